Background: an optimization exercise with open tools, aiming at small area, a short achievable clock period and few clock cycles per item. Do not read the settings as production practice.
Where RTL was checked, it was by simulation tests only, not by an equivalence proof against the original.
The runs stand in the order in which they began. Some may have run side by side, so a run need not build on the results above it, and the first need not be the original design.
Not every run is shown, and edits may drop behaviour that the tests do not exercise.
No functional check of the RTL was part of runs 4 to 8, 11 and 14.
Power is estimated from default activity; no workload was simulated.

--- design/flow/constraint.sdc ---
create_clock -name core_clock -period 10.0 [get_ports {clk}]
set_input_delay 2.0000 -clock core_clock [delete_from_list [all_inputs] [get_ports {clk}]]
set_output_delay 2.0000 -clock core_clock [all_outputs]
set_load 0.01 [all_outputs]
--- design/flow/design.v ---
`timescale 1ns/10ps
package systolic_pkg;
    typedef logic signed [16-1:0]   data_t;
    typedef logic signed [8-1:0] weight_t;
    typedef logic signed [32-1:0]  accum_t;
    typedef logic [6-1:0]          wb_addr_t;
    typedef logic [32-1:0]          wb_data_t;
    typedef enum logic [2:0] {
        IDLE,
        CLEAR,
        FEED,
        DRAIN,
        DONE
    } seq_state_t;
endpackage
`timescale 1ns/10ps
module mac_unit (
    input  logic    clk,
    input  logic    rst_n,
    input  logic    enable,
    input  logic    clear_accum,
    input  systolic_pkg::data_t   data_in,
    input  systolic_pkg::weight_t weight_in,
    output systolic_pkg::accum_t  accum_out,
    output logic    valid_out
);
    systolic_pkg::accum_t product;
    systolic_pkg::accum_t accum_q;
    logic   valid_q;
    assign product = systolic_pkg::accum_t'(data_in) * systolic_pkg::accum_t'(weight_in);
    always_ff @(posedge clk or negedge rst_n) begin
        if (!rst_n) begin
            accum_q <= '0;
            valid_q <= 1'b0;
        end else if (clear_accum) begin
            accum_q <= '0;
            valid_q <= 1'b0;
        end else if (enable) begin
            accum_q <= accum_q + product;
            valid_q <= 1'b1;
        end else begin
            valid_q <= 1'b0;
        end
    end
    assign accum_out = accum_q;
    assign valid_out = valid_q;
endmodule
`timescale 1ns/10ps
module processing_element (
    input  logic    clk,
    input  logic    rst_n,
    input  logic    enable,
    input  logic    clear_accum,
    input  systolic_pkg::data_t   data_in,
    input  logic    data_valid_in,
    output systolic_pkg::data_t   data_out,
    output logic    data_valid_out,
    input  systolic_pkg::weight_t weight_in,
    input  logic    weight_valid_in,
    output systolic_pkg::weight_t weight_out,
    output logic    weight_valid_out,
    output systolic_pkg::accum_t  accum_out,
    output logic    result_valid
);
    logic    mac_en;
    systolic_pkg::data_t   mac_data;
    systolic_pkg::weight_t mac_weight;
    systolic_pkg::data_t   data_q;
    systolic_pkg::weight_t weight_q;
    logic    data_valid_q;
    logic    weight_valid_q;
    assign mac_en     = enable && data_valid_in && weight_valid_in;
    assign mac_data   = mac_en ? data_in : '0;
    assign mac_weight = mac_en ? weight_in : '0;
    always_ff @(posedge clk) begin
        if (enable) begin
            data_q   <= data_in;
            weight_q <= weight_in;
        end
    end
    always_ff @(posedge clk or negedge rst_n) begin
        if (!rst_n) begin
            data_valid_q   <= 1'b0;
            weight_valid_q <= 1'b0;
        end else begin
            data_valid_q   <= enable && data_valid_in;
            weight_valid_q <= enable && weight_valid_in;
        end
    end
    assign data_out         = data_q;
    assign data_valid_out   = data_valid_q;
    assign weight_out       = weight_q;
    assign weight_valid_out = weight_valid_q;
    mac_unit u_mac (
        .clk         (clk),
        .rst_n       (rst_n),
        .enable      (mac_en),
        .clear_accum (clear_accum),
        .data_in     (mac_data),
        .weight_in   (mac_weight),
        .accum_out   (accum_out),
        .valid_out   (result_valid)
    );
endmodule
`timescale 1ns/10ps
module systolic_array (
    input  logic              clk,
    input  logic              rst_n,
    input  logic              enable,
    input  logic              clear_accum,
    input  systolic_pkg::data_t [4-1:0] west_data,
    input  logic [4-1:0]  west_valid,
    input  systolic_pkg::weight_t [4-1:0] north_weight,
    input  logic [4-1:0]  north_valid,
    output systolic_pkg::accum_t [4*4-1:0] accum,
    output logic              corner_valid
);
    systolic_pkg::data_t   h_data  [4][4+1];
    logic    h_valid [4][4+1];
    systolic_pkg::weight_t v_weight [4+1][4];
    logic    v_valid  [4+1][4];
    logic    res_valid [4*4];
    for (genvar e = 0; e < 4; e++) begin : g_edge
        assign h_data[e][0]   = west_data[e];
        assign h_valid[e][0]  = west_valid[e];
        assign v_weight[0][e] = north_weight[e];
        assign v_valid[0][e]  = north_valid[e];
    end
    for (genvar i = 0; i < 4; i++) begin : g_row
        for (genvar j = 0; j < 4; j++) begin : g_col
            processing_element u_pe (
                .clk              (clk),
                .rst_n            (rst_n),
                .enable           (enable),
                .clear_accum      (clear_accum),
                .data_in          (h_data[i][j]),
                .data_valid_in    (h_valid[i][j]),
                .data_out         (h_data[i][j+1]),
                .data_valid_out   (h_valid[i][j+1]),
                .weight_in        (v_weight[i][j]),
                .weight_valid_in  (v_valid[i][j]),
                .weight_out       (v_weight[i+1][j]),
                .weight_valid_out (v_valid[i+1][j]),
                .accum_out        (accum[i*4+j]),
                .result_valid     (res_valid[i*4+j])
            );
        end
    end
    assign corner_valid = res_valid[4*4-1];
endmodule
`timescale 1ns/10ps
module skew_feeder (
    input  logic              clk,
    input  logic              rst_n,
    input  logic              feed_valid,
    input  systolic_pkg::data_t [4-1:0] row_data,
    input  systolic_pkg::weight_t [4-1:0] col_weight,
    output systolic_pkg::data_t [4-1:0] west_data,
    output logic [4-1:0]  west_valid,
    output systolic_pkg::weight_t [4-1:0] north_weight,
    output logic [4-1:0]  north_valid
);
    for (genvar g = 0; g < 4; g++) begin : g_lane
        if (g == 0) begin : g_pass
            assign west_data[g]    = row_data[g];
            assign west_valid[g]   = feed_valid;
            assign north_weight[g] = col_weight[g];
            assign north_valid[g]  = feed_valid;
        end else begin : g_delay
            systolic_pkg::data_t   d_q [g];
            systolic_pkg::weight_t w_q [g];
            logic    v_q [g];
            always_ff @(posedge clk) begin
                d_q[0] <= row_data[g];
                w_q[0] <= col_weight[g];
                for (int s = 1; s < g; s++) begin
                    d_q[s] <= d_q[s-1];
                    w_q[s] <= w_q[s-1];
                end
            end
            always_ff @(posedge clk or negedge rst_n) begin
                if (!rst_n) begin
                    for (int s = 0; s < g; s++) begin
                        v_q[s] <= 1'b0;
                    end
                end else begin
                    v_q[0] <= feed_valid;
                    for (int s = 1; s < g; s++) begin
                        v_q[s] <= v_q[s-1];
                    end
                end
            end
            assign west_data[g]    = d_q[g-1];
            assign west_valid[g]   = v_q[g-1];
            assign north_weight[g] = w_q[g-1];
            assign north_valid[g]  = v_q[g-1];
        end
    end
endmodule
`timescale 1ns/10ps
module wb_systolic_ctrl (
    input  logic      clk,
    input  logic      rst_n,
    input  logic      wb_cyc,
    input  logic      wb_stb,
    input  logic      wb_we,
    input  systolic_pkg::wb_addr_t  wb_adr,
    input  systolic_pkg::wb_data_t  wb_dat_w,
    output systolic_pkg::wb_data_t  wb_dat_r,
    output logic      wb_ack,
    output logic      enable,
    output logic      clear_accum,
    output logic      feed_valid,
    output systolic_pkg::data_t [4-1:0] row_data,
    output systolic_pkg::weight_t [4-1:0] col_weight,
    input  systolic_pkg::accum_t [4*4-1:0] accum,
    input  logic      corner_valid
);
    localparam int IDX_W = $clog2(4);
    localparam int NN_W  = 2 * IDX_W;
    localparam systolic_pkg::wb_addr_t A_BASE   = systolic_pkg::wb_addr_t'(0);
    localparam systolic_pkg::wb_addr_t B_BASE   = systolic_pkg::wb_addr_t'(16);
    localparam systolic_pkg::wb_addr_t C_BASE   = systolic_pkg::wb_addr_t'(48);
    localparam systolic_pkg::wb_addr_t CTRL_ADR = systolic_pkg::wb_addr_t'(32);
    localparam systolic_pkg::wb_addr_t STAT_ADR = systolic_pkg::wb_addr_t'(33);
    localparam systolic_pkg::wb_addr_t MAT_SZ   = systolic_pkg::wb_addr_t'(4 * 4);
    localparam logic [IDX_W-1:0] K_LAST = IDX_W'(4 - 1);
    systolic_pkg::seq_state_t       state;
    logic [IDX_W-1:0] k_idx;
    logic [IDX_W-1:0] drain_cnt;
    logic             busy;
    logic             done;
    logic             wb_access;
    logic             wr_en;
    logic             start;
    systolic_pkg::data_t   a_reg [4*4];
    systolic_pkg::weight_t b_reg [4*4];
    systolic_pkg::wb_addr_t         a_off;
    systolic_pkg::wb_addr_t         b_off;
    systolic_pkg::wb_addr_t         c_off;
    logic             a_hit;
    logic             b_hit;
    logic             c_hit;
    assign a_off = wb_adr - A_BASE;
    assign b_off = wb_adr - B_BASE;
    assign c_off = wb_adr - C_BASE;
    assign a_hit = a_off < MAT_SZ;
    assign b_hit = b_off < MAT_SZ;
    assign c_hit = c_off < MAT_SZ;
    assign wb_access = wb_cyc && wb_stb && !wb_ack;
    assign wr_en     = wb_access && wb_we;
    assign start     = wr_en && !busy && (wb_adr == CTRL_ADR) && wb_dat_w[0];
    always_ff @(posedge clk or negedge rst_n) begin
        if (!rst_n) begin
            wb_ack <= 1'b0;
        end else begin
            wb_ack <= wb_access;
        end
    end
    always_ff @(posedge clk or negedge rst_n) begin
        if (!rst_n) begin
            for (int e = 0; e < 4 * 4; e++) begin
                a_reg[e] <= '0;
                b_reg[e] <= '0;
            end
        end else if (wr_en && !busy) begin
            if (a_hit) begin
                a_reg[a_off[NN_W-1:0]] <= systolic_pkg::data_t'(wb_dat_w);
            end
            if (b_hit) begin
                b_reg[b_off[NN_W-1:0]] <= systolic_pkg::weight_t'(wb_dat_w);
            end
        end
    end
    always_comb begin
        wb_dat_r = '0;
        if (a_hit) begin
            wb_dat_r = systolic_pkg::wb_data_t'($signed(a_reg[a_off[NN_W-1:0]]));
        end else if (b_hit) begin
            wb_dat_r = systolic_pkg::wb_data_t'($signed(b_reg[b_off[NN_W-1:0]]));
        end else if (wb_adr == STAT_ADR) begin
            wb_dat_r = {{(32-2){1'b0}}, done, busy};
        end else if (c_hit) begin
            wb_dat_r = accum[c_off[NN_W-1:0]];
        end
    end
    always_ff @(posedge clk or negedge rst_n) begin
        if (!rst_n) begin
            state     <= systolic_pkg::IDLE;
            k_idx     <= '0;
            drain_cnt <= '0;
        end else begin
            case (state)
                systolic_pkg::IDLE, systolic_pkg::DONE: begin
                    if (start) begin
                        state <= systolic_pkg::CLEAR;
                    end
                end
                systolic_pkg::CLEAR: begin
                    state <= systolic_pkg::FEED;
                    k_idx <= '0;
                end
                systolic_pkg::FEED: begin
                    if (k_idx == K_LAST) begin
                        state     <= systolic_pkg::DRAIN;
                        drain_cnt <= '0;
                    end else begin
                        k_idx <= k_idx + 1'b1;
                    end
                end
                systolic_pkg::DRAIN: begin
                    if (corner_valid) begin
                        if (drain_cnt == K_LAST) begin
                            state <= systolic_pkg::DONE;
                        end else begin
                            drain_cnt <= drain_cnt + 1'b1;
                        end
                    end
                end
                default: state <= systolic_pkg::IDLE;
            endcase
        end
    end
    assign busy        = (state == systolic_pkg::CLEAR) || (state == systolic_pkg::FEED) || (state == systolic_pkg::DRAIN);
    assign done        = (state == systolic_pkg::DONE);
    assign clear_accum = (state == systolic_pkg::CLEAR);
    assign feed_valid  = (state == systolic_pkg::FEED);
    assign enable      = (state == systolic_pkg::FEED) || (state == systolic_pkg::DRAIN);
    for (genvar g = 0; g < 4; g++) begin : g_vec
        assign row_data[g]   = a_reg[{IDX_W'(g), k_idx}];
        assign col_weight[g] = b_reg[{k_idx, IDX_W'(g)}];
    end
endmodule
`timescale 1ns/10ps
module systolic_top (
    input  logic     clk,
    input  logic     rst_n,
    input  logic     wb_cyc,
    input  logic     wb_stb,
    input  logic     wb_we,
    input  logic [5:0]  wb_adr,
    input  logic [31:0] wb_dat_w,
    output logic [31:0] wb_dat_r,
    output logic     wb_ack
);
    logic              enable;
    logic              clear_accum;
    logic              feed_valid;
    systolic_pkg::data_t [4-1:0] row_data;
    systolic_pkg::weight_t [4-1:0] col_weight;
    systolic_pkg::data_t [4-1:0] west_data;
    logic [4-1:0]  west_valid;
    systolic_pkg::weight_t [4-1:0] north_weight;
    logic [4-1:0]  north_valid;
    systolic_pkg::accum_t [4*4-1:0] accum;
    logic              corner_valid;
    wb_systolic_ctrl u_ctrl (
        .clk          (clk),
        .rst_n        (rst_n),
        .wb_cyc       (wb_cyc),
        .wb_stb       (wb_stb),
        .wb_we        (wb_we),
        .wb_adr       (wb_adr),
        .wb_dat_w     (wb_dat_w),
        .wb_dat_r     (wb_dat_r),
        .wb_ack       (wb_ack),
        .enable       (enable),
        .clear_accum  (clear_accum),
        .feed_valid   (feed_valid),
        .row_data     (row_data),
        .col_weight   (col_weight),
        .accum        (accum),
        .corner_valid (corner_valid)
    );
    skew_feeder u_feeder (
        .clk          (clk),
        .rst_n        (rst_n),
        .feed_valid   (feed_valid),
        .row_data     (row_data),
        .col_weight   (col_weight),
        .west_data    (west_data),
        .west_valid   (west_valid),
        .north_weight (north_weight),
        .north_valid  (north_valid)
    );
    systolic_array u_array (
        .clk          (clk),
        .rst_n        (rst_n),
        .enable       (enable),
        .clear_accum  (clear_accum),
        .west_data    (west_data),
        .west_valid   (west_valid),
        .north_weight (north_weight),
        .north_valid  (north_valid),
        .accum        (accum),
        .corner_valid (corner_valid)
    );
endmodule
--- design/flow/config.mk ---
export PLATFORM = sky130hd
export DESIGN_NAME = systolic_top
export DESIGN_NICKNAME = systolic_top
export VERILOG_FILES = /design/flow/design.v
export SDC_FILE = /design/flow/constraint.sdc
export NUM_CORES = 4
export LEC_CHECK = 0
export CAP_MARGIN = 20
export CORE_MARGIN = 2
export CORE_UTILIZATION = 40
export SLEW_MARGIN = 20
--- design/flow/run.sh ---
#!/bin/bash
# synth_recipe.tcl (not shown) runs the flow's synth.tcl, then flattens the netlist and writes it again
# the make line also repeats each setting of config.mk as NAME=value (left out here)
make -C /OpenROAD-flow-scripts/flow DESIGN_CONFIG=/design/flow/config.mk WORK_HOME=/design/flow/orfs CLKGATE_MAP_FILE= SYNTH_SCRIPT=/design/flow/synth_recipe.tcl finish
==> report_table.html, run 1 <==
<table>
<tr><th>Metric</th><th>Value</th></tr>
<tr><th colspan="2">Power</th></tr>
<tr><td>Fraction of power spent switching nets</td><td>about 47%</td></tr>
<tr><td>Power per cell area</td><td>~170 nW/µm²</td></tr>
<tr><td>Portion of total power attributed to combinational logic</td><td>a little under half</td></tr>
<tr><td>Reported net switching power</td><td>0.0140 W</td></tr>
<tr><td>Leakage power total</td><td>90.0 nW</td></tr>
<tr><td>Total internal power</td><td>0.0155 W</td></tr>
<tr><td>Worst vdd ir</td><td>0.000161 V</td></tr>
<tr><td>Clock Power Share</td><td>21.8%</td></tr>
<tr><td>Sequential cell fraction of total power</td><td>31.4%</td></tr>
<tr><th colspan="2">STA</th></tr>
<tr><td>Final setup TNS</td><td>0 ns</td></tr>
<tr><td>Number of setup violations in the final report</td><td>0</td></tr>
<tr><td>Number of hold violations in the final report</td><td>0</td></tr>
<tr><td>Highest achievable clock rate</td><td>0.116 GHz</td></tr>
<tr><td>Final setup skew</td><td>approximately 0.14 ns</td></tr>
<tr><td>RSZ-0062 raised after global routing</td><td>false</td></tr>
<tr><td>Shortest period the worst path allows</td><td>roughly 8.6 ns</td></tr>
<tr><td>Worst Hold Slack</td><td>0.325 ns</td></tr>
<tr><td>Measured slew at the worst slew-check pin</td><td>1.20 ns</td></tr>
<tr><td>Worst slew margin relative to its limit</td><td>19.4%</td></tr>
<tr><td>Period Utilization, post-route</td><td>between 80% and 90%</td></tr>
<tr><td>Final Max Tran Viols</td><td>0</td></tr>
<tr><th colspan="2">Detailed routing</th></tr>
<tr><td>DR vias</td><td>113,637</td></tr>
<tr><td>Post-detailed-route via-to-cell ratio</td><td>5.46</td></tr>
<tr><td>Wire per inst</td><td>22.4 µm</td></tr>
<tr><td>Initial DRC count</td><td>9,782</td></tr>
<tr><td>Antenna-violating nets left</td><td>0</td></tr>
<tr><td>Wire length after detailed routing</td><td>466,000 µm</td></tr>
<tr><td>Drt drc</td><td>0</td></tr>
<tr><td>First-pass iteration count of the detailed router</td><td>6</td></tr>
<tr><th colspan="2">Worst setup path</th></tr>
<tr><td>Critical register-to-register path startpoint</td><td>u_ctrl.state[2]$_DFFE_PN0P_</td></tr>
<tr><td>CP Class</td><td>flip-flop to flip-flop</td></tr>
<tr><td>Cells on worst reg2reg path</td><td>25</td></tr>
<tr><td>Critical Path Fanout Max</td><td>between 40 and 50</td></tr>
<tr><td>Cell with the biggest individual delay on the critical path</td><td>and2_0</td></tr>
<tr><td>Category of the worst setup path launch point</td><td>flip-flop</td></tr>
<tr><td>R2r endpoint</td><td>u_array.g_row[1].g_col[2].u_pe.u_mac.accum_q[31]$_DFFE_PN0P_</td></tr>
<tr><td>Delay of the slowest critical-path stage</td><td>0.80 ns</td></tr>
<tr><td>Worst R2R Setup Slack</td><td>1.38 ns</td></tr>
<tr><td>Worst path arrival time</td><td>9.30 ns</td></tr>
<tr><td>WP data required</td><td>between 10 and 15 ns</td></tr>
<tr><td>Worst setup EP type</td><td>flip-flop</td></tr>
<tr><td>Category of cells accounting for the largest share of critical-path delay</td><td>adder cells</td></tr>
<tr><td>Count of buffering cells on the critical path with inverters included</td><td>5</td></tr>
<tr><th colspan="2">Finish</th></tr>
<tr><td>Max reg flops</td><td>512</td></tr>
<tr><td>Share of cells above drive strength 1</td><td>around 7.6%</td></tr>
<tr><td>Count of nets after finishing</td><td>19,084</td></tr>
<tr><td>Filler cells</td><td>around 38,000</td></tr>
<tr><td>Post-synthesis to final-layout area growth</td><td>7.87%</td></tr>
<tr><th colspan="2">Clocking</th></tr>
<tr><td>Deepest level of the CTS H-tree</td><td>4</td></tr>
<tr><td>Clock-pin slew of the registers on the worst-case setup and hold paths</td><td>0.07 ns</td></tr>
<tr><td>Post-CTS Setup Bufs</td><td>0</td></tr>
<tr><td>Clock tree from TritonCTS</td><td>done</td></tr>
<tr><td>Root buffer selected by CTS</td><td>clkbuf_16</td></tr>
<tr><td>Post-cts repair resize count</td><td>0</td></tr>
<tr><td>TritonCTS Sinks</td><td>1,350</td></tr>
<tr><td>Clock buffers created by TritonCTS</td><td>around 170</td></tr>
<tr><td>Insertion delay to the later sink of the worst-skew pair</td><td>0.96 ns</td></tr>
<tr><td>Clock Path Buffers</td><td>4</td></tr>
<tr><td>CTS Hold Bufs</td><td>0</td></tr>
<tr><th colspan="2">Die</th></tr>
<tr><td>Core footprint</td><td>between 300,000 and 400,000 µm²</td></tr>
<tr><td>Number of standard-cell rows in the floorplan</td><td>230</td></tr>
<tr><td>Vertical die dimension</td><td>about 630 µm</td></tr>
<tr><td>I/O pin cnt</td><td>76</td></tr>
<tr><td>Starting density of the core</td><td>40.2%</td></tr>
<tr><td>Floorplan die width</td><td>633 µm</td></tr>
<tr><td>Area of the die</td><td>between 400,000 and 500,000 µm²</td></tr>
<tr><th colspan="2">Synth</th></tr>
<tr><td>Most common cell in the netlist</td><td>inv_1</td></tr>
<tr><td>Post-Synthesis Mean Instance Area</td><td>10.1 µm²</td></tr>
<tr><td>Synthesized instance count</td><td>15,576</td></tr>
<tr><td>Syn Std Cell Area</td><td>158,000 µm²</td></tr>
<tr><td>Top cells by area, synth</td><td>fa_1 (32%), dfrtp_1 (15%), ha_1 (8.9%)</td></tr>
<tr><td>Distinct cells, synth</td><td>90</td></tr>
<tr><td>Net count after synthesis</td><td>a little under 20,000</td></tr>
<tr><td>Number of flops mapped to enable cells by yosys</td><td>about 290</td></tr>
<tr><td>Synthesis Warnings</td><td>25</td></tr>
<tr><td>Yosys top cell area share</td><td>about 32%</td></tr>
<tr><td>Proportion of synthesized flip-flops having asynchronous set or reset</td><td>68.0%</td></tr>
<tr><td>Cell types with the highest counts after synthesis</td><td>inv_1 (3,137), fa_1 (2,561), and3_1 (1,139)</td></tr>
<tr><td>Seq cells post-synth</td><td>1,350</td></tr>
<tr><td>Leading area contributor after synthesis</td><td>fa_1</td></tr>
<tr><td>Most used flip-flop cell after synthesis</td><td>dfrtp_1</td></tr>
<tr><td>Register area share after synthesis</td><td>21.8%</td></tr>
<tr><th colspan="2">Min path</th></tr>
<tr><td>Cells on Worst Hold Path</td><td>0</td></tr>
<tr><td>Worst Min Path Start</td><td>u_feeder.g_lane[3].g_delay.w_q[1][1]$_DFF_P_</td></tr>
<tr><td>Worst min-delay path endpoint</td><td>u_feeder.g_lane[3].g_delay.w_q[2][1]$_DFF_P_</td></tr>
<tr><td>Hold crit path type</td><td>flip-flop to flip-flop</td></tr>
<tr><th colspan="2">Placed design</th></tr>
<tr><td>Final HPWL from detailed placement</td><td>369,000 µm</td></tr>
<tr><td>RD Place Congestion</td><td>0.943</td></tr>
<tr><td>Port Buf Inserts</td><td>59</td></tr>
<tr><th colspan="2">GRT</th></tr>
<tr><td>Global-route congestion overflow total</td><td>0</td></tr>
<tr><td>Pin count of the biggest net entering global routing</td><td>approximately 140</td></tr>
<tr><td>GRT Total Usage</td><td>23.7%</td></tr>
<tr><td>First-pass GRT wire length</td><td>727,000 µm</td></tr>
<tr><td>Antenna violations before repair</td><td>76</td></tr>
<tr><td>Vias in the first global route</td><td>117,834</td></tr>
<tr><th colspan="2">Flow run</th></tr>
<tr><td>Max Cap Viol</td><td>0</td></tr>
<tr><th colspan="2">Run status</th></tr>
<tr><td>Status</td><td>no timing/DRC/antenna violations</td></tr>
</table>
## layout by cell type, fill, tap and decap left out, drive strengths merged, types with 50 or more instances in the layout
master,synthesis,routed
o21bai,58,58
dfrtp,918,918
nor2,532,532
a22oi,293,293
xnor2,284,284
a22o,68,68
a21o,145,145
or2,50,50
nand2b,82,82
o31ai,84,84
xor2,189,189
nand4,55,55
a21oi,379,379
nor3,75,75
a211oi,52,52
fa,2561,2561
diode,0,95
and2,109,109
clkinv,3,56
dfxtp,144,144
buf,69,213
inv,3138,3151
ha,1124,1124
clkbuf,577,207
mux2,383,383
o21ai,579,579
and3,1139,1139
nand2,1019,1019
mux4,160,160
edfxtp,288,288
nand3,536,536
## metrics by stage
stage	setup slack (ns)	cells	util [%]	instance area [µm²]	total power (W)
finish	1.38	20807	43.4	171000	0.0295
global route	0.813	20775	43.4	170000	0.0317
CTS	1.34	20710	43.3	170000	0.0295
detailed placement	1.36	20407	41.9	165000	0.0229
global placement	1.34	20407	41.9	165000	0.0228
floorplan	0.263	15576	-	158000	0.0178
## area by class of cell
cell class              instances  area, µm²  area share [%]
flip-flops and latches       1350      34500            20.2
clock inverters                96       1070           0.630
multi-input cells           10439     110000            64.3
inverters                    3141      11800            6.92
clock buffers                 207       4610            2.70
repair buffers                259       2200            1.29
diodes                         95        238           0.139
well taps                    5220       6530            3.83
## routing by layer
metal | vias to the layer above | wire length [µm] | GRT usage [%]
met5 | - | 257 | 0
met4 | 38 | 22200 | 9.90
met3 | 845 | 37700 | 4.33
met2 | 3863 | 209000 | 37.1
met1 | 58620 | 197000 | 32.4
li1 | 50271 | - | -
## worst register-to-register path: stages, from the launching register on
cell and delay (ns):
dfrtp_1 0.53, nand2b_1 0.33, inv_8 0.35, buf_4 0.48, and3_4 0.47, and2_0 0.81, nand2_1 0.17, fa_1 0.52
inv_1 0.05, fa_1 0.47, fa_1 0.52, fa_1 0.50, inv_1 0.05, fa_1 0.51, inv_1 0.05, ha_1 0.32
o21ai_0 0.13, o21ai_0 0.14, a21oi_1 0.47, o21ai_0 0.41, a21o_1 0.28, nor3_1 0.25, o21ai_0 0.19, a31oi_1 0.24
xnor2_1 0.13, o21ai_0 0.08
## worst max path at each step
stage                                      from                                                           end  slack [ns]  depth (start not counted)
global route        u_ctrl.state[2]$_DFFE_PN0P_  u_array.g_row[1].g_col[0].u_pe.u_mac.accum_q[30]$_DFFE_PN0P_        0.81                         24
global placement    u_ctrl.state[2]$_DFFE_PN0P_  u_array.g_row[3].g_col[1].u_pe.u_mac.accum_q[29]$_DFFE_PN0P_        1.34                         24
floorplan           u_ctrl.state[2]$_DFFE_PN0P_  u_array.g_row[0].g_col[1].u_pe.u_mac.accum_q[30]$_DFFE_PN0P_        0.26                         29
finish              u_ctrl.state[2]$_DFFE_PN0P_  u_array.g_row[1].g_col[2].u_pe.u_mac.accum_q[31]$_DFFE_PN0P_        1.38                         25
detailed placement  u_ctrl.state[2]$_DFFE_PN0P_  u_array.g_row[3].g_col[1].u_pe.u_mac.accum_q[29]$_DFFE_PN0P_        1.36                         24
CTS                 u_ctrl.state[2]$_DFFE_PN0P_  u_array.g_row[3].g_col[1].u_pe.u_mac.accum_q[29]$_DFFE_PN0P_        1.34                         24
## logic make-up (layout without fill, tap and decap cells)
| group | count (synthesis) | count (layout) | share of synthesized area, % |
|---|---|---|---|
| XOR/XNOR | 473 | 473 | 2.62 |
| flip-flops | 1350 | 1350 | 21.8 |
| multiplexers | 570 | 570 | 5.18 |
| other | 0 | 95 | 0 |
| AND/OR/NAND/NOR | 3732 | 3732 | 11.9 |
| AO/OA/AOI/OAI | 1979 | 1979 | 8.14 |
| buffers and inverters | 3787 | 3703 | 9.02 |
| adder cells (fa/ha/maj) | 3685 | 3685 | 41.3 |
## power groups by stage
stage	Combinational [W]	Sequential, W	Clock [W]
floorplan	0.00989	0.00792	0
global placement	0.0135	0.00926	0
detailed placement	0.0136	0.00926	0
CTS	0.0138	0.00918	0.00653
global route	0.0156	0.00935	0.00673
finish	0.0138	0.00925	0.00643
Testbench counts, summed over its fixed seeds: cycles 42,240, jobs 384.
==> inputs of run 2 (changes only) <==
==> design/flow/design.v (replaced) <==
`timescale 1ns/10ps
module dot4_tree (
    input  logic [15:0] a0,
    input  logic [15:0] a1,
    input  logic [15:0] a2,
    input  logic [15:0] a3,
    input  logic [15:0] one,
    input  logic [15:0] two,
    input  logic [15:0] neg,
    output logic [25:0] sum_row,
    output logic [25:0] carry_row
);
    wire r0_0_0 = (one[0] & a0[0]) ^ neg[0];
    wire r0_0_1 = ((one[0] & a0[1]) | (two[0] & a0[0])) ^ neg[0];
    wire r0_0_2 = ((one[0] & a0[2]) | (two[0] & a0[1])) ^ neg[0];
    wire r0_0_3 = ((one[0] & a0[3]) | (two[0] & a0[2])) ^ neg[0];
    wire r0_0_4 = ((one[0] & a0[4]) | (two[0] & a0[3])) ^ neg[0];
    wire r0_0_5 = ((one[0] & a0[5]) | (two[0] & a0[4])) ^ neg[0];
    wire r0_0_6 = ((one[0] & a0[6]) | (two[0] & a0[5])) ^ neg[0];
    wire r0_0_7 = ((one[0] & a0[7]) | (two[0] & a0[6])) ^ neg[0];
    wire r0_0_8 = ((one[0] & a0[8]) | (two[0] & a0[7])) ^ neg[0];
    wire r0_0_9 = ((one[0] & a0[9]) | (two[0] & a0[8])) ^ neg[0];
    wire r0_0_10 = ((one[0] & a0[10]) | (two[0] & a0[9])) ^ neg[0];
    wire r0_0_11 = ((one[0] & a0[11]) | (two[0] & a0[10])) ^ neg[0];
    wire r0_0_12 = ((one[0] & a0[12]) | (two[0] & a0[11])) ^ neg[0];
    wire r0_0_13 = ((one[0] & a0[13]) | (two[0] & a0[12])) ^ neg[0];
    wire r0_0_14 = ((one[0] & a0[14]) | (two[0] & a0[13])) ^ neg[0];
    wire r0_0_15 = ((one[0] & a0[15]) | (two[0] & a0[14])) ^ neg[0];
    wire r0_0_16 = ((one[0] & a0[15]) | (two[0] & a0[15])) ^ neg[0];
    wire r0_1_0 = (one[1] & a0[0]) ^ neg[1];
    wire r0_1_1 = ((one[1] & a0[1]) | (two[1] & a0[0])) ^ neg[1];
    wire r0_1_2 = ((one[1] & a0[2]) | (two[1] & a0[1])) ^ neg[1];
    wire r0_1_3 = ((one[1] & a0[3]) | (two[1] & a0[2])) ^ neg[1];
    wire r0_1_4 = ((one[1] & a0[4]) | (two[1] & a0[3])) ^ neg[1];
    wire r0_1_5 = ((one[1] & a0[5]) | (two[1] & a0[4])) ^ neg[1];
    wire r0_1_6 = ((one[1] & a0[6]) | (two[1] & a0[5])) ^ neg[1];
    wire r0_1_7 = ((one[1] & a0[7]) | (two[1] & a0[6])) ^ neg[1];
    wire r0_1_8 = ((one[1] & a0[8]) | (two[1] & a0[7])) ^ neg[1];
    wire r0_1_9 = ((one[1] & a0[9]) | (two[1] & a0[8])) ^ neg[1];
    wire r0_1_10 = ((one[1] & a0[10]) | (two[1] & a0[9])) ^ neg[1];
    wire r0_1_11 = ((one[1] & a0[11]) | (two[1] & a0[10])) ^ neg[1];
    wire r0_1_12 = ((one[1] & a0[12]) | (two[1] & a0[11])) ^ neg[1];
    wire r0_1_13 = ((one[1] & a0[13]) | (two[1] & a0[12])) ^ neg[1];
    wire r0_1_14 = ((one[1] & a0[14]) | (two[1] & a0[13])) ^ neg[1];
    wire r0_1_15 = ((one[1] & a0[15]) | (two[1] & a0[14])) ^ neg[1];
    wire r0_1_16 = ((one[1] & a0[15]) | (two[1] & a0[15])) ^ neg[1];
    wire r0_2_0 = (one[2] & a0[0]) ^ neg[2];
    wire r0_2_1 = ((one[2] & a0[1]) | (two[2] & a0[0])) ^ neg[2];
    wire r0_2_2 = ((one[2] & a0[2]) | (two[2] & a0[1])) ^ neg[2];
    wire r0_2_3 = ((one[2] & a0[3]) | (two[2] & a0[2])) ^ neg[2];
    wire r0_2_4 = ((one[2] & a0[4]) | (two[2] & a0[3])) ^ neg[2];
    wire r0_2_5 = ((one[2] & a0[5]) | (two[2] & a0[4])) ^ neg[2];
    wire r0_2_6 = ((one[2] & a0[6]) | (two[2] & a0[5])) ^ neg[2];
    wire r0_2_7 = ((one[2] & a0[7]) | (two[2] & a0[6])) ^ neg[2];
    wire r0_2_8 = ((one[2] & a0[8]) | (two[2] & a0[7])) ^ neg[2];
    wire r0_2_9 = ((one[2] & a0[9]) | (two[2] & a0[8])) ^ neg[2];
    wire r0_2_10 = ((one[2] & a0[10]) | (two[2] & a0[9])) ^ neg[2];
    wire r0_2_11 = ((one[2] & a0[11]) | (two[2] & a0[10])) ^ neg[2];
    wire r0_2_12 = ((one[2] & a0[12]) | (two[2] & a0[11])) ^ neg[2];
    wire r0_2_13 = ((one[2] & a0[13]) | (two[2] & a0[12])) ^ neg[2];
    wire r0_2_14 = ((one[2] & a0[14]) | (two[2] & a0[13])) ^ neg[2];
    wire r0_2_15 = ((one[2] & a0[15]) | (two[2] & a0[14])) ^ neg[2];
    wire r0_2_16 = ((one[2] & a0[15]) | (two[2] & a0[15])) ^ neg[2];
    wire r0_3_0 = (one[3] & a0[0]) ^ neg[3];
    wire r0_3_1 = ((one[3] & a0[1]) | (two[3] & a0[0])) ^ neg[3];
    wire r0_3_2 = ((one[3] & a0[2]) | (two[3] & a0[1])) ^ neg[3];
    wire r0_3_3 = ((one[3] & a0[3]) | (two[3] & a0[2])) ^ neg[3];
    wire r0_3_4 = ((one[3] & a0[4]) | (two[3] & a0[3])) ^ neg[3];
    wire r0_3_5 = ((one[3] & a0[5]) | (two[3] & a0[4])) ^ neg[3];
    wire r0_3_6 = ((one[3] & a0[6]) | (two[3] & a0[5])) ^ neg[3];
    wire r0_3_7 = ((one[3] & a0[7]) | (two[3] & a0[6])) ^ neg[3];
    wire r0_3_8 = ((one[3] & a0[8]) | (two[3] & a0[7])) ^ neg[3];
    wire r0_3_9 = ((one[3] & a0[9]) | (two[3] & a0[8])) ^ neg[3];
    wire r0_3_10 = ((one[3] & a0[10]) | (two[3] & a0[9])) ^ neg[3];
    wire r0_3_11 = ((one[3] & a0[11]) | (two[3] & a0[10])) ^ neg[3];
    wire r0_3_12 = ((one[3] & a0[12]) | (two[3] & a0[11])) ^ neg[3];
    wire r0_3_13 = ((one[3] & a0[13]) | (two[3] & a0[12])) ^ neg[3];
    wire r0_3_14 = ((one[3] & a0[14]) | (two[3] & a0[13])) ^ neg[3];
    wire r0_3_15 = ((one[3] & a0[15]) | (two[3] & a0[14])) ^ neg[3];
    wire r0_3_16 = ((one[3] & a0[15]) | (two[3] & a0[15])) ^ neg[3];
    wire r1_0_0 = (one[4] & a1[0]) ^ neg[4];
    wire r1_0_1 = ((one[4] & a1[1]) | (two[4] & a1[0])) ^ neg[4];
    wire r1_0_2 = ((one[4] & a1[2]) | (two[4] & a1[1])) ^ neg[4];
    wire r1_0_3 = ((one[4] & a1[3]) | (two[4] & a1[2])) ^ neg[4];
    wire r1_0_4 = ((one[4] & a1[4]) | (two[4] & a1[3])) ^ neg[4];
    wire r1_0_5 = ((one[4] & a1[5]) | (two[4] & a1[4])) ^ neg[4];
    wire r1_0_6 = ((one[4] & a1[6]) | (two[4] & a1[5])) ^ neg[4];
    wire r1_0_7 = ((one[4] & a1[7]) | (two[4] & a1[6])) ^ neg[4];
    wire r1_0_8 = ((one[4] & a1[8]) | (two[4] & a1[7])) ^ neg[4];
    wire r1_0_9 = ((one[4] & a1[9]) | (two[4] & a1[8])) ^ neg[4];
    wire r1_0_10 = ((one[4] & a1[10]) | (two[4] & a1[9])) ^ neg[4];
    wire r1_0_11 = ((one[4] & a1[11]) | (two[4] & a1[10])) ^ neg[4];
    wire r1_0_12 = ((one[4] & a1[12]) | (two[4] & a1[11])) ^ neg[4];
    wire r1_0_13 = ((one[4] & a1[13]) | (two[4] & a1[12])) ^ neg[4];
    wire r1_0_14 = ((one[4] & a1[14]) | (two[4] & a1[13])) ^ neg[4];
    wire r1_0_15 = ((one[4] & a1[15]) | (two[4] & a1[14])) ^ neg[4];
    wire r1_0_16 = ((one[4] & a1[15]) | (two[4] & a1[15])) ^ neg[4];
    wire r1_1_0 = (one[5] & a1[0]) ^ neg[5];
    wire r1_1_1 = ((one[5] & a1[1]) | (two[5] & a1[0])) ^ neg[5];
    wire r1_1_2 = ((one[5] & a1[2]) | (two[5] & a1[1])) ^ neg[5];
    wire r1_1_3 = ((one[5] & a1[3]) | (two[5] & a1[2])) ^ neg[5];
    wire r1_1_4 = ((one[5] & a1[4]) | (two[5] & a1[3])) ^ neg[5];
    wire r1_1_5 = ((one[5] & a1[5]) | (two[5] & a1[4])) ^ neg[5];
    wire r1_1_6 = ((one[5] & a1[6]) | (two[5] & a1[5])) ^ neg[5];
    wire r1_1_7 = ((one[5] & a1[7]) | (two[5] & a1[6])) ^ neg[5];
    wire r1_1_8 = ((one[5] & a1[8]) | (two[5] & a1[7])) ^ neg[5];
    wire r1_1_9 = ((one[5] & a1[9]) | (two[5] & a1[8])) ^ neg[5];
    wire r1_1_10 = ((one[5] & a1[10]) | (two[5] & a1[9])) ^ neg[5];
    wire r1_1_11 = ((one[5] & a1[11]) | (two[5] & a1[10])) ^ neg[5];
    wire r1_1_12 = ((one[5] & a1[12]) | (two[5] & a1[11])) ^ neg[5];
    wire r1_1_13 = ((one[5] & a1[13]) | (two[5] & a1[12])) ^ neg[5];
    wire r1_1_14 = ((one[5] & a1[14]) | (two[5] & a1[13])) ^ neg[5];
    wire r1_1_15 = ((one[5] & a1[15]) | (two[5] & a1[14])) ^ neg[5];
    wire r1_1_16 = ((one[5] & a1[15]) | (two[5] & a1[15])) ^ neg[5];
    wire r1_2_0 = (one[6] & a1[0]) ^ neg[6];
    wire r1_2_1 = ((one[6] & a1[1]) | (two[6] & a1[0])) ^ neg[6];
    wire r1_2_2 = ((one[6] & a1[2]) | (two[6] & a1[1])) ^ neg[6];
    wire r1_2_3 = ((one[6] & a1[3]) | (two[6] & a1[2])) ^ neg[6];
    wire r1_2_4 = ((one[6] & a1[4]) | (two[6] & a1[3])) ^ neg[6];
    wire r1_2_5 = ((one[6] & a1[5]) | (two[6] & a1[4])) ^ neg[6];
    wire r1_2_6 = ((one[6] & a1[6]) | (two[6] & a1[5])) ^ neg[6];
    wire r1_2_7 = ((one[6] & a1[7]) | (two[6] & a1[6])) ^ neg[6];
    wire r1_2_8 = ((one[6] & a1[8]) | (two[6] & a1[7])) ^ neg[6];
    wire r1_2_9 = ((one[6] & a1[9]) | (two[6] & a1[8])) ^ neg[6];
    wire r1_2_10 = ((one[6] & a1[10]) | (two[6] & a1[9])) ^ neg[6];
    wire r1_2_11 = ((one[6] & a1[11]) | (two[6] & a1[10])) ^ neg[6];
    wire r1_2_12 = ((one[6] & a1[12]) | (two[6] & a1[11])) ^ neg[6];
    wire r1_2_13 = ((one[6] & a1[13]) | (two[6] & a1[12])) ^ neg[6];
    wire r1_2_14 = ((one[6] & a1[14]) | (two[6] & a1[13])) ^ neg[6];
    wire r1_2_15 = ((one[6] & a1[15]) | (two[6] & a1[14])) ^ neg[6];
    wire r1_2_16 = ((one[6] & a1[15]) | (two[6] & a1[15])) ^ neg[6];
    wire r1_3_0 = (one[7] & a1[0]) ^ neg[7];
    wire r1_3_1 = ((one[7] & a1[1]) | (two[7] & a1[0])) ^ neg[7];
    wire r1_3_2 = ((one[7] & a1[2]) | (two[7] & a1[1])) ^ neg[7];
    wire r1_3_3 = ((one[7] & a1[3]) | (two[7] & a1[2])) ^ neg[7];
    wire r1_3_4 = ((one[7] & a1[4]) | (two[7] & a1[3])) ^ neg[7];
    wire r1_3_5 = ((one[7] & a1[5]) | (two[7] & a1[4])) ^ neg[7];
    wire r1_3_6 = ((one[7] & a1[6]) | (two[7] & a1[5])) ^ neg[7];
    wire r1_3_7 = ((one[7] & a1[7]) | (two[7] & a1[6])) ^ neg[7];
    wire r1_3_8 = ((one[7] & a1[8]) | (two[7] & a1[7])) ^ neg[7];
    wire r1_3_9 = ((one[7] & a1[9]) | (two[7] & a1[8])) ^ neg[7];
    wire r1_3_10 = ((one[7] & a1[10]) | (two[7] & a1[9])) ^ neg[7];
    wire r1_3_11 = ((one[7] & a1[11]) | (two[7] & a1[10])) ^ neg[7];
    wire r1_3_12 = ((one[7] & a1[12]) | (two[7] & a1[11])) ^ neg[7];
    wire r1_3_13 = ((one[7] & a1[13]) | (two[7] & a1[12])) ^ neg[7];
    wire r1_3_14 = ((one[7] & a1[14]) | (two[7] & a1[13])) ^ neg[7];
    wire r1_3_15 = ((one[7] & a1[15]) | (two[7] & a1[14])) ^ neg[7];
    wire r1_3_16 = ((one[7] & a1[15]) | (two[7] & a1[15])) ^ neg[7];
    wire r2_0_0 = (one[8] & a2[0]) ^ neg[8];
    wire r2_0_1 = ((one[8] & a2[1]) | (two[8] & a2[0])) ^ neg[8];
    wire r2_0_2 = ((one[8] & a2[2]) | (two[8] & a2[1])) ^ neg[8];
    wire r2_0_3 = ((one[8] & a2[3]) | (two[8] & a2[2])) ^ neg[8];
    wire r2_0_4 = ((one[8] & a2[4]) | (two[8] & a2[3])) ^ neg[8];
    wire r2_0_5 = ((one[8] & a2[5]) | (two[8] & a2[4])) ^ neg[8];
    wire r2_0_6 = ((one[8] & a2[6]) | (two[8] & a2[5])) ^ neg[8];
    wire r2_0_7 = ((one[8] & a2[7]) | (two[8] & a2[6])) ^ neg[8];
    wire r2_0_8 = ((one[8] & a2[8]) | (two[8] & a2[7])) ^ neg[8];
    wire r2_0_9 = ((one[8] & a2[9]) | (two[8] & a2[8])) ^ neg[8];
    wire r2_0_10 = ((one[8] & a2[10]) | (two[8] & a2[9])) ^ neg[8];
    wire r2_0_11 = ((one[8] & a2[11]) | (two[8] & a2[10])) ^ neg[8];
    wire r2_0_12 = ((one[8] & a2[12]) | (two[8] & a2[11])) ^ neg[8];
    wire r2_0_13 = ((one[8] & a2[13]) | (two[8] & a2[12])) ^ neg[8];
    wire r2_0_14 = ((one[8] & a2[14]) | (two[8] & a2[13])) ^ neg[8];
    wire r2_0_15 = ((one[8] & a2[15]) | (two[8] & a2[14])) ^ neg[8];
    wire r2_0_16 = ((one[8] & a2[15]) | (two[8] & a2[15])) ^ neg[8];
    wire r2_1_0 = (one[9] & a2[0]) ^ neg[9];
    wire r2_1_1 = ((one[9] & a2[1]) | (two[9] & a2[0])) ^ neg[9];
    wire r2_1_2 = ((one[9] & a2[2]) | (two[9] & a2[1])) ^ neg[9];
    wire r2_1_3 = ((one[9] & a2[3]) | (two[9] & a2[2])) ^ neg[9];
    wire r2_1_4 = ((one[9] & a2[4]) | (two[9] & a2[3])) ^ neg[9];
    wire r2_1_5 = ((one[9] & a2[5]) | (two[9] & a2[4])) ^ neg[9];
    wire r2_1_6 = ((one[9] & a2[6]) | (two[9] & a2[5])) ^ neg[9];
    wire r2_1_7 = ((one[9] & a2[7]) | (two[9] & a2[6])) ^ neg[9];
    wire r2_1_8 = ((one[9] & a2[8]) | (two[9] & a2[7])) ^ neg[9];
    wire r2_1_9 = ((one[9] & a2[9]) | (two[9] & a2[8])) ^ neg[9];
    wire r2_1_10 = ((one[9] & a2[10]) | (two[9] & a2[9])) ^ neg[9];
    wire r2_1_11 = ((one[9] & a2[11]) | (two[9] & a2[10])) ^ neg[9];
    wire r2_1_12 = ((one[9] & a2[12]) | (two[9] & a2[11])) ^ neg[9];
    wire r2_1_13 = ((one[9] & a2[13]) | (two[9] & a2[12])) ^ neg[9];
    wire r2_1_14 = ((one[9] & a2[14]) | (two[9] & a2[13])) ^ neg[9];
    wire r2_1_15 = ((one[9] & a2[15]) | (two[9] & a2[14])) ^ neg[9];
    wire r2_1_16 = ((one[9] & a2[15]) | (two[9] & a2[15])) ^ neg[9];
    wire r2_2_0 = (one[10] & a2[0]) ^ neg[10];
    wire r2_2_1 = ((one[10] & a2[1]) | (two[10] & a2[0])) ^ neg[10];
    wire r2_2_2 = ((one[10] & a2[2]) | (two[10] & a2[1])) ^ neg[10];
    wire r2_2_3 = ((one[10] & a2[3]) | (two[10] & a2[2])) ^ neg[10];
    wire r2_2_4 = ((one[10] & a2[4]) | (two[10] & a2[3])) ^ neg[10];
    wire r2_2_5 = ((one[10] & a2[5]) | (two[10] & a2[4])) ^ neg[10];
    wire r2_2_6 = ((one[10] & a2[6]) | (two[10] & a2[5])) ^ neg[10];
    wire r2_2_7 = ((one[10] & a2[7]) | (two[10] & a2[6])) ^ neg[10];
    wire r2_2_8 = ((one[10] & a2[8]) | (two[10] & a2[7])) ^ neg[10];
    wire r2_2_9 = ((one[10] & a2[9]) | (two[10] & a2[8])) ^ neg[10];
    wire r2_2_10 = ((one[10] & a2[10]) | (two[10] & a2[9])) ^ neg[10];
    wire r2_2_11 = ((one[10] & a2[11]) | (two[10] & a2[10])) ^ neg[10];
    wire r2_2_12 = ((one[10] & a2[12]) | (two[10] & a2[11])) ^ neg[10];
    wire r2_2_13 = ((one[10] & a2[13]) | (two[10] & a2[12])) ^ neg[10];
    wire r2_2_14 = ((one[10] & a2[14]) | (two[10] & a2[13])) ^ neg[10];
    wire r2_2_15 = ((one[10] & a2[15]) | (two[10] & a2[14])) ^ neg[10];
    wire r2_2_16 = ((one[10] & a2[15]) | (two[10] & a2[15])) ^ neg[10];
    wire r2_3_0 = (one[11] & a2[0]) ^ neg[11];
    wire r2_3_1 = ((one[11] & a2[1]) | (two[11] & a2[0])) ^ neg[11];
    wire r2_3_2 = ((one[11] & a2[2]) | (two[11] & a2[1])) ^ neg[11];
    wire r2_3_3 = ((one[11] & a2[3]) | (two[11] & a2[2])) ^ neg[11];
    wire r2_3_4 = ((one[11] & a2[4]) | (two[11] & a2[3])) ^ neg[11];
    wire r2_3_5 = ((one[11] & a2[5]) | (two[11] & a2[4])) ^ neg[11];
    wire r2_3_6 = ((one[11] & a2[6]) | (two[11] & a2[5])) ^ neg[11];
    wire r2_3_7 = ((one[11] & a2[7]) | (two[11] & a2[6])) ^ neg[11];
    wire r2_3_8 = ((one[11] & a2[8]) | (two[11] & a2[7])) ^ neg[11];
    wire r2_3_9 = ((one[11] & a2[9]) | (two[11] & a2[8])) ^ neg[11];
    wire r2_3_10 = ((one[11] & a2[10]) | (two[11] & a2[9])) ^ neg[11];
    wire r2_3_11 = ((one[11] & a2[11]) | (two[11] & a2[10])) ^ neg[11];
    wire r2_3_12 = ((one[11] & a2[12]) | (two[11] & a2[11])) ^ neg[11];
    wire r2_3_13 = ((one[11] & a2[13]) | (two[11] & a2[12])) ^ neg[11];
    wire r2_3_14 = ((one[11] & a2[14]) | (two[11] & a2[13])) ^ neg[11];
    wire r2_3_15 = ((one[11] & a2[15]) | (two[11] & a2[14])) ^ neg[11];
    wire r2_3_16 = ((one[11] & a2[15]) | (two[11] & a2[15])) ^ neg[11];
    wire r3_0_0 = (one[12] & a3[0]) ^ neg[12];
    wire r3_0_1 = ((one[12] & a3[1]) | (two[12] & a3[0])) ^ neg[12];
    wire r3_0_2 = ((one[12] & a3[2]) | (two[12] & a3[1])) ^ neg[12];
    wire r3_0_3 = ((one[12] & a3[3]) | (two[12] & a3[2])) ^ neg[12];
    wire r3_0_4 = ((one[12] & a3[4]) | (two[12] & a3[3])) ^ neg[12];
    wire r3_0_5 = ((one[12] & a3[5]) | (two[12] & a3[4])) ^ neg[12];
    wire r3_0_6 = ((one[12] & a3[6]) | (two[12] & a3[5])) ^ neg[12];
    wire r3_0_7 = ((one[12] & a3[7]) | (two[12] & a3[6])) ^ neg[12];
    wire r3_0_8 = ((one[12] & a3[8]) | (two[12] & a3[7])) ^ neg[12];
    wire r3_0_9 = ((one[12] & a3[9]) | (two[12] & a3[8])) ^ neg[12];
    wire r3_0_10 = ((one[12] & a3[10]) | (two[12] & a3[9])) ^ neg[12];
    wire r3_0_11 = ((one[12] & a3[11]) | (two[12] & a3[10])) ^ neg[12];
    wire r3_0_12 = ((one[12] & a3[12]) | (two[12] & a3[11])) ^ neg[12];
    wire r3_0_13 = ((one[12] & a3[13]) | (two[12] & a3[12])) ^ neg[12];
    wire r3_0_14 = ((one[12] & a3[14]) | (two[12] & a3[13])) ^ neg[12];
    wire r3_0_15 = ((one[12] & a3[15]) | (two[12] & a3[14])) ^ neg[12];
    wire r3_0_16 = ((one[12] & a3[15]) | (two[12] & a3[15])) ^ neg[12];
    wire r3_1_0 = (one[13] & a3[0]) ^ neg[13];
    wire r3_1_1 = ((one[13] & a3[1]) | (two[13] & a3[0])) ^ neg[13];
    wire r3_1_2 = ((one[13] & a3[2]) | (two[13] & a3[1])) ^ neg[13];
    wire r3_1_3 = ((one[13] & a3[3]) | (two[13] & a3[2])) ^ neg[13];
    wire r3_1_4 = ((one[13] & a3[4]) | (two[13] & a3[3])) ^ neg[13];
    wire r3_1_5 = ((one[13] & a3[5]) | (two[13] & a3[4])) ^ neg[13];
    wire r3_1_6 = ((one[13] & a3[6]) | (two[13] & a3[5])) ^ neg[13];
    wire r3_1_7 = ((one[13] & a3[7]) | (two[13] & a3[6])) ^ neg[13];
    wire r3_1_8 = ((one[13] & a3[8]) | (two[13] & a3[7])) ^ neg[13];
    wire r3_1_9 = ((one[13] & a3[9]) | (two[13] & a3[8])) ^ neg[13];
    wire r3_1_10 = ((one[13] & a3[10]) | (two[13] & a3[9])) ^ neg[13];
    wire r3_1_11 = ((one[13] & a3[11]) | (two[13] & a3[10])) ^ neg[13];
    wire r3_1_12 = ((one[13] & a3[12]) | (two[13] & a3[11])) ^ neg[13];
    wire r3_1_13 = ((one[13] & a3[13]) | (two[13] & a3[12])) ^ neg[13];
    wire r3_1_14 = ((one[13] & a3[14]) | (two[13] & a3[13])) ^ neg[13];
    wire r3_1_15 = ((one[13] & a3[15]) | (two[13] & a3[14])) ^ neg[13];
    wire r3_1_16 = ((one[13] & a3[15]) | (two[13] & a3[15])) ^ neg[13];
    wire r3_2_0 = (one[14] & a3[0]) ^ neg[14];
    wire r3_2_1 = ((one[14] & a3[1]) | (two[14] & a3[0])) ^ neg[14];
    wire r3_2_2 = ((one[14] & a3[2]) | (two[14] & a3[1])) ^ neg[14];
    wire r3_2_3 = ((one[14] & a3[3]) | (two[14] & a3[2])) ^ neg[14];
    wire r3_2_4 = ((one[14] & a3[4]) | (two[14] & a3[3])) ^ neg[14];
    wire r3_2_5 = ((one[14] & a3[5]) | (two[14] & a3[4])) ^ neg[14];
    wire r3_2_6 = ((one[14] & a3[6]) | (two[14] & a3[5])) ^ neg[14];
    wire r3_2_7 = ((one[14] & a3[7]) | (two[14] & a3[6])) ^ neg[14];
    wire r3_2_8 = ((one[14] & a3[8]) | (two[14] & a3[7])) ^ neg[14];
    wire r3_2_9 = ((one[14] & a3[9]) | (two[14] & a3[8])) ^ neg[14];
    wire r3_2_10 = ((one[14] & a3[10]) | (two[14] & a3[9])) ^ neg[14];
    wire r3_2_11 = ((one[14] & a3[11]) | (two[14] & a3[10])) ^ neg[14];
    wire r3_2_12 = ((one[14] & a3[12]) | (two[14] & a3[11])) ^ neg[14];
    wire r3_2_13 = ((one[14] & a3[13]) | (two[14] & a3[12])) ^ neg[14];
    wire r3_2_14 = ((one[14] & a3[14]) | (two[14] & a3[13])) ^ neg[14];
    wire r3_2_15 = ((one[14] & a3[15]) | (two[14] & a3[14])) ^ neg[14];
    wire r3_2_16 = ((one[14] & a3[15]) | (two[14] & a3[15])) ^ neg[14];
    wire r3_3_0 = (one[15] & a3[0]) ^ neg[15];
    wire r3_3_1 = ((one[15] & a3[1]) | (two[15] & a3[0])) ^ neg[15];
    wire r3_3_2 = ((one[15] & a3[2]) | (two[15] & a3[1])) ^ neg[15];
    wire r3_3_3 = ((one[15] & a3[3]) | (two[15] & a3[2])) ^ neg[15];
    wire r3_3_4 = ((one[15] & a3[4]) | (two[15] & a3[3])) ^ neg[15];
    wire r3_3_5 = ((one[15] & a3[5]) | (two[15] & a3[4])) ^ neg[15];
    wire r3_3_6 = ((one[15] & a3[6]) | (two[15] & a3[5])) ^ neg[15];
    wire r3_3_7 = ((one[15] & a3[7]) | (two[15] & a3[6])) ^ neg[15];
    wire r3_3_8 = ((one[15] & a3[8]) | (two[15] & a3[7])) ^ neg[15];
    wire r3_3_9 = ((one[15] & a3[9]) | (two[15] & a3[8])) ^ neg[15];
    wire r3_3_10 = ((one[15] & a3[10]) | (two[15] & a3[9])) ^ neg[15];
    wire r3_3_11 = ((one[15] & a3[11]) | (two[15] & a3[10])) ^ neg[15];
    wire r3_3_12 = ((one[15] & a3[12]) | (two[15] & a3[11])) ^ neg[15];
    wire r3_3_13 = ((one[15] & a3[13]) | (two[15] & a3[12])) ^ neg[15];
    wire r3_3_14 = ((one[15] & a3[14]) | (two[15] & a3[13])) ^ neg[15];
    wire r3_3_15 = ((one[15] & a3[15]) | (two[15] & a3[14])) ^ neg[15];
    wire r3_3_16 = ((one[15] & a3[15]) | (two[15] & a3[15])) ^ neg[15];
    wire fs0 = neg[0] ^ neg[4] ^ neg[8];
    wire fc0 = (neg[0] & neg[4]) | (neg[0] & neg[8]) | (neg[4] & neg[8]);
    wire fs1 = neg[12] ^ r0_0_0 ^ r1_0_0;
    wire fc1 = (neg[12] & r0_0_0) | (neg[12] & r1_0_0) | (r0_0_0 & r1_0_0);
    wire fs2 = r2_0_0 ^ r3_0_0 ^ fs0;
    wire fc2 = (r2_0_0 & r3_0_0) | (r2_0_0 & fs0) | (r3_0_0 & fs0);
    wire fs3 = r0_0_1 ^ r1_0_1 ^ r2_0_1;
    wire fc3 = (r0_0_1 & r1_0_1) | (r0_0_1 & r2_0_1) | (r1_0_1 & r2_0_1);
    wire fs4 = r3_0_1 ^ fc0 ^ fc1;
    wire fc4 = (r3_0_1 & fc0) | (r3_0_1 & fc1) | (fc0 & fc1);
    wire hs0 = fs3 ^ fc2;
    wire hc0 = fs3 & fc2;
    wire fs5 = neg[1] ^ neg[5] ^ neg[9];
    wire fc5 = (neg[1] & neg[5]) | (neg[1] & neg[9]) | (neg[5] & neg[9]);
    wire fs6 = neg[13] ^ r0_0_2 ^ r0_1_0;
    wire fc6 = (neg[13] & r0_0_2) | (neg[13] & r0_1_0) | (r0_0_2 & r0_1_0);
    wire fs7 = r1_0_2 ^ r1_1_0 ^ r2_0_2;
    wire fc7 = (r1_0_2 & r1_1_0) | (r1_0_2 & r2_0_2) | (r1_1_0 & r2_0_2);
    wire fs8 = r2_1_0 ^ r3_0_2 ^ r3_1_0;
    wire fc8 = (r2_1_0 & r3_0_2) | (r2_1_0 & r3_1_0) | (r3_0_2 & r3_1_0);
    wire fs9 = fs5 ^ fc3 ^ fs6;
    wire fc9 = (fs5 & fc3) | (fs5 & fs6) | (fc3 & fs6);
    wire fs10 = fs7 ^ fs8 ^ hc0;
    wire fc10 = (fs7 & fs8) | (fs7 & hc0) | (fs8 & hc0);
    wire hs1 = fc4 ^ fs9;
    wire hc1 = fc4 & fs9;
    wire fs11 = r0_0_3 ^ r0_1_1 ^ r1_0_3;
    wire fc11 = (r0_0_3 & r0_1_1) | (r0_0_3 & r1_0_3) | (r0_1_1 & r1_0_3);
    wire fs12 = r1_1_1 ^ r2_0_3 ^ r2_1_1;
    wire fc12 = (r1_1_1 & r2_0_3) | (r1_1_1 & r2_1_1) | (r2_0_3 & r2_1_1);
    wire fs13 = r3_0_3 ^ r3_1_1 ^ fc5;
    wire fc13 = (r3_0_3 & r3_1_1) | (r3_0_3 & fc5) | (r3_1_1 & fc5);
    wire fs14 = fc6 ^ fc7 ^ fc8;
    wire fc14 = (fc6 & fc7) | (fc6 & fc8) | (fc7 & fc8);
    wire fs15 = fs11 ^ fs12 ^ fs13;
    wire fc15 = (fs11 & fs12) | (fs11 & fs13) | (fs12 & fs13);
    wire fs16 = fc9 ^ fs14 ^ fs15;
    wire fc16 = (fc9 & fs14) | (fc9 & fs15) | (fs14 & fs15);
    wire hs2 = hc1 ^ fc10;
    wire hc2 = hc1 & fc10;
    wire fs17 = neg[2] ^ neg[6] ^ neg[10];
    wire fc17 = (neg[2] & neg[6]) | (neg[2] & neg[10]) | (neg[6] & neg[10]);
    wire fs18 = neg[14] ^ r0_0_4 ^ r0_1_2;
    wire fc18 = (neg[14] & r0_0_4) | (neg[14] & r0_1_2) | (r0_0_4 & r0_1_2);
    wire fs19 = r0_2_0 ^ r1_0_4 ^ r1_1_2;
    wire fc19 = (r0_2_0 & r1_0_4) | (r0_2_0 & r1_1_2) | (r1_0_4 & r1_1_2);
    wire fs20 = r1_2_0 ^ r2_0_4 ^ r2_1_2;
    wire fc20 = (r1_2_0 & r2_0_4) | (r1_2_0 & r2_1_2) | (r2_0_4 & r2_1_2);
    wire fs21 = r2_2_0 ^ r3_0_4 ^ r3_1_2;
    wire fc21 = (r2_2_0 & r3_0_4) | (r2_2_0 & r3_1_2) | (r3_0_4 & r3_1_2);
    wire fs22 = r3_2_0 ^ fs17 ^ fc11;
    wire fc22 = (r3_2_0 & fs17) | (r3_2_0 & fc11) | (fs17 & fc11);
    wire fs23 = fc12 ^ fs18 ^ fs19;
    wire fc23 = (fc12 & fs18) | (fc12 & fs19) | (fs18 & fs19);
    wire fs24 = fs20 ^ fs21 ^ fc13;
    wire fc24 = (fs20 & fs21) | (fs20 & fc13) | (fs21 & fc13);
    wire fs25 = fc14 ^ fs22 ^ fs23;
    wire fc25 = (fc14 & fs22) | (fc14 & fs23) | (fs22 & fs23);
    wire fs26 = fc15 ^ fs24 ^ fs25;
    wire fc26 = (fc15 & fs24) | (fc15 & fs25) | (fs24 & fs25);
    wire hs3 = fc16 ^ hc2;
    wire hc3 = fc16 & hc2;
    wire fs27 = r0_0_5 ^ r0_1_3 ^ r0_2_1;
    wire fc27 = (r0_0_5 & r0_1_3) | (r0_0_5 & r0_2_1) | (r0_1_3 & r0_2_1);
    wire fs28 = r1_0_5 ^ r1_1_3 ^ r1_2_1;
    wire fc28 = (r1_0_5 & r1_1_3) | (r1_0_5 & r1_2_1) | (r1_1_3 & r1_2_1);
    wire fs29 = r2_0_5 ^ r2_1_3 ^ r2_2_1;
    wire fc29 = (r2_0_5 & r2_1_3) | (r2_0_5 & r2_2_1) | (r2_1_3 & r2_2_1);
    wire fs30 = r3_0_5 ^ r3_1_3 ^ r3_2_1;
    wire fc30 = (r3_0_5 & r3_1_3) | (r3_0_5 & r3_2_1) | (r3_1_3 & r3_2_1);
    wire fs31 = fc17 ^ fc18 ^ fc19;
    wire fc31 = (fc17 & fc18) | (fc17 & fc19) | (fc18 & fc19);
    wire fs32 = fc20 ^ fc21 ^ fs27;
    wire fc32 = (fc20 & fc21) | (fc20 & fs27) | (fc21 & fs27);
    wire fs33 = fs28 ^ fs29 ^ fs30;
    wire fc33 = (fs28 & fs29) | (fs28 & fs30) | (fs29 & fs30);
    wire fs34 = fc22 ^ fc23 ^ fs31;
    wire fc34 = (fc22 & fc23) | (fc22 & fs31) | (fc23 & fs31);
    wire fs35 = fs32 ^ fs33 ^ fc24;
    wire fc35 = (fs32 & fs33) | (fs32 & fc24) | (fs33 & fc24);
    wire fs36 = fc25 ^ fs34 ^ fs35;
    wire fc36 = (fc25 & fs34) | (fc25 & fs35) | (fs34 & fs35);
    wire hs4 = fc26 ^ hc3;
    wire hc4 = fc26 & hc3;
    wire fs37 = neg[3] ^ neg[7] ^ neg[11];
    wire fc37 = (neg[3] & neg[7]) | (neg[3] & neg[11]) | (neg[7] & neg[11]);
    wire fs38 = neg[15] ^ r0_0_6 ^ r0_1_4;
    wire fc38 = (neg[15] & r0_0_6) | (neg[15] & r0_1_4) | (r0_0_6 & r0_1_4);
    wire fs39 = r0_2_2 ^ r0_3_0 ^ r1_0_6;
    wire fc39 = (r0_2_2 & r0_3_0) | (r0_2_2 & r1_0_6) | (r0_3_0 & r1_0_6);
    wire fs40 = r1_1_4 ^ r1_2_2 ^ r1_3_0;
    wire fc40 = (r1_1_4 & r1_2_2) | (r1_1_4 & r1_3_0) | (r1_2_2 & r1_3_0);
    wire fs41 = r2_0_6 ^ r2_1_4 ^ r2_2_2;
    wire fc41 = (r2_0_6 & r2_1_4) | (r2_0_6 & r2_2_2) | (r2_1_4 & r2_2_2);
    wire fs42 = r2_3_0 ^ r3_0_6 ^ r3_1_4;
    wire fc42 = (r2_3_0 & r3_0_6) | (r2_3_0 & r3_1_4) | (r3_0_6 & r3_1_4);
    wire fs43 = r3_2_2 ^ r3_3_0 ^ fs37;
    wire fc43 = (r3_2_2 & r3_3_0) | (r3_2_2 & fs37) | (r3_3_0 & fs37);
    wire fs44 = fc27 ^ fc28 ^ fc29;
    wire fc44 = (fc27 & fc28) | (fc27 & fc29) | (fc28 & fc29);
    wire fs45 = fc30 ^ fs38 ^ fs39;
    wire fc45 = (fc30 & fs38) | (fc30 & fs39) | (fs38 & fs39);
    wire fs46 = fs40 ^ fs41 ^ fs42;
    wire fc46 = (fs40 & fs41) | (fs40 & fs42) | (fs41 & fs42);
    wire fs47 = fs43 ^ fc31 ^ fc32;
    wire fc47 = (fs43 & fc31) | (fs43 & fc32) | (fc31 & fc32);
    wire fs48 = fc33 ^ fs44 ^ fs45;
    wire fc48 = (fc33 & fs44) | (fc33 & fs45) | (fs44 & fs45);
    wire fs49 = fs46 ^ fc34 ^ fs47;
    wire fc49 = (fs46 & fc34) | (fs46 & fs47) | (fc34 & fs47);
    wire fs50 = fs48 ^ fc35 ^ fs49;
    wire fc50 = (fs48 & fc35) | (fs48 & fs49) | (fc35 & fs49);
    wire hs5 = fc36 ^ hc4;
    wire hc5 = fc36 & hc4;
    wire fs51 = r0_0_7 ^ r0_1_5 ^ r0_2_3;
    wire fc51 = (r0_0_7 & r0_1_5) | (r0_0_7 & r0_2_3) | (r0_1_5 & r0_2_3);
    wire fs52 = r0_3_1 ^ r1_0_7 ^ r1_1_5;
    wire fc52 = (r0_3_1 & r1_0_7) | (r0_3_1 & r1_1_5) | (r1_0_7 & r1_1_5);
    wire fs53 = r1_2_3 ^ r1_3_1 ^ r2_0_7;
    wire fc53 = (r1_2_3 & r1_3_1) | (r1_2_3 & r2_0_7) | (r1_3_1 & r2_0_7);
    wire fs54 = r2_1_5 ^ r2_2_3 ^ r2_3_1;
    wire fc54 = (r2_1_5 & r2_2_3) | (r2_1_5 & r2_3_1) | (r2_2_3 & r2_3_1);
    wire fs55 = r3_0_7 ^ r3_1_5 ^ r3_2_3;
    wire fc55 = (r3_0_7 & r3_1_5) | (r3_0_7 & r3_2_3) | (r3_1_5 & r3_2_3);
    wire fs56 = r3_3_1 ^ fc37 ^ fc38;
    wire fc56 = (r3_3_1 & fc37) | (r3_3_1 & fc38) | (fc37 & fc38);
    wire fs57 = fc39 ^ fc40 ^ fc41;
    wire fc57 = (fc39 & fc40) | (fc39 & fc41) | (fc40 & fc41);
    wire fs58 = fc42 ^ fs51 ^ fs52;
    wire fc58 = (fc42 & fs51) | (fc42 & fs52) | (fs51 & fs52);
    wire fs59 = fs53 ^ fs54 ^ fs55;
    wire fc59 = (fs53 & fs54) | (fs53 & fs55) | (fs54 & fs55);
    wire fs60 = fc43 ^ fc44 ^ fc45;
    wire fc60 = (fc43 & fc44) | (fc43 & fc45) | (fc44 & fc45);
    wire fs61 = fc46 ^ fs56 ^ fs57;
    wire fc61 = (fc46 & fs56) | (fc46 & fs57) | (fs56 & fs57);
    wire fs62 = fs58 ^ fs59 ^ fc47;
    wire fc62 = (fs58 & fs59) | (fs58 & fc47) | (fs59 & fc47);
    wire fs63 = fc48 ^ fs60 ^ fs61;
    wire fc63 = (fc48 & fs60) | (fc48 & fs61) | (fs60 & fs61);
    wire fs64 = fc49 ^ fs62 ^ fs63;
    wire fc64 = (fc49 & fs62) | (fc49 & fs63) | (fs62 & fs63);
    wire hs6 = fc50 ^ fs64;
    wire hc6 = fc50 & fs64;
    wire fs65 = r0_0_8 ^ r0_1_6 ^ r0_2_4;
    wire fc65 = (r0_0_8 & r0_1_6) | (r0_0_8 & r0_2_4) | (r0_1_6 & r0_2_4);
    wire fs66 = r0_3_2 ^ r1_0_8 ^ r1_1_6;
    wire fc66 = (r0_3_2 & r1_0_8) | (r0_3_2 & r1_1_6) | (r1_0_8 & r1_1_6);
    wire fs67 = r1_2_4 ^ r1_3_2 ^ r2_0_8;
    wire fc67 = (r1_2_4 & r1_3_2) | (r1_2_4 & r2_0_8) | (r1_3_2 & r2_0_8);
    wire fs68 = r2_1_6 ^ r2_2_4 ^ r2_3_2;
    wire fc68 = (r2_1_6 & r2_2_4) | (r2_1_6 & r2_3_2) | (r2_2_4 & r2_3_2);
    wire fs69 = r3_0_8 ^ r3_1_6 ^ r3_2_4;
    wire fc69 = (r3_0_8 & r3_1_6) | (r3_0_8 & r3_2_4) | (r3_1_6 & r3_2_4);
    wire fs70 = r3_3_2 ^ fc51 ^ fc52;
    wire fc70 = (r3_3_2 & fc51) | (r3_3_2 & fc52) | (fc51 & fc52);
    wire fs71 = fc53 ^ fc54 ^ fc55;
    wire fc71 = (fc53 & fc54) | (fc53 & fc55) | (fc54 & fc55);
    wire fs72 = fs65 ^ fs66 ^ fs67;
    wire fc72 = (fs65 & fs66) | (fs65 & fs67) | (fs66 & fs67);
    wire fs73 = fs68 ^ fs69 ^ fc56;
    wire fc73 = (fs68 & fs69) | (fs68 & fc56) | (fs69 & fc56);
    wire fs74 = fc57 ^ fc58 ^ fc59;
    wire fc74 = (fc57 & fc58) | (fc57 & fc59) | (fc58 & fc59);
    wire fs75 = fs70 ^ fs71 ^ fs72;
    wire fc75 = (fs70 & fs71) | (fs70 & fs72) | (fs71 & fs72);
    wire fs76 = fc60 ^ fc61 ^ fs73;
    wire fc76 = (fc60 & fc61) | (fc60 & fs73) | (fc61 & fs73);
    wire fs77 = fs74 ^ fs75 ^ fc62;
    wire fc77 = (fs74 & fs75) | (fs74 & fc62) | (fs75 & fc62);
    wire fs78 = fc63 ^ fs76 ^ fc64;
    wire fc78 = (fc63 & fs76) | (fc63 & fc64) | (fs76 & fc64);
    wire hs7 = fs77 ^ hc6;
    wire hc7 = fs77 & hc6;
    wire fs79 = r0_0_9 ^ r0_1_7 ^ r0_2_5;
    wire fc79 = (r0_0_9 & r0_1_7) | (r0_0_9 & r0_2_5) | (r0_1_7 & r0_2_5);
    wire fs80 = r0_3_3 ^ r1_0_9 ^ r1_1_7;
    wire fc80 = (r0_3_3 & r1_0_9) | (r0_3_3 & r1_1_7) | (r1_0_9 & r1_1_7);
    wire fs81 = r1_2_5 ^ r1_3_3 ^ r2_0_9;
    wire fc81 = (r1_2_5 & r1_3_3) | (r1_2_5 & r2_0_9) | (r1_3_3 & r2_0_9);
    wire fs82 = r2_1_7 ^ r2_2_5 ^ r2_3_3;
    wire fc82 = (r2_1_7 & r2_2_5) | (r2_1_7 & r2_3_3) | (r2_2_5 & r2_3_3);
    wire fs83 = r3_0_9 ^ r3_1_7 ^ r3_2_5;
    wire fc83 = (r3_0_9 & r3_1_7) | (r3_0_9 & r3_2_5) | (r3_1_7 & r3_2_5);
    wire fs84 = r3_3_3 ^ fc65 ^ fc66;
    wire fc84 = (r3_3_3 & fc65) | (r3_3_3 & fc66) | (fc65 & fc66);
    wire fs85 = fc67 ^ fc68 ^ fc69;
    wire fc85 = (fc67 & fc68) | (fc67 & fc69) | (fc68 & fc69);
    wire fs86 = fs79 ^ fs80 ^ fs81;
    wire fc86 = (fs79 & fs80) | (fs79 & fs81) | (fs80 & fs81);
    wire fs87 = fs82 ^ fs83 ^ fc70;
    wire fc87 = (fs82 & fs83) | (fs82 & fc70) | (fs83 & fc70);
    wire fs88 = fc71 ^ fc72 ^ fs84;
    wire fc88 = (fc71 & fc72) | (fc71 & fs84) | (fc72 & fs84);
    wire fs89 = fs85 ^ fs86 ^ fc73;
    wire fc89 = (fs85 & fs86) | (fs85 & fc73) | (fs86 & fc73);
    wire fs90 = fc74 ^ fc75 ^ fs87;
    wire fc90 = (fc74 & fc75) | (fc74 & fs87) | (fc75 & fs87);
    wire fs91 = fs88 ^ fc76 ^ fs89;
    wire fc91 = (fs88 & fc76) | (fs88 & fs89) | (fc76 & fs89);
    wire fs92 = fs90 ^ fc77 ^ fs91;
    wire fc92 = (fs90 & fc77) | (fs90 & fs91) | (fc77 & fs91);
    wire hs8 = fc78 ^ fs92;
    wire hc8 = fc78 & fs92;
    wire fs93 = r0_0_10 ^ r0_1_8 ^ r0_2_6;
    wire fc93 = (r0_0_10 & r0_1_8) | (r0_0_10 & r0_2_6) | (r0_1_8 & r0_2_6);
    wire fs94 = r0_3_4 ^ r1_0_10 ^ r1_1_8;
    wire fc94 = (r0_3_4 & r1_0_10) | (r0_3_4 & r1_1_8) | (r1_0_10 & r1_1_8);
    wire fs95 = r1_2_6 ^ r1_3_4 ^ r2_0_10;
    wire fc95 = (r1_2_6 & r1_3_4) | (r1_2_6 & r2_0_10) | (r1_3_4 & r2_0_10);
    wire fs96 = r2_1_8 ^ r2_2_6 ^ r2_3_4;
    wire fc96 = (r2_1_8 & r2_2_6) | (r2_1_8 & r2_3_4) | (r2_2_6 & r2_3_4);
    wire fs97 = r3_0_10 ^ r3_1_8 ^ r3_2_6;
    wire fc97 = (r3_0_10 & r3_1_8) | (r3_0_10 & r3_2_6) | (r3_1_8 & r3_2_6);
    wire fs98 = r3_3_4 ^ fc79 ^ fc80;
    wire fc98 = (r3_3_4 & fc79) | (r3_3_4 & fc80) | (fc79 & fc80);
    wire fs99 = fc81 ^ fc82 ^ fc83;
    wire fc99 = (fc81 & fc82) | (fc81 & fc83) | (fc82 & fc83);
    wire fs100 = fs93 ^ fs94 ^ fs95;
    wire fc100 = (fs93 & fs94) | (fs93 & fs95) | (fs94 & fs95);
    wire fs101 = fs96 ^ fs97 ^ fc84;
    wire fc101 = (fs96 & fs97) | (fs96 & fc84) | (fs97 & fc84);
    wire fs102 = fc85 ^ fc86 ^ fs98;
    wire fc102 = (fc85 & fc86) | (fc85 & fs98) | (fc86 & fs98);
    wire fs103 = fs99 ^ fs100 ^ fc87;
    wire fc103 = (fs99 & fs100) | (fs99 & fc87) | (fs100 & fc87);
    wire fs104 = fc88 ^ fs101 ^ fs102;
    wire fc104 = (fc88 & fs101) | (fc88 & fs102) | (fs101 & fs102);
    wire fs105 = fc89 ^ fc90 ^ fs103;
    wire fc105 = (fc89 & fc90) | (fc89 & fs103) | (fc90 & fs103);
    wire fs106 = fs104 ^ fc91 ^ fs105;
    wire fc106 = (fs104 & fc91) | (fs104 & fs105) | (fc91 & fs105);
    wire hs9 = fc92 ^ fs106;
    wire hc9 = fc92 & fs106;
    wire fs107 = r0_0_11 ^ r0_1_9 ^ r0_2_7;
    wire fc107 = (r0_0_11 & r0_1_9) | (r0_0_11 & r0_2_7) | (r0_1_9 & r0_2_7);
    wire fs108 = r0_3_5 ^ r1_0_11 ^ r1_1_9;
    wire fc108 = (r0_3_5 & r1_0_11) | (r0_3_5 & r1_1_9) | (r1_0_11 & r1_1_9);
    wire fs109 = r1_2_7 ^ r1_3_5 ^ r2_0_11;
    wire fc109 = (r1_2_7 & r1_3_5) | (r1_2_7 & r2_0_11) | (r1_3_5 & r2_0_11);
    wire fs110 = r2_1_9 ^ r2_2_7 ^ r2_3_5;
    wire fc110 = (r2_1_9 & r2_2_7) | (r2_1_9 & r2_3_5) | (r2_2_7 & r2_3_5);
    wire fs111 = r3_0_11 ^ r3_1_9 ^ r3_2_7;
    wire fc111 = (r3_0_11 & r3_1_9) | (r3_0_11 & r3_2_7) | (r3_1_9 & r3_2_7);
    wire fs112 = r3_3_5 ^ fc93 ^ fc94;
    wire fc112 = (r3_3_5 & fc93) | (r3_3_5 & fc94) | (fc93 & fc94);
    wire fs113 = fc95 ^ fc96 ^ fc97;
    wire fc113 = (fc95 & fc96) | (fc95 & fc97) | (fc96 & fc97);
    wire fs114 = fs107 ^ fs108 ^ fs109;
    wire fc114 = (fs107 & fs108) | (fs107 & fs109) | (fs108 & fs109);
    wire fs115 = fs110 ^ fs111 ^ fc98;
    wire fc115 = (fs110 & fs111) | (fs110 & fc98) | (fs111 & fc98);
    wire fs116 = fc99 ^ fc100 ^ fs112;
    wire fc116 = (fc99 & fc100) | (fc99 & fs112) | (fc100 & fs112);
    wire fs117 = fs113 ^ fs114 ^ fc101;
    wire fc117 = (fs113 & fs114) | (fs113 & fc101) | (fs114 & fc101);
    wire fs118 = fc102 ^ fs115 ^ fs116;
    wire fc118 = (fc102 & fs115) | (fc102 & fs116) | (fs115 & fs116);
    wire fs119 = fc103 ^ fc104 ^ fs117;
    wire fc119 = (fc103 & fc104) | (fc103 & fs117) | (fc104 & fs117);
    wire fs120 = fs118 ^ fc105 ^ fs119;
    wire fc120 = (fs118 & fc105) | (fs118 & fs119) | (fc105 & fs119);
    wire hs10 = fc106 ^ fs120;
    wire hc10 = fc106 & fs120;
    wire fs121 = r0_0_12 ^ r0_1_10 ^ r0_2_8;
    wire fc121 = (r0_0_12 & r0_1_10) | (r0_0_12 & r0_2_8) | (r0_1_10 & r0_2_8);
    wire fs122 = r0_3_6 ^ r1_0_12 ^ r1_1_10;
    wire fc122 = (r0_3_6 & r1_0_12) | (r0_3_6 & r1_1_10) | (r1_0_12 & r1_1_10);
    wire fs123 = r1_2_8 ^ r1_3_6 ^ r2_0_12;
    wire fc123 = (r1_2_8 & r1_3_6) | (r1_2_8 & r2_0_12) | (r1_3_6 & r2_0_12);
    wire fs124 = r2_1_10 ^ r2_2_8 ^ r2_3_6;
    wire fc124 = (r2_1_10 & r2_2_8) | (r2_1_10 & r2_3_6) | (r2_2_8 & r2_3_6);
    wire fs125 = r3_0_12 ^ r3_1_10 ^ r3_2_8;
    wire fc125 = (r3_0_12 & r3_1_10) | (r3_0_12 & r3_2_8) | (r3_1_10 & r3_2_8);
    wire fs126 = r3_3_6 ^ fc107 ^ fc108;
    wire fc126 = (r3_3_6 & fc107) | (r3_3_6 & fc108) | (fc107 & fc108);
    wire fs127 = fc109 ^ fc110 ^ fc111;
    wire fc127 = (fc109 & fc110) | (fc109 & fc111) | (fc110 & fc111);
    wire fs128 = fs121 ^ fs122 ^ fs123;
    wire fc128 = (fs121 & fs122) | (fs121 & fs123) | (fs122 & fs123);
    wire fs129 = fs124 ^ fs125 ^ fc112;
    wire fc129 = (fs124 & fs125) | (fs124 & fc112) | (fs125 & fc112);
    wire fs130 = fc113 ^ fc114 ^ fs126;
    wire fc130 = (fc113 & fc114) | (fc113 & fs126) | (fc114 & fs126);
    wire fs131 = fs127 ^ fs128 ^ fc115;
    wire fc131 = (fs127 & fs128) | (fs127 & fc115) | (fs128 & fc115);
    wire fs132 = fc116 ^ fs129 ^ fs130;
    wire fc132 = (fc116 & fs129) | (fc116 & fs130) | (fs129 & fs130);
    wire fs133 = fc117 ^ fc118 ^ fs131;
    wire fc133 = (fc117 & fc118) | (fc117 & fs131) | (fc118 & fs131);
    wire fs134 = fs132 ^ fc119 ^ fs133;
    wire fc134 = (fs132 & fc119) | (fs132 & fs133) | (fc119 & fs133);
    wire hs11 = fc120 ^ fs134;
    wire hc11 = fc120 & fs134;
    wire fs135 = r0_0_13 ^ r0_1_11 ^ r0_2_9;
    wire fc135 = (r0_0_13 & r0_1_11) | (r0_0_13 & r0_2_9) | (r0_1_11 & r0_2_9);
    wire fs136 = r0_3_7 ^ r1_0_13 ^ r1_1_11;
    wire fc136 = (r0_3_7 & r1_0_13) | (r0_3_7 & r1_1_11) | (r1_0_13 & r1_1_11);
    wire fs137 = r1_2_9 ^ r1_3_7 ^ r2_0_13;
    wire fc137 = (r1_2_9 & r1_3_7) | (r1_2_9 & r2_0_13) | (r1_3_7 & r2_0_13);
    wire fs138 = r2_1_11 ^ r2_2_9 ^ r2_3_7;
    wire fc138 = (r2_1_11 & r2_2_9) | (r2_1_11 & r2_3_7) | (r2_2_9 & r2_3_7);
    wire fs139 = r3_0_13 ^ r3_1_11 ^ r3_2_9;
    wire fc139 = (r3_0_13 & r3_1_11) | (r3_0_13 & r3_2_9) | (r3_1_11 & r3_2_9);
    wire fs140 = r3_3_7 ^ fc121 ^ fc122;
    wire fc140 = (r3_3_7 & fc121) | (r3_3_7 & fc122) | (fc121 & fc122);
    wire fs141 = fc123 ^ fc124 ^ fc125;
    wire fc141 = (fc123 & fc124) | (fc123 & fc125) | (fc124 & fc125);
    wire fs142 = fs135 ^ fs136 ^ fs137;
    wire fc142 = (fs135 & fs136) | (fs135 & fs137) | (fs136 & fs137);
    wire fs143 = fs138 ^ fs139 ^ fc126;
    wire fc143 = (fs138 & fs139) | (fs138 & fc126) | (fs139 & fc126);
    wire fs144 = fc127 ^ fc128 ^ fs140;
    wire fc144 = (fc127 & fc128) | (fc127 & fs140) | (fc128 & fs140);
    wire fs145 = fs141 ^ fs142 ^ fc129;
    wire fc145 = (fs141 & fs142) | (fs141 & fc129) | (fs142 & fc129);
    wire fs146 = fc130 ^ fs143 ^ fs144;
    wire fc146 = (fc130 & fs143) | (fc130 & fs144) | (fs143 & fs144);
    wire fs147 = fc131 ^ fc132 ^ fs145;
    wire fc147 = (fc131 & fc132) | (fc131 & fs145) | (fc132 & fs145);
    wire fs148 = fs146 ^ fc133 ^ fs147;
    wire fc148 = (fs146 & fc133) | (fs146 & fs147) | (fc133 & fs147);
    wire hs12 = fc134 ^ fs148;
    wire hc12 = fc134 & fs148;
    wire fs149 = r0_0_14 ^ r0_1_12 ^ r0_2_10;
    wire fc149 = (r0_0_14 & r0_1_12) | (r0_0_14 & r0_2_10) | (r0_1_12 & r0_2_10);
    wire fs150 = r0_3_8 ^ r1_0_14 ^ r1_1_12;
    wire fc150 = (r0_3_8 & r1_0_14) | (r0_3_8 & r1_1_12) | (r1_0_14 & r1_1_12);
    wire fs151 = r1_2_10 ^ r1_3_8 ^ r2_0_14;
    wire fc151 = (r1_2_10 & r1_3_8) | (r1_2_10 & r2_0_14) | (r1_3_8 & r2_0_14);
    wire fs152 = r2_1_12 ^ r2_2_10 ^ r2_3_8;
    wire fc152 = (r2_1_12 & r2_2_10) | (r2_1_12 & r2_3_8) | (r2_2_10 & r2_3_8);
    wire fs153 = r3_0_14 ^ r3_1_12 ^ r3_2_10;
    wire fc153 = (r3_0_14 & r3_1_12) | (r3_0_14 & r3_2_10) | (r3_1_12 & r3_2_10);
    wire fs154 = r3_3_8 ^ fc135 ^ fc136;
    wire fc154 = (r3_3_8 & fc135) | (r3_3_8 & fc136) | (fc135 & fc136);
    wire fs155 = fc137 ^ fc138 ^ fc139;
    wire fc155 = (fc137 & fc138) | (fc137 & fc139) | (fc138 & fc139);
    wire fs156 = fs149 ^ fs150 ^ fs151;
    wire fc156 = (fs149 & fs150) | (fs149 & fs151) | (fs150 & fs151);
    wire fs157 = fs152 ^ fs153 ^ fc140;
    wire fc157 = (fs152 & fs153) | (fs152 & fc140) | (fs153 & fc140);
    wire fs158 = fc141 ^ fc142 ^ fs154;
    wire fc158 = (fc141 & fc142) | (fc141 & fs154) | (fc142 & fs154);
    wire fs159 = fs155 ^ fs156 ^ fc143;
    wire fc159 = (fs155 & fs156) | (fs155 & fc143) | (fs156 & fc143);
    wire fs160 = fc144 ^ fs157 ^ fs158;
    wire fc160 = (fc144 & fs157) | (fc144 & fs158) | (fs157 & fs158);
    wire fs161 = fc145 ^ fc146 ^ fs159;
    wire fc161 = (fc145 & fc146) | (fc145 & fs159) | (fc146 & fs159);
    wire fs162 = fs160 ^ fc147 ^ fs161;
    wire fc162 = (fs160 & fc147) | (fs160 & fs161) | (fc147 & fs161);
    wire hs13 = fc148 ^ fs162;
    wire hc13 = fc148 & fs162;
    wire fs163 = r0_0_15 ^ r0_1_13 ^ r0_2_11;
    wire fc163 = (r0_0_15 & r0_1_13) | (r0_0_15 & r0_2_11) | (r0_1_13 & r0_2_11);
    wire fs164 = r0_3_9 ^ r1_0_15 ^ r1_1_13;
    wire fc164 = (r0_3_9 & r1_0_15) | (r0_3_9 & r1_1_13) | (r1_0_15 & r1_1_13);
    wire fs165 = r1_2_11 ^ r1_3_9 ^ r2_0_15;
    wire fc165 = (r1_2_11 & r1_3_9) | (r1_2_11 & r2_0_15) | (r1_3_9 & r2_0_15);
    wire fs166 = r2_1_13 ^ r2_2_11 ^ r2_3_9;
    wire fc166 = (r2_1_13 & r2_2_11) | (r2_1_13 & r2_3_9) | (r2_2_11 & r2_3_9);
    wire fs167 = r3_0_15 ^ r3_1_13 ^ r3_2_11;
    wire fc167 = (r3_0_15 & r3_1_13) | (r3_0_15 & r3_2_11) | (r3_1_13 & r3_2_11);
    wire fs168 = r3_3_9 ^ fc149 ^ fc150;
    wire fc168 = (r3_3_9 & fc149) | (r3_3_9 & fc150) | (fc149 & fc150);
    wire fs169 = fc151 ^ fc152 ^ fc153;
    wire fc169 = (fc151 & fc152) | (fc151 & fc153) | (fc152 & fc153);
    wire fs170 = fs163 ^ fs164 ^ fs165;
    wire fc170 = (fs163 & fs164) | (fs163 & fs165) | (fs164 & fs165);
    wire fs171 = fs166 ^ fs167 ^ fc154;
    wire fc171 = (fs166 & fs167) | (fs166 & fc154) | (fs167 & fc154);
    wire fs172 = fc155 ^ fc156 ^ fs168;
    wire fc172 = (fc155 & fc156) | (fc155 & fs168) | (fc156 & fs168);
    wire fs173 = fs169 ^ fs170 ^ fc157;
    wire fc173 = (fs169 & fs170) | (fs169 & fc157) | (fs170 & fc157);
    wire fs174 = fc158 ^ fs171 ^ fs172;
    wire fc174 = (fc158 & fs171) | (fc158 & fs172) | (fs171 & fs172);
    wire fs175 = fc159 ^ fc160 ^ fs173;
    wire fc175 = (fc159 & fc160) | (fc159 & fs173) | (fc160 & fs173);
    wire fs176 = fs174 ^ fc161 ^ fs175;
    wire fc176 = (fs174 & fc161) | (fs174 & fs175) | (fc161 & fs175);
    wire hs14 = fc162 ^ fs176;
    wire hc14 = fc162 & fs176;
    wire fs177 = ~r0_0_16 ^ r0_1_14 ^ r0_2_12;
    wire fc177 = (~r0_0_16 & r0_1_14) | (~r0_0_16 & r0_2_12) | (r0_1_14 & r0_2_12);
    wire fs178 = r0_3_10 ^ ~r1_0_16 ^ r1_1_14;
    wire fc178 = (r0_3_10 & ~r1_0_16) | (r0_3_10 & r1_1_14) | (~r1_0_16 & r1_1_14);
    wire fs179 = r1_2_12 ^ r1_3_10 ^ ~r2_0_16;
    wire fc179 = (r1_2_12 & r1_3_10) | (r1_2_12 & ~r2_0_16) | (r1_3_10 & ~r2_0_16);
    wire fs180 = r2_1_14 ^ r2_2_12 ^ r2_3_10;
    wire fc180 = (r2_1_14 & r2_2_12) | (r2_1_14 & r2_3_10) | (r2_2_12 & r2_3_10);
    wire fs181 = ~r3_0_16 ^ r3_1_14 ^ r3_2_12;
    wire fc181 = (~r3_0_16 & r3_1_14) | (~r3_0_16 & r3_2_12) | (r3_1_14 & r3_2_12);
    wire fs182 = r3_3_10 ^ fc163 ^ fc164;
    wire fc182 = (r3_3_10 & fc163) | (r3_3_10 & fc164) | (fc163 & fc164);
    wire fs183 = fc165 ^ fc166 ^ fc167;
    wire fc183 = (fc165 & fc166) | (fc165 & fc167) | (fc166 & fc167);
    wire fs184 = fs177 ^ fs178 ^ fs179;
    wire fc184 = (fs177 & fs178) | (fs177 & fs179) | (fs178 & fs179);
    wire fs185 = fs180 ^ fs181 ^ fc168;
    wire fc185 = (fs180 & fs181) | (fs180 & fc168) | (fs181 & fc168);
    wire fs186 = fc169 ^ fc170 ^ fs182;
    wire fc186 = (fc169 & fc170) | (fc169 & fs182) | (fc170 & fs182);
    wire fs187 = fs183 ^ fs184 ^ fc171;
    wire fc187 = (fs183 & fs184) | (fs183 & fc171) | (fs184 & fc171);
    wire fs188 = fc172 ^ fs185 ^ fs186;
    wire fc188 = (fc172 & fs185) | (fc172 & fs186) | (fs185 & fs186);
    wire fs189 = fc173 ^ fc174 ^ fs187;
    wire fc189 = (fc173 & fc174) | (fc173 & fs187) | (fc174 & fs187);
    wire fs190 = fs188 ^ fc175 ^ fs189;
    wire fc190 = (fs188 & fc175) | (fs188 & fs189) | (fc175 & fs189);
    wire hs15 = fc176 ^ fs190;
    wire hc15 = fc176 & fs190;
    wire fs191 = r0_1_15 ^ r0_2_13 ^ r0_3_11;
    wire fc191 = (r0_1_15 & r0_2_13) | (r0_1_15 & r0_3_11) | (r0_2_13 & r0_3_11);
    wire fs192 = r1_1_15 ^ r1_2_13 ^ r1_3_11;
    wire fc192 = (r1_1_15 & r1_2_13) | (r1_1_15 & r1_3_11) | (r1_2_13 & r1_3_11);
    wire fs193 = r2_1_15 ^ r2_2_13 ^ r2_3_11;
    wire fc193 = (r2_1_15 & r2_2_13) | (r2_1_15 & r2_3_11) | (r2_2_13 & r2_3_11);
    wire fs194 = r3_1_15 ^ r3_2_13 ^ r3_3_11;
    wire fc194 = (r3_1_15 & r3_2_13) | (r3_1_15 & r3_3_11) | (r3_2_13 & r3_3_11);
    wire fs195 = fc177 ^ fc178 ^ fc179;
    wire fc195 = (fc177 & fc178) | (fc177 & fc179) | (fc178 & fc179);
    wire fs196 = fc180 ^ fc181 ^ fs191;
    wire fc196 = (fc180 & fc181) | (fc180 & fs191) | (fc181 & fs191);
    wire fs197 = fs192 ^ fs193 ^ fs194;
    wire fc197 = (fs192 & fs193) | (fs192 & fs194) | (fs193 & fs194);
    wire fs198 = fc182 ^ fc183 ^ fc184;
    wire fc198 = (fc182 & fc183) | (fc182 & fc184) | (fc183 & fc184);
    wire fs199 = fs195 ^ fs196 ^ fs197;
    wire fc199 = (fs195 & fs196) | (fs195 & fs197) | (fs196 & fs197);
    wire fs200 = fc185 ^ fc186 ^ fs198;
    wire fc200 = (fc185 & fc186) | (fc185 & fs198) | (fc186 & fs198);
    wire fs201 = fs199 ^ fc187 ^ fc188;
    wire fc201 = (fs199 & fc187) | (fs199 & fc188) | (fc187 & fc188);
    wire fs202 = fs200 ^ fc189 ^ fs201;
    wire fc202 = (fs200 & fc189) | (fs200 & fs201) | (fc189 & fs201);
    wire hs16 = fc190 ^ fs202;
    wire hc16 = fc190 & fs202;
    wire fs203 = 1'b1 ^ ~r0_1_16 ^ r0_2_14;
    wire fc203 = (1'b1 & ~r0_1_16) | (1'b1 & r0_2_14) | (~r0_1_16 & r0_2_14);
    wire fs204 = r0_3_12 ^ ~r1_1_16 ^ r1_2_14;
    wire fc204 = (r0_3_12 & ~r1_1_16) | (r0_3_12 & r1_2_14) | (~r1_1_16 & r1_2_14);
    wire fs205 = r1_3_12 ^ ~r2_1_16 ^ r2_2_14;
    wire fc205 = (r1_3_12 & ~r2_1_16) | (r1_3_12 & r2_2_14) | (~r2_1_16 & r2_2_14);
    wire fs206 = r2_3_12 ^ ~r3_1_16 ^ r3_2_14;
    wire fc206 = (r2_3_12 & ~r3_1_16) | (r2_3_12 & r3_2_14) | (~r3_1_16 & r3_2_14);
    wire fs207 = r3_3_12 ^ fc191 ^ fc192;
    wire fc207 = (r3_3_12 & fc191) | (r3_3_12 & fc192) | (fc191 & fc192);
    wire fs208 = fc193 ^ fc194 ^ fs203;
    wire fc208 = (fc193 & fc194) | (fc193 & fs203) | (fc194 & fs203);
    wire fs209 = fs204 ^ fs205 ^ fs206;
    wire fc209 = (fs204 & fs205) | (fs204 & fs206) | (fs205 & fs206);
    wire fs210 = fc195 ^ fc196 ^ fc197;
    wire fc210 = (fc195 & fc196) | (fc195 & fc197) | (fc196 & fc197);
    wire fs211 = fs207 ^ fs208 ^ fs209;
    wire fc211 = (fs207 & fs208) | (fs207 & fs209) | (fs208 & fs209);
    wire fs212 = fc198 ^ fc199 ^ fs210;
    wire fc212 = (fc198 & fc199) | (fc198 & fs210) | (fc199 & fs210);
    wire fs213 = fs211 ^ fc200 ^ fs212;
    wire fc213 = (fs211 & fc200) | (fs211 & fs212) | (fc200 & fs212);
    wire fs214 = fc201 ^ fs213 ^ fc202;
    wire fc214 = (fc201 & fs213) | (fc201 & fc202) | (fs213 & fc202);
    wire fs215 = 1'b1 ^ r0_2_15 ^ r0_3_13;
    wire fc215 = (1'b1 & r0_2_15) | (1'b1 & r0_3_13) | (r0_2_15 & r0_3_13);
    wire fs216 = r1_2_15 ^ r1_3_13 ^ r2_2_15;
    wire fc216 = (r1_2_15 & r1_3_13) | (r1_2_15 & r2_2_15) | (r1_3_13 & r2_2_15);
    wire fs217 = r2_3_13 ^ r3_2_15 ^ r3_3_13;
    wire fc217 = (r2_3_13 & r3_2_15) | (r2_3_13 & r3_3_13) | (r3_2_15 & r3_3_13);
    wire fs218 = fc203 ^ fc204 ^ fc205;
    wire fc218 = (fc203 & fc204) | (fc203 & fc205) | (fc204 & fc205);
    wire fs219 = fc206 ^ fs215 ^ fs216;
    wire fc219 = (fc206 & fs215) | (fc206 & fs216) | (fs215 & fs216);
    wire fs220 = fs217 ^ fc207 ^ fc208;
    wire fc220 = (fs217 & fc207) | (fs217 & fc208) | (fc207 & fc208);
    wire fs221 = fc209 ^ fs218 ^ fs219;
    wire fc221 = (fc209 & fs218) | (fc209 & fs219) | (fs218 & fs219);
    wire fs222 = fc210 ^ fc211 ^ fs220;
    wire fc222 = (fc210 & fc211) | (fc210 & fs220) | (fc211 & fs220);
    wire fs223 = fs221 ^ fc212 ^ fs222;
    wire fc223 = (fs221 & fc212) | (fs221 & fs222) | (fc212 & fs222);
    wire hs17 = fc213 ^ fs223;
    wire hc17 = fc213 & fs223;
    wire fs224 = ~r0_2_16 ^ r0_3_14 ^ ~r1_2_16;
    wire fc224 = (~r0_2_16 & r0_3_14) | (~r0_2_16 & ~r1_2_16) | (r0_3_14 & ~r1_2_16);
    wire fs225 = r1_3_14 ^ ~r2_2_16 ^ r2_3_14;
    wire fc225 = (r1_3_14 & ~r2_2_16) | (r1_3_14 & r2_3_14) | (~r2_2_16 & r2_3_14);
    wire fs226 = ~r3_2_16 ^ r3_3_14 ^ fc215;
    wire fc226 = (~r3_2_16 & r3_3_14) | (~r3_2_16 & fc215) | (r3_3_14 & fc215);
    wire fs227 = fc216 ^ fc217 ^ fs224;
    wire fc227 = (fc216 & fc217) | (fc216 & fs224) | (fc217 & fs224);
    wire fs228 = fs225 ^ fc218 ^ fc219;
    wire fc228 = (fs225 & fc218) | (fs225 & fc219) | (fc218 & fc219);
    wire fs229 = fs226 ^ fs227 ^ fc220;
    wire fc229 = (fs226 & fs227) | (fs226 & fc220) | (fs227 & fc220);
    wire fs230 = fc221 ^ fs228 ^ fc222;
    wire fc230 = (fc221 & fs228) | (fc221 & fc222) | (fs228 & fc222);
    wire fs231 = fs229 ^ fc223 ^ fs230;
    wire fc231 = (fs229 & fc223) | (fs229 & fs230) | (fc223 & fs230);
    wire fs232 = 1'b1 ^ r0_3_15 ^ r1_3_15;
    wire fc232 = (1'b1 & r0_3_15) | (1'b1 & r1_3_15) | (r0_3_15 & r1_3_15);
    wire fs233 = r2_3_15 ^ r3_3_15 ^ fc224;
    wire fc233 = (r2_3_15 & r3_3_15) | (r2_3_15 & fc224) | (r3_3_15 & fc224);
    wire fs234 = fc225 ^ fs232 ^ fc226;
    wire fc234 = (fc225 & fs232) | (fc225 & fc226) | (fs232 & fc226);
    wire fs235 = fc227 ^ fs233 ^ fc228;
    wire fc235 = (fc227 & fs233) | (fc227 & fc228) | (fs233 & fc228);
    wire fs236 = fs234 ^ fc229 ^ fs235;
    wire fc236 = (fs234 & fc229) | (fs234 & fs235) | (fc229 & fs235);
    wire hs18 = fc230 ^ fs236;
    wire hc18 = fc230 & fs236;
    wire fs237 = ~r0_3_16 ^ ~r1_3_16 ^ ~r2_3_16;
    wire fc237 = (~r0_3_16 & ~r1_3_16) | (~r0_3_16 & ~r2_3_16) | (~r1_3_16 & ~r2_3_16);
    wire fs238 = ~r3_3_16 ^ fc232 ^ fs237;
    wire fc238 = (~r3_3_16 & fc232) | (~r3_3_16 & fs237) | (fc232 & fs237);
    wire fs239 = fc233 ^ fs238 ^ fc234;
    wire fc239 = (fc233 & fs238) | (fc233 & fc234) | (fs238 & fc234);
    wire fs240 = fc235 ^ fs239 ^ fc236;
    wire fc240 = (fc235 & fs239) | (fc235 & fc236) | (fs239 & fc236);
    wire fs241 = 1'b1 ^ fc237 ^ fc238;
    wire fc241 = (1'b1 & fc237) | (1'b1 & fc238) | (fc237 & fc238);
    wire hs19 = fs241 ^ fc239;
    wire hc19 = fs241 & fc239;
    assign sum_row   = {1'b1, fc241, fc240, hc18, fc231, hc17, fc214, hc16, hc15, hc14, hc13, hc12, hc11, hc10, hc9, hc8, hc7, fs78, hc5, fs50, fs36, fs26, fs16, fs10, fs4, fs1};
    assign carry_row = {1'b0, hc19, hs19, fs240, hs18, fs231, hs17, fs214, hs16, hs15, hs14, hs13, hs12, hs11, hs10, hs9, hs8, hs7, hs6, hs5, hs4, hs3, hs2, hs1, hs0, fs2};
endmodule
`timescale 1ns/10ps
module systolic_top (
    input  logic     clk,
    input  logic     rst_n,
    input  logic     wb_cyc,
    input  logic     wb_stb,
    input  logic     wb_we,
    input  logic [5:0]  wb_adr,
    input  logic [31:0] wb_dat_w,
    output logic [31:0] wb_dat_r,
    output logic     wb_ack
);
    logic        req;
    logic        wr;
    logic        start;
    logic        lock;
    assign req   = wb_cyc && wb_stb && !wb_ack;
    assign wr    = req && wb_we && !lock;
    assign start = wr && (wb_adr == 6'd32) && wb_dat_w[0];
    always_ff @(posedge clk or negedge rst_n) begin
        if (!rst_n) begin
            wb_ack <= 1'b0;
        end else begin
            wb_ack <= req;
        end
    end
    logic [15:0] a_mem [16];
    logic [7:0]  b_mem [16];
    logic [15:0] a_vld;
    logic [15:0] b_vld;
    always_ff @(posedge clk) begin
        if (wr && wb_adr[5:4] == 2'd0) begin
            a_mem[wb_adr[3:0]] <= wb_dat_w[15:0];
        end
        if (wr && wb_adr[5:4] == 2'd1) begin
            b_mem[wb_adr[3:0]] <= wb_dat_w[7:0];
        end
    end
    always_ff @(posedge clk or negedge rst_n) begin
        if (!rst_n) begin
            a_vld <= '0;
            b_vld <= '0;
        end else begin
            if (wr && wb_adr[5:4] == 2'd0) begin
                a_vld[wb_adr[3:0]] <= 1'b1;
            end
            if (wr && wb_adr[5:4] == 2'd1) begin
                b_vld[wb_adr[3:0]] <= 1'b1;
            end
        end
    end
    logic        run;
    logic [3:0]  fcnt;
    logic        op_v;
    logic        cs_v;
    logic        st_busy;
    logic        st_done;
    logic        c_vld;
    always_ff @(posedge clk or negedge rst_n) begin
        if (!rst_n) begin
            run     <= 1'b0;
            fcnt    <= '0;
            op_v    <= 1'b0;
            cs_v    <= 1'b0;
            st_busy <= 1'b0;
            st_done <= 1'b0;
            c_vld   <= 1'b0;
        end else begin
            op_v <= start || run;
            cs_v <= op_v;
            if (start) begin
                run     <= 1'b1;
                fcnt    <= 4'd1;
                st_busy <= 1'b1;
                st_done <= 1'b0;
                c_vld   <= 1'b1;
            end
            if (run) begin
                fcnt <= fcnt + 1'b1;
                if (fcnt == 4'd15) begin
                    run <= 1'b0;
                    st_busy <= 1'b0;
                    st_done <= 1'b1;
                end
            end
        end
    end
    assign lock = op_v || cs_v;
    logic [15:0] op_a [4];
    logic [15:0] op_one;
    logic [15:0] op_two;
    logic [15:0] op_neg;
    always_ff @(posedge clk) begin
        for (int k = 0; k < 4; k++) begin
            logic [7:0] b;
            logic [8:0] bx;
            op_a[k] <= a_mem[{fcnt[3:2], 2'(k)}];
            b = (a_vld[{fcnt[3:2], 2'(k)}] && b_vld[{2'(k), fcnt[1:0]}]) ?
                b_mem[{2'(k), fcnt[1:0]}] : 8'd0;
            bx = {b, 1'b0};
            for (int m = 0; m < 4; m++) begin
                op_one[4*k+m] <= bx[2*m+1] ^ bx[2*m];
                op_two[4*k+m] <= (bx[2*m+2] && !bx[2*m+1] && !bx[2*m]) ||
                                 (!bx[2*m+2] && bx[2*m+1] && bx[2*m]);
                op_neg[4*k+m] <= bx[2*m+2];
            end
        end
    end
    logic [25:0] tree_s;
    logic [25:0] tree_c;
    logic [25:0] cs_s;
    logic [25:0] cs_c;
    dot4_tree u_tree (
        .a0        (op_a[0]),
        .a1        (op_a[1]),
        .a2        (op_a[2]),
        .a3        (op_a[3]),
        .one       (op_one),
        .two       (op_two),
        .neg       (op_neg),
        .sum_row   (tree_s),
        .carry_row (tree_c)
    );
    always_ff @(posedge clk) begin
        cs_s <= tree_s;
        cs_c <= tree_c;
    end
    logic [25:0] c_q [16];
    always_ff @(posedge clk) begin
        if (cs_v) begin
            for (int e = 0; e < 15; e++) begin
                c_q[e] <= c_q[e+1];
            end
            c_q[15] <= cs_s + cs_c;
        end
    end
    logic [25:0] rd_d;
    logic [25:0] rd_q;
    always_comb begin
        rd_d = '0;
        case (wb_adr[5:4])
            2'd0: if (a_vld[wb_adr[3:0]]) begin
                rd_d = 26'($signed(a_mem[wb_adr[3:0]]));
            end
            2'd1: if (b_vld[wb_adr[3:0]]) begin
                rd_d = 26'($signed(b_mem[wb_adr[3:0]]));
            end
            2'd2: if (wb_adr[3:0] == 4'd1) begin
                rd_d = {24'd0, st_done, st_busy};
            end
            default: if (c_vld) begin
                rd_d = c_q[wb_adr[3:0]];
            end
        endcase
    end
    always_ff @(posedge clk) begin
        rd_q <= rd_d;
    end
    assign wb_dat_r = {{6{rd_q[25]}}, rd_q};
endmodule
==> design/flow/flow/run.sh (new file) <==
#!/bin/bash
set -euo pipefail
bash standard.sh SETUP_SLACK_MARGIN=6.5 finish > standard_flow.log 2>&1
==> design/flow/standard.sh (new file) <==
#!/bin/bash
# synth_recipe.tcl (not shown) runs the flow's synth.tcl, then flattens the netlist and writes it again
# the make line also repeats each setting of config.mk as NAME=value (left out here)
make -C /OpenROAD-flow-scripts/flow DESIGN_CONFIG=/design/flow/config.mk WORK_HOME=/design/flow/orfs CLKGATE_MAP_FILE= SYNTH_SCRIPT=/design/flow/synth_recipe.tcl "${@:-finish}"
--- a/design/flow/config.mk
+++ b/design/flow/config.mk
@@ -7,2 +7,3 @@
 export LEC_CHECK = 0
+export ABC_CLOCK_PERIOD_IN_PS = 3000
 export CAP_MARGIN = 20
removed: design/flow/run.sh
==> run 2 against run 1 <==
Compared with the run above:
- critical path depth decreased by 11
- cell count fell by 74%
- highest routed layer unchanged
- clock skew fell by 0.12 ns
- non-clock buffer count grew 32
- power decreased by 61%
==> report_table.html, run 2 <==
<table>
<tr><th>Metric</th><th>Value</th></tr>
<tr><th colspan="2">Die</th></tr>
<tr><td>Floorplan die width</td><td>approximately 360 µm</td></tr>
<tr><td>I/O pin cnt</td><td>76</td></tr>
<tr><td>Number of standard-cell rows in the floorplan</td><td>131</td></tr>
<tr><td>Core footprint</td><td>128,000 µm²</td></tr>
<tr><td>Vertical die dimension</td><td>363 µm</td></tr>
<tr><td>Area of the die</td><td>132,000 µm²</td></tr>
<tr><td>Starting density of the core</td><td>40.4%</td></tr>
<tr><th colspan="2">Worst setup path</th></tr>
<tr><td>Crit. Startpoint</td><td>op_one[2]$_DFF_P_</td></tr>
<tr><td>Count of buffering cells on the critical path with inverters included</td><td>5</td></tr>
<tr><td>WP data required</td><td>between 10 and 15 ns</td></tr>
<tr><td>Category of cells accounting for the largest share of critical-path delay</td><td>adder cells</td></tr>
<tr><td>Worst setup EP type</td><td>flip-flop</td></tr>
<tr><td>Series of cell instances along the critical path</td><td>buf_12 &gt; a22oi_2 &gt; xnor2_2 &gt; fa_2 &gt; fa_1 &gt; inv_2 &gt; fa_1 &gt; inv_1 &gt; fa_2 &gt; fa_1 &gt; inv_2 &gt; fa_2 &gt; inv_2 &gt; fa_2</td></tr>
<tr><td>Most numerous cell on the critical path</td><td>fa_2</td></tr>
<tr><td>Category of the worst setup path launch point</td><td>flip-flop</td></tr>
<tr><td>Number of cells on the critical path</td><td>14</td></tr>
<tr><td>Cells on worst reg2reg path</td><td>14</td></tr>
<tr><td>R2r endpoint</td><td>cs_c[18]$_DFF_P_</td></tr>
<tr><td>Critical Path Fanout Max</td><td>4</td></tr>
<tr><td>Capturing instance or port of the critical path</td><td>cs_c[18]$_DFF_P_</td></tr>
<tr><td>CP Class</td><td>flip-flop to flip-flop</td></tr>
<tr><td>Worst R2R Setup Slack</td><td>just under 6 ns</td></tr>
<tr><td>Worst path arrival time</td><td>between 4 and 5 ns</td></tr>
<tr><td>Delay of the slowest critical-path stage</td><td>~0.52 ns</td></tr>
<tr><td>Critical register-to-register path startpoint</td><td>op_one[2]$_DFF_P_</td></tr>
<tr><td>Cell with the biggest individual delay on the critical path</td><td>fa_1</td></tr>
<tr><th colspan="2">Synth</th></tr>
<tr><td>Syn Std Cell Area</td><td>51,700 µm²</td></tr>
<tr><td>Most common cell in the netlist</td><td>edfxtp_1</td></tr>
<tr><td>Post-Synthesis Mean Instance Area</td><td>between 10 and 15 µm²</td></tr>
<tr><td>Proportion of synthesized flip-flops having asynchronous set or reset</td><td>4.17%</td></tr>
<tr><td>Leading area contributor after synthesis</td><td>edfxtp_1</td></tr>
<tr><td>Distinct cells, synth</td><td>78</td></tr>
<tr><td>Register area share after synthesis</td><td>55.9%</td></tr>
<tr><td>Synthesis Warnings</td><td>5</td></tr>
<tr><td>Net count after synthesis</td><td>3,867</td></tr>
<tr><td>Yosys top cell area share</td><td>46.5%</td></tr>
<tr><td>Most used flip-flop cell after synthesis</td><td>edfxtp_1</td></tr>
<tr><td>Synthesized instance count</td><td>3,530</td></tr>
<tr><td>Top cells by area, synth</td><td>edfxtp_1 (46%), mux4_2 (10%), fa_1 (9.3%)</td></tr>
<tr><td>Cell types with the highest counts after synthesis</td><td>edfxtp_1 (800), a22oi_1 (281), inv_1 (262)</td></tr>
<tr><td>Seq cells post-synth</td><td>1,031</td></tr>
<tr><td>Number of flops mapped to enable cells by yosys</td><td>800</td></tr>
<tr><th colspan="2">Detailed routing</th></tr>
<tr><td>Initial DRC count</td><td>roughly 3,800</td></tr>
<tr><td>First-pass iteration count of the detailed router</td><td>8</td></tr>
<tr><td>Drt drc</td><td>0</td></tr>
<tr><td>Wire per inst</td><td>~28 µm</td></tr>
<tr><td>Post-detailed-route via-to-cell ratio</td><td>5.90</td></tr>
<tr><td>DR vias</td><td>31,728</td></tr>
<tr><td>Antenna-violating nets left</td><td>0</td></tr>
<tr><td>Wire length after detailed routing</td><td>149,000 µm</td></tr>
<tr><th colspan="2">STA</th></tr>
<tr><td>Highest achievable clock rate</td><td>about 0.24 GHz</td></tr>
<tr><td>Period Utilization, post-route</td><td>41.2%</td></tr>
<tr><td>Final Max Tran Viols</td><td>0</td></tr>
<tr><td>Worst slew margin relative to its limit</td><td>28.2%</td></tr>
<tr><td>Number of setup violations in the final report</td><td>0</td></tr>
<tr><td>Measured slew at the worst slew-check pin</td><td>approximately 1.1 ns</td></tr>
<tr><td>Final setup skew</td><td>0.0277 ns</td></tr>
<tr><td>Final setup TNS</td><td>0 ns</td></tr>
<tr><td>Number of hold violations in the final report</td><td>0</td></tr>
<tr><td>Shortest period the worst path allows</td><td>4.12 ns</td></tr>
<tr><td>RSZ-0062 raised after global routing</td><td>true</td></tr>
<tr><th colspan="2">Clocking</th></tr>
<tr><td>Root buffer selected by CTS</td><td>clkbuf_16</td></tr>
<tr><td>Clock buffers created by TritonCTS</td><td>106</td></tr>
<tr><td>Deepest level of the CTS H-tree</td><td>3</td></tr>
<tr><td>Insertion delay to the later sink of the worst-skew pair</td><td>~0.70 ns</td></tr>
<tr><td>TritonCTS Sinks</td><td>1,031</td></tr>
<tr><td>Clock tree from TritonCTS</td><td>done</td></tr>
<tr><td>Clock-pin slew of the registers on the worst-case setup and hold paths</td><td>0.07 ns</td></tr>
<tr><td>Clock Path Buffers</td><td>3</td></tr>
<tr><th colspan="2">Finish</th></tr>
<tr><td>Top register by number of flip-flops</td><td>c_q</td></tr>
<tr><td>Count of nets after finishing</td><td>around 4,000</td></tr>
<tr><td>Commonest non-fill, non-tap cells in the layout</td><td>edfxtp_1 (800), mux4_2 (235), a22oi_1 (218)</td></tr>
<tr><td>Post-synthesis to final-layout area growth</td><td>19.5%</td></tr>
<tr><td>Final instance count without filler cells</td><td>between 5,000 and 6,000</td></tr>
<tr><td>Most common library cell in the layout ignoring fill and taps</td><td>edfxtp_1</td></tr>
<tr><td>Antenna Diode Count</td><td>0</td></tr>
<tr><td>Share of cells above drive strength 1</td><td>roughly 30%</td></tr>
<tr><td>Max reg flops</td><td>416</td></tr>
<tr><td>Filler cells</td><td>approximately 11,000</td></tr>
<tr><td>Finished Core Util</td><td>approximately half</td></tr>
<tr><td>Final Cell Area</td><td>61,700 µm²</td></tr>
<tr><th colspan="2">Min path</th></tr>
<tr><td>Cells on Worst Hold Path</td><td>0</td></tr>
<tr><td>Hold crit path type</td><td>flip-flop to flip-flop</td></tr>
<tr><th colspan="2">Flow run</th></tr>
<tr><td>Max Cap Viol</td><td>0</td></tr>
<tr><th colspan="2">Placed design</th></tr>
<tr><td>Port Buf Inserts</td><td>59</td></tr>
<tr><td>Cell Area, Placed</td><td>between 50,000 and 60,000 µm²</td></tr>
<tr><td>Final HPWL from detailed placement</td><td>roughly 95,000 µm</td></tr>
<tr><td>Placed Cells</td><td>4,993</td></tr>
<tr><td>RD Place Congestion</td><td>0.904</td></tr>
<tr><th colspan="2">GRT</th></tr>
<tr><td>Antenna violations before repair</td><td>2</td></tr>
<tr><td>GRT Total Usage</td><td>~22%</td></tr>
<tr><td>Global-route congestion overflow total</td><td>0</td></tr>
<tr><td>First-pass GRT wire length</td><td>~220,000 µm</td></tr>
<tr><td>Vias in the first global route</td><td>approximately 31,000</td></tr>
<tr><td>Pin count of the biggest net entering global routing</td><td>81</td></tr>
<tr><th colspan="2">Power</th></tr>
<tr><td>Sequential cell fraction of total power</td><td>47.4%</td></tr>
<tr><td>Power per cell area</td><td>~190 nW/µm²</td></tr>
<tr><td>Worst vdd ir</td><td>0.000144 V</td></tr>
<tr><td>Reported net switching power</td><td>between 0.003 and 0.004 W</td></tr>
<tr><td>Total internal power</td><td>between 0.008 and 0.009 W</td></tr>
<tr><td>Portion of total power attributed to combinational logic</td><td>~18%</td></tr>
<tr><td>Clock Power Share</td><td>34.7%</td></tr>
<tr><td>Design Power</td><td>0.0116 W</td></tr>
<tr><td>Leakage power total</td><td>~21 nW</td></tr>
<tr><td>Fraction of power spent switching nets</td><td>29.9%</td></tr>
<tr><th colspan="2">Run status</th></tr>
<tr><td>Status</td><td>no timing/DRC/antenna violations</td></tr>
</table>
run 2: repair_timing:
item,CTS,global route
setup endpoints to repair,563,318
resized for setup,438,179
hold buffers,0,0
pin swaps,121,94
gates cloned,15,7
setup buffers,128,35
run 2: routing by layer:
layer  GRT usage [%]  wire length [µm]  vias to the layer above
li1                -                 -                    13408
met3            3.58             10900                      282
met1            30.7             61500                    16604
met4            7.01              5240                        2
met2            35.7             71200                     1432
met5               0                13                        -
run 2: cell families after synthesis:
family	synth area share, %
buf+inv	4.41
mux	11.0
flops	55.9
simple gates	3.34
xor+xnor	5.19
compound gates	9.62
fa+ha+maj	10.6
run 2: how the worst min path moves through the flow:
stage                               from  slack (ns)        endpoint
after floorplan           op_v$_DFF_PN0_        0.35  cs_v$_DFF_PN0_
after global placement    op_v$_DFF_PN0_        0.36  cs_v$_DFF_PN0_
after detailed placement  op_v$_DFF_PN0_        0.36  cs_v$_DFF_PN0_
after CTS                 op_v$_DFF_PN0_        0.38  cs_v$_DFF_PN0_
after global routing      op_v$_DFF_PN0_        0.40  cs_v$_DFF_PN0_
final                     op_v$_DFF_PN0_        0.38  cs_v$_DFF_PN0_
run 2: worst reg2reg max path: cells and delay by family, from the launching register on:
family | cells | cell delay (ns)
XOR/XNOR | 1 | 0.10
flip-flops | 1 | 0.39
AO/OA/AOI/OAI | 1 | 0.19
buffers and inverters | 5 | 0.34
adder cells (fa/ha/maj) | 7 | 2.97
run 2: area by class of cell:
class | instances | area (µm²) | area share, %
tap | 1662 | 2080 | 3.37
clock buffer | 151 | 2980 | 4.83
timing repair buffer | 291 | 3730 | 6.04
multi-input combinational | 1929 | 22200 | 35.9
inverter | 265 | 1040 | 1.68
sequential | 1031 | 29100 | 47.2
clock inverter | 51 | 576 | 0.932
run 2: per-stage QoR:
stage               worst slack, ns  hold WS (ns)
CTS                            5.94         0.378
global route                   5.79         0.395
global placement               4.16         0.361
finish                         5.88         0.376
detailed placement             4.15         0.362
floorplan                      5.70         0.354
run 2: power groups by stage:
| stage | Sequential [W] | Combinational, W | Clock (W) |
|---|---|---|---|
| after floorplan | 0.00505 | 0.00159 | 0 |
| after global placement | 0.00547 | 0.00188 | 0 |
| after detailed placement | 0.00547 | 0.00189 | 0 |
| after CTS | 0.00544 | 0.00201 | 0.00409 |
| after global routing | 0.00551 | 0.00223 | 0.00426 |
| final | 0.00549 | 0.00207 | 0.00402 |
Testbench counts for the RTL of run 2, summed over its fixed seeds: cycles 43,776, jobs 384.
==> inputs of run 3 (changes only) <==
==> design/flow/run.sh (new file) <==
#!/bin/bash
# synth_recipe.tcl (not shown) runs the flow's synth.tcl, then flattens the netlist and writes it again
# the make line also repeats each setting of config.mk as NAME=value (left out here)
make -C /OpenROAD-flow-scripts/flow DESIGN_CONFIG=/design/flow/config.mk WORK_HOME=/design/flow/orfs CLKGATE_MAP_FILE= SYNTH_SCRIPT=/design/flow/synth_recipe.tcl finish
--- a/design/flow/config.mk
+++ b/design/flow/config.mk
@@ -11,2 +11,3 @@
 export CORE_UTILIZATION = 40
+export SETUP_SLACK_MARGIN = 5
 export SLEW_MARGIN = 20
removed: design/flow/flow/run.sh
removed: design/flow/standard.sh
==> run 3 against run 2 <==
Compared with the run above:
- worst setup slack worse by 0.82 ns
- register-to-register slack worse by 0.71 ns
- global-route usage decreased by 1.4 points
- clock skew grew 0.0088 ns
- core utilization is 3.5 points lower
- combinational power shrank 12%
- area after synthesis stayed put
- design area decreased by 7.3%
- non-clock buffer count shrank 178
- count of clock-buffer cells in the layout shrank 8
- first-iteration DRC count shrank 15%
- highest routed layer unchanged
==> report_table.html, run 3 <==
<table>
<tr><th>Metric</th><th>Value</th></tr>
<tr><th colspan="2">Worst setup path</th></tr>
<tr><td>CP Class</td><td>input pin to flip-flop</td></tr>
<tr><td>Critical Path Fanout Max</td><td>48</td></tr>
<tr><td>WP data required</td><td>10.30 ns</td></tr>
<tr><td>Worst path arrival time</td><td>5.24 ns</td></tr>
<tr><td>Category of the worst setup path launch point</td><td>input pin</td></tr>
<tr><td>Worst setup EP type</td><td>flip-flop</td></tr>
<tr><th colspan="2">Clocking</th></tr>
<tr><td>TritonCTS Sinks</td><td>1,031</td></tr>
<tr><td>Clock-pin slew of the registers on the worst-case setup and hold paths</td><td>0.06 ns</td></tr>
<tr><td>Insertion delay to the later sink of the worst-skew pair</td><td>roughly 0.7 ns</td></tr>
<tr><td>Clock Path Buffers</td><td>3</td></tr>
<tr><td>Clock tree from TritonCTS</td><td>done</td></tr>
<tr><td>Clock buffers created by TritonCTS</td><td>104</td></tr>
<tr><td>Deepest level of the CTS H-tree</td><td>3</td></tr>
<tr><td>Root buffer selected by CTS</td><td>clkbuf_16</td></tr>
<tr><th colspan="2">Power</th></tr>
<tr><td>Leakage power total</td><td>19.5 nW</td></tr>
<tr><td>Portion of total power attributed to combinational logic</td><td>16.2%</td></tr>
<tr><td>Worst vdd ir</td><td>0.000148 V</td></tr>
<tr><td>Fraction of power spent switching nets</td><td>29.1%</td></tr>
<tr><td>Clock Power Share</td><td>35.7%</td></tr>
<tr><td>Sequential cell fraction of total power</td><td>between 40 and 50%</td></tr>
<tr><td>Reported net switching power</td><td>0.00328 W</td></tr>
<tr><td>Total internal power</td><td>about 0.008 W</td></tr>
<tr><td>Power per cell area</td><td>197 nW/µm²</td></tr>
<tr><th colspan="2">Synth</th></tr>
<tr><td>Post-Synthesis Mean Instance Area</td><td>14.6 µm²</td></tr>
<tr><td>Most used flip-flop cell after synthesis</td><td>edfxtp_1</td></tr>
<tr><td>Synthesized instance count</td><td>3,530</td></tr>
<tr><td>Net count after synthesis</td><td>3,867</td></tr>
<tr><td>Proportion of synthesized flip-flops having asynchronous set or reset</td><td>under 10%</td></tr>
<tr><td>Syn Std Cell Area</td><td>51,700 µm²</td></tr>
<tr><td>Distinct cells, synth</td><td>78</td></tr>
<tr><td>Top cells by area, synth</td><td>edfxtp_1 (46%), mux4_2 (10%), fa_1 (9.3%)</td></tr>
<tr><td>Synthesis Warnings</td><td>5</td></tr>
<tr><td>Register area share after synthesis</td><td>55.9%</td></tr>
<tr><td>Most common cell in the netlist</td><td>edfxtp_1</td></tr>
<tr><td>Seq cells post-synth</td><td>1,031</td></tr>
<tr><td>Yosys top cell area share</td><td>between 40% and 50%</td></tr>
<tr><td>Cell types with the highest counts after synthesis</td><td>edfxtp_1 (800), a22oi_1 (281), inv_1 (262)</td></tr>
<tr><td>Number of flops mapped to enable cells by yosys</td><td>800</td></tr>
<tr><td>Leading area contributor after synthesis</td><td>edfxtp_1</td></tr>
<tr><th colspan="2">STA</th></tr>
<tr><td>Number of hold violations in the final report</td><td>0</td></tr>
<tr><td>Period Utilization, post-route</td><td>49.4%</td></tr>
<tr><td>Worst Hold Slack</td><td>0.376 ns</td></tr>
<tr><td>Worst slew margin relative to its limit</td><td>26.9%</td></tr>
<tr><td>Final setup TNS</td><td>0 ns</td></tr>
<tr><td>Final setup skew</td><td>0.0365 ns</td></tr>
<tr><td>Shortest period the worst path allows</td><td>4.94 ns</td></tr>
<tr><td>RSZ-0062 raised after global routing</td><td>true</td></tr>
<tr><td>Measured slew at the worst slew-check pin</td><td>1.09 ns</td></tr>
<tr><td>Highest achievable clock rate</td><td>around 0.20 GHz</td></tr>
<tr><td>Number of setup violations in the final report</td><td>0</td></tr>
<tr><td>Final Max Tran Viols</td><td>0</td></tr>
<tr><th colspan="2">GRT</th></tr>
<tr><td>GRT Total Usage</td><td>about a fifth</td></tr>
<tr><td>Pin count of the biggest net entering global routing</td><td>167</td></tr>
<tr><td>Vias in the first global route</td><td>~31,000</td></tr>
<tr><td>Antenna violations before repair</td><td>3</td></tr>
<tr><td>Global-route congestion overflow total</td><td>0</td></tr>
<tr><td>First-pass GRT wire length</td><td>204,000 µm</td></tr>
<tr><th colspan="2">Detailed routing</th></tr>
<tr><td>Post-detailed-route via-to-cell ratio</td><td>5.82</td></tr>
<tr><td>First-pass iteration count of the detailed router</td><td>8</td></tr>
<tr><td>Initial DRC count</td><td>3,204</td></tr>
<tr><td>Drt drc</td><td>0</td></tr>
<tr><td>Antenna-violating nets left</td><td>0</td></tr>
<tr><td>DR vias</td><td>about 30,000</td></tr>
<tr><td>Wire per inst</td><td>~26 µm</td></tr>
<tr><td>Wire length after detailed routing</td><td>between 100,000 and 150,000 µm</td></tr>
<tr><th colspan="2">Finish</th></tr>
<tr><td>Finished Core Util</td><td>44.7%</td></tr>
<tr><td>Commonest non-fill, non-tap cells in the layout</td><td>edfxtp_1 (800), a22oi_1 (281), inv_1 (261)</td></tr>
<tr><td>Final instance count without filler cells</td><td>5,196</td></tr>
<tr><td>Most common library cell in the layout ignoring fill and taps</td><td>edfxtp_1</td></tr>
<tr><td>Max reg flops</td><td>416</td></tr>
<tr><td>Count of nets after finishing</td><td>3,780</td></tr>
<tr><td>Top register by number of flip-flops</td><td>c_q</td></tr>
<tr><td>Share of cells above drive strength 1</td><td>14.9%</td></tr>
<tr><td>Post-synthesis to final-layout area growth</td><td>10.7%</td></tr>
<tr><td>Final Cell Area</td><td>57,200 µm²</td></tr>
<tr><th colspan="2">Die</th></tr>
<tr><td>Core footprint</td><td>128,000 µm²</td></tr>
<tr><td>Floorplan die width</td><td>363 µm</td></tr>
<tr><td>Area of the die</td><td>132,000 µm²</td></tr>
<tr><td>Starting density of the core</td><td>40.4%</td></tr>
<tr><td>Number of standard-cell rows in the floorplan</td><td>131</td></tr>
<tr><td>I/O pin cnt</td><td>76</td></tr>
<tr><td>Vertical die dimension</td><td>about 360 µm</td></tr>
<tr><th colspan="2">Placed design</th></tr>
<tr><td>Final HPWL from detailed placement</td><td>94,200 µm</td></tr>
<tr><td>Cell Area, Placed</td><td>53,600 µm²</td></tr>
<tr><td>RD Place Congestion</td><td>0.896</td></tr>
<tr><td>Placed Cells</td><td>roughly 5,000</td></tr>
<tr><td>Port Buf Inserts</td><td>59</td></tr>
<tr><th colspan="2">Flow run</th></tr>
<tr><td>Max Cap Viol</td><td>0</td></tr>
<tr><th colspan="2">Run status</th></tr>
<tr><td>Status</td><td>no timing/DRC/antenna violations</td></tr>
<tr><th colspan="2">Min path</th></tr>
<tr><td>Hold crit path type</td><td>flip-flop to flip-flop</td></tr>
</table>
==> run 3: worst paths after layout <==
path	slack, ns	startpoint	depth (start not counted)	to
max	5.06	wb_adr[3]	5	b_mem[13][0]$_DFFE_PP_
min	0.38	op_v$_DFF_PN0_	0	cs_v$_DFF_PN0_
max reg2reg	5.17	op_neg[9]$_DFF_P_	12	cs_c[15]$_DFF_P_
min reg2reg	0.38	op_v$_DFF_PN0_	0	cs_v$_DFF_PN0_
max in group asynchronous	8.28	rst_n	1	cs_v$_DFF_PN0_
min in group asynchronous	1.30	rst_n	1	st_done$_DFF_PN0_
==> run 3: metal layers <==
metal / routed length [µm] / track usage [%] / vias up
met4: 3390 / 5.55 / 2
met1: 57500 / 29.0 / 15741
met2: 64800 / 33.3 / 1304
met5: 13 / 0 / -
met3: 10800 / 3.76 / 199
li1: - / - / 13016
==> run 3: critical path, cell delays in order <==
cell     delay, ns
buf_4         0.32
buf_4         0.59
buf_4         0.59
nand2_1       0.71
nor2_1        0.92
==> run 3: layout make-up <==
class	count	area, µm²
Clock inverter	52	599
Tap cell	1662	2080
Timing Repair Buffer	113	1010
Sequential cell	1031	28900
Inverter	265	1000
Fill cell	11235	70600
Clock buffer	143	2950
Multi-Input combinational cell	1928	20700
Antenna cell	2	5.00
==> run 3: kinds of logic after synthesis <==
group                    share of synthesized area, %
adder cells (fa/ha/maj)                          10.6
multiplexers                                     11.0
AND/OR/NAND/NOR                                  3.34
buffers and inverters                            4.41
flip-flops                                       55.9
AO/OA/AOI/OAI                                    9.62
XOR/XNOR                                         5.19
==> run 3: stage by stage <==
step / power (W) / setup slack, ns
after global placement: 0.00732 / 3.88
final: 0.0113 / 5.06
after CTS: 0.0113 / 4.99
after global routing: 0.0117 / 4.91
after floorplan: 0.00662 / 4.81
after detailed placement: 0.00734 / 3.83
==> run 3: what timing repair did <==
| action | CTS | global route |
|---|---|---|
| setup buffers | 0 | 6 |
| hold buffers | 0 | 0 |
| resized for setup | 4 | 7 |
| setup endpoints to repair | 23 | 56 |
| cloned | 0 | 0 |
| pin swaps | 0 | 1 |
==> run 3: power groups by stage <==
stage | Clock [W] | Sequential [W] | Combinational, W
final | 0.00402 | 0.00543 | 0.00183
after global routing | 0.00424 | 0.00546 | 0.00199
after CTS | 0.00409 | 0.00541 | 0.00184
after detailed placement | 0 | 0.00550 | 0.00184
after global placement | 0 | 0.00550 | 0.00182
after floorplan | 0 | 0.00505 | 0.00157
==> inputs of run 4 (changes only) <==
==> design/flow/design.v (replaced) <==
`timescale 1ns/10ps
module dot4_tree (
    input  logic [15:0] a0,
    input  logic [15:0] a1,
    input  logic [15:0] a2,
    input  logic [15:0] a3,
    input  logic [15:0] one,
    input  logic [15:0] two,
    input  logic [15:0] neg,
    output logic [103:0] rows
);
    wire r0_0_0 = (one[0] & a0[0]) ^ neg[0];
    wire r0_0_1 = ((one[0] & a0[1]) | (two[0] & a0[0])) ^ neg[0];
    wire r0_0_2 = ((one[0] & a0[2]) | (two[0] & a0[1])) ^ neg[0];
    wire r0_0_3 = ((one[0] & a0[3]) | (two[0] & a0[2])) ^ neg[0];
    wire r0_0_4 = ((one[0] & a0[4]) | (two[0] & a0[3])) ^ neg[0];
    wire r0_0_5 = ((one[0] & a0[5]) | (two[0] & a0[4])) ^ neg[0];
    wire r0_0_6 = ((one[0] & a0[6]) | (two[0] & a0[5])) ^ neg[0];
    wire r0_0_7 = ((one[0] & a0[7]) | (two[0] & a0[6])) ^ neg[0];
    wire r0_0_8 = ((one[0] & a0[8]) | (two[0] & a0[7])) ^ neg[0];
    wire r0_0_9 = ((one[0] & a0[9]) | (two[0] & a0[8])) ^ neg[0];
    wire r0_0_10 = ((one[0] & a0[10]) | (two[0] & a0[9])) ^ neg[0];
    wire r0_0_11 = ((one[0] & a0[11]) | (two[0] & a0[10])) ^ neg[0];
    wire r0_0_12 = ((one[0] & a0[12]) | (two[0] & a0[11])) ^ neg[0];
    wire r0_0_13 = ((one[0] & a0[13]) | (two[0] & a0[12])) ^ neg[0];
    wire r0_0_14 = ((one[0] & a0[14]) | (two[0] & a0[13])) ^ neg[0];
    wire r0_0_15 = ((one[0] & a0[15]) | (two[0] & a0[14])) ^ neg[0];
    wire r0_0_16 = ((one[0] & a0[15]) | (two[0] & a0[15])) ^ neg[0];
    wire r0_1_0 = (one[1] & a0[0]) ^ neg[1];
    wire r0_1_1 = ((one[1] & a0[1]) | (two[1] & a0[0])) ^ neg[1];
    wire r0_1_2 = ((one[1] & a0[2]) | (two[1] & a0[1])) ^ neg[1];
    wire r0_1_3 = ((one[1] & a0[3]) | (two[1] & a0[2])) ^ neg[1];
    wire r0_1_4 = ((one[1] & a0[4]) | (two[1] & a0[3])) ^ neg[1];
    wire r0_1_5 = ((one[1] & a0[5]) | (two[1] & a0[4])) ^ neg[1];
    wire r0_1_6 = ((one[1] & a0[6]) | (two[1] & a0[5])) ^ neg[1];
    wire r0_1_7 = ((one[1] & a0[7]) | (two[1] & a0[6])) ^ neg[1];
    wire r0_1_8 = ((one[1] & a0[8]) | (two[1] & a0[7])) ^ neg[1];
    wire r0_1_9 = ((one[1] & a0[9]) | (two[1] & a0[8])) ^ neg[1];
    wire r0_1_10 = ((one[1] & a0[10]) | (two[1] & a0[9])) ^ neg[1];
    wire r0_1_11 = ((one[1] & a0[11]) | (two[1] & a0[10])) ^ neg[1];
    wire r0_1_12 = ((one[1] & a0[12]) | (two[1] & a0[11])) ^ neg[1];
    wire r0_1_13 = ((one[1] & a0[13]) | (two[1] & a0[12])) ^ neg[1];
    wire r0_1_14 = ((one[1] & a0[14]) | (two[1] & a0[13])) ^ neg[1];
    wire r0_1_15 = ((one[1] & a0[15]) | (two[1] & a0[14])) ^ neg[1];
    wire r0_1_16 = ((one[1] & a0[15]) | (two[1] & a0[15])) ^ neg[1];
    wire r0_2_0 = (one[2] & a0[0]) ^ neg[2];
    wire r0_2_1 = ((one[2] & a0[1]) | (two[2] & a0[0])) ^ neg[2];
    wire r0_2_2 = ((one[2] & a0[2]) | (two[2] & a0[1])) ^ neg[2];
    wire r0_2_3 = ((one[2] & a0[3]) | (two[2] & a0[2])) ^ neg[2];
    wire r0_2_4 = ((one[2] & a0[4]) | (two[2] & a0[3])) ^ neg[2];
    wire r0_2_5 = ((one[2] & a0[5]) | (two[2] & a0[4])) ^ neg[2];
    wire r0_2_6 = ((one[2] & a0[6]) | (two[2] & a0[5])) ^ neg[2];
    wire r0_2_7 = ((one[2] & a0[7]) | (two[2] & a0[6])) ^ neg[2];
    wire r0_2_8 = ((one[2] & a0[8]) | (two[2] & a0[7])) ^ neg[2];
    wire r0_2_9 = ((one[2] & a0[9]) | (two[2] & a0[8])) ^ neg[2];
    wire r0_2_10 = ((one[2] & a0[10]) | (two[2] & a0[9])) ^ neg[2];
    wire r0_2_11 = ((one[2] & a0[11]) | (two[2] & a0[10])) ^ neg[2];
    wire r0_2_12 = ((one[2] & a0[12]) | (two[2] & a0[11])) ^ neg[2];
    wire r0_2_13 = ((one[2] & a0[13]) | (two[2] & a0[12])) ^ neg[2];
    wire r0_2_14 = ((one[2] & a0[14]) | (two[2] & a0[13])) ^ neg[2];
    wire r0_2_15 = ((one[2] & a0[15]) | (two[2] & a0[14])) ^ neg[2];
    wire r0_2_16 = ((one[2] & a0[15]) | (two[2] & a0[15])) ^ neg[2];
    wire r0_3_0 = (one[3] & a0[0]) ^ neg[3];
    wire r0_3_1 = ((one[3] & a0[1]) | (two[3] & a0[0])) ^ neg[3];
    wire r0_3_2 = ((one[3] & a0[2]) | (two[3] & a0[1])) ^ neg[3];
    wire r0_3_3 = ((one[3] & a0[3]) | (two[3] & a0[2])) ^ neg[3];
    wire r0_3_4 = ((one[3] & a0[4]) | (two[3] & a0[3])) ^ neg[3];
    wire r0_3_5 = ((one[3] & a0[5]) | (two[3] & a0[4])) ^ neg[3];
    wire r0_3_6 = ((one[3] & a0[6]) | (two[3] & a0[5])) ^ neg[3];
    wire r0_3_7 = ((one[3] & a0[7]) | (two[3] & a0[6])) ^ neg[3];
    wire r0_3_8 = ((one[3] & a0[8]) | (two[3] & a0[7])) ^ neg[3];
    wire r0_3_9 = ((one[3] & a0[9]) | (two[3] & a0[8])) ^ neg[3];
    wire r0_3_10 = ((one[3] & a0[10]) | (two[3] & a0[9])) ^ neg[3];
    wire r0_3_11 = ((one[3] & a0[11]) | (two[3] & a0[10])) ^ neg[3];
    wire r0_3_12 = ((one[3] & a0[12]) | (two[3] & a0[11])) ^ neg[3];
    wire r0_3_13 = ((one[3] & a0[13]) | (two[3] & a0[12])) ^ neg[3];
    wire r0_3_14 = ((one[3] & a0[14]) | (two[3] & a0[13])) ^ neg[3];
    wire r0_3_15 = ((one[3] & a0[15]) | (two[3] & a0[14])) ^ neg[3];
    wire r0_3_16 = ((one[3] & a0[15]) | (two[3] & a0[15])) ^ neg[3];
    wire r1_0_0 = (one[4] & a1[0]) ^ neg[4];
    wire r1_0_1 = ((one[4] & a1[1]) | (two[4] & a1[0])) ^ neg[4];
    wire r1_0_2 = ((one[4] & a1[2]) | (two[4] & a1[1])) ^ neg[4];
    wire r1_0_3 = ((one[4] & a1[3]) | (two[4] & a1[2])) ^ neg[4];
    wire r1_0_4 = ((one[4] & a1[4]) | (two[4] & a1[3])) ^ neg[4];
    wire r1_0_5 = ((one[4] & a1[5]) | (two[4] & a1[4])) ^ neg[4];
    wire r1_0_6 = ((one[4] & a1[6]) | (two[4] & a1[5])) ^ neg[4];
    wire r1_0_7 = ((one[4] & a1[7]) | (two[4] & a1[6])) ^ neg[4];
    wire r1_0_8 = ((one[4] & a1[8]) | (two[4] & a1[7])) ^ neg[4];
    wire r1_0_9 = ((one[4] & a1[9]) | (two[4] & a1[8])) ^ neg[4];
    wire r1_0_10 = ((one[4] & a1[10]) | (two[4] & a1[9])) ^ neg[4];
    wire r1_0_11 = ((one[4] & a1[11]) | (two[4] & a1[10])) ^ neg[4];
    wire r1_0_12 = ((one[4] & a1[12]) | (two[4] & a1[11])) ^ neg[4];
    wire r1_0_13 = ((one[4] & a1[13]) | (two[4] & a1[12])) ^ neg[4];
    wire r1_0_14 = ((one[4] & a1[14]) | (two[4] & a1[13])) ^ neg[4];
    wire r1_0_15 = ((one[4] & a1[15]) | (two[4] & a1[14])) ^ neg[4];
    wire r1_0_16 = ((one[4] & a1[15]) | (two[4] & a1[15])) ^ neg[4];
    wire r1_1_0 = (one[5] & a1[0]) ^ neg[5];
    wire r1_1_1 = ((one[5] & a1[1]) | (two[5] & a1[0])) ^ neg[5];
    wire r1_1_2 = ((one[5] & a1[2]) | (two[5] & a1[1])) ^ neg[5];
    wire r1_1_3 = ((one[5] & a1[3]) | (two[5] & a1[2])) ^ neg[5];
    wire r1_1_4 = ((one[5] & a1[4]) | (two[5] & a1[3])) ^ neg[5];
    wire r1_1_5 = ((one[5] & a1[5]) | (two[5] & a1[4])) ^ neg[5];
    wire r1_1_6 = ((one[5] & a1[6]) | (two[5] & a1[5])) ^ neg[5];
    wire r1_1_7 = ((one[5] & a1[7]) | (two[5] & a1[6])) ^ neg[5];
    wire r1_1_8 = ((one[5] & a1[8]) | (two[5] & a1[7])) ^ neg[5];
    wire r1_1_9 = ((one[5] & a1[9]) | (two[5] & a1[8])) ^ neg[5];
    wire r1_1_10 = ((one[5] & a1[10]) | (two[5] & a1[9])) ^ neg[5];
    wire r1_1_11 = ((one[5] & a1[11]) | (two[5] & a1[10])) ^ neg[5];
    wire r1_1_12 = ((one[5] & a1[12]) | (two[5] & a1[11])) ^ neg[5];
    wire r1_1_13 = ((one[5] & a1[13]) | (two[5] & a1[12])) ^ neg[5];
    wire r1_1_14 = ((one[5] & a1[14]) | (two[5] & a1[13])) ^ neg[5];
    wire r1_1_15 = ((one[5] & a1[15]) | (two[5] & a1[14])) ^ neg[5];
    wire r1_1_16 = ((one[5] & a1[15]) | (two[5] & a1[15])) ^ neg[5];
    wire r1_2_0 = (one[6] & a1[0]) ^ neg[6];
    wire r1_2_1 = ((one[6] & a1[1]) | (two[6] & a1[0])) ^ neg[6];
    wire r1_2_2 = ((one[6] & a1[2]) | (two[6] & a1[1])) ^ neg[6];
    wire r1_2_3 = ((one[6] & a1[3]) | (two[6] & a1[2])) ^ neg[6];
    wire r1_2_4 = ((one[6] & a1[4]) | (two[6] & a1[3])) ^ neg[6];
    wire r1_2_5 = ((one[6] & a1[5]) | (two[6] & a1[4])) ^ neg[6];
    wire r1_2_6 = ((one[6] & a1[6]) | (two[6] & a1[5])) ^ neg[6];
    wire r1_2_7 = ((one[6] & a1[7]) | (two[6] & a1[6])) ^ neg[6];
    wire r1_2_8 = ((one[6] & a1[8]) | (two[6] & a1[7])) ^ neg[6];
    wire r1_2_9 = ((one[6] & a1[9]) | (two[6] & a1[8])) ^ neg[6];
    wire r1_2_10 = ((one[6] & a1[10]) | (two[6] & a1[9])) ^ neg[6];
    wire r1_2_11 = ((one[6] & a1[11]) | (two[6] & a1[10])) ^ neg[6];
    wire r1_2_12 = ((one[6] & a1[12]) | (two[6] & a1[11])) ^ neg[6];
    wire r1_2_13 = ((one[6] & a1[13]) | (two[6] & a1[12])) ^ neg[6];
    wire r1_2_14 = ((one[6] & a1[14]) | (two[6] & a1[13])) ^ neg[6];
    wire r1_2_15 = ((one[6] & a1[15]) | (two[6] & a1[14])) ^ neg[6];
    wire r1_2_16 = ((one[6] & a1[15]) | (two[6] & a1[15])) ^ neg[6];
    wire r1_3_0 = (one[7] & a1[0]) ^ neg[7];
    wire r1_3_1 = ((one[7] & a1[1]) | (two[7] & a1[0])) ^ neg[7];
    wire r1_3_2 = ((one[7] & a1[2]) | (two[7] & a1[1])) ^ neg[7];
    wire r1_3_3 = ((one[7] & a1[3]) | (two[7] & a1[2])) ^ neg[7];
    wire r1_3_4 = ((one[7] & a1[4]) | (two[7] & a1[3])) ^ neg[7];
    wire r1_3_5 = ((one[7] & a1[5]) | (two[7] & a1[4])) ^ neg[7];
    wire r1_3_6 = ((one[7] & a1[6]) | (two[7] & a1[5])) ^ neg[7];
    wire r1_3_7 = ((one[7] & a1[7]) | (two[7] & a1[6])) ^ neg[7];
    wire r1_3_8 = ((one[7] & a1[8]) | (two[7] & a1[7])) ^ neg[7];
    wire r1_3_9 = ((one[7] & a1[9]) | (two[7] & a1[8])) ^ neg[7];
    wire r1_3_10 = ((one[7] & a1[10]) | (two[7] & a1[9])) ^ neg[7];
    wire r1_3_11 = ((one[7] & a1[11]) | (two[7] & a1[10])) ^ neg[7];
    wire r1_3_12 = ((one[7] & a1[12]) | (two[7] & a1[11])) ^ neg[7];
    wire r1_3_13 = ((one[7] & a1[13]) | (two[7] & a1[12])) ^ neg[7];
    wire r1_3_14 = ((one[7] & a1[14]) | (two[7] & a1[13])) ^ neg[7];
    wire r1_3_15 = ((one[7] & a1[15]) | (two[7] & a1[14])) ^ neg[7];
    wire r1_3_16 = ((one[7] & a1[15]) | (two[7] & a1[15])) ^ neg[7];
    wire r2_0_0 = (one[8] & a2[0]) ^ neg[8];
    wire r2_0_1 = ((one[8] & a2[1]) | (two[8] & a2[0])) ^ neg[8];
    wire r2_0_2 = ((one[8] & a2[2]) | (two[8] & a2[1])) ^ neg[8];
    wire r2_0_3 = ((one[8] & a2[3]) | (two[8] & a2[2])) ^ neg[8];
    wire r2_0_4 = ((one[8] & a2[4]) | (two[8] & a2[3])) ^ neg[8];
    wire r2_0_5 = ((one[8] & a2[5]) | (two[8] & a2[4])) ^ neg[8];
    wire r2_0_6 = ((one[8] & a2[6]) | (two[8] & a2[5])) ^ neg[8];
    wire r2_0_7 = ((one[8] & a2[7]) | (two[8] & a2[6])) ^ neg[8];
    wire r2_0_8 = ((one[8] & a2[8]) | (two[8] & a2[7])) ^ neg[8];
    wire r2_0_9 = ((one[8] & a2[9]) | (two[8] & a2[8])) ^ neg[8];
    wire r2_0_10 = ((one[8] & a2[10]) | (two[8] & a2[9])) ^ neg[8];
    wire r2_0_11 = ((one[8] & a2[11]) | (two[8] & a2[10])) ^ neg[8];
    wire r2_0_12 = ((one[8] & a2[12]) | (two[8] & a2[11])) ^ neg[8];
    wire r2_0_13 = ((one[8] & a2[13]) | (two[8] & a2[12])) ^ neg[8];
    wire r2_0_14 = ((one[8] & a2[14]) | (two[8] & a2[13])) ^ neg[8];
    wire r2_0_15 = ((one[8] & a2[15]) | (two[8] & a2[14])) ^ neg[8];
    wire r2_0_16 = ((one[8] & a2[15]) | (two[8] & a2[15])) ^ neg[8];
    wire r2_1_0 = (one[9] & a2[0]) ^ neg[9];
    wire r2_1_1 = ((one[9] & a2[1]) | (two[9] & a2[0])) ^ neg[9];
    wire r2_1_2 = ((one[9] & a2[2]) | (two[9] & a2[1])) ^ neg[9];
    wire r2_1_3 = ((one[9] & a2[3]) | (two[9] & a2[2])) ^ neg[9];
    wire r2_1_4 = ((one[9] & a2[4]) | (two[9] & a2[3])) ^ neg[9];
    wire r2_1_5 = ((one[9] & a2[5]) | (two[9] & a2[4])) ^ neg[9];
    wire r2_1_6 = ((one[9] & a2[6]) | (two[9] & a2[5])) ^ neg[9];
    wire r2_1_7 = ((one[9] & a2[7]) | (two[9] & a2[6])) ^ neg[9];
    wire r2_1_8 = ((one[9] & a2[8]) | (two[9] & a2[7])) ^ neg[9];
    wire r2_1_9 = ((one[9] & a2[9]) | (two[9] & a2[8])) ^ neg[9];
    wire r2_1_10 = ((one[9] & a2[10]) | (two[9] & a2[9])) ^ neg[9];
    wire r2_1_11 = ((one[9] & a2[11]) | (two[9] & a2[10])) ^ neg[9];
    wire r2_1_12 = ((one[9] & a2[12]) | (two[9] & a2[11])) ^ neg[9];
    wire r2_1_13 = ((one[9] & a2[13]) | (two[9] & a2[12])) ^ neg[9];
    wire r2_1_14 = ((one[9] & a2[14]) | (two[9] & a2[13])) ^ neg[9];
    wire r2_1_15 = ((one[9] & a2[15]) | (two[9] & a2[14])) ^ neg[9];
    wire r2_1_16 = ((one[9] & a2[15]) | (two[9] & a2[15])) ^ neg[9];
    wire r2_2_0 = (one[10] & a2[0]) ^ neg[10];
    wire r2_2_1 = ((one[10] & a2[1]) | (two[10] & a2[0])) ^ neg[10];
    wire r2_2_2 = ((one[10] & a2[2]) | (two[10] & a2[1])) ^ neg[10];
    wire r2_2_3 = ((one[10] & a2[3]) | (two[10] & a2[2])) ^ neg[10];
    wire r2_2_4 = ((one[10] & a2[4]) | (two[10] & a2[3])) ^ neg[10];
    wire r2_2_5 = ((one[10] & a2[5]) | (two[10] & a2[4])) ^ neg[10];
    wire r2_2_6 = ((one[10] & a2[6]) | (two[10] & a2[5])) ^ neg[10];
    wire r2_2_7 = ((one[10] & a2[7]) | (two[10] & a2[6])) ^ neg[10];
    wire r2_2_8 = ((one[10] & a2[8]) | (two[10] & a2[7])) ^ neg[10];
    wire r2_2_9 = ((one[10] & a2[9]) | (two[10] & a2[8])) ^ neg[10];
    wire r2_2_10 = ((one[10] & a2[10]) | (two[10] & a2[9])) ^ neg[10];
    wire r2_2_11 = ((one[10] & a2[11]) | (two[10] & a2[10])) ^ neg[10];
    wire r2_2_12 = ((one[10] & a2[12]) | (two[10] & a2[11])) ^ neg[10];
    wire r2_2_13 = ((one[10] & a2[13]) | (two[10] & a2[12])) ^ neg[10];
    wire r2_2_14 = ((one[10] & a2[14]) | (two[10] & a2[13])) ^ neg[10];
    wire r2_2_15 = ((one[10] & a2[15]) | (two[10] & a2[14])) ^ neg[10];
    wire r2_2_16 = ((one[10] & a2[15]) | (two[10] & a2[15])) ^ neg[10];
    wire r2_3_0 = (one[11] & a2[0]) ^ neg[11];
    wire r2_3_1 = ((one[11] & a2[1]) | (two[11] & a2[0])) ^ neg[11];
    wire r2_3_2 = ((one[11] & a2[2]) | (two[11] & a2[1])) ^ neg[11];
    wire r2_3_3 = ((one[11] & a2[3]) | (two[11] & a2[2])) ^ neg[11];
    wire r2_3_4 = ((one[11] & a2[4]) | (two[11] & a2[3])) ^ neg[11];
    wire r2_3_5 = ((one[11] & a2[5]) | (two[11] & a2[4])) ^ neg[11];
    wire r2_3_6 = ((one[11] & a2[6]) | (two[11] & a2[5])) ^ neg[11];
    wire r2_3_7 = ((one[11] & a2[7]) | (two[11] & a2[6])) ^ neg[11];
    wire r2_3_8 = ((one[11] & a2[8]) | (two[11] & a2[7])) ^ neg[11];
    wire r2_3_9 = ((one[11] & a2[9]) | (two[11] & a2[8])) ^ neg[11];
    wire r2_3_10 = ((one[11] & a2[10]) | (two[11] & a2[9])) ^ neg[11];
    wire r2_3_11 = ((one[11] & a2[11]) | (two[11] & a2[10])) ^ neg[11];
    wire r2_3_12 = ((one[11] & a2[12]) | (two[11] & a2[11])) ^ neg[11];
    wire r2_3_13 = ((one[11] & a2[13]) | (two[11] & a2[12])) ^ neg[11];
    wire r2_3_14 = ((one[11] & a2[14]) | (two[11] & a2[13])) ^ neg[11];
    wire r2_3_15 = ((one[11] & a2[15]) | (two[11] & a2[14])) ^ neg[11];
    wire r2_3_16 = ((one[11] & a2[15]) | (two[11] & a2[15])) ^ neg[11];
    wire r3_0_0 = (one[12] & a3[0]) ^ neg[12];
    wire r3_0_1 = ((one[12] & a3[1]) | (two[12] & a3[0])) ^ neg[12];
    wire r3_0_2 = ((one[12] & a3[2]) | (two[12] & a3[1])) ^ neg[12];
    wire r3_0_3 = ((one[12] & a3[3]) | (two[12] & a3[2])) ^ neg[12];
    wire r3_0_4 = ((one[12] & a3[4]) | (two[12] & a3[3])) ^ neg[12];
    wire r3_0_5 = ((one[12] & a3[5]) | (two[12] & a3[4])) ^ neg[12];
    wire r3_0_6 = ((one[12] & a3[6]) | (two[12] & a3[5])) ^ neg[12];
    wire r3_0_7 = ((one[12] & a3[7]) | (two[12] & a3[6])) ^ neg[12];
    wire r3_0_8 = ((one[12] & a3[8]) | (two[12] & a3[7])) ^ neg[12];
    wire r3_0_9 = ((one[12] & a3[9]) | (two[12] & a3[8])) ^ neg[12];
    wire r3_0_10 = ((one[12] & a3[10]) | (two[12] & a3[9])) ^ neg[12];
    wire r3_0_11 = ((one[12] & a3[11]) | (two[12] & a3[10])) ^ neg[12];
    wire r3_0_12 = ((one[12] & a3[12]) | (two[12] & a3[11])) ^ neg[12];
    wire r3_0_13 = ((one[12] & a3[13]) | (two[12] & a3[12])) ^ neg[12];
    wire r3_0_14 = ((one[12] & a3[14]) | (two[12] & a3[13])) ^ neg[12];
    wire r3_0_15 = ((one[12] & a3[15]) | (two[12] & a3[14])) ^ neg[12];
    wire r3_0_16 = ((one[12] & a3[15]) | (two[12] & a3[15])) ^ neg[12];
    wire r3_1_0 = (one[13] & a3[0]) ^ neg[13];
    wire r3_1_1 = ((one[13] & a3[1]) | (two[13] & a3[0])) ^ neg[13];
    wire r3_1_2 = ((one[13] & a3[2]) | (two[13] & a3[1])) ^ neg[13];
    wire r3_1_3 = ((one[13] & a3[3]) | (two[13] & a3[2])) ^ neg[13];
    wire r3_1_4 = ((one[13] & a3[4]) | (two[13] & a3[3])) ^ neg[13];
    wire r3_1_5 = ((one[13] & a3[5]) | (two[13] & a3[4])) ^ neg[13];
    wire r3_1_6 = ((one[13] & a3[6]) | (two[13] & a3[5])) ^ neg[13];
    wire r3_1_7 = ((one[13] & a3[7]) | (two[13] & a3[6])) ^ neg[13];
    wire r3_1_8 = ((one[13] & a3[8]) | (two[13] & a3[7])) ^ neg[13];
    wire r3_1_9 = ((one[13] & a3[9]) | (two[13] & a3[8])) ^ neg[13];
    wire r3_1_10 = ((one[13] & a3[10]) | (two[13] & a3[9])) ^ neg[13];
    wire r3_1_11 = ((one[13] & a3[11]) | (two[13] & a3[10])) ^ neg[13];
    wire r3_1_12 = ((one[13] & a3[12]) | (two[13] & a3[11])) ^ neg[13];
    wire r3_1_13 = ((one[13] & a3[13]) | (two[13] & a3[12])) ^ neg[13];
    wire r3_1_14 = ((one[13] & a3[14]) | (two[13] & a3[13])) ^ neg[13];
    wire r3_1_15 = ((one[13] & a3[15]) | (two[13] & a3[14])) ^ neg[13];
    wire r3_1_16 = ((one[13] & a3[15]) | (two[13] & a3[15])) ^ neg[13];
    wire r3_2_0 = (one[14] & a3[0]) ^ neg[14];
    wire r3_2_1 = ((one[14] & a3[1]) | (two[14] & a3[0])) ^ neg[14];
    wire r3_2_2 = ((one[14] & a3[2]) | (two[14] & a3[1])) ^ neg[14];
    wire r3_2_3 = ((one[14] & a3[3]) | (two[14] & a3[2])) ^ neg[14];
    wire r3_2_4 = ((one[14] & a3[4]) | (two[14] & a3[3])) ^ neg[14];
    wire r3_2_5 = ((one[14] & a3[5]) | (two[14] & a3[4])) ^ neg[14];
    wire r3_2_6 = ((one[14] & a3[6]) | (two[14] & a3[5])) ^ neg[14];
    wire r3_2_7 = ((one[14] & a3[7]) | (two[14] & a3[6])) ^ neg[14];
    wire r3_2_8 = ((one[14] & a3[8]) | (two[14] & a3[7])) ^ neg[14];
    wire r3_2_9 = ((one[14] & a3[9]) | (two[14] & a3[8])) ^ neg[14];
    wire r3_2_10 = ((one[14] & a3[10]) | (two[14] & a3[9])) ^ neg[14];
    wire r3_2_11 = ((one[14] & a3[11]) | (two[14] & a3[10])) ^ neg[14];
    wire r3_2_12 = ((one[14] & a3[12]) | (two[14] & a3[11])) ^ neg[14];
    wire r3_2_13 = ((one[14] & a3[13]) | (two[14] & a3[12])) ^ neg[14];
    wire r3_2_14 = ((one[14] & a3[14]) | (two[14] & a3[13])) ^ neg[14];
    wire r3_2_15 = ((one[14] & a3[15]) | (two[14] & a3[14])) ^ neg[14];
    wire r3_2_16 = ((one[14] & a3[15]) | (two[14] & a3[15])) ^ neg[14];
    wire r3_3_0 = (one[15] & a3[0]) ^ neg[15];
    wire r3_3_1 = ((one[15] & a3[1]) | (two[15] & a3[0])) ^ neg[15];
    wire r3_3_2 = ((one[15] & a3[2]) | (two[15] & a3[1])) ^ neg[15];
    wire r3_3_3 = ((one[15] & a3[3]) | (two[15] & a3[2])) ^ neg[15];
    wire r3_3_4 = ((one[15] & a3[4]) | (two[15] & a3[3])) ^ neg[15];
    wire r3_3_5 = ((one[15] & a3[5]) | (two[15] & a3[4])) ^ neg[15];
    wire r3_3_6 = ((one[15] & a3[6]) | (two[15] & a3[5])) ^ neg[15];
    wire r3_3_7 = ((one[15] & a3[7]) | (two[15] & a3[6])) ^ neg[15];
    wire r3_3_8 = ((one[15] & a3[8]) | (two[15] & a3[7])) ^ neg[15];
    wire r3_3_9 = ((one[15] & a3[9]) | (two[15] & a3[8])) ^ neg[15];
    wire r3_3_10 = ((one[15] & a3[10]) | (two[15] & a3[9])) ^ neg[15];
    wire r3_3_11 = ((one[15] & a3[11]) | (two[15] & a3[10])) ^ neg[15];
    wire r3_3_12 = ((one[15] & a3[12]) | (two[15] & a3[11])) ^ neg[15];
    wire r3_3_13 = ((one[15] & a3[13]) | (two[15] & a3[12])) ^ neg[15];
    wire r3_3_14 = ((one[15] & a3[14]) | (two[15] & a3[13])) ^ neg[15];
    wire r3_3_15 = ((one[15] & a3[15]) | (two[15] & a3[14])) ^ neg[15];
    wire r3_3_16 = ((one[15] & a3[15]) | (two[15] & a3[15])) ^ neg[15];
    wire fs0 = neg[0] ^ neg[4] ^ neg[8];
    wire fc0 = (neg[0] & neg[4]) | (neg[0] & neg[8]) | (neg[4] & neg[8]);
    wire fs1 = neg[12] ^ r0_0_0 ^ r1_0_0;
    wire fc1 = (neg[12] & r0_0_0) | (neg[12] & r1_0_0) | (r0_0_0 & r1_0_0);
    wire fs2 = r0_0_1 ^ r1_0_1 ^ r2_0_1;
    wire fc2 = (r0_0_1 & r1_0_1) | (r0_0_1 & r2_0_1) | (r1_0_1 & r2_0_1);
    wire fs3 = neg[1] ^ neg[5] ^ neg[9];
    wire fc3 = (neg[1] & neg[5]) | (neg[1] & neg[9]) | (neg[5] & neg[9]);
    wire fs4 = neg[13] ^ r0_0_2 ^ r0_1_0;
    wire fc4 = (neg[13] & r0_0_2) | (neg[13] & r0_1_0) | (r0_0_2 & r0_1_0);
    wire fs5 = r1_0_2 ^ r1_1_0 ^ r2_0_2;
    wire fc5 = (r1_0_2 & r1_1_0) | (r1_0_2 & r2_0_2) | (r1_1_0 & r2_0_2);
    wire fs6 = r2_1_0 ^ r3_0_2 ^ r3_1_0;
    wire fc6 = (r2_1_0 & r3_0_2) | (r2_1_0 & r3_1_0) | (r3_0_2 & r3_1_0);
    wire hs0 = fs3 ^ fc2;
    wire hc0 = fs3 & fc2;
    wire fs7 = r0_0_3 ^ r0_1_1 ^ r1_0_3;
    wire fc7 = (r0_0_3 & r0_1_1) | (r0_0_3 & r1_0_3) | (r0_1_1 & r1_0_3);
    wire fs8 = r1_1_1 ^ r2_0_3 ^ r2_1_1;
    wire fc8 = (r1_1_1 & r2_0_3) | (r1_1_1 & r2_1_1) | (r2_0_3 & r2_1_1);
    wire fs9 = r3_0_3 ^ r3_1_1 ^ fc3;
    wire fc9 = (r3_0_3 & r3_1_1) | (r3_0_3 & fc3) | (r3_1_1 & fc3);
    wire fs10 = fc4 ^ fc5 ^ fc6;
    wire fc10 = (fc4 & fc5) | (fc4 & fc6) | (fc5 & fc6);
    wire hs1 = fs7 ^ fs8;
    wire hc1 = fs7 & fs8;
    wire fs11 = neg[2] ^ neg[6] ^ neg[10];
    wire fc11 = (neg[2] & neg[6]) | (neg[2] & neg[10]) | (neg[6] & neg[10]);
    wire fs12 = neg[14] ^ r0_0_4 ^ r0_1_2;
    wire fc12 = (neg[14] & r0_0_4) | (neg[14] & r0_1_2) | (r0_0_4 & r0_1_2);
    wire fs13 = r0_2_0 ^ r1_0_4 ^ r1_1_2;
    wire fc13 = (r0_2_0 & r1_0_4) | (r0_2_0 & r1_1_2) | (r1_0_4 & r1_1_2);
    wire fs14 = r1_2_0 ^ r2_0_4 ^ r2_1_2;
    wire fc14 = (r1_2_0 & r2_0_4) | (r1_2_0 & r2_1_2) | (r2_0_4 & r2_1_2);
    wire fs15 = r2_2_0 ^ r3_0_4 ^ r3_1_2;
    wire fc15 = (r2_2_0 & r3_0_4) | (r2_2_0 & r3_1_2) | (r3_0_4 & r3_1_2);
    wire fs16 = r3_2_0 ^ fs11 ^ fc7;
    wire fc16 = (r3_2_0 & fs11) | (r3_2_0 & fc7) | (fs11 & fc7);
    wire fs17 = fc8 ^ fs12 ^ fs13;
    wire fc17 = (fc8 & fs12) | (fc8 & fs13) | (fs12 & fs13);
    wire fs18 = fs14 ^ fs15 ^ fc9;
    wire fc18 = (fs14 & fs15) | (fs14 & fc9) | (fs15 & fc9);
    wire hs2 = hc1 ^ fc10;
    wire hc2 = hc1 & fc10;
    wire fs19 = r0_0_5 ^ r0_1_3 ^ r0_2_1;
    wire fc19 = (r0_0_5 & r0_1_3) | (r0_0_5 & r0_2_1) | (r0_1_3 & r0_2_1);
    wire fs20 = r1_0_5 ^ r1_1_3 ^ r1_2_1;
    wire fc20 = (r1_0_5 & r1_1_3) | (r1_0_5 & r1_2_1) | (r1_1_3 & r1_2_1);
    wire fs21 = r2_0_5 ^ r2_1_3 ^ r2_2_1;
    wire fc21 = (r2_0_5 & r2_1_3) | (r2_0_5 & r2_2_1) | (r2_1_3 & r2_2_1);
    wire fs22 = r3_0_5 ^ r3_1_3 ^ r3_2_1;
    wire fc22 = (r3_0_5 & r3_1_3) | (r3_0_5 & r3_2_1) | (r3_1_3 & r3_2_1);
    wire fs23 = fc11 ^ fc12 ^ fc13;
    wire fc23 = (fc11 & fc12) | (fc11 & fc13) | (fc12 & fc13);
    wire fs24 = fc14 ^ fc15 ^ fs19;
    wire fc24 = (fc14 & fc15) | (fc14 & fs19) | (fc15 & fs19);
    wire fs25 = fs20 ^ fs21 ^ fs22;
    wire fc25 = (fs20 & fs21) | (fs20 & fs22) | (fs21 & fs22);
    wire fs26 = fc16 ^ fc17 ^ fs23;
    wire fc26 = (fc16 & fc17) | (fc16 & fs23) | (fc17 & fs23);
    wire hs3 = fs24 ^ fs25;
    wire hc3 = fs24 & fs25;
    wire fs27 = neg[3] ^ neg[7] ^ neg[11];
    wire fc27 = (neg[3] & neg[7]) | (neg[3] & neg[11]) | (neg[7] & neg[11]);
    wire fs28 = neg[15] ^ r0_0_6 ^ r0_1_4;
    wire fc28 = (neg[15] & r0_0_6) | (neg[15] & r0_1_4) | (r0_0_6 & r0_1_4);
    wire fs29 = r0_2_2 ^ r0_3_0 ^ r1_0_6;
    wire fc29 = (r0_2_2 & r0_3_0) | (r0_2_2 & r1_0_6) | (r0_3_0 & r1_0_6);
    wire fs30 = r1_1_4 ^ r1_2_2 ^ r1_3_0;
    wire fc30 = (r1_1_4 & r1_2_2) | (r1_1_4 & r1_3_0) | (r1_2_2 & r1_3_0);
    wire fs31 = r2_0_6 ^ r2_1_4 ^ r2_2_2;
    wire fc31 = (r2_0_6 & r2_1_4) | (r2_0_6 & r2_2_2) | (r2_1_4 & r2_2_2);
    wire fs32 = r2_3_0 ^ r3_0_6 ^ r3_1_4;
    wire fc32 = (r2_3_0 & r3_0_6) | (r2_3_0 & r3_1_4) | (r3_0_6 & r3_1_4);
    wire fs33 = r3_2_2 ^ r3_3_0 ^ fs27;
    wire fc33 = (r3_2_2 & r3_3_0) | (r3_2_2 & fs27) | (r3_3_0 & fs27);
    wire fs34 = fc19 ^ fc20 ^ fc21;
    wire fc34 = (fc19 & fc20) | (fc19 & fc21) | (fc20 & fc21);
    wire fs35 = fc22 ^ fs28 ^ fs29;
    wire fc35 = (fc22 & fs28) | (fc22 & fs29) | (fs28 & fs29);
    wire fs36 = fs30 ^ fs31 ^ fs32;
    wire fc36 = (fs30 & fs31) | (fs30 & fs32) | (fs31 & fs32);
    wire fs37 = fs33 ^ fc23 ^ fc24;
    wire fc37 = (fs33 & fc23) | (fs33 & fc24) | (fc23 & fc24);
    wire fs38 = fc25 ^ fs34 ^ fs35;
    wire fc38 = (fc25 & fs34) | (fc25 & fs35) | (fs34 & fs35);
    wire hs4 = fs36 ^ hc3;
    wire hc4 = fs36 & hc3;
    wire fs39 = r0_0_7 ^ r0_1_5 ^ r0_2_3;
    wire fc39 = (r0_0_7 & r0_1_5) | (r0_0_7 & r0_2_3) | (r0_1_5 & r0_2_3);
    wire fs40 = r0_3_1 ^ r1_0_7 ^ r1_1_5;
    wire fc40 = (r0_3_1 & r1_0_7) | (r0_3_1 & r1_1_5) | (r1_0_7 & r1_1_5);
    wire fs41 = r1_2_3 ^ r1_3_1 ^ r2_0_7;
    wire fc41 = (r1_2_3 & r1_3_1) | (r1_2_3 & r2_0_7) | (r1_3_1 & r2_0_7);
    wire fs42 = r2_1_5 ^ r2_2_3 ^ r2_3_1;
    wire fc42 = (r2_1_5 & r2_2_3) | (r2_1_5 & r2_3_1) | (r2_2_3 & r2_3_1);
    wire fs43 = r3_0_7 ^ r3_1_5 ^ r3_2_3;
    wire fc43 = (r3_0_7 & r3_1_5) | (r3_0_7 & r3_2_3) | (r3_1_5 & r3_2_3);
    wire fs44 = r3_3_1 ^ fc27 ^ fc28;
    wire fc44 = (r3_3_1 & fc27) | (r3_3_1 & fc28) | (fc27 & fc28);
    wire fs45 = fc29 ^ fc30 ^ fc31;
    wire fc45 = (fc29 & fc30) | (fc29 & fc31) | (fc30 & fc31);
    wire fs46 = fc32 ^ fs39 ^ fs40;
    wire fc46 = (fc32 & fs39) | (fc32 & fs40) | (fs39 & fs40);
    wire fs47 = fs41 ^ fs42 ^ fs43;
    wire fc47 = (fs41 & fs42) | (fs41 & fs43) | (fs42 & fs43);
    wire fs48 = fc33 ^ fc34 ^ fc35;
    wire fc48 = (fc33 & fc34) | (fc33 & fc35) | (fc34 & fc35);
    wire fs49 = fc36 ^ fs44 ^ fs45;
    wire fc49 = (fc36 & fs44) | (fc36 & fs45) | (fs44 & fs45);
    wire fs50 = fs46 ^ fs47 ^ fc37;
    wire fc50 = (fs46 & fs47) | (fs46 & fc37) | (fs47 & fc37);
    wire hs5 = fc38 ^ fs48;
    wire hc5 = fc38 & fs48;
    wire fs51 = r0_0_8 ^ r0_1_6 ^ r0_2_4;
    wire fc51 = (r0_0_8 & r0_1_6) | (r0_0_8 & r0_2_4) | (r0_1_6 & r0_2_4);
    wire fs52 = r0_3_2 ^ r1_0_8 ^ r1_1_6;
    wire fc52 = (r0_3_2 & r1_0_8) | (r0_3_2 & r1_1_6) | (r1_0_8 & r1_1_6);
    wire fs53 = r1_2_4 ^ r1_3_2 ^ r2_0_8;
    wire fc53 = (r1_2_4 & r1_3_2) | (r1_2_4 & r2_0_8) | (r1_3_2 & r2_0_8);
    wire fs54 = r2_1_6 ^ r2_2_4 ^ r2_3_2;
    wire fc54 = (r2_1_6 & r2_2_4) | (r2_1_6 & r2_3_2) | (r2_2_4 & r2_3_2);
    wire fs55 = r3_0_8 ^ r3_1_6 ^ r3_2_4;
    wire fc55 = (r3_0_8 & r3_1_6) | (r3_0_8 & r3_2_4) | (r3_1_6 & r3_2_4);
    wire fs56 = r3_3_2 ^ fc39 ^ fc40;
    wire fc56 = (r3_3_2 & fc39) | (r3_3_2 & fc40) | (fc39 & fc40);
    wire fs57 = fc41 ^ fc42 ^ fc43;
    wire fc57 = (fc41 & fc42) | (fc41 & fc43) | (fc42 & fc43);
    wire fs58 = fs51 ^ fs52 ^ fs53;
    wire fc58 = (fs51 & fs52) | (fs51 & fs53) | (fs52 & fs53);
    wire fs59 = fs54 ^ fs55 ^ fc44;
    wire fc59 = (fs54 & fs55) | (fs54 & fc44) | (fs55 & fc44);
    wire fs60 = fc45 ^ fc46 ^ fc47;
    wire fc60 = (fc45 & fc46) | (fc45 & fc47) | (fc46 & fc47);
    wire fs61 = fs56 ^ fs57 ^ fs58;
    wire fc61 = (fs56 & fs57) | (fs56 & fs58) | (fs57 & fs58);
    wire fs62 = fc48 ^ fc49 ^ fs59;
    wire fc62 = (fc48 & fc49) | (fc48 & fs59) | (fc49 & fs59);
    wire hs6 = fs60 ^ fs61;
    wire hc6 = fs60 & fs61;
    wire fs63 = r0_0_9 ^ r0_1_7 ^ r0_2_5;
    wire fc63 = (r0_0_9 & r0_1_7) | (r0_0_9 & r0_2_5) | (r0_1_7 & r0_2_5);
    wire fs64 = r0_3_3 ^ r1_0_9 ^ r1_1_7;
    wire fc64 = (r0_3_3 & r1_0_9) | (r0_3_3 & r1_1_7) | (r1_0_9 & r1_1_7);
    wire fs65 = r1_2_5 ^ r1_3_3 ^ r2_0_9;
    wire fc65 = (r1_2_5 & r1_3_3) | (r1_2_5 & r2_0_9) | (r1_3_3 & r2_0_9);
    wire fs66 = r2_1_7 ^ r2_2_5 ^ r2_3_3;
    wire fc66 = (r2_1_7 & r2_2_5) | (r2_1_7 & r2_3_3) | (r2_2_5 & r2_3_3);
    wire fs67 = r3_0_9 ^ r3_1_7 ^ r3_2_5;
    wire fc67 = (r3_0_9 & r3_1_7) | (r3_0_9 & r3_2_5) | (r3_1_7 & r3_2_5);
    wire fs68 = r3_3_3 ^ fc51 ^ fc52;
    wire fc68 = (r3_3_3 & fc51) | (r3_3_3 & fc52) | (fc51 & fc52);
    wire fs69 = fc53 ^ fc54 ^ fc55;
    wire fc69 = (fc53 & fc54) | (fc53 & fc55) | (fc54 & fc55);
    wire fs70 = fs63 ^ fs64 ^ fs65;
    wire fc70 = (fs63 & fs64) | (fs63 & fs65) | (fs64 & fs65);
    wire fs71 = fs66 ^ fs67 ^ fc56;
    wire fc71 = (fs66 & fs67) | (fs66 & fc56) | (fs67 & fc56);
    wire fs72 = fc57 ^ fc58 ^ fs68;
    wire fc72 = (fc57 & fc58) | (fc57 & fs68) | (fc58 & fs68);
    wire fs73 = fs69 ^ fs70 ^ fc59;
    wire fc73 = (fs69 & fs70) | (fs69 & fc59) | (fs70 & fc59);
    wire fs74 = fc60 ^ fc61 ^ fs71;
    wire fc74 = (fc60 & fc61) | (fc60 & fs71) | (fc61 & fs71);
    wire hs7 = fs72 ^ hc6;
    wire hc7 = fs72 & hc6;
    wire fs75 = r0_0_10 ^ r0_1_8 ^ r0_2_6;
    wire fc75 = (r0_0_10 & r0_1_8) | (r0_0_10 & r0_2_6) | (r0_1_8 & r0_2_6);
    wire fs76 = r0_3_4 ^ r1_0_10 ^ r1_1_8;
    wire fc76 = (r0_3_4 & r1_0_10) | (r0_3_4 & r1_1_8) | (r1_0_10 & r1_1_8);
    wire fs77 = r1_2_6 ^ r1_3_4 ^ r2_0_10;
    wire fc77 = (r1_2_6 & r1_3_4) | (r1_2_6 & r2_0_10) | (r1_3_4 & r2_0_10);
    wire fs78 = r2_1_8 ^ r2_2_6 ^ r2_3_4;
    wire fc78 = (r2_1_8 & r2_2_6) | (r2_1_8 & r2_3_4) | (r2_2_6 & r2_3_4);
    wire fs79 = r3_0_10 ^ r3_1_8 ^ r3_2_6;
    wire fc79 = (r3_0_10 & r3_1_8) | (r3_0_10 & r3_2_6) | (r3_1_8 & r3_2_6);
    wire fs80 = r3_3_4 ^ fc63 ^ fc64;
    wire fc80 = (r3_3_4 & fc63) | (r3_3_4 & fc64) | (fc63 & fc64);
    wire fs81 = fc65 ^ fc66 ^ fc67;
    wire fc81 = (fc65 & fc66) | (fc65 & fc67) | (fc66 & fc67);
    wire fs82 = fs75 ^ fs76 ^ fs77;
    wire fc82 = (fs75 & fs76) | (fs75 & fs77) | (fs76 & fs77);
    wire fs83 = fs78 ^ fs79 ^ fc68;
    wire fc83 = (fs78 & fs79) | (fs78 & fc68) | (fs79 & fc68);
    wire fs84 = fc69 ^ fc70 ^ fs80;
    wire fc84 = (fc69 & fc70) | (fc69 & fs80) | (fc70 & fs80);
    wire fs85 = fs81 ^ fs82 ^ fc71;
    wire fc85 = (fs81 & fs82) | (fs81 & fc71) | (fs82 & fc71);
    wire fs86 = fc72 ^ fs83 ^ fs84;
    wire fc86 = (fc72 & fs83) | (fc72 & fs84) | (fs83 & fs84);
    wire hs8 = fc73 ^ fc74;
    wire hc8 = fc73 & fc74;
    wire fs87 = r0_0_11 ^ r0_1_9 ^ r0_2_7;
    wire fc87 = (r0_0_11 & r0_1_9) | (r0_0_11 & r0_2_7) | (r0_1_9 & r0_2_7);
    wire fs88 = r0_3_5 ^ r1_0_11 ^ r1_1_9;
    wire fc88 = (r0_3_5 & r1_0_11) | (r0_3_5 & r1_1_9) | (r1_0_11 & r1_1_9);
    wire fs89 = r1_2_7 ^ r1_3_5 ^ r2_0_11;
    wire fc89 = (r1_2_7 & r1_3_5) | (r1_2_7 & r2_0_11) | (r1_3_5 & r2_0_11);
    wire fs90 = r2_1_9 ^ r2_2_7 ^ r2_3_5;
    wire fc90 = (r2_1_9 & r2_2_7) | (r2_1_9 & r2_3_5) | (r2_2_7 & r2_3_5);
    wire fs91 = r3_0_11 ^ r3_1_9 ^ r3_2_7;
    wire fc91 = (r3_0_11 & r3_1_9) | (r3_0_11 & r3_2_7) | (r3_1_9 & r3_2_7);
    wire fs92 = r3_3_5 ^ fc75 ^ fc76;
    wire fc92 = (r3_3_5 & fc75) | (r3_3_5 & fc76) | (fc75 & fc76);
    wire fs93 = fc77 ^ fc78 ^ fc79;
    wire fc93 = (fc77 & fc78) | (fc77 & fc79) | (fc78 & fc79);
    wire fs94 = fs87 ^ fs88 ^ fs89;
    wire fc94 = (fs87 & fs88) | (fs87 & fs89) | (fs88 & fs89);
    wire fs95 = fs90 ^ fs91 ^ fc80;
    wire fc95 = (fs90 & fs91) | (fs90 & fc80) | (fs91 & fc80);
    wire fs96 = fc81 ^ fc82 ^ fs92;
    wire fc96 = (fc81 & fc82) | (fc81 & fs92) | (fc82 & fs92);
    wire fs97 = fs93 ^ fs94 ^ fc83;
    wire fc97 = (fs93 & fs94) | (fs93 & fc83) | (fs94 & fc83);
    wire fs98 = fc84 ^ fs95 ^ fs96;
    wire fc98 = (fc84 & fs95) | (fc84 & fs96) | (fs95 & fs96);
    wire hs9 = fc85 ^ fc86;
    wire hc9 = fc85 & fc86;
    wire fs99 = r0_0_12 ^ r0_1_10 ^ r0_2_8;
    wire fc99 = (r0_0_12 & r0_1_10) | (r0_0_12 & r0_2_8) | (r0_1_10 & r0_2_8);
    wire fs100 = r0_3_6 ^ r1_0_12 ^ r1_1_10;
    wire fc100 = (r0_3_6 & r1_0_12) | (r0_3_6 & r1_1_10) | (r1_0_12 & r1_1_10);
    wire fs101 = r1_2_8 ^ r1_3_6 ^ r2_0_12;
    wire fc101 = (r1_2_8 & r1_3_6) | (r1_2_8 & r2_0_12) | (r1_3_6 & r2_0_12);
    wire fs102 = r2_1_10 ^ r2_2_8 ^ r2_3_6;
    wire fc102 = (r2_1_10 & r2_2_8) | (r2_1_10 & r2_3_6) | (r2_2_8 & r2_3_6);
    wire fs103 = r3_0_12 ^ r3_1_10 ^ r3_2_8;
    wire fc103 = (r3_0_12 & r3_1_10) | (r3_0_12 & r3_2_8) | (r3_1_10 & r3_2_8);
    wire fs104 = r3_3_6 ^ fc87 ^ fc88;
    wire fc104 = (r3_3_6 & fc87) | (r3_3_6 & fc88) | (fc87 & fc88);
    wire fs105 = fc89 ^ fc90 ^ fc91;
    wire fc105 = (fc89 & fc90) | (fc89 & fc91) | (fc90 & fc91);
    wire fs106 = fs99 ^ fs100 ^ fs101;
    wire fc106 = (fs99 & fs100) | (fs99 & fs101) | (fs100 & fs101);
    wire fs107 = fs102 ^ fs103 ^ fc92;
    wire fc107 = (fs102 & fs103) | (fs102 & fc92) | (fs103 & fc92);
    wire fs108 = fc93 ^ fc94 ^ fs104;
    wire fc108 = (fc93 & fc94) | (fc93 & fs104) | (fc94 & fs104);
    wire fs109 = fs105 ^ fs106 ^ fc95;
    wire fc109 = (fs105 & fs106) | (fs105 & fc95) | (fs106 & fc95);
    wire fs110 = fc96 ^ fs107 ^ fs108;
    wire fc110 = (fc96 & fs107) | (fc96 & fs108) | (fs107 & fs108);
    wire hs10 = fc97 ^ fc98;
    wire hc10 = fc97 & fc98;
    wire fs111 = r0_0_13 ^ r0_1_11 ^ r0_2_9;
    wire fc111 = (r0_0_13 & r0_1_11) | (r0_0_13 & r0_2_9) | (r0_1_11 & r0_2_9);
    wire fs112 = r0_3_7 ^ r1_0_13 ^ r1_1_11;
    wire fc112 = (r0_3_7 & r1_0_13) | (r0_3_7 & r1_1_11) | (r1_0_13 & r1_1_11);
    wire fs113 = r1_2_9 ^ r1_3_7 ^ r2_0_13;
    wire fc113 = (r1_2_9 & r1_3_7) | (r1_2_9 & r2_0_13) | (r1_3_7 & r2_0_13);
    wire fs114 = r2_1_11 ^ r2_2_9 ^ r2_3_7;
    wire fc114 = (r2_1_11 & r2_2_9) | (r2_1_11 & r2_3_7) | (r2_2_9 & r2_3_7);
    wire fs115 = r3_0_13 ^ r3_1_11 ^ r3_2_9;
    wire fc115 = (r3_0_13 & r3_1_11) | (r3_0_13 & r3_2_9) | (r3_1_11 & r3_2_9);
    wire fs116 = r3_3_7 ^ fc99 ^ fc100;
    wire fc116 = (r3_3_7 & fc99) | (r3_3_7 & fc100) | (fc99 & fc100);
    wire fs117 = fc101 ^ fc102 ^ fc103;
    wire fc117 = (fc101 & fc102) | (fc101 & fc103) | (fc102 & fc103);
    wire fs118 = fs111 ^ fs112 ^ fs113;
    wire fc118 = (fs111 & fs112) | (fs111 & fs113) | (fs112 & fs113);
    wire fs119 = fs114 ^ fs115 ^ fc104;
    wire fc119 = (fs114 & fs115) | (fs114 & fc104) | (fs115 & fc104);
    wire fs120 = fc105 ^ fc106 ^ fs116;
    wire fc120 = (fc105 & fc106) | (fc105 & fs116) | (fc106 & fs116);
    wire fs121 = fs117 ^ fs118 ^ fc107;
    wire fc121 = (fs117 & fs118) | (fs117 & fc107) | (fs118 & fc107);
    wire fs122 = fc108 ^ fs119 ^ fs120;
    wire fc122 = (fc108 & fs119) | (fc108 & fs120) | (fs119 & fs120);
    wire hs11 = fc109 ^ fc110;
    wire hc11 = fc109 & fc110;
    wire fs123 = r0_0_14 ^ r0_1_12 ^ r0_2_10;
    wire fc123 = (r0_0_14 & r0_1_12) | (r0_0_14 & r0_2_10) | (r0_1_12 & r0_2_10);
    wire fs124 = r0_3_8 ^ r1_0_14 ^ r1_1_12;
    wire fc124 = (r0_3_8 & r1_0_14) | (r0_3_8 & r1_1_12) | (r1_0_14 & r1_1_12);
    wire fs125 = r1_2_10 ^ r1_3_8 ^ r2_0_14;
    wire fc125 = (r1_2_10 & r1_3_8) | (r1_2_10 & r2_0_14) | (r1_3_8 & r2_0_14);
    wire fs126 = r2_1_12 ^ r2_2_10 ^ r2_3_8;
    wire fc126 = (r2_1_12 & r2_2_10) | (r2_1_12 & r2_3_8) | (r2_2_10 & r2_3_8);
    wire fs127 = r3_0_14 ^ r3_1_12 ^ r3_2_10;
    wire fc127 = (r3_0_14 & r3_1_12) | (r3_0_14 & r3_2_10) | (r3_1_12 & r3_2_10);
    wire fs128 = r3_3_8 ^ fc111 ^ fc112;
    wire fc128 = (r3_3_8 & fc111) | (r3_3_8 & fc112) | (fc111 & fc112);
    wire fs129 = fc113 ^ fc114 ^ fc115;
    wire fc129 = (fc113 & fc114) | (fc113 & fc115) | (fc114 & fc115);
    wire fs130 = fs123 ^ fs124 ^ fs125;
    wire fc130 = (fs123 & fs124) | (fs123 & fs125) | (fs124 & fs125);
    wire fs131 = fs126 ^ fs127 ^ fc116;
    wire fc131 = (fs126 & fs127) | (fs126 & fc116) | (fs127 & fc116);
    wire fs132 = fc117 ^ fc118 ^ fs128;
    wire fc132 = (fc117 & fc118) | (fc117 & fs128) | (fc118 & fs128);
    wire fs133 = fs129 ^ fs130 ^ fc119;
    wire fc133 = (fs129 & fs130) | (fs129 & fc119) | (fs130 & fc119);
    wire fs134 = fc120 ^ fs131 ^ fs132;
    wire fc134 = (fc120 & fs131) | (fc120 & fs132) | (fs131 & fs132);
    wire hs12 = fc121 ^ fc122;
    wire hc12 = fc121 & fc122;
    wire fs135 = r0_0_15 ^ r0_1_13 ^ r0_2_11;
    wire fc135 = (r0_0_15 & r0_1_13) | (r0_0_15 & r0_2_11) | (r0_1_13 & r0_2_11);
    wire fs136 = r0_3_9 ^ r1_0_15 ^ r1_1_13;
    wire fc136 = (r0_3_9 & r1_0_15) | (r0_3_9 & r1_1_13) | (r1_0_15 & r1_1_13);
    wire fs137 = r1_2_11 ^ r1_3_9 ^ r2_0_15;
    wire fc137 = (r1_2_11 & r1_3_9) | (r1_2_11 & r2_0_15) | (r1_3_9 & r2_0_15);
    wire fs138 = r2_1_13 ^ r2_2_11 ^ r2_3_9;
    wire fc138 = (r2_1_13 & r2_2_11) | (r2_1_13 & r2_3_9) | (r2_2_11 & r2_3_9);
    wire fs139 = r3_0_15 ^ r3_1_13 ^ r3_2_11;
    wire fc139 = (r3_0_15 & r3_1_13) | (r3_0_15 & r3_2_11) | (r3_1_13 & r3_2_11);
    wire fs140 = r3_3_9 ^ fc123 ^ fc124;
    wire fc140 = (r3_3_9 & fc123) | (r3_3_9 & fc124) | (fc123 & fc124);
    wire fs141 = fc125 ^ fc126 ^ fc127;
    wire fc141 = (fc125 & fc126) | (fc125 & fc127) | (fc126 & fc127);
    wire fs142 = fs135 ^ fs136 ^ fs137;
    wire fc142 = (fs135 & fs136) | (fs135 & fs137) | (fs136 & fs137);
    wire fs143 = fs138 ^ fs139 ^ fc128;
    wire fc143 = (fs138 & fs139) | (fs138 & fc128) | (fs139 & fc128);
    wire fs144 = fc129 ^ fc130 ^ fs140;
    wire fc144 = (fc129 & fc130) | (fc129 & fs140) | (fc130 & fs140);
    wire fs145 = fs141 ^ fs142 ^ fc131;
    wire fc145 = (fs141 & fs142) | (fs141 & fc131) | (fs142 & fc131);
    wire fs146 = fc132 ^ fs143 ^ fs144;
    wire fc146 = (fc132 & fs143) | (fc132 & fs144) | (fs143 & fs144);
    wire hs13 = fc133 ^ fc134;
    wire hc13 = fc133 & fc134;
    wire fs147 = ~r0_0_16 ^ r0_1_14 ^ r0_2_12;
    wire fc147 = (~r0_0_16 & r0_1_14) | (~r0_0_16 & r0_2_12) | (r0_1_14 & r0_2_12);
    wire fs148 = r0_3_10 ^ ~r1_0_16 ^ r1_1_14;
    wire fc148 = (r0_3_10 & ~r1_0_16) | (r0_3_10 & r1_1_14) | (~r1_0_16 & r1_1_14);
    wire fs149 = r1_2_12 ^ r1_3_10 ^ ~r2_0_16;
    wire fc149 = (r1_2_12 & r1_3_10) | (r1_2_12 & ~r2_0_16) | (r1_3_10 & ~r2_0_16);
    wire fs150 = r2_1_14 ^ r2_2_12 ^ r2_3_10;
    wire fc150 = (r2_1_14 & r2_2_12) | (r2_1_14 & r2_3_10) | (r2_2_12 & r2_3_10);
    wire fs151 = ~r3_0_16 ^ r3_1_14 ^ r3_2_12;
    wire fc151 = (~r3_0_16 & r3_1_14) | (~r3_0_16 & r3_2_12) | (r3_1_14 & r3_2_12);
    wire fs152 = r3_3_10 ^ fc135 ^ fc136;
    wire fc152 = (r3_3_10 & fc135) | (r3_3_10 & fc136) | (fc135 & fc136);
    wire fs153 = fc137 ^ fc138 ^ fc139;
    wire fc153 = (fc137 & fc138) | (fc137 & fc139) | (fc138 & fc139);
    wire fs154 = fs147 ^ fs148 ^ fs149;
    wire fc154 = (fs147 & fs148) | (fs147 & fs149) | (fs148 & fs149);
    wire fs155 = fs150 ^ fs151 ^ fc140;
    wire fc155 = (fs150 & fs151) | (fs150 & fc140) | (fs151 & fc140);
    wire fs156 = fc141 ^ fc142 ^ fs152;
    wire fc156 = (fc141 & fc142) | (fc141 & fs152) | (fc142 & fs152);
    wire fs157 = fs153 ^ fs154 ^ fc143;
    wire fc157 = (fs153 & fs154) | (fs153 & fc143) | (fs154 & fc143);
    wire fs158 = fc144 ^ fs155 ^ fs156;
    wire fc158 = (fc144 & fs155) | (fc144 & fs156) | (fs155 & fs156);
    wire hs14 = fc145 ^ fc146;
    wire hc14 = fc145 & fc146;
    wire fs159 = r0_1_15 ^ r0_2_13 ^ r0_3_11;
    wire fc159 = (r0_1_15 & r0_2_13) | (r0_1_15 & r0_3_11) | (r0_2_13 & r0_3_11);
    wire fs160 = r1_1_15 ^ r1_2_13 ^ r1_3_11;
    wire fc160 = (r1_1_15 & r1_2_13) | (r1_1_15 & r1_3_11) | (r1_2_13 & r1_3_11);
    wire fs161 = r2_1_15 ^ r2_2_13 ^ r2_3_11;
    wire fc161 = (r2_1_15 & r2_2_13) | (r2_1_15 & r2_3_11) | (r2_2_13 & r2_3_11);
    wire fs162 = r3_1_15 ^ r3_2_13 ^ r3_3_11;
    wire fc162 = (r3_1_15 & r3_2_13) | (r3_1_15 & r3_3_11) | (r3_2_13 & r3_3_11);
    wire fs163 = fc147 ^ fc148 ^ fc149;
    wire fc163 = (fc147 & fc148) | (fc147 & fc149) | (fc148 & fc149);
    wire fs164 = fc150 ^ fc151 ^ fs159;
    wire fc164 = (fc150 & fc151) | (fc150 & fs159) | (fc151 & fs159);
    wire fs165 = fs160 ^ fs161 ^ fs162;
    wire fc165 = (fs160 & fs161) | (fs160 & fs162) | (fs161 & fs162);
    wire fs166 = fc152 ^ fc153 ^ fc154;
    wire fc166 = (fc152 & fc153) | (fc152 & fc154) | (fc153 & fc154);
    wire fs167 = fs163 ^ fs164 ^ fs165;
    wire fc167 = (fs163 & fs164) | (fs163 & fs165) | (fs164 & fs165);
    wire fs168 = fc155 ^ fc156 ^ fs166;
    wire fc168 = (fc155 & fc156) | (fc155 & fs166) | (fc156 & fs166);
    wire hs15 = fs167 ^ fc157;
    wire hc15 = fs167 & fc157;
    wire fs169 = 1'b1 ^ ~r0_1_16 ^ r0_2_14;
    wire fc169 = (1'b1 & ~r0_1_16) | (1'b1 & r0_2_14) | (~r0_1_16 & r0_2_14);
    wire fs170 = r0_3_12 ^ ~r1_1_16 ^ r1_2_14;
    wire fc170 = (r0_3_12 & ~r1_1_16) | (r0_3_12 & r1_2_14) | (~r1_1_16 & r1_2_14);
    wire fs171 = r1_3_12 ^ ~r2_1_16 ^ r2_2_14;
    wire fc171 = (r1_3_12 & ~r2_1_16) | (r1_3_12 & r2_2_14) | (~r2_1_16 & r2_2_14);
    wire fs172 = r2_3_12 ^ ~r3_1_16 ^ r3_2_14;
    wire fc172 = (r2_3_12 & ~r3_1_16) | (r2_3_12 & r3_2_14) | (~r3_1_16 & r3_2_14);
    wire fs173 = r3_3_12 ^ fc159 ^ fc160;
    wire fc173 = (r3_3_12 & fc159) | (r3_3_12 & fc160) | (fc159 & fc160);
    wire fs174 = fc161 ^ fc162 ^ fs169;
    wire fc174 = (fc161 & fc162) | (fc161 & fs169) | (fc162 & fs169);
    wire fs175 = fs170 ^ fs171 ^ fs172;
    wire fc175 = (fs170 & fs171) | (fs170 & fs172) | (fs171 & fs172);
    wire fs176 = fc163 ^ fc164 ^ fc165;
    wire fc176 = (fc163 & fc164) | (fc163 & fc165) | (fc164 & fc165);
    wire fs177 = fs173 ^ fs174 ^ fs175;
    wire fc177 = (fs173 & fs174) | (fs173 & fs175) | (fs174 & fs175);
    wire fs178 = fc166 ^ fc167 ^ fs176;
    wire fc178 = (fc166 & fc167) | (fc166 & fs176) | (fc167 & fs176);
    wire fs179 = 1'b1 ^ r0_2_15 ^ r0_3_13;
    wire fc179 = (1'b1 & r0_2_15) | (1'b1 & r0_3_13) | (r0_2_15 & r0_3_13);
    wire fs180 = r1_2_15 ^ r1_3_13 ^ r2_2_15;
    wire fc180 = (r1_2_15 & r1_3_13) | (r1_2_15 & r2_2_15) | (r1_3_13 & r2_2_15);
    wire fs181 = r2_3_13 ^ r3_2_15 ^ r3_3_13;
    wire fc181 = (r2_3_13 & r3_2_15) | (r2_3_13 & r3_3_13) | (r3_2_15 & r3_3_13);
    wire fs182 = fc169 ^ fc170 ^ fc171;
    wire fc182 = (fc169 & fc170) | (fc169 & fc171) | (fc170 & fc171);
    wire fs183 = fc172 ^ fs179 ^ fs180;
    wire fc183 = (fc172 & fs179) | (fc172 & fs180) | (fs179 & fs180);
    wire fs184 = fs181 ^ fc173 ^ fc174;
    wire fc184 = (fs181 & fc173) | (fs181 & fc174) | (fc173 & fc174);
    wire fs185 = fc175 ^ fs182 ^ fs183;
    wire fc185 = (fc175 & fs182) | (fc175 & fs183) | (fs182 & fs183);
    wire hs16 = fc176 ^ fc177;
    wire hc16 = fc176 & fc177;
    wire fs186 = ~r0_2_16 ^ r0_3_14 ^ ~r1_2_16;
    wire fc186 = (~r0_2_16 & r0_3_14) | (~r0_2_16 & ~r1_2_16) | (r0_3_14 & ~r1_2_16);
    wire fs187 = r1_3_14 ^ ~r2_2_16 ^ r2_3_14;
    wire fc187 = (r1_3_14 & ~r2_2_16) | (r1_3_14 & r2_3_14) | (~r2_2_16 & r2_3_14);
    wire fs188 = ~r3_2_16 ^ r3_3_14 ^ fc179;
    wire fc188 = (~r3_2_16 & r3_3_14) | (~r3_2_16 & fc179) | (r3_3_14 & fc179);
    wire fs189 = fc180 ^ fc181 ^ fs186;
    wire fc189 = (fc180 & fc181) | (fc180 & fs186) | (fc181 & fs186);
    wire fs190 = fs187 ^ fc182 ^ fc183;
    wire fc190 = (fs187 & fc182) | (fs187 & fc183) | (fc182 & fc183);
    wire fs191 = fs188 ^ fs189 ^ fc184;
    wire fc191 = (fs188 & fs189) | (fs188 & fc184) | (fs189 & fc184);
    wire fs192 = 1'b1 ^ r0_3_15 ^ r1_3_15;
    wire fc192 = (1'b1 & r0_3_15) | (1'b1 & r1_3_15) | (r0_3_15 & r1_3_15);
    wire fs193 = r2_3_15 ^ r3_3_15 ^ fc186;
    wire fc193 = (r2_3_15 & r3_3_15) | (r2_3_15 & fc186) | (r3_3_15 & fc186);
    wire fs194 = fc187 ^ fs192 ^ fc188;
    wire fc194 = (fc187 & fs192) | (fc187 & fc188) | (fs192 & fc188);
    wire hs17 = fc189 ^ fs193;
    wire hc17 = fc189 & fs193;
    wire fs195 = ~r0_3_16 ^ ~r1_3_16 ^ ~r2_3_16;
    wire fc195 = (~r0_3_16 & ~r1_3_16) | (~r0_3_16 & ~r2_3_16) | (~r1_3_16 & ~r2_3_16);
    wire fs196 = ~r3_3_16 ^ fc192 ^ fs195;
    wire fc196 = (~r3_3_16 & fc192) | (~r3_3_16 & fs195) | (fc192 & fs195);
    assign rows[25:0] = {1'b1, 1'b0, 1'b1, fc193, fc190, fc185, fs184, fs177, fc158, fs157, fs145, fs133, fs121, fs109, fs97, fs85, fc62, hc5, fs49, fc26, fc18, fs16, fs9, fs4, r3_0_1, r2_0_0};
    assign rows[51:26] = {1'b0, 1'b0, fc195, hc17, fs194, fs190, fs185, fc168, fs168, fs158, fs146, fs134, fs122, fs110, fs98, fs86, fs73, fc50, hc4, fs37, hc2, fs17, hc0, fs5, fc0, r3_0_0};
    assign rows[77:52] = {1'b0, 1'b0, fc196, fc194, fc191, hc16, fc178, hc15, hc14, hc13, hc12, hc11, hc10, hc9, hc8, hc7, fs74, fs62, fs50, fs38, fs26, fs18, fs10, fs6, fc1, fs0};
    assign rows[103:78] = {1'b0, 1'b0, 1'b0, fs196, hs17, fs191, hs16, fs178, hs15, hs14, hs13, hs12, hs11, hs10, hs9, hs8, hs7, hs6, hs5, hs4, hs3, hs2, hs1, hs0, fs2, fs1};
endmodule
module rows_add (
    input  logic [103:0] rows,
    output logic [25:0] sum
);
    wire [25:0] row0 = rows[25:0];
    wire [25:0] row1 = rows[51:26];
    wire [25:0] row2 = rows[77:52];
    wire [25:0] row3 = rows[103:78];
    wire ffs0 = row0[0] ^ row1[0] ^ row2[0];
    wire ffc0 = (row0[0] & row1[0]) | (row0[0] & row2[0]) | (row1[0] & row2[0]);
    wire ffs1 = row0[1] ^ row1[1] ^ row2[1];
    wire ffc1 = (row0[1] & row1[1]) | (row0[1] & row2[1]) | (row1[1] & row2[1]);
    wire fhs0 = row3[1] ^ ffc0;
    wire fhc0 = row3[1] & ffc0;
    wire ffs2 = row0[2] ^ row1[2] ^ row2[2];
    wire ffc2 = (row0[2] & row1[2]) | (row0[2] & row2[2]) | (row1[2] & row2[2]);
    wire ffs3 = row3[2] ^ ffc1 ^ ffs2;
    wire ffc3 = (row3[2] & ffc1) | (row3[2] & ffs2) | (ffc1 & ffs2);
    wire ffs4 = row0[3] ^ row1[3] ^ row2[3];
    wire ffc4 = (row0[3] & row1[3]) | (row0[3] & row2[3]) | (row1[3] & row2[3]);
    wire ffs5 = row3[3] ^ ffc2 ^ ffs4;
    wire ffc5 = (row3[3] & ffc2) | (row3[3] & ffs4) | (ffc2 & ffs4);
    wire ffs6 = row0[4] ^ row1[4] ^ row2[4];
    wire ffc6 = (row0[4] & row1[4]) | (row0[4] & row2[4]) | (row1[4] & row2[4]);
    wire ffs7 = row3[4] ^ ffc4 ^ ffs6;
    wire ffc7 = (row3[4] & ffc4) | (row3[4] & ffs6) | (ffc4 & ffs6);
    wire ffs8 = row0[5] ^ row1[5] ^ row2[5];
    wire ffc8 = (row0[5] & row1[5]) | (row0[5] & row2[5]) | (row1[5] & row2[5]);
    wire ffs9 = row3[5] ^ ffc6 ^ ffs8;
    wire ffc9 = (row3[5] & ffc6) | (row3[5] & ffs8) | (ffc6 & ffs8);
    wire ffs10 = row0[6] ^ row1[6] ^ row2[6];
    wire ffc10 = (row0[6] & row1[6]) | (row0[6] & row2[6]) | (row1[6] & row2[6]);
    wire ffs11 = row3[6] ^ ffc8 ^ ffs10;
    wire ffc11 = (row3[6] & ffc8) | (row3[6] & ffs10) | (ffc8 & ffs10);
    wire ffs12 = row0[7] ^ row1[7] ^ row2[7];
    wire ffc12 = (row0[7] & row1[7]) | (row0[7] & row2[7]) | (row1[7] & row2[7]);
    wire ffs13 = row3[7] ^ ffc10 ^ ffs12;
    wire ffc13 = (row3[7] & ffc10) | (row3[7] & ffs12) | (ffc10 & ffs12);
    wire ffs14 = row0[8] ^ row1[8] ^ row2[8];
    wire ffc14 = (row0[8] & row1[8]) | (row0[8] & row2[8]) | (row1[8] & row2[8]);
    wire ffs15 = row3[8] ^ ffc12 ^ ffs14;
    wire ffc15 = (row3[8] & ffc12) | (row3[8] & ffs14) | (ffc12 & ffs14);
    wire ffs16 = row0[9] ^ row1[9] ^ row2[9];
    wire ffc16 = (row0[9] & row1[9]) | (row0[9] & row2[9]) | (row1[9] & row2[9]);
    wire ffs17 = row3[9] ^ ffc14 ^ ffs16;
    wire ffc17 = (row3[9] & ffc14) | (row3[9] & ffs16) | (ffc14 & ffs16);
    wire ffs18 = row0[10] ^ row1[10] ^ row2[10];
    wire ffc18 = (row0[10] & row1[10]) | (row0[10] & row2[10]) | (row1[10] & row2[10]);
    wire ffs19 = row3[10] ^ ffc16 ^ ffs18;
    wire ffc19 = (row3[10] & ffc16) | (row3[10] & ffs18) | (ffc16 & ffs18);
    wire ffs20 = row0[11] ^ row1[11] ^ row2[11];
    wire ffc20 = (row0[11] & row1[11]) | (row0[11] & row2[11]) | (row1[11] & row2[11]);
    wire ffs21 = row3[11] ^ ffc18 ^ ffs20;
    wire ffc21 = (row3[11] & ffc18) | (row3[11] & ffs20) | (ffc18 & ffs20);
    wire ffs22 = row0[12] ^ row1[12] ^ row2[12];
    wire ffc22 = (row0[12] & row1[12]) | (row0[12] & row2[12]) | (row1[12] & row2[12]);
    wire ffs23 = row3[12] ^ ffc20 ^ ffs22;
    wire ffc23 = (row3[12] & ffc20) | (row3[12] & ffs22) | (ffc20 & ffs22);
    wire ffs24 = row0[13] ^ row1[13] ^ row2[13];
    wire ffc24 = (row0[13] & row1[13]) | (row0[13] & row2[13]) | (row1[13] & row2[13]);
    wire ffs25 = row3[13] ^ ffc22 ^ ffs24;
    wire ffc25 = (row3[13] & ffc22) | (row3[13] & ffs24) | (ffc22 & ffs24);
    wire ffs26 = row0[14] ^ row1[14] ^ row2[14];
    wire ffc26 = (row0[14] & row1[14]) | (row0[14] & row2[14]) | (row1[14] & row2[14]);
    wire ffs27 = row3[14] ^ ffc24 ^ ffs26;
    wire ffc27 = (row3[14] & ffc24) | (row3[14] & ffs26) | (ffc24 & ffs26);
    wire ffs28 = row0[15] ^ row1[15] ^ row2[15];
    wire ffc28 = (row0[15] & row1[15]) | (row0[15] & row2[15]) | (row1[15] & row2[15]);
    wire ffs29 = row3[15] ^ ffc26 ^ ffs28;
    wire ffc29 = (row3[15] & ffc26) | (row3[15] & ffs28) | (ffc26 & ffs28);
    wire ffs30 = row0[16] ^ row1[16] ^ row2[16];
    wire ffc30 = (row0[16] & row1[16]) | (row0[16] & row2[16]) | (row1[16] & row2[16]);
    wire ffs31 = row3[16] ^ ffc28 ^ ffs30;
    wire ffc31 = (row3[16] & ffc28) | (row3[16] & ffs30) | (ffc28 & ffs30);
    wire ffs32 = row0[17] ^ row1[17] ^ row2[17];
    wire ffc32 = (row0[17] & row1[17]) | (row0[17] & row2[17]) | (row1[17] & row2[17]);
    wire ffs33 = row3[17] ^ ffc30 ^ ffs32;
    wire ffc33 = (row3[17] & ffc30) | (row3[17] & ffs32) | (ffc30 & ffs32);
    wire ffs34 = row0[18] ^ row1[18] ^ row2[18];
    wire ffc34 = (row0[18] & row1[18]) | (row0[18] & row2[18]) | (row1[18] & row2[18]);
    wire ffs35 = row3[18] ^ ffc32 ^ ffs34;
    wire ffc35 = (row3[18] & ffc32) | (row3[18] & ffs34) | (ffc32 & ffs34);
    wire ffs36 = row0[19] ^ row1[19] ^ row2[19];
    wire ffc36 = (row0[19] & row1[19]) | (row0[19] & row2[19]) | (row1[19] & row2[19]);
    wire ffs37 = row3[19] ^ ffc34 ^ ffs36;
    wire ffc37 = (row3[19] & ffc34) | (row3[19] & ffs36) | (ffc34 & ffs36);
    wire ffs38 = row0[20] ^ row1[20] ^ row2[20];
    wire ffc38 = (row0[20] & row1[20]) | (row0[20] & row2[20]) | (row1[20] & row2[20]);
    wire ffs39 = row3[20] ^ ffc36 ^ ffs38;
    wire ffc39 = (row3[20] & ffc36) | (row3[20] & ffs38) | (ffc36 & ffs38);
    wire ffs40 = row0[21] ^ row1[21] ^ row2[21];
    wire ffc40 = (row0[21] & row1[21]) | (row0[21] & row2[21]) | (row1[21] & row2[21]);
    wire ffs41 = row3[21] ^ ffc38 ^ ffs40;
    wire ffc41 = (row3[21] & ffc38) | (row3[21] & ffs40) | (ffc38 & ffs40);
    wire ffs42 = row0[22] ^ row1[22] ^ row2[22];
    wire ffc42 = (row0[22] & row1[22]) | (row0[22] & row2[22]) | (row1[22] & row2[22]);
    wire ffs43 = row3[22] ^ ffc40 ^ ffs42;
    wire ffc43 = (row3[22] & ffc40) | (row3[22] & ffs42) | (ffc40 & ffs42);
    wire ffs44 = row0[23] ^ row1[23] ^ row2[23];
    wire ffc44 = (row0[23] & row1[23]) | (row0[23] & row2[23]) | (row1[23] & row2[23]);
    wire fhs1 = ffc42 ^ ffs44;
    wire fhc1 = ffc42 & ffs44;
    wire [25:0] xa = {row0[25], ffc44, ffc43, ffc41, ffc39, ffc37, ffc35, ffc33, ffc31, ffc29, ffc27, ffc25, ffc23, ffc21, ffc19, ffc17, ffc15, ffc13, ffc11, ffc9, ffc7, ffc5, ffc3, fhc0, ffs1, row3[0]};
    wire [25:0] xb = {1'b0, fhc1, fhs1, ffs43, ffs41, ffs39, ffs37, ffs35, ffs33, ffs31, ffs29, ffs27, ffs25, ffs23, ffs21, ffs19, ffs17, ffs15, ffs13, ffs11, ffs9, ffs7, ffs5, ffs3, fhs0, ffs0};
    assign sum = xa + xb;
endmodule
`timescale 1ns/10ps
module systolic_top (
    input  logic     clk,
    input  logic     rst_n,
    input  logic     wb_cyc,
    input  logic     wb_stb,
    input  logic     wb_we,
    input  logic [5:0]  wb_adr,
    input  logic [31:0] wb_dat_w,
    output logic [31:0] wb_dat_r,
    output logic     wb_ack
);
    logic        req;
    logic        wr;
    logic        start;
    logic        lock;
    assign req   = wb_cyc && wb_stb && !wb_ack;
    assign wr    = req && wb_we && !lock;
    assign start = wr && (wb_adr == 6'd32) && wb_dat_w[0];
    always_ff @(posedge clk or negedge rst_n) begin
        if (!rst_n) begin
            wb_ack <= 1'b0;
        end else begin
            wb_ack <= req;
        end
    end
    logic        w_a;
    logic        w_b;
    logic [3:0]  w_idx;
    logic [15:0] w_dat;
    always_ff @(posedge clk or negedge rst_n) begin
        if (!rst_n) begin
            w_a <= 1'b0;
            w_b <= 1'b0;
        end else begin
            w_a <= wr && wb_adr[5:4] == 2'd0;
            w_b <= wr && wb_adr[5:4] == 2'd1;
        end
    end
    always_ff @(posedge clk) begin
        w_idx <= wb_adr[3:0];
        w_dat <= wb_dat_w[15:0];
    end
    logic [15:0] a_mem [16];
    logic [7:0]  b_mem [16];
    logic [15:0] a_vld;
    logic [15:0] b_vld;
    always_ff @(posedge clk) begin
        if (w_a) begin
            a_mem[w_idx] <= w_dat;
        end
        if (w_b) begin
            b_mem[w_idx] <= w_dat[7:0];
        end
    end
    always_ff @(posedge clk or negedge rst_n) begin
        if (!rst_n) begin
            a_vld <= '0;
            b_vld <= '0;
        end else begin
            if (w_a) begin
                a_vld[w_idx] <= 1'b1;
            end
            if (w_b) begin
                b_vld[w_idx] <= 1'b1;
            end
        end
    end
    logic        run;
    logic [3:0]  fcnt;
    logic        op_v;
    logic        cs_v;
    logic        st_busy;
    logic        st_done;
    logic        c_vld;
    always_ff @(posedge clk or negedge rst_n) begin
        if (!rst_n) begin
            run     <= 1'b0;
            fcnt    <= '0;
            op_v    <= 1'b0;
            cs_v    <= 1'b0;
            st_busy <= 1'b0;
            st_done <= 1'b0;
            c_vld   <= 1'b0;
        end else begin
            op_v <= start || run;
            cs_v <= op_v;
            if (start) begin
                run     <= 1'b1;
                fcnt    <= 4'd1;
                st_busy <= 1'b1;
                st_done <= 1'b0;
                c_vld   <= 1'b1;
            end
            if (run) begin
                fcnt <= fcnt + 1'b1;
                if (fcnt == 4'd15) begin
                    run <= 1'b0;
                    st_busy <= 1'b0;
                    st_done <= 1'b1;
                end
            end
        end
    end
    assign lock = op_v || cs_v;
    logic [15:0] op_a [4];
    logic [15:0] op_one;
    logic [15:0] op_two;
    logic [15:0] op_neg;
    always_ff @(posedge clk) begin
        for (int k = 0; k < 4; k++) begin
            logic [7:0] b;
            logic [8:0] bx;
            op_a[k] <= a_mem[{fcnt[3:2], 2'(k)}];
            b = (a_vld[{fcnt[3:2], 2'(k)}] && b_vld[{2'(k), fcnt[1:0]}]) ?
                b_mem[{2'(k), fcnt[1:0]}] : 8'd0;
            bx = {b, 1'b0};
            for (int m = 0; m < 4; m++) begin
                op_one[4*k+m] <= bx[2*m+1] ^ bx[2*m];
                op_two[4*k+m] <= (bx[2*m+2] && !bx[2*m+1] && !bx[2*m]) ||
                                 (!bx[2*m+2] && bx[2*m+1] && bx[2*m]);
                op_neg[4*k+m] <= bx[2*m+2];
            end
        end
    end
    localparam int ROWS = 4;
    logic [ROWS*26-1:0] tree_rows;
    logic [ROWS*26-1:0] cs_rows;
    logic [25:0]        cs_sum;
    dot4_tree u_tree (
        .a0   (op_a[0]),
        .a1   (op_a[1]),
        .a2   (op_a[2]),
        .a3   (op_a[3]),
        .one  (op_one),
        .two  (op_two),
        .neg  (op_neg),
        .rows (tree_rows)
    );
    always_ff @(posedge clk) begin
        cs_rows <= tree_rows;
    end
    rows_add u_add (
        .rows (cs_rows),
        .sum  (cs_sum)
    );
    logic [25:0] c_q [16];
    always_ff @(posedge clk) begin
        if (cs_v) begin
            for (int e = 0; e < 15; e++) begin
                c_q[e] <= c_q[e+1];
            end
            c_q[15] <= cs_sum;
        end
    end
    logic [25:0] rd_d;
    logic [25:0] rd_q;
    always_comb begin
        rd_d = '0;
        case (wb_adr[5:4])
            2'd0: if (a_vld[wb_adr[3:0]]) begin
                rd_d = 26'($signed(a_mem[wb_adr[3:0]]));
            end
            2'd1: if (b_vld[wb_adr[3:0]]) begin
                rd_d = 26'($signed(b_mem[wb_adr[3:0]]));
            end
            2'd2: if (wb_adr[3:0] == 4'd1) begin
                rd_d = {24'd0, st_done, st_busy};
            end
            default: if (c_vld) begin
                rd_d = c_q[wb_adr[3:0]];
            end
        endcase
    end
    always_ff @(posedge clk) begin
        rd_q <= rd_d;
    end
    assign wb_dat_r = {{6{rd_q[25]}}, rd_q};
endmodule
==> design/flow/flow/run.sh (new file) <==
#!/bin/bash
set -euo pipefail
bash standard.sh SETUP_SLACK_MARGIN=6.5 finish > standard_flow.log 2>&1
==> design/flow/standard.sh (new file) <==
#!/bin/bash
# synth_recipe.tcl (not shown) runs the flow's synth.tcl, then flattens the netlist and writes it again
# the make line also repeats each setting of config.mk as NAME=value (left out here)
make -C /OpenROAD-flow-scripts/flow DESIGN_CONFIG=/design/flow/config.mk WORK_HOME=/design/flow/orfs CLKGATE_MAP_FILE= SYNTH_SCRIPT=/design/flow/synth_recipe.tcl "${@:-finish}"
--- a/design/flow/config.mk
+++ b/design/flow/config.mk
@@ -11,3 +11,2 @@
 export CORE_UTILIZATION = 40
-export SETUP_SLACK_MARGIN = 5
 export SLEW_MARGIN = 20
removed: design/flow/run.sh
==> run 4 against run 3 <==
Compared with the run above:
- still clean
- hold slack improved by 0.0013 ns
- sequential share of layout area fell by 0.60 points
- worst setup slack improved by 1.4 ns
- sequential power rose by 6.1%
- critical path type unchanged
- critical endpoint is now rd_q[10]$_DFF_P_
- largest power group unchanged
==> report_table.html, run 4 <==
<table>
<tr><th>Metric</th><th>Value</th></tr>
<tr><th colspan="2">Synth</th></tr>
<tr><td>Cell types with the highest counts after synthesis</td><td>edfxtp_1 (800), inv_1 (298), a22oi_1 (290)</td></tr>
<tr><td>Most common cell in the netlist</td><td>edfxtp_1</td></tr>
<tr><td>Post-Synthesis Mean Instance Area</td><td>14.6 µm²</td></tr>
<tr><td>Post-synthesis share of cell area spent on xor and xnor gates</td><td>5.01%</td></tr>
<tr><td>Top cells by area, synth</td><td>edfxtp_1 (45%), mux4_2 (9.6%), dfxtp_1 (9.4%)</td></tr>
<tr><td>Proportion of synthesized flip-flops having asynchronous set or reset</td><td>4.10%</td></tr>
<tr><td>Net count after synthesis</td><td>about 4,000</td></tr>
<tr><td>Seq cells post-synth</td><td>1,097</td></tr>
<tr><td>Register area share after synthesis</td><td>56.2%</td></tr>
<tr><td>Share of the synthesized area in compound gates (AO/OA/AOI/OAI)</td><td>9.18%</td></tr>
<tr><td>Largest family of logic cells by synthesized area</td><td>multiplexers</td></tr>
<tr><td>Distinct cells, synth</td><td>83</td></tr>
<tr><td>Adder and majority cell fraction of the synthesized area</td><td>10.2%</td></tr>
<tr><td>Yosys top cell area share</td><td>44.8%</td></tr>
<tr><td>Simple-Gate Fraction of Synth Area</td><td>3.55%</td></tr>
<tr><td>Number of flops mapped to enable cells by yosys</td><td>800</td></tr>
<tr><td>Leading area contributor after synthesis</td><td>edfxtp_1</td></tr>
<tr><td>Most used flip-flop cell after synthesis</td><td>edfxtp_1</td></tr>
<tr><td>Syn Std Cell Area</td><td>53,700 µm²</td></tr>
<tr><td>Synthesis Warnings</td><td>5</td></tr>
<tr><td>Synthesized instance count</td><td>3,675</td></tr>
<tr><td>Mux cell area share after synthesis</td><td>11.2%</td></tr>
<tr><th colspan="2">STA</th></tr>
<tr><td>Final setup skew</td><td>0.0720 ns</td></tr>
<tr><td>RSZ-0062 raised after global routing</td><td>false</td></tr>
<tr><td>Shortest period the worst path allows</td><td>3.51 ns</td></tr>
<tr><td>Min setup slack post-route</td><td>6.49 ns</td></tr>
<tr><td>Final setup TNS</td><td>0 ns</td></tr>
<tr><td>Number of setup violations in the final report</td><td>0</td></tr>
<tr><td>Period Utilization, post-route</td><td>roughly a third</td></tr>
<tr><td>Measured slew at the worst slew-check pin</td><td>around 1.3 ns</td></tr>
<tr><td>Worst slew margin relative to its limit</td><td>14.6%</td></tr>
<tr><td>Final Max Tran Viols</td><td>0</td></tr>
<tr><td>Number of hold violations in the final report</td><td>0</td></tr>
<tr><td>Highest achievable clock rate</td><td>0.285 GHz</td></tr>
<tr><th colspan="2">Finish</th></tr>
<tr><td>Count of nets after finishing</td><td>between 3,000 and 4,000</td></tr>
<tr><td>Top register by number of flip-flops</td><td>c_q</td></tr>
<tr><td>Post-synthesis to final-layout area growth</td><td>13.0%</td></tr>
<tr><td>Share of cells above drive strength 1</td><td>18.0%</td></tr>
<tr><td>Max reg flops</td><td>416</td></tr>
<tr><td>Commonest non-fill, non-tap cells in the layout</td><td>edfxtp_1 (800), inv_1 (296), a22oi_1 (290)</td></tr>
<tr><td>Most common library cell in the layout ignoring fill and taps</td><td>edfxtp_1</td></tr>
<tr><th colspan="2">Clocking</th></tr>
<tr><td>Insertion delay to the later sink of the worst-skew pair</td><td>0.78 ns</td></tr>
<tr><td>Clock-pin slew of the registers on the worst-case setup and hold paths</td><td>approximately 0.06 ns</td></tr>
<tr><td>Clock Path Buffers</td><td>3</td></tr>
<tr><td>Deepest level of the CTS H-tree</td><td>3</td></tr>
<tr><td>TritonCTS Sinks</td><td>approximately 1,100</td></tr>
<tr><td>Root buffer selected by CTS</td><td>clkbuf_16</td></tr>
<tr><td>CTS Hold Bufs</td><td>0</td></tr>
<tr><td>Clock buffers created by TritonCTS</td><td>114</td></tr>
<tr><td>Clock tree from TritonCTS</td><td>done</td></tr>
<tr><th colspan="2">GRT</th></tr>
<tr><td>Pin count of the biggest net entering global routing</td><td>194</td></tr>
<tr><td>Antenna violations before repair</td><td>6</td></tr>
<tr><td>Met1 demand-to-capacity share in global routing</td><td>30.8%</td></tr>
<tr><td>Global-route congestion overflow total</td><td>0</td></tr>
<tr><td>Vias in the first global route</td><td>32,238</td></tr>
<tr><td>GR peak layer</td><td>met2</td></tr>
<tr><td>First-pass GRT wire length</td><td>roughly 220,000 µm</td></tr>
<tr><td>Met3 capacity usage during global routing</td><td>approximately 4.0%</td></tr>
<tr><td>GRT Total Usage</td><td>~22%</td></tr>
<tr><td>Met2 Track Usage GR</td><td>between 30% and 40%</td></tr>
<tr><th colspan="2">Die</th></tr>
<tr><td>I/O pin cnt</td><td>76</td></tr>
<tr><td>Starting density of the core</td><td>40.3%</td></tr>
<tr><td>Floorplan die width</td><td>~370 µm</td></tr>
<tr><td>Area of the die</td><td>137,000 µm²</td></tr>
<tr><td>Number of standard-cell rows in the floorplan</td><td>134</td></tr>
<tr><td>Core footprint</td><td>133,000 µm²</td></tr>
<tr><td>Vertical die dimension</td><td>370 µm</td></tr>
<tr><th colspan="2">Power</th></tr>
<tr><td>Leakage power total</td><td>21.4 nW</td></tr>
<tr><td>Design Power</td><td>roughly 0.012 W</td></tr>
<tr><td>Power per cell area</td><td>203 nW/µm²</td></tr>
<tr><td>Worst vdd ir</td><td>approximately 0.00016 V</td></tr>
<tr><th colspan="2">Placed design</th></tr>
<tr><td>Pre-CTS setup slack</td><td>4.50 ns</td></tr>
<tr><td>Port Buf Inserts</td><td>59</td></tr>
<tr><td>RD Place Congestion</td><td>0.877</td></tr>
<tr><td>Final HPWL from detailed placement</td><td>100,000 µm</td></tr>
<tr><th colspan="2">Worst setup path</th></tr>
<tr><td>R2r endpoint</td><td>cs_rows[92]$_DFF_P_</td></tr>
<tr><td>Series of cell instances along the critical path</td><td>buf_16 &gt; buf_16 &gt; mux4_2 &gt; mux4_2 &gt; and2_4 &gt; or3_1</td></tr>
<tr><td>Cells on worst reg2reg path</td><td>8</td></tr>
<tr><td>Delay of the slowest critical-path stage</td><td>approximately 0.60 ns</td></tr>
<tr><td>Critical register-to-register path startpoint</td><td>op_neg[4]$_DFF_P_</td></tr>
<tr><td>Capturing instance or port of the critical path</td><td>rd_q[10]$_DFF_P_</td></tr>
<tr><td>Worst path arrival time</td><td>~4.1 ns</td></tr>
<tr><td>Critical Path Fanout Max</td><td>7</td></tr>
<tr><td>CP Class</td><td>input pin to flip-flop</td></tr>
<tr><td>Category of the worst setup path launch point</td><td>input pin</td></tr>
<tr><td>Worst setup EP type</td><td>flip-flop</td></tr>
<tr><td>Crit. Startpoint</td><td>wb_adr[0]</td></tr>
<tr><td>WP data required</td><td>10.59 ns</td></tr>
<tr><td>Worst R2R Setup Slack</td><td>6.62 ns</td></tr>
<tr><td>Cell with the biggest individual delay on the critical path</td><td>mux4_2</td></tr>
<tr><th colspan="2">Min path</th></tr>
<tr><td>Hold crit path type</td><td>flip-flop to flip-flop</td></tr>
<tr><td>Worst Min Path Start</td><td>op_v$_DFF_PN0_</td></tr>
<tr><th colspan="2">Detailed routing</th></tr>
<tr><td>First-pass iteration count of the detailed router</td><td>6</td></tr>
<tr><td>DR vias</td><td>31,923</td></tr>
<tr><td>Wire length after detailed routing</td><td>150,000 µm</td></tr>
<tr><td>Initial DRC count</td><td>roughly 4,000</td></tr>
<tr><td>Wire per inst</td><td>27.1 µm</td></tr>
<tr><td>Antenna-violating nets left</td><td>0</td></tr>
<tr><td>Post-detailed-route via-to-cell ratio</td><td>around 5.8</td></tr>
<tr><td>Drt drc</td><td>0</td></tr>
<tr><th colspan="2">Flow run</th></tr>
<tr><td>Max Cap Viol</td><td>0</td></tr>
<tr><th colspan="2">Run status</th></tr>
<tr><td>Status</td><td>no timing/DRC/antenna violations</td></tr>
</table>
run 4: changes by cell type after synthesis, moves of 25 or more:
cell      change
dfxtp_1      +64
inv_1        +36
clkbuf_1     -33
buf_1        -32
mux2i_1      +29
buf_2        +25
run 4: kinds of logic after synthesis:
kind of cell    count (synthesis)
simple gates                  391
xor+xnor                      307
compound gates                689
flops                        1097
fa+ha+maj                     294
mux                           304
buf+inv                       593
run 4: layer usage:
metal | routed length [µm] | up-vias
li1 | - | 13592
met1 | 63300 | 16595
met2 | 69800 | 1507
met3 | 12700 | 223
met4 | 4080 | 6
met5 | 38 | -
run 4: what timing repair did:
action,CTS,global route
gates resized for setup,137,42
setup buffers,15,8
setup endpoints to repair,97,35
gates cloned,10,3
pin swaps,3,9
run 4: power breakdown:
| part | total [W] | internal [W] | switching, W |
|---|---|---|---|
| clock | 0.00438 | 0.00253 | 0.00185 |
| sequential | 0.00576 | 0.00517 | 0.000587 |
| combinational | 0.00219 | 0.000957 | 0.00124 |
run 4: stage by stage:
stage	util, %	instance area, µm²	hold WS [ns]	std cells
after floorplan	-	53800	0.354	3675
after global placement	41.8	55700	0.359	5273
after detailed placement	41.8	55700	0.366	5273
after CTS	45.3	60400	0.375	5514
after global routing	45.5	60700	0.391	5525
final	45.5	60700	0.378	5526
run 4: worst max-delay path: cells and delay by family:
| family | cells | cell delay [ns] |
|---|---|---|
| multiplexers | 2 | 1.12 |
| buffers and inverters | 2 | 0.32 |
| AND/OR/NAND/NOR | 2 | 0.64 |
run 4: layout make-up:
class,count,area (µm²)
clock buffers,170,3330
well taps,1768,2210
fillers,11637,72600
diodes,1,2.50
flip-flops and latches,1097,30300
repair buffers,159,1820
multi-input cells,1985,21300
clock inverters,46,604
inverters,300,1140
run 4: how the worst min path moves through the flow:
stage	end	slack [ns]	cells past startpoint
after floorplan	cs_v$_DFF_PN0_	0.35	0
after global routing	cs_v$_DFF_PN0_	0.39	0
after global placement	cs_v$_DFF_PN0_	0.36	0
after CTS	c_q[9][0]$_DFFE_PP_	0.37	0
final	cs_v$_DFF_PN0_	0.38	0
after detailed placement	cs_v$_DFF_PN0_	0.37	0
==> inputs of run 5 (changes only) <==
--- a/design/flow/design.v
+++ b/design/flow/design.v
@@ -981,18 +981,20 @@
     logic [25:0] rd_q;
+    logic [15:0] sel_a;
+    logic [15:0] sel_b;
+    logic [15:0] sel_c;
     always_comb begin
+        for (int w = 0; w < 16; w++) begin
+            sel_a[w] = (wb_adr == 6'(w)) && a_vld[w];
+            sel_b[w] = (wb_adr == 6'(16 + w)) && b_vld[w];
+            sel_c[w] = (wb_adr == 6'(48 + w)) && c_vld;
+        end
         rd_d = '0;
-        case (wb_adr[5:4])
-            2'd0: if (a_vld[wb_adr[3:0]]) begin
-                rd_d = 26'($signed(a_mem[wb_adr[3:0]]));
-            end
-            2'd1: if (b_vld[wb_adr[3:0]]) begin
-                rd_d = 26'($signed(b_mem[wb_adr[3:0]]));
-            end
-            2'd2: if (wb_adr[3:0] == 4'd1) begin
-                rd_d = {24'd0, st_done, st_busy};
-            end
-            default: if (c_vld) begin
-                rd_d = c_q[wb_adr[3:0]];
-            end
-        endcase
+        for (int w = 0; w < 16; w++) begin
+            rd_d = rd_d | ({26{sel_a[w]}} & 26'($signed(a_mem[w])))
+                        | ({26{sel_b[w]}} & 26'($signed(b_mem[w])))
+                        | ({26{sel_c[w]}} & c_q[w]);
+        end
+        if (wb_adr == 6'd33) begin
+            rd_d[1:0] = {st_done, st_busy};
+        end
     end
==> run 5 against run 4 <==
Compared with the run above:
- die area is 5.2% lower
- largest power group unchanged
- synthesized cell count is 5.4% lower
- core utilization is 0.52 points higher
- sequential power hardly changed
- first-iteration DRC count is 35% higher
- count of clock-buffer cells in the layout is 14 lower
- global-route usage is 4.7 points higher
- register-to-register slack worse by 0.64 ns
- hold slack hardly changed
- wire length is 17% higher
- via count is 2.2% higher
==> report_table.html, run 5 <==
<table>
<tr><th>Metric</th><th>Value</th></tr>
<tr><th colspan="2">Finish</th></tr>
<tr><td>Top register by number of flip-flops</td><td>c_q</td></tr>
<tr><td>Count of nets after finishing</td><td>3,787</td></tr>
<tr><td>Final instance count without filler cells</td><td>5,202</td></tr>
<tr><td>Most common library cell in the layout ignoring fill and taps</td><td>edfxtp_1</td></tr>
<tr><td>Max reg flops</td><td>416</td></tr>
<tr><td>Post-synthesis to final-layout area growth</td><td>14.0%</td></tr>
<tr><td>Commonest non-fill, non-tap cells in the layout</td><td>edfxtp_1 (800), a22oi_1 (414), fa_1 (239)</td></tr>
<tr><td>Share of cells above drive strength 1</td><td>about 17%</td></tr>
<tr><th colspan="2">Power</th></tr>
<tr><td>Design Power</td><td>0.0124 W</td></tr>
<tr><td>Leakage power total</td><td>roughly 20 nW</td></tr>
<tr><td>Power per cell area</td><td>~210 nW/µm²</td></tr>
<tr><td>Worst vdd ir</td><td>~0.00018 V</td></tr>
<tr><th colspan="2">Die</th></tr>
<tr><td>Core footprint</td><td>126,000 µm²</td></tr>
<tr><td>Starting density of the core</td><td>40.4%</td></tr>
<tr><td>Vertical die dimension</td><td>around 360 µm</td></tr>
<tr><td>Area of the die</td><td>130,000 µm²</td></tr>
<tr><td>Floorplan die width</td><td>361 µm</td></tr>
<tr><td>I/O pin cnt</td><td>76</td></tr>
<tr><td>Number of standard-cell rows in the floorplan</td><td>130</td></tr>
<tr><th colspan="2">GRT</th></tr>
<tr><td>GRT Total Usage</td><td>between 20% and 30%</td></tr>
<tr><td>Global-route congestion overflow total</td><td>0</td></tr>
<tr><td>First-pass GRT wire length</td><td>around 240,000 µm</td></tr>
<tr><td>Pin count of the biggest net entering global routing</td><td>170</td></tr>
<tr><td>Vias in the first global route</td><td>32,773</td></tr>
<tr><td>Antenna violations before repair</td><td>11</td></tr>
<tr><th colspan="2">Synth</th></tr>
<tr><td>Post-synthesis share of cell area spent on xor and xnor gates</td><td>5.25%</td></tr>
<tr><td>Distinct cells, synth</td><td>69</td></tr>
<tr><td>Most common cell in the netlist</td><td>edfxtp_1</td></tr>
<tr><td>Most used flip-flop cell after synthesis</td><td>edfxtp_1</td></tr>
<tr><td>Seq cells post-synth</td><td>1,097</td></tr>
<tr><td>Synthesis Warnings</td><td>5</td></tr>
<tr><td>Largest family of logic cells by synthesized area</td><td>compound AO/OA/AOI/OAI gates</td></tr>
<tr><td>Simple-Gate Fraction of Synth Area</td><td>4.41%</td></tr>
<tr><td>Share of the synthesized area in compound gates (AO/OA/AOI/OAI)</td><td>11.7%</td></tr>
<tr><td>Register area share after synthesis</td><td>59.4%</td></tr>
<tr><td>Top cells by area, synth</td><td>edfxtp_1 (47%), dfxtp_1 (9.9%), fa_1 (9.4%)</td></tr>
<tr><td>Post-Synthesis Mean Instance Area</td><td>14.6 µm²</td></tr>
<tr><td>Adder and majority cell fraction of the synthesized area</td><td>between 10 and 15%</td></tr>
<tr><td>Syn Std Cell Area</td><td>50,800 µm²</td></tr>
<tr><td>Net count after synthesis</td><td>3,815</td></tr>
<tr><td>Leading area contributor after synthesis</td><td>edfxtp_1</td></tr>
<tr><td>Number of flops mapped to enable cells by yosys</td><td>800</td></tr>
<tr><td>Synthesized instance count</td><td>3,478</td></tr>
<tr><td>Mux cell area share after synthesis</td><td>4.64%</td></tr>
<tr><td>Cell types with the highest counts after synthesis</td><td>edfxtp_1 (800), a22oi_1 (420), dfxtp_1 (252)</td></tr>
<tr><td>Proportion of synthesized flip-flops having asynchronous set or reset</td><td>under 10%</td></tr>
<tr><td>Yosys top cell area share</td><td>about 47%</td></tr>
<tr><th colspan="2">Clocking</th></tr>
<tr><td>Clock tree from TritonCTS</td><td>done</td></tr>
<tr><td>Insertion delay to the later sink of the worst-skew pair</td><td>0.74 ns</td></tr>
<tr><td>Root buffer selected by CTS</td><td>clkbuf_16</td></tr>
<tr><td>TritonCTS Sinks</td><td>1,097</td></tr>
<tr><td>Clock Path Buffers</td><td>3</td></tr>
<tr><td>Deepest level of the CTS H-tree</td><td>3</td></tr>
<tr><td>Clock-pin slew of the registers on the worst-case setup and hold paths</td><td>0.06 ns</td></tr>
<tr><td>CTS Hold Bufs</td><td>0</td></tr>
<tr><td>Clock buffers created by TritonCTS</td><td>approximately 110</td></tr>
<tr><th colspan="2">Worst setup path</th></tr>
<tr><td>Cells on worst reg2reg path</td><td>11</td></tr>
<tr><td>WP data required</td><td>roughly 10 ns</td></tr>
<tr><td>Worst R2R Setup Slack</td><td>5.98 ns</td></tr>
<tr><td>Crit. Startpoint</td><td>cs_rows[54]$_DFF_P_</td></tr>
<tr><td>CP Class</td><td>flip-flop to flip-flop</td></tr>
<tr><td>Category of the worst setup path launch point</td><td>flip-flop</td></tr>
<tr><td>Worst path arrival time</td><td>4.45 ns</td></tr>
<tr><td>R2r endpoint</td><td>c_q[15][24]$_DFFE_PP_</td></tr>
<tr><td>Worst setup EP type</td><td>flip-flop</td></tr>
<tr><td>Critical Path Fanout Max</td><td>2</td></tr>
<tr><td>Critical register-to-register path startpoint</td><td>cs_rows[54]$_DFF_P_</td></tr>
<tr><th colspan="2">Placed design</th></tr>
<tr><td>Final HPWL from detailed placement</td><td>111,000 µm</td></tr>
<tr><td>RD Place Congestion</td><td>0.916</td></tr>
<tr><td>Port Buf Inserts</td><td>59</td></tr>
<tr><td>Pre-CTS setup slack</td><td>4.40 ns</td></tr>
<tr><td>Placed Cells</td><td>between 4,000 and 5,000</td></tr>
<tr><th colspan="2">Detailed routing</th></tr>
<tr><td>Wire per inst</td><td>33.7 µm</td></tr>
<tr><td>Post-detailed-route via-to-cell ratio</td><td>6.27</td></tr>
<tr><td>Drt drc</td><td>0</td></tr>
<tr><td>DR vias</td><td>around 33,000</td></tr>
<tr><td>Antenna-violating nets left</td><td>0</td></tr>
<tr><td>Wire length after detailed routing</td><td>175,000 µm</td></tr>
<tr><td>Initial DRC count</td><td>about 5,400</td></tr>
<tr><td>First-pass iteration count of the detailed router</td><td>9</td></tr>
<tr><th colspan="2">STA</th></tr>
<tr><td>Shortest period the worst path allows</td><td>4.02 ns</td></tr>
<tr><td>Min setup slack post-route</td><td>approximately 6 ns</td></tr>
<tr><td>Number of hold violations in the final report</td><td>0</td></tr>
<tr><td>Worst slew margin relative to its limit</td><td>about 15%</td></tr>
<tr><td>Final Max Tran Viols</td><td>0</td></tr>
<tr><td>Measured slew at the worst slew-check pin</td><td>1.28 ns</td></tr>
<tr><td>RSZ-0062 raised after global routing</td><td>true</td></tr>
<tr><td>Number of setup violations in the final report</td><td>0</td></tr>
<tr><td>Highest achievable clock rate</td><td>0.249 GHz</td></tr>
<tr><td>Period Utilization, post-route</td><td>about two fifths</td></tr>
<tr><td>Final setup TNS</td><td>0 ns</td></tr>
<tr><td>Final setup skew</td><td>roughly 0.083 ns</td></tr>
<tr><td>Worst Hold Slack</td><td>0.378 ns</td></tr>
<tr><th colspan="2">Min path</th></tr>
<tr><td>Worst Min Path Start</td><td>c_q[11][12]$_DFFE_PP_</td></tr>
<tr><td>Cells on Worst Hold Path</td><td>0</td></tr>
<tr><td>Worst min-delay path endpoint</td><td>c_q[10][12]$_DFFE_PP_</td></tr>
<tr><td>Hold crit path type</td><td>flip-flop to flip-flop</td></tr>
<tr><th colspan="2">Run status</th></tr>
<tr><td>Status</td><td>no timing/DRC/antenna violations</td></tr>
<tr><th colspan="2">Flow run</th></tr>
<tr><td>Max Cap Viol</td><td>0</td></tr>
</table>
[run 5: worst max path at each step]
stage	cells after the start	to	slack (ns)
final	11	c_q[15][24]$_DFFE_PP_	5.98
after global routing	10	c_q[15][24]$_DFFE_PP_	5.88
after CTS	11	c_q[15][24]$_DFFE_PP_	5.94
after detailed placement	9	rd_q[22]$_DFF_P_	4.40
after global placement	9	rd_q[16]$_DFF_P_	4.44
after floorplan	11	rd_q[17]$_DFF_P_	6.12
[run 5: report_power, final]
group          leakage, nW  switching [W]  internal, W  total [W]
clock network         1.72        0.00184      0.00225    0.00409
logic                 8.53        0.00157      0.00100    0.00257
registers             9.90       0.000597      0.00518    0.00577
[run 5: cells by family (layout without fill, tap and decap cells)]
logic type,Yosys count,in the layout
flops,1097,1097
compound gates,774,774
buf+inv,477,542
simple gates,421,425
xor+xnor,305,305
fa+ha+maj,294,294
mux,110,110
other cells,0,5
[run 5: worst max-delay path, stage by stage (launching register included)]
cell      delay [ns]
dfxtp_2         0.32
fa_1            0.56
fa_1            0.46
ha_4            0.26
nor2b_4         0.12
o31a_1          0.37
o311ai_2        0.31
o211ai_1        0.15
buf_4           0.19
a211oi_4        0.29
nor2_2          0.09
o311ai_4        0.61
[run 5: routing by layer]
| metal | share of wire, % | up-vias | track usage, % | routed length (µm) |
|---|---|---|---|---|
| li1 | - | 13099 | - | - |
| met1 | 38 | 16673 | 35.3 | 65900 |
| met2 | 43 | 2334 | 38.7 | 76100 |
| met3 | 12 | 514 | 7.12 | 21200 |
| met4 | 6.7 | 14 | 15.4 | 11800 |
| met5 | 0.16 | - | 0.259 | 284 |
[run 5: what timing repair did]
item | 4_1_cts | 5_1_grt
setup endpoints to repair | 115 | 54
pin swaps | 35 | 29
setup buffers | 24 | 15
gates cloned | 2 | 3
resized for setup | 225 | 69
[run 5: metrics by stage]
step / util (%) / instance area [µm²]
finish: 46.0 / 58000
global route: 46.0 / 57900
CTS: 45.7 / 57500
detailed placement: 42.2 / 53100
global placement: 42.2 / 53100
floorplan: - / 51600
[run 5: layout make-up]
type	count	area, µm²
Multi-Input combinational cell	1908	19900
Fill cell	11060	67900
Sequential cell	1097	30300
Inverter	173	654
Clock inverter	52	479
Tap cell	1650	2060
Timing Repair Buffer	161	1540
Antenna cell	5	12.5
Clock buffer	156	3060
==> inputs of run 6 (changes only) <==
--- a/design/flow/design.v
+++ b/design/flow/design.v
@@ -850,19 +850,2 @@
     end
-    logic        w_a;
-    logic        w_b;
-    logic [3:0]  w_idx;
-    logic [15:0] w_dat;
-    always_ff @(posedge clk or negedge rst_n) begin
-        if (!rst_n) begin
-            w_a <= 1'b0;
-            w_b <= 1'b0;
-        end else begin
-            w_a <= wr && wb_adr[5:4] == 2'd0;
-            w_b <= wr && wb_adr[5:4] == 2'd1;
-        end
-    end
-    always_ff @(posedge clk) begin
-        w_idx <= wb_adr[3:0];
-        w_dat <= wb_dat_w[15:0];
-    end
     logic [15:0] a_mem [16];
@@ -872,7 +855,7 @@
     always_ff @(posedge clk) begin
-        if (w_a) begin
-            a_mem[w_idx] <= w_dat;
+        if (wr && wb_adr[5:4] == 2'd0) begin
+            a_mem[wb_adr[3:0]] <= wb_dat_w[15:0];
         end
-        if (w_b) begin
-            b_mem[w_idx] <= w_dat[7:0];
+        if (wr && wb_adr[5:4] == 2'd1) begin
+            b_mem[wb_adr[3:0]] <= wb_dat_w[7:0];
         end
@@ -884,7 +867,7 @@
         end else begin
-            if (w_a) begin
-                a_vld[w_idx] <= 1'b1;
+            if (wr && wb_adr[5:4] == 2'd0) begin
+                a_vld[wb_adr[3:0]] <= 1'b1;
             end
-            if (w_b) begin
-                b_vld[w_idx] <= 1'b1;
+            if (wr && wb_adr[5:4] == 2'd1) begin
+                b_vld[wb_adr[3:0]] <= 1'b1;
             end
==> run 6 against run 5 <==
Compared with the run above:
- still clean on timing, DRC and antenna
- register-to-register slack improved by 0.25 ns
- hold slack improved by 0.011 ns
- sequential cell count fell by 22
- non-clock buffer count rose by 106
- synthesized cell count fell by 0.58%
- area after synthesis fell by 1.0%
- sequential power fell by 1%
- clock power rose by 2%
- core utilization rose by 1.2 points
- largest cell class unchanged
- largest power group unchanged
- highest routed layer unchanged
==> report_table.html, run 6 <==
<table>
<tr><th>Metric</th><th>Value</th></tr>
<tr><th colspan="2">Run status</th></tr>
<tr><td>Status</td><td>no timing/DRC/antenna violations</td></tr>
<tr><th colspan="2">Clocking</th></tr>
<tr><td>Insertion delay to the later sink of the worst-skew pair</td><td>0.72 ns</td></tr>
<tr><td>Clock Path Buffers</td><td>3</td></tr>
<tr><td>Root buffer selected by CTS</td><td>clkbuf_16</td></tr>
<tr><td>Clock buffers created by TritonCTS</td><td>between 100 and 150</td></tr>
<tr><td>TritonCTS Sinks</td><td>approximately 1,100</td></tr>
<tr><td>Clock-pin slew of the registers on the worst-case setup and hold paths</td><td>0.06 ns</td></tr>
<tr><td>Deepest level of the CTS H-tree</td><td>3</td></tr>
<tr><td>Clock tree from TritonCTS</td><td>done</td></tr>
<tr><th colspan="2">STA</th></tr>
<tr><td>Number of setup violations in the final report</td><td>0</td></tr>
<tr><td>Final setup skew</td><td>0.0403 ns</td></tr>
<tr><td>Period Utilization, post-route</td><td>38.7%</td></tr>
<tr><td>Worst slew margin relative to its limit</td><td>22.7%</td></tr>
<tr><td>Final setup TNS</td><td>0 ns</td></tr>
<tr><td>Highest achievable clock rate</td><td>roughly 0.26 GHz</td></tr>
<tr><td>Final Max Tran Viols</td><td>0</td></tr>
<tr><td>Shortest period the worst path allows</td><td>3.87 ns</td></tr>
<tr><td>Min setup slack post-route</td><td>6.13 ns</td></tr>
<tr><td>RSZ-0062 raised after global routing</td><td>true</td></tr>
<tr><td>Measured slew at the worst slew-check pin</td><td>~1.2 ns</td></tr>
<tr><td>Number of hold violations in the final report</td><td>0</td></tr>
<tr><th colspan="2">Detailed routing</th></tr>
<tr><td>Post-detailed-route via-to-cell ratio</td><td>6.24</td></tr>
<tr><td>Wire per inst</td><td>32.5 µm</td></tr>
<tr><td>First-pass iteration count of the detailed router</td><td>6</td></tr>
<tr><td>Antenna-violating nets left</td><td>0</td></tr>
<tr><td>DR vias</td><td>about 33,000</td></tr>
<tr><td>Wire length after detailed routing</td><td>172,000 µm</td></tr>
<tr><td>Initial DRC count</td><td>5,006</td></tr>
<tr><td>Drt drc</td><td>0</td></tr>
<tr><th colspan="2">Finish</th></tr>
<tr><td>Final Cell Area</td><td>59,100 µm²</td></tr>
<tr><td>Commonest non-fill, non-tap cells in the layout</td><td>edfxtp_1 (800), a22oi_1 (461), fa_1 (236)</td></tr>
<tr><td>Most common library cell in the layout ignoring fill and taps</td><td>edfxtp_1</td></tr>
<tr><td>Share of cells above drive strength 1</td><td>20.2%</td></tr>
<tr><td>Filler cells</td><td>10,727</td></tr>
<tr><td>Count of nets after finishing</td><td>3,883</td></tr>
<tr><td>Sequential cell area in the final layout</td><td>29,800 µm²</td></tr>
<tr><td>Max reg flops</td><td>416</td></tr>
<tr><td>Area taken by multi-input logic gates</td><td>20,100 µm²</td></tr>
<tr><td>Post-synthesis to final-layout area growth</td><td>17.5%</td></tr>
<tr><td>Top register by number of flip-flops</td><td>c_q</td></tr>
<tr><th colspan="2">Power</th></tr>
<tr><td>Portion of total power attributed to combinational logic</td><td>around 20%</td></tr>
<tr><td>Clock Power Share</td><td>33.5%</td></tr>
<tr><td>Reported net switching power</td><td>0.00393 W</td></tr>
<tr><td>Worst vdd ir</td><td>0.000255 V</td></tr>
<tr><td>Leakage power total</td><td>roughly 21 nW</td></tr>
<tr><td>Power per cell area</td><td>210 nW/µm²</td></tr>
<tr><td>Total internal power</td><td>0.00846 W</td></tr>
<tr><td>Sequential cell fraction of total power</td><td>46.1%</td></tr>
<tr><td>Fraction of power spent switching nets</td><td>31.7%</td></tr>
<tr><th colspan="2">GRT</th></tr>
<tr><td>Antenna violations before repair</td><td>9</td></tr>
<tr><td>GRT Total Usage</td><td>26.3%</td></tr>
<tr><td>Met3 capacity usage during global routing</td><td>between 7 and 8%</td></tr>
<tr><td>GR peak layer</td><td>met2</td></tr>
<tr><td>Met1 demand-to-capacity share in global routing</td><td>between 30% and 40%</td></tr>
<tr><td>Vias in the first global route</td><td>about 33,000</td></tr>
<tr><td>Met2 Track Usage GR</td><td>about two fifths</td></tr>
<tr><td>Global-route congestion overflow total</td><td>0</td></tr>
<tr><td>First-pass GRT wire length</td><td>240,000 µm</td></tr>
<tr><td>Pin count of the biggest net entering global routing</td><td>82</td></tr>
<tr><th colspan="2">Worst setup path</th></tr>
<tr><td>Delay of the slowest critical-path stage</td><td>0.50 ns</td></tr>
<tr><td>Category of the worst setup path launch point</td><td>input pin</td></tr>
<tr><td>Most numerous cell on the critical path</td><td>buf_12</td></tr>
<tr><td>Worst path arrival time</td><td>4.46 ns</td></tr>
<tr><td>Count of buffering cells on the critical path with inverters included</td><td>5</td></tr>
<tr><td>R2r endpoint</td><td>c_q[15][24]$_DFFE_PP_</td></tr>
<tr><td>Category of cells accounting for the largest share of critical-path delay</td><td>simple AND/OR/NAND/NOR gates</td></tr>
<tr><td>Cell with the biggest individual delay on the critical path</td><td>and4_1</td></tr>
<tr><td>Critical Path Fanout Max</td><td>8</td></tr>
<tr><td>Cells on worst reg2reg path</td><td>11</td></tr>
<tr><td>Worst setup EP type</td><td>flip-flop</td></tr>
<tr><td>Series of cell instances along the critical path</td><td>buf_12 &gt; inv_6 &gt; ha_4 &gt; and3b_2 &gt; and4_1 &gt; nand2_1 &gt; nand2_1 &gt; nor3_4 &gt; buf_12 &gt; nand4_4 &gt; buf_12 &gt; buf_16 &gt; or3_1</td></tr>
<tr><td>Critical register-to-register path startpoint</td><td>cs_rows[12]$_DFF_P_</td></tr>
<tr><td>WP data required</td><td>10.59 ns</td></tr>
<tr><td>Worst R2R Setup Slack</td><td>6.23 ns</td></tr>
<tr><td>CP Class</td><td>input pin to flip-flop</td></tr>
<tr><th colspan="2">Placed design</th></tr>
<tr><td>Final HPWL from detailed placement</td><td>~110,000 µm</td></tr>
<tr><td>RD Place Congestion</td><td>0.913</td></tr>
<tr><td>Cell Area, Placed</td><td>between 50,000 and 60,000 µm²</td></tr>
<tr><td>Pre-CTS setup slack</td><td>3.30 ns</td></tr>
<tr><td>Port Buf Inserts</td><td>59</td></tr>
<tr><th colspan="2">Min path</th></tr>
<tr><td>Worst Min Path Start</td><td>op_v$_DFF_PN0_</td></tr>
<tr><td>Cells on Worst Hold Path</td><td>0</td></tr>
<tr><td>Hold crit path type</td><td>flip-flop to flip-flop</td></tr>
<tr><td>Worst min-delay path endpoint</td><td>cs_v$_DFF_PN0_</td></tr>
<tr><th colspan="2">Die</th></tr>
<tr><td>Number of standard-cell rows in the floorplan</td><td>130</td></tr>
<tr><td>Starting density of the core</td><td>40.2%</td></tr>
<tr><td>Vertical die dimension</td><td>359 µm</td></tr>
<tr><td>Floorplan die width</td><td>359 µm</td></tr>
<tr><td>Area of the die</td><td>129,000 µm²</td></tr>
<tr><td>Core footprint</td><td>125,000 µm²</td></tr>
<tr><td>I/O pin cnt</td><td>76</td></tr>
<tr><th colspan="2">Synth</th></tr>
<tr><td>Adder and majority cell fraction of the synthesized area</td><td>10.9%</td></tr>
<tr><td>Most used flip-flop cell after synthesis</td><td>edfxtp_1</td></tr>
<tr><td>Simple-Gate Fraction of Synth Area</td><td>about 4.6%</td></tr>
<tr><td>Share of the synthesized area in compound gates (AO/OA/AOI/OAI)</td><td>around an eighth</td></tr>
<tr><td>Most common cell in the netlist</td><td>edfxtp_1</td></tr>
<tr><td>Net count after synthesis</td><td>between 3,000 and 4,000</td></tr>
<tr><td>Proportion of synthesized flip-flops having asynchronous set or reset</td><td>4.00%</td></tr>
<tr><td>Leading area contributor after synthesis</td><td>edfxtp_1</td></tr>
<tr><td>Register area share after synthesis</td><td>59.1%</td></tr>
<tr><td>Number of flops mapped to enable cells by yosys</td><td>800</td></tr>
<tr><td>Largest family of logic cells by synthesized area</td><td>compound AO/OA/AOI/OAI gates</td></tr>
<tr><td>Syn Std Cell Area</td><td>50,300 µm²</td></tr>
<tr><td>Synthesis Warnings</td><td>5</td></tr>
<tr><td>Yosys top cell area share</td><td>a little under half</td></tr>
<tr><td>Distinct cells, synth</td><td>73</td></tr>
<tr><td>Mux cell area share after synthesis</td><td>between 4 and 5%</td></tr>
<tr><td>Top cells by area, synth</td><td>edfxtp_1 (48%), fa_1 (9.5%), dfxtp_1 (9.2%)</td></tr>
<tr><td>Synthesized instance count</td><td>3,458</td></tr>
<tr><td>Cell types with the highest counts after synthesis</td><td>edfxtp_1 (800), a22oi_1 (466), fa_1 (239)</td></tr>
<tr><td>Seq cells post-synth</td><td>between 1,000 and 1,500</td></tr>
<tr><td>Post-Synthesis Mean Instance Area</td><td>14.5 µm²</td></tr>
<tr><td>Post-synthesis share of cell area spent on xor and xnor gates</td><td>5.29%</td></tr>
<tr><th colspan="2">Flow run</th></tr>
<tr><td>Max Cap Viol</td><td>0</td></tr>
</table>
[run 6: cell count changes after synthesis, moves of 27 or more]
cell / previous run / this run
a22oi_1: 420 / 466
a22o_1: 109 / 77
a21o_1: 7 / 37
a221oi_1: 107 / 77
nor2_1: 86 / 114
nand4_1: 36 / 63
[run 6: cell type report]
type	count	share of cell area, %
sequential	1075	50.4
multi-input combinational	1918	34.1
clock buffer	143	5.03
timing repair buffer	267	4.71
tap	1650	3.49
inverter	179	1.16
clock inverter	54	1.10
antenna	5	0.0212
[run 6: worst max-delay path by stage]
| stage | startpoint | end | slack [ns] | depth (start not counted) |
|---|---|---|---|---|
| floorplan | cs_v$_DFF_PN0_ | b_mem[12][0]$_DFFE_PP_ | 5.83 | 6 |
| global placement | wb_adr[2] | rd_q[24]$_DFF_P_ | 3.36 | 8 |
| detailed placement | wb_adr[2] | rd_q[19]$_DFF_P_ | 3.30 | 8 |
| CTS | wb_adr[0] | rd_q[21]$_DFF_P_ | 6.22 | 13 |
| global route | wb_adr[0] | rd_q[21]$_DFF_P_ | 6.12 | 13 |
| finish | wb_adr[0] | rd_q[18]$_DFF_P_ | 6.13 | 13 |
[run 6: metal layers]
layer  up-vias  share of wire [%]
met1     16836                 38
met5         -              0.035
met3       515                 13
met2      2379                 44
li1      13282                  -
met4        10                5.1
[run 6: through the flow]
| step | utilization, % | total power, W | hold slack, ns | std cells |
|---|---|---|---|---|
| after CTS | 46.4 | 0.0123 | 0.390 | 5237 |
| final | 47.2 | 0.0124 | 0.389 | 5291 |
| after global routing | 47.2 | 0.0127 | 0.397 | 5287 |
| after floorplan | - | 0.00680 | 0.354 | 3458 |
| after global placement | 42.0 | 0.00798 | 0.368 | 4943 |
| after detailed placement | 42.0 | 0.00798 | 0.376 | 4943 |
[run 6: worst reg2reg max path: stages (launching register included)]
cell and delay, ns:
dfxtp_1 0.32, fa_1 0.56, fa_2 0.47, ha_4 0.30, and4_1 0.21, o2111a_1 0.23, o21ai_4 0.09, a2111o_1 0.51
a21oi_4 0.20, buf_4 0.16, nand4b_1 0.15, o311ai_4 0.22
[run 6: timing repair]
action,CTS,global route
gates resized for setup,283,122
gates cloned,1,2
pin swaps,93,62
hold buffers,0,0
endpoints found under the setup margin,589,333
setup buffers,96,47
[run 6: power groups by stage]
stage               Combinational (W)  Sequential (W)  Clock [W]
finish                        0.00253         0.00571    0.00416
global route                  0.00265         0.00574    0.00435
CTS                           0.00243         0.00569    0.00419
detailed placement            0.00220         0.00579          0
global placement              0.00219         0.00578          0
floorplan                     0.00151         0.00528          0
[run 6: cell families (layout without fill, tap and decap cells)]
kind of cell / count (synthesis) / count (layout)
simple gates: 436 / 436
buf+inv: 465 / 643
compound gates: 772 / 772
other cells: 0 / 5
xor+xnor: 304 / 304
fa+ha+maj: 294 / 294
mux: 112 / 112
flops: 1075 / 1075
==> inputs of run 7 (changes only) <==
==> design/flow/design.v: back to that of run 4 <==
--- a/design/flow/config.mk
+++ b/design/flow/config.mk
@@ -11,2 +11,4 @@
 export CORE_UTILIZATION = 40
+export CTS_CLUSTER_DIAMETER = 120
+export CTS_CLUSTER_SIZE = 30
 export SLEW_MARGIN = 20
==> run 7 against run 6 <==
Compared with the run above:
- critical path depth is 6 lower
- first-iteration DRC count is 20% lower
- synthesized cell count is 6.3% higher
- maximum frequency is 8.8% higher
- power is 17% lower
- critical path type unchanged
- critical endpoint is now rd_q[11]$_DFF_P_
- largest cell class unchanged
==> report_table.html, run 7 <==
<table>
<tr><th>Metric</th><th>Value</th></tr>
<tr><th colspan="2">Worst setup path</th></tr>
<tr><td>Critical register-to-register path startpoint</td><td>op_neg[4]$_DFF_P_</td></tr>
<tr><td>CP Class</td><td>input pin to flip-flop</td></tr>
<tr><td>Capturing instance or port of the critical path</td><td>rd_q[11]$_DFF_P_</td></tr>
<tr><td>Cells on worst reg2reg path</td><td>8</td></tr>
<tr><td>Category of the worst setup path launch point</td><td>input pin</td></tr>
<tr><td>Worst path arrival time</td><td>about 4.1 ns</td></tr>
<tr><td>Worst R2R Setup Slack</td><td>6.61 ns</td></tr>
<tr><td>WP data required</td><td>approximately 11 ns</td></tr>
<tr><td>Critical Path Fanout Max</td><td>7</td></tr>
<tr><td>Worst setup EP type</td><td>flip-flop</td></tr>
<tr><td>Crit. Startpoint</td><td>wb_adr[0]</td></tr>
<tr><td>R2r endpoint</td><td>cs_rows[92]$_DFF_P_</td></tr>
<tr><th colspan="2">Power</th></tr>
<tr><td>Worst vdd ir</td><td>0.000132 V</td></tr>
<tr><td>Design Power</td><td>0.0103 W</td></tr>
<tr><td>Leakage power total</td><td>20.3 nW</td></tr>
<tr><td>Power per cell area</td><td>176 nW/µm²</td></tr>
<tr><th colspan="2">STA</th></tr>
<tr><td>Final Max Tran Viols</td><td>0</td></tr>
<tr><td>Measured slew at the worst slew-check pin</td><td>1.24 ns</td></tr>
<tr><td>Number of hold violations in the final report</td><td>0</td></tr>
<tr><td>RSZ-0062 raised after global routing</td><td>true</td></tr>
<tr><td>Final setup TNS</td><td>0 ns</td></tr>
<tr><td>Final setup skew</td><td>0.0567 ns</td></tr>
<tr><td>Period Utilization, post-route</td><td>35.6%</td></tr>
<tr><td>Worst slew margin relative to its limit</td><td>17.6%</td></tr>
<tr><td>Highest achievable clock rate</td><td>0.281 GHz</td></tr>
<tr><td>Shortest period the worst path allows</td><td>3.56 ns</td></tr>
<tr><td>Number of setup violations in the final report</td><td>0</td></tr>
<tr><th colspan="2">Die</th></tr>
<tr><td>Floorplan die width</td><td>370 µm</td></tr>
<tr><td>Core footprint</td><td>133,000 µm²</td></tr>
<tr><td>Starting density of the core</td><td>40.3%</td></tr>
<tr><td>Number of standard-cell rows in the floorplan</td><td>~130</td></tr>
<tr><td>Area of the die</td><td>137,000 µm²</td></tr>
<tr><td>I/O pin cnt</td><td>76</td></tr>
<tr><td>Vertical die dimension</td><td>370 µm</td></tr>
<tr><th colspan="2">GRT</th></tr>
<tr><td>Pin count of the biggest net entering global routing</td><td>roughly 190</td></tr>
<tr><td>Antenna violations before repair</td><td>8</td></tr>
<tr><td>GRT Total Usage</td><td>~21%</td></tr>
<tr><td>Vias in the first global route</td><td>31,397</td></tr>
<tr><td>First-pass GRT wire length</td><td>218,000 µm</td></tr>
<tr><td>Global-route congestion overflow total</td><td>0</td></tr>
<tr><th colspan="2">Finish</th></tr>
<tr><td>Share of cells above drive strength 1</td><td>about 16%</td></tr>
<tr><td>Post-synthesis to final-layout area growth</td><td>8.82%</td></tr>
<tr><td>Top register by number of flip-flops</td><td>c_q</td></tr>
<tr><td>Count of nets after finishing</td><td>approximately 3,900</td></tr>
<tr><td>Max reg flops</td><td>about 420</td></tr>
<tr><td>Most common library cell in the layout ignoring fill and taps</td><td>edfxtp_1</td></tr>
<tr><td>Commonest non-fill, non-tap cells in the layout</td><td>edfxtp_1 (800), inv_1 (296), a22oi_1 (290)</td></tr>
<tr><td>Filler cells</td><td>11,830</td></tr>
<tr><th colspan="2">Detailed routing</th></tr>
<tr><td>Drt drc</td><td>0</td></tr>
<tr><td>Post-detailed-route via-to-cell ratio</td><td>5.83</td></tr>
<tr><td>Wire length after detailed routing</td><td>149,000 µm</td></tr>
<tr><td>First-pass iteration count of the detailed router</td><td>6</td></tr>
<tr><td>Initial DRC count</td><td>4,019</td></tr>
<tr><td>DR vias</td><td>31,521</td></tr>
<tr><td>Wire per inst</td><td>~27 µm</td></tr>
<tr><td>Antenna-violating nets left</td><td>0</td></tr>
<tr><th colspan="2">Flow run</th></tr>
<tr><td>Max Cap Viol</td><td>0</td></tr>
<tr><th colspan="2">Synth</th></tr>
<tr><td>Post-Synthesis Mean Instance Area</td><td>14.6 µm²</td></tr>
<tr><td>Distinct cells, synth</td><td>83</td></tr>
<tr><td>Top cells by area, synth</td><td>edfxtp_1 (45%), mux4_2 (9.6%), dfxtp_1 (9.4%)</td></tr>
<tr><td>Yosys top cell area share</td><td>44.8%</td></tr>
<tr><td>Leading area contributor after synthesis</td><td>edfxtp_1</td></tr>
<tr><td>Synthesized instance count</td><td>between 3,000 and 4,000</td></tr>
<tr><td>Net count after synthesis</td><td>4,012</td></tr>
<tr><td>Cell types with the highest counts after synthesis</td><td>edfxtp_1 (800), inv_1 (298), a22oi_1 (290)</td></tr>
<tr><td>Register area share after synthesis</td><td>56.2%</td></tr>
<tr><td>Number of flops mapped to enable cells by yosys</td><td>800</td></tr>
<tr><td>Synthesis Warnings</td><td>5</td></tr>
<tr><td>Seq cells post-synth</td><td>between 1,000 and 1,500</td></tr>
<tr><td>Most common cell in the netlist</td><td>edfxtp_1</td></tr>
<tr><td>Proportion of synthesized flip-flops having asynchronous set or reset</td><td>4.10%</td></tr>
<tr><td>Most used flip-flop cell after synthesis</td><td>edfxtp_1</td></tr>
<tr><td>Syn Std Cell Area</td><td>53,700 µm²</td></tr>
<tr><th colspan="2">Clocking</th></tr>
<tr><td>Insertion delay to the later sink of the worst-skew pair</td><td>0.69 ns</td></tr>
<tr><td>CTS Hold Bufs</td><td>0</td></tr>
<tr><td>Clock-pin slew of the registers on the worst-case setup and hold paths</td><td>0.12 ns</td></tr>
<tr><td>Root buffer selected by CTS</td><td>clkbuf_16</td></tr>
<tr><td>TritonCTS Sinks</td><td>1,097</td></tr>
<tr><td>Clock tree from TritonCTS</td><td>done</td></tr>
<tr><td>Clock buffers created by TritonCTS</td><td>44</td></tr>
<tr><td>Clock Path Buffers</td><td>3</td></tr>
<tr><td>Deepest level of the CTS H-tree</td><td>2</td></tr>
<tr><th colspan="2">Placed design</th></tr>
<tr><td>Port Buf Inserts</td><td>59</td></tr>
<tr><td>RD Place Congestion</td><td>0.877</td></tr>
<tr><td>Final HPWL from detailed placement</td><td>100,000 µm</td></tr>
<tr><th colspan="2">Min path</th></tr>
<tr><td>Hold crit path type</td><td>flip-flop to flip-flop</td></tr>
<tr><td>Worst Min Path Start</td><td>op_v$_DFF_PN0_</td></tr>
<tr><th colspan="2">Run status</th></tr>
<tr><td>Status</td><td>no timing/DRC/antenna violations</td></tr>
</table>
[run 7: cell type report]
class	instances	area, µm²	share of cell area (%)
Inverter	300	1140	1.96
Clock inverter	9	160	0.274
Timing Repair Buffer	177	2100	3.59
Clock buffer	73	1210	2.07
Antenna cell	2	5.00	0.00857
Multi-Input combinational cell	1985	21300	36.5
Sequential cell	1097	30300	51.8
Tap cell	1768	2210	3.79
[run 7: how the worst min path moves through the flow]
stage          depth (start not counted)        endpoint
2_1_floorplan                          0  cs_v$_DFF_PN0_
3_3_place_gp                           0  cs_v$_DFF_PN0_
3_5_place_dp                           0  cs_v$_DFF_PN0_
4_1_cts                                0  cs_v$_DFF_PN0_
5_1_grt                                0  cs_v$_DFF_PN0_
6_report                               0  cs_v$_DFF_PN0_
[run 7: repair_timing]
item | CTS | global route
endpoints found under the setup margin | 92 | 33
endpoints found under the hold margin | 0 | 0
resized for setup | 153 | 47
pin swaps | 6 | 7
cloned | 13 | 3
setup buffers | 25 | 13
[run 7: kinds of logic (layout without fill, tap and decap cells)]
kind of cell,Yosys count,in the layout,share of synthesized area (%)
muxes,304,304,11.2
AOI/OAI and AO/OA,689,689,9.18
buffers and inverters,593,559,4.66
and+or+nand+nor,391,391,3.55
xor gates and xnor gates,307,307,5.01
DFF,1097,1097,56.2
other,0,2,0
adders and majority gates,294,294,10.2
[run 7: power by group]
group | leakage [nW] | switching, W | internal, W
sequential | 9.91 | 0.000588 | 0.00517
clock | 0.649 | 0.00143 | 0.000896
combinational | 9.72 | 0.00124 | 0.000975
total | 20.3 | 0.00326 | 0.00704
[run 7: worst max-delay path, cell delays in order]
cell and delay (ns):
buf_16 0.12, buf_12 0.14, buf_16 0.14, mux4_2 0.51, mux4_2 0.65, nor2b_4 0.22, or3_1 0.29
[run 7: per-stage QoR]
step / instances / utilization [%] / worst slack [ns] / hold WS (ns) / area (µm²)
after floorplan: 3675 / - / 6.20 / 0.354 / 53800
after global placement: 5273 / 41.8 / 4.53 / 0.359 / 55700
after detailed placement: 5273 / 41.8 / 4.50 / 0.366 / 55700
after CTS: 5393 / 43.6 / 6.45 / 0.366 / 58100
after global routing: 5409 / 43.8 / 6.45 / 0.371 / 58400
final: 5411 / 43.8 / 6.44 / 0.361 / 58400
[run 7: metal layers]
layer  vias up  track usage, %  routed length [µm]  part of all wire, %
met5         -               0                  12               0.0081
met4         2            4.22                2940                  2.0
met3       151            2.79               12000                  8.1
met2      1436            34.7               70600                   48
met1     16515            31.1               63000                   42
li1      13417               -                   -                    -
==> inputs of run 8 (changes only) <==
--- a/design/flow/design.v
+++ b/design/flow/design.v
@@ -933,10 +933,29 @@
     logic [15:0] op_neg;
+    logic [3:0]  row_sel;
+    logic [3:0]  col_sel;
+    always_comb begin
+        for (int x = 0; x < 4; x++) begin
+            row_sel[x] = (fcnt[3:2] == 2'(x));
+            col_sel[x] = (fcnt[1:0] == 2'(x));
+        end
+    end
     always_ff @(posedge clk) begin
         for (int k = 0; k < 4; k++) begin
-            logic [7:0] b;
-            logic [8:0] bx;
-            op_a[k] <= a_mem[{fcnt[3:2], 2'(k)}];
-            b = (a_vld[{fcnt[3:2], 2'(k)}] && b_vld[{2'(k), fcnt[1:0]}]) ?
-                b_mem[{2'(k), fcnt[1:0]}] : 8'd0;
-            bx = {b, 1'b0};
+            logic [15:0] a;
+            logic        av;
+            logic [7:0]  b;
+            logic        bv;
+            logic [8:0]  bx;
+            a  = '0;
+            av = 1'b0;
+            b  = '0;
+            bv = 1'b0;
+            for (int x = 0; x < 4; x++) begin
+                a  = a  | ({16{row_sel[x]}} & a_mem[4*x + k]);
+                av = av | (row_sel[x] & a_vld[4*x + k]);
+                b  = b  | ({8{col_sel[x]}} & b_mem[4*k + x]);
+                bv = bv | (col_sel[x] & b_vld[4*k + x]);
+            end
+            op_a[k] <= a;
+            bx = {((av && bv) ? b : 8'd0), 1'b0};
             for (int m = 0; m < 4; m++) begin
@@ -979,25 +998,40 @@
     end
+    logic [15:0] sel_a;
+    logic [15:0] sel_b;
+    logic [15:0] sel_c;
     logic [25:0] rd_d;
+    logic        sb_d;
+    logic        sab_d;
     logic [25:0] rd_q;
+    logic        sb_q;
+    logic        sab_q;
     always_comb begin
+        logic sa;
+        for (int w = 0; w < 16; w++) begin
+            sel_a[w] = (wb_adr == 6'(w)) && a_vld[w];
+            sel_b[w] = (wb_adr == 6'(16 + w)) && b_vld[w];
+            sel_c[w] = (wb_adr == 6'(48 + w)) && c_vld;
+        end
         rd_d = '0;
-        case (wb_adr[5:4])
-            2'd0: if (a_vld[wb_adr[3:0]]) begin
-                rd_d = 26'($signed(a_mem[wb_adr[3:0]]));
-            end
-            2'd1: if (b_vld[wb_adr[3:0]]) begin
-                rd_d = 26'($signed(b_mem[wb_adr[3:0]]));
-            end
-            2'd2: if (wb_adr[3:0] == 4'd1) begin
-                rd_d = {24'd0, st_done, st_busy};
-            end
-            default: if (c_vld) begin
-                rd_d = c_q[wb_adr[3:0]];
-            end
-        endcase
+        sa   = 1'b0;
+        sb_d = 1'b0;
+        for (int w = 0; w < 16; w++) begin
+            rd_d = rd_d | ({26{sel_a[w]}} & {10'd0, a_mem[w]})
+                        | ({26{sel_b[w]}} & {18'd0, b_mem[w]})
+                        | ({26{sel_c[w]}} & c_q[w]);
+            sa   = sa   | (sel_a[w] & a_mem[w][15]);
+            sb_d = sb_d | (sel_b[w] & b_mem[w][7]);
+        end
+        if (wb_adr == 6'd33) begin
+            rd_d[1:0] = {st_done, st_busy};
+        end
+        sab_d = sa || sb_d;
     end
     always_ff @(posedge clk) begin
-        rd_q <= rd_d;
+        rd_q  <= rd_d;
+        sb_q  <= sb_d;
+        sab_q <= sab_d;
     end
-    assign wb_dat_r = {{6{rd_q[25]}}, rd_q};
+    assign wb_dat_r = {{6{rd_q[25]}}, rd_q[25:16], rd_q[15:8] | {8{sb_q}}, rd_q[7:0]} |
+                      {{16{sab_q}}, 16'd0};
 endmodule
--- a/design/flow/config.mk
+++ b/design/flow/config.mk
@@ -12,3 +12,3 @@
 export CTS_CLUSTER_DIAMETER = 120
-export CTS_CLUSTER_SIZE = 30
+export CTS_CLUSTER_SIZE = 24
 export SLEW_MARGIN = 20
==> run 8 against run 7 <==
Compared with the run above:
- still clean on timing, DRC and antenna
- first-iteration DRC count up 38%
- hold slack better by 0.090 ns
- non-clock buffer count up 30
- maximum frequency down 1.2%
- sequential power up 0.9%
- sequential share of layout area up 1.7 points
- worst setup slack worse by 0.042 ns
- die area down 5.1%
- cell count down 4.5%
- critical path depth up 2
- global-route usage up 3.8 points
- core utilization up 1.2 points
- critical path type unchanged
- critical endpoint is now sab_q$_DFF_P_
- highest routed layer unchanged
==> report_table.html, run 8 <==
<table>
<tr><th>Metric</th><th>Value</th></tr>
<tr><th colspan="2">Run status</th></tr>
<tr><td>Status</td><td>no timing/DRC/antenna violations</td></tr>
<tr><th colspan="2">Placed design</th></tr>
<tr><td>Placed Cells</td><td>4,978</td></tr>
<tr><td>Pre-CTS setup slack</td><td>about 4.3 ns</td></tr>
<tr><td>RD Place Congestion</td><td>about 0.94</td></tr>
<tr><td>Final HPWL from detailed placement</td><td>109,000 µm</td></tr>
<tr><td>Port Buf Inserts</td><td>59</td></tr>
<tr><th colspan="2">Detailed routing</th></tr>
<tr><td>First-pass iteration count of the detailed router</td><td>7</td></tr>
<tr><td>Post-detailed-route via-to-cell ratio</td><td>6.34</td></tr>
<tr><td>Wire per inst</td><td>around 33 µm</td></tr>
<tr><td>Drt drc</td><td>0</td></tr>
<tr><td>Wire length after detailed routing</td><td>between 150,000 and 200,000 µm</td></tr>
<tr><td>DR vias</td><td>32,803</td></tr>
<tr><td>Initial DRC count</td><td>about 5,600</td></tr>
<tr><td>Antenna-violating nets left</td><td>0</td></tr>
<tr><th colspan="2">STA</th></tr>
<tr><td>Period Utilization, post-route</td><td>36.0%</td></tr>
<tr><td>Min setup slack post-route</td><td>~6.4 ns</td></tr>
<tr><td>Measured slew at the worst slew-check pin</td><td>1.23 ns</td></tr>
<tr><td>Shortest period the worst path allows</td><td>3.60 ns</td></tr>
<tr><td>Highest achievable clock rate</td><td>roughly 0.28 GHz</td></tr>
<tr><td>RSZ-0062 raised after global routing</td><td>true</td></tr>
<tr><td>Number of hold violations in the final report</td><td>0</td></tr>
<tr><td>Final Max Tran Viols</td><td>0</td></tr>
<tr><td>Final setup TNS</td><td>0 ns</td></tr>
<tr><td>Worst slew margin relative to its limit</td><td>17.6%</td></tr>
<tr><td>Number of setup violations in the final report</td><td>0</td></tr>
<tr><td>Final setup skew</td><td>0.0591 ns</td></tr>
<tr><th colspan="2">Synth</th></tr>
<tr><td>Proportion of synthesized flip-flops having asynchronous set or reset</td><td>approximately 4.1%</td></tr>
<tr><td>Share of the synthesized area in compound gates (AO/OA/AOI/OAI)</td><td>between 10% and 20%</td></tr>
<tr><td>Seq cells post-synth</td><td>1,099</td></tr>
<tr><td>Simple-Gate Fraction of Synth Area</td><td>4.24%</td></tr>
<tr><td>Mux cell area share after synthesis</td><td>3.01%</td></tr>
<tr><td>Net count after synthesis</td><td>approximately 3,900</td></tr>
<tr><td>Leading area contributor after synthesis</td><td>edfxtp_1</td></tr>
<tr><td>Most used flip-flop cell after synthesis</td><td>edfxtp_1</td></tr>
<tr><td>Distinct cells, synth</td><td>64</td></tr>
<tr><td>Largest family of logic cells by synthesized area</td><td>compound AO/OA/AOI/OAI gates</td></tr>
<tr><td>Post-synthesis share of cell area spent on xor and xnor gates</td><td>approximately 5.3%</td></tr>
<tr><td>Top cells by area, synth</td><td>edfxtp_1 (47%), dfxtp_1 (10%), fa_1 (9.4%)</td></tr>
<tr><td>Number of flops mapped to enable cells by yosys</td><td>800</td></tr>
<tr><td>Yosys top cell area share</td><td>47.2%</td></tr>
<tr><td>Adder and majority cell fraction of the synthesized area</td><td>10.8%</td></tr>
<tr><td>Most common cell in the netlist</td><td>edfxtp_1</td></tr>
<tr><td>Register area share after synthesis</td><td>59.4%</td></tr>
<tr><td>Synthesis Warnings</td><td>5</td></tr>
<tr><td>Post-Synthesis Mean Instance Area</td><td>14.5 µm²</td></tr>
<tr><td>Synthesized instance count</td><td>between 3,000 and 4,000</td></tr>
<tr><td>Cell types with the highest counts after synthesis</td><td>edfxtp_1 (800), a22oi_1 (414), dfxtp_1 (254)</td></tr>
<tr><td>Syn Std Cell Area</td><td>just over 50,000 µm²</td></tr>
<tr><th colspan="2">GRT</th></tr>
<tr><td>Pin count of the biggest net entering global routing</td><td>approximately 170</td></tr>
<tr><td>Vias in the first global route</td><td>31,942</td></tr>
<tr><td>Antenna violations before repair</td><td>9</td></tr>
<tr><td>First-pass GRT wire length</td><td>237,000 µm</td></tr>
<tr><td>GRT Total Usage</td><td>between 20% and 30%</td></tr>
<tr><td>Global-route congestion overflow total</td><td>0</td></tr>
<tr><th colspan="2">Worst setup path</th></tr>
<tr><td>CP Class</td><td>input pin to flip-flop</td></tr>
<tr><td>Worst path arrival time</td><td>4.19 ns</td></tr>
<tr><td>Delay of the slowest critical-path stage</td><td>0.65 ns</td></tr>
<tr><td>Critical Path Fanout Max</td><td>16</td></tr>
<tr><td>Category of cells accounting for the largest share of critical-path delay</td><td>simple AND/OR/NAND/NOR gates</td></tr>
<tr><td>WP data required</td><td>10.59 ns</td></tr>
<tr><td>Count of buffering cells on the critical path with inverters included</td><td>1</td></tr>
<tr><td>Worst setup EP type</td><td>flip-flop</td></tr>
<tr><td>Series of cell instances along the critical path</td><td>buf_8 &gt; nand2b_4 &gt; nor3_2 &gt; and3_4 &gt; a22o_1 &gt; a221oi_2 &gt; nand3_1 &gt; nor2_4 &gt; nand2_1</td></tr>
<tr><td>Cell with the biggest individual delay on the critical path</td><td>and3_4</td></tr>
<tr><td>Category of the worst setup path launch point</td><td>input pin</td></tr>
<tr><th colspan="2">Flow run</th></tr>
<tr><td>Max Cap Viol</td><td>0</td></tr>
<tr><th colspan="2">Finish</th></tr>
<tr><td>Top register by number of flip-flops</td><td>c_q</td></tr>
<tr><td>Share of cells above drive strength 1</td><td>16.5%</td></tr>
<tr><td>Post-synthesis to final-layout area growth</td><td>11.3%</td></tr>
<tr><td>Finished Core Util</td><td>45.0%</td></tr>
<tr><td>Commonest non-fill, non-tap cells in the layout</td><td>edfxtp_1 (800), a22oi_1 (403), fa_1 (238)</td></tr>
<tr><td>Area taken by multi-input logic gates</td><td>19,800 µm²</td></tr>
<tr><td>Max reg flops</td><td>416</td></tr>
<tr><td>Filler cells</td><td>11,146</td></tr>
<tr><td>Most common library cell in the layout ignoring fill and taps</td><td>edfxtp_1</td></tr>
<tr><td>Final instance count without filler cells</td><td>5,170</td></tr>
<tr><td>Count of nets after finishing</td><td>3,809</td></tr>
<tr><td>Sequential cell area in the final layout</td><td>30,300 µm²</td></tr>
<tr><th colspan="2">Power</th></tr>
<tr><td>Power per cell area</td><td>183 nW/µm²</td></tr>
<tr><td>Leakage power total</td><td>19.4 nW</td></tr>
<tr><td>Worst vdd ir</td><td>0.000221 V</td></tr>
<tr><th colspan="2">Clocking</th></tr>
<tr><td>Insertion delay to the later sink of the worst-skew pair</td><td>0.71 ns</td></tr>
<tr><td>TritonCTS Sinks</td><td>1,099</td></tr>
<tr><td>Clock buffers created by TritonCTS</td><td>53</td></tr>
<tr><td>Clock Path Buffers</td><td>3</td></tr>
<tr><td>Clock-pin slew of the registers on the worst-case setup and hold paths</td><td>0.10 ns</td></tr>
<tr><td>Deepest level of the CTS H-tree</td><td>2</td></tr>
<tr><td>Root buffer selected by CTS</td><td>clkbuf_16</td></tr>
<tr><td>CTS Hold Bufs</td><td>0</td></tr>
<tr><td>Clock tree from TritonCTS</td><td>done</td></tr>
<tr><th colspan="2">Die</th></tr>
<tr><td>Floorplan die width</td><td>361 µm</td></tr>
<tr><td>Core footprint</td><td>126,000 µm²</td></tr>
<tr><td>I/O pin cnt</td><td>76</td></tr>
<tr><td>Starting density of the core</td><td>40.4%</td></tr>
<tr><td>Number of standard-cell rows in the floorplan</td><td>130</td></tr>
<tr><td>Area of the die</td><td>~130,000 µm²</td></tr>
<tr><td>Vertical die dimension</td><td>361 µm</td></tr>
<tr><th colspan="2">Min path</th></tr>
<tr><td>Hold crit path type</td><td>flip-flop to flip-flop</td></tr>
</table>
[run 8: changes by cell type after synthesis, moves of 50 or more]
| cell | previous run | this run |
|---|---|---|
| a21oi_1 | 85 | 33 |
| a221oi_1 | 15 | 138 |
| a22o_1 | 27 | 153 |
| a22oi_1 | 290 | 414 |
| inv_1 | 298 | 177 |
| mux4_2 | 229 | 68 |
| o21ai_0 | 83 | 33 |
| xnor2_1 | 184 | 123 |
| xor2_1 | 123 | 183 |
[run 8: cell families after synthesis]
family	count (synthesis)
XOR/XNOR	306
multiplexers	68
AND/OR/NAND/NOR	403
AO/OA/AOI/OAI	855
adder cells (fa/ha/maj)	297
flip-flops	1099
buffers and inverters	482
[run 8: path summary, 6_finish.rpt]
path                       cells after the start           startpoint               endpoint  slack [ns]
min in group asynchronous                      1                rst_n      st_busy$_DFF_PN0_        1.27
max reg2reg                                   11  cs_rows[11]$_DFF_P_  c_q[15][24]$_DFFE_PP_        6.48
max                                            9            wb_adr[3]          sab_q$_DFF_P_        6.40
min                                            1     wb_ack$_DFF_PN0_       wb_ack$_DFF_PN0_        0.45
min reg2reg                                    1     wb_ack$_DFF_PN0_       wb_ack$_DFF_PN0_        0.45
max in group asynchronous                      1                rst_n    fcnt[3]$_DFFE_PN0P_        8.27
[run 8: area by class of cell]
cell class | instances | share of cell area, %
inverters | 178 | 1.19
diodes | 7 | 0.0309
flip-flops and latches | 1099 | 53.5
repair buffers | 207 | 3.82
clock buffers | 92 | 2.60
multi-input cells | 1930 | 35.0
clock inverters | 7 | 0.172
well taps | 1650 | 3.65
[run 8: power by group]
part,internal (W),switching [W],total [W],leakage (nW)
sequential,0.00518,0.000623,0.00580,9.92
clock,0.00103,0.00149,0.00252,0.743
combinational,0.000822,0.00122,0.00204,8.71
total,0.00703,0.00332,0.0104,19.4
[run 8: routing by layer]
metal,track usage [%],vias to the layer above,share of wire [%]
met4,9.88,6,4.7
met3,7.30,449,13
met2,37.9,2333,44
met5,0,-,0.022
met1,34.5,16853,39
li1,-,13162,-
[run 8: repair_timing]
action / 4_1_cts / 5_1_grt
endpoints found under the setup margin: 120 / 51
pin swaps: 32 / 38
endpoints found under the hold margin: 0 / 0
setup buffers: 40 / 40
gates cloned: 1 / 3
gates resized for setup: 264 / 139
[run 8: per-stage QoR]
step	hold slack [ns]	instance area (µm²)	total power (W)
after CTS	0.453	55800	0.0103
after global placement	0.429	53200	0.00770
after global routing	0.467	56600	0.0107
after floorplan	0.354	51600	0.00688
after detailed placement	0.429	53300	0.00771
final	0.451	56600	0.0104
==> inputs of run 9 (changes only) <==
--- a/design/flow/design.v
+++ b/design/flow/design.v
@@ -998,2 +998,4 @@
     end
+    logic [25:0] rd_d;
+    logic [25:0] rd_q;
     logic [15:0] sel_a;
@@ -1001,10 +1003,3 @@
     logic [15:0] sel_c;
-    logic [25:0] rd_d;
-    logic        sb_d;
-    logic        sab_d;
-    logic [25:0] rd_q;
-    logic        sb_q;
-    logic        sab_q;
     always_comb begin
-        logic sa;
         for (int w = 0; w < 16; w++) begin
@@ -1015,10 +1010,6 @@
         rd_d = '0;
-        sa   = 1'b0;
-        sb_d = 1'b0;
         for (int w = 0; w < 16; w++) begin
-            rd_d = rd_d | ({26{sel_a[w]}} & {10'd0, a_mem[w]})
-                        | ({26{sel_b[w]}} & {18'd0, b_mem[w]})
+            rd_d = rd_d | ({26{sel_a[w]}} & 26'($signed(a_mem[w])))
+                        | ({26{sel_b[w]}} & 26'($signed(b_mem[w])))
                         | ({26{sel_c[w]}} & c_q[w]);
-            sa   = sa   | (sel_a[w] & a_mem[w][15]);
-            sb_d = sb_d | (sel_b[w] & b_mem[w][7]);
         end
@@ -1027,11 +1018,7 @@
         end
-        sab_d = sa || sb_d;
     end
     always_ff @(posedge clk) begin
-        rd_q  <= rd_d;
-        sb_q  <= sb_d;
-        sab_q <= sab_d;
+        rd_q <= rd_d;
     end
-    assign wb_dat_r = {{6{rd_q[25]}}, rd_q[25:16], rd_q[15:8] | {8{sb_q}}, rd_q[7:0]} |
-                      {{16{sab_q}}, 16'd0};
+    assign wb_dat_r = {{6{rd_q[25]}}, rd_q};
 endmodule
==> run 9 against run 8 <==
Compared with the run above:
- still clean
- non-clock buffer count shrank 14
- wire length grew 0.31%
- via count shrank 0.38%
- sequential cell count shrank 2
- combinational power grew 3%
- cell count shrank 0.35%
- area after synthesis shrank 0.54%
- die area shrank 0.53%
- clock skew shrank 0.026 ns
- critical path type is now flip-flop to flip-flop
==> report_table.html, run 9 <==
<table>
<tr><th>Metric</th><th>Value</th></tr>
<tr><th colspan="2">Synth</th></tr>
<tr><td>Post-synthesis share of cell area spent on xor and xnor gates</td><td>under 10%</td></tr>
<tr><td>Register area share after synthesis</td><td>59.6%</td></tr>
<tr><td>Most used flip-flop cell after synthesis</td><td>edfxtp_1</td></tr>
<tr><td>Adder and majority cell fraction of the synthesized area</td><td>10.9%</td></tr>
<tr><td>Seq cells post-synth</td><td>1,097</td></tr>
<tr><td>Syn Std Cell Area</td><td>approximately 50,000 µm²</td></tr>
<tr><td>Synthesized instance count</td><td>3,510</td></tr>
<tr><td>Proportion of synthesized flip-flops having asynchronous set or reset</td><td>4.10%</td></tr>
<tr><td>Net count after synthesis</td><td>3,850</td></tr>
<tr><td>Simple-Gate Fraction of Synth Area</td><td>4.10%</td></tr>
<tr><td>Top cells by area, synth</td><td>edfxtp_1 (47%), dfxtp_1 (10%), fa_1 (9.5%)</td></tr>
<tr><td>Cell types with the highest counts after synthesis</td><td>edfxtp_1 (800), a22oi_1 (458), dfxtp_1 (252)</td></tr>
<tr><td>Number of flops mapped to enable cells by yosys</td><td>800</td></tr>
<tr><td>Yosys top cell area share</td><td>47.5%</td></tr>
<tr><td>Leading area contributor after synthesis</td><td>edfxtp_1</td></tr>
<tr><td>Share of the synthesized area in compound gates (AO/OA/AOI/OAI)</td><td>13.2%</td></tr>
<tr><td>Largest family of logic cells by synthesized area</td><td>compound AO/OA/AOI/OAI gates</td></tr>
<tr><td>Most common cell in the netlist</td><td>edfxtp_1</td></tr>
<tr><td>Synthesis Warnings</td><td>5</td></tr>
<tr><td>Distinct cells, synth</td><td>72</td></tr>
<tr><td>Mux cell area share after synthesis</td><td>3.05%</td></tr>
<tr><td>Post-Synthesis Mean Instance Area</td><td>14.4 µm²</td></tr>
<tr><th colspan="2">Clocking</th></tr>
<tr><td>Clock buffers created by TritonCTS</td><td>52</td></tr>
<tr><td>Deepest level of the CTS H-tree</td><td>2</td></tr>
<tr><td>Insertion delay to the later sink of the worst-skew pair</td><td>~0.7 ns</td></tr>
<tr><td>CTS Hold Bufs</td><td>0</td></tr>
<tr><td>Clock tree from TritonCTS</td><td>done</td></tr>
<tr><td>TritonCTS Sinks</td><td>1,097</td></tr>
<tr><td>Root buffer selected by CTS</td><td>clkbuf_16</td></tr>
<tr><td>Clock-pin slew of the registers on the worst-case setup and hold paths</td><td>0.10 ns</td></tr>
<tr><td>Clock Path Buffers</td><td>3</td></tr>
<tr><th colspan="2">Detailed routing</th></tr>
<tr><td>Wire per inst</td><td>33.0 µm</td></tr>
<tr><td>Initial DRC count</td><td>5,222</td></tr>
<tr><td>Drt drc</td><td>0</td></tr>
<tr><td>Antenna-violating nets left</td><td>0</td></tr>
<tr><td>First-pass iteration count of the detailed router</td><td>6</td></tr>
<tr><td>Wire length after detailed routing</td><td>roughly 170,000 µm</td></tr>
<tr><td>DR vias</td><td>roughly 33,000</td></tr>
<tr><td>Post-detailed-route via-to-cell ratio</td><td>6.34</td></tr>
<tr><th colspan="2">Finish</th></tr>
<tr><td>Count of nets after finishing</td><td>3,795</td></tr>
<tr><td>Commonest non-fill, non-tap cells in the layout</td><td>edfxtp_1 (800), a22oi_1 (457), fa_1 (238)</td></tr>
<tr><td>Area taken by multi-input logic gates</td><td>19,500 µm²</td></tr>
<tr><td>Top register by number of flip-flops</td><td>c_q</td></tr>
<tr><td>Filler cells</td><td>11,147</td></tr>
<tr><td>Finished Core Util</td><td>44.5%</td></tr>
<tr><td>Sequential cell area in the final layout</td><td>about 30,000 µm²</td></tr>
<tr><td>Post-synthesis to final-layout area growth</td><td>10.4%</td></tr>
<tr><td>Share of cells above drive strength 1</td><td>around 14%</td></tr>
<tr><td>Max reg flops</td><td>416</td></tr>
<tr><td>Most common library cell in the layout ignoring fill and taps</td><td>edfxtp_1</td></tr>
<tr><th colspan="2">GRT</th></tr>
<tr><td>GRT Total Usage</td><td>25.7%</td></tr>
<tr><td>Pin count of the biggest net entering global routing</td><td>81</td></tr>
<tr><td>Met1 demand-to-capacity share in global routing</td><td>36.1%</td></tr>
<tr><td>Global-route congestion overflow total</td><td>0</td></tr>
<tr><td>Met2 Track Usage GR</td><td>between 30% and 40%</td></tr>
<tr><td>First-pass GRT wire length</td><td>239,000 µm</td></tr>
<tr><td>Antenna violations before repair</td><td>5</td></tr>
<tr><td>GR peak layer</td><td>met2</td></tr>
<tr><td>Met3 capacity usage during global routing</td><td>7.37%</td></tr>
<tr><td>Vias in the first global route</td><td>around 32,000</td></tr>
<tr><th colspan="2">Worst setup path</th></tr>
<tr><td>Critical Path Fanout Max</td><td>4</td></tr>
<tr><td>Cells on worst reg2reg path</td><td>11</td></tr>
<tr><td>Worst setup EP type</td><td>flip-flop</td></tr>
<tr><td>Cell with the biggest individual delay on the critical path</td><td>fa_1</td></tr>
<tr><td>CP Class</td><td>flip-flop to flip-flop</td></tr>
<tr><td>Category of the worst setup path launch point</td><td>flip-flop</td></tr>
<tr><td>Worst path arrival time</td><td>4.01 ns</td></tr>
<tr><td>Series of cell instances along the critical path</td><td>fa_1 &gt; fa_2 &gt; ha_4 &gt; a21o_1 &gt; a2111oi_4 &gt; buf_4 &gt; o21bai_1 &gt; o21ba_4 &gt; o21ai_4 &gt; a311oi_2 &gt; xnor2_2</td></tr>
<tr><td>WP data required</td><td>10.42 ns</td></tr>
<tr><td>Category of cells accounting for the largest share of critical-path delay</td><td>compound AO/OA/AOI/OAI gates</td></tr>
<tr><td>Delay of the slowest critical-path stage</td><td>0.57 ns</td></tr>
<tr><td>R2r endpoint</td><td>c_q[15][22]$_DFFE_PP_</td></tr>
<tr><td>Critical register-to-register path startpoint</td><td>cs_rows[60]$_DFF_P_</td></tr>
<tr><td>Worst R2R Setup Slack</td><td>6.41 ns</td></tr>
<tr><td>Count of buffering cells on the critical path with inverters included</td><td>1</td></tr>
<tr><th colspan="2">STA</th></tr>
<tr><td>RSZ-0062 raised after global routing</td><td>true</td></tr>
<tr><td>Period Utilization, post-route</td><td>35.9%</td></tr>
<tr><td>Min setup slack post-route</td><td>6.41 ns</td></tr>
<tr><td>Shortest period the worst path allows</td><td>3.59 ns</td></tr>
<tr><td>Final setup TNS</td><td>0 ns</td></tr>
<tr><td>Final Max Tran Viols</td><td>0</td></tr>
<tr><td>Worst Hold Slack</td><td>slightly below 0.4 ns</td></tr>
<tr><td>Number of setup violations in the final report</td><td>0</td></tr>
<tr><td>Highest achievable clock rate</td><td>0.278 GHz</td></tr>
<tr><td>Worst slew margin relative to its limit</td><td>between 10% and 20%</td></tr>
<tr><td>Final setup skew</td><td>0.0330 ns</td></tr>
<tr><td>Measured slew at the worst slew-check pin</td><td>1.20 ns</td></tr>
<tr><td>Number of hold violations in the final report</td><td>0</td></tr>
<tr><th colspan="2">Run status</th></tr>
<tr><td>Status</td><td>no timing/DRC/antenna violations</td></tr>
<tr><th colspan="2">Die</th></tr>
<tr><td>I/O pin cnt</td><td>76</td></tr>
<tr><td>Number of standard-cell rows in the floorplan</td><td>130</td></tr>
<tr><td>Vertical die dimension</td><td>360 µm</td></tr>
<tr><td>Core footprint</td><td>126,000 µm²</td></tr>
<tr><td>Starting density of the core</td><td>40.3%</td></tr>
<tr><td>Floorplan die width</td><td>360 µm</td></tr>
<tr><td>Area of the die</td><td>129,000 µm²</td></tr>
<tr><th colspan="2">Min path</th></tr>
<tr><td>Worst min-delay path endpoint</td><td>cs_v$_DFF_PN0_</td></tr>
<tr><td>Hold crit path type</td><td>flip-flop to flip-flop</td></tr>
<tr><td>Cells on Worst Hold Path</td><td>0</td></tr>
<tr><td>Worst Min Path Start</td><td>op_v$_DFF_PN0_</td></tr>
<tr><th colspan="2">Power</th></tr>
<tr><td>Power per cell area</td><td>roughly 190 nW/µm²</td></tr>
<tr><td>Design Power</td><td>0.0104 W</td></tr>
<tr><td>Worst vdd ir</td><td>0.000336 V</td></tr>
<tr><td>Leakage power total</td><td>19.2 nW</td></tr>
<tr><th colspan="2">Placed design</th></tr>
<tr><td>RD Place Congestion</td><td>0.954</td></tr>
<tr><td>Port Buf Inserts</td><td>roughly 60</td></tr>
<tr><td>Final HPWL from detailed placement</td><td>110,000 µm</td></tr>
<tr><td>Pre-CTS setup slack</td><td>4.30 ns</td></tr>
<tr><th colspan="2">Flow run</th></tr>
<tr><td>Max Cap Viol</td><td>0</td></tr>
</table>
-- run 9: cell types whose count changed after synthesis, moves of 20 or more --
| cell | previous run | this run |
|---|---|---|
| a22o_1 | 153 | 129 |
| buf_2 | 50 | 13 |
| nand3_1 | 29 | 49 |
| a22oi_1 | 414 | 458 |
| clkbuf_1 | 173 | 219 |
-- run 9: cells by family (layout without fill, tap and decap cells) --
| kind of cell | count (synthesis) | in the layout |
|---|---|---|
| buffers and inverters | 483 | 470 |
| other | 0 | 3 |
| adder cells (fa/ha/maj) | 297 | 297 |
| multiplexers | 69 | 69 |
| AND/OR/NAND/NOR | 395 | 397 |
| flip-flops | 1097 | 1097 |
| XOR/XNOR | 304 | 304 |
| AO/OA/AOI/OAI | 865 | 865 |
-- run 9: timing repair --
| action | in CTS | in global routing |
|---|---|---|
| pin swaps | 26 | 31 |
| cloned | 2 | 3 |
| setup buffers | 24 | 27 |
| resized for setup | 226 | 78 |
| setup endpoints to repair | 120 | 51 |
-- run 9: where the power goes --
group / switching, W / internal, W / leakage (nW)
Combinational: 0.00130 / 0.000815 / 8.51
Clock: 0.00147 / 0.00103 / 0.742
Sequential: 0.000627 / 0.00516 / 9.91
-- run 9: how the worst max path moves through the flow --
| stage | from | cells after the start | to |
|---|---|---|---|
| final | cs_rows[60]$_DFF_P_ | 11 | c_q[15][22]$_DFFE_PP_ |
| after CTS | cs_rows[9]$_DFF_P_ | 11 | c_q[15][22]$_DFFE_PP_ |
| after floorplan | wb_adr[3] | 12 | rd_q[20]$_DFF_P_ |
| after detailed placement | wb_adr[2] | 7 | rd_q[3]$_DFF_P_ |
| after global placement | wb_adr[3] | 9 | rd_q[25]$_DFF_P_ |
| after global routing | cs_rows[60]$_DFF_P_ | 11 | c_q[15][22]$_DFFE_PP_ |
-- run 9: final cells by class --
class                   count  share of cell area (%)
repair buffers            193                    3.31
inverters                 179                    1.21
flip-flops and latches   1097                    54.2
multi-input cells        1932                    34.8
well taps                1650                    3.69
clock buffers              92                    2.65
clock inverters             6                   0.137
diodes                      3                  0.0134
-- run 9: metrics by stage --
stage / area, µm² / cells
3_3_place_gp: 52900 / 4988
3_5_place_dp: 52900 / 4989
4_1_cts: 55200 / 5113
5_1_grt: 55900 / 5149
6_report: 55900 / 5152
2_1_floorplan: 51100 / 3510
-- run 9: layer usage --
layer,vias to the layer above,routed length [µm]
met2,2378,73700
met5,-,0
li1,13140,-
met4,0,7480
met3,419,22600
met1,16741,66400
Testbench counts for the RTL of run 9, summed over its fixed seeds: cycles 43,776, jobs 384.
==> inputs of run 10 (changes only) <==
==> design/flow/flow/run.sh (replaced) <==
#!/bin/bash
set -euo pipefail
bash standard.sh SETUP_SLACK_MARGIN=6.8 finish > standard_flow.log 2>&1
==> run 10 against run 9 <==
Compared with the run above:
- still clean
- clock skew up 0.032 ns
- die area unchanged
- sequential share of layout area down 2.2 points
- worst setup slack better by 0.014 ns
- critical path depth unchanged
- register-to-register slack better by 0.07 ns
- non-clock buffer count up 140
- hold slack better by 0.0016 ns
- power up 1.8%
- cell count up 2.8%
- wire length up 4.4%
- sequential cell count unchanged
- largest cell class unchanged
==> report_table.html, run 10 <==
<table>
<tr><th>Metric</th><th>Value</th></tr>
<tr><th colspan="2">Worst setup path</th></tr>
<tr><td>WP data required</td><td>approximately 11 ns</td></tr>
<tr><td>R2r endpoint</td><td>c_q[15][24]$_DFFE_PP_</td></tr>
<tr><td>Series of cell instances along the critical path</td><td>buf_16 &gt; and4b_1 &gt; and3_4 &gt; buf_8 &gt; a22o_1 &gt; a221oi_2 &gt; and4_4 &gt; buf_12 &gt; nand4_4 &gt; buf_12 &gt; or3_4</td></tr>
<tr><td>Worst path arrival time</td><td>4.18 ns</td></tr>
<tr><td>Cells on worst reg2reg path</td><td>11</td></tr>
<tr><td>Most numerous cell on the critical path</td><td>buf_12</td></tr>
<tr><td>Worst R2R Setup Slack</td><td>approximately 6.5 ns</td></tr>
<tr><td>Worst setup EP type</td><td>flip-flop</td></tr>
<tr><td>Cell with the biggest individual delay on the critical path</td><td>or3_4</td></tr>
<tr><td>Critical register-to-register path startpoint</td><td>cs_rows[2]$_DFF_P_</td></tr>
<tr><td>Crit. Startpoint</td><td>wb_adr[1]</td></tr>
<tr><td>Category of the worst setup path launch point</td><td>input pin</td></tr>
<tr><td>Critical Path Fanout Max</td><td>8</td></tr>
<tr><td>CP Class</td><td>input pin to flip-flop</td></tr>
<tr><td>Delay of the slowest critical-path stage</td><td>0.34 ns</td></tr>
<tr><th colspan="2">Synth</th></tr>
<tr><td>Syn Std Cell Area</td><td>50,600 µm²</td></tr>
<tr><td>Net count after synthesis</td><td>3,850</td></tr>
<tr><td>Register area share after synthesis</td><td>59.6%</td></tr>
<tr><td>Seq cells post-synth</td><td>approximately 1,100</td></tr>
<tr><td>Distinct cells, synth</td><td>72</td></tr>
<tr><td>Proportion of synthesized flip-flops having asynchronous set or reset</td><td>4.10%</td></tr>
<tr><td>Yosys top cell area share</td><td>between 40% and 50%</td></tr>
<tr><td>Synthesis Warnings</td><td>5</td></tr>
<tr><td>Synthesized instance count</td><td>3,510</td></tr>
<tr><td>Cell types with the highest counts after synthesis</td><td>edfxtp_1 (800), a22oi_1 (458), dfxtp_1 (252)</td></tr>
<tr><td>Most used flip-flop cell after synthesis</td><td>edfxtp_1</td></tr>
<tr><td>Most common cell in the netlist</td><td>edfxtp_1</td></tr>
<tr><td>Top cells by area, synth</td><td>edfxtp_1 (47%), dfxtp_1 (10%), fa_1 (9.5%)</td></tr>
<tr><td>Post-Synthesis Mean Instance Area</td><td>approximately 14 µm²</td></tr>
<tr><td>Number of flops mapped to enable cells by yosys</td><td>800</td></tr>
<tr><td>Leading area contributor after synthesis</td><td>edfxtp_1</td></tr>
<tr><th colspan="2">Finish</th></tr>
<tr><td>Final instance count without filler cells</td><td>5,294</td></tr>
<tr><td>Filler cells</td><td>10,945</td></tr>
<tr><td>Max reg flops</td><td>416</td></tr>
<tr><td>Final Cell Area</td><td>around 59,000 µm²</td></tr>
<tr><td>Commonest non-fill, non-tap cells in the layout</td><td>edfxtp_1 (800), a22oi_1 (418), fa_1 (228)</td></tr>
<tr><td>Top register by number of flip-flops</td><td>c_q</td></tr>
<tr><td>Post-synthesis to final-layout area growth</td><td>15.8%</td></tr>
<tr><td>Most common library cell in the layout ignoring fill and taps</td><td>edfxtp_1</td></tr>
<tr><td>Count of nets after finishing</td><td>3,936</td></tr>
<tr><td>Share of cells above drive strength 1</td><td>23.1%</td></tr>
<tr><td>Finished Core Util</td><td>46.7%</td></tr>
<tr><th colspan="2">GRT</th></tr>
<tr><td>Vias in the first global route</td><td>32,031</td></tr>
<tr><td>Global-route congestion overflow total</td><td>0</td></tr>
<tr><td>Pin count of the biggest net entering global routing</td><td>183</td></tr>
<tr><td>GRT Total Usage</td><td>26.4%</td></tr>
<tr><td>First-pass GRT wire length</td><td>245,000 µm</td></tr>
<tr><td>Antenna violations before repair</td><td>10</td></tr>
<tr><th colspan="2">Die</th></tr>
<tr><td>Starting density of the core</td><td>between 40% and 50%</td></tr>
<tr><td>Number of standard-cell rows in the floorplan</td><td>130</td></tr>
<tr><td>Area of the die</td><td>129,000 µm²</td></tr>
<tr><td>Vertical die dimension</td><td>360 µm</td></tr>
<tr><td>I/O pin cnt</td><td>76</td></tr>
<tr><td>Floorplan die width</td><td>360 µm</td></tr>
<tr><td>Core footprint</td><td>126,000 µm²</td></tr>
<tr><th colspan="2">STA</th></tr>
<tr><td>Period Utilization, post-route</td><td>35.8%</td></tr>
<tr><td>Worst slew margin relative to its limit</td><td>17.9%</td></tr>
<tr><td>Highest achievable clock rate</td><td>0.280 GHz</td></tr>
<tr><td>Final Max Tran Viols</td><td>0</td></tr>
<tr><td>Number of hold violations in the final report</td><td>0</td></tr>
<tr><td>RSZ-0062 raised after global routing</td><td>true</td></tr>
<tr><td>Worst Hold Slack</td><td>0.387 ns</td></tr>
<tr><td>Measured slew at the worst slew-check pin</td><td>1.23 ns</td></tr>
<tr><td>Shortest period the worst path allows</td><td>3.58 ns</td></tr>
<tr><td>Number of setup violations in the final report</td><td>0</td></tr>
<tr><td>Final setup skew</td><td>0.0646 ns</td></tr>
<tr><td>Final setup TNS</td><td>0 ns</td></tr>
<tr><th colspan="2">Min path</th></tr>
<tr><td>Cells on Worst Hold Path</td><td>0</td></tr>
<tr><td>Worst min-delay path endpoint</td><td>cs_v$_DFF_PN0_</td></tr>
<tr><td>Worst Min Path Start</td><td>op_v$_DFF_PN0_</td></tr>
<tr><td>Hold crit path type</td><td>flip-flop to flip-flop</td></tr>
<tr><th colspan="2">Detailed routing</th></tr>
<tr><td>First-pass iteration count of the detailed router</td><td>6</td></tr>
<tr><td>Post-detailed-route via-to-cell ratio</td><td>6.37</td></tr>
<tr><td>Wire per inst</td><td>33.6 µm</td></tr>
<tr><td>DR vias</td><td>33,733</td></tr>
<tr><td>Antenna-violating nets left</td><td>0</td></tr>
<tr><td>Drt drc</td><td>0</td></tr>
<tr><td>Wire length after detailed routing</td><td>178,000 µm</td></tr>
<tr><td>Initial DRC count</td><td>5,472</td></tr>
<tr><th colspan="2">Clocking</th></tr>
<tr><td>Clock buffers created by TritonCTS</td><td>53</td></tr>
<tr><td>Clock tree from TritonCTS</td><td>done</td></tr>
<tr><td>TritonCTS Sinks</td><td>1,097</td></tr>
<tr><td>Clock Path Buffers</td><td>3</td></tr>
<tr><td>Root buffer selected by CTS</td><td>clkbuf_16</td></tr>
<tr><td>Insertion delay to the later sink of the worst-skew pair</td><td>0.72 ns</td></tr>
<tr><td>Deepest level of the CTS H-tree</td><td>2</td></tr>
<tr><td>Clock-pin slew of the registers on the worst-case setup and hold paths</td><td>0.09 ns</td></tr>
<tr><th colspan="2">Power</th></tr>
<tr><td>Power per cell area</td><td>181 nW/µm²</td></tr>
<tr><td>Worst vdd ir</td><td>0.000330 V</td></tr>
<tr><td>Leakage power total</td><td>20.3 nW</td></tr>
<tr><th colspan="2">Placed design</th></tr>
<tr><td>Placed Cells</td><td>4,997</td></tr>
<tr><td>Final HPWL from detailed placement</td><td>110,000 µm</td></tr>
<tr><td>RD Place Congestion</td><td>~0.93</td></tr>
<tr><td>Port Buf Inserts</td><td>about 60</td></tr>
<tr><td>Cell Area, Placed</td><td>between 50,000 and 60,000 µm²</td></tr>
<tr><th colspan="2">Flow run</th></tr>
<tr><td>Max Cap Viol</td><td>0</td></tr>
<tr><th colspan="2">Run status</th></tr>
<tr><td>Status</td><td>no timing/DRC/antenna violations</td></tr>
</table>
run 10: cell counts after synthesis:
Identical to the previous run, type by type.
run 10: kinds of logic after synthesis:
| family | share of synthesized area [%] |
|---|---|
| flip-flops | 59.6 |
| XOR/XNOR | 5.26 |
| AND/OR/NAND/NOR | 4.10 |
| AO/OA/AOI/OAI | 13.2 |
| adder cells (fa/ha/maj) | 10.9 |
| buffers and inverters | 3.90 |
| multiplexers | 3.05 |
run 10: worst max path at each step:
stage	depth (start not counted)	endpoint	slack, ns
finish	11	rd_q[25]$_DFF_P_	6.42
global route	11	c_q[15][23]$_DFFE_PP_	6.42
global placement	10	rd_q[25]$_DFF_P_	4.35
CTS	11	c_q[15][24]$_DFFE_PP_	6.45
detailed placement	7	rd_q[25]$_DFF_P_	4.32
floorplan	12	rd_q[20]$_DFF_P_	6.02
run 10: metrics by stage:
stage	setup WS, ns	power, W
after detailed placement	4.32	0.00769
after global placement	4.35	0.00768
after global routing	6.42	0.0109
after CTS	6.45	0.0104
final	6.42	0.0106
after floorplan	6.02	0.00680
run 10: cell type report:
type,instances,area (µm²),share of cell area [%]
repair buffers,333,3590,6.13
multi-input cells,1932,20200,34.4
well taps,1650,2060,3.52
clock buffers,92,1480,2.53
clock inverters,8,143,0.243
inverters,179,684,1.17
flip-flops and latches,1097,30500,52.0
diodes,3,7.51,0.0128
run 10: metal layers:
layer  up-vias  global-route usage, %  wire (µm)
li1      13426                      -          -
met1     17310                   36.4      67900
met2      2456                   38.1      76100
met3       537                   8.76      24200
met4         4                   10.8       9410
met5         -                      0         24
run 10: what timing repair did:
item | 4_1_cts | 5_1_grt
endpoints found under the setup margin | 126 | 98
hold buffers | 0 | 0
resized for setup | 537 | 218
cloned | 6 | 7
pin swaps | 48 | 95
setup buffers | 87 | 92
run 10: worst max-delay path: cells and delay by family:
family	cells	cell delay (ns)
simple gates	5	1.18
buf+inv	4	0.58
compound gates	2	0.41
run 10: power breakdown:
| group | total, W | switching (W) | internal (W) |
|---|---|---|---|
| registers | 0.00585 | 0.000659 | 0.00519 |
| logic | 0.00216 | 0.00130 | 0.000852 |
| clock network | 0.00258 | 0.00151 | 0.00107 |
==> inputs of run 11 (changes only) <==
--- a/design/flow/design.v
+++ b/design/flow/design.v
@@ -850,19 +850,2 @@
     end
-    logic        w_a;
-    logic        w_b;
-    logic [3:0]  w_idx;
-    logic [15:0] w_dat;
-    always_ff @(posedge clk or negedge rst_n) begin
-        if (!rst_n) begin
-            w_a <= 1'b0;
-            w_b <= 1'b0;
-        end else begin
-            w_a <= wr && wb_adr[5:4] == 2'd0;
-            w_b <= wr && wb_adr[5:4] == 2'd1;
-        end
-    end
-    always_ff @(posedge clk) begin
-        w_idx <= wb_adr[3:0];
-        w_dat <= wb_dat_w[15:0];
-    end
     logic [15:0] a_mem [16];
@@ -872,7 +855,7 @@
     always_ff @(posedge clk) begin
-        if (w_a) begin
-            a_mem[w_idx] <= w_dat;
+        if (wr && wb_adr[5:4] == 2'd0) begin
+            a_mem[wb_adr[3:0]] <= wb_dat_w[15:0];
         end
-        if (w_b) begin
-            b_mem[w_idx] <= w_dat[7:0];
+        if (wr && wb_adr[5:4] == 2'd1) begin
+            b_mem[wb_adr[3:0]] <= wb_dat_w[7:0];
         end
@@ -884,7 +867,7 @@
         end else begin
-            if (w_a) begin
-                a_vld[w_idx] <= 1'b1;
+            if (wr && wb_adr[5:4] == 2'd0) begin
+                a_vld[wb_adr[3:0]] <= 1'b1;
             end
-            if (w_b) begin
-                b_vld[w_idx] <= 1'b1;
+            if (wr && wb_adr[5:4] == 2'd1) begin
+                b_vld[wb_adr[3:0]] <= 1'b1;
             end
==> design/flow/flow/run.sh (replaced) <==
#!/bin/bash
set -euo pipefail
bash standard.sh SETUP_SLACK_MARGIN=6.5 finish > standard_flow.log 2>&1
==> run 11 against run 10 <==
Compared with the run above:
- still clean
- synthesized cell count is 0.91% lower
- first-iteration DRC count shrank 2.3%
- register-to-register slack worse by 0.19 ns
- clock power is 7% lower
- die area down 1.4%
- wire length is 4.8% lower
- worst setup slack got worse by 0.14 ns
- via count down 2.3%
- area after synthesis down 1.4%
- critical path depth grew 3
- critical path type is now flip-flop to flip-flop
==> report_table.html, run 11 <==
<table>
<tr><th>Metric</th><th>Value</th></tr>
<tr><th colspan="2">Run status</th></tr>
<tr><td>Status</td><td>no timing/DRC/antenna violations</td></tr>
<tr><th colspan="2">Detailed routing</th></tr>
<tr><td>First-pass iteration count of the detailed router</td><td>8</td></tr>
<tr><td>Post-detailed-route via-to-cell ratio</td><td>around 6.3</td></tr>
<tr><td>Wire length after detailed routing</td><td>169,000 µm</td></tr>
<tr><td>Wire per inst</td><td>about 32 µm</td></tr>
<tr><td>Antenna-violating nets left</td><td>0</td></tr>
<tr><td>Initial DRC count</td><td>5,346</td></tr>
<tr><td>Drt drc</td><td>0</td></tr>
<tr><td>DR vias</td><td>approximately 33,000</td></tr>
<tr><th colspan="2">Synth</th></tr>
<tr><td>Proportion of synthesized flip-flops having asynchronous set or reset</td><td>~4.0%</td></tr>
<tr><td>Most common cell in the netlist</td><td>edfxtp_1</td></tr>
<tr><td>Synthesized instance count</td><td>3,478</td></tr>
<tr><td>Yosys top cell area share</td><td>48.2%</td></tr>
<tr><td>Register area share after synthesis</td><td>around three fifths</td></tr>
<tr><td>Leading area contributor after synthesis</td><td>edfxtp_1</td></tr>
<tr><td>Post-Synthesis Mean Instance Area</td><td>14.3 µm²</td></tr>
<tr><td>Seq cells post-synth</td><td>1,075</td></tr>
<tr><td>Top cells by area, synth</td><td>edfxtp_1 (48%), fa_1 (9.6%), dfxtp_1 (9.3%)</td></tr>
<tr><td>Syn Std Cell Area</td><td>49,900 µm²</td></tr>
<tr><td>Distinct cells, synth</td><td>63</td></tr>
<tr><td>Net count after synthesis</td><td>3,818</td></tr>
<tr><td>Cell types with the highest counts after synthesis</td><td>edfxtp_1 (800), a22oi_1 (484), fa_1 (239)</td></tr>
<tr><td>Most used flip-flop cell after synthesis</td><td>edfxtp_1</td></tr>
<tr><td>Number of flops mapped to enable cells by yosys</td><td>800</td></tr>
<tr><td>Synthesis Warnings</td><td>5</td></tr>
<tr><th colspan="2">Clocking</th></tr>
<tr><td>Clock buffers created by TritonCTS</td><td>51</td></tr>
<tr><td>Clock tree from TritonCTS</td><td>done</td></tr>
<tr><td>CTS Hold Bufs</td><td>0</td></tr>
<tr><td>Root buffer selected by CTS</td><td>clkbuf_16</td></tr>
<tr><td>Clock Path Buffers</td><td>3</td></tr>
<tr><td>Deepest level of the CTS H-tree</td><td>2</td></tr>
<tr><td>Clock-pin slew of the registers on the worst-case setup and hold paths</td><td>~0.10 ns</td></tr>
<tr><td>Insertion delay to the later sink of the worst-skew pair</td><td>0.69 ns</td></tr>
<tr><td>TritonCTS Sinks</td><td>1,075</td></tr>
<tr><th colspan="2">Worst setup path</th></tr>
<tr><td>Cells on worst reg2reg path</td><td>14</td></tr>
<tr><td>Critical Path Fanout Max</td><td>4</td></tr>
<tr><td>Series of cell instances along the critical path</td><td>fa_1 &gt; fa_1 &gt; ha_4 &gt; a21oi_1 &gt; o21ai_2 &gt; or3_4 &gt; o211ai_1 &gt; buf_4 &gt; o21ai_4 &gt; a21o_1 &gt; a41oi_2 &gt; buf_4 &gt; a21oi_2 &gt; xor2_1</td></tr>
<tr><td>Count of buffering cells on the critical path with inverters included</td><td>2</td></tr>
<tr><td>Number of cells on the critical path</td><td>14</td></tr>
<tr><td>CP Class</td><td>flip-flop to flip-flop</td></tr>
<tr><td>Category of cells accounting for the largest share of critical-path delay</td><td>adder cells</td></tr>
<tr><td>Category of the worst setup path launch point</td><td>flip-flop</td></tr>
<tr><td>Cell with the biggest individual delay on the critical path</td><td>fa_1</td></tr>
<tr><td>Delay of the slowest critical-path stage</td><td>0.56 ns</td></tr>
<tr><td>WP data required</td><td>between 10 and 15 ns</td></tr>
<tr><td>Worst setup EP type</td><td>flip-flop</td></tr>
<tr><td>Worst path arrival time</td><td>a little over 4 ns</td></tr>
<tr><th colspan="2">GRT</th></tr>
<tr><td>Pin count of the biggest net entering global routing</td><td>172</td></tr>
<tr><td>First-pass GRT wire length</td><td>around 240,000 µm</td></tr>
<tr><td>Antenna violations before repair</td><td>12</td></tr>
<tr><td>Vias in the first global route</td><td>31,963</td></tr>
<tr><td>Global-route congestion overflow total</td><td>0</td></tr>
<tr><td>GRT Total Usage</td><td>26.1%</td></tr>
<tr><th colspan="2">STA</th></tr>
<tr><td>RSZ-0062 raised after global routing</td><td>true</td></tr>
<tr><td>Period Utilization, post-route</td><td>37.1%</td></tr>
<tr><td>Number of setup violations in the final report</td><td>0</td></tr>
<tr><td>Worst Hold Slack</td><td>between 0.3 and 0.4 ns</td></tr>
<tr><td>Final Max Tran Viols</td><td>0</td></tr>
<tr><td>Measured slew at the worst slew-check pin</td><td>1.14 ns</td></tr>
<tr><td>Final setup TNS</td><td>0 ns</td></tr>
<tr><td>Number of hold violations in the final report</td><td>0</td></tr>
<tr><td>Shortest period the worst path allows</td><td>3.71 ns</td></tr>
<tr><td>Highest achievable clock rate</td><td>0.269 GHz</td></tr>
<tr><td>Final setup skew</td><td>0.0358 ns</td></tr>
<tr><td>Worst slew margin relative to its limit</td><td>24.2%</td></tr>
<tr><th colspan="2">Finish</th></tr>
<tr><td>Count of nets after finishing</td><td>3,872</td></tr>
<tr><td>Finished Core Util</td><td>45.9%</td></tr>
<tr><td>Share of cells above drive strength 1</td><td>approximately 18%</td></tr>
<tr><td>Max reg flops</td><td>416</td></tr>
<tr><td>Filler cells</td><td>10,744</td></tr>
<tr><td>Most common library cell in the layout ignoring fill and taps</td><td>edfxtp_1</td></tr>
<tr><td>Top register by number of flip-flops</td><td>c_q</td></tr>
<tr><td>Final Cell Area</td><td>around 57,000 µm²</td></tr>
<tr><td>Post-synthesis to final-layout area growth</td><td>13.9%</td></tr>
<tr><td>Commonest non-fill, non-tap cells in the layout</td><td>edfxtp_1 (800), a22oi_1 (476), fa_1 (238)</td></tr>
<tr><th colspan="2">Die</th></tr>
<tr><td>Floorplan die width</td><td>around 360 µm</td></tr>
<tr><td>Vertical die dimension</td><td>357 µm</td></tr>
<tr><td>Number of standard-cell rows in the floorplan</td><td>129</td></tr>
<tr><td>I/O pin cnt</td><td>76</td></tr>
<tr><td>Starting density of the core</td><td>40.3%</td></tr>
<tr><td>Core footprint</td><td>roughly 120,000 µm²</td></tr>
<tr><td>Area of the die</td><td>128,000 µm²</td></tr>
<tr><th colspan="2">Power</th></tr>
<tr><td>Worst vdd ir</td><td>0.000205 V</td></tr>
<tr><td>Power per cell area</td><td>184 nW/µm²</td></tr>
<tr><td>Leakage power total</td><td>19.6 nW</td></tr>
<tr><th colspan="2">Placed design</th></tr>
<tr><td>Final HPWL from detailed placement</td><td>108,000 µm</td></tr>
<tr><td>Cell Area, Placed</td><td>roughly 52,000 µm²</td></tr>
<tr><td>Port Buf Inserts</td><td>between 50 and 60</td></tr>
<tr><td>RD Place Congestion</td><td>0.931</td></tr>
<tr><th colspan="2">Flow run</th></tr>
<tr><td>Max Cap Viol</td><td>0</td></tr>
<tr><th colspan="2">Min path</th></tr>
<tr><td>Hold crit path type</td><td>flip-flop to flip-flop</td></tr>
<tr><td>Cells on Worst Hold Path</td><td>0</td></tr>
</table>
[run 11: changes by cell type after synthesis, moves of 20 or more]
| cell | change |
|---|---|
| nand2_1 | +25 |
| dfxtp_1 | -20 |
| a22oi_1 | +26 |
| and3_1 | -26 |
| a21o_1 | +30 |
| clkbuf_1 | -30 |
| nor2_1 | +46 |
[run 11: cell families after synthesis]
family	count (synthesis)	share of synthesized area, %
compound gates	850	13.0
xor+xnor	306	5.37
fa+ha+maj	297	11.0
buf+inv	445	3.60
flops	1075	59.6
mux	68	3.07
simple gates	437	4.25
[run 11: power by group]
part / internal [W] / switching [W] / total (W)
Clock: 0.000990 / 0.00142 / 0.00241
Combinational: 0.000962 / 0.00135 / 0.00232
Sequential: 0.00508 / 0.000639 / 0.00571
Total: 0.00703 / 0.00342 / 0.0104
[run 11: area by class of cell]
class | instances | area [µm²] | area share [%]
Clock buffer | 89 | 1420 | 2.50
Tap cell | 1637 | 2050 | 3.60
Inverter | 172 | 661 | 1.16
Sequential cell | 1075 | 29800 | 52.5
Clock inverter | 7 | 87.6 | 0.154
Antenna cell | 6 | 15.0 | 0.0264
Timing Repair Buffer | 273 | 2800 | 4.92
Multi-Input combinational cell | 1959 | 20000 | 35.2
[run 11: stage by stage]
| stage | setup WS, ns | power, W | std cells |
|---|---|---|---|
| global route | 6.14 | 0.0108 | 5214 |
| global placement | 4.26 | 0.00767 | 4983 |
| floorplan | 5.77 | 0.00675 | 3478 |
| CTS | 6.28 | 0.0103 | 5176 |
| detailed placement | 4.22 | 0.00768 | 4983 |
| finish | 6.29 | 0.0104 | 5218 |
[run 11: what timing repair did]
| item | 4_1_cts | 5_1_grt |
|---|---|---|
| setup buffers | 96 | 35 |
| pin swaps | 80 | 74 |
| cloned | 1 | 0 |
| gates resized for setup | 296 | 154 |
| hold endpoints to repair | 0 | 0 |
| setup endpoints to repair | 625 | 399 |
[run 11: metal layers]
layer / vias to the layer above / share of wire (%) / GRT usage (%)
met1: 16845 / 39 / 37.0
met5: - / 0.020 / 0
met3: 454 / 13 / 7.21
li1: 13211 / - / -
met2: 2438 / 43 / 38.4
met4: 4 / 4.6 / 9.48
[run 11: worst paths after layout]
kind                                     from                     to  slack (ns)
setup / recovery           cs_rows[7]$_DFF_P_  c_q[15][24]$_DFFE_PP_        6.29
hold / removal                 op_v$_DFF_PN0_         cs_v$_DFF_PN0_        0.38
setup reg to reg           cs_rows[7]$_DFF_P_  c_q[15][24]$_DFFE_PP_        6.29
hold reg to reg                op_v$_DFF_PN0_         cs_v$_DFF_PN0_        0.38
max in group asynchronous               rst_n    fcnt[3]$_DFFE_PN0P_        7.85
min in group asynchronous               rst_n  a_vld[11]$_DFFE_PN0P_        1.46
==> inputs of run 12 (changes only) <==
--- a/design/flow/design.v
+++ b/design/flow/design.v
@@ -850,2 +850,19 @@
     end
+    logic        w_a;
+    logic        w_b;
+    logic [3:0]  w_idx;
+    logic [15:0] w_dat;
+    always_ff @(posedge clk or negedge rst_n) begin
+        if (!rst_n) begin
+            w_a <= 1'b0;
+            w_b <= 1'b0;
+        end else begin
+            w_a <= wr && wb_adr[5:4] == 2'd0;
+            w_b <= wr && wb_adr[5:4] == 2'd1;
+        end
+    end
+    always_ff @(posedge clk) begin
+        w_idx <= wb_adr[3:0];
+        w_dat <= wb_dat_w[15:0];
+    end
     logic [15:0] a_mem [16];
@@ -855,7 +872,7 @@
     always_ff @(posedge clk) begin
-        if (wr && wb_adr[5:4] == 2'd0) begin
-            a_mem[wb_adr[3:0]] <= wb_dat_w[15:0];
+        if (w_a) begin
+            a_mem[w_idx] <= w_dat;
         end
-        if (wr && wb_adr[5:4] == 2'd1) begin
-            b_mem[wb_adr[3:0]] <= wb_dat_w[7:0];
+        if (w_b) begin
+            b_mem[w_idx] <= w_dat[7:0];
         end
@@ -867,7 +884,7 @@
         end else begin
-            if (wr && wb_adr[5:4] == 2'd0) begin
-                a_vld[wb_adr[3:0]] <= 1'b1;
+            if (w_a) begin
+                a_vld[w_idx] <= 1'b1;
             end
-            if (wr && wb_adr[5:4] == 2'd1) begin
-                b_vld[wb_adr[3:0]] <= 1'b1;
+            if (w_b) begin
+                b_vld[w_idx] <= 1'b1;
             end
==> design/flow/flow/run.sh (replaced) <==
#!/bin/bash
set -euo pipefail
bash standard.sh SETUP_SLACK_MARGIN=6.35 finish > standard_flow.log 2>&1
==> run 12 against run 11 <==
Compared with the run above:
- largest power group unchanged
- synthesized cell count is 0.92% higher
- cell count is 1.7% lower
- design area is 2.6% lower
- via count is 1.1% lower
- sequential cell count is 22 higher
- highest routed layer unchanged
- worst setup slack better by 0.056 ns
- power is 0.20% lower
- area after synthesis is 1.5% higher
- die area is 1.4% higher
- register-to-register slack better by 0.11 ns
- critical endpoint is now rd_q[19]$_DFF_P_
- hold slack better by 0.0043 ns
- maximum frequency is 1.5% higher
==> report_table.html, run 12 <==
<table>
<tr><th>Metric</th><th>Value</th></tr>
<tr><th colspan="2">Detailed routing</th></tr>
<tr><td>Wire length after detailed routing</td><td>169,000 µm</td></tr>
<tr><td>DR vias</td><td>32,596</td></tr>
<tr><td>Antenna-violating nets left</td><td>0</td></tr>
<tr><td>Wire per inst</td><td>32.9 µm</td></tr>
<tr><td>Initial DRC count</td><td>4,995</td></tr>
<tr><td>First-pass iteration count of the detailed router</td><td>7</td></tr>
<tr><td>Drt drc</td><td>0</td></tr>
<tr><td>Post-detailed-route via-to-cell ratio</td><td>6.35</td></tr>
<tr><th colspan="2">Finish</th></tr>
<tr><td>Post-synthesis to final-layout area growth</td><td>9.41%</td></tr>
<tr><td>Count of nets after finishing</td><td>around 3,800</td></tr>
<tr><td>Most common library cell in the layout ignoring fill and taps</td><td>edfxtp_1</td></tr>
<tr><td>Commonest non-fill, non-tap cells in the layout</td><td>edfxtp_1 (800), a22oi_1 (457), fa_1 (237)</td></tr>
<tr><td>Max reg flops</td><td>416</td></tr>
<tr><td>Share of cells above drive strength 1</td><td>12.8%</td></tr>
<tr><td>Final Cell Area</td><td>55,400 µm²</td></tr>
<tr><td>Top register by number of flip-flops</td><td>c_q</td></tr>
<tr><td>Final instance count without filler cells</td><td>5,130</td></tr>
<tr><th colspan="2">GRT</th></tr>
<tr><td>Global-route congestion overflow total</td><td>0</td></tr>
<tr><td>Antenna violations before repair</td><td>8</td></tr>
<tr><td>Vias in the first global route</td><td>31,913</td></tr>
<tr><td>Pin count of the biggest net entering global routing</td><td>84</td></tr>
<tr><td>GRT Total Usage</td><td>25.4%</td></tr>
<tr><td>First-pass GRT wire length</td><td>236,000 µm</td></tr>
<tr><th colspan="2">Min path</th></tr>
<tr><td>Hold crit path type</td><td>flip-flop to flip-flop</td></tr>
<tr><th colspan="2">Die</th></tr>
<tr><td>Floorplan die width</td><td>360 µm</td></tr>
<tr><td>Number of standard-cell rows in the floorplan</td><td>130</td></tr>
<tr><td>Starting density of the core</td><td>40.3%</td></tr>
<tr><td>Core footprint</td><td>approximately 130,000 µm²</td></tr>
<tr><td>Area of the die</td><td>129,000 µm²</td></tr>
<tr><td>I/O pin cnt</td><td>76</td></tr>
<tr><td>Vertical die dimension</td><td>360 µm</td></tr>
<tr><th colspan="2">STA</th></tr>
<tr><td>Worst slew margin relative to its limit</td><td>24.1%</td></tr>
<tr><td>Measured slew at the worst slew-check pin</td><td>1.14 ns</td></tr>
<tr><td>Min setup slack post-route</td><td>6.34 ns</td></tr>
<tr><td>Final setup skew</td><td>approximately 0.039 ns</td></tr>
<tr><td>Number of setup violations in the final report</td><td>0</td></tr>
<tr><td>Final Max Tran Viols</td><td>0</td></tr>
<tr><td>Number of hold violations in the final report</td><td>0</td></tr>
<tr><td>Final setup TNS</td><td>0 ns</td></tr>
<tr><td>Shortest period the worst path allows</td><td>3.66 ns</td></tr>
<tr><td>RSZ-0062 raised after global routing</td><td>true</td></tr>
<tr><td>Highest achievable clock rate</td><td>0.273 GHz</td></tr>
<tr><td>Period Utilization, post-route</td><td>a little over a third</td></tr>
<tr><th colspan="2">Placed design</th></tr>
<tr><td>Cell Area, Placed</td><td>approximately 53,000 µm²</td></tr>
<tr><td>Placed Cells</td><td>5,006</td></tr>
<tr><td>RD Place Congestion</td><td>0.951</td></tr>
<tr><td>Final HPWL from detailed placement</td><td>109,000 µm</td></tr>
<tr><td>Port Buf Inserts</td><td>59</td></tr>
<tr><td>Pre-CTS setup slack</td><td>3.94 ns</td></tr>
<tr><th colspan="2">Clocking</th></tr>
<tr><td>Insertion delay to the later sink of the worst-skew pair</td><td>0.72 ns</td></tr>
<tr><td>TritonCTS Sinks</td><td>1,097</td></tr>
<tr><td>Clock buffers created by TritonCTS</td><td>53</td></tr>
<tr><td>Deepest level of the CTS H-tree</td><td>2</td></tr>
<tr><td>Clock Path Buffers</td><td>3</td></tr>
<tr><td>CTS Hold Bufs</td><td>0</td></tr>
<tr><td>Clock tree from TritonCTS</td><td>done</td></tr>
<tr><td>Clock-pin slew of the registers on the worst-case setup and hold paths</td><td>approximately 0.10 ns</td></tr>
<tr><td>Root buffer selected by CTS</td><td>clkbuf_16</td></tr>
<tr><th colspan="2">Worst setup path</th></tr>
<tr><td>Series of cell instances along the critical path</td><td>buf_6 &gt; nor4bb_2 &gt; and3_2 &gt; a22oi_1 &gt; and3_1 &gt; nand4_4 &gt; buf_12 &gt; or3_1</td></tr>
<tr><td>Worst path arrival time</td><td>4.29 ns</td></tr>
<tr><td>CP Class</td><td>input pin to flip-flop</td></tr>
<tr><td>Delay of the slowest critical-path stage</td><td>approximately 0.84 ns</td></tr>
<tr><td>WP data required</td><td>10.64 ns</td></tr>
<tr><td>Cell with the biggest individual delay on the critical path</td><td>and3_2</td></tr>
<tr><td>Worst setup EP type</td><td>flip-flop</td></tr>
<tr><td>Category of cells accounting for the largest share of critical-path delay</td><td>simple AND/OR/NAND/NOR gates</td></tr>
<tr><td>Category of the worst setup path launch point</td><td>input pin</td></tr>
<tr><td>Count of buffering cells on the critical path with inverters included</td><td>2</td></tr>
<tr><td>Critical Path Fanout Max</td><td>19</td></tr>
<tr><th colspan="2">Synth</th></tr>
<tr><td>Most common cell in the netlist</td><td>edfxtp_1</td></tr>
<tr><td>Post-Synthesis Mean Instance Area</td><td>14.4 µm²</td></tr>
<tr><td>Top cells by area, synth</td><td>edfxtp_1 (47%), dfxtp_1 (10%), fa_1 (9.5%)</td></tr>
<tr><td>Net count after synthesis</td><td>3,850</td></tr>
<tr><td>Post-synthesis share of cell area spent on xor and xnor gates</td><td>under 10%</td></tr>
<tr><td>Proportion of synthesized flip-flops having asynchronous set or reset</td><td>4.10%</td></tr>
<tr><td>Syn Std Cell Area</td><td>50,600 µm²</td></tr>
<tr><td>Mux cell area share after synthesis</td><td>3.05%</td></tr>
<tr><td>Yosys top cell area share</td><td>a little under half</td></tr>
<tr><td>Number of flops mapped to enable cells by yosys</td><td>800</td></tr>
<tr><td>Adder and majority cell fraction of the synthesized area</td><td>10.9%</td></tr>
<tr><td>Largest family of logic cells by synthesized area</td><td>compound AO/OA/AOI/OAI gates</td></tr>
<tr><td>Most used flip-flop cell after synthesis</td><td>edfxtp_1</td></tr>
<tr><td>Simple-Gate Fraction of Synth Area</td><td>4.10%</td></tr>
<tr><td>Cell types with the highest counts after synthesis</td><td>edfxtp_1 (800), a22oi_1 (458), dfxtp_1 (252)</td></tr>
<tr><td>Seq cells post-synth</td><td>1,097</td></tr>
<tr><td>Share of the synthesized area in compound gates (AO/OA/AOI/OAI)</td><td>13.2%</td></tr>
<tr><td>Distinct cells, synth</td><td>between 70 and 80</td></tr>
<tr><td>Synthesis Warnings</td><td>5</td></tr>
<tr><td>Register area share after synthesis</td><td>roughly 60%</td></tr>
<tr><td>Leading area contributor after synthesis</td><td>edfxtp_1</td></tr>
<tr><td>Synthesized instance count</td><td>3,510</td></tr>
<tr><th colspan="2">Power</th></tr>
<tr><td>Power per cell area</td><td>188 nW/µm²</td></tr>
<tr><td>Design Power</td><td>about 0.010 W</td></tr>
<tr><td>Worst vdd ir</td><td>0.000279 V</td></tr>
<tr><td>Leakage power total</td><td>between 15 and 20 nW</td></tr>
<tr><th colspan="2">Run status</th></tr>
<tr><td>Status</td><td>no timing/DRC/antenna violations</td></tr>
<tr><th colspan="2">Flow run</th></tr>
<tr><td>Max Cap Viol</td><td>0</td></tr>
</table>
-- run 12: changes by cell type in the layout (fill, tap and decap cells not counted), sizes merged, moves of 14 or more --
cell	delta
a21o	-30
a221oi	+14
a22oi	-26
and3	+27
buf	-108
clkdlybuf4s50	+15
dfxtp	+20
nand2	-27
nor2	-48
o21bai	+15
-- run 12: power by group --
part / switching [W] / internal [W]
sequential: 0.000630 / 0.00516
clock: 0.00150 / 0.00103
combinational: 0.00130 / 0.000803
total: 0.00343 / 0.00700
-- run 12: kinds of logic after synthesis --
logic type               after synthesis
flip-flops                          1097
AND/OR/NAND/NOR                      395
buffers and inverters                483
multiplexers                          69
adder cells (fa/ha/maj)              297
AO/OA/AOI/OAI                        865
XOR/XNOR                             304
-- run 12: final timing paths --
kind | startpoint | endpoint | slack [ns] | cells past startpoint
setup / recovery | wb_adr[3] | rd_q[19]$_DFF_P_ | 6.34 | 8
hold / removal | op_v$_DFF_PN0_ | cs_v$_DFF_PN0_ | 0.39 | 0
setup reg to reg | cs_rows[61]$_DFF_P_ | c_q[15][22]$_DFFE_PP_ | 6.40 | 10
hold reg to reg | op_v$_DFF_PN0_ | cs_v$_DFF_PN0_ | 0.39 | 0
max in group asynchronous | rst_n | cs_v$_DFF_PN0_ | 8.28 | 1
min in group asynchronous | rst_n | w_b$_DFF_PN0_ | 1.28 | 1
-- run 12: what timing repair did --
item                       CTS  global route
gates resized for setup    132            73
pin swaps                   12            27
gates cloned                 1             1
setup buffers                5            11
setup endpoints to repair   87            52
-- run 12: layer usage --
| layer | up-vias | part of all wire (%) | GRT usage [%] |
|---|---|---|---|
| met4 | 4 | 4.4 | 9.09 |
| met5 | - | 0.031 | 0 |
| met3 | 496 | 13 | 7.69 |
| met1 | 16648 | 39 | 35.1 |
| li1 | 13098 | - | - |
| met2 | 2350 | 44 | 37.9 |
-- run 12: stage by stage --
step,utilization (%),hold WS (ns)
finish,44.1,0.388
global route,44.1,0.411
global placement,42.2,0.366
detailed placement,42.2,0.367
floorplan,-,0.354
CTS,43.8,0.393
-- run 12: area by class of cell --
class	count	area, µm²
antenna	5	12.5
clock buffer	92	1470
clock inverter	8	130
fill	11183	70200
inverter	179	677
multi-input combinational	1931	19300
sequential	1097	30300
tap	1650	2060
timing repair buffer	168	1500
Testbench counts for the RTL of run 12, summed over its fixed seeds: cycles 43,776, jobs 384.
==> inputs of run 13 (changes only) <==
==> design/flow/flow/run.sh (replaced) <==
#!/bin/bash
set -euo pipefail
bash standard.sh SETUP_SLACK_MARGIN=6.5 finish > standard_flow.log 2>&1
--- a/design/flow/config.mk
+++ b/design/flow/config.mk
@@ -10,3 +10,3 @@
 export CORE_MARGIN = 2
-export CORE_UTILIZATION = 40
+export CORE_UTILIZATION = 55
 export CTS_CLUSTER_DIAMETER = 120
==> run 13 against run 12 <==
Compared with the run above:
- largest power group unchanged
- global-route usage grew 11 points
- count of clock-buffer cells in the layout is the same
- hold slack is essentially flat
- synthesized cell count is the same
- wire length grew 2.4%
- cell count shrank 8.7%
- worst setup slack gained 0.095 ns
- first-iteration DRC count grew 1.3%
- highest routed layer unchanged
- die area shrank 27%
- via count grew 1.1%
==> report_table.html, run 13 <==
<table>
<tr><th>Metric</th><th>Value</th></tr>
<tr><th colspan="2">Power</th></tr>
<tr><td>Reported net switching power</td><td>0.00350 W</td></tr>
<tr><td>Portion of total power attributed to combinational logic</td><td>21.9%</td></tr>
<tr><td>Leakage power total</td><td>19.2 nW</td></tr>
<tr><td>Worst vdd ir</td><td>0.000189 V</td></tr>
<tr><td>Sequential cell fraction of total power</td><td>54.6%</td></tr>
<tr><td>Total internal power</td><td>0.00704 W</td></tr>
<tr><td>Clock Power Share</td><td>23.5%</td></tr>
<tr><td>Power per cell area</td><td>190 nW/µm²</td></tr>
<tr><td>Design Power</td><td>between 0.01 and 0.015 W</td></tr>
<tr><td>Fraction of power spent switching nets</td><td>33.2%</td></tr>
<tr><th colspan="2">Detailed routing</th></tr>
<tr><td>Antenna-violating nets left</td><td>0</td></tr>
<tr><td>Wire length after detailed routing</td><td>around 170,000 µm</td></tr>
<tr><td>DR vias</td><td>32,953</td></tr>
<tr><td>Post-detailed-route via-to-cell ratio</td><td>7.04</td></tr>
<tr><td>First-pass iteration count of the detailed router</td><td>6</td></tr>
<tr><td>Drt drc</td><td>0</td></tr>
<tr><td>Wire per inst</td><td>36.9 µm</td></tr>
<tr><td>Initial DRC count</td><td>5,061</td></tr>
<tr><th colspan="2">Min path</th></tr>
<tr><td>Cells on Worst Hold Path</td><td>0</td></tr>
<tr><td>Worst min-delay path endpoint</td><td>cs_v$_DFF_PN0_</td></tr>
<tr><td>Hold crit path type</td><td>flip-flop to flip-flop</td></tr>
<tr><td>Worst Min Path Start</td><td>op_v$_DFF_PN0_</td></tr>
<tr><th colspan="2">Worst setup path</th></tr>
<tr><td>R2r endpoint</td><td>c_q[15][23]$_DFFE_PP_</td></tr>
<tr><td>CP Class</td><td>input pin to flip-flop</td></tr>
<tr><td>Category of the worst setup path launch point</td><td>input pin</td></tr>
<tr><td>Worst R2R Setup Slack</td><td>between 6 and 7 ns</td></tr>
<tr><td>WP data required</td><td>10.60 ns</td></tr>
<tr><td>Worst setup EP type</td><td>flip-flop</td></tr>
<tr><td>Critical Path Fanout Max</td><td>25</td></tr>
<tr><td>Worst path arrival time</td><td>~4.2 ns</td></tr>
<tr><td>Delay of the slowest critical-path stage</td><td>0.71 ns</td></tr>
<tr><td>Most numerous cell on the critical path</td><td>nand3_1</td></tr>
<tr><td>Count of buffering cells on the critical path with inverters included</td><td>2</td></tr>
<tr><td>Series of cell instances along the critical path</td><td>buf_6 &gt; nand3_1 &gt; nor4_4 &gt; buf_4 &gt; a221oi_1 &gt; nand3_1 &gt; nor3_1 &gt; a21oi_1</td></tr>
<tr><td>Cells on worst reg2reg path</td><td>10</td></tr>
<tr><td>Category of cells accounting for the largest share of critical-path delay</td><td>simple AND/OR/NAND/NOR gates</td></tr>
<tr><td>Critical register-to-register path startpoint</td><td>cs_rows[3]$_DFF_P_</td></tr>
<tr><td>Cell with the biggest individual delay on the critical path</td><td>buf_4</td></tr>
<tr><th colspan="2">Finish</th></tr>
<tr><td>Max reg flops</td><td>416</td></tr>
<tr><td>Post-synthesis to final-layout area growth</td><td>9.45%</td></tr>
<tr><td>Share of cells above drive strength 1</td><td>between 10% and 20%</td></tr>
<tr><td>Top register by number of flip-flops</td><td>c_q</td></tr>
<tr><td>Commonest non-fill, non-tap cells in the layout</td><td>edfxtp_1 (800), a22oi_1 (457), fa_1 (239)</td></tr>
<tr><td>Count of nets after finishing</td><td>3,793</td></tr>
<tr><td>Most common library cell in the layout ignoring fill and taps</td><td>edfxtp_1</td></tr>
<tr><td>Antenna Diode Count</td><td>0</td></tr>
<tr><th colspan="2">Synth</th></tr>
<tr><td>Syn Std Cell Area</td><td>50,600 µm²</td></tr>
<tr><td>Distinct cells, synth</td><td>72</td></tr>
<tr><td>Top cells by area, synth</td><td>edfxtp_1 (47%), dfxtp_1 (10%), fa_1 (9.5%)</td></tr>
<tr><td>Cell types with the highest counts after synthesis</td><td>edfxtp_1 (800), a22oi_1 (458), dfxtp_1 (252)</td></tr>
<tr><td>Synthesis Warnings</td><td>5</td></tr>
<tr><td>Net count after synthesis</td><td>3,850</td></tr>
<tr><td>Most used flip-flop cell after synthesis</td><td>edfxtp_1</td></tr>
<tr><td>Proportion of synthesized flip-flops having asynchronous set or reset</td><td>4.10%</td></tr>
<tr><td>Seq cells post-synth</td><td>1,097</td></tr>
<tr><td>Post-Synthesis Mean Instance Area</td><td>14.4 µm²</td></tr>
<tr><td>Yosys top cell area share</td><td>47.5%</td></tr>
<tr><td>Leading area contributor after synthesis</td><td>edfxtp_1</td></tr>
<tr><td>Number of flops mapped to enable cells by yosys</td><td>800</td></tr>
<tr><td>Register area share after synthesis</td><td>59.6%</td></tr>
<tr><td>Synthesized instance count</td><td>3,510</td></tr>
<tr><td>Most common cell in the netlist</td><td>edfxtp_1</td></tr>
<tr><th colspan="2">Clocking</th></tr>
<tr><td>Root buffer selected by CTS</td><td>clkbuf_16</td></tr>
<tr><td>CTS Hold Bufs</td><td>0</td></tr>
<tr><td>Clock Path Buffers</td><td>3</td></tr>
<tr><td>Deepest level of the CTS H-tree</td><td>2</td></tr>
<tr><td>Clock tree from TritonCTS</td><td>done</td></tr>
<tr><td>Insertion delay to the later sink of the worst-skew pair</td><td>0.72 ns</td></tr>
<tr><td>TritonCTS Sinks</td><td>1,097</td></tr>
<tr><td>Clock buffers created by TritonCTS</td><td>52</td></tr>
<tr><td>Clock-pin slew of the registers on the worst-case setup and hold paths</td><td>0.10 ns</td></tr>
<tr><th colspan="2">Die</th></tr>
<tr><td>Core footprint</td><td>~91,000 µm²</td></tr>
<tr><td>Number of standard-cell rows in the floorplan</td><td>111</td></tr>
<tr><td>Starting density of the core</td><td>55.4%</td></tr>
<tr><td>I/O pin cnt</td><td>76</td></tr>
<tr><td>Vertical die dimension</td><td>about 300 µm</td></tr>
<tr><td>Area of the die</td><td>roughly 94,000 µm²</td></tr>
<tr><td>Floorplan die width</td><td>~300 µm</td></tr>
<tr><th colspan="2">Placed design</th></tr>
<tr><td>Final HPWL from detailed placement</td><td>113,000 µm</td></tr>
<tr><td>RD Place Congestion</td><td>0.969</td></tr>
<tr><td>Port Buf Inserts</td><td>59</td></tr>
<tr><th colspan="2">STA</th></tr>
<tr><td>Final Max Tran Viols</td><td>0</td></tr>
<tr><td>Highest achievable clock rate</td><td>0.281 GHz</td></tr>
<tr><td>Final setup TNS</td><td>0 ns</td></tr>
<tr><td>Number of setup violations in the final report</td><td>0</td></tr>
<tr><td>Worst slew margin relative to its limit</td><td>19.4%</td></tr>
<tr><td>RSZ-0062 raised after global routing</td><td>true</td></tr>
<tr><td>Shortest period the worst path allows</td><td>3.56 ns</td></tr>
<tr><td>Period Utilization, post-route</td><td>35.6%</td></tr>
<tr><td>Final setup skew</td><td>0.0903 ns</td></tr>
<tr><td>Measured slew at the worst slew-check pin</td><td>1.21 ns</td></tr>
<tr><td>Number of hold violations in the final report</td><td>0</td></tr>
<tr><th colspan="2">GRT</th></tr>
<tr><td>Antenna violations before repair</td><td>10</td></tr>
<tr><td>Vias in the first global route</td><td>32,622</td></tr>
<tr><td>Pin count of the biggest net entering global routing</td><td>around 190</td></tr>
<tr><td>First-pass GRT wire length</td><td>around 240,000 µm</td></tr>
<tr><td>GRT Total Usage</td><td>36.4%</td></tr>
<tr><td>Global-route congestion overflow total</td><td>0</td></tr>
<tr><th colspan="2">Flow run</th></tr>
<tr><td>Max Cap Viol</td><td>0</td></tr>
<tr><th colspan="2">Run status</th></tr>
<tr><td>Status</td><td>no timing/DRC/antenna violations</td></tr>
</table>
## run 13: cell counts after synthesis
No cell type changed its count.
## run 13: worst reg2reg max path: cells and delay by family (launching register included)
family	cells	cell delay, ns
adder cells (fa/ha/maj)	3	1.31
flip-flops	1	0.33
AO/OA/AOI/OAI	5	1.19
XOR/XNOR	1	0.28
AND/OR/NAND/NOR	1	0.27
## run 13: metrics by stage
stage / instance area [µm²] / hold slack [ns] / instances / utilization [%] / worst slack [ns]
after floorplan: 51100 / 0.354 / 3510 / - / 6.02
after global placement: 52300 / 0.359 / 4521 / 57.2 / 4.07
after detailed placement: 52300 / 0.370 / 4522 / 57.2 / 4.07
after CTS: 54800 / 0.392 / 4650 / 59.9 / 6.32
after global routing: 55400 / 0.411 / 4683 / 60.6 / 6.37
final: 55400 / 0.387 / 4683 / 60.6 / 6.44
## run 13: logic make-up (layout without fill, tap and decap cells)
family | count (synthesis) | count (layout) | synth area share, %
flip-flops | 1097 | 1097 | 59.6
AO/OA/AOI/OAI | 865 | 865 | 13.2
buffers and inverters | 483 | 468 | 3.90
AND/OR/NAND/NOR | 395 | 397 | 4.10
XOR/XNOR | 304 | 304 | 5.26
adder cells (fa/ha/maj) | 297 | 297 | 10.9
multiplexers | 69 | 69 | 3.05
## run 13: layer usage
metal | global-route usage [%] | part of all wire, % | vias up
met5 | 0 | 0.061 | -
met4 | 14.0 | 4.7 | 6
met3 | 12.7 | 14 | 481
met2 | 54.6 | 44 | 2379
met1 | 49.1 | 37 | 16957
li1 | - | - | 13130
## run 13: what timing repair did
item | CTS | global route
pin swaps | 33 | 24
cloned | 2 | 4
setup endpoints to repair | 110 | 38
resized for setup | 230 | 66
setup buffers | 28 | 25
## run 13: final cells by class
class | count | area, µm²
repair buffers | 191 | 1930
well taps | 1186 | 1480
flip-flops and latches | 1097 | 30300
clock inverters | 6 | 113
inverters | 179 | 673
multi-input cells | 1932 | 19500
fillers | 6950 | 36000
clock buffers | 92 | 1450
## run 13: worst max-delay path by stage
stage | startpoint | to | depth (start not counted)
2_1_floorplan | wb_adr[3] | rd_q[20]$_DFF_P_ | 12
3_3_place_gp | wb_adr[3] | rd_q[25]$_DFF_P_ | 9
3_5_place_dp | wb_adr[3] | rd_q[22]$_DFF_P_ | 9
4_1_cts | cs_rows[54]$_DFF_P_ | c_q[15][23]$_DFFE_PP_ | 10
5_1_grt | cs_rows[9]$_DFF_P_ | c_q[15][23]$_DFFE_PP_ | 11
6_report | wb_adr[5] | rd_q[1]$_DFF_P_ | 8
## run 13: power by group through the flow
| stage | Combinational [W] | Clock (W) | Sequential, W |
|---|---|---|---|
| 2_1_floorplan | 0.00142 | 0 | 0.00537 |
| 3_3_place_gp | 0.00194 | 0 | 0.00582 |
| 3_5_place_dp | 0.00195 | 0 | 0.00583 |
| 4_1_cts | 0.00216 | 0.00249 | 0.00573 |
| 5_1_grt | 0.00244 | 0.00264 | 0.00578 |
| 6_report | 0.00231 | 0.00248 | 0.00576 |
==> inputs of run 14 (changes only) <==
--- a/design/flow/design.v
+++ b/design/flow/design.v
@@ -990,8 +990,16 @@
     logic [25:0] c_q [16];
+    logic        cs_first;
+    logic [3:0]  c_ofs;
+    logic [3:0]  c_elem [16];
     always_ff @(posedge clk) begin
-        if (cs_v) begin
-            for (int e = 0; e < 15; e++) begin
-                c_q[e] <= c_q[e+1];
-            end
-            c_q[15] <= cs_sum;
+        for (int e = 0; e < 15; e++) begin
+            c_q[e] <= c_q[e+1];
+        end
+        c_q[15] <= cs_v ? cs_sum : c_q[0];
+        cs_first <= op_v && !cs_v;
+        c_ofs    <= cs_first ? 4'd0 : c_ofs + 1'b1;
+    end
+    always_comb begin
+        for (int w = 0; w < 16; w++) begin
+            c_elem[w] = 4'(w + 1) + c_ofs;
         end
@@ -1007,3 +1015,3 @@
             sel_b[w] = (wb_adr == 6'(16 + w)) && b_vld[w];
-            sel_c[w] = (wb_adr == 6'(48 + w)) && c_vld;
+            sel_c[w] = (wb_adr[5:4] == 2'd3) && (wb_adr[3:0] == c_elem[w]) && c_vld;
         end
--- a/design/flow/config.mk
+++ b/design/flow/config.mk
@@ -10,3 +10,3 @@
 export CORE_MARGIN = 2
-export CORE_UTILIZATION = 55
+export CORE_UTILIZATION = 40
 export CTS_CLUSTER_DIAMETER = 120
==> run 14 against run 13 <==
Compared with the run above:
- non-clock buffer count grew 73
- first-iteration DRC count shrank 17%
- sequential share of layout area is 5.9 points lower
- sequential power shrank 3.6%
- count of clock-buffer cells in the layout fell by 16
- critical endpoint is now rd_q[2]$_DFF_P_
- highest routed layer unchanged
- core utilization is 15 points lower
- critical path depth up 3
==> report_table.html, run 14 <==
<table>
<tr><th>Metric</th><th>Value</th></tr>
<tr><th colspan="2">Synth</th></tr>
<tr><td>Cell types with the highest counts after synthesis</td><td>dfxtp_1 (673), a22oi_1 (455), edfxtp_1 (384)</td></tr>
<tr><td>Yosys top cell area share</td><td>28.5%</td></tr>
<tr><td>Most used flip-flop cell after synthesis</td><td>dfxtp_1</td></tr>
<tr><td>Syn Std Cell Area</td><td>47,200 µm²</td></tr>
<tr><td>Proportion of synthesized flip-flops having asynchronous set or reset</td><td>4.08%</td></tr>
<tr><td>Seq cells post-synth</td><td>1,102</td></tr>
<tr><td>Number of flops mapped to enable cells by yosys</td><td>384</td></tr>
<tr><td>Most common cell in the netlist</td><td>dfxtp_1</td></tr>
<tr><td>Top cells by area, synth</td><td>dfxtp_1 (29%), edfxtp_1 (24%), fa_1 (10%)</td></tr>
<tr><td>Synthesis Warnings</td><td>7</td></tr>
<tr><td>Net count after synthesis</td><td>3,981</td></tr>
<tr><td>Register area share after synthesis</td><td>55.3%</td></tr>
<tr><td>Post-Synthesis Mean Instance Area</td><td>13.0 µm²</td></tr>
<tr><td>Synthesized instance count</td><td>3,634</td></tr>
<tr><td>Leading area contributor after synthesis</td><td>dfxtp_1</td></tr>
<tr><td>Distinct cells, synth</td><td>67</td></tr>
<tr><th colspan="2">STA</th></tr>
<tr><td>RSZ-0062 raised after global routing</td><td>true</td></tr>
<tr><td>Number of hold violations in the final report</td><td>0</td></tr>
<tr><td>Period Utilization, post-route</td><td>38.3%</td></tr>
<tr><td>Min setup slack post-route</td><td>6.17 ns</td></tr>
<tr><td>Worst slew margin relative to its limit</td><td>26.7%</td></tr>
<tr><td>Number of setup violations in the final report</td><td>0</td></tr>
<tr><td>Final setup skew</td><td>a little over 0.07 ns</td></tr>
<tr><td>Highest achievable clock rate</td><td>about 0.26 GHz</td></tr>
<tr><td>Final Max Tran Viols</td><td>0</td></tr>
<tr><td>Measured slew at the worst slew-check pin</td><td>1.10 ns</td></tr>
<tr><td>Final setup TNS</td><td>0 ns</td></tr>
<tr><td>Shortest period the worst path allows</td><td>about 3.8 ns</td></tr>
<tr><th colspan="2">Power</th></tr>
<tr><td>Leakage power total</td><td>19.5 nW</td></tr>
<tr><td>Design Power</td><td>between 0.01 and 0.015 W</td></tr>
<tr><td>Power per cell area</td><td>194 nW/µm²</td></tr>
<tr><td>Worst vdd ir</td><td>a little over 0.0003 V</td></tr>
<tr><th colspan="2">Placed design</th></tr>
<tr><td>Port Buf Inserts</td><td>around 60</td></tr>
<tr><td>Cell Area, Placed</td><td>49,500 µm²</td></tr>
<tr><td>Final HPWL from detailed placement</td><td>between 100,000 and 150,000 µm</td></tr>
<tr><td>Pre-CTS setup slack</td><td>3.97 ns</td></tr>
<tr><td>RD Place Congestion</td><td>between 0.9 and 1</td></tr>
<tr><th colspan="2">Clocking</th></tr>
<tr><td>Deepest level of the CTS H-tree</td><td>2</td></tr>
<tr><td>Clock-pin slew of the registers on the worst-case setup and hold paths</td><td>0.10 ns</td></tr>
<tr><td>Root buffer selected by CTS</td><td>clkbuf_16</td></tr>
<tr><td>Clock buffers created by TritonCTS</td><td>53</td></tr>
<tr><td>TritonCTS Sinks</td><td>1,102</td></tr>
<tr><td>Insertion delay to the later sink of the worst-skew pair</td><td>0.69 ns</td></tr>
<tr><td>Clock Path Buffers</td><td>3</td></tr>
<tr><td>Clock tree from TritonCTS</td><td>done</td></tr>
<tr><th colspan="2">Detailed routing</th></tr>
<tr><td>Antenna-violating nets left</td><td>0</td></tr>
<tr><td>Drt drc</td><td>0</td></tr>
<tr><td>Initial DRC count</td><td>4,219</td></tr>
<tr><td>Wire length after detailed routing</td><td>157,000 µm</td></tr>
<tr><td>Wire per inst</td><td>30.2 µm</td></tr>
<tr><td>DR vias</td><td>31,648</td></tr>
<tr><td>First-pass iteration count of the detailed router</td><td>9</td></tr>
<tr><td>Post-detailed-route via-to-cell ratio</td><td>6.07</td></tr>
<tr><th colspan="2">Worst setup path</th></tr>
<tr><td>Worst path arrival time</td><td>around 4.4 ns</td></tr>
<tr><td>Critical Path Fanout Max</td><td>6</td></tr>
<tr><td>WP data required</td><td>10.58 ns</td></tr>
<tr><td>Category of the worst setup path launch point</td><td>input pin</td></tr>
<tr><td>Worst R2R Setup Slack</td><td>6.57 ns</td></tr>
<tr><td>Cells on worst reg2reg path</td><td>11</td></tr>
<tr><td>Worst setup EP type</td><td>flip-flop</td></tr>
<tr><td>CP Class</td><td>input pin to flip-flop</td></tr>
<tr><th colspan="2">Flow run</th></tr>
<tr><td>Max Cap Viol</td><td>0</td></tr>
<tr><th colspan="2">Finish</th></tr>
<tr><td>Top register by number of flip-flops</td><td>c_q</td></tr>
<tr><td>Post-synthesis to final-layout area growth</td><td>14.0%</td></tr>
<tr><td>Commonest non-fill, non-tap cells in the layout</td><td>dfxtp_1 (633), a22oi_1 (438), edfxtp_1 (384)</td></tr>
<tr><td>Finished Core Util</td><td>between 40% and 50%</td></tr>
<tr><td>Share of cells above drive strength 1</td><td>between 10% and 20%</td></tr>
<tr><td>Count of nets after finishing</td><td>around 4,000</td></tr>
<tr><td>Max reg flops</td><td>416</td></tr>
<tr><td>Final Cell Area</td><td>53,800 µm²</td></tr>
<tr><td>Most common library cell in the layout ignoring fill and taps</td><td>dfxtp_1</td></tr>
<tr><th colspan="2">GRT</th></tr>
<tr><td>Antenna violations before repair</td><td>8</td></tr>
<tr><td>Global-route congestion overflow total</td><td>0</td></tr>
<tr><td>Pin count of the biggest net entering global routing</td><td>49</td></tr>
<tr><td>First-pass GRT wire length</td><td>225,000 µm</td></tr>
<tr><td>Vias in the first global route</td><td>31,512</td></tr>
<tr><td>GRT Total Usage</td><td>25.6%</td></tr>
<tr><th colspan="2">Die</th></tr>
<tr><td>Vertical die dimension</td><td>348 µm</td></tr>
<tr><td>Area of the die</td><td>121,000 µm²</td></tr>
<tr><td>I/O pin cnt</td><td>76</td></tr>
<tr><td>Core footprint</td><td>118,000 µm²</td></tr>
<tr><td>Starting density of the core</td><td>40.2%</td></tr>
<tr><td>Number of standard-cell rows in the floorplan</td><td>126</td></tr>
<tr><td>Floorplan die width</td><td>~350 µm</td></tr>
<tr><th colspan="2">Min path</th></tr>
<tr><td>Hold crit path type</td><td>flip-flop to flip-flop</td></tr>
<tr><td>Cells on Worst Hold Path</td><td>0</td></tr>
<tr><th colspan="2">Run status</th></tr>
<tr><td>Status</td><td>no timing/DRC/antenna violations</td></tr>
</table>
run 14: cell types whose count changed in the layout (fill, tap and decap cells not counted), sizes merged, moves of 26 or more:
cell / change
dfxtp: +421
buf: +70
nand2: +40
a222oi: +26
a221oi: -32
a22o: -41
edfxtp: -416
run 14: cell families after synthesis:
family	after synthesis	share of synthesized area (%)
DFF	1102	55.3
muxes	102	4.01
adders and majority gates	304	11.9
AOI/OAI and AO/OA	849	13.7
xor gates and xnor gates	322	6.04
buffers and inverters	487	4.07
and+or+nand+nor	468	4.95
run 14: final cells by class:
cell class	count	area (µm²)
Clock inverter	6	111
Sequential cell	1102	26200
Inverter	183	694
Clock buffer	76	1410
Timing Repair Buffer	264	2820
Antenna cell	2	5.00
Fill cell	10515	63800
Multi-Input combinational cell	2047	20700
Tap cell	1536	1920
run 14: critical path, stage by stage:
cell	delay, ns
buf_6	0.10
buf_12	0.14
xor2_4	0.17
buf_12	0.16
xnor2_4	0.15
and3_4	0.23
buf_12	0.12
a22o_1	0.20
a221oi_2	0.17
nand4_1	0.37
or4_4	0.58
run 14: worst paths after layout:
path | end | from
worst min register to register | c_q[2][2]$_DFF_P_ | c_q[3][2]$_DFF_P_
max in group asynchronous | fcnt[2]$_DFFE_PN0P_ | rst_n
worst max-delay path | rd_q[2]$_DFF_P_ | wb_adr[3]
min in group asynchronous | b_vld[8]$_DFFE_PN0P_ | rst_n
worst min-delay path | c_q[2][2]$_DFF_P_ | c_q[3][2]$_DFF_P_
worst max register to register | c_q[15][23]$_DFF_P_ | cs_rows[12]$_DFF_P_
run 14: power by group:
group	internal [W]	switching, W	total (W)	leakage [nW]
Combinational	0.00102	0.00140	0.00242	9.28
Clock	0.00101	0.00145	0.00245	0.730
Sequential	0.00490	0.000649	0.00555	9.53
Total	0.00693	0.00349	0.0104	19.5
run 14: repair_timing:
item | in CTS | in global routing
hold buffers | 0 | 0
setup buffers | 80 | 26
pin swaps | 80 | 43
gates cloned | 9 | 1
setup endpoints to repair | 125 | 44
resized for setup | 376 | 80
run 14: stage by stage:
| stage | cells | hold WS, ns |
|---|---|---|
| 6_report | 5216 | 0.341 |
| 5_1_grt | 5214 | 0.343 |
| 4_1_cts | 5184 | 0.342 |
| 3_5_place_dp | 5013 | 0.334 |
| 3_3_place_gp | 5012 | 0.332 |
| 2_1_floorplan | 3634 | 0.330 |
run 14: metal layers:
layer	track usage, %	up-vias	share of wire (%)
met5	0	-	0.045
met4	11.5	10	5.5
met3	5.09	407	11
met2	39.9	1945	45
met1	34.5	16027	39
li1	-	13259	-
==> inputs of run 15 (changes only) <==
--- a/design/flow/design.v
+++ b/design/flow/design.v
@@ -990,16 +990,8 @@
     logic [25:0] c_q [16];
-    logic        cs_first;
-    logic [3:0]  c_ofs;
-    logic [3:0]  c_elem [16];
     always_ff @(posedge clk) begin
-        for (int e = 0; e < 15; e++) begin
-            c_q[e] <= c_q[e+1];
-        end
-        c_q[15] <= cs_v ? cs_sum : c_q[0];
-        cs_first <= op_v && !cs_v;
-        c_ofs    <= cs_first ? 4'd0 : c_ofs + 1'b1;
-    end
-    always_comb begin
-        for (int w = 0; w < 16; w++) begin
-            c_elem[w] = 4'(w + 1) + c_ofs;
+        if (cs_v) begin
+            for (int e = 0; e < 15; e++) begin
+                c_q[e] <= c_q[e+1];
+            end
+            c_q[15] <= cs_sum;
         end
@@ -1015,3 +1007,3 @@
             sel_b[w] = (wb_adr == 6'(16 + w)) && b_vld[w];
-            sel_c[w] = (wb_adr[5:4] == 2'd3) && (wb_adr[3:0] == c_elem[w]) && c_vld;
+            sel_c[w] = (wb_adr == 6'(48 + w)) && c_vld;
         end
==> design/flow/flow/run.sh (replaced) <==
#!/bin/bash
set -euo pipefail
bash standard.sh synth > standard_synth.log 2>&1
bash standard.sh SETUP_SLACK_MARGIN=6.5 "DONT_USE_CELLS=sky130_fd_sc_hd__probe_p_8 sky130_fd_sc_hd__probec_p_8 sky130_fd_sc_hd__lpflow_bleeder_1 sky130_fd_sc_hd__lpflow_clkbufkapwr_1 sky130_fd_sc_hd__lpflow_clkbufkapwr_16 sky130_fd_sc_hd__lpflow_clkbufkapwr_2 sky130_fd_sc_hd__lpflow_clkbufkapwr_4 sky130_fd_sc_hd__lpflow_clkbufkapwr_8 sky130_fd_sc_hd__lpflow_clkinvkapwr_1 sky130_fd_sc_hd__lpflow_clkinvkapwr_16 sky130_fd_sc_hd__lpflow_clkinvkapwr_2 sky130_fd_sc_hd__lpflow_clkinvkapwr_4 sky130_fd_sc_hd__lpflow_clkinvkapwr_8 sky130_fd_sc_hd__lpflow_decapkapwr_12 sky130_fd_sc_hd__lpflow_decapkapwr_3 sky130_fd_sc_hd__lpflow_decapkapwr_4 sky130_fd_sc_hd__lpflow_decapkapwr_6 sky130_fd_sc_hd__lpflow_decapkapwr_8 sky130_fd_sc_hd__lpflow_inputiso0n_1 sky130_fd_sc_hd__lpflow_inputiso0p_1 sky130_fd_sc_hd__lpflow_inputiso1n_1 sky130_fd_sc_hd__lpflow_inputiso1p_1 sky130_fd_sc_hd__lpflow_inputisolatch_1 sky130_fd_sc_hd__lpflow_isobufsrc_1 sky130_fd_sc_hd__lpflow_isobufsrc_16 sky130_fd_sc_hd__lpflow_isobufsrc_2 sky130_fd_sc_hd__lpflow_isobufsrc_4 sky130_fd_sc_hd__lpflow_isobufsrc_8 sky130_fd_sc_hd__lpflow_isobufsrckapwr_16 sky130_fd_sc_hd__lpflow_lsbuf_lh_hl_isowell_tap_1 sky130_fd_sc_hd__lpflow_lsbuf_lh_hl_isowell_tap_2 sky130_fd_sc_hd__lpflow_lsbuf_lh_hl_isowell_tap_4 sky130_fd_sc_hd__lpflow_lsbuf_lh_isowell_4 sky130_fd_sc_hd__lpflow_lsbuf_lh_isowell_tap_1 sky130_fd_sc_hd__lpflow_lsbuf_lh_isowell_tap_2 sky130_fd_sc_hd__lpflow_lsbuf_lh_isowell_tap_4 sky130_fd_sc_hd__dlygate4sd1_1 sky130_fd_sc_hd__dlygate4sd2_1 sky130_fd_sc_hd__dlygate4sd3_1 sky130_fd_sc_hd__clkdlybuf4s15_1 sky130_fd_sc_hd__clkdlybuf4s15_2 sky130_fd_sc_hd__clkdlybuf4s18_1 sky130_fd_sc_hd__clkdlybuf4s18_2 sky130_fd_sc_hd__clkdlybuf4s25_1 sky130_fd_sc_hd__clkdlybuf4s25_2 sky130_fd_sc_hd__clkdlybuf4s50_1 sky130_fd_sc_hd__clkdlybuf4s50_2 sky130_fd_sc_hd__dlymetal6s2s_1 sky130_fd_sc_hd__dlymetal6s4s_1 sky130_fd_sc_hd__dlymetal6s6s_1" finish > standard_flow.log 2>&1
==> run 15 against run 14 <==
Compared with the run above:
- still clean on timing, DRC and antenna
- power rose by 0.49%
- clock power is 4% higher
- hold slack gained 0.049 ns
- non-clock buffer count increased by 20
- global-route usage rose by 0.54 points
- area after synthesis is 7.2% higher
- core utilization is 1.2 points lower
- design area grew 4.0%
- sequential cell count decreased by 5
- combinational power fell by 12%
- via count grew 5.4%
- sequential power grew 4.9%
- critical endpoint is now c_q[15][2]$_DFFE_PP_
- largest power group unchanged
- highest routed layer unchanged
==> report_table.html, run 15 <==
<table>
<tr><th>Metric</th><th>Value</th></tr>
<tr><th colspan="2">Detailed routing</th></tr>
<tr><td>DR vias</td><td>33,366</td></tr>
<tr><td>Antenna-violating nets left</td><td>0</td></tr>
<tr><td>First-pass iteration count of the detailed router</td><td>6</td></tr>
<tr><td>Post-detailed-route via-to-cell ratio</td><td>6.36</td></tr>
<tr><td>Initial DRC count</td><td>5,473</td></tr>
<tr><td>Wire per inst</td><td>33.1 µm</td></tr>
<tr><td>Drt drc</td><td>0</td></tr>
<tr><td>Wire length after detailed routing</td><td>174,000 µm</td></tr>
<tr><th colspan="2">Clocking</th></tr>
<tr><td>Deepest level of the CTS H-tree</td><td>2</td></tr>
<tr><td>Clock Path Buffers</td><td>3</td></tr>
<tr><td>Root buffer selected by CTS</td><td>clkbuf_16</td></tr>
<tr><td>Insertion delay to the later sink of the worst-skew pair</td><td>0.75 ns</td></tr>
<tr><td>Clock-pin slew of the registers on the worst-case setup and hold paths</td><td>approximately 0.10 ns</td></tr>
<tr><td>Clock buffers created by TritonCTS</td><td>52</td></tr>
<tr><td>Clock tree from TritonCTS</td><td>done</td></tr>
<tr><td>CTS Hold Bufs</td><td>0</td></tr>
<tr><td>TritonCTS Sinks</td><td>1,097</td></tr>
<tr><th colspan="2">Die</th></tr>
<tr><td>Core footprint</td><td>around 130,000 µm²</td></tr>
<tr><td>Vertical die dimension</td><td>360 µm</td></tr>
<tr><td>Area of the die</td><td>between 100,000 and 150,000 µm²</td></tr>
<tr><td>Floorplan die width</td><td>360 µm</td></tr>
<tr><td>Number of standard-cell rows in the floorplan</td><td>130</td></tr>
<tr><td>Starting density of the core</td><td>40.3%</td></tr>
<tr><td>I/O pin cnt</td><td>76</td></tr>
<tr><th colspan="2">Finish</th></tr>
<tr><td>Post-synthesis to final-layout area growth</td><td>10.6%</td></tr>
<tr><td>Share of cells above drive strength 1</td><td>14.8%</td></tr>
<tr><td>Most common library cell in the layout ignoring fill and taps</td><td>edfxtp_1</td></tr>
<tr><td>Final instance count without filler cells</td><td>5,247</td></tr>
<tr><td>Commonest non-fill, non-tap cells in the layout</td><td>edfxtp_1 (800), a22oi_1 (457), fa_1 (239)</td></tr>
<tr><td>Count of nets after finishing</td><td>3,887</td></tr>
<tr><td>Max reg flops</td><td>416</td></tr>
<tr><td>Top register by number of flip-flops</td><td>c_q</td></tr>
<tr><td>Finished Core Util</td><td>44.6%</td></tr>
<tr><td>Filler cells</td><td>11,226</td></tr>
<tr><th colspan="2">GRT</th></tr>
<tr><td>Vias in the first global route</td><td>32,512</td></tr>
<tr><td>GRT Total Usage</td><td>approximately a quarter</td></tr>
<tr><td>Global-route congestion overflow total</td><td>0</td></tr>
<tr><td>Antenna violations before repair</td><td>14</td></tr>
<tr><td>Pin count of the biggest net entering global routing</td><td>153</td></tr>
<tr><td>First-pass GRT wire length</td><td>243,000 µm</td></tr>
<tr><th colspan="2">Synth</th></tr>
<tr><td>Synthesized instance count</td><td>3,510</td></tr>
<tr><td>Most common cell in the netlist</td><td>edfxtp_1</td></tr>
<tr><td>Synthesis Warnings</td><td>5</td></tr>
<tr><td>Number of flops mapped to enable cells by yosys</td><td>800</td></tr>
<tr><td>Yosys top cell area share</td><td>47.5%</td></tr>
<tr><td>Post-Synthesis Mean Instance Area</td><td>14.4 µm²</td></tr>
<tr><td>Top cells by area, synth</td><td>edfxtp_1 (47%), dfxtp_1 (10%), fa_1 (9.5%)</td></tr>
<tr><td>Distinct cells, synth</td><td>72</td></tr>
<tr><td>Most used flip-flop cell after synthesis</td><td>edfxtp_1</td></tr>
<tr><td>Register area share after synthesis</td><td>59.6%</td></tr>
<tr><td>Cell types with the highest counts after synthesis</td><td>edfxtp_1 (800), a22oi_1 (458), dfxtp_1 (252)</td></tr>
<tr><td>Seq cells post-synth</td><td>1,097</td></tr>
<tr><td>Proportion of synthesized flip-flops having asynchronous set or reset</td><td>approximately 4.1%</td></tr>
<tr><td>Syn Std Cell Area</td><td>50,600 µm²</td></tr>
<tr><td>Leading area contributor after synthesis</td><td>edfxtp_1</td></tr>
<tr><td>Net count after synthesis</td><td>3,850</td></tr>
<tr><th colspan="2">STA</th></tr>
<tr><td>Number of hold violations in the final report</td><td>0</td></tr>
<tr><td>Worst slew margin relative to its limit</td><td>15.9%</td></tr>
<tr><td>Highest achievable clock rate</td><td>0.260 GHz</td></tr>
<tr><td>Final setup skew</td><td>around 0.092 ns</td></tr>
<tr><td>Final Max Tran Viols</td><td>0</td></tr>
<tr><td>RSZ-0062 raised after global routing</td><td>true</td></tr>
<tr><td>Final setup TNS</td><td>0 ns</td></tr>
<tr><td>Shortest period the worst path allows</td><td>3.84 ns</td></tr>
<tr><td>Min setup slack post-route</td><td>about 6 ns</td></tr>
<tr><td>Number of setup violations in the final report</td><td>0</td></tr>
<tr><td>Period Utilization, post-route</td><td>38.4%</td></tr>
<tr><td>Measured slew at the worst slew-check pin</td><td>1.26 ns</td></tr>
<tr><td>Worst Hold Slack</td><td>0.390 ns</td></tr>
<tr><th colspan="2">Worst setup path</th></tr>
<tr><td>WP data required</td><td>10.43 ns</td></tr>
<tr><td>CP Class</td><td>flip-flop to flip-flop</td></tr>
<tr><td>Worst setup EP type</td><td>flip-flop</td></tr>
<tr><td>Worst path arrival time</td><td>between 4 and 5 ns</td></tr>
<tr><td>Critical Path Fanout Max</td><td>2</td></tr>
<tr><td>Category of the worst setup path launch point</td><td>flip-flop</td></tr>
<tr><td>Crit. Startpoint</td><td>cs_rows[2]$_DFF_P_</td></tr>
<tr><td>Critical register-to-register path startpoint</td><td>cs_rows[2]$_DFF_P_</td></tr>
<tr><th colspan="2">Min path</th></tr>
<tr><td>Hold crit path type</td><td>flip-flop to flip-flop</td></tr>
<tr><td>Worst Min Path Start</td><td>op_v$_DFF_PN0_</td></tr>
<tr><th colspan="2">Placed design</th></tr>
<tr><td>Placed Cells</td><td>5,005</td></tr>
<tr><td>Pre-CTS setup slack</td><td>4.31 ns</td></tr>
<tr><td>Port Buf Inserts</td><td>59</td></tr>
<tr><td>RD Place Congestion</td><td>0.964</td></tr>
<tr><td>Final HPWL from detailed placement</td><td>113,000 µm</td></tr>
<tr><th colspan="2">Run status</th></tr>
<tr><td>Status</td><td>no timing/DRC/antenna violations</td></tr>
<tr><th colspan="2">Flow run</th></tr>
<tr><td>Max Cap Viol</td><td>0</td></tr>
<tr><th colspan="2">Power</th></tr>
<tr><td>Leakage power total</td><td>19.1 nW</td></tr>
<tr><td>Power per cell area</td><td>187 nW/µm²</td></tr>
<tr><td>Worst vdd ir</td><td>0.000305 V</td></tr>
</table>
run 15: final cells by class:
type	count	area (µm²)	share of cell area, %
multi-input combinational	1933	19600	35.0
clock buffer	92	1480	2.65
inverter	179	677	1.21
sequential	1097	30300	54.1
clock inverter	6	131	0.235
antenna	6	15.0	0.0268
tap	1650	2060	3.69
timing repair buffer	284	1740	3.11
run 15: stage by stage:
stage	power (W)	instance area, µm²
after floorplan	0.00679	51100
after CTS	0.0103	55400
after detailed placement	0.00770	52300
after global routing	0.0108	56000
after global placement	0.00769	52300
final	0.0105	56000
run 15: critical path, stage by stage (launching register included):
cell and delay, ns:
dfxtp_2 0.33, fa_1 0.56, fa_1 0.46, ha_4 0.29, buf_1 0.08, buf_1 0.09
buf_2 0.10, buf_1 0.08, buf_1 0.08, buf_1 0.08, buf_1 0.09, buf_1 0.12
buf_1 0.09, buf_1 0.10, buf_1 0.08, buf_2 0.11, buf_1 0.10, buf_1 0.09
buf_1 0.08, buf_1 0.09, buf_1 0.08, buf_1 0.10, buf_1 0.12, buf_2 0.13
xnor2_2 0.07
run 15: timing repair:
action,4_1_cts,5_1_grt
setup buffers,107,27
cloned,3,1
gates resized for setup,274,106
setup endpoints to repair,92,83
pin swaps,49,37
run 15: worst paths after layout:
check,end,slack (ns),cells after the start
min in group asynchronous,run$_DFF_PN0_,1.37,1
max in group asynchronous,cs_v$_DFF_PN0_,7.41,2
worst min-delay path,cs_v$_DFF_PN0_,0.39,0
worst max register to register,c_q[15][2]$_DFFE_PP_,6.16,24
worst min register to register,cs_v$_DFF_PN0_,0.39,0
worst max-delay path,c_q[15][2]$_DFFE_PP_,6.16,24
run 15: layer usage:
layer / global-route usage (%) / wire [µm]
met1: 35.8 / 66700
met2: 38.3 / 75200
met3: 8.35 / 23200
met4: 10.8 / 8570
met5: 0 / 76
run 15: where the power goes:
| group | switching, W | internal (W) | total (W) | leakage, nW |
|---|---|---|---|---|
| Combinational | 0.00131 | 0.000810 | 0.00212 | 8.43 |
| Sequential | 0.000660 | 0.00516 | 0.00582 | 9.91 |
| Clock | 0.00148 | 0.00106 | 0.00254 | 0.760 |
| Total | 0.00345 | 0.00703 | 0.0105 | 19.1 |
run 15: cells by family after synthesis:
family,after synthesis,share of synthesized area (%)
DFF,1097,59.6
AOI/OAI and AO/OA,865,13.2
buffers and inverters,483,3.90
and+or+nand+nor,395,4.10
xor gates and xnor gates,304,5.26
adders and majority gates,297,10.9
muxes,69,3.05
Testbench counts for the RTL of run 15, summed over its fixed seeds: cycles 43,776, jobs 384.

re-timing with driven ports:
Ports are ideal in the flow. The routed layouts listed here were re-timed in OpenROAD. Step 1 assumes that a clkbuf_16 drives the clock port and a buf_2 every other input. Step 2 times the ports against the registers' clock, not the clock port: input delays grow and output delays shrink by t, the midpoint of the rising clock arrivals with the driver on. a / b / c = ideal ports / drivers / drivers and shift; a / b = the first two.
| run | shift t [ns] | setup slack, ns | worst hold slack (ns) | worst setup path at the end | slew at the worst register clock pin (ns) |
|---|---|---|---|---|---|
| run 1 | 0.987 | 1.384 / 1.384 / 1.384 | 0.325 / 0.325 / 0.325 | register to register | 0.07 / 0.07 |
| run 2 | 0.768 | 5.880 / 5.880 / 5.491 | 0.376 / 0.376 / 0.376 | input to register | 0.07 / 0.07 |
| run 3 | 0.765 | 5.061 / 5.113 / 4.348 | 0.376 / 0.376 / 0.376 | input to register | 0.08 / 0.08 |
| run 4 | 0.817 | 6.493 / 6.329 / 5.513 | 0.378 / 0.378 / 0.378 | input to register | 0.07 / 0.07 |
| run 5 | 0.772 | 5.978 / 5.978 / 5.728 | 0.378 / 0.378 / 0.378 | input to register | 0.07 / 0.07 |
| run 6 | 0.768 | 6.130 / 6.139 / 5.372 | 0.389 / 0.389 / 0.389 | input to register | 0.07 / 0.07 |
| run 7 | 0.742 | 6.443 / 6.290 / 5.549 | 0.361 / 0.361 / 0.361 | input to register | 0.12 / 0.12 |
| run 8 | 0.762 | 6.401 / 6.331 / 5.678 | 0.451 / 0.451 / 0.451 | input to register | 0.11 / 0.11 |
| run 9 | 0.759 | 6.409 / 6.409 / 5.726 | 0.385 / 0.385 / 0.385 | input to register | 0.11 / 0.11 |
| run 10 | 0.770 | 6.423 / 6.339 / 5.569 | 0.387 / 0.387 / 0.387 | input to register | 0.12 / 0.12 |
| run 11 | 0.742 | 6.287 / 6.287 / 5.639 | 0.383 / 0.383 / 0.383 | input to register | 0.11 / 0.11 |
| run 12 | 0.774 | 6.342 / 6.328 / 5.566 | 0.388 / 0.388 / 0.388 | input to register | 0.11 / 0.11 |
| run 13 | 0.752 | 6.437 / 6.402 / 5.651 | 0.387 / 0.387 / 0.387 | input to register | 0.11 / 0.11 |
| run 14 | 0.732 | 6.172 / 6.209 / 5.476 | 0.341 / 0.341 / 0.341 | input to register | 0.11 / 0.11 |
| run 15 | 0.775 | 6.159 / 6.159 / 5.705 | 0.390 / 0.390 / 0.390 | input to register | 0.11 / 0.11 |
After both steps every run listed still meets setup and hold. For run 4, which loses most, drivers alone change the setup slack by -0.164 ns; drivers and shift together by -0.980 ns.
